Source: an optimization exercise on an open RTL-to-GDS flow (aim: small area, a short achievable clock period and few clock cycles). Production flows keep margins and buffers that such runs may drop.
Where RTL was checked, it was by simulation tests only, not by an equivalence proof against the original.
The runs stand in the order in which they began. Some may have run side by side, so a run need not build on the results above it, and the first need not be the original design.
The series may have gaps, and a smaller design here may also do less where the tests do not look.
Only the layout flow was run in runs 2 to 4, 7 and 22; the RTL was not checked for function there.
Power and IR drop assume default switching activity.

`design/flow/run.sh`:
```
#!/bin/bash
# synth_recipe.tcl (not shown) runs the flow's synth.tcl, then flattens the netlist and writes it again
# the make line also repeats each setting of config.mk as NAME=value (left out here)
make -C /OpenROAD-flow-scripts/flow DESIGN_CONFIG=/design/flow/config.mk WORK_HOME=/design/flow/orfs CLKGATE_MAP_FILE= SYNTH_SCRIPT=/design/flow/synth_recipe.tcl finish
```
`design/flow/config.mk`:
```
export PLATFORM = sky130hd
export DESIGN_NAME = sa_tile
export DESIGN_NICKNAME = sa_tile
export VERILOG_FILES = /design/flow/design.v
export SDC_FILE = /design/flow/constraint.sdc
export NUM_CORES = 4
export LEC_CHECK = 0
export CAP_MARGIN = 20
export CORE_MARGIN = 2
export CORE_UTILIZATION = 40
export SLEW_MARGIN = 20
```
`design/flow/constraint.sdc`:
```
create_clock -name core_clock -period 9.0 [get_ports {clk}]
set_input_delay 1.8000 -clock core_clock [delete_from_list [all_inputs] [get_ports {clk}]]
set_output_delay 1.8000 -clock core_clock [all_outputs]
set_load 0.01 [all_outputs]
```
`design/flow/design.v`:
```
package sa_pkg;
    typedef enum logic [1:0] {
        IDLE  = 2'd0,
        FEED  = 2'd1,
        FLUSH = 2'd2,
        DRAIN = 2'd3
    } sa_state_t;
    localparam int DEF_WIDTH = 8;
    localparam int DEF_ACC   = 32;
    localparam int DEF_N     = 4;
    localparam int DEF_KW    = 16;
endpackage
module sa_pe_clr #(
    parameter int WIDTH = 8,
    parameter int ACC   = 32
) (
    input  logic             clk,
    input  logic             rst_n,
    input  logic             en,
    input  logic             clr,
    input  logic [WIDTH-1:0] a_in,
    input  logic [WIDTH-1:0] b_in,
    output logic [WIDTH-1:0] a_out,
    output logic [WIDTH-1:0] b_out,
    output logic [ACC-1:0]   acc
);
    logic signed [2*WIDTH-1:0] prod;
    logic signed [ACC-1:0]     prod_ext;
    assign prod     = $signed(a_in) * $signed(b_in);
    assign prod_ext = ACC'(prod);
    always_ff @(posedge clk or negedge rst_n) begin
        if (!rst_n) begin
            acc   <= '0;
            a_out <= '0;
            b_out <= '0;
        end else if (clr) begin
            acc   <= '0;
            a_out <= '0;
            b_out <= '0;
        end else if (en) begin
            acc   <= acc + prod_ext;
            a_out <= a_in;
            b_out <= b_in;
        end
    end
endmodule
module sa_tile #(
    parameter int WIDTH = sa_pkg::DEF_WIDTH,
    parameter int ACC   = sa_pkg::DEF_ACC,
    parameter int N     = sa_pkg::DEF_N,
    parameter int KW    = sa_pkg::DEF_KW,
    parameter int ROWW  = (N <= 2) ? 1 : $clog2(N)
) (
    input  logic                 clk,
    input  logic                 rst_n,
    input  logic                 start,
    input  logic [KW-1:0]        k_len,
    input  logic                 in_valid,
    output logic                 in_ready,
    input  logic [N*WIDTH-1:0]   a_in,
    input  logic [N*WIDTH-1:0]   b_in,
    output logic                 out_valid,
    input  logic                 out_ready,
    output logic [ROWW-1:0]      out_row,
    output logic [N*ACC-1:0]     out_data,
    output logic                 busy,
    output logic                 done
);
    localparam int FLUSH_LEN = 2 * N - 2;
    localparam int FW        = $clog2(FLUSH_LEN + 1);
    sa_pkg::sa_state_t       state, state_nx;
    logic [KW-1:0]   k_reg;
    logic [KW-1:0]   beat_cnt;
    logic [FW-1:0]   flush_cnt;
    logic [ROWW-1:0] row_cnt;
    logic            en;
    logic            clr;
    logic            job_go;
    logic            last_row_take;
    assign job_go        = (state == sa_pkg::IDLE) && start && (k_len != '0);
    assign last_row_take = (state == sa_pkg::DRAIN) && out_ready &&
                           (row_cnt == ROWW'(N - 1));
    always_ff @(posedge clk or negedge rst_n) begin
        if (!rst_n) begin
            state <= sa_pkg::IDLE;
        end else begin
            state <= state_nx;
        end
    end
    always_comb begin
        state_nx = state;
        en       = 1'b0;
        clr      = 1'b0;
        case (state)
            sa_pkg::IDLE: begin
                if (job_go) begin
                    clr      = 1'b1;
                    state_nx = sa_pkg::FEED;
                end
            end
            sa_pkg::FEED: begin
                en = in_valid && in_ready;
                if (en && (beat_cnt == k_reg - 1'b1)) begin
                    state_nx = sa_pkg::FLUSH;
                end
            end
            sa_pkg::FLUSH: begin
                en = 1'b1;
                if (flush_cnt == FW'(FLUSH_LEN - 1)) begin
                    state_nx = sa_pkg::DRAIN;
                end
            end
            sa_pkg::DRAIN: begin
                if (last_row_take) begin
                    state_nx = sa_pkg::IDLE;
                end
            end
            default: state_nx = sa_pkg::IDLE;
        endcase
    end
    always_ff @(posedge clk or negedge rst_n) begin
        if (!rst_n) begin
            k_reg     <= '0;
            beat_cnt  <= '0;
            flush_cnt <= '0;
            row_cnt   <= '0;
            done  <= 1'b0;
        end else begin
            done <= last_row_take;
            case (state)
                sa_pkg::IDLE: begin
                    if (job_go) begin
                        k_reg     <= k_len;
                        beat_cnt  <= '0;
                        flush_cnt <= '0;
                        row_cnt   <= '0;
                    end
                end
                sa_pkg::FEED:  if (en) beat_cnt <= beat_cnt + 1'b1;
                sa_pkg::FLUSH: flush_cnt <= flush_cnt + 1'b1;
                sa_pkg::DRAIN: begin
                    if (out_ready) begin
                        row_cnt <= last_row_take ? '0 : row_cnt + 1'b1;
                    end
                end
                default: ;
            endcase
        end
    end
    logic [WIDTH-1:0] a_src  [N];
    logic [WIDTH-1:0] b_src  [N];
    logic [WIDTH-1:0] a_edge [N];
    logic [WIDTH-1:0] b_edge [N];
    always_comb begin
        for (int i = 0; i < N; i++) begin
            a_src[i] = (state == sa_pkg::FEED) ? a_in[i*WIDTH +: WIDTH] : '0;
            b_src[i] = (state == sa_pkg::FEED) ? b_in[i*WIDTH +: WIDTH] : '0;
        end
    end
    for (genvar gi = 0; gi < N; gi++) begin : g_skew
        if (gi == 0) begin : g_direct
            assign a_edge[gi] = a_src[gi];
            assign b_edge[gi] = b_src[gi];
        end else begin : g_pipe
            logic [WIDTH-1:0] a_pipe [gi];
            logic [WIDTH-1:0] b_pipe [gi];
            always_ff @(posedge clk or negedge rst_n) begin
                if (!rst_n) begin
                    for (int s = 0; s < gi; s++) begin
                        a_pipe[s] <= '0;
                        b_pipe[s] <= '0;
                    end
                end else if (clr) begin
                    for (int s = 0; s < gi; s++) begin
                        a_pipe[s] <= '0;
                        b_pipe[s] <= '0;
                    end
                end else if (en) begin
                    a_pipe[0] <= a_src[gi];
                    b_pipe[0] <= b_src[gi];
                    for (int s = 1; s < gi; s++) begin
                        a_pipe[s] <= a_pipe[s-1];
                        b_pipe[s] <= b_pipe[s-1];
                    end
                end
            end
            assign a_edge[gi] = a_pipe[gi-1];
            assign b_edge[gi] = b_pipe[gi-1];
        end
    end
    logic [WIDTH-1:0] a_h     [N][N+1];
    logic [WIDTH-1:0] b_v     [N+1][N];
    logic [ACC-1:0]   acc_arr [N][N];
    logic [WIDTH-1:0] a_unused [N];
    logic [WIDTH-1:0] b_unused [N];
    for (genvar gi = 0; gi < N; gi++) begin : g_edges
        assign a_h[gi][0]   = a_edge[gi];
        assign b_v[0][gi]   = b_edge[gi];
        assign a_unused[gi] = a_h[gi][N];
        assign b_unused[gi] = b_v[N][gi];
    end
    for (genvar gi = 0; gi < N; gi++) begin : g_row
        for (genvar gj = 0; gj < N; gj++) begin : g_col
            sa_pe_clr #(.WIDTH(WIDTH), .ACC(ACC)) u_pe (
                .clk   (clk),
                .rst_n (rst_n),
                .en    (en),
                .clr   (clr),
                .a_in  (a_h[gi][gj]),
                .b_in  (b_v[gi][gj]),
                .a_out (a_h[gi][gj+1]),
                .b_out (b_v[gi+1][gj]),
                .acc   (acc_arr[gi][gj])
            );
        end
    end
    assign in_ready  = (state == sa_pkg::FEED);
    assign out_valid = (state == sa_pkg::DRAIN);
    assign busy      = (state != sa_pkg::IDLE);
    assign out_row   = row_cnt;
    always_comb begin
        for (int j = 0; j < N; j++) begin
            out_data[j*ACC +: ACC] = (state == sa_pkg::DRAIN) ? acc_arr[row_cnt][j] : '0;
        end
    end
endmodule
```
==> flow_metrics.tcl, run 1 <==
set metrics [dict create \
    largest_reg_flops 512 \
    synth_cell_types 84 \
    grt_usage_pct 25.2 \
    worst_slew_margin_rel_pct 10.4 \
    wl_per_cell_um 21.2 \
    finalSetupViolCount 0 \
    worstHoldPathType "flip-flop to flip-flop" \
    whs_ns 0.508 \
    status "finished clean" \
    nFillCells 24261 \
    finalSetupTns_ns 0 \
    hold_viol_final 0 \
    die_area_um2 253000 \
    cts_sinks 840 \
    cts.hold.buffers_added 0 \
    cp_slowest_stage_delay_ns 0.74 \
    cts_root_buf "clkbuf_16" \
    slew_viol_final 0 \
    die_w_um 503 \
    maxCapViolCount 0 \
    synth_area_um2 99400 \
    grt_pass1_vias 85120 \
    hpwlAfterDp_um 244000 \
    cts_post_setup_buffers_inserted 0 \
    min_from "g_skew[3].g_pipe.a_pipe[0][4]" \
    min_period_ns 8.19 \
    drtIter0Drc 6766 \
    largest-register "g_row.g_col.u_pe.acc" \
    whs_path_depth 1 \
    path_class "flip-flop to flip-flop" \
    avgSynthCellArea_um2 8.47 \
    cp.required_ns 9.65 \
    crit_path_end_kind "flip-flop" \
    fp.coreArea_um2 248000 \
    clockBufferDepth 3 \
    timing.rr.end "g_row[2].g_col[0].u_pe.acc[31]" \
    synth.area.top_cells "dfrtp_1, fa_1, ha_1, nand2_1, a21oi_1" \
    drc 0 \
    syn_inst 11737 \
    worst_slew_pin_slew_ns 1.34 \
    critical_path.max_fanout 10 \
    clk_pin_slew_worst_paths_ns 0.06 \
    num_vias 84453 \
    cts_tree "done" \
    synth-edff-count 0 \
    r2r_start "g_skew[2].g_pipe.a_pipe[1][3]" \
    rsz0062_at_grt "no" \
    synthFlopType "dfrtp_1" \
    start_kind "flip-flop" \
    post-synth-top-count-cell "nand2_1" \
    top_level_ports 219 \
    io_buffers 218 \
    min_to "g_skew[3].g_pipe.a_pipe[0][4]" \
    grt_max_degree 154 \
    clk_latency_ns 0.80 \
    wirelength_um 321000 \
    synthArstFlopShare_pct 100 \
    synth_top_area_share_pct 21.1 \
    fin_crit_sh_pct 91.0 \
    ant_nets 0 \
    vias_per_cell 5.60 \
    reg.largest.list "g_row.g_col.u_pe.acc: 512 flops, g_row.g_col.u_pe.a_out: 96 flops, g_row.g_col.u_pe.b_out: 96 flops" \
    regToRegSetupSlack_ns 0.81 \
    synth_common_cells "nand2_1, inv_1, a21oi_1" \
    dieHeight_um 503 \
    cts.repair.resized 0 \
    antenna_found_initial 17 \
    ys_seq_elements 840 \
    fmax_mhz 122 \
    drive_gt1_share_pct 3.71 \
    gr-total-overflow 0 \
    synth_top_cell_by_area "dfrtp_1" \
    layout.nets 13616 \
    drtPass1Iterations 9 \
    numCtsBuffers 110 \
    gp_congestion 0.928 \
    arrival_ns 8.84 \
    ctsHtreeMaxLevel 3 \
    core.rowCount 183 \
    crit_slowest_cell "a2111oi_0" \
    finClkSkew_ns 0.0491 \
    yosysSeqAreaShare_pct 21.1 \
    synth_warnings 31 \
    reg2regPathDepth 29 \
    initial_core_util_pct 40.1 \
    synth_nets 13693 \
    grt_first_pass_wirelength_um 498000 \
    areaGrowthSynthToFinish_pct 9.74 \
    cp_common_cell "a21oi_1" \
]
-- routing by layer --
layer / wire length (um) / part of all wire (%) / GRT usage (%)
met5: 29 / 0.0090 / 0
met4: 17600 / 5.5 / 11.9
met3: 16700 / 5.2 / 2.82
met2: 153000 / 48 / 42.3
met1: 134000 / 42 / 32.4
-- how the worst max path moves through the flow --
stage | from | endpoint | cells after the start
after floorplan | a_in[6] | g_row[0].g_col[0].u_pe.acc[29] | 27
after global placement | b_in[1] | g_row[0].g_col[0].u_pe.acc[31] | 29
after detailed placement | b_in[1] | g_row[0].g_col[0].u_pe.acc[31] | 29
after CTS | g_row[3].g_col[0].u_pe.a_out[3] | g_row[3].g_col[1].u_pe.acc[31] | 24
after global routing | g_skew[2].g_pipe.a_pipe[1][4] | g_row[2].g_col[0].u_pe.acc[31] | 30
final | g_skew[2].g_pipe.a_pipe[1][3] | g_row[2].g_col[0].u_pe.acc[31] | 29
-- kinds of logic (layout without fill, tap and decap cells) --
logic type,Yosys count,after routing,synth area share (%)
buffers and inverters,1892,1911,7.14
and+or+nand+nor,3626,3626,17.4
muxes,47,47,0.490
xor gates and xnor gates,656,656,5.78
AOI/OAI and AO/OA,2805,2805,17.7
adders and majority gates,1871,1871,30.3
DFF,840,840,21.1
other,0,5,0
-- cell usage in the layout, fill, tap and decap left out, drive strengths merged, types with 73 or more instances in the layout --
cell type | Yosys | final
a211oi | 104 | 104
a21o | 291 | 291
a21oi | 1084 | 1084
a22oi | 198 | 198
a31oi | 150 | 150
and2 | 672 | 672
and3 | 103 | 103
buf | 27 | 118
clkbuf | 497 | 147
clkdlybuf4s50 | 0 | 217
dfrtp | 840 | 840
fa | 896 | 896
ha | 975 | 975
inv | 1367 | 1371
nand2 | 1583 | 1583
nand2b | 118 | 118
nand3 | 169 | 169
nor2 | 504 | 504
nor3 | 135 | 135
o21a | 88 | 88
o21ai | 421 | 421
o21bai | 79 | 79
or3 | 73 | 73
xnor2 | 479 | 479
xor2 | 177 | 177
-- worst max-delay path, delay by kind of cell, from the launching register on --
kind,cells,cell delay [ns]
AOI/OAI and AO/OA,16,3.74
xor gates and xnor gates,2,0.60
adders and majority gates,6,2.67
buffers and inverters,2,0.13
DFF,1,0.51
and+or+nand+nor,3,0.40
-- final cells by class --
class	count	area (um^2)	share of cell area, %
multi-input cells	9005	71600	65.6
flip-flops and latches	840	21000	19.3
inverters	1368	5130	4.71
well taps	3330	4170	3.82
repair buffers	335	3240	2.97
clock buffers	147	3180	2.91
clock inverters	61	732	0.671
diodes	5	12.5	0.0115
-- metrics by stage --
step,area (um^2),instances,util [%],setup WS [ns]
4_1_cts,109000,15086,44.0,0.775
6_report,109000,15091,44.0,0.808
3_5_place_dp,105000,14878,42.4,0.0608
5_1_grt,109000,15089,44.0,0.353
2_1_floorplan,99400,11737,-,0.552
3_3_place_gp,105000,14878,42.4,0.0564
Testbench counts, summed over its fixed seeds: cycles 19,407.
Power of run 1 is not shown: the default activity estimate is doubtful for this run.
==> run 2: changes to the inputs <==
==> design/flow/design.v (replaced) <==
package sa_pkg;
    typedef enum logic [1:0] {
        IDLE  = 2'd0,
        FEED  = 2'd1,
        FLUSH = 2'd2,
        DRAIN = 2'd3
    } sa_state_t;
    localparam int DEF_WIDTH = 8;
    localparam int DEF_ACC   = 32;
    localparam int DEF_N     = 4;
    localparam int DEF_KW    = 16;
endpackage
module sa_pe_clr (
    input  logic        clk,
    input  logic        first,
    input  logic        v,
    input  logic        init_lo15,
    input  logic [14:0] init_hi,
    input  logic [7:0]  a,
    input  logic [3:0]  neg,
    input  logic [3:0]  one,
    input  logic [3:0]  two,
    output logic [30:0] acc
);
    logic [15:0] lo;
    logic [14:0] hi;
    logic        cy;
    logic [15:0] lo_m;
    logic        nv;
    logic [3:0]  ns;
    logic [7:0]  pp0, pp1, pp2, pp3;
    logic [8:0]  ax;
    logic [16:0] x, y, t;
    logic s1, c2, s3, c4, s5, c6, s7, c8, s9, c10, s11, c12, s13, c14, s15, c16, s17, c18, s19, c20, s21, c22, s23, c24, s25, c26, s27, c28, s29, c30, s31, c32, s33, c34, s35, c36, s37, c38, s39, c40, s41, c42, s43, c44, s45, c46, s47, c48, s49, c50, s51, c52, s53, c54, s55, c56, s57, c58, s59, c60, s61, c62, s63, c64, s65, c66, s67, c68, s69, c70, s71, c72, s73, c74, s75, c76, s77, c78, s79, c80;
    assign ax = {a, 1'b0};
    assign nv = ~v;
    assign lo_m = first ? {init_lo15, 15'd0} : lo;
    for (genvar m = 0; m < 8; m++) begin : g_pp
        assign pp0[m] = ((one[0] & ax[m+1]) | (two[0] & ax[m])) ^ neg[0];
        assign pp1[m] = ((one[1] & ax[m+1]) | (two[1] & ax[m])) ^ neg[1];
        assign pp2[m] = ((one[2] & ax[m+1]) | (two[2] & ax[m])) ^ neg[2];
        assign pp3[m] = ((one[3] & ax[m+1]) | (two[3] & ax[m])) ^ neg[3];
    end
    for (genvar k = 0; k < 4; k++) begin : g_ns
        assign ns[k] = ~(((one[k] | two[k]) & a[7]) ^ neg[k]);
    end
    assign s1 = pp0[4] ^ pp1[2];
    assign c2 = pp0[4] & pp1[2];
    assign s3 = pp0[5] ^ pp1[3];
    assign c4 = pp0[5] & pp1[3];
    assign s5 = pp0[6] ^ pp1[4] ^ pp2[2];
    assign c6 = (pp0[6] & pp1[4]) | (pp0[6] & pp2[2]) | (pp1[4] & pp2[2]);
    assign s7 = pp3[0] ^ neg[3];
    assign c8 = pp3[0] & neg[3];
    assign s9 = pp0[7] ^ pp1[5] ^ pp2[3];
    assign c10 = (pp0[7] & pp1[5]) | (pp0[7] & pp2[3]) | (pp1[5] & pp2[3]);
    assign s11 = pp3[1] ^ lo_m[7];
    assign c12 = pp3[1] & lo_m[7];
    assign s13 = ns[0] ^ pp1[6] ^ pp2[4];
    assign c14 = (ns[0] & pp1[6]) | (ns[0] & pp2[4]) | (pp1[6] & pp2[4]);
    assign s15 = pp3[2] ^ lo_m[8] ^ 1'b1;
    assign c16 = (pp3[2] & lo_m[8]) | (pp3[2] & 1'b1) | (lo_m[8] & 1'b1);
    assign s17 = pp1[7] ^ pp2[5] ^ pp3[3];
    assign c18 = (pp1[7] & pp2[5]) | (pp1[7] & pp3[3]) | (pp2[5] & pp3[3]);
    assign s19 = lo_m[9] ^ 1'b1;
    assign c20 = lo_m[9] & 1'b1;
    assign s21 = ns[1] ^ pp2[6] ^ pp3[4];
    assign c22 = (ns[1] & pp2[6]) | (ns[1] & pp3[4]) | (pp2[6] & pp3[4]);
    assign s23 = pp2[7] ^ pp3[5];
    assign c24 = pp2[7] & pp3[5];
    assign s25 = pp0[2] ^ pp1[0];
    assign c26 = pp0[2] & pp1[0];
    assign s27 = pp0[3] ^ pp1[1];
    assign c28 = pp0[3] & pp1[1];
    assign s29 = pp2[0] ^ neg[2] ^ lo_m[4];
    assign c30 = (pp2[0] & neg[2]) | (pp2[0] & lo_m[4]) | (neg[2] & lo_m[4]);
    assign s31 = c2 ^ pp2[1] ^ lo_m[5];
    assign c32 = (c2 & pp2[1]) | (c2 & lo_m[5]) | (pp2[1] & lo_m[5]);
    assign s33 = c4 ^ lo_m[6] ^ s5;
    assign c34 = (c4 & lo_m[6]) | (c4 & s5) | (lo_m[6] & s5);
    assign s35 = c6 ^ c8 ^ s9;
    assign c36 = (c6 & c8) | (c6 & s9) | (c8 & s9);
    assign s37 = c10 ^ c12 ^ s13;
    assign c38 = (c10 & c12) | (c10 & s13) | (c12 & s13);
    assign s39 = c14 ^ c16 ^ s17;
    assign c40 = (c14 & c16) | (c14 & s17) | (c16 & s17);
    assign s41 = c18 ^ c20 ^ lo_m[10];
    assign c42 = (c18 & c20) | (c18 & lo_m[10]) | (c20 & lo_m[10]);
    assign s43 = c22 ^ lo_m[11] ^ 1'b1;
    assign c44 = (c22 & lo_m[11]) | (c22 & 1'b1) | (lo_m[11] & 1'b1);
    assign s45 = c24 ^ ns[2] ^ pp3[6];
    assign c46 = (c24 & ns[2]) | (c24 & pp3[6]) | (ns[2] & pp3[6]);
    assign s47 = pp3[7] ^ lo_m[13];
    assign c48 = pp3[7] & lo_m[13];
    assign s49 = pp0[0] ^ neg[0];
    assign c50 = pp0[0] & neg[0];
    assign s51 = pp0[1] ^ lo_m[1];
    assign c52 = pp0[1] & lo_m[1];
    assign s53 = neg[1] ^ lo_m[2] ^ s25;
    assign c54 = (neg[1] & lo_m[2]) | (neg[1] & s25) | (lo_m[2] & s25);
    assign s55 = c26 ^ lo_m[3] ^ s27;
    assign c56 = (c26 & lo_m[3]) | (c26 & s27) | (lo_m[3] & s27);
    assign s57 = c28 ^ s1 ^ s29;
    assign c58 = (c28 & s1) | (c28 & s29) | (s1 & s29);
    assign s59 = c30 ^ s3 ^ s31;
    assign c60 = (c30 & s3) | (c30 & s31) | (s3 & s31);
    assign s61 = c32 ^ s7 ^ s33;
    assign c62 = (c32 & s7) | (c32 & s33) | (s7 & s33);
    assign s63 = c34 ^ s11 ^ s35;
    assign c64 = (c34 & s11) | (c34 & s35) | (s11 & s35);
    assign s65 = c36 ^ s15 ^ s37;
    assign c66 = (c36 & s15) | (c36 & s37) | (s15 & s37);
    assign s67 = c38 ^ s19 ^ s39;
    assign c68 = (c38 & s19) | (c38 & s39) | (s19 & s39);
    assign s69 = c40 ^ s21 ^ s41;
    assign c70 = (c40 & s21) | (c40 & s41) | (s21 & s41);
    assign s71 = c42 ^ s23 ^ s43;
    assign c72 = (c42 & s23) | (c42 & s43) | (s23 & s43);
    assign s73 = c44 ^ lo_m[12] ^ s45;
    assign c74 = (c44 & lo_m[12]) | (c44 & s45) | (lo_m[12] & s45);
    assign s75 = c46 ^ 1'b1 ^ s47;
    assign c76 = (c46 & 1'b1) | (c46 & s47) | (1'b1 & s47);
    assign s77 = c48 ^ ns[3] ^ lo_m[14];
    assign c78 = (c48 & ns[3]) | (c48 & lo_m[14]) | (ns[3] & lo_m[14]);
    assign s79 = lo_m[15] ^ nv;
    assign c80 = lo_m[15] & nv;
    assign x = {c80, c78, c76, c74, c72, c70, c68, c66, c64, c62, c60, c58, c56, c54, c52, c50, lo_m[0]};
    assign y = {nv, s79, s77, s75, s73, s71, s69, s67, s65, s63, s61, s59, s57, s55, s53, s51, s49};
    assign t = x + y;
    always_ff @(posedge clk) begin
        lo <= t[15:0];
        cy <= t[16];
        hi <= first ? init_hi : hi + {14'd0, cy};
    end
    assign acc = {hi, lo};
endmodule
module sa_tile (
    input  logic          clk,
    input  logic          rst_n,
    input  logic          start,
    input  logic [15:0]   k_len,
    input  logic          in_valid,
    output logic          in_ready,
    input  logic [31:0]   a_in,
    input  logic [31:0]   b_in,
    output logic          out_valid,
    input  logic          out_ready,
    output logic [1:0]    out_row,
    output logic [127:0]  out_data,
    output logic          busy,
    output logic          done
);
    logic        feed, wait1, wait2, drain;
    logic [15:0] rem;           
    logic        rem_is1;       
    logic        pend;          
    logic        v0, first0;    
    logic [3:0]  row_oh;
    logic        fire, job_go, last_take;
    assign fire      = feed & in_valid;
    assign job_go    = ~busy & start & (k_len != 16'd0);
    assign last_take = drain & out_ready & row_oh[3];
    always_ff @(posedge clk or negedge rst_n) begin
        if (!rst_n) begin
            feed    <= 1'b0;
            wait1   <= 1'b0;
            wait2   <= 1'b0;
            drain   <= 1'b0;
            busy    <= 1'b0;
            done    <= 1'b0;
            rem     <= 16'd0;
            rem_is1 <= 1'b0;
            pend    <= 1'b0;
            v0      <= 1'b0;
            first0  <= 1'b0;
            row_oh  <= 4'b0001;
            out_row <= 2'd0;
        end else begin
            done   <= last_take;
            v0     <= fire;
            first0 <= fire & pend;
            wait1  <= fire & rem_is1;
            wait2  <= wait1;
            if (job_go) begin
                feed    <= 1'b1;
                busy    <= 1'b1;
                rem     <= k_len;
                rem_is1 <= (k_len == 16'd1);
                pend    <= 1'b1;
            end else if (fire) begin
                rem     <= rem - 16'd1;
                rem_is1 <= (rem == 16'd2);
                pend    <= 1'b0;
                if (rem_is1) feed <= 1'b0;
            end
            if (wait2) drain <= 1'b1;
            if (drain & out_ready) begin
                row_oh  <= {row_oh[2:0], row_oh[3]};
                out_row <= out_row + 2'd1;
                if (row_oh[3]) begin
                    drain <= 1'b0;
                    busy  <= 1'b0;
                end
            end
        end
    end
    assign in_ready  = feed;
    assign out_valid = drain;
    logic [15:0] k_reg, nk;
    always_ff @(posedge clk) begin
        if (job_go) k_reg <= k_len;
    end
    assign nk = 16'd0 - k_reg;
    logic [31:0] a_r;
    logic [3:0]  neg_r [4];
    logic [3:0]  one_r [4];
    logic [3:0]  two_r [4];
    always_ff @(posedge clk) begin
        a_r <= fire ? a_in : 32'd0;
        for (int j = 0; j < 4; j++) begin
            for (int k = 0; k < 4; k++) begin
                logic b2, b1, b0;
                b2 = b_in[8*j + 2*k + 1];
                b1 = b_in[8*j + 2*k];
                b0 = (k == 0) ? 1'b0 : b_in[8*j + 2*k - 1];
                neg_r[j][k] <= b2;
                one_r[j][k] <= b1 ^ b0;
                two_r[j][k] <= (b2 & ~b1 & ~b0) | (~b2 & b1 & b0);
            end
        end
    end
    logic [30:0] acc [4][4];
    for (genvar i = 0; i < 4; i++) begin : g_row
        for (genvar j = 0; j < 4; j++) begin : g_col
            sa_pe_clr u_pe (
                .clk       (clk),
                .first     (first0),
                .v         (v0),
                .init_lo15 (nk[0]),
                .init_hi   (nk[15:1]),
                .a         (a_r[8*i +: 8]),
                .neg       (neg_r[j]),
                .one       (one_r[j]),
                .two       (two_r[j]),
                .acc       (acc[i][j])
            );
        end
    end
    always_comb begin
        for (int j = 0; j < 4; j++) begin
            logic [30:0] r;
            r = ({31{row_oh[0]}} & acc[0][j]) |
                ({31{row_oh[1]}} & acc[1][j]) |
                ({31{row_oh[2]}} & acc[2][j]) |
                ({31{row_oh[3]}} & acc[3][j]);
            out_data[32*j +: 32] = {r[30], r};
        end
    end
endmodule
==> run 2 against run 1 <==
Against the previous run: still clean; synthesized cell count is 44% lower; first-iteration DRC count is 46% lower; synthesized area down 42%; largest cell class unchanged; highest routed layer unchanged.
==> flow_metrics.tcl, run 2 <==
set metrics [dict create \
    ys_seq_elements 640 \
    arrival_ns 3.81 \
    syn_inst 6575 \
    numCtsBuffers 83 \
    rsz0062_at_grt "no" \
    dieHeight_um 384 \
    status "finished clean" \
    clk_latency_ns 0.73 \
    start_kind "flip-flop" \
    num_vias 47224 \
    slew_viol_final 0 \
    hold_viol_final 0 \
    synth_adder_area_share_pct 24.8 \
    top_level_ports 219 \
    fin_crit_sh_pct 62.4 \
    avgSynthCellArea_um2 8.79 \
    min_from "wait1" \
    crit_path_end_kind "primary output" \
    finalSetupTns_ns 0 \
    drtPass1Iterations 6 \
    cts_sinks 640 \
    maxCapViolCount 0 \
    io_buffers 218 \
    worst_slew_pin_slew_ns 1.14 \
    layout.nets 7538 \
    worst_slew_margin_rel_pct 23.7 \
    final_common_cell "a22oi_1" \
    synth_top_cell_by_area "dfxtp_1" \
    wl_per_cell_um 20.6 \
    synth_xor_area_share_pct 15.4 \
    antenna_found_initial 3 \
    grt_max_degree 193 \
    synth_area_um2 57800 \
    hpwlAfterDp_um 121000 \
    muxShareOfSynthArea_pct 0.444 \
    die_w_um 384 \
    drtIter0Drc 3634 \
    critical_path.max_fanout 75 \
    largest-register "g_row.g_col.u_pe.lo" \
    synth_cell_types 90 \
    clk_pin_slew_worst_paths_ns 0.06 \
    areaGrowthSynthToFinish_pct 11.4 \
    clockBufferDepth 3 \
    synth_common_cells "a22oi_1, inv_1, xnor2_1" \
    synth.area.top_cells "dfxtp_1, fa_1, ha_1, xnor2_1, a22oi_1" \
    yosysSeqAreaShare_pct 22.7 \
    grtUsageMet1_pct 32.5 \
    post-synth-top-count-cell "a22oi_1" \
    cts.hold.buffers_added 0 \
    cp.required_ns 7.20 \
    gp_congestion 0.886 \
    ant_nets 0 \
    grt_first_pass_wirelength_um 277000 \
    fp.coreArea_um2 143000 \
    grt_usage_pct 23.8 \
    synth_comb_area_leader "adder cells" \
    drive_gt1_share_pct 4.49 \
    drc 0 \
    largest_reg_flops 256 \
    gr-total-overflow 0 \
    synth-compound-area-share_pct 18.2 \
    synth-edff-count 16 \
    synthFlopType "dfxtp_1" \
    vias_per_cell 5.55 \
    finClkSkew_ns 0.0410 \
    synth_nets 7567 \
    synthArstFlopShare_pct 5.00 \
    cts_tree "done" \
    crit_path_start "row_oh[0]" \
    cts.repair.resized 0 \
    synth_top_area_share_pct 20.5 \
    synth_warnings 9 \
    met2_usage_pct 37.7 \
    cts_post_setup_buffers_inserted 0 \
    cts_root_buf "clkbuf_16" \
    path_class "flip-flop to primary output" \
    r2r_start "neg_r[1][1]" \
    ctsHtreeMaxLevel 3 \
    wirelength_um 176000 \
    fmax_mhz 178 \
    met3_usage_pct 4.44 \
    grt_pass1_vias 47228 \
    synthSimpleGateAreaFrac_pct 11.5 \
    worstHoldPathType "flip-flop to flip-flop" \
    top_usage_layer "met2" \
    mostFrequentLayoutCells "a22oi_1, inv_1, xnor2_1" \
    finalSetupViolCount 0 \
    initial_core_util_pct 40.3 \
    core.rowCount 139 \
    die_area_um2 148000 \
    min_period_ns 5.61 \
    reg.largest.list "g_row.g_col.u_pe.lo: 256 flops, g_row.g_col.u_pe.hi: 240 flops, a_r: 32 flops" \
    antenna_cells 0 \
]
run 2: changes by cell type after synthesis, sizes merged, moves of 496 or more:
cell / change
a22oi: +498
and2: -653
a21oi: -862
dfxtp: +592
nand2: -1146
inv: -738
fa: -496
dfrtp: -809
run 2: cells by family after synthesis:
family          after synthesis
fa+ha+maj                   907
mux                          25
simple gates               1344
buf+inv                    1055
xor+xnor                   1018
compound gates             1586
flops                       640
run 2: per-stage QoR:
stage / area (um^2) / setup WS [ns] / instances / hold WS, ns / utilization (%)
final: 64400 / 3.39 / 8515 / 0.364 / 44.9
after global routing: 64400 / 3.26 / 8515 / 0.376 / 44.9
after CTS: 64400 / 3.39 / 8515 / 0.372 / 44.9
after detailed placement: 61500 / 3.91 / 8364 / 0.352 / 42.9
after global placement: 61500 / 3.90 / 8364 / 0.339 / 42.9
after floorplan: 57800 / 4.18 / 6575 / 0.331 / -
run 2: worst paths after layout:
path | slack, ns | cells past startpoint | to
worst min-delay path | 0.36 | 0 | wait2
worst max register to register | 3.79 | 15 | g_row[0].g_col[1].u_pe.cy
min in group asynchronous | 1.48 | 2 | out_row[1]
max in group asynchronous | 7.19 | 2 | row_oh[3]
worst max-delay path | 3.39 | 4 | out_data[73]
worst min register to register | 0.36 | 0 | wait2
run 2: per-layer routing:
metal | vias to the layer above | wire length (um)
met1 | 22995 | 78000
met4 | 4 | 5350
li1 | 22402 | -
met2 | 1564 | 79400
met5 | - | 27
met3 | 259 | 13000
run 2: critical path, cell delays in order, from the launching register on:
cell,delay [ns]
dfstp_4,1.02
buf_4,0.81
a22oi_1,0.34
nand2_1,0.19
clkdlybuf4s50_1,0.55
run 2: layout make-up:
cell class	instances	area, um^2
Fill cell	14023	79000
Sequential cell	640	13200
Inverter	630	2370
Multi-Input combinational cell	4880	40700
Clock buffer	115	2360
Clock inverter	36	551
Timing Repair Buffer	311	2910
Tap cell	1903	2380
Power of run 2 is not shown: the default activity estimate is doubtful for this run.
==> run 3: changes to the inputs <==
--- a/design/flow/design.v
+++ b/design/flow/design.v
@@ -157,4 +157,6 @@
     logic        v0, first0;    
     logic [3:0]  row_oh;
+    logic [3:0]  sel [4];       
+    logic [15:0] rem_m1;
     logic        fire, job_go, last_take;
     assign fire      = feed & in_valid;
@@ -175,4 +177,5 @@
             first0  <= 1'b0;
             row_oh  <= 4'b0001;
+            for (int j = 0; j < 4; j++) sel[j] <= 4'b0001;
             out_row <= 2'd0;
         end else begin
@@ -189,6 +192,6 @@
                 pend    <= 1'b1;
             end else if (fire) begin
-                rem     <= rem - 16'd1;
-                rem_is1 <= (rem == 16'd2);
+                rem     <= rem_m1;
+                rem_is1 <= (rem_m1 == 16'd1);
                 pend    <= 1'b0;
                 if (rem_is1) feed <= 1'b0;
@@ -197,4 +200,5 @@
             if (drain & out_ready) begin
                 row_oh  <= {row_oh[2:0], row_oh[3]};
+                for (int j = 0; j < 4; j++) sel[j] <= {sel[j][2:0], sel[j][3]};
                 out_row <= out_row + 2'd1;
                 if (row_oh[3]) begin
@@ -205,4 +209,5 @@
         end
     end
+    assign rem_m1    = rem - 16'd1;
     assign in_ready  = feed;
     assign out_valid = drain;
@@ -250,8 +255,8 @@
         for (int j = 0; j < 4; j++) begin
             logic [30:0] r;
-            r = ({31{row_oh[0]}} & acc[0][j]) |
-                ({31{row_oh[1]}} & acc[1][j]) |
-                ({31{row_oh[2]}} & acc[2][j]) |
-                ({31{row_oh[3]}} & acc[3][j]);
+            r = ({31{sel[j][0]}} & acc[0][j]) |
+                ({31{sel[j][1]}} & acc[1][j]) |
+                ({31{sel[j][2]}} & acc[2][j]) |
+                ({31{sel[j][3]}} & acc[3][j]);
             out_data[32*j +: 32] = {r[30], r};
         end
==> run 3 against run 2 <==
Against the previous run: sequential cell count increased by 16; cell count rose by 2.2%; non-clock buffer count up 11; worst setup slack improved by 0.39 ns; clock skew is 0.015 ns lower; synthesized cell count grew 2.3%; routed wire length grew 5.0%; count of clock-buffer cells in the layout fell by 6; critical endpoint is now g_row[1].g_col[3].u_pe.cy.
==> flow_metrics.tcl, run 3 <==
set metrics [dict create \
    worst_slew_pin_slew_ns 1.16 \
    drtPass1Iterations 6 \
    synthArstFlopShare_pct 7.32 \
    slew_viol_final 0 \
    grt_pass1_vias 49619 \
    dieHeight_um 388 \
    synth_top_area_share_pct 20.1 \
    fmax_mhz 191 \
    antenna_cells 0 \
    clockBufferDepth 3 \
    syn_inst 6723 \
    ctsHtreeMaxLevel 3 \
    ant_nets 0 \
    finClkSkew_ns 0.0260 \
    grt_usage_pct 24.2 \
    gr-total-overflow 0 \
    grt_first_pass_wirelength_um 288000 \
    wl_per_cell_um 21.2 \
    crit_path_end_kind "flip-flop" \
    arrival_ns 5.86 \
    hpwlAfterDp_um 127000 \
    synthFlopType "dfxtp_1" \
    synth_cell_types 88 \
    wirelength_um 185000 \
    synth.area.top_cells "dfxtp_1, fa_1, ha_1, a22oi_1, xnor2_1" \
    core.rowCount 141 \
    finalSetupViolCount 0 \
    num_vias 49137 \
    mostFrequentLayoutCells "a22oi_1, inv_1, xnor2_1" \
    status "finished clean" \
    synth_adder_area_share_pct 24.3 \
    nFillCells 14338 \
    cts.repair.resized 0 \
    min_from "wait1" \
    clk_latency_ns 0.71 \
    synth_common_cells "a22oi_1, inv_1, xnor2_1" \
    critical_path.max_fanout 57 \
    grt_max_degree 131 \
    muxShareOfSynthArea_pct 0.673 \
    largest-register "g_row.g_col.u_pe.lo" \
    start_kind "flip-flop" \
    worstHoldPathType "flip-flop to flip-flop" \
    worst_slew_margin_rel_pct 22.7 \
    synthSimpleGateAreaFrac_pct 11.9 \
    yosysSeqAreaShare_pct 22.9 \
    cts_sinks 656 \
    fin_crit_sh_pct 58.1 \
    vias_per_cell 5.65 \
    die_w_um 388 \
    synth-compound-area-share_pct 18.6 \
    top_level_ports 219 \
    clk_pin_slew_worst_paths_ns 0.06 \
    largest_reg_flops 256 \
    regToRegSetupSlack_ns 3.77 \
    min_period_ns 5.23 \
    synth_comb_area_leader "adder cells" \
    path_class "flip-flop to flip-flop" \
    gp_congestion 0.868 \
    drc 0 \
    synth_area_um2 59100 \
    finalSetupTns_ns 0 \
    avgSynthCellArea_um2 8.79 \
    synth_nets 7714 \
    drive_gt1_share_pct 4.92 \
    maxCapViolCount 0 \
    io_buffers 218 \
    cts_tree "done" \
    reg2regPathDepth 14 \
    areaGrowthSynthToFinish_pct 11.3 \
    r2r_start "first0" \
    crit_path_start "first0" \
    antenna_found_initial 7 \
    synth_xor_area_share_pct 14.7 \
    fp.coreArea_um2 147000 \
    ys_seq_elements 656 \
    cts_post_setup_buffers_inserted 0 \
    multi_input_area_um2 41500 \
    cp.required_ns 9.64 \
    crit_end "g_row[1].g_col[3].u_pe.cy" \
    synth-edff-count 16 \
    rsz0062_at_grt "no" \
    numCtsBuffers 81 \
    hold_viol_final 0 \
    final_common_cell "a22oi_1" \
    timing.rr.end "g_row[1].g_col[3].u_pe.cy" \
    layout.nets 7697 \
    synth_top_cell_by_area "dfxtp_1" \
    initial_core_util_pct 40.2 \
    post-synth-top-count-cell "a22oi_1" \
    reg.largest.list "g_row.g_col.u_pe.lo: 256 flops, g_row.g_col.u_pe.hi: 240 flops, a_r: 32 flops" \
    cts_root_buf "clkbuf_16" \
    regArea_um2 13600 \
    die_area_um2 151000 \
    cts.hold.buffers_added 0 \
    synth_warnings 11 \
    drtIter0Drc 3904 \
]
[run 3: changes by cell type after synthesis, moves of 12 or more]
cell | before | now
a31oi_1 | 17 | 29
dfrtp_1 | 31 | 43
inv_1 | 625 | 647
mux2_2 | 5 | 22
nand2_1 | 436 | 407
nand2b_1 | 37 | 54
nand3_1 | 130 | 160
nor3_1 | 73 | 93
o21ai_0 | 379 | 406
xor2_1 | 419 | 394
[run 3: stage by stage]
stage / worst slack, ns / utilization, % / hold WS, ns / instance area (um^2) / std cells
3_5_place_dp: 3.84 / 42.8 / 0.335 / 62900 / 8553
3_3_place_gp: 3.91 / 42.8 / 0.333 / 62900 / 8553
6_report: 3.77 / 44.7 / 0.348 / 65800 / 8702
4_1_cts: 3.82 / 44.7 / 0.349 / 65800 / 8702
5_1_grt: 3.55 / 44.7 / 0.359 / 65800 / 8702
2_1_floorplan: 4.36 / - / 0.331 / 59100 / 6723
[run 3: worst min-delay path by stage]
stage / endpoint / slack (ns) / cells past startpoint
after floorplan: wait2 / 0.33 / 0
after global placement: wait2 / 0.33 / 0
after detailed placement: wait2 / 0.33 / 0
after CTS: wait2 / 0.35 / 0
after global routing: wait2 / 0.36 / 0
final: wait2 / 0.35 / 0
[run 3: area by class of cell]
class / instances / share of cell area [%]
Tap cell: 1930 / 3.67
Sequential cell: 656 / 20.6
Multi-Input combinational cell: 4992 / 63.1
Clock buffer: 109 / 3.54
Inverter: 653 / 3.73
Timing Repair Buffer: 322 / 4.53
Clock inverter: 40 / 0.837
[run 3: critical path: stages (launching register included)]
cell and delay [ns]:
dfrtp_4 0.74, inv_4 0.66, buf_12 0.46, nand2_1 0.12
ha_1 0.22, fa_1 0.49, fa_1 0.54, inv_1 0.04
ha_1 0.32, nor2b_1 0.30, nor4_1 0.08, o21ai_0 0.14
a31oi_1 0.19, or4b_2 0.66, nand3_1 0.09
[run 3: layer usage]
metal,wire (um),track usage (%)
met5,13,0
met3,15700,5.38
met1,78800,31.9
met4,6760,8.72
met2,83300,38.7
[run 3: logic make-up (layout without fill, tap and decap cells)]
group                    after synthesis  after routing
adder cells (fa/ha/maj)              906            906
multiplexers                          37             37
AND/OR/NAND/NOR                     1406           1406
XOR/XNOR                             993            993
AO/OA/AOI/OAI                       1650           1650
flip-flops                           656            656
buffers and inverters               1075           1124
Power of run 3 is not shown: the default activity estimate is doubtful for this run.
==> run 4: changes to the inputs <==
--- a/design/flow/config.mk
+++ b/design/flow/config.mk
@@ -6,4 +6,5 @@
 export NUM_CORES = 4
 export LEC_CHECK = 0
+export ABC_CLOCK_PERIOD_IN_PS = 3500
 export CAP_MARGIN = 20
 export CORE_MARGIN = 2
==> run 4 against run 3 <==
Against the previous run: clock skew unchanged; highest routed layer unchanged; critical path type unchanged; worst setup slack unchanged; synthesized area unchanged; critical endpoint unchanged.
==> flow_metrics.tcl, run 4 <==
set metrics [dict create \
    status "finished clean" \
    crit_family "adder cells" \
    fp.coreArea_um2 147000 \
    largest_reg_flops 256 \
    path_class "flip-flop to flip-flop" \
    antenna_found_initial 7 \
    synth_cell_types 88 \
    cp.required_ns 9.64 \
    fmax_mhz 191 \
    synth_comb_area_leader "adder cells" \
    wirelength_um 185000 \
    hpwlAfterDp_um 127000 \
    yosysSeqAreaShare_pct 22.9 \
    cts_sinks 656 \
    min_period_ns 5.23 \
    ys_seq_elements 656 \
    avgSynthCellArea_um2 8.79 \
    fin_crit_sh_pct 58.1 \
    dieHeight_um 388 \
    finClkSkew_ns 0.0260 \
    synth-edff-count 16 \
    drive_gt1_share_pct 4.92 \
    clk_pin_slew_worst_paths_ns 0.06 \
    syn_inst 6723 \
    final_area_um2 65800 \
    synth_area_um2 59100 \
    synth_xor_area_share_pct 14.7 \
    clk_latency_ns 0.71 \
    critical_path_buf_inv_count 3 \
    core.rowCount 141 \
    numCtsBuffers 81 \
    largest-register "g_row.g_col.u_pe.lo" \
    whs_path_depth 0 \
    crit_slowest_cell "dfrtp_4" \
    grt_usage_pct 24.2 \
    synth.area.top_cells "dfxtp_1, fa_1, ha_1, a22oi_1, xnor2_1" \
    slew_viol_final 0 \
    maxCapViolCount 0 \
    vias_per_cell 5.65 \
    die_w_um 388 \
    worst_slew_pin_slew_ns 1.16 \
    cts_tree "done" \
    antenna_cells 0 \
    cp_slowest_stage_delay_ns 0.74 \
    crit_path_end_kind "flip-flop" \
    critical_path.max_fanout 57 \
    die_area_um2 151000 \
    final_cells 8702 \
    reg2regPathDepth 14 \
    arrival_ns 5.86 \
    initial_core_util_pct 40.2 \
    grt_max_degree 131 \
    ctsHtreeMaxLevel 3 \
    worstHoldPathType "flip-flop to flip-flop" \
    worst_slew_margin_rel_pct 22.7 \
    synth_nets 7714 \
    drtPass1Iterations 6 \
    placed_area_um2 62900 \
    finalSetupViolCount 0 \
    cts.repair.resized 0 \
    reg.largest.list "g_row.g_col.u_pe.lo: 256 flops, g_row.g_col.u_pe.hi: 240 flops, a_r: 32 flops" \
    synthFlopType "dfxtp_1" \
    post-synth-top-count-cell "a22oi_1" \
    gp_congestion 0.868 \
    numPlacedInstances 8553 \
    io_buffers 218 \
    grt_pass1_vias 49619 \
    synth_common_cells "a22oi_1, inv_1, xnor2_1" \
    muxShareOfSynthArea_pct 0.673 \
    num_vias 49137 \
    cts_root_buf "clkbuf_16" \
    layout.nets 7697 \
    final_common_cell "a22oi_1" \
    mostFrequentLayoutCells "a22oi_1, inv_1, xnor2_1" \
    wl_per_cell_um 21.2 \
    cts.hold.buffers_added 0 \
    ant_nets 0 \
    synth_top_cell_by_area "dfxtp_1" \
    cts_post_setup_buffers_inserted 0 \
    clockBufferDepth 3 \
    cp.depth 14 \
    areaGrowthSynthToFinish_pct 11.3 \
    drtIter0Drc 3904 \
    synth_warnings 11 \
    drc 0 \
    gr-total-overflow 0 \
    rsz0062_at_grt "no" \
    synthSimpleGateAreaFrac_pct 11.9 \
    grt_first_pass_wirelength_um 288000 \
    synthArstFlopShare_pct 7.32 \
    start_kind "flip-flop" \
    finalSetupTns_ns 0 \
    synth_top_area_share_pct 20.1 \
    final_util_pct 44.7 \
    hold_viol_final 0 \
    synth-compound-area-share_pct 18.6 \
    synth_adder_area_share_pct 24.3 \
    crit_chain "inv_4, buf_12, nand2_1, ha_1, fa_1, fa_1, inv_1, ha_1, nor2b_1, nor4_1, o21ai_0, a31oi_1, or4b_2, nand3_1" \
    top_level_ports 219 \
]
[run 4: cell counts in the layout (fill, tap and decap cells not counted)]
Identical to the previous run, type by type.
[run 4: kinds of logic after synthesis]
group,after synthesis
xor+xnor,993
fa+ha+maj,906
simple gates,1406
mux,37
compound gates,1650
flops,656
buf+inv,1075
[run 4: per-layer routing]
metal / global-route usage, % / wire length, um / up-vias
met3: 5.38 / 15700 / 330
li1: - / - / 23068
met4: 8.72 / 6760 / 2
met2: 38.7 / 83300 / 1840
met1: 31.9 / 78800 / 23897
met5: 0 / 13 / -
[run 4: through the flow]
step | hold slack [ns] | worst slack (ns)
6_report | 0.348 | 3.77
2_1_floorplan | 0.331 | 4.36
4_1_cts | 0.349 | 3.82
3_5_place_dp | 0.335 | 3.84
3_3_place_gp | 0.333 | 3.91
5_1_grt | 0.359 | 3.55
[run 4: path summary, 6_finish.rpt]
| kind | from | endpoint | slack (ns) |
|---|---|---|---|
| max | first0 | g_row[1].g_col[3].u_pe.cy | 3.77 |
| min reg2reg | wait1 | wait2 | 0.35 |
| max in group asynchronous | rst_n | first0 | 7.25 |
| min | wait1 | wait2 | 0.35 |
| min in group asynchronous | rst_n | out_row[0] | 1.22 |
| max reg2reg | first0 | g_row[1].g_col[3].u_pe.cy | 3.77 |
[run 4: area by class of cell]
class,count,area (um^2)
clock buffers,109,2330
clock inverters,40,551
fillers,14338,81300
inverters,653,2450
multi-input cells,4992,41500
flip-flops and latches,656,13600
well taps,1930,2410
repair buffers,322,2980
[run 4: worst reg2reg max path, stage by stage, from the launching register on]
cell,delay (ns)
dfrtp_4,0.74
inv_4,0.71
buf_12,0.47
nand2_1,0.17
ha_1,0.22
fa_1,0.49
fa_1,0.54
inv_1,0.04
ha_1,0.32
nor2b_1,0.30
nor4_1,0.08
o21ai_0,0.14
a31oi_1,0.20
or4b_2,0.66
nand3_1,0.09
Power of run 4 is not shown: the default activity estimate is doubtful for this run.
==> run 5: changes to the inputs <==
--- a/design/flow/design.v
+++ b/design/flow/design.v
@@ -13,5 +13,5 @@
 module sa_pe_clr (
     input  logic        clk,
-    input  logic        first,
+    input  logic        job_go,
     input  logic        v,
     input  logic        init_lo15,
@@ -23,4 +23,5 @@
     output logic [30:0] acc
 );
+    logic        first;         
     logic [15:0] lo;
     logic [14:0] hi;
@@ -129,4 +130,5 @@
     assign t = x + y;
     always_ff @(posedge clk) begin
+        first <= job_go | (first & ~v);
         lo <= t[15:0];
         cy <= t[16];
@@ -154,6 +156,5 @@
     logic [15:0] rem;           
     logic        rem_is1;       
-    logic        pend;          
-    logic        v0, first0;    
+    logic        v0;            
     logic [3:0]  row_oh;
     logic [3:0]  sel [4];       
@@ -173,14 +174,10 @@
             rem     <= 16'd0;
             rem_is1 <= 1'b0;
-            pend    <= 1'b0;
             v0      <= 1'b0;
-            first0  <= 1'b0;
             row_oh  <= 4'b0001;
-            for (int j = 0; j < 4; j++) sel[j] <= 4'b0001;
             out_row <= 2'd0;
         end else begin
             done   <= last_take;
             v0     <= fire;
-            first0 <= fire & pend;
             wait1  <= fire & rem_is1;
             wait2  <= wait1;
@@ -190,9 +187,7 @@
                 rem     <= k_len;
                 rem_is1 <= (k_len == 16'd1);
-                pend    <= 1'b1;
             end else if (fire) begin
                 rem     <= rem_m1;
                 rem_is1 <= (rem_m1 == 16'd1);
-                pend    <= 1'b0;
                 if (rem_is1) feed <= 1'b0;
             end
@@ -200,5 +195,4 @@
             if (drain & out_ready) begin
                 row_oh  <= {row_oh[2:0], row_oh[3]};
-                for (int j = 0; j < 4; j++) sel[j] <= {sel[j][2:0], sel[j][3]};
                 out_row <= out_row + 2'd1;
                 if (row_oh[3]) begin
@@ -210,4 +204,10 @@
     end
     assign rem_m1    = rem - 16'd1;
+    always_ff @(posedge clk) begin
+        for (int j = 0; j < 4; j++) begin
+            if (job_go)                  sel[j] <= 4'b0001;
+            else if (drain & out_ready)  sel[j] <= {sel[j][2:0], sel[j][3]};
+        end
+    end
     assign in_ready  = feed;
     assign out_valid = drain;
@@ -240,5 +240,5 @@
             sa_pe_clr u_pe (
                 .clk       (clk),
-                .first     (first0),
+                .job_go    (job_go),
                 .v         (v0),
                 .init_lo15 (nk[0]),
--- a/design/flow/config.mk
+++ b/design/flow/config.mk
@@ -6,5 +6,4 @@
 export NUM_CORES = 4
 export LEC_CHECK = 0
-export ABC_CLOCK_PERIOD_IN_PS = 3500
 export CAP_MARGIN = 20
 export CORE_MARGIN = 2
==> run 5 against run 4 <==
Against the previous run: cell area grew 1.3%; count of clock-buffer cells in the layout grew 3; hold slack lost 0.0013 ns; core utilization grew 0.25 points; non-clock buffer count grew 15; register-to-register slack gained 0.44 ns; worst setup slack gained 0.44 ns; critical path type unchanged; highest routed layer is now met4.
==> flow_metrics.tcl, run 5 <==
set metrics [dict create \
    drtPass1Iterations 6 \
    wl_per_cell_um 20.1 \
    arrival_ns 5.43 \
    core.rowCount 141 \
    mostFrequentLayoutCells "a22oi_1, dfxtp_1, inv_1" \
    synth_top_area_share_pct 20.9 \
    finalSetupViolCount 0 \
    reg.largest.list "g_row.g_col.u_pe.lo: 256 flops, g_row.g_col.u_pe.hi: 240 flops, a_r: 32 flops" \
    io_buffers 218 \
    finalSetupTns_ns 0 \
    min_period_ns 4.78 \
    fin_crit_sh_pct 53.1 \
    grt_usage_pct 23.1 \
    vias_per_cell 5.51 \
    drive_gt1_share_pct 5.19 \
    cts.hold.buffers_added 0 \
    largest-register "g_row.g_col.u_pe.lo" \
    synth_nets 7866 \
    wirelength_um 178000 \
    clk_latency_ns 0.72 \
    die_area_um2 153000 \
    synthArstFlopShare_pct 4.48 \
    antenna_found_initial 1 \
    synth_area_um2 59800 \
    cp.required_ns 9.65 \
    layout.nets 7825 \
    areaGrowthSynthToFinish_pct 11.4 \
    gr-total-overflow 0 \
    whs_path_depth 0 \
    maxCapViolCount 0 \
    regToRegSetupSlack_ns 4.22 \
    grt_first_pass_wirelength_um 279000 \
    start_kind "flip-flop" \
    synth_cell_types 69 \
    drtIter0Drc 3912 \
    grt_pass1_vias 47626 \
    final_common_cell "a22oi_1" \
    post-synth-top-count-cell "a22oi_1" \
    dieHeight_um 391 \
    critical_path.max_fanout 21 \
    min_to "wait2" \
    synth.area.top_cells "dfxtp_1, fa_1, ha_1, a22oi_1, xnor2_1" \
    yosysSeqAreaShare_pct 22.9 \
    cts_tree "done" \
    avgSynthCellArea_um2 8.70 \
    numCtsBuffers 85 \
    drc 0 \
    hpwlAfterDp_um 126000 \
    timing.rr.end "g_row[1].g_col[0].u_pe.lo[15]" \
    fmax_mhz 209 \
    synth_common_cells "a22oi_1, dfxtp_1, inv_1" \
    final_util_pct 45.0 \
    crit_path_end_kind "flip-flop" \
    synth_warnings 11 \
    synth-edff-count 16 \
    min_from "wait1" \
    fp.coreArea_um2 148000 \
    slew_viol_final 0 \
    top_level_ports 219 \
    ant_nets 0 \
    cts_root_buf "clkbuf_16" \
    ys_seq_elements 670 \
    initial_core_util_pct 40.4 \
    die_w_um 391 \
    synth_top_cell_by_area "dfxtp_1" \
    gp_congestion 0.892 \
    worst_slew_margin_rel_pct 27.2 \
    whs_ns 0.347 \
    cts.repair.resized 0 \
    cts_post_setup_buffers_inserted 0 \
    clk_pin_slew_worst_paths_ns 0.06 \
    antenna_cells 0 \
    num_vias 48648 \
    clockBufferDepth 3 \
    syn_inst 6875 \
    synthFlopType "dfxtp_1" \
    worstHoldPathType "flip-flop to flip-flop" \
    cts_sinks 670 \
    hold_viol_final 0 \
    ctsHtreeMaxLevel 3 \
    r2r_start "neg_r[0][1]" \
    grt_max_degree 70 \
    reg2regPathDepth 17 \
    largest_reg_flops 256 \
    path_class "flip-flop to flip-flop" \
    finClkSkew_ns 0.0355 \
    rsz0062_at_grt "no" \
    worst_slew_pin_slew_ns 1.09 \
    status "finished clean" \
]
==> run 5: cell types whose count changed after synthesis, sizes merged, moves of 26 or more <==
| cell | change |
|---|---|
| a21o | +52 |
| nand2b | +69 |
| nor2 | +78 |
| xor2 | +65 |
| inv | -53 |
| xnor2 | -30 |
| nand2 | +95 |
| nand3 | -26 |
| clkbuf | +31 |
| nand4 | -31 |
| a21oi | +51 |
| o21ai | -88 |
| nor3 | -33 |
| dfxtp | +32 |
==> run 5: critical path: stages (launching register included) <==
cell and delay (ns):
dfxtp_1 0.30, buf_4 0.25, inv_2 0.59, xnor2_1 0.20
fa_1 0.53, inv_1 0.05, fa_1 0.53, inv_1 0.05
fa_1 0.53, inv_1 0.04, ha_1 0.34, inv_1 0.08
o22ai_1 0.08, a41oi_1 0.24, o21ai_0 0.18, or3_1 0.38
a31oi_1 0.21, xnor2_1 0.13
==> run 5: layer usage <==
layer  vias to the layer above  track usage (%)  wire [um]
li1                      23224                -          -
met1                     23532             32.6      82200
met2                      1663             36.0      78300
met3                       229             4.32      13000
met4                         0             6.06       4400
met5                         -                0          0
==> run 5: kinds of logic after synthesis <==
| kind of cell | share of synthesized area (%) |
|---|---|
| simple gates | 12.4 |
| flops | 22.9 |
| fa+ha+maj | 24.0 |
| xor+xnor | 15.1 |
| buf+inv | 6.72 |
| compound gates | 17.7 |
| mux | 1.21 |
==> run 5: how the worst max path moves through the flow <==
stage / slack [ns] / from / end / cells past startpoint
after floorplan: 4.45 / neg_r[0][3] / g_row[1].g_col[0].u_pe.lo[15] / 17
after global placement: 4.24 / neg_r[0][1] / g_row[1].g_col[0].u_pe.lo[15] / 17
after detailed placement: 4.25 / neg_r[0][1] / g_row[1].g_col[0].u_pe.lo[15] / 17
after CTS: 4.23 / neg_r[0][1] / g_row[1].g_col[0].u_pe.lo[15] / 17
after global routing: 3.94 / neg_r[0][1] / g_row[1].g_col[0].u_pe.lo[15] / 17
final: 4.22 / neg_r[0][1] / g_row[1].g_col[0].u_pe.lo[15] / 17
==> run 5: stage by stage <==
step           area, um^2  std cells  setup WS (ns)
6_report            66600       8833           4.22
5_1_grt             66600       8833           3.94
3_3_place_gp        63600       8677           4.24
4_1_cts             66600       8833           4.23
3_5_place_dp        63600       8677           4.25
2_1_floorplan       59800       6875           4.45
==> run 5: area by class of cell <==
class / instances / area, um^2
clock buffers: 112 / 2380
clock inverters: 44 / 606
fillers: 14298 / 81600
inverters: 600 / 2250
multi-input cells: 5140 / 42100
flip-flops and latches: 670 / 13800
well taps: 1930 / 2410
repair buffers: 337 / 3080
Testbench counts for the RTL of run 5, summed over its fixed seeds: cycles 17,359.
Power of run 5 is not shown: the default activity estimate is doubtful for this run.
==> run 6: changes to the inputs <==
--- a/design/flow/config.mk
+++ b/design/flow/config.mk
@@ -9,3 +9,4 @@
 export CORE_MARGIN = 2
 export CORE_UTILIZATION = 40
+export SETUP_SLACK_MARGIN = 5
 export SLEW_MARGIN = 20
==> run 6 against run 5 <==
Against the previous run: still clean; hold slack better by 0.0080 ns; worst setup slack better by 0.63 ns; register-to-register slack gained 0.63 ns; non-clock buffer count increased by 317; count of clock-buffer cells in the layout grew 2.
==> flow_metrics.tcl, run 6 <==
set metrics [dict create \
    final_area_um2 76200 \
    regArea_um2 14000 \
    num_vias 52799 \
    numCtsBuffers 83 \
    cp_slowest_stage_delay_ns 0.53 \
    cts_root_buf "clkbuf_16" \
    wl_per_cell_um 24.2 \
    drtPass1Iterations 8 \
    cts_tree "done" \
    synth_cell_types 69 \
    syn_inst 6875 \
    reg2regPathDepth 18 \
    synthFlopType "dfxtp_1" \
    final_util_pct 51.4 \
    nFillCells 13236 \
    cp_common_cell "fa_1" \
    status "finished clean" \
    finClkSkew_ns 0.0509 \
    finalSetupViolCount 0 \
    critical_path.max_fanout 7 \
    cp.required_ns 9.61 \
    layout_setup_ws_ns 4.85 \
    avgSynthCellArea_um2 8.70 \
    hold_viol_final 0 \
    ys_seq_elements 670 \
    antenna_found_initial 9 \
    grt_usage_pct 27.6 \
    die_w_um 391 \
    synth_area_um2 59800 \
    pre_cts_ws_ns 4.00 \
    initial_core_util_pct 40.4 \
    maxCapViolCount 0 \
    synth-edff-count 16 \
    ant_nets 0 \
    fp.coreArea_um2 148000 \
    whs_path_depth 0 \
    worst_slew_margin_rel_pct 30.6 \
    io_buffers 218 \
    arrival_ns 4.76 \
    drc 0 \
    yosysSeqAreaShare_pct 22.9 \
    worstHoldPathType "flip-flop to flip-flop" \
    cts.hold.buffers_added 0 \
    grt_first_pass_wirelength_um 322000 \
    gr-total-overflow 0 \
    fmax_mhz 241 \
    crit_chain "buf_12, buf_12, a22oi_2, xor2_1, fa_1, inv_1, fa_1, inv_2, fa_1, inv_2, ha_4, a21oi_2, o21ai_1, a21oi_1, o21ai_2, or3_4, a31oi_4, xnor2_1" \
    min_from "wait1" \
    r2r_start "a_r[11]" \
    clockBufferDepth 3 \
    synth_nets 7866 \
    final_common_cell "inv_1" \
    regToRegSetupSlack_ns 4.85 \
    largest_reg_flops 256 \
    synth_warnings 11 \
    grt_pass1_vias 51796 \
    drive_gt1_share_pct 18.7 \
    fin_crit_sh_pct 46.1 \
    min_to "wait2" \
    synth_top_area_share_pct 20.9 \
    synth.area.top_cells "dfxtp_1, fa_1, ha_1, a22oi_1, xnor2_1" \
    dieHeight_um 391 \
    crit_slowest_cell "fa_1" \
    top_level_ports 219 \
    grt_max_degree 70 \
    placed_area_um2 63700 \
    largest-register "g_row.g_col.u_pe.lo" \
    multi_input_area_um2 46100 \
    layout.nets 8140 \
    hpwlAfterDp_um 130000 \
    finalSetupTns_ns 0 \
    clk_pin_slew_worst_paths_ns 0.06 \
    mostFrequentLayoutCells "inv_1, xnor2_1, dfxtp_1" \
    post-synth-top-count-cell "a22oi_1" \
    gp_congestion 0.918 \
    wirelength_um 222000 \
    rsz0062_at_grt "yes" \
    reg.largest.list "g_row.g_col.u_pe.lo: 256 flops, g_row.g_col.u_pe.hi: 240 flops, a_r: 32 flops" \
    areaGrowthSynthToFinish_pct 27.4 \
    core.rowCount 141 \
    worst_slew_pin_slew_ns 1.04 \
    vias_per_cell 5.77 \
    crit_path_end_kind "flip-flop" \
    slew_viol_final 0 \
    min_period_ns 4.15 \
    clk_latency_ns 0.74 \
    synth_top_cell_by_area "dfxtp_1" \
    die_area_um2 153000 \
    cts_sinks 670 \
    drtIter0Drc 4954 \
    synth_common_cells "a22oi_1, dfxtp_1, inv_1" \
    path_class "flip-flop to flip-flop" \
    start_kind "flip-flop" \
    synthArstFlopShare_pct 4.48 \
    ctsHtreeMaxLevel 3 \
    timing.rr.end "g_row[1].g_col[0].u_pe.lo[15]" \
]
run 6: changes by cell type in the layout (fill, tap and decap cells not counted), moves of 38 or more:
cell / previous run / this run
buf_4: 119 / 197
dlygate4sd2_1: 0 / 70
dfxtp_4: 0 / 60
a22oi_2: 0 / 227
nand2_1: 502 / 464
dfxtp_1: 599 / 537
clkdlybuf4s50_1: 218 / 114
a22oi_1: 696 / 469
ha_1: 506 / 422
a21oi_1: 266 / 224
ha_4: 0 / 77
buf_6: 0 / 38
buf_12: 0 / 116
run 6: routing by layer:
layer  vias to the layer above  global-route usage [%]  wire (um)
met5                         -                       0          0
met4                         0                    12.5      13200
met3                       593                    6.04      22400
met2                      2502                    42.1      94700
met1                     25794                    37.1      91500
li1                      23910                       -          -
run 6: area by class of cell:
type                    instances  share of cell area [%]
multi-input cells            5140                    60.5
diodes                          2                 0.00656
inverters                     600                    3.00
repair buffers                654                    11.3
clock inverters                37                   0.625
flip-flops and latches        670                    18.3
clock buffers                 114                    3.03
well taps                    1930                    3.17
run 6: timing repair:
action,in CTS,in global routing
setup endpoints to repair,265,148
gates cloned,50,14
setup buffers,137,114
gates resized for setup,726,565
pin swaps,196,375
run 6: metrics by stage:
| step | hold WS [ns] | std cells |
|---|---|---|
| after floorplan | 0.331 | 6875 |
| after global placement | 0.335 | 8679 |
| after detailed placement | 0.343 | 8679 |
| after CTS | 0.359 | 9017 |
| after global routing | 0.366 | 9145 |
| final | 0.355 | 9147 |
run 6: cells by family after synthesis:
kind of cell / Yosys count / share of synthesized area [%]
buffers and inverters: 1065 / 6.72
DFF: 670 / 22.9
xor gates and xnor gates: 1028 / 15.1
AOI/OAI and AO/OA: 1601 / 17.7
and+or+nand+nor: 1537 / 12.4
muxes: 68 / 1.21
adders and majority gates: 906 / 24.0
run 6: critical path, delay by kind of cell, from the launching register on:
family | cells | cell delay (ns)
buffers and inverters | 5 | 0.41
AO/OA/AOI/OAI | 6 | 0.86
adder cells (fa/ha/maj) | 4 | 1.80
AND/OR/NAND/NOR | 1 | 0.41
XOR/XNOR | 2 | 0.19
flip-flops | 1 | 0.37
run 6: how the worst max path moves through the flow:
stage                startpoint                       endpoint  slack, ns
global route            a_r[19]      g_row[2].g_col[0].u_pe.cy       4.72
floorplan           one_r[0][2]  g_row[1].g_col[0].u_pe.lo[15]       4.90
CTS                   sel[2][0]                   out_data[76]       4.83
finish                  a_r[11]  g_row[1].g_col[0].u_pe.lo[15]       4.85
global placement        a_r[26]      g_row[3].g_col[0].u_pe.cy       4.14
detailed placement  neg_r[0][1]  g_row[1].g_col[0].u_pe.lo[15]       4.00
Power of run 6 is not shown: the default activity estimate is doubtful for this run.
==> run 7: changes to the inputs <==
==> design/flow/design.v (replaced) <==
package sa_pkg;
    typedef enum logic [1:0] {
        IDLE  = 2'd0,
        FEED  = 2'd1,
        FLUSH = 2'd2,
        DRAIN = 2'd3
    } sa_state_t;
    localparam int DEF_WIDTH = 8;
    localparam int DEF_ACC   = 32;
    localparam int DEF_N     = 4;
    localparam int DEF_KW    = 16;
endpackage
module sa_pe_clr (
    input  logic        clk,
    input  logic        job_go,
    input  logic        v,
    input  logic        init_lo15,
    input  logic [14:0] init_hi,
    input  logic [7:0]  a,
    input  logic [3:0]  neg,
    input  logic [3:0]  one,
    input  logic [3:0]  two,
    output logic [30:0] acc
);
    logic        first;         
    logic [15:0] lo;
    logic [14:0] hi;
    logic        cy;
    logic [15:0] lo_m;
    logic        nv;
    logic [3:0]  ns;
    logic [7:0]  pp0, pp1, pp2, pp3;
    logic [8:0]  ax;
    logic [16:0] x, y;
    logic [8:0]    tl;
    logic [8:0] th;
    logic        k0, k0_m;
    logic s1, c2, s3, c4, s5, c6, s7, c8, s9, c10, s11, c12, s13, c14, s15, c16, s17, c18, s19, c20, s21, c22, s23, c24, s25, c26, s27, c28, s29, c30, s31, c32, s33, c34, s35, c36, s37, c38, s39, c40, s41, c42, s43, c44, s45, c46, s47, c48, s49, c50, s51, c52, s53, c54, s55, c56, s57, c58, s59, c60, s61, c62, s63, c64, s65, c66, s67, c68, s69, c70, s71, c72, s73, c74, s75, c76, s77, c78, s79, c80, s81, c82;
    assign ax = {a, 1'b0};
    assign nv = ~v;
    assign lo_m = first ? {init_lo15, 15'd0} : lo;
    assign k0_m = ~first & k0;
    for (genvar m = 0; m < 8; m++) begin : g_pp
        assign pp0[m] = ((one[0] & ax[m+1]) | (two[0] & ax[m])) ^ neg[0];
        assign pp1[m] = ((one[1] & ax[m+1]) | (two[1] & ax[m])) ^ neg[1];
        assign pp2[m] = ((one[2] & ax[m+1]) | (two[2] & ax[m])) ^ neg[2];
        assign pp3[m] = ((one[3] & ax[m+1]) | (two[3] & ax[m])) ^ neg[3];
    end
    for (genvar k = 0; k < 4; k++) begin : g_ns
        assign ns[k] = ~(((one[k] | two[k]) & a[7]) ^ neg[k]);
    end
    assign s1 = ns[0] ^ pp1[6];
    assign c2 = ns[0] & pp1[6];
    assign s3 = pp0[4] ^ pp1[2];
    assign c4 = pp0[4] & pp1[2];
    assign s5 = pp0[5] ^ pp1[3];
    assign c6 = pp0[5] & pp1[3];
    assign s7 = pp0[6] ^ pp1[4] ^ pp2[2];
    assign c8 = (pp0[6] & pp1[4]) | (pp0[6] & pp2[2]) | (pp1[4] & pp2[2]);
    assign s9 = pp3[0] ^ neg[3];
    assign c10 = pp3[0] & neg[3];
    assign s11 = pp0[7] ^ pp1[5] ^ pp2[3];
    assign c12 = (pp0[7] & pp1[5]) | (pp0[7] & pp2[3]) | (pp1[5] & pp2[3]);
    assign s13 = pp3[1] ^ lo_m[7];
    assign c14 = pp3[1] & lo_m[7];
    assign s15 = pp2[4] ^ pp3[2] ^ lo_m[8];
    assign c16 = (pp2[4] & pp3[2]) | (pp2[4] & lo_m[8]) | (pp3[2] & lo_m[8]);
    assign s17 = 1'b1 ^ k0_m ^ s1;
    assign c18 = (1'b1 & k0_m) | (1'b1 & s1) | (k0_m & s1);
    assign s19 = c2 ^ pp1[7] ^ pp2[5];
    assign c20 = (c2 & pp1[7]) | (c2 & pp2[5]) | (pp1[7] & pp2[5]);
    assign s21 = pp3[3] ^ lo_m[9] ^ 1'b1;
    assign c22 = (pp3[3] & lo_m[9]) | (pp3[3] & 1'b1) | (lo_m[9] & 1'b1);
    assign s23 = ns[1] ^ pp2[6] ^ pp3[4];
    assign c24 = (ns[1] & pp2[6]) | (ns[1] & pp3[4]) | (pp2[6] & pp3[4]);
    assign s25 = pp2[7] ^ pp3[5];
    assign c26 = pp2[7] & pp3[5];
    assign s27 = pp0[2] ^ pp1[0];
    assign c28 = pp0[2] & pp1[0];
    assign s29 = pp0[3] ^ pp1[1];
    assign c30 = pp0[3] & pp1[1];
    assign s31 = pp2[0] ^ neg[2] ^ lo_m[4];
    assign c32 = (pp2[0] & neg[2]) | (pp2[0] & lo_m[4]) | (neg[2] & lo_m[4]);
    assign s33 = c4 ^ pp2[1] ^ lo_m[5];
    assign c34 = (c4 & pp2[1]) | (c4 & lo_m[5]) | (pp2[1] & lo_m[5]);
    assign s35 = c6 ^ lo_m[6] ^ s7;
    assign c36 = (c6 & lo_m[6]) | (c6 & s7) | (lo_m[6] & s7);
    assign s37 = c8 ^ c10 ^ s11;
    assign c38 = (c8 & c10) | (c8 & s11) | (c10 & s11);
    assign s39 = c12 ^ c14 ^ s15;
    assign c40 = (c12 & c14) | (c12 & s15) | (c14 & s15);
    assign s41 = c16 ^ c18 ^ s19;
    assign c42 = (c16 & c18) | (c16 & s19) | (c18 & s19);
    assign s43 = c20 ^ c22 ^ lo_m[10];
    assign c44 = (c20 & c22) | (c20 & lo_m[10]) | (c22 & lo_m[10]);
    assign s45 = c24 ^ lo_m[11] ^ 1'b1;
    assign c46 = (c24 & lo_m[11]) | (c24 & 1'b1) | (lo_m[11] & 1'b1);
    assign s47 = c26 ^ ns[2] ^ pp3[6];
    assign c48 = (c26 & ns[2]) | (c26 & pp3[6]) | (ns[2] & pp3[6]);
    assign s49 = pp3[7] ^ lo_m[13];
    assign c50 = pp3[7] & lo_m[13];
    assign s51 = pp0[0] ^ neg[0];
    assign c52 = pp0[0] & neg[0];
    assign s53 = pp0[1] ^ lo_m[1];
    assign c54 = pp0[1] & lo_m[1];
    assign s55 = neg[1] ^ lo_m[2] ^ s27;
    assign c56 = (neg[1] & lo_m[2]) | (neg[1] & s27) | (lo_m[2] & s27);
    assign s57 = c28 ^ lo_m[3] ^ s29;
    assign c58 = (c28 & lo_m[3]) | (c28 & s29) | (lo_m[3] & s29);
    assign s59 = c30 ^ s3 ^ s31;
    assign c60 = (c30 & s3) | (c30 & s31) | (s3 & s31);
    assign s61 = c32 ^ s5 ^ s33;
    assign c62 = (c32 & s5) | (c32 & s33) | (s5 & s33);
    assign s63 = c34 ^ s9 ^ s35;
    assign c64 = (c34 & s9) | (c34 & s35) | (s9 & s35);
    assign s65 = c36 ^ s13 ^ s37;
    assign c66 = (c36 & s13) | (c36 & s37) | (s13 & s37);
    assign s67 = c38 ^ s17 ^ s39;
    assign c68 = (c38 & s17) | (c38 & s39) | (s17 & s39);
    assign s69 = c40 ^ s21 ^ s41;
    assign c70 = (c40 & s21) | (c40 & s41) | (s21 & s41);
    assign s71 = c42 ^ s23 ^ s43;
    assign c72 = (c42 & s23) | (c42 & s43) | (s23 & s43);
    assign s73 = c44 ^ s25 ^ s45;
    assign c74 = (c44 & s25) | (c44 & s45) | (s25 & s45);
    assign s75 = c46 ^ lo_m[12] ^ s47;
    assign c76 = (c46 & lo_m[12]) | (c46 & s47) | (lo_m[12] & s47);
    assign s77 = c48 ^ 1'b1 ^ s49;
    assign c78 = (c48 & 1'b1) | (c48 & s49) | (1'b1 & s49);
    assign s79 = c50 ^ ns[3] ^ lo_m[14];
    assign c80 = (c50 & ns[3]) | (c50 & lo_m[14]) | (ns[3] & lo_m[14]);
    assign s81 = lo_m[15] ^ nv;
    assign c82 = lo_m[15] & nv;
    assign x = {c82, c80, c78, c76, c74, c72, c70, c68, c66, c64, c62, c60, c58, c56, c54, c52, lo_m[0]};
    assign y = {nv, s81, s79, s77, s75, s73, s71, s69, s67, s65, s63, s61, s59, s57, s55, s53, s51};
    assign tl = {1'b0, x[7:0]} + {1'b0, y[7:0]};
    assign th = x[16:8] + y[16:8];
    always_ff @(posedge clk) begin
        first <= job_go | (first & ~v);
        lo <= {th[7:0], tl[7:0]};
        k0 <= tl[8];
        cy <= th[8];
        hi <= first ? init_hi : hi + {14'd0, cy};
    end
    assign acc = {hi, lo};
endmodule
module sa_tile (
    input  logic          clk,
    input  logic          rst_n,
    input  logic          start,
    input  logic [15:0]   k_len,
    input  logic          in_valid,
    output logic          in_ready,
    input  logic [31:0]   a_in,
    input  logic [31:0]   b_in,
    output logic          out_valid,
    input  logic          out_ready,
    output logic [1:0]    out_row,
    output logic [127:0]  out_data,
    output logic          busy,
    output logic          done
);
    logic        feed, wait1, wait2, wait3, drain;
    logic [15:0] rem;           
    logic        rem_is1;       
    logic        v0;            
    logic [3:0]  row_oh;
    logic [3:0]  sel [4];       
    logic [15:0] rem_m1;
    logic        fire, job_go, last_take;
    assign fire      = feed & in_valid;
    assign job_go    = ~busy & start & (k_len != 16'd0);
    assign last_take = drain & out_ready & row_oh[3];
    always_ff @(posedge clk or negedge rst_n) begin
        if (!rst_n) begin
            feed    <= 1'b0;
            wait1   <= 1'b0;
            wait2   <= 1'b0;
            wait3   <= 1'b0;
            drain   <= 1'b0;
            busy    <= 1'b0;
            done    <= 1'b0;
            rem     <= 16'd0;
            rem_is1 <= 1'b0;
            v0      <= 1'b0;
            row_oh  <= 4'b0001;
            out_row <= 2'd0;
        end else begin
            done   <= last_take;
            v0     <= fire;
            wait1  <= fire & rem_is1;
            wait2  <= wait1;
            wait3  <= wait2;
            if (job_go) begin
                feed    <= 1'b1;
                busy    <= 1'b1;
                rem     <= k_len;
                rem_is1 <= (k_len == 16'd1);
            end else if (fire) begin
                rem     <= rem_m1;
                rem_is1 <= (rem_m1 == 16'd1);
                if (rem_is1) feed <= 1'b0;
            end
            if (wait3) drain <= 1'b1;
            if (drain & out_ready) begin
                row_oh  <= {row_oh[2:0], row_oh[3]};
                out_row <= out_row + 2'd1;
                if (row_oh[3]) begin
                    drain <= 1'b0;
                    busy  <= 1'b0;
                end
            end
        end
    end
    assign rem_m1    = rem - 16'd1;
    always_ff @(posedge clk) begin
        for (int j = 0; j < 4; j++) begin
            if (job_go)                  sel[j] <= 4'b0001;
            else if (drain & out_ready)  sel[j] <= {sel[j][2:0], sel[j][3]};
        end
    end
    assign in_ready  = feed;
    assign out_valid = drain;
    logic [15:0] k_reg, nk;
    always_ff @(posedge clk) begin
        if (job_go) k_reg <= k_len;
    end
    assign nk = 16'd0 - k_reg;
    logic [31:0] a_r;
    logic [3:0]  neg_r [4];
    logic [3:0]  one_r [4];
    logic [3:0]  two_r [4];
    always_ff @(posedge clk) begin
        a_r <= a_in;
        for (int j = 0; j < 4; j++) begin
            for (int k = 0; k < 4; k++) begin
                logic b2, b1, b0;
                b2 = b_in[8*j + 2*k + 1];
                b1 = b_in[8*j + 2*k];
                b0 = (k == 0) ? 1'b0 : b_in[8*j + 2*k - 1];
                neg_r[j][k] <= fire & b2;
                one_r[j][k] <= fire & (b1 ^ b0);
                two_r[j][k] <= fire & ((b2 & ~b1 & ~b0) | (~b2 & b1 & b0));
            end
        end
    end
    logic [30:0] acc [4][4];
    for (genvar i = 0; i < 4; i++) begin : g_row
        for (genvar j = 0; j < 4; j++) begin : g_col
            sa_pe_clr u_pe (
                .clk       (clk),
                .job_go    (job_go),
                .v         (v0),
                .init_lo15 (nk[0]),
                .init_hi   (nk[15:1]),
                .a         (a_r[8*i +: 8]),
                .neg       (neg_r[j]),
                .one       (one_r[j]),
                .two       (two_r[j]),
                .acc       (acc[i][j])
            );
        end
    end
    always_comb begin
        for (int j = 0; j < 4; j++) begin
            logic [30:0] r;
            r = ({31{sel[j][0]}} & acc[0][j]) |
                ({31{sel[j][1]}} & acc[1][j]) |
                ({31{sel[j][2]}} & acc[2][j]) |
                ({31{sel[j][3]}} & acc[3][j]);
            out_data[32*j +: 32] = {r[30], r};
        end
    end
endmodule
--- a/design/flow/config.mk
+++ b/design/flow/config.mk
@@ -9,4 +9,3 @@
 export CORE_MARGIN = 2
 export CORE_UTILIZATION = 40
-export SETUP_SLACK_MARGIN = 5
 export SLEW_MARGIN = 20
==> run 7 against run 6 <==
Against the previous run: cell count fell by 6.7%; first-iteration DRC count fell by 33%; still clean; hold slack got worse by 0.0050 ns; critical path type unchanged; sequential share of layout area rose by 3.2 points; count of clock-buffer cells in the layout fell by 5; die area fell by 2.1%; non-clock buffer count fell by 317.
==> flow_metrics.tcl, run 7 <==
set metrics [dict create \
    finClkSkew_ns 0.0224 \
    cts.hold.buffers_added 0 \
    gp_congestion 0.870 \
    syn_inst 6585 \
    finalSetupViolCount 0 \
    p_switching_mw 11.6 \
    num_vias 46291 \
    worst_slew_margin_rel_pct 24.9 \
    p_clk_share_pct 14.2 \
    critical_path.max_fanout 25 \
    total_power_mw 26.5 \
    avgSynthCellArea_um2 8.89 \
    drtIter0Drc 3308 \
    die_w_um 387 \
    cts_root_buf "clkbuf_16" \
    ys_seq_elements 687 \
    final_common_cell "a22oi_1" \
    yosysSeqAreaShare_pct 24.0 \
    dieHeight_um 387 \
    worstHoldPathType "flip-flop to flip-flop" \
    grt_first_pass_wirelength_um 274000 \
    start_kind "flip-flop" \
    peakVddDrop_mv 0.218 \
    vias_per_cell 5.42 \
    die_area_um2 149000 \
    fin_crit_sh_pct 60.7 \
    cts_sinks 687 \
    synthFlopType "dfxtp_1" \
    post-synth-top-count-cell "a22oi_1" \
    hold_viol_final 0 \
    ctsHtreeMaxLevel 3 \
    crit_path_end_kind "flip-flop" \
    synth_warnings 11 \
    antenna_found_initial 5 \
    drc 0 \
    io_buffers 218 \
    path_class "flip-flop to flip-flop" \
    slew_viol_final 0 \
    cts_tree "done" \
    worst_slew_pin_slew_ns 1.12 \
    synth_nets 7628 \
    layout.nets 7594 \
    status "finished clean" \
    crit_slowest_cell "clkinv_1" \
    leakagePower_nw 28.3 \
    clockBufferDepth 3 \
    numCtsBuffers 83 \
    p_int_mw 14.9 \
    critical_path_buf_inv_count 3 \
    grt_usage_pct 23.2 \
    synth_cell_types 53 \
    wl_per_cell_um 20.6 \
    rsz0062_at_grt "no" \
    largest_reg_flops 256 \
    mostFrequentLayoutCells "a22oi_1, xnor2_1, dfxtp_1" \
    top_level_ports 219 \
    p_sw_share_pct 43.9 \
    synth_top_cell_by_area "dfxtp_1" \
    grt_max_degree 61 \
    reg.largest.list "g_row.g_col.u_pe.lo: 256 flops, g_row.g_col.u_pe.hi: 240 flops, a_r: 32 flops" \
    synth_area_um2 58600 \
    finalSetupTns_ns 0 \
    fp.coreArea_um2 146000 \
    areaGrowthSynthToFinish_pct 11.8 \
    cts_post_setup_buffers_inserted 0 \
    crit_family "adder cells" \
    wirelength_um 176000 \
    hpwlAfterDp_um 122000 \
    initial_core_util_pct 40.2 \
    drive_gt1_share_pct 5.34 \
    synth-edff-count 16 \
    synth.area.top_cells "dfxtp_1, fa_1, ha_1, xnor2_1, a22oi_1" \
    power_frac_comb_pct 63.7 \
    synthArstFlopShare_pct 4.51 \
    largest-register "g_row.g_col.u_pe.lo" \
    cp_slowest_stage_delay_ns 0.91 \
    fmax_mhz 183 \
    drtPass1Iterations 7 \
    clk_latency_ns 0.72 \
    ant_nets 0 \
    synth_common_cells "a22oi_1, xnor2_1, dfxtp_1" \
    clk_pin_slew_worst_paths_ns 0.06 \
    cp.required_ns 9.64 \
    arrival_ns 6.10 \
    min_period_ns 5.46 \
    cts.repair.resized 0 \
    power.density_nw_per_um2 405 \
    cp_common_cell "fa_1" \
    grt_pass1_vias 46799 \
    gr-total-overflow 0 \
    core.rowCount 140 \
    seq_power_share_pct 22.1 \
    crit_chain "buf_4, clkinv_1, xnor2_1, fa_1, inv_1, fa_1, fa_1, ha_1, fa_1, a21o_1, a21oi_1, o21ai_0, o41ai_1, xnor2_1" \
    maxCapViolCount 0 \
    synth_top_area_share_pct 21.9 \
]
==> run 7: cell types whose count changed in the layout (fill, tap and decap cells not counted), moves of 78 or more <==
cell             before  now
a22oi_1             469  696
a22oi_2             227    0
clkdlybuf4s50_1     114  218
buf_12              116    0
xnor2_1             546  672
buf_4               197  119
ha_1                422  542
==> run 7: layout make-up <==
type / count / area, um^2
clock buffer: 109 / 2340
sequential: 687 / 14100
antenna: 1 / 2.50
tap: 1917 / 2400
timing repair buffer: 337 / 3080
clock inverter: 41 / 697
multi-input combinational: 4837 / 40500
inverter: 605 / 2270
fill: 14075 / 80100
==> run 7: worst paths after layout <==
check                            startpoint                   endpoint  slack, ns  cells after the start
worst min-delay path                  wait1                      wait2       0.35                      0
worst max-delay path            neg_r[2][1]  g_row[1].g_col[2].u_pe.cy       3.54                     14
worst min register to register        wait1                      wait2       0.35                      0
worst max register to register  neg_r[2][1]  g_row[1].g_col[2].u_pe.cy       3.54                     14
max in group asynchronous             rst_n                  row_oh[0]       7.17                      2
min in group asynchronous             rst_n                     rem[8]       1.49                      2
==> run 7: layer usage <==
| layer | wire [um] | part of all wire [%] | track usage (%) | vias to the layer above |
|---|---|---|---|---|
| met5 | 27 | 0.015 | 0 | - |
| li1 | - | - | - | 21964 |
| met3 | 11700 | 6.7 | 4.02 | 280 |
| met1 | 78600 | 45 | 31.4 | 22487 |
| met2 | 79900 | 45 | 37.7 | 1556 |
| met4 | 5440 | 3.1 | 7.02 | 4 |
==> run 7: cells by family after synthesis <==
kind of cell / count (synthesis) / share of synthesized area (%)
simple gates: 1453 / 11.6
compound gates: 1325 / 15.1
buf+inv: 1061 / 6.85
xor+xnor: 1035 / 15.5
fa+ha+maj: 958 / 25.8
flops: 687 / 24.0
mux: 66 / 1.20
==> run 7: power by group through the flow <==
stage	Clock [mW]	Combinational, mW	Sequential, mW
5_1_grt	3.96	19.2	6.01
3_3_place_gp	0	16.4	5.88
3_5_place_dp	0	16.8	5.90
4_1_cts	3.84	17.0	5.85
2_1_floorplan	0	13.0	5.46
6_report	3.77	16.9	5.85
==> run 7: worst reg2reg max path, stage by stage, from the launching register on <==
cell,delay (ns)
dfxtp_1,0.30
buf_4,0.40
clkinv_1,0.92
xnor2_1,0.43
fa_1,0.54
inv_1,0.06
fa_1,0.50
fa_1,0.44
ha_1,0.25
fa_1,0.47
a21o_1,0.18
a21oi_1,0.20
o21ai_0,0.17
o41ai_1,0.37
xnor2_1,0.18
==> run 7: stage by stage <==
step	setup WS [ns]	utilization, %	std cells	hold slack [ns]	instance area [um^2]
5_1_grt	3.23	45.0	8534	0.361	65400
6_report	3.54	45.0	8534	0.350	65400
3_3_place_gp	3.62	42.9	8383	0.333	62400
3_5_place_dp	3.49	42.9	8383	0.336	62400
4_1_cts	3.49	45.0	8533	0.350	65400
2_1_floorplan	4.39	-	6585	0.331	58600
==> run 8: changes to the inputs <==
--- a/design/flow/design.v
+++ b/design/flow/design.v
@@ -50,30 +50,30 @@
         assign ns[k] = ~(((one[k] | two[k]) & a[7]) ^ neg[k]);
     end
-    assign s1 = ns[0] ^ pp1[6];
-    assign c2 = ns[0] & pp1[6];
-    assign s3 = pp0[4] ^ pp1[2];
-    assign c4 = pp0[4] & pp1[2];
-    assign s5 = pp0[5] ^ pp1[3];
-    assign c6 = pp0[5] & pp1[3];
-    assign s7 = pp0[6] ^ pp1[4] ^ pp2[2];
-    assign c8 = (pp0[6] & pp1[4]) | (pp0[6] & pp2[2]) | (pp1[4] & pp2[2]);
-    assign s9 = pp3[0] ^ neg[3];
-    assign c10 = pp3[0] & neg[3];
-    assign s11 = pp0[7] ^ pp1[5] ^ pp2[3];
-    assign c12 = (pp0[7] & pp1[5]) | (pp0[7] & pp2[3]) | (pp1[5] & pp2[3]);
-    assign s13 = pp3[1] ^ lo_m[7];
-    assign c14 = pp3[1] & lo_m[7];
-    assign s15 = pp2[4] ^ pp3[2] ^ lo_m[8];
-    assign c16 = (pp2[4] & pp3[2]) | (pp2[4] & lo_m[8]) | (pp3[2] & lo_m[8]);
-    assign s17 = 1'b1 ^ k0_m ^ s1;
-    assign c18 = (1'b1 & k0_m) | (1'b1 & s1) | (k0_m & s1);
-    assign s19 = c2 ^ pp1[7] ^ pp2[5];
-    assign c20 = (c2 & pp1[7]) | (c2 & pp2[5]) | (pp1[7] & pp2[5]);
-    assign s21 = pp3[3] ^ lo_m[9] ^ 1'b1;
-    assign c22 = (pp3[3] & lo_m[9]) | (pp3[3] & 1'b1) | (lo_m[9] & 1'b1);
-    assign s23 = ns[1] ^ pp2[6] ^ pp3[4];
-    assign c24 = (ns[1] & pp2[6]) | (ns[1] & pp3[4]) | (pp2[6] & pp3[4]);
-    assign s25 = pp2[7] ^ pp3[5];
-    assign c26 = pp2[7] & pp3[5];
+    assign s1 = pp0[4] ^ pp1[2];
+    assign c2 = pp0[4] & pp1[2];
+    assign s3 = pp0[5] ^ pp1[3];
+    assign c4 = pp0[5] & pp1[3];
+    assign s5 = pp0[6] ^ pp1[4] ^ pp2[2];
+    assign c6 = (pp0[6] & pp1[4]) | (pp0[6] & pp2[2]) | (pp1[4] & pp2[2]);
+    assign s7 = pp3[0] ^ neg[3];
+    assign c8 = pp3[0] & neg[3];
+    assign s9 = pp0[7] ^ pp1[5] ^ pp2[3];
+    assign c10 = (pp0[7] & pp1[5]) | (pp0[7] & pp2[3]) | (pp1[5] & pp2[3]);
+    assign s11 = pp3[1] ^ lo_m[7];
+    assign c12 = pp3[1] & lo_m[7];
+    assign s13 = ns[0] ^ pp1[6] ^ pp2[4];
+    assign c14 = (ns[0] & pp1[6]) | (ns[0] & pp2[4]) | (pp1[6] & pp2[4]);
+    assign s15 = pp3[2] ^ lo_m[8] ^ ~k0_m;
+    assign c16 = (pp3[2] & lo_m[8]) | (pp3[2] & ~k0_m) | (lo_m[8] & ~k0_m);
+    assign s17 = pp1[7] ^ pp2[5] ^ pp3[3];
+    assign c18 = (pp1[7] & pp2[5]) | (pp1[7] & pp3[3]) | (pp2[5] & pp3[3]);
+    assign s19 = lo_m[9] ^ ~k0_m;
+    assign c20 = lo_m[9] & ~k0_m;
+    assign s21 = ns[1] ^ pp2[6] ^ pp3[4];
+    assign c22 = (ns[1] & pp2[6]) | (ns[1] & pp3[4]) | (pp2[6] & pp3[4]);
+    assign s23 = lo_m[10] ^ k0_m;
+    assign c24 = lo_m[10] & k0_m;
+    assign s25 = pp2[7] ^ pp3[5] ^ lo_m[11];
+    assign c26 = (pp2[7] & pp3[5]) | (pp2[7] & lo_m[11]) | (pp3[5] & lo_m[11]);
     assign s27 = pp0[2] ^ pp1[0];
     assign c28 = pp0[2] & pp1[0];
@@ -82,18 +82,18 @@
     assign s31 = pp2[0] ^ neg[2] ^ lo_m[4];
     assign c32 = (pp2[0] & neg[2]) | (pp2[0] & lo_m[4]) | (neg[2] & lo_m[4]);
-    assign s33 = c4 ^ pp2[1] ^ lo_m[5];
-    assign c34 = (c4 & pp2[1]) | (c4 & lo_m[5]) | (pp2[1] & lo_m[5]);
-    assign s35 = c6 ^ lo_m[6] ^ s7;
-    assign c36 = (c6 & lo_m[6]) | (c6 & s7) | (lo_m[6] & s7);
-    assign s37 = c8 ^ c10 ^ s11;
-    assign c38 = (c8 & c10) | (c8 & s11) | (c10 & s11);
-    assign s39 = c12 ^ c14 ^ s15;
-    assign c40 = (c12 & c14) | (c12 & s15) | (c14 & s15);
-    assign s41 = c16 ^ c18 ^ s19;
-    assign c42 = (c16 & c18) | (c16 & s19) | (c18 & s19);
-    assign s43 = c20 ^ c22 ^ lo_m[10];
-    assign c44 = (c20 & c22) | (c20 & lo_m[10]) | (c22 & lo_m[10]);
-    assign s45 = c24 ^ lo_m[11] ^ 1'b1;
-    assign c46 = (c24 & lo_m[11]) | (c24 & 1'b1) | (lo_m[11] & 1'b1);
+    assign s33 = c2 ^ pp2[1] ^ lo_m[5];
+    assign c34 = (c2 & pp2[1]) | (c2 & lo_m[5]) | (pp2[1] & lo_m[5]);
+    assign s35 = c4 ^ lo_m[6] ^ s5;
+    assign c36 = (c4 & lo_m[6]) | (c4 & s5) | (lo_m[6] & s5);
+    assign s37 = c6 ^ c8 ^ s9;
+    assign c38 = (c6 & c8) | (c6 & s9) | (c8 & s9);
+    assign s39 = c10 ^ c12 ^ s13;
+    assign c40 = (c10 & c12) | (c10 & s13) | (c12 & s13);
+    assign s41 = c14 ^ c16 ^ s17;
+    assign c42 = (c14 & c16) | (c14 & s17) | (c16 & s17);
+    assign s43 = c18 ^ c20 ^ s21;
+    assign c44 = (c18 & c20) | (c18 & s21) | (c20 & s21);
+    assign s45 = c22 ^ c24 ^ 1'b1;
+    assign c46 = (c22 & c24) | (c22 & 1'b1) | (c24 & 1'b1);
     assign s47 = c26 ^ ns[2] ^ pp3[6];
     assign c48 = (c26 & ns[2]) | (c26 & pp3[6]) | (ns[2] & pp3[6]);
@@ -108,16 +108,16 @@
     assign s57 = c28 ^ lo_m[3] ^ s29;
     assign c58 = (c28 & lo_m[3]) | (c28 & s29) | (lo_m[3] & s29);
-    assign s59 = c30 ^ s3 ^ s31;
-    assign c60 = (c30 & s3) | (c30 & s31) | (s3 & s31);
-    assign s61 = c32 ^ s5 ^ s33;
-    assign c62 = (c32 & s5) | (c32 & s33) | (s5 & s33);
-    assign s63 = c34 ^ s9 ^ s35;
-    assign c64 = (c34 & s9) | (c34 & s35) | (s9 & s35);
-    assign s65 = c36 ^ s13 ^ s37;
-    assign c66 = (c36 & s13) | (c36 & s37) | (s13 & s37);
-    assign s67 = c38 ^ s17 ^ s39;
-    assign c68 = (c38 & s17) | (c38 & s39) | (s17 & s39);
-    assign s69 = c40 ^ s21 ^ s41;
-    assign c70 = (c40 & s21) | (c40 & s41) | (s21 & s41);
+    assign s59 = c30 ^ s1 ^ s31;
+    assign c60 = (c30 & s1) | (c30 & s31) | (s1 & s31);
+    assign s61 = c32 ^ s3 ^ s33;
+    assign c62 = (c32 & s3) | (c32 & s33) | (s3 & s33);
+    assign s63 = c34 ^ s7 ^ s35;
+    assign c64 = (c34 & s7) | (c34 & s35) | (s7 & s35);
+    assign s65 = c36 ^ s11 ^ s37;
+    assign c66 = (c36 & s11) | (c36 & s37) | (s11 & s37);
+    assign s67 = c38 ^ s15 ^ s39;
+    assign c68 = (c38 & s15) | (c38 & s39) | (s15 & s39);
+    assign s69 = c40 ^ s19 ^ s41;
+    assign c70 = (c40 & s19) | (c40 & s41) | (s19 & s41);
     assign s71 = c42 ^ s23 ^ s43;
     assign c72 = (c42 & s23) | (c42 & s43) | (s23 & s43);
@@ -227,19 +227,25 @@
     end
     assign nk = 16'd0 - k_reg;
-    logic [31:0] a_r;
-    logic [3:0]  neg_r [4];
-    logic [3:0]  one_r [4];
-    logic [3:0]  two_r [4];
-    always_ff @(posedge clk) begin
-        a_r <= a_in;
+    logic [31:0] a_r, a_rn;
+    logic [3:0]  neg_r [4], one_r [4], two_r [4];
+    logic [3:0]  neg_rn [4], one_rn [4], two_rn [4];
+    always_ff @(posedge clk) begin
+        a_r  <= a_in;
+        a_rn <= ~a_in;
         for (int j = 0; j < 4; j++) begin
             for (int k = 0; k < 4; k++) begin
-                logic b2, b1, b0;
+                logic b2, b1, b0, dn, d1, d2;
                 b2 = b_in[8*j + 2*k + 1];
                 b1 = b_in[8*j + 2*k];
                 b0 = (k == 0) ? 1'b0 : b_in[8*j + 2*k - 1];
-                neg_r[j][k] <= fire & b2;
-                one_r[j][k] <= fire & (b1 ^ b0);
-                two_r[j][k] <= fire & ((b2 & ~b1 & ~b0) | (~b2 & b1 & b0));
+                dn = fire & b2;
+                d1 = fire & (b1 ^ b0);
+                d2 = fire & ((b2 & ~b1 & ~b0) | (~b2 & b1 & b0));
+                neg_r[j][k]  <= dn;
+                one_r[j][k]  <= d1;
+                two_r[j][k]  <= d2;
+                neg_rn[j][k] <= ~dn;
+                one_rn[j][k] <= ~d1;
+                two_rn[j][k] <= ~d2;
             end
         end
@@ -254,8 +260,8 @@
                 .init_lo15 (nk[0]),
                 .init_hi   (nk[15:1]),
-                .a         (a_r[8*i +: 8]),
-                .neg       (neg_r[j]),
-                .one       (one_r[j]),
-                .two       (two_r[j]),
+                .a         ((j < 2) ? a_r[8*i +: 8] : ~a_rn[8*i +: 8]),
+                .neg       ((i < 2) ? neg_r[j] : ~neg_rn[j]),
+                .one       ((i < 2) ? one_r[j] : ~one_rn[j]),
+                .two       ((i < 2) ? two_r[j] : ~two_rn[j]),
                 .acc       (acc[i][j])
             );
==> run 8 against run 7 <==
Against the previous run: critical path depth is the same; highest routed layer unchanged; count of clock-buffer cells in the layout grew 16; sequential share of layout area grew 1.5 points; worst setup slack gained 0.31 ns; sequential cell count grew 80; total power grew 6.7%; clock skew grew 0.012 ns; synthesized cell count grew 3.4%; still clean; first-iteration DRC count grew 23%; synthesized area grew 3.9%.
==> flow_metrics.tcl, run 8 <==
set metrics [dict create \
    grt_max_degree 56 \
    areaGrowthSynthToFinish_pct 11.6 \
    reg.largest.list "g_row.g_col.u_pe.lo: 256 flops, g_row.g_col.u_pe.hi: 240 flops" \
    status "finished clean" \
    fin_crit_sh_pct 57.2 \
    drtIter0Drc 4073 \
    drc 0 \
    power.density_nw_per_um2 417 \
    antenna_found_initial 13 \
    min_period_ns 5.15 \
    slew_viol_final 0 \
    maxCapViolCount 0 \
    regToRegSetupSlack_ns 3.85 \
    final_area_um2 67900 \
    grt_usage_pct 23.2 \
    start_kind "flip-flop" \
    regArea_um2 15700 \
    vias_per_cell 5.31 \
    whs_path_depth 0 \
    pre_cts_ws_ns 3.87 \
    multi_input_area_um2 40700 \
    mostFrequentLayoutCells "inv_1, dfxtp_1, xnor2_1" \
    min_from "wait1" \
    crit_path_start "neg_rn[1][0]" \
    cts.hold.buffers_added 0 \
    avgSynthCellArea_um2 8.94 \
    critical_path.max_fanout 15 \
    final_cells 8863 \
    min_to "wait2" \
    hpwlAfterDp_um 137000 \
    numPlacedInstances 8683 \
    dieHeight_um 394 \
    worst_slew_margin_rel_pct 23.8 \
    ant_nets 0 \
    clockBufferDepth 3 \
    post-synth-top-count-cell "inv_1" \
    hold_viol_final 0 \
    synthArstFlopShare_pct 4.04 \
    drtPass1Iterations 6 \
    crit_path_end_kind "flip-flop" \
    ys_seq_elements 767 \
    cp_common_cell "fa_1" \
    clk_pin_slew_worst_paths_ns 0.07 \
    finalSetupViolCount 0 \
    synth_warnings 17 \
    synth_common_cells "inv_1, dfxtp_1, xnor2_1" \
    cp.required_ns 9.61 \
    synth_top_cell_by_area "dfxtp_1" \
    synth.area.top_cells "dfxtp_1, fa_1, ha_1, xnor2_1, xor2_1" \
    grt_first_pass_wirelength_um 282000 \
    synthFlopType "dfxtp_1" \
    cp_slowest_stage_delay_ns 0.82 \
    die_w_um 394 \
    io_buffers 218 \
    wirelength_um 182000 \
    critical_path_buf_inv_count 2 \
    core.rowCount 143 \
    finClkSkew_ns 0.0346 \
    synth-edff-count 16 \
    largest-register "g_row.g_col.u_pe.lo" \
    top_level_ports 219 \
    syn_inst 6810 \
    leakagePower_nw 29.7 \
    gp_congestion 0.898 \
    synth_nets 7850 \
    drive_gt1_share_pct 5.02 \
    reg2regPathDepth 14 \
    worstHoldPathType "flip-flop to flip-flop" \
    crit_slowest_cell "dfxtp_1" \
    cts_sinks 767 \
    gr-total-overflow 0 \
    yosysSeqAreaShare_pct 25.8 \
    worst_slew_pin_slew_ns 1.14 \
    finalSetupTns_ns 0 \
    synth_area_um2 60900 \
    synth_cell_types 62 \
    die_area_um2 155000 \
    cts_root_buf "clkbuf_16" \
    num_vias 47032 \
    ctsHtreeMaxLevel 3 \
    initial_core_util_pct 40.2 \
    numCtsBuffers 94 \
    layout.nets 7789 \
    clk_latency_ns 0.72 \
    layout_setup_ws_ns 3.85 \
    synth_top_area_share_pct 23.7 \
    nFillCells 14538 \
    crit_family "adder cells" \
    largest_reg_flops 256 \
    arrival_ns 5.76 \
    total_power_mw 28.3 \
    fp.coreArea_um2 152000 \
    rsz0062_at_grt "no" \
    path_class "flip-flop to flip-flop" \
    placed_area_um2 64600 \
    wl_per_cell_um 20.5 \
    cts.repair.resized 0 \
    whs_ns 0.351 \
    timing.rr.end "g_row[2].g_col[1].u_pe.cy" \
    final_common_cell "inv_1" \
    cts_tree "done" \
    final_util_pct 44.8 \
    crit_chain "clkinv_1, xnor2_1, fa_1, fa_1, inv_1, fa_1, ha_1, fa_1, a21o_1, a21oi_1, nor2b_1, o21a_1, o41a_1, xor2_1" \
    r2r_start "neg_rn[1][0]" \
    fmax_mhz 194 \
    grt_pass1_vias 46917 \
    peakVddDrop_mv 0.192 \
    cts_post_setup_buffers_inserted 0 \
]
==> run 8: changes by cell type in the layout (fill, tap and decap cells not counted), moves of 32 or more <==
cell,delta
fa_1,+32
o22ai_1,+336
a22oi_1,-336
ha_1,-35
buf_4,-47
nand2_1,-48
and3_1,-34
nor2b_1,+94
xnor2_1,-44
o21a_1,+36
inv_1,+153
dfxtp_1,+109
o21ai_0,-61
==> run 8: report_power, final <==
| part | leakage (nW) | internal, mW | switching, mW | total [mW] |
|---|---|---|---|---|
| clock network | 1.61 | 2.44 | 1.66 | 4.10 |
| registers | 6.57 | 5.10 | 1.30 | 6.40 |
| logic | 21.5 | 8.48 | 9.31 | 17.8 |
| total | 29.7 | 16.0 | 12.3 | 28.3 |
==> run 8: cell type report <==
| cell class | instances | area share [%] |
|---|---|---|
| inverter | 772 | 4.27 |
| clock inverter | 49 | 0.949 |
| tap | 2030 | 3.74 |
| sequential | 767 | 23.1 |
| clock buffer | 125 | 3.93 |
| multi-input combinational | 4824 | 60.0 |
| timing repair buffer | 290 | 4.01 |
| antenna | 6 | 0.0221 |
==> run 8: cell families (layout without fill, tap and decap cells) <==
logic type	after synthesis	in the layout	synth area share, %
multiplexers	74	74	1.30
AND/OR/NAND/NOR	1479	1479	11.7
other	0	6	0
flip-flops	767	767	25.8
buffers and inverters	1219	1236	7.59
XOR/XNOR	1021	1021	14.7
adder cells (fa/ha/maj)	955	955	25.2
AO/OA/AOI/OAI	1295	1295	13.8
==> run 8: worst max path at each step <==
stage | end | slack [ns] | depth (start not counted)
2_1_floorplan | g_row[0].g_col[2].u_pe.cy | 4.27 | 17
3_3_place_gp | g_row[0].g_col[2].u_pe.cy | 3.94 | 15
3_5_place_dp | g_row[2].g_col[1].u_pe.cy | 3.87 | 14
6_report | g_row[2].g_col[1].u_pe.cy | 3.85 | 14
4_1_cts | g_row[2].g_col[1].u_pe.cy | 3.86 | 14
5_1_grt | g_row[2].g_col[1].u_pe.cy | 3.58 | 14
==> run 8: worst reg2reg max path, cell delays in order, from the launching register on <==
cell	delay [ns]
dfxtp_1	0.82
clkinv_1	0.48
xnor2_1	0.32
fa_1	0.48
fa_1	0.55
inv_1	0.05
fa_1	0.47
ha_1	0.23
fa_1	0.47
a21o_1	0.19
a21oi_1	0.24
nor2b_1	0.08
o21a_1	0.18
o41a_1	0.33
xor2_1	0.16
==> run 8: metal layers <==
| layer | up-vias | GRT usage (%) | part of all wire [%] |
|---|---|---|---|
| met2 | 1581 | 35.2 | 44 |
| li1 | 22377 | - | - |
| met4 | 12 | 8.50 | 3.5 |
| met5 | - | 0 | 0.038 |
| met1 | 22793 | 33.0 | 45 |
| met3 | 269 | 3.84 | 7.8 |
Testbench counts for the RTL of run 8, summed over its fixed seeds: cycles 17,871.
==> run 9: changes to the inputs <==
--- a/design/flow/design.v
+++ b/design/flow/design.v
@@ -33,12 +33,9 @@
     logic [8:0]  ax;
     logic [16:0] x, y;
-    logic [8:0]    tl;
-    logic [8:0] th;
-    logic        k0, k0_m;
-    logic s1, c2, s3, c4, s5, c6, s7, c8, s9, c10, s11, c12, s13, c14, s15, c16, s17, c18, s19, c20, s21, c22, s23, c24, s25, c26, s27, c28, s29, c30, s31, c32, s33, c34, s35, c36, s37, c38, s39, c40, s41, c42, s43, c44, s45, c46, s47, c48, s49, c50, s51, c52, s53, c54, s55, c56, s57, c58, s59, c60, s61, c62, s63, c64, s65, c66, s67, c68, s69, c70, s71, c72, s73, c74, s75, c76, s77, c78, s79, c80, s81, c82;
+    logic [16:0] t;
+    logic s1, c2, s3, c4, s5, c6, s7, c8, s9, c10, s11, c12, s13, c14, s15, c16, s17, c18, s19, c20, s21, c22, s23, c24, s25, c26, s27, c28, s29, c30, s31, c32, s33, c34, s35, c36, s37, c38, s39, c40, s41, c42, s43, c44, s45, c46, s47, c48, s49, c50, s51, c52, s53, c54, s55, c56, s57, c58, s59, c60, s61, c62, s63, c64, s65, c66, s67, c68, s69, c70, s71, c72, s73, c74, s75, c76, s77, c78, s79, c80;
     assign ax = {a, 1'b0};
     assign nv = ~v;
     assign lo_m = first ? {init_lo15, 15'd0} : lo;
-    assign k0_m = ~first & k0;
     for (genvar m = 0; m < 8; m++) begin : g_pp
         assign pp0[m] = ((one[0] & ax[m+1]) | (two[0] & ax[m])) ^ neg[0];
@@ -64,81 +61,77 @@
     assign s13 = ns[0] ^ pp1[6] ^ pp2[4];
     assign c14 = (ns[0] & pp1[6]) | (ns[0] & pp2[4]) | (pp1[6] & pp2[4]);
-    assign s15 = pp3[2] ^ lo_m[8] ^ ~k0_m;
-    assign c16 = (pp3[2] & lo_m[8]) | (pp3[2] & ~k0_m) | (lo_m[8] & ~k0_m);
+    assign s15 = pp3[2] ^ lo_m[8] ^ 1'b1;
+    assign c16 = (pp3[2] & lo_m[8]) | (pp3[2] & 1'b1) | (lo_m[8] & 1'b1);
     assign s17 = pp1[7] ^ pp2[5] ^ pp3[3];
     assign c18 = (pp1[7] & pp2[5]) | (pp1[7] & pp3[3]) | (pp2[5] & pp3[3]);
-    assign s19 = lo_m[9] ^ ~k0_m;
-    assign c20 = lo_m[9] & ~k0_m;
+    assign s19 = lo_m[9] ^ 1'b1;
+    assign c20 = lo_m[9] & 1'b1;
     assign s21 = ns[1] ^ pp2[6] ^ pp3[4];
     assign c22 = (ns[1] & pp2[6]) | (ns[1] & pp3[4]) | (pp2[6] & pp3[4]);
-    assign s23 = lo_m[10] ^ k0_m;
-    assign c24 = lo_m[10] & k0_m;
-    assign s25 = pp2[7] ^ pp3[5] ^ lo_m[11];
-    assign c26 = (pp2[7] & pp3[5]) | (pp2[7] & lo_m[11]) | (pp3[5] & lo_m[11]);
-    assign s27 = pp0[2] ^ pp1[0];
-    assign c28 = pp0[2] & pp1[0];
-    assign s29 = pp0[3] ^ pp1[1];
-    assign c30 = pp0[3] & pp1[1];
-    assign s31 = pp2[0] ^ neg[2] ^ lo_m[4];
-    assign c32 = (pp2[0] & neg[2]) | (pp2[0] & lo_m[4]) | (neg[2] & lo_m[4]);
-    assign s33 = c2 ^ pp2[1] ^ lo_m[5];
-    assign c34 = (c2 & pp2[1]) | (c2 & lo_m[5]) | (pp2[1] & lo_m[5]);
-    assign s35 = c4 ^ lo_m[6] ^ s5;
-    assign c36 = (c4 & lo_m[6]) | (c4 & s5) | (lo_m[6] & s5);
-    assign s37 = c6 ^ c8 ^ s9;
-    assign c38 = (c6 & c8) | (c6 & s9) | (c8 & s9);
-    assign s39 = c10 ^ c12 ^ s13;
-    assign c40 = (c10 & c12) | (c10 & s13) | (c12 & s13);
-    assign s41 = c14 ^ c16 ^ s17;
-    assign c42 = (c14 & c16) | (c14 & s17) | (c16 & s17);
-    assign s43 = c18 ^ c20 ^ s21;
-    assign c44 = (c18 & c20) | (c18 & s21) | (c20 & s21);
-    assign s45 = c22 ^ c24 ^ 1'b1;
-    assign c46 = (c22 & c24) | (c22 & 1'b1) | (c24 & 1'b1);
-    assign s47 = c26 ^ ns[2] ^ pp3[6];
-    assign c48 = (c26 & ns[2]) | (c26 & pp3[6]) | (ns[2] & pp3[6]);
-    assign s49 = pp3[7] ^ lo_m[13];
-    assign c50 = pp3[7] & lo_m[13];
-    assign s51 = pp0[0] ^ neg[0];
-    assign c52 = pp0[0] & neg[0];
-    assign s53 = pp0[1] ^ lo_m[1];
-    assign c54 = pp0[1] & lo_m[1];
-    assign s55 = neg[1] ^ lo_m[2] ^ s27;
-    assign c56 = (neg[1] & lo_m[2]) | (neg[1] & s27) | (lo_m[2] & s27);
-    assign s57 = c28 ^ lo_m[3] ^ s29;
-    assign c58 = (c28 & lo_m[3]) | (c28 & s29) | (lo_m[3] & s29);
-    assign s59 = c30 ^ s1 ^ s31;
-    assign c60 = (c30 & s1) | (c30 & s31) | (s1 & s31);
-    assign s61 = c32 ^ s3 ^ s33;
-    assign c62 = (c32 & s3) | (c32 & s33) | (s3 & s33);
-    assign s63 = c34 ^ s7 ^ s35;
-    assign c64 = (c34 & s7) | (c34 & s35) | (s7 & s35);
-    assign s65 = c36 ^ s11 ^ s37;
-    assign c66 = (c36 & s11) | (c36 & s37) | (s11 & s37);
-    assign s67 = c38 ^ s15 ^ s39;
-    assign c68 = (c38 & s15) | (c38 & s39) | (s15 & s39);
-    assign s69 = c40 ^ s19 ^ s41;
-    assign c70 = (c40 & s19) | (c40 & s41) | (s19 & s41);
+    assign s23 = pp2[7] ^ pp3[5];
+    assign c24 = pp2[7] & pp3[5];
+    assign s25 = pp0[2] ^ pp1[0];
+    assign c26 = pp0[2] & pp1[0];
+    assign s27 = pp0[3] ^ pp1[1];
+    assign c28 = pp0[3] & pp1[1];
+    assign s29 = pp2[0] ^ neg[2] ^ lo_m[4];
+    assign c30 = (pp2[0] & neg[2]) | (pp2[0] & lo_m[4]) | (neg[2] & lo_m[4]);
+    assign s31 = c2 ^ pp2[1] ^ lo_m[5];
+    assign c32 = (c2 & pp2[1]) | (c2 & lo_m[5]) | (pp2[1] & lo_m[5]);
+    assign s33 = c4 ^ lo_m[6] ^ s5;
+    assign c34 = (c4 & lo_m[6]) | (c4 & s5) | (lo_m[6] & s5);
+    assign s35 = c6 ^ c8 ^ s9;
+    assign c36 = (c6 & c8) | (c6 & s9) | (c8 & s9);
+    assign s37 = c10 ^ c12 ^ s13;
+    assign c38 = (c10 & c12) | (c10 & s13) | (c12 & s13);
+    assign s39 = c14 ^ c16 ^ s17;
+    assign c40 = (c14 & c16) | (c14 & s17) | (c16 & s17);
+    assign s41 = c18 ^ c20 ^ lo_m[10];
+    assign c42 = (c18 & c20) | (c18 & lo_m[10]) | (c20 & lo_m[10]);
+    assign s43 = c22 ^ lo_m[11] ^ 1'b1;
+    assign c44 = (c22 & lo_m[11]) | (c22 & 1'b1) | (lo_m[11] & 1'b1);
+    assign s45 = c24 ^ ns[2] ^ pp3[6];
+    assign c46 = (c24 & ns[2]) | (c24 & pp3[6]) | (ns[2] & pp3[6]);
+    assign s47 = pp3[7] ^ lo_m[13];
+    assign c48 = pp3[7] & lo_m[13];
+    assign s49 = pp0[0] ^ neg[0];
+    assign c50 = pp0[0] & neg[0];
+    assign s51 = pp0[1] ^ lo_m[1];
+    assign c52 = pp0[1] & lo_m[1];
+    assign s53 = neg[1] ^ lo_m[2] ^ s25;
+    assign c54 = (neg[1] & lo_m[2]) | (neg[1] & s25) | (lo_m[2] & s25);
+    assign s55 = c26 ^ lo_m[3] ^ s27;
+    assign c56 = (c26 & lo_m[3]) | (c26 & s27) | (lo_m[3] & s27);
+    assign s57 = c28 ^ s1 ^ s29;
+    assign c58 = (c28 & s1) | (c28 & s29) | (s1 & s29);
+    assign s59 = c30 ^ s3 ^ s31;
+    assign c60 = (c30 & s3) | (c30 & s31) | (s3 & s31);
+    assign s61 = c32 ^ s7 ^ s33;
+    assign c62 = (c32 & s7) | (c32 & s33) | (s7 & s33);
+    assign s63 = c34 ^ s11 ^ s35;
+    assign c64 = (c34 & s11) | (c34 & s35) | (s11 & s35);
+    assign s65 = c36 ^ s15 ^ s37;
+    assign c66 = (c36 & s15) | (c36 & s37) | (s15 & s37);
+    assign s67 = c38 ^ s19 ^ s39;
+    assign c68 = (c38 & s19) | (c38 & s39) | (s19 & s39);
+    assign s69 = c40 ^ s21 ^ s41;
+    assign c70 = (c40 & s21) | (c40 & s41) | (s21 & s41);
     assign s71 = c42 ^ s23 ^ s43;
     assign c72 = (c42 & s23) | (c42 & s43) | (s23 & s43);
-    assign s73 = c44 ^ s25 ^ s45;
-    assign c74 = (c44 & s25) | (c44 & s45) | (s25 & s45);
-    assign s75 = c46 ^ lo_m[12] ^ s47;
-    assign c76 = (c46 & lo_m[12]) | (c46 & s47) | (lo_m[12] & s47);
-    assign s77 = c48 ^ 1'b1 ^ s49;
-    assign c78 = (c48 & 1'b1) | (c48 & s49) | (1'b1 & s49);
-    assign s79 = c50 ^ ns[3] ^ lo_m[14];
-    assign c80 = (c50 & ns[3]) | (c50 & lo_m[14]) | (ns[3] & lo_m[14]);
-    assign s81 = lo_m[15] ^ nv;
-    assign c82 = lo_m[15] & nv;
-    assign x = {c82, c80, c78, c76, c74, c72, c70, c68, c66, c64, c62, c60, c58, c56, c54, c52, lo_m[0]};
-    assign y = {nv, s81, s79, s77, s75, s73, s71, s69, s67, s65, s63, s61, s59, s57, s55, s53, s51};
-    assign tl = {1'b0, x[7:0]} + {1'b0, y[7:0]};
-    assign th = x[16:8] + y[16:8];
+    assign s73 = c44 ^ lo_m[12] ^ s45;
+    assign c74 = (c44 & lo_m[12]) | (c44 & s45) | (lo_m[12] & s45);
+    assign s75 = c46 ^ 1'b1 ^ s47;
+    assign c76 = (c46 & 1'b1) | (c46 & s47) | (1'b1 & s47);
+    assign s77 = c48 ^ ns[3] ^ lo_m[14];
+    assign c78 = (c48 & ns[3]) | (c48 & lo_m[14]) | (ns[3] & lo_m[14]);
+    assign s79 = lo_m[15] ^ nv;
+    assign c80 = lo_m[15] & nv;
+    assign x = {c80, c78, c76, c74, c72, c70, c68, c66, c64, c62, c60, c58, c56, c54, c52, c50, lo_m[0]};
+    assign y = {nv, s79, s77, s75, s73, s71, s69, s67, s65, s63, s61, s59, s57, s55, s53, s51, s49};
+    assign t = x + y;
     always_ff @(posedge clk) begin
         first <= job_go | (first & ~v);
-        lo <= {th[7:0], tl[7:0]};
-        k0 <= tl[8];
-        cy <= th[8];
+        lo <= t[15:0];
+        cy <= t[16];
         hi <= first ? init_hi : hi + {14'd0, cy};
     end
@@ -161,5 +154,5 @@
     output logic          done
 );
-    logic        feed, wait1, wait2, wait3, drain;
+    logic        feed, wait1, wait2, drain;
     logic [15:0] rem;           
     logic        rem_is1;       
@@ -177,5 +170,4 @@
             wait1   <= 1'b0;
             wait2   <= 1'b0;
-            wait3   <= 1'b0;
             drain   <= 1'b0;
             busy    <= 1'b0;
@@ -191,5 +183,4 @@
             wait1  <= fire & rem_is1;
             wait2  <= wait1;
-            wait3  <= wait2;
             if (job_go) begin
                 feed    <= 1'b1;
@@ -202,5 +193,5 @@
                 if (rem_is1) feed <= 1'b0;
             end
-            if (wait3) drain <= 1'b1;
+            if (wait2) drain <= 1'b1;
             if (drain & out_ready) begin
                 row_oh  <= {row_oh[2:0], row_oh[3]};
==> run 9 against run 8 <==
Against the previous run: first-iteration DRC count up 9.9%; via count rose by 5.1%; cell area decreased by 0.32%; register-to-register slack gained 0.10 ns; largest cell class unchanged; worst setup slack got worse by 0.0056 ns; synthesized cell count increased by 2.2%; sequential cell count down 17; clock skew rose by 0.0030 ns; count of clock-buffer cells in the layout is the same.
==> flow_metrics.tcl, run 9 <==
set metrics [dict create \
    drc 0 \
    crit_path_end_kind "primary output" \
    synthArstFlopShare_pct 4.00 \
    post-synth-top-count-cell "dfxtp_1" \
    fmax_mhz 194 \
    wl_met1_um 88200 \
    finClkSkew_ns 0.0376 \
    ant_nets 0 \
    top_level_ports 219 \
    top_layer_used "met4" \
    synth-edff-count 16 \
    vias_per_cell 5.50 \
    synth_area_um2 60700 \
    clk_pin_slew_worst_paths_ns 0.06 \
    initial_core_util_pct 40.4 \
    route.met3.wl_um 14600 \
    synth_top_cell_by_area "dfxtp_1" \
    min_period_ns 5.16 \
    cts_sinks 750 \
    gr-total-overflow 0 \
    drtPass1Iterations 6 \
    numCtsBuffers 93 \
    grt_usage_pct 24.0 \
    worst_slew_pin_slew_ns 1.19 \
    worstHoldPathType "flip-flop to flip-flop" \
    synthFlopType "dfxtp_1" \
    cp.required_ns 7.20 \
    clk_latency_ns 0.74 \
    arrival_ns 3.36 \
    ys_seq_elements 750 \
    num_vias 49451 \
    layout.nets 7879 \
    dr_wl_met2_um 80400 \
    mostFrequentLayoutCells "dfxtp_1, inv_1, xnor2_1" \
    cts_tree "done" \
    wl_per_cell_um 21.1 \
    die_w_um 394 \
    hpwlAfterDp_um 145000 \
    grt_max_degree 48 \
    avgSynthCellArea_um2 8.73 \
    ctsHtreeMaxLevel 3 \
    r2r_start "one_r[2][3]" \
    path_class "flip-flop to primary output" \
    rsz0062_at_grt "no" \
    cts.repair.resized 0 \
    status "finished clean" \
    finalSetupTns_ns 0 \
    areaGrowthSynthToFinish_pct 11.4 \
    reg.largest.list "g_row.g_col.u_pe.lo: 256 flops, g_row.g_col.u_pe.hi: 240 flops" \
    critical_path.max_fanout 18 \
    cts.hold.buffers_added 0 \
    cts_root_buf "clkbuf_16" \
    largest-register "g_row.g_col.u_pe.lo" \
    hold_viol_final 0 \
    slew_viol_final 0 \
    synth.area.top_cells "dfxtp_1, fa_1, ha_1, xnor2_1, xor2_1" \
    nFillCells 14653 \
    start_kind "flip-flop" \
    core.rowCount 142 \
    io_buffers 218 \
    largest_reg_flops 256 \
    maxCapViolCount 0 \
    synth_nets 7945 \
    die_area_um2 155000 \
    cts_post_setup_buffers_inserted 0 \
    synth_top_area_share_pct 23.2 \
    synth_common_cells "dfxtp_1, inv_1, xnor2_1" \
    syn_inst 6959 \
    dieHeight_um 394 \
    synth_cell_types 78 \
    grt_first_pass_wirelength_um 290000 \
    wirelength_um 190000 \
    timing.rr.end "g_row[0].g_col[2].u_pe.cy" \
    antenna_found_initial 18 \
    worst_slew_margin_rel_pct 20.3 \
    drtIter0Drc 4478 \
    reg2regPathDepth 15 \
    grt_pass1_vias 47835 \
    fp.coreArea_um2 150000 \
    final_common_cell "dfxtp_1" \
    fin_crit_sh_pct 57.3 \
    drive_gt1_share_pct 4.75 \
    synth_warnings 17 \
    gp_congestion 0.923 \
    finalSetupViolCount 0 \
    crit_path_start "sel[1][3]" \
    clockBufferDepth 3 \
    crit_end "out_data[62]" \
    regToRegSetupSlack_ns 3.95 \
    yosysSeqAreaShare_pct 25.2 \
]
run 9: changes by cell type after synthesis, moves of 32 or more:
cell / previous run / this run
a21oi_1: 248 / 343
o21ai_0: 149 / 222
inv_1: 754 / 682
nor2b_1: 233 / 183
fa_1: 448 / 400
nand3_1: 89 / 130
xnor2_1: 633 / 673
nand2_1: 461 / 499
o21bai_1: 17 / 51
a211oi_1: 0 / 32
run 9: worst max-delay path, cell delays in order, from the launching register on:
cell and delay [ns]:
dfxtp_1 0.85, buf_4 0.38, a22oi_1 0.15, nand2_1 0.58
clkdlybuf4s50_1 0.67
run 9: metal layers:
metal	track usage (%)	vias up
met5	0	-
met4	8.44	0
met3	3.45	286
met2	35.7	1863
met1	35.2	24062
li1	-	23240
run 9: final cells by class:
class	count	area, um^2	share of cell area, %
well taps	2016	2520	3.73
flip-flops and latches	750	15300	22.6
diodes	2	5.00	0.00739
clock inverters	42	667	0.985
repair buffers	282	2660	3.93
clock buffers	125	2600	3.84
inverters	702	2640	3.89
multi-input cells	5064	41300	61.0
run 9: through the flow:
stage                     cell area (um^2)  instances  setup slack [ns]  hold WS (ns)  util (%)
after floorplan                      60700       6959              4.25         0.331         -
after global placement               64400       8814              4.10         0.340      42.9
after detailed placement             64400       8814              4.03         0.350      42.9
after CTS                            67700       8981              3.88         0.362      45.0
after global routing                 67700       8981              3.67         0.378      45.0
final                                67700       8983              3.84         0.359      45.0
run 9: kinds of logic after synthesis:
kind of cell / synth area share, %
simple gates: 11.7
mux: 1.03
buf+inv: 7.13
compound gates: 16.3
xor+xnor: 15.1
flops: 25.2
fa+ha+maj: 23.5
run 9: worst min-delay path by stage:
| stage | from | endpoint | slack [ns] | depth (start not counted) |
|---|---|---|---|---|
| 5_1_grt | wait1 | wait2 | 0.38 | 0 |
| 3_5_place_dp | wait1 | wait2 | 0.35 | 0 |
| 2_1_floorplan | wait1 | wait2 | 0.33 | 0 |
| 6_report | wait1 | wait2 | 0.36 | 0 |
| 3_3_place_gp | wait1 | wait2 | 0.34 | 0 |
| 4_1_cts | wait1 | wait2 | 0.36 | 0 |
Testbench counts for the RTL of run 9, summed over its fixed seeds: cycles 17,359.
Power of run 9 is not shown: the default activity estimate is doubtful for this run.
==> run 10: changes to the inputs <==
==> design/flow/design.v: back to that of run 5 <==
--- a/design/flow/config.mk
+++ b/design/flow/config.mk
@@ -9,3 +9,4 @@
 export CORE_MARGIN = 2
 export CORE_UTILIZATION = 40
+export SETUP_SLACK_MARGIN = 4
 export SLEW_MARGIN = 20
==> run 10 against run 9 <==
Against the previous run: still clean; worst setup slack improved by 0.42 ns; critical path depth increased by 11; clock skew shrank 0.0025 ns; global-route usage shrank 0.91 points; via count shrank 1.6%; non-clock buffer count up 55; fmax rose by 8.9%; register-to-register slack gained 0.31 ns; die area down 1.5%; routed wire length is 6.3% lower; synthesized area shrank 1.5%; largest cell class unchanged.
==> flow_metrics.tcl, run 10 <==
set metrics [dict create \
    die_w_um 391 \
    synth_cell_types 69 \
    start_kind "flip-flop" \
    synth-compound-area-share_pct 17.7 \
    maxCapViolCount 0 \
    largest_reg_flops 256 \
    drtPass1Iterations 6 \
    ctsHtreeMaxLevel 3 \
    drc 0 \
    synth_nets 7866 \
    ys_seq_elements 670 \
    wl_per_cell_um 20.1 \
    dieHeight_um 391 \
    ant_nets 0 \
    worst_slew_pin_slew_ns 1.09 \
    cp_common_cell "fa_1" \
    wirelength_um 178000 \
    min_period_ns 4.74 \
    arrival_ns 5.38 \
    slew_viol_final 0 \
    hold_viol_final 0 \
    initial_core_util_pct 40.4 \
    core.rowCount 141 \
    worst_slew_margin_rel_pct 27.1 \
    critical_path.max_fanout 23 \
    synth_xor_area_share_pct 15.1 \
    cp.required_ns 9.64 \
    synthArstFlopShare_pct 4.48 \
    grt_first_pass_wirelength_um 279000 \
    grt_pass1_vias 47626 \
    vias_per_cell 5.51 \
    numPlacedInstances 8677 \
    layout.nets 7825 \
    synth_warnings 11 \
    final_common_cell "a22oi_1" \
    gp_congestion 0.892 \
    cp_slowest_stage_delay_ns 0.53 \
    gr-total-overflow 0 \
    cts_tree "done" \
    synthSimpleGateAreaFrac_pct 12.4 \
    num_vias 48666 \
    mostFrequentLayoutCells "a22oi_1, dfxtp_1, inv_1" \
    synth_adder_area_share_pct 24.0 \
    post-synth-top-count-cell "a22oi_1" \
    synth_comb_area_leader "adder cells" \
    synth_top_area_share_pct 20.9 \
    avgSynthCellArea_um2 8.70 \
    numCtsBuffers 85 \
    rsz0062_at_grt "no" \
    status "finished clean" \
    worstHoldPathType "flip-flop to flip-flop" \
    reg.largest.list "g_row.g_col.u_pe.lo: 256 flops, g_row.g_col.u_pe.hi: 240 flops, a_r: 32 flops" \
    die_area_um2 153000 \
    yosysSeqAreaShare_pct 22.9 \
    cts_sinks 670 \
    path_class "flip-flop to flip-flop" \
    synth.area.top_cells "dfxtp_1, fa_1, ha_1, a22oi_1, xnor2_1" \
    synth_area_um2 59800 \
    fmax_mhz 211 \
    drtIter0Drc 3912 \
    top_level_ports 219 \
    grt_max_degree 70 \
    cts_root_buf "clkbuf_16" \
    crit_slowest_cell "fa_1" \
    grt_usage_pct 23.1 \
    finClkSkew_ns 0.0351 \
    antenna_cells 0 \
    cts.hold.buffers_added 0 \
    synth-edff-count 16 \
    final_cells 8833 \
    io_buffers 218 \
    cts_post_setup_buffers_inserted 0 \
    synth_top_cell_by_area "dfxtp_1" \
    largest-register "g_row.g_col.u_pe.lo" \
    whs_ns 0.347 \
    syn_inst 6875 \
    synth_common_cells "a22oi_1, dfxtp_1, inv_1" \
    finalSetupViolCount 0 \
    fin_crit_sh_pct 52.6 \
    antenna_found_initial 1 \
    muxShareOfSynthArea_pct 1.21 \
    clockBufferDepth 3 \
    synthFlopType "dfxtp_1" \
    hpwlAfterDp_um 126000 \
    fp.coreArea_um2 148000 \
    crit_path_end_kind "flip-flop" \
    crit_chain "buf_4, inv_2, xnor2_1, fa_1, inv_1, fa_1, fa_1, ha_1, o21ai_0, a21oi_1, o31ai_1, a31oi_1, nor4_1, nor3_1, xor2_1" \
    clk_pin_slew_worst_paths_ns 0.06 \
    clk_latency_ns 0.72 \
    drive_gt1_share_pct 5.19 \
    areaGrowthSynthToFinish_pct 11.4 \
    finalSetupTns_ns 0 \
]
-- run 10: cell families after synthesis --
group	Yosys count
fa+ha+maj	906
buf+inv	1065
simple gates	1537
mux	68
flops	670
compound gates	1601
xor+xnor	1028
-- run 10: critical path: cells and delay by family, from the launching register on --
family / cells / cell delay [ns]
compound gates: 4 / 0.79
flops: 1 / 0.30
fa+ha+maj: 4 / 1.89
xor+xnor: 2 / 0.44
simple gates: 2 / 0.39
buf+inv: 3 / 0.84
-- run 10: cell type report --
class                           instances  area, um^2
Multi-Input combinational cell       5140       42100
Sequential cell                       670       13800
Inverter                              600        2250
Tap cell                             1930        2410
Fill cell                           14298       81600
Clock inverter                         44         606
Timing Repair Buffer                  337        3080
Clock buffer                          112        2380
-- run 10: repair_timing --
item | 4_1_cts | 5_1_grt
resized for setup | 0 | 2
setup endpoints to repair | 0 | 2
endpoints found under the hold margin | 0 | 0
-- run 10: path summary, 6_finish.rpt --
kind | startpoint | cells after the start | end | slack [ns]
setup / recovery | neg_r[2][1] | 15 | g_row[2].g_col[2].u_pe.cy | 4.26
hold / removal | wait1 | 0 | wait2 | 0.35
setup reg to reg | neg_r[2][1] | 15 | g_row[2].g_col[2].u_pe.cy | 4.26
hold reg to reg | wait1 | 0 | wait2 | 0.35
max in group asynchronous | rst_n | 2 | row_oh[0] | 7.16
min in group asynchronous | rst_n | 2 | done | 1.49
-- run 10: per-layer routing --
metal / up-vias / global-route usage (%) / part of all wire [%]
li1: 23226 / - / -
met1: 23520 / 32.6 / 46
met2: 1687 / 36.0 / 44
met3: 233 / 4.32 / 7.3
met4: 0 / 6.06 / 2.5
met5: - / 0 / 0
-- run 10: per-stage QoR --
stage / instance area (um^2) / util (%) / setup WS [ns]
2_1_floorplan: 59800 / - / 4.45
3_5_place_dp: 63600 / 42.9 / 4.25
6_report: 66600 / 45.0 / 4.26
4_1_cts: 66600 / 45.0 / 4.23
3_3_place_gp: 63600 / 42.9 / 4.24
5_1_grt: 66600 / 45.0 / 4.02
Testbench counts for the RTL of run 10, summed over its fixed seeds: cycles 17,359.
Power of run 10 is not shown: the default activity estimate is doubtful for this run.
==> run 11: changes to the inputs <==
==> design/flow/design.v (replaced) <==
package sa_pkg;
    typedef enum logic [1:0] {
        IDLE  = 2'd0,
        FEED  = 2'd1,
        FLUSH = 2'd2,
        DRAIN = 2'd3
    } sa_state_t;
    localparam int DEF_WIDTH = 8;
    localparam int DEF_ACC   = 32;
    localparam int DEF_N     = 4;
    localparam int DEF_KW    = 16;
endpackage
module sa_pe_clr (
    input  logic        clk,
    input  logic        job_go,
    input  logic        v,
    input  logic [30:0] init,
    input  logic [7:0]  a,
    input  logic [3:0]  neg,
    input  logic [3:0]  one,
    input  logic [3:0]  two,
    output logic [15:0] lo,
    output logic [2:0]  k,
    output logic        cy,
    output logic [14:0] hi
);
    logic        first;         
    logic [15:0] lo_m;
    logic [2:0]  k_m;
    logic [3:0]  ns;
    logic [7:0]  pp0, pp1, pp2, pp3;
    logic [8:0]  ax;
    logic [16:0] x, y;
    logic s1, c2, s3, c4, s5, c6, s7, c8, s9, c10, s11, c12, s13, c14, s15, c16, s17, c18, s19, c20, s21, c22, s23, c24, s25, c26, s27, c28, s29, c30, s31, c32, s33, c34, s35, c36, s37, c38, s39, c40, s41, c42, s43, c44, s45, c46, s47, c48, s49, c50, s51, c52, s53, c54, s55, c56, s57, c58, s59, c60, s61, c62, s63, c64, s65, c66, s67, c68, s69, c70, s71, c72;
    assign ax   = {a, 1'b0};
    assign lo_m = first ? init[15:0] : lo;
    assign k_m  = first ? '0 : k;
    for (genvar m = 0; m < 8; m++) begin : g_pp
        assign pp0[m] = ((one[0] & ax[m+1]) | (two[0] & ax[m])) ^ neg[0];
        assign pp1[m] = ((one[1] & ax[m+1]) | (two[1] & ax[m])) ^ neg[1];
        assign pp2[m] = ((one[2] & ax[m+1]) | (two[2] & ax[m])) ^ neg[2];
        assign pp3[m] = ((one[3] & ax[m+1]) | (two[3] & ax[m])) ^ neg[3];
    end
    for (genvar j = 0; j < 4; j++) begin : g_ns
        assign ns[j] = v & ~(((one[j] | two[j]) & a[7]) ^ neg[j]);
    end
    assign s1 = pp0[4] ^ pp1[2] ^ pp2[0];
    assign c2 = (pp0[4] & pp1[2]) | (pp0[4] & pp2[0]) | (pp1[2] & pp2[0]);
    assign s3 = pp0[5] ^ pp1[3];
    assign c4 = pp0[5] & pp1[3];
    assign s5 = pp0[6] ^ pp1[4] ^ pp2[2];
    assign c6 = (pp0[6] & pp1[4]) | (pp0[6] & pp2[2]) | (pp1[4] & pp2[2]);
    assign s7 = pp3[0] ^ neg[3];
    assign c8 = pp3[0] & neg[3];
    assign s9 = pp0[7] ^ pp1[5] ^ pp2[3];
    assign c10 = (pp0[7] & pp1[5]) | (pp0[7] & pp2[3]) | (pp1[5] & pp2[3]);
    assign s11 = pp3[1] ^ lo_m[7];
    assign c12 = pp3[1] & lo_m[7];
    assign s13 = ns[0] ^ pp1[6] ^ pp2[4];
    assign c14 = (ns[0] & pp1[6]) | (ns[0] & pp2[4]) | (pp1[6] & pp2[4]);
    assign s15 = pp3[2] ^ lo_m[8] ^ k_m[1];
    assign c16 = (pp3[2] & lo_m[8]) | (pp3[2] & k_m[1]) | (lo_m[8] & k_m[1]);
    assign s17 = pp1[7] ^ pp2[5] ^ pp3[3];
    assign c18 = (pp1[7] & pp2[5]) | (pp1[7] & pp3[3]) | (pp2[5] & pp3[3]);
    assign s19 = ns[1] ^ pp2[6];
    assign c20 = ns[1] & pp2[6];
    assign s21 = pp0[2] ^ pp1[0];
    assign c22 = pp0[2] & pp1[0];
    assign s23 = pp0[3] ^ pp1[1];
    assign c24 = pp0[3] & pp1[1];
    assign s25 = neg[2] ^ lo_m[4] ^ k_m[0];
    assign c26 = (neg[2] & lo_m[4]) | (neg[2] & k_m[0]) | (lo_m[4] & k_m[0]);
    assign s27 = c2 ^ pp2[1] ^ lo_m[5];
    assign c28 = (c2 & pp2[1]) | (c2 & lo_m[5]) | (pp2[1] & lo_m[5]);
    assign s29 = c4 ^ lo_m[6] ^ s5;
    assign c30 = (c4 & lo_m[6]) | (c4 & s5) | (lo_m[6] & s5);
    assign s31 = c6 ^ c8 ^ s9;
    assign c32 = (c6 & c8) | (c6 & s9) | (c8 & s9);
    assign s33 = c10 ^ c12 ^ s13;
    assign c34 = (c10 & c12) | (c10 & s13) | (c12 & s13);
    assign s35 = c14 ^ c16 ^ lo_m[9];
    assign c36 = (c14 & c16) | (c14 & lo_m[9]) | (c16 & lo_m[9]);
    assign s37 = c18 ^ pp3[4] ^ lo_m[10];
    assign c38 = (c18 & pp3[4]) | (c18 & lo_m[10]) | (pp3[4] & lo_m[10]);
    assign s39 = c20 ^ pp2[7] ^ pp3[5];
    assign c40 = (c20 & pp2[7]) | (c20 & pp3[5]) | (pp2[7] & pp3[5]);
    assign s41 = ns[2] ^ pp3[6] ^ lo_m[12];
    assign c42 = (ns[2] & pp3[6]) | (ns[2] & lo_m[12]) | (pp3[6] & lo_m[12]);
    assign s43 = pp0[0] ^ neg[0];
    assign c44 = pp0[0] & neg[0];
    assign s45 = pp0[1] ^ lo_m[1];
    assign c46 = pp0[1] & lo_m[1];
    assign s47 = neg[1] ^ lo_m[2] ^ s21;
    assign c48 = (neg[1] & lo_m[2]) | (neg[1] & s21) | (lo_m[2] & s21);
    assign s49 = c22 ^ lo_m[3] ^ s23;
    assign c50 = (c22 & lo_m[3]) | (c22 & s23) | (lo_m[3] & s23);
    assign s51 = c24 ^ s1 ^ s25;
    assign c52 = (c24 & s1) | (c24 & s25) | (s1 & s25);
    assign s53 = c26 ^ s3 ^ s27;
    assign c54 = (c26 & s3) | (c26 & s27) | (s3 & s27);
    assign s55 = c28 ^ s7 ^ s29;
    assign c56 = (c28 & s7) | (c28 & s29) | (s7 & s29);
    assign s57 = c30 ^ s11 ^ s31;
    assign c58 = (c30 & s11) | (c30 & s31) | (s11 & s31);
    assign s59 = c32 ^ s15 ^ s33;
    assign c60 = (c32 & s15) | (c32 & s33) | (s15 & s33);
    assign s61 = c34 ^ s17 ^ s35;
    assign c62 = (c34 & s17) | (c34 & s35) | (s17 & s35);
    assign s63 = c36 ^ s19 ^ s37;
    assign c64 = (c36 & s19) | (c36 & s37) | (s19 & s37);
    assign s65 = c38 ^ lo_m[11] ^ s39;
    assign c66 = (c38 & lo_m[11]) | (c38 & s39) | (lo_m[11] & s39);
    assign s67 = c40 ^ k_m[2] ^ s41;
    assign c68 = (c40 & k_m[2]) | (c40 & s41) | (k_m[2] & s41);
    assign s69 = c42 ^ pp3[7] ^ lo_m[13];
    assign c70 = (c42 & pp3[7]) | (c42 & lo_m[13]) | (pp3[7] & lo_m[13]);
    assign s71 = ns[3] ^ lo_m[14];
    assign c72 = ns[3] & lo_m[14];
    assign x = {1'b0, c72, c70, c68, c66, c64, c62, c60, c58, c56, c54, c52, c50, c48, c46, c44, lo_m[0]};
    assign y = {1'b0, lo_m[15], s71, s69, s67, s65, s63, s61, s59, s57, s55, s53, s51, s49, s47, s45, s43};
    logic [4:0] t0;
    assign t0 = {1'b0, x[3:0]} + {1'b0, y[3:0]};
    logic [4:0] t1;
    assign t1 = {1'b0, x[7:4]} + {1'b0, y[7:4]};
    logic [4:0] t2;
    assign t2 = {1'b0, x[11:8]} + {1'b0, y[11:8]};
    logic [5:0] t3;
    assign t3 = {1'b0, x[16:12]} + {1'b0, y[16:12]};
    always_ff @(posedge clk) begin
        first <= job_go | (first & ~v);
        lo[3:0] <= t0[3:0];
        k[0] <= t0[4];
        lo[7:4] <= t1[3:0];
        k[1] <= t1[4];
        lo[11:8] <= t2[3:0];
        k[2] <= t2[4];
        lo[15:12] <= t3[3:0];
        cy <= t3[4];
        hi <= first ? init[30:16] : hi + {14'd0, cy};
    end
endmodule
module sa_tile (
    input  logic          clk,
    input  logic          rst_n,
    input  logic          start,
    input  logic [15:0]   k_len,
    input  logic          in_valid,
    output logic          in_ready,
    input  logic [31:0]   a_in,
    input  logic [31:0]   b_in,
    output logic          out_valid,
    input  logic          out_ready,
    output logic [1:0]    out_row,
    output logic [127:0]  out_data,
    output logic          busy,
    output logic          done
);
    logic        feed, wait1, wait2, drain;
    logic [15:0] rem;           
    logic [15:0] rem_m1;
    logic        rem_is1;       
    logic        v0;            
    logic        fire, job_go, last_take, take, load;
    assign fire      = feed & in_valid;
    assign job_go    = ~busy & start & (k_len != 16'd0);
    assign take      = drain & out_ready;
    assign last_take = take & (out_row == 2'd3);
    assign load      = wait2 | take;
    always_ff @(posedge clk or negedge rst_n) begin
        if (!rst_n) begin
            feed    <= 1'b0;
            wait1   <= 1'b0;
            wait2   <= 1'b0;
            drain   <= 1'b0;
            busy    <= 1'b0;
            done    <= 1'b0;
            rem     <= 16'd0;
            rem_is1 <= 1'b0;
            v0      <= 1'b0;
            out_row <= 2'd0;
        end else begin
            done   <= last_take;
            v0     <= fire;
            wait1  <= fire & rem_is1;
            wait2  <= wait1;
            if (job_go) begin
                feed    <= 1'b1;
                busy    <= 1'b1;
                rem     <= k_len;
                rem_is1 <= (k_len == 16'd1);
            end else if (fire) begin
                rem     <= rem_m1;
                rem_is1 <= (rem_m1 == 16'd1);
                if (rem_is1) feed <= 1'b0;
            end
            if (wait2) drain <= 1'b1;
            if (take) begin
                out_row <= out_row + 2'd1;
                if (last_take) begin
                    drain <= 1'b0;
                    busy  <= 1'b0;
                end
            end
        end
    end
    assign rem_m1    = rem - 16'd1;
    assign in_ready  = feed;
    assign out_valid = drain;
    logic [15:0] k_reg;
    logic [22:0] k85;
    logic [30:0] init_r;
    always_ff @(posedge clk) begin
        if (job_go) k_reg <= k_len;
        init_r <= {23'd0 - k85, 8'd0};
    end
    assign k85 = {7'd0, k_reg} + {5'd0, k_reg, 2'd0} + {3'd0, k_reg, 4'd0} + {1'd0, k_reg, 6'd0};
    logic [31:0] a_r;
    logic [3:0]  neg_r [4];
    logic [3:0]  one_r [4];
    logic [3:0]  two_r [4];
    always_ff @(posedge clk) begin
        a_r <= a_in;
        for (int j = 0; j < 4; j++) begin
            for (int k = 0; k < 4; k++) begin
                logic b2, b1, b0;
                b2 = b_in[8*j + 2*k + 1];
                b1 = b_in[8*j + 2*k];
                b0 = (k == 0) ? 1'b0 : b_in[8*j + 2*k - 1];
                neg_r[j][k] <= fire & b2;
                one_r[j][k] <= fire & (b1 ^ b0);
                two_r[j][k] <= fire & ((b2 & ~b1 & ~b0) | (~b2 & b1 & b0));
            end
        end
    end
    logic [15:0] lo [4][4];
    logic [2:0]  kc [4][4];
    logic        cy [4][4];
    logic [14:0] hi [4][4];
    for (genvar i = 0; i < 4; i++) begin : g_row
        for (genvar j = 0; j < 4; j++) begin : g_col
            sa_pe_clr u_pe (
                .clk    (clk),
                .job_go (job_go),
                .v      (v0),
                .init   (init_r),
                .a      (a_r[8*i +: 8]),
                .neg    (neg_r[j]),
                .one    (one_r[j]),
                .two    (two_r[j]),
                .lo     (lo[i][j]),
                .k      (kc[i][j]),
                .cy     (cy[i][j]),
                .hi     (hi[i][j])
            );
        end
    end
    logic [3:0]  nxt [4];
    logic [30:0] out_r [4];
    always_ff @(posedge clk) begin
        for (int j = 0; j < 4; j++) begin
            if (job_go)     nxt[j] <= 4'b0001;
            else if (load)  nxt[j] <= {nxt[j][2:0], nxt[j][3]};
        end
    end
    for (genvar j = 0; j < 4; j++) begin : g_out
        logic [15:0] s_lo;
        logic [2:0]  s_k;
        logic        s_cy;
        logic [14:0] s_hi;
        logic [16:0] r_lo;
        logic [14:0] r_hi;
        always_comb begin
            s_lo = '0; s_k = '0; s_cy = 1'b0; s_hi = '0;
            for (int i = 0; i < 4; i++) begin
                s_lo = s_lo | ({16{nxt[j][i]}} & lo[i][j]);
                s_k  = s_k  | ({3{nxt[j][i]}}  & kc[i][j]);
                s_cy = s_cy | (nxt[j][i] & cy[i][j]);
                s_hi = s_hi | ({15{nxt[j][i]}} & hi[i][j]);
            end
        end
        assign r_lo = {1'b0, s_lo} + {4'd0, s_k[2], 3'd0, s_k[1], 3'd0, s_k[0], 4'd0};
        assign r_hi = s_hi + {13'd0, {1'b0, s_cy} + {1'b0, r_lo[16]}};
        always_ff @(posedge clk) begin
            if (load) out_r[j] <= {r_hi, r_lo[15:0]};
        end
        assign out_data[32*j +: 32] = {out_r[j][30], out_r[j]};
    end
endmodule
--- a/design/flow/config.mk
+++ b/design/flow/config.mk
@@ -9,4 +9,3 @@
 export CORE_MARGIN = 2
 export CORE_UTILIZATION = 40
-export SETUP_SLACK_MARGIN = 4
 export SLEW_MARGIN = 20
==> run 11 against run 10 <==
Against the previous run: cell area grew 12%; largest cell class unchanged; still clean; critical endpoint is now out_r[3][30]; critical path depth shrank 2; clock skew grew 0.0048 ns.
==> flow_metrics.tcl, run 11 <==
set metrics [dict create \
    synthFlopType "dfxtp_1" \
    synth.area.top_cells "dfxtp_1, fa_1, ha_1, a22oi_1, xnor2_1" \
    synth_common_cells "inv_1, a22oi_1, dfxtp_1" \
    antenna_found_initial 17 \
    nFillCells 16057 \
    cp.required_ns 9.46 \
    slew_viol_final 0 \
    synth_area_um2 66900 \
    ant_nets 0 \
    top_level_ports 219 \
    placed_area_um2 70900 \
    clockBufferDepth 3 \
    arrival_ns 4.96 \
    worstHoldPathType "flip-flop to flip-flop" \
    cts_sinks 861 \
    r2r_start "nxt[3][3]" \
    min_from "wait1" \
    synth_nets 8186 \
    cts_tree "done" \
    synth-edff-count 140 \
    cts.repair.resized 0 \
    dieHeight_um 413 \
    synthArstFlopShare_pct 3.02 \
    ctsHtreeMaxLevel 3 \
    maxCapViolCount 0 \
    yosysSeqAreaShare_pct 28.1 \
    finalSetupViolCount 0 \
    crit_slowest_cell "dfxtp_1" \
    drtPass1Iterations 5 \
    status "finished clean" \
    numCtsBuffers 105 \
    fmax_mhz 222 \
    drtIter0Drc 3821 \
    wirelength_um 198000 \
    crit_family "simple AND/OR/NAND/NOR gates" \
    vias_per_cell 5.41 \
    rsz0062_at_grt "no" \
    final_util_pct 44.8 \
    core.rowCount 150 \
    final_common_cell "inv_1" \
    io_buffers 218 \
    ys_seq_elements 861 \
    synth_warnings 16 \
    drive_gt1_share_pct 6.12 \
    synth_top_area_share_pct 20.8 \
    hold_viol_final 0 \
    min_period_ns 4.50 \
    drc 0 \
    gr-total-overflow 0 \
    areaGrowthSynthToFinish_pct 11.5 \
    hpwlAfterDp_um 136000 \
    wl_per_cell_um 21.2 \
    start_kind "flip-flop" \
    cts_post_setup_buffers_inserted 0 \
    die_area_um2 170000 \
    synth_cell_types 68 \
    avgSynthCellArea_um2 9.45 \
    crit_path_start "nxt[3][3]" \
    grt_usage_pct 23.1 \
    fp.coreArea_um2 167000 \
    reg.largest.list "g_row.g_col.u_pe.lo: 256 flops, g_row.g_col.u_pe.hi: 240 flops, out_r: 124 flops" \
    clk_latency_ns 0.76 \
    grt_pass1_vias 52129 \
    grt_first_pass_wirelength_um 308000 \
    finalSetupTns_ns 0 \
    crit_path_end_kind "flip-flop" \
    finClkSkew_ns 0.0399 \
    post-synth-top-count-cell "inv_1" \
    fin_crit_sh_pct 50.0 \
    layout.nets 8139 \
    critical_path.max_fanout 20 \
    crit_chain "buf_4, a22oi_1, nand2_1, ha_1, ha_1, a41oi_1, nor2_1, o211a_1, fa_1, ha_1, or3b_1, nor3_1, xnor2_1" \
    largest-register "g_row.g_col.u_pe.lo" \
    worst_slew_pin_slew_ns 1.11 \
    final_area_um2 74600 \
    mostFrequentLayoutCells "inv_1, a22oi_1, dfxtp_1" \
    gp_congestion 0.877 \
    pre_cts_ws_ns 4.29 \
    path_class "flip-flop to flip-flop" \
    cp_common_cell "ha_1" \
    die_w_um 413 \
    worst_slew_margin_rel_pct 25.9 \
    cp_slowest_stage_delay_ns 0.84 \
    num_vias 50488 \
    layout_setup_ws_ns 4.50 \
    cts.hold.buffers_added 0 \
    syn_inst 7079 \
    critical_path_buf_inv_count 1 \
    largest_reg_flops 256 \
    clk_pin_slew_worst_paths_ns 0.06 \
    cts_root_buf "clkbuf_16" \
    grt_max_degree 56 \
    initial_core_util_pct 40.1 \
    synth_top_cell_by_area "dfxtp_1" \
]
==> run 11: metrics by stage <==
stage / hold slack [ns] / instances
detailed placement: 0.336 / 9129
global route: 0.370 / 9328
finish: 0.349 / 9331
floorplan: 0.331 / 7079
global placement: 0.338 / 9129
CTS: 0.347 / 9327
==> run 11: logic make-up after synthesis <==
logic type,share of synthesized area [%]
AOI/OAI and AO/OA,14.0
xor gates and xnor gates,13.6
adders and majority gates,25.0
buffers and inverters,7.14
DFF,28.1
muxes,2.61
and+or+nand+nor,9.64
==> run 11: final timing paths <==
kind | depth (start not counted) | endpoint | slack [ns]
max in group asynchronous | 2 | rem[4] | 7.29
hold reg to reg | 0 | wait2 | 0.35
hold / removal | 0 | wait2 | 0.35
min in group asynchronous | 2 | rem[7] | 1.43
setup reg to reg | 13 | out_r[3][30] | 4.50
setup / recovery | 13 | out_r[3][30] | 4.50
==> run 11: routing by layer <==
metal  wire [um]  part of all wire, %  up-vias  GRT usage (%)
li1            -                    -    23515              -
met1       84300                   43    24886           30.3
met2       93600                   47     1716           38.9
met3       13100                  6.6      353           3.82
met4        6460                  3.3       18           7.21
met5         110                0.056        -              0
==> run 11: layout make-up <==
class                   instances  area [um^2]  share of cell area, %
well taps                    2204         2760                   3.70
diodes                          4         10.0                 0.0134
clock inverters                57          703                  0.943
multi-input cells            4950        43300                   58.1
flip-flops and latches        861        18800                   25.2
clock buffers                 141         2970                   3.98
repair buffers                339         3090                   4.14
inverters                     775         2910                   3.91
Testbench counts for the RTL of run 11, summed over its fixed seeds: cycles 17,359.
Power of run 11 is not shown: the default activity estimate is doubtful for this run.
==> run 12: changes to the inputs <==
==> design/flow/design.v: back to that of run 5 <==
--- a/design/flow/config.mk
+++ b/design/flow/config.mk
@@ -8,4 +8,5 @@
 export CAP_MARGIN = 20
 export CORE_MARGIN = 2
-export CORE_UTILIZATION = 40
+export CORE_UTILIZATION = 55
+export SETUP_SLACK_MARGIN = 4.5
 export SLEW_MARGIN = 20
==> run 12 against run 11 <==
Against the previous run: still clean on timing, DRC and antenna; die area fell by 35%; count of clock-buffer cells in the layout fell by 19; clock skew fell by 0.0079 ns; critical path type is now flip-flop to primary output.
==> flow_metrics.tcl, run 12 <==
set metrics [dict create \
    status "finished clean" \
    finClkSkew_ns 0.0320 \
    vias_per_cell 5.87 \
    hpwlAfterDp_um 122000 \
    cts.hold.buffers_added 0 \
    clk_pin_slew_worst_paths_ns 0.06 \
    hold_viol_final 0 \
    path_class "flip-flop to primary output" \
    worst_slew_pin_slew_ns 1.10 \
    synth_area_um2 59800 \
    cts_sinks 670 \
    drtPass1Iterations 7 \
    synthFlopType "dfxtp_1" \
    wirelength_um 177000 \
    synth_common_cells "a22oi_1, dfxtp_1, inv_1" \
    top_level_ports 219 \
    layout.nets 7826 \
    cts_tree "done" \
    clockBufferDepth 3 \
    numPlacedInstances 8144 \
    min_period_ns 4.44 \
    final_cells 8297 \
    grt_usage_pct 31.4 \
    synth.area.top_cells "dfxtp_1, fa_1, ha_1, a22oi_1, xnor2_1" \
    areaGrowthSynthToFinish_pct 11.0 \
    maxCapViolCount 0 \
    arrival_ns 2.64 \
    synth_cell_types 69 \
    cts_root_buf "clkbuf_16" \
    ctsHtreeMaxLevel 3 \
    synth_nets 7866 \
    wl_per_cell_um 21.3 \
    fp.coreArea_um2 108000 \
    dieHeight_um 334 \
    drtIter0Drc 3868 \
    worst_slew_margin_rel_pct 26.5 \
    numCtsBuffers 83 \
    io_buffers 218 \
    slew_viol_final 0 \
    critical_path.max_fanout 33 \
    ant_nets 0 \
    post-synth-top-count-cell "a22oi_1" \
    mostFrequentLayoutCells "a22oi_1, inv_1, dfxtp_1" \
    largest-register "g_row.g_col.u_pe.lo" \
    finalSetupViolCount 0 \
    whs_ns 0.371 \
    num_vias 48734 \
    core.rowCount 120 \
    gr-total-overflow 0 \
    drive_gt1_share_pct 5.30 \
    synth-edff-count 16 \
    antenna_found_initial 2 \
    rsz0062_at_grt "yes" \
    synth_warnings 11 \
    synth_top_area_share_pct 20.9 \
    grt_max_degree 58 \
    synth_top_cell_by_area "dfxtp_1" \
    ys_seq_elements 670 \
    drc 0 \
    final_util_pct 61.8 \
    cp.required_ns 7.20 \
    die_area_um2 111000 \
    fmax_mhz 225 \
    clk_latency_ns 0.69 \
    synthArstFlopShare_pct 4.48 \
    largest_reg_flops 256 \
    grt_pass1_vias 48336 \
    reg.largest.list "g_row.g_col.u_pe.lo: 256 flops, g_row.g_col.u_pe.hi: 240 flops, a_r: 32 flops" \
    final_common_cell "a22oi_1" \
    initial_core_util_pct 55.6 \
    die_w_um 334 \
    syn_inst 6875 \
    crit_path_end_kind "primary output" \
    nFillCells 9440 \
    fin_crit_sh_pct 49.4 \
    avgSynthCellArea_um2 8.70 \
    start_kind "flip-flop" \
    gp_congestion 0.886 \
    worstHoldPathType "flip-flop to flip-flop" \
    finalSetupTns_ns 0 \
    yosysSeqAreaShare_pct 22.9 \
    grt_first_pass_wirelength_um 278000 \
    regToRegSetupSlack_ns 4.59 \
]
[run 12: what timing repair did]
item,CTS,global route
gates cloned,0,2
resized for setup,27,156
setup buffers,0,6
setup endpoints to repair,36,44
pin swaps,0,3
[run 12: path summary, 6_finish.rpt]
path	depth (start not counted)	to	start
worst min-delay path	0	wait2	wait1
worst max register to register	17	g_row[1].g_col[0].u_pe.lo[15]	a_r[9]
worst min register to register	0	wait2	wait1
min in group asynchronous	2	busy	rst_n
max in group asynchronous	2	row_oh[0]	rst_n
worst max-delay path	4	out_data[47]	sel[1][1]
[run 12: final cells by class]
cell class	instances	area, um^2	area share, %
Antenna cell	1	2.50	0.00377
Clock inverter	21	290	0.437
Sequential cell	670	13800	20.8
Clock buffer	122	2380	3.59
Multi-Input combinational cell	5140	42300	63.7
Tap cell	1403	1760	2.64
Timing Repair Buffer	340	3640	5.49
Inverter	600	2270	3.42
[run 12: layer usage]
metal  track usage [%]  share of wire, %  vias to the layer above
met5                 0                 0                        -
met4              10.4               3.4                        0
met3              5.03               7.1                      293
met2              50.5                45                     1711
met1              43.0                44                    23534
li1                  -                 -                    23196
[run 12: worst max-delay path: stages, from the launching register on]
cell	delay [ns]
dfxtp_1	0.30
buf_4	0.39
a22oi_1	0.28
nand2_1	0.36
clkdlybuf4s50_1	0.62
[run 12: stage by stage]
stage | worst slack, ns | area, um^2
after floorplan | 4.54 | 59800
after global placement | 4.27 | 63000
after detailed placement | 4.13 | 63000
after CTS | 4.38 | 65800
after global routing | 4.39 | 66400
final | 4.56 | 66400
[run 12: kinds of logic after synthesis]
family                     count (synthesis)  share of synthesized area, %
adders and majority gates                906                          24.0
buffers and inverters                   1065                          6.72
DFF                                      670                          22.9
and+or+nand+nor                         1537                          12.4
xor gates and xnor gates                1028                          15.1
AOI/OAI and AO/OA                       1601                          17.7
muxes                                     68                          1.21
Testbench counts for the RTL of run 12, summed over its fixed seeds: cycles 17,359.
Power of run 12 is not shown: the default activity estimate is doubtful for this run.
==> run 13: changes to the inputs <==
--- a/design/flow/config.mk
+++ b/design/flow/config.mk
@@ -8,5 +8,6 @@
 export CAP_MARGIN = 20
 export CORE_MARGIN = 2
-export CORE_UTILIZATION = 55
-export SETUP_SLACK_MARGIN = 4.5
+export CORE_UTILIZATION = 65
+export PLACE_DENSITY = 0.72
+export SETUP_SLACK_MARGIN = 5
 export SLEW_MARGIN = 20
==> run 13 against run 12 <==
Against the previous run: critical path depth increased by 13; sequential share of layout area decreased by 1.8 points; clock skew increased by 0.0083 ns; register-to-register slack improved by 0.07 ns; fmax increased by 2.4%; count of clock-buffer cells in the layout decreased by 22; first-iteration DRC count increased by 78%; synthesized cell count unchanged.
==> flow_metrics.tcl, run 13 <==
set metrics [dict create \
    status "finished clean" \
    layout.nets 8055 \
    syn_inst 6875 \
    clockBufferDepth 3 \
    hpwlAfterDp_um 119000 \
    clk_latency_ns 0.72 \
    drtIter0Drc 6888 \
    synthArstFlopShare_pct 4.48 \
    grt_max_degree 70 \
    cts_sinks 670 \
    cp.required_ns 9.63 \
    reg.largest.list "g_row.g_col.u_pe.lo: 256 flops, g_row.g_col.u_pe.hi: 240 flops, a_r: 32 flops" \
    cts.hold.buffers_added 0 \
    min_period_ns 4.34 \
    synthFlopType "dfxtp_1" \
    drc 0 \
    grt_first_pass_wirelength_um 295000 \
    worst_slew_margin_rel_pct 24.5 \
    post-synth-top-count-cell "a22oi_1" \
    synth_warnings 11 \
    finClkSkew_ns 0.0402 \
    vias_per_cell 6.60 \
    cts_root_buf "clkbuf_16" \
    fp.coreArea_um2 91400 \
    worstHoldPathType "flip-flop to flip-flop" \
    synth_common_cells "a22oi_1, dfxtp_1, inv_1" \
    slew_viol_final 0 \
    r2r_start "a_r[4]" \
    gp_congestion 0.917 \
    min_from "wait1" \
    numCtsBuffers 81 \
    drive_gt1_share_pct 15.7 \
    synth.area.top_cells "dfxtp_1, fa_1, ha_1, a22oi_1, xnor2_1" \
    initial_core_util_pct 65.5 \
    ctsHtreeMaxLevel 3 \
    dieHeight_um 307 \
    finalSetupTns_ns 0 \
    crit_path_start "a_r[4]" \
    critical_path.max_fanout 10 \
    final_common_cell "inv_1" \
    areaGrowthSynthToFinish_pct 22.9 \
    synth_top_area_share_pct 20.9 \
    ys_seq_elements 670 \
    synth_cell_types 69 \
    cts_tree "done" \
    synth_top_cell_by_area "dfxtp_1" \
    rsz0062_at_grt "yes" \
    grt_pass1_vias 51241 \
    top_level_ports 219 \
    hold_viol_final 0 \
    largest_reg_flops 256 \
    fmax_mhz 230 \
    ant_nets 0 \
    start_kind "flip-flop" \
    maxCapViolCount 0 \
    arrival_ns 4.97 \
    multi_input_area_um2 45300 \
    fin_crit_sh_pct 48.2 \
    wirelength_um 221000 \
    io_buffers 218 \
    clk_pin_slew_worst_paths_ns 0.07 \
    largest-register "g_row.g_col.u_pe.lo" \
    grt_usage_pct 40.1 \
    finalSetupViolCount 0 \
    wl_per_cell_um 26.6 \
    num_vias 54911 \
    mostFrequentLayoutCells "inv_1, xnor2_1, dfxtp_1" \
    crit_path_end_kind "flip-flop" \
    avgSynthCellArea_um2 8.70 \
    drtPass1Iterations 9 \
    synth-edff-count 16 \
    core.rowCount 111 \
    antenna_found_initial 12 \
    gr-total-overflow 0 \
    regArea_um2 14000 \
    nFillCells 5756 \
    yosysSeqAreaShare_pct 22.9 \
    worst_slew_pin_slew_ns 1.13 \
    synth_nets 7866 \
    path_class "flip-flop to flip-flop" \
    synth_area_um2 59800 \
    die_w_um 307 \
    die_area_um2 94500 \
]
## run 13: repair_timing
action / in CTS / in global routing
setup buffers: 41 / 116
gates cloned: 33 / 40
pin swaps: 71 / 262
endpoints found under the setup margin: 246 / 147
gates resized for setup: 427 / 563
## run 13: logic make-up (layout without fill, tap and decap cells)
logic type	Yosys count	after routing	synth area share, %
XOR/XNOR	1028	1028	15.1
other	0	4	0
AO/OA/AOI/OAI	1601	1601	17.7
multiplexers	68	68	1.21
buffers and inverters	1065	1318	6.72
AND/OR/NAND/NOR	1537	1537	12.4
flip-flops	670	670	22.9
adder cells (fa/ha/maj)	906	906	24.0
## run 13: area by class of cell
type | instances | share of cell area, %
sequential | 670 | 19.0
inverter | 600 | 3.10
clock inverter | 47 | 0.778
antenna | 4 | 0.0136
clock buffer | 100 | 3.08
tap | 1186 | 2.02
timing repair buffer | 571 | 10.4
multi-input combinational | 5140 | 61.6
## run 13: through the flow
stage	instances	utilization [%]	worst slack (ns)	cell area [um^2]	hold WS, ns
finish	8318	80.5	4.66	73500	0.354
global route	8315	80.4	4.62	73500	0.361
CTS	8158	75.5	4.92	69000	0.353
detailed placement	7937	68.7	4.25	62800	0.338
global placement	7937	68.7	4.28	62800	0.333
floorplan	6875	-	4.90	60000	0.331
## run 13: path summary, 6_finish.rpt
check / to / slack (ns) / depth (start not counted)
worst max-delay path: g_row[0].g_col[0].u_pe.lo[14] / 4.66 / 17
worst min-delay path: wait2 / 0.35 / 0
worst max register to register: g_row[0].g_col[0].u_pe.lo[14] / 4.66 / 17
worst min register to register: wait2 / 0.35 / 0
max in group asynchronous: row_oh[0] / 7.17 / 2
min in group asynchronous: busy / 1.50 / 2
## run 13: worst max-delay path, stage by stage, from the launching register on
cell and delay, ns:
dfxtp_4 0.37, buf_12 0.17, buf_12 0.14, buf_12 0.12, a22oi_2 0.29, xnor2_2 0.20
fa_1 0.49, fa_1 0.51, inv_1 0.07, fa_1 0.49, ha_4 0.35, nand3_2 0.10
a21oi_2 0.16, o31ai_4 0.12, a31oi_4 0.22, nor4_2 0.08, nor3_2 0.21, xor2_1 0.15
## run 13: per-layer routing
layer	track usage, %	share of wire, %
met1	51.1	35
met2	63.2	43
met3	9.26	14
met4	21.4	8.4
met5	0	0.026
Power of run 13 is not shown: the default activity estimate is doubtful for this run.
==> run 14: changes to the inputs <==
--- a/design/flow/config.mk
+++ b/design/flow/config.mk
@@ -8,6 +8,6 @@
 export CAP_MARGIN = 20
 export CORE_MARGIN = 2
-export CORE_UTILIZATION = 65
-export PLACE_DENSITY = 0.72
-export SETUP_SLACK_MARGIN = 5
+export CORE_UTILIZATION = 60
+export PLACE_DENSITY = 0.68
+export SETUP_SLACK_MARGIN = 4.7
 export SLEW_MARGIN = 20
==> run 14 against run 13 <==
Against the previous run: routed wire length fell by 18%; register-to-register slack improved by 0.10 ns; worst setup slack improved by 0.049 ns; core utilization fell by 12 points; fmax rose by 1.2%; via count fell by 8.6%; sequential cell count did not move; clock skew fell by 0.012 ns; die area rose by 8.2%.
==> flow_metrics.tcl, run 14 <==
set metrics [dict create \
    cp.required_ns 7.20 \
    final_common_cell "a22oi_1" \
    largest-register "g_row.g_col.u_pe.lo" \
    grt_usage_pct 33.7 \
    avgSynthCellArea_um2 8.70 \
    fin_crit_sh_pct 47.7 \
    top_level_ports 219 \
    synth_warnings 11 \
    clockBufferDepth 3 \
    worstHoldPathType "flip-flop to flip-flop" \
    vias_per_cell 6.11 \
    finClkSkew_ns 0.0282 \
    synthFlopType "dfxtp_1" \
    finalSetupViolCount 0 \
    wl_per_cell_um 22.0 \
    numCtsBuffers 81 \
    fmax_mhz 233 \
    dieHeight_um 320 \
    grt_first_pass_wirelength_um 275000 \
    hpwlAfterDp_um 119000 \
    wirelength_um 181000 \
    synth_area_um2 59800 \
    die_w_um 320 \
    maxCapViolCount 0 \
    post-synth-top-count-cell "a22oi_1" \
    core.rowCount 115 \
    cts_tree "done" \
    finalSetupTns_ns 0 \
    areaGrowthSynthToFinish_pct 13.2 \
    ant_nets 0 \
    path_class "flip-flop to primary output" \
    start_kind "flip-flop" \
    io_buffers 218 \
    mostFrequentLayoutCells "a22oi_1, inv_1, dfxtp_1" \
    gp_congestion 0.939 \
    synth-edff-count 16 \
    synth_common_cells "a22oi_1, dfxtp_1, inv_1" \
    critical_path.max_fanout 33 \
    die_area_um2 102000 \
    largest_reg_flops 256 \
    reg.largest.list "g_row.g_col.u_pe.lo: 256 flops, g_row.g_col.u_pe.hi: 240 flops, a_r: 32 flops" \
    synth_cell_types 69 \
    drtIter0Drc 4375 \
    synthArstFlopShare_pct 4.48 \
    ctsHtreeMaxLevel 3 \
    synth_nets 7866 \
    num_vias 50199 \
    synth_top_area_share_pct 20.9 \
    initial_core_util_pct 60.7 \
    cts_sinks 670 \
    worst_slew_pin_slew_ns 1.14 \
    worst_slew_margin_rel_pct 24.1 \
    gr-total-overflow 0 \
    clk_pin_slew_worst_paths_ns 0.06 \
    rsz0062_at_grt "yes" \
    ys_seq_elements 670 \
    layout.nets 7849 \
    grt_max_degree 70 \
    cts_root_buf "clkbuf_16" \
    syn_inst 6875 \
    drtPass1Iterations 6 \
    slew_viol_final 0 \
    antenna_found_initial 2 \
    crit_path_end_kind "primary output" \
    drc 0 \
    status "finished clean" \
    hold_viol_final 0 \
    drive_gt1_share_pct 6.80 \
    grt_pass1_vias 49798 \
    synth_top_cell_by_area "dfxtp_1" \
    yosysSeqAreaShare_pct 22.9 \
    synth.area.top_cells "dfxtp_1, fa_1, ha_1, a22oi_1, xnor2_1" \
    clk_latency_ns 0.69 \
    arrival_ns 2.49 \
    fp.coreArea_um2 98600 \
    min_period_ns 4.29 \
]
run 14: cells by family after synthesis:
family | Yosys count | share of synthesized area (%)
AOI/OAI and AO/OA | 1601 | 17.7
xor gates and xnor gates | 1028 | 15.1
adders and majority gates | 906 | 24.0
buffers and inverters | 1065 | 6.72
DFF | 670 | 22.9
muxes | 68 | 1.21
and+or+nand+nor | 1537 | 12.4
run 14: per-layer routing:
layer / global-route usage, % / wire length (um) / vias to the layer above
li1: - / - / 23283
met1: 44.2 / 74000 / 24313
met2: 54.8 / 82100 / 2139
met3: 5.97 / 16100 / 462
met4: 14.5 / 8690 / 2
met5: 0 / 10 / -
run 14: repair_timing:
action	CTS	global route
hold buffers	0	0
gates resized for setup	87	240
setup buffers	1	18
cloned	0	15
pin swaps	0	28
endpoints found under the setup margin	115	61
run 14: layout make-up:
type | count | area, um^2
flip-flops and latches | 670 | 13800
repair buffers | 365 | 4320
fillers | 8007 | 30900
multi-input cells | 5140 | 42700
inverters | 600 | 2270
clock buffers | 105 | 2290
clock inverters | 46 | 717
diodes | 1 | 2.50
well taps | 1287 | 1610
run 14: critical path: stages, from the launching register on:
cell and delay [ns]:
dfxtp_1 0.31, buf_6 0.21, a22oi_1 0.43, nand2_1 0.29
clkdlybuf4s50_1 0.56
run 14: path summary, 6_finish.rpt:
check,startpoint,endpoint,slack (ns),cells after the start
worst max-delay path,sel[3][2],out_data[111],4.71,4
worst min-delay path,wait1,wait2,0.35,0
worst max register to register,a_r[2],g_row[0].g_col[1].u_pe.lo[15],4.76,15
worst min register to register,wait1,wait2,0.35,0
max in group asynchronous,rst_n,row_oh[0],7.17,2
min in group asynchronous,rst_n,done,1.51,2
run 14: through the flow:
stage                     hold WS [ns]  cell area, um^2  instances  utilization (%)  setup WS [ns]
after floorplan                  0.331            59800       6875                -           4.68
final                            0.354            67700       8214             68.7           4.71
after CTS                        0.351            66100       8180             67.1           4.56
after global routing             0.365            67700       8213             68.7           4.63
after global placement           0.337            62800       8028             63.7           4.13
after detailed placement         0.338            62800       8028             63.7           4.03
Power of run 14 is not shown: the default activity estimate is doubtful for this run.
==> run 15: changes to the inputs <==
--- a/design/flow/design.v
+++ b/design/flow/design.v
@@ -32,9 +32,13 @@
     logic [7:0]  pp0, pp1, pp2, pp3;
     logic [8:0]  ax;
-    logic [16:0] x, y, t;
-    logic s1, c2, s3, c4, s5, c6, s7, c8, s9, c10, s11, c12, s13, c14, s15, c16, s17, c18, s19, c20, s21, c22, s23, c24, s25, c26, s27, c28, s29, c30, s31, c32, s33, c34, s35, c36, s37, c38, s39, c40, s41, c42, s43, c44, s45, c46, s47, c48, s49, c50, s51, c52, s53, c54, s55, c56, s57, c58, s59, c60, s61, c62, s63, c64, s65, c66, s67, c68, s69, c70, s71, c72, s73, c74, s75, c76, s77, c78, s79, c80;
+    logic [16:0] x, y;
+    logic [8:0]    tl;
+    logic [8:0] th;
+    logic        k0, k0_m;
+    logic s1, c2, s3, c4, s5, c6, s7, c8, s9, c10, s11, c12, s13, c14, s15, c16, s17, c18, s19, c20, s21, c22, s23, c24, s25, c26, s27, c28, s29, c30, s31, c32, s33, c34, s35, c36, s37, c38, s39, c40, s41, c42, s43, c44, s45, c46, s47, c48, s49, c50, s51, c52, s53, c54, s55, c56, s57, c58, s59, c60, s61, c62, s63, c64, s65, c66, s67, c68, s69, c70, s71, c72, s73, c74, s75, c76, s77, c78, s79, c80, s81, c82;
     assign ax = {a, 1'b0};
     assign nv = ~v;
     assign lo_m = first ? {init_lo15, 15'd0} : lo;
+    assign k0_m = ~first & k0;
     for (genvar m = 0; m < 8; m++) begin : g_pp
         assign pp0[m] = ((one[0] & ax[m+1]) | (two[0] & ax[m])) ^ neg[0];
@@ -60,77 +64,81 @@
     assign s13 = ns[0] ^ pp1[6] ^ pp2[4];
     assign c14 = (ns[0] & pp1[6]) | (ns[0] & pp2[4]) | (pp1[6] & pp2[4]);
-    assign s15 = pp3[2] ^ lo_m[8] ^ 1'b1;
-    assign c16 = (pp3[2] & lo_m[8]) | (pp3[2] & 1'b1) | (lo_m[8] & 1'b1);
+    assign s15 = pp3[2] ^ lo_m[8] ^ ~k0_m;
+    assign c16 = (pp3[2] & lo_m[8]) | (pp3[2] & ~k0_m) | (lo_m[8] & ~k0_m);
     assign s17 = pp1[7] ^ pp2[5] ^ pp3[3];
     assign c18 = (pp1[7] & pp2[5]) | (pp1[7] & pp3[3]) | (pp2[5] & pp3[3]);
-    assign s19 = lo_m[9] ^ 1'b1;
-    assign c20 = lo_m[9] & 1'b1;
+    assign s19 = lo_m[9] ^ ~k0_m;
+    assign c20 = lo_m[9] & ~k0_m;
     assign s21 = ns[1] ^ pp2[6] ^ pp3[4];
     assign c22 = (ns[1] & pp2[6]) | (ns[1] & pp3[4]) | (pp2[6] & pp3[4]);
-    assign s23 = pp2[7] ^ pp3[5];
-    assign c24 = pp2[7] & pp3[5];
-    assign s25 = pp0[2] ^ pp1[0];
-    assign c26 = pp0[2] & pp1[0];
-    assign s27 = pp0[3] ^ pp1[1];
-    assign c28 = pp0[3] & pp1[1];
-    assign s29 = pp2[0] ^ neg[2] ^ lo_m[4];
-    assign c30 = (pp2[0] & neg[2]) | (pp2[0] & lo_m[4]) | (neg[2] & lo_m[4]);
-    assign s31 = c2 ^ pp2[1] ^ lo_m[5];
-    assign c32 = (c2 & pp2[1]) | (c2 & lo_m[5]) | (pp2[1] & lo_m[5]);
-    assign s33 = c4 ^ lo_m[6] ^ s5;
-    assign c34 = (c4 & lo_m[6]) | (c4 & s5) | (lo_m[6] & s5);
-    assign s35 = c6 ^ c8 ^ s9;
-    assign c36 = (c6 & c8) | (c6 & s9) | (c8 & s9);
-    assign s37 = c10 ^ c12 ^ s13;
-    assign c38 = (c10 & c12) | (c10 & s13) | (c12 & s13);
-    assign s39 = c14 ^ c16 ^ s17;
-    assign c40 = (c14 & c16) | (c14 & s17) | (c16 & s17);
-    assign s41 = c18 ^ c20 ^ lo_m[10];
-    assign c42 = (c18 & c20) | (c18 & lo_m[10]) | (c20 & lo_m[10]);
-    assign s43 = c22 ^ lo_m[11] ^ 1'b1;
-    assign c44 = (c22 & lo_m[11]) | (c22 & 1'b1) | (lo_m[11] & 1'b1);
-    assign s45 = c24 ^ ns[2] ^ pp3[6];
-    assign c46 = (c24 & ns[2]) | (c24 & pp3[6]) | (ns[2] & pp3[6]);
-    assign s47 = pp3[7] ^ lo_m[13];
-    assign c48 = pp3[7] & lo_m[13];
-    assign s49 = pp0[0] ^ neg[0];
-    assign c50 = pp0[0] & neg[0];
-    assign s51 = pp0[1] ^ lo_m[1];
-    assign c52 = pp0[1] & lo_m[1];
-    assign s53 = neg[1] ^ lo_m[2] ^ s25;
-    assign c54 = (neg[1] & lo_m[2]) | (neg[1] & s25) | (lo_m[2] & s25);
-    assign s55 = c26 ^ lo_m[3] ^ s27;
-    assign c56 = (c26 & lo_m[3]) | (c26 & s27) | (lo_m[3] & s27);
-    assign s57 = c28 ^ s1 ^ s29;
-    assign c58 = (c28 & s1) | (c28 & s29) | (s1 & s29);
-    assign s59 = c30 ^ s3 ^ s31;
-    assign c60 = (c30 & s3) | (c30 & s31) | (s3 & s31);
-    assign s61 = c32 ^ s7 ^ s33;
-    assign c62 = (c32 & s7) | (c32 & s33) | (s7 & s33);
-    assign s63 = c34 ^ s11 ^ s35;
-    assign c64 = (c34 & s11) | (c34 & s35) | (s11 & s35);
-    assign s65 = c36 ^ s15 ^ s37;
-    assign c66 = (c36 & s15) | (c36 & s37) | (s15 & s37);
-    assign s67 = c38 ^ s19 ^ s39;
-    assign c68 = (c38 & s19) | (c38 & s39) | (s19 & s39);
-    assign s69 = c40 ^ s21 ^ s41;
-    assign c70 = (c40 & s21) | (c40 & s41) | (s21 & s41);
+    assign s23 = lo_m[10] ^ k0_m;
+    assign c24 = lo_m[10] & k0_m;
+    assign s25 = pp2[7] ^ pp3[5] ^ lo_m[11];
+    assign c26 = (pp2[7] & pp3[5]) | (pp2[7] & lo_m[11]) | (pp3[5] & lo_m[11]);
+    assign s27 = pp0[2] ^ pp1[0];
+    assign c28 = pp0[2] & pp1[0];
+    assign s29 = pp0[3] ^ pp1[1];
+    assign c30 = pp0[3] & pp1[1];
+    assign s31 = pp2[0] ^ neg[2] ^ lo_m[4];
+    assign c32 = (pp2[0] & neg[2]) | (pp2[0] & lo_m[4]) | (neg[2] & lo_m[4]);
+    assign s33 = c2 ^ pp2[1] ^ lo_m[5];
+    assign c34 = (c2 & pp2[1]) | (c2 & lo_m[5]) | (pp2[1] & lo_m[5]);
+    assign s35 = c4 ^ lo_m[6] ^ s5;
+    assign c36 = (c4 & lo_m[6]) | (c4 & s5) | (lo_m[6] & s5);
+    assign s37 = c6 ^ c8 ^ s9;
+    assign c38 = (c6 & c8) | (c6 & s9) | (c8 & s9);
+    assign s39 = c10 ^ c12 ^ s13;
+    assign c40 = (c10 & c12) | (c10 & s13) | (c12 & s13);
+    assign s41 = c14 ^ c16 ^ s17;
+    assign c42 = (c14 & c16) | (c14 & s17) | (c16 & s17);
+    assign s43 = c18 ^ c20 ^ s21;
+    assign c44 = (c18 & c20) | (c18 & s21) | (c20 & s21);
+    assign s45 = c22 ^ c24 ^ 1'b1;
+    assign c46 = (c22 & c24) | (c22 & 1'b1) | (c24 & 1'b1);
+    assign s47 = c26 ^ ns[2] ^ pp3[6];
+    assign c48 = (c26 & ns[2]) | (c26 & pp3[6]) | (ns[2] & pp3[6]);
+    assign s49 = pp3[7] ^ lo_m[13];
+    assign c50 = pp3[7] & lo_m[13];
+    assign s51 = pp0[0] ^ neg[0];
+    assign c52 = pp0[0] & neg[0];
+    assign s53 = pp0[1] ^ lo_m[1];
+    assign c54 = pp0[1] & lo_m[1];
+    assign s55 = neg[1] ^ lo_m[2] ^ s27;
+    assign c56 = (neg[1] & lo_m[2]) | (neg[1] & s27) | (lo_m[2] & s27);
+    assign s57 = c28 ^ lo_m[3] ^ s29;
+    assign c58 = (c28 & lo_m[3]) | (c28 & s29) | (lo_m[3] & s29);
+    assign s59 = c30 ^ s1 ^ s31;
+    assign c60 = (c30 & s1) | (c30 & s31) | (s1 & s31);
+    assign s61 = c32 ^ s3 ^ s33;
+    assign c62 = (c32 & s3) | (c32 & s33) | (s3 & s33);
+    assign s63 = c34 ^ s7 ^ s35;
+    assign c64 = (c34 & s7) | (c34 & s35) | (s7 & s35);
+    assign s65 = c36 ^ s11 ^ s37;
+    assign c66 = (c36 & s11) | (c36 & s37) | (s11 & s37);
+    assign s67 = c38 ^ s15 ^ s39;
+    assign c68 = (c38 & s15) | (c38 & s39) | (s15 & s39);
+    assign s69 = c40 ^ s19 ^ s41;
+    assign c70 = (c40 & s19) | (c40 & s41) | (s19 & s41);
     assign s71 = c42 ^ s23 ^ s43;
     assign c72 = (c42 & s23) | (c42 & s43) | (s23 & s43);
-    assign s73 = c44 ^ lo_m[12] ^ s45;
-    assign c74 = (c44 & lo_m[12]) | (c44 & s45) | (lo_m[12] & s45);
-    assign s75 = c46 ^ 1'b1 ^ s47;
-    assign c76 = (c46 & 1'b1) | (c46 & s47) | (1'b1 & s47);
-    assign s77 = c48 ^ ns[3] ^ lo_m[14];
-    assign c78 = (c48 & ns[3]) | (c48 & lo_m[14]) | (ns[3] & lo_m[14]);
-    assign s79 = lo_m[15] ^ nv;
-    assign c80 = lo_m[15] & nv;
-    assign x = {c80, c78, c76, c74, c72, c70, c68, c66, c64, c62, c60, c58, c56, c54, c52, c50, lo_m[0]};
-    assign y = {nv, s79, s77, s75, s73, s71, s69, s67, s65, s63, s61, s59, s57, s55, s53, s51, s49};
-    assign t = x + y;
+    assign s73 = c44 ^ s25 ^ s45;
+    assign c74 = (c44 & s25) | (c44 & s45) | (s25 & s45);
+    assign s75 = c46 ^ lo_m[12] ^ s47;
+    assign c76 = (c46 & lo_m[12]) | (c46 & s47) | (lo_m[12] & s47);
+    assign s77 = c48 ^ 1'b1 ^ s49;
+    assign c78 = (c48 & 1'b1) | (c48 & s49) | (1'b1 & s49);
+    assign s79 = c50 ^ ns[3] ^ lo_m[14];
+    assign c80 = (c50 & ns[3]) | (c50 & lo_m[14]) | (ns[3] & lo_m[14]);
+    assign s81 = lo_m[15] ^ nv;
+    assign c82 = lo_m[15] & nv;
+    assign x = {c82, c80, c78, c76, c74, c72, c70, c68, c66, c64, c62, c60, c58, c56, c54, c52, lo_m[0]};
+    assign y = {nv, s81, s79, s77, s75, s73, s71, s69, s67, s65, s63, s61, s59, s57, s55, s53, s51};
+    assign tl = {1'b0, x[7:0]} + {1'b0, y[7:0]};
+    assign th = x[16:8] + y[16:8];
     always_ff @(posedge clk) begin
         first <= job_go | (first & ~v);
-        lo <= t[15:0];
-        cy <= t[16];
+        lo <= {th[7:0], tl[7:0]};
+        k0 <= tl[8];
+        cy <= th[8];
         hi <= first ? init_hi : hi + {14'd0, cy};
     end
@@ -153,5 +161,5 @@
     output logic          done
 );
-    logic        feed, wait1, wait2, drain;
+    logic        feed, wait1, wait2, wait3, drain;
     logic [15:0] rem;           
     logic        rem_is1;       
@@ -169,4 +177,5 @@
             wait1   <= 1'b0;
             wait2   <= 1'b0;
+            wait3   <= 1'b0;
             drain   <= 1'b0;
             busy    <= 1'b0;
@@ -182,4 +191,5 @@
             wait1  <= fire & rem_is1;
             wait2  <= wait1;
+            wait3  <= wait2;
             if (job_go) begin
                 feed    <= 1'b1;
@@ -192,5 +202,5 @@
                 if (rem_is1) feed <= 1'b0;
             end
-            if (wait2) drain <= 1'b1;
+            if (wait3) drain <= 1'b1;
             if (drain & out_ready) begin
                 row_oh  <= {row_oh[2:0], row_oh[3]};
@@ -222,5 +232,5 @@
     logic [3:0]  two_r [4];
     always_ff @(posedge clk) begin
-        a_r <= fire ? a_in : 32'd0;
+        a_r <= a_in;
         for (int j = 0; j < 4; j++) begin
             for (int k = 0; k < 4; k++) begin
@@ -229,7 +239,7 @@
                 b1 = b_in[8*j + 2*k];
                 b0 = (k == 0) ? 1'b0 : b_in[8*j + 2*k - 1];
-                neg_r[j][k] <= b2;
-                one_r[j][k] <= b1 ^ b0;
-                two_r[j][k] <= (b2 & ~b1 & ~b0) | (~b2 & b1 & b0);
+                neg_r[j][k] <= fire & b2;
+                one_r[j][k] <= fire & (b1 ^ b0);
+                two_r[j][k] <= fire & ((b2 & ~b1 & ~b0) | (~b2 & b1 & b0));
             end
         end
==> run 15 against run 14 <==
Against the previous run: first-iteration DRC count is 17% higher; clock skew is 0.0044 ns higher; die area is 1.4% lower; core utilization is 1.5 points higher; count of clock-buffer cells in the layout is 16 higher; global-route usage is 1.7 points higher; critical endpoint is now out_data[38]; register-to-register slack worse by 0.02 ns.
==> flow_metrics.tcl, run 15 <==
set metrics [dict create \
    status "finished clean" \
    initial_core_util_pct 60.3 \
    largest_reg_flops 256 \
    critical_path.max_fanout 33 \
    cts_root_buf "clkbuf_16" \
    layout_setup_ws_ns 4.70 \
    grt_pass1_vias 47641 \
    finalSetupViolCount 0 \
    finClkSkew_ns 0.0326 \
    layout.nets 7757 \
    pre_cts_ws_ns 3.45 \
    ys_seq_elements 687 \
    synth_cell_types 58 \
    start_kind "flip-flop" \
    mostFrequentLayoutCells "inv_1, a22oi_1, nand2_1, xnor2_1, dfxtp_1" \
    grt_usage_pct 35.4 \
    dieHeight_um 318 \
    wl_per_cell_um 23.8 \
    clk_pin_slew_worst_paths_ns 0.06 \
    path_class "flip-flop to primary output" \
    cp.required_ns 7.20 \
    final_common_cell "inv_1" \
    num_vias 49120 \
    areaGrowthSynthToFinish_pct 16.3 \
    rsz0062_at_grt "yes" \
    drtIter0Drc 5140 \
    die_w_um 318 \
    wirelength_um 192000 \
    gr-total-overflow 0 \
    reg.largest.list "g_row.g_col.u_pe.lo: 256 flops, g_row.g_col.u_pe.hi: 240 flops, a_r: 32 flops" \
    synth.area.top_cells "dfxtp_1, fa_1, ha_1, xnor2_1, a22oi_1" \
    synth_warnings 11 \
    fin_crit_sh_pct 47.8 \
    synthFlopType "dfxtp_1" \
    drive_gt1_share_pct 10.2 \
    largest-register "g_row.g_col.u_pe.lo" \
    worst_slew_margin_rel_pct 31.3 \
    post-synth-top-count-cell "a22oi_1" \
    maxCapViolCount 0 \
    antenna_found_initial 1 \
    top_level_ports 219 \
    min_period_ns 4.30 \
    cts.hold.buffers_added 0 \
    synth_top_area_share_pct 21.7 \
    numCtsBuffers 83 \
    finalSetupTns_ns 0 \
    synthArstFlopShare_pct 4.51 \
    drtPass1Iterations 6 \
    fmax_mhz 232 \
    drc 0 \
    crit_path_end_kind "primary output" \
    grt_first_pass_wirelength_um 279000 \
    syn_inst 6612 \
    die_area_um2 101000 \
    cts_sinks 687 \
    io_buffers 218 \
    ant_nets 0 \
    slew_viol_final 0 \
    worstHoldPathType "flip-flop to flip-flop" \
    worst_slew_pin_slew_ns 1.03 \
    synth-edff-count 16 \
    arrival_ns 2.50 \
    vias_per_cell 6.09 \
    cts_tree "done" \
    grt_max_degree 56 \
    synth_common_cells "a22oi_1, inv_1, xnor2_1" \
    ctsHtreeMaxLevel 3 \
    yosysSeqAreaShare_pct 23.9 \
    gp_congestion 0.890 \
    synth_area_um2 59000 \
    synth_top_cell_by_area "dfxtp_1" \
    hold_viol_final 0 \
    fp.coreArea_um2 97800 \
    clockBufferDepth 3 \
    avgSynthCellArea_um2 8.92 \
    hpwlAfterDp_um 120000 \
    synth_nets 7655 \
    core.rowCount 115 \
    clk_latency_ns 0.69 \
]
==> run 15: changes by cell type in the layout (fill, tap and decap cells not counted), moves of 41 or more <==
cell | previous run | this run
a211oi_1 | 42 | 0
a21o_1 | 134 | 61
a21oi_1 | 263 | 159
and3_1 | 108 | 48
buf_4 | 43 | 104
inv_1 | 594 | 662
nand2_1 | 502 | 639
nand2b_1 | 123 | 2
nand3_1 | 134 | 93
o21ai_0 | 295 | 239
xnor2_1 | 562 | 639
xor2_1 | 447 | 360
==> run 15: worst paths after layout <==
kind	start	endpoint	slack, ns	cells after the start
worst max-delay path	sel[1][0]	out_data[38]	4.70	4
worst min-delay path	wait2	wait3	0.36	0
worst max register to register	a_r[4]	g_row[0].g_col[3].u_pe.cy	4.74	16
worst min register to register	wait2	wait3	0.36	0
max in group asynchronous	rst_n	row_oh[0]	7.11	2
min in group asynchronous	rst_n	rem[3]	1.54	2
==> run 15: per-layer routing <==
metal	track usage [%]	part of all wire, %
met5	0	0.035
met4	15.4	5.9
met3	7.29	11
met2	55.4	44
met1	47.6	40
==> run 15: final cells by class <==
type                            instances  area [um^2]
Clock buffer                          121         2460
Inverter                              680         2610
Timing Repair Buffer                  461         5850
Sequential cell                       687        14200
Antenna cell                            1         2.50
Multi-Input combinational cell       4801        41500
Tap cell                             1287         1610
Clock inverter                         28          339
Fill cell                            7626        29200
==> run 15: worst max-delay path, cell delays in order (launching register included) <==
cell and delay [ns]:
dfxtp_1 0.30, buf_4 0.41, a22oi_1 0.25, nand2_1 0.25, clkdlybuf4s50_1 0.60
==> run 15: kinds of logic (layout without fill, tap and decap cells) <==
| family | count (synthesis) | count (layout) | share of synthesized area [%] |
|---|---|---|---|
| AO/OA/AOI/OAI | 1289 | 1289 | 14.6 |
| XOR/XNOR | 1031 | 1031 | 15.4 |
| adder cells (fa/ha/maj) | 958 | 958 | 26.0 |
| buffers and inverters | 1124 | 1290 | 7.31 |
| flip-flops | 687 | 687 | 23.9 |
| multiplexers | 105 | 105 | 1.86 |
| other | 0 | 1 | 0 |
| AND/OR/NAND/NOR | 1418 | 1418 | 11.0 |
==> run 15: repair_timing <==
| item | in CTS | in global routing |
|---|---|---|
| endpoints found under the setup margin | 152 | 52 |
| setup buffers | 27 | 40 |
| pin swaps | 9 | 90 |
| cloned | 14 | 30 |
| gates resized for setup | 262 | 245 |
==> run 15: stage by stage <==
step | hold slack, ns | utilization [%] | std cells | area, um^2
2_1_floorplan | 0.331 | - | 6612 | 59100
3_3_place_gp | 0.334 | 63.5 | 7805 | 62100
3_5_place_dp | 0.337 | 63.5 | 7805 | 62100
4_1_cts | 0.354 | 68.1 | 7995 | 66600
5_1_grt | 0.356 | 70.1 | 8065 | 68600
6_report | 0.356 | 70.1 | 8066 | 68600
Testbench counts for the RTL of run 15, summed over its fixed seeds: cycles 17,871.
Power of run 15 is not shown: the default activity estimate is doubtful for this run.
==> run 16: changes to the inputs <==
==> design/flow/design.v (replaced) <==
package sa_pkg;
    typedef enum logic [1:0] {
        IDLE  = 2'd0,
        FEED  = 2'd1,
        FLUSH = 2'd2,
        DRAIN = 2'd3
    } sa_state_t;
    localparam int DEF_WIDTH = 8;
    localparam int DEF_ACC   = 32;
    localparam int DEF_N     = 4;
    localparam int DEF_KW    = 16;
endpackage
module sa_pe_clr (
    input  logic        clk,
    input  logic        job_go,
    input  logic        v,
    input  logic [30:0] init,
    input  logic [7:0]  a,
    input  logic [3:0]  neg,
    input  logic [3:0]  one,
    input  logic [3:0]  two,
    output logic [15:0] s,
    output logic [15:0] c,
    output logic        ov,
    output logic [14:0] hi
);
    logic        first;         
    logic [15:0] s_m, c_m;
    logic [3:0]  ns;
    logic [7:0]  pp0, pp1, pp2, pp3;
    logic [8:0]  ax;
    logic [17:0] x, y;
    logic s1, c2, s3, c4, s5, c6, s7, c8, s9, c10, s11, c12, s13, c14, s15, c16, s17, c18, s19, c20, s21, c22, s23, c24, s25, c26, s27, c28, s29, c30, s31, c32, s33, c34, s35, c36, s37, c38, s39, c40, s41, c42, s43, c44, s45, c46, s47, c48, s49, c50, s51, c52, s53, c54, s55, c56, s57, c58, s59, c60, s61, c62, s63, c64, s65, c66, s67, c68, s69, c70, s71, c72, s73, c74, s75, c76, s77, c78, s79, c80, s81, c82, s83, c84, s85, c86, s87, c88, s89, c90, s91, c92, s93, c94, s95, c96, s97, c98, s99, c100, s101, c102, s103, c104;
    assign ax  = {a, 1'b0};
    assign s_m = first ? init[15:0] : s;
    assign c_m = first ? 16'd0 : c;
    for (genvar m = 0; m < 8; m++) begin : g_pp
        assign pp0[m] = ((one[0] & ax[m+1]) | (two[0] & ax[m])) ^ neg[0];
        assign pp1[m] = ((one[1] & ax[m+1]) | (two[1] & ax[m])) ^ neg[1];
        assign pp2[m] = ((one[2] & ax[m+1]) | (two[2] & ax[m])) ^ neg[2];
        assign pp3[m] = ((one[3] & ax[m+1]) | (two[3] & ax[m])) ^ neg[3];
    end
    for (genvar j = 0; j < 4; j++) begin : g_ns
        assign ns[j] = v & ~(((one[j] | two[j]) & a[7]) ^ neg[j]);
    end
    assign s1 = pp0[6] ^ pp1[4];
    assign c2 = pp0[6] & pp1[4];
    assign s3 = pp0[7] ^ pp1[5];
    assign c4 = pp0[7] & pp1[5];
    assign s5 = ns[0] ^ pp1[6];
    assign c6 = ns[0] & pp1[6];
    assign s7 = pp0[2] ^ pp1[0];
    assign c8 = pp0[2] & pp1[0];
    assign s9 = pp0[3] ^ pp1[1];
    assign c10 = pp0[3] & pp1[1];
    assign s11 = pp0[4] ^ pp1[2] ^ pp2[0];
    assign c12 = (pp0[4] & pp1[2]) | (pp0[4] & pp2[0]) | (pp1[2] & pp2[0]);
    assign s13 = neg[2] ^ s_m[4];
    assign c14 = neg[2] & s_m[4];
    assign s15 = pp0[5] ^ pp1[3] ^ pp2[1];
    assign c16 = (pp0[5] & pp1[3]) | (pp0[5] & pp2[1]) | (pp1[3] & pp2[1]);
    assign s17 = s_m[5] ^ c_m[5];
    assign c18 = s_m[5] & c_m[5];
    assign s19 = pp2[2] ^ pp3[0] ^ neg[3];
    assign c20 = (pp2[2] & pp3[0]) | (pp2[2] & neg[3]) | (pp3[0] & neg[3]);
    assign s21 = s_m[6] ^ c_m[6] ^ s1;
    assign c22 = (s_m[6] & c_m[6]) | (s_m[6] & s1) | (c_m[6] & s1);
    assign s23 = c2 ^ pp2[3] ^ pp3[1];
    assign c24 = (c2 & pp2[3]) | (c2 & pp3[1]) | (pp2[3] & pp3[1]);
    assign s25 = s_m[7] ^ c_m[7] ^ s3;
    assign c26 = (s_m[7] & c_m[7]) | (s_m[7] & s3) | (c_m[7] & s3);
    assign s27 = c4 ^ pp2[4] ^ pp3[2];
    assign c28 = (c4 & pp2[4]) | (c4 & pp3[2]) | (pp2[4] & pp3[2]);
    assign s29 = s_m[8] ^ c_m[8] ^ s5;
    assign c30 = (s_m[8] & c_m[8]) | (s_m[8] & s5) | (c_m[8] & s5);
    assign s31 = c6 ^ pp1[7] ^ pp2[5];
    assign c32 = (c6 & pp1[7]) | (c6 & pp2[5]) | (pp1[7] & pp2[5]);
    assign s33 = pp3[3] ^ s_m[9] ^ c_m[9];
    assign c34 = (pp3[3] & s_m[9]) | (pp3[3] & c_m[9]) | (s_m[9] & c_m[9]);
    assign s35 = ns[1] ^ pp2[6] ^ pp3[4];
    assign c36 = (ns[1] & pp2[6]) | (ns[1] & pp3[4]) | (pp2[6] & pp3[4]);
    assign s37 = s_m[10] ^ c_m[10];
    assign c38 = s_m[10] & c_m[10];
    assign s39 = pp2[7] ^ pp3[5] ^ s_m[11];
    assign c40 = (pp2[7] & pp3[5]) | (pp2[7] & s_m[11]) | (pp3[5] & s_m[11]);
    assign s41 = ns[2] ^ pp3[6];
    assign c42 = ns[2] & pp3[6];
    assign s43 = pp0[0] ^ neg[0];
    assign c44 = pp0[0] & neg[0];
    assign s45 = pp0[1] ^ s_m[1];
    assign c46 = pp0[1] & s_m[1];
    assign s47 = neg[1] ^ s_m[2] ^ c_m[2];
    assign c48 = (neg[1] & s_m[2]) | (neg[1] & c_m[2]) | (s_m[2] & c_m[2]);
    assign s49 = c8 ^ s_m[3] ^ c_m[3];
    assign c50 = (c8 & s_m[3]) | (c8 & c_m[3]) | (s_m[3] & c_m[3]);
    assign s51 = c10 ^ c_m[4] ^ s11;
    assign c52 = (c10 & c_m[4]) | (c10 & s11) | (c_m[4] & s11);
    assign s53 = c12 ^ c14 ^ s15;
    assign c54 = (c12 & c14) | (c12 & s15) | (c14 & s15);
    assign s55 = c16 ^ c18 ^ s19;
    assign c56 = (c16 & c18) | (c16 & s19) | (c18 & s19);
    assign s57 = c20 ^ c22 ^ s23;
    assign c58 = (c20 & c22) | (c20 & s23) | (c22 & s23);
    assign s59 = c24 ^ c26 ^ s27;
    assign c60 = (c24 & c26) | (c24 & s27) | (c26 & s27);
    assign s61 = c28 ^ c30 ^ s31;
    assign c62 = (c28 & c30) | (c28 & s31) | (c30 & s31);
    assign s63 = c32 ^ c34 ^ s35;
    assign c64 = (c32 & c34) | (c32 & s35) | (c34 & s35);
    assign s65 = c36 ^ c38 ^ c_m[11];
    assign c66 = (c36 & c38) | (c36 & c_m[11]) | (c38 & c_m[11]);
    assign s67 = c40 ^ s_m[12] ^ c_m[12];
    assign c68 = (c40 & s_m[12]) | (c40 & c_m[12]) | (s_m[12] & c_m[12]);
    assign s69 = c42 ^ pp3[7] ^ s_m[13];
    assign c70 = (c42 & pp3[7]) | (c42 & s_m[13]) | (pp3[7] & s_m[13]);
    assign s71 = ns[3] ^ s_m[14];
    assign c72 = ns[3] & s_m[14];
    assign s73 = s_m[0] ^ c_m[0];
    assign c74 = s_m[0] & c_m[0];
    assign s75 = c44 ^ c_m[1] ^ s45;
    assign c76 = (c44 & c_m[1]) | (c44 & s45) | (c_m[1] & s45);
    assign s77 = c46 ^ s7 ^ s47;
    assign c78 = (c46 & s7) | (c46 & s47) | (s7 & s47);
    assign s79 = c48 ^ s9 ^ s49;
    assign c80 = (c48 & s9) | (c48 & s49) | (s9 & s49);
    assign s81 = c50 ^ s13 ^ s51;
    assign c82 = (c50 & s13) | (c50 & s51) | (s13 & s51);
    assign s83 = c52 ^ s17 ^ s53;
    assign c84 = (c52 & s17) | (c52 & s53) | (s17 & s53);
    assign s85 = c54 ^ s21 ^ s55;
    assign c86 = (c54 & s21) | (c54 & s55) | (s21 & s55);
    assign s87 = c56 ^ s25 ^ s57;
    assign c88 = (c56 & s25) | (c56 & s57) | (s25 & s57);
    assign s89 = c58 ^ s29 ^ s59;
    assign c90 = (c58 & s29) | (c58 & s59) | (s29 & s59);
    assign s91 = c60 ^ s33 ^ s61;
    assign c92 = (c60 & s33) | (c60 & s61) | (s33 & s61);
    assign s93 = c62 ^ s37 ^ s63;
    assign c94 = (c62 & s37) | (c62 & s63) | (s37 & s63);
    assign s95 = c64 ^ s39 ^ s65;
    assign c96 = (c64 & s39) | (c64 & s65) | (s39 & s65);
    assign s97 = c66 ^ s41 ^ s67;
    assign c98 = (c66 & s41) | (c66 & s67) | (s41 & s67);
    assign s99 = c68 ^ c_m[13] ^ s69;
    assign c100 = (c68 & c_m[13]) | (c68 & s69) | (c_m[13] & s69);
    assign s101 = c70 ^ c_m[14] ^ s71;
    assign c102 = (c70 & c_m[14]) | (c70 & s71) | (c_m[14] & s71);
    assign s103 = c72 ^ s_m[15] ^ c_m[15];
    assign c104 = (c72 & s_m[15]) | (c72 & c_m[15]) | (s_m[15] & c_m[15]);
    assign x = {1'b0, c104, c102, c100, c98, c96, c94, c92, c90, c88, c86, c84, c82, c80, c78, c76, c74, s43};
    assign y = {1'b0, 1'b0, s103, s101, s99, s97, s95, s93, s91, s89, s87, s85, s83, s81, s79, s77, s75, s73};
    always_ff @(posedge clk) begin
        first <= job_go | (first & ~v);
        s  <= x[15:0];
        c  <= y[15:0];
        ov <= x[16];
        hi <= first ? init[30:16] : hi + {14'd0, ov};
    end
endmodule
module sa_tile (
    input  logic          clk,
    input  logic          rst_n,
    input  logic          start,
    input  logic [15:0]   k_len,
    input  logic          in_valid,
    output logic          in_ready,
    input  logic [31:0]   a_in,
    input  logic [31:0]   b_in,
    output logic          out_valid,
    input  logic          out_ready,
    output logic [1:0]    out_row,
    output logic [127:0]  out_data,
    output logic          busy,
    output logic          done
);
    logic        feed, wait1, wait2, drain;
    logic [15:0] rem;           
    logic [15:0] rem_m1;
    logic        rem_is1;       
    logic        v0;            
    logic        fire, job_go, last_take, take, load;
    assign fire      = feed & in_valid;
    assign job_go    = ~busy & start & (k_len != 16'd0);
    assign take      = drain & out_ready;
    assign last_take = take & (out_row == 2'd3);
    assign load      = wait2 | take;
    always_ff @(posedge clk or negedge rst_n) begin
        if (!rst_n) begin
            feed    <= 1'b0;
            wait1   <= 1'b0;
            wait2   <= 1'b0;
            drain   <= 1'b0;
            busy    <= 1'b0;
            done    <= 1'b0;
            rem     <= 16'd0;
            rem_is1 <= 1'b0;
            v0      <= 1'b0;
            out_row <= 2'd0;
        end else begin
            done   <= last_take;
            v0     <= fire;
            wait1  <= fire & rem_is1;
            wait2  <= wait1;
            if (job_go) begin
                feed    <= 1'b1;
                busy    <= 1'b1;
                rem     <= k_len;
                rem_is1 <= (k_len == 16'd1);
            end else if (fire) begin
                rem     <= rem_m1;
                rem_is1 <= (rem_m1 == 16'd1);
                if (rem_is1) feed <= 1'b0;
            end
            if (wait2) drain <= 1'b1;
            if (take) begin
                out_row <= out_row + 2'd1;
                if (last_take) begin
                    drain <= 1'b0;
                    busy  <= 1'b0;
                end
            end
        end
    end
    assign rem_m1    = rem - 16'd1;
    assign in_ready  = feed;
    assign out_valid = drain;
    logic [15:0] k_reg;
    logic [22:0] k85;
    logic [30:0] init_r;
    always_ff @(posedge clk) begin
        if (job_go) k_reg <= k_len;
        init_r <= {23'd0 - k85, 8'd0};
    end
    assign k85 = {7'd0, k_reg} + {5'd0, k_reg, 2'd0} + {3'd0, k_reg, 4'd0} + {1'd0, k_reg, 6'd0};
    logic [31:0] a_r;
    logic [3:0]  neg_r [4];
    logic [3:0]  one_r [4];
    logic [3:0]  two_r [4];
    always_ff @(posedge clk) begin
        a_r <= a_in;
        for (int j = 0; j < 4; j++) begin
            for (int k = 0; k < 4; k++) begin
                logic b2, b1, b0;
                b2 = b_in[8*j + 2*k + 1];
                b1 = b_in[8*j + 2*k];
                b0 = (k == 0) ? 1'b0 : b_in[8*j + 2*k - 1];
                neg_r[j][k] <= fire & b2;
                one_r[j][k] <= fire & (b1 ^ b0);
                two_r[j][k] <= fire & ((b2 & ~b1 & ~b0) | (~b2 & b1 & b0));
            end
        end
    end
    logic [15:0] ss [4][4];
    logic [15:0] cs [4][4];
    logic        ov [4][4];
    logic [14:0] hi [4][4];
    for (genvar i = 0; i < 4; i++) begin : g_row
        for (genvar j = 0; j < 4; j++) begin : g_col
            sa_pe_clr u_pe (
                .clk    (clk),
                .job_go (job_go),
                .v      (v0),
                .init   (init_r),
                .a      (a_r[8*i +: 8]),
                .neg    (neg_r[j]),
                .one    (one_r[j]),
                .two    (two_r[j]),
                .s      (ss[i][j]),
                .c      (cs[i][j]),
                .ov     (ov[i][j]),
                .hi     (hi[i][j])
            );
        end
    end
    logic [3:0]  nxt [4];
    logic [30:0] out_r [4];
    always_ff @(posedge clk) begin
        for (int j = 0; j < 4; j++) begin
            if (job_go)     nxt[j] <= 4'b0001;
            else if (load)  nxt[j] <= {nxt[j][2:0], nxt[j][3]};
        end
    end
    for (genvar j = 0; j < 4; j++) begin : g_out
        logic [15:0] s_s, s_c;
        logic        s_ov;
        logic [14:0] s_hi;
        logic [16:0] r_lo;
        logic [14:0] r_hi;
        always_comb begin
            s_s = '0; s_c = '0; s_ov = 1'b0; s_hi = '0;
            for (int i = 0; i < 4; i++) begin
                s_s  = s_s  | ({16{nxt[j][i]}} & ss[i][j]);
                s_c  = s_c  | ({16{nxt[j][i]}} & cs[i][j]);
                s_ov = s_ov | (nxt[j][i] & ov[i][j]);
                s_hi = s_hi | ({15{nxt[j][i]}} & hi[i][j]);
            end
        end
        assign r_lo = {1'b0, s_s} + {1'b0, s_c};
        assign r_hi = s_hi + {13'd0, {1'b0, s_ov} + {1'b0, r_lo[16]}};
        always_ff @(posedge clk) begin
            if (load) out_r[j] <= {r_hi, r_lo[15:0]};
        end
        assign out_data[32*j +: 32] = {out_r[j][30], out_r[j]};
    end
endmodule
--- a/design/flow/config.mk
+++ b/design/flow/config.mk
@@ -10,4 +10,4 @@
 export CORE_UTILIZATION = 60
 export PLACE_DENSITY = 0.68
-export SETUP_SLACK_MARGIN = 4.7
+export SETUP_SLACK_MARGIN = 5
 export SLEW_MARGIN = 20
==> run 16 against run 15 <==
Against the previous run: fmax increased by 4.6%; worst setup slack improved by 0.19 ns; sequential share of layout area increased by 8.3 points; count of clock-buffer cells in the layout increased by 38; die area increased by 20%; non-clock buffer count decreased by 77; synthesized area increased by 20%; routed wire length increased by 10%; first-iteration DRC count decreased by 7.9%; critical endpoint is now out_r[2][30]; largest cell class unchanged; highest routed layer unchanged.
==> flow_metrics.tcl, run 16 <==
set metrics [dict create \
    die_w_um 348 \
    crit_family "simple AND/OR/NAND/NOR gates" \
    cp.depth 19 \
    whs_path_depth 0 \
    synth_cell_types 74 \
    cts_root_buf "clkbuf_16" \
    synth_top_cell_by_area "dfxtp_1" \
    reg.largest.list "g_row.g_col.u_pe.c: 256 flops, g_row.g_col.u_pe.s: 256 flops, g_row.g_col.u_pe.hi: 240 flops" \
    ys_seq_elements 1069 \
    grt_max_degree 91 \
    wl_per_cell_um 24.4 \
    drc 0 \
    critical_path_buf_inv_count 1 \
    drive_gt1_share_pct 9.76 \
    fmax_mhz 243 \
    grt_first_pass_wirelength_um 325000 \
    syn_inst 7107 \
    reg2regPathDepth 19 \
    ctsHtreeMaxLevel 3 \
    drtIter0Drc 4736 \
    io_buffers 218 \
    grt_pass1_vias 54826 \
    cp.required_ns 9.47 \
    initial_core_util_pct 60.3 \
    arrival_ns 4.58 \
    clockBufferDepth 3 \
    synth_warnings 16 \
    finalSetupViolCount 0 \
    hold_viol_final 0 \
    min_period_ns 4.11 \
    drtPass1Iterations 7 \
    layout.nets 8145 \
    layout_setup_ws_ns 4.89 \
    yosysSeqAreaShare_pct 32.3 \
    final_util_pct 67.4 \
    antenna_found_initial 16 \
    cts_sinks 1069 \
    synth_nets 8190 \
    clk_latency_ns 0.75 \
    post-synth-top-count-cell "dfxtp_1" \
    synthArstFlopShare_pct 2.43 \
    status "finished clean" \
    dieHeight_um 348 \
    num_vias 53320 \
    core.rowCount 126 \
    mostFrequentLayoutCells "dfxtp_1, a22oi_1, nand2_1" \
    avgSynthCellArea_um2 9.97 \
    ant_nets 0 \
    critical_path.max_fanout 13 \
    clk_pin_slew_worst_paths_ns 0.06 \
    slew_viol_final 0 \
    synth_common_cells "dfxtp_1, a22oi_1, nand2_1" \
    synth_top_area_share_pct 25.5 \
    die_area_um2 121000 \
    worst_slew_margin_rel_pct 18.0 \
    crit_slowest_cell "dfxtp_4" \
    grt_usage_pct 35.0 \
    vias_per_cell 6.13 \
    synth-edff-count 140 \
    power.density_nw_per_um2 395 \
    numCtsBuffers 115 \
    path_class "flip-flop to flip-flop" \
    wirelength_um 212000 \
    finClkSkew_ns 0.0282 \
    rsz0062_at_grt "yes" \
    fp.coreArea_um2 118000 \
    cts_tree "done" \
    gr-total-overflow 0 \
    top_level_ports 219 \
    gp_congestion 0.910 \
    synth.area.top_cells "dfxtp_1, fa_1, a22oi_1, xnor2_1, ha_1" \
    peakVddDrop_mv 0.243 \
    final_common_cell "dfxtp_1" \
    hpwlAfterDp_um 138000 \
    whs_ns 0.344 \
    areaGrowthSynthToFinish_pct 11.9 \
    worst_slew_pin_slew_ns 1.23 \
    fin_crit_sh_pct 45.7 \
    start_kind "flip-flop" \
    cp_slowest_stage_delay_ns 0.41 \
    crit_chain "buf_12, a22oi_1, nand2_1, ha_2, fa_2, a21oi_4, nor2_4, o31ai_4, a311oi_2, o21bai_1, and3b_2, nor3_4, fa_2, ha_4, nand3_4, or2_4, nor3b_4, nand4_1, xor2_1" \
    crit_path_end_kind "flip-flop" \
    cp_common_cell "fa_2" \
    synthFlopType "dfxtp_1" \
    leakagePower_nw 32.8 \
    synth_area_um2 70900 \
    maxCapViolCount 0 \
    pre_cts_ws_ns 3.94 \
    finalSetupTns_ns 0 \
    worstHoldPathType "flip-flop to flip-flop" \
]
==> run 16: cell count changes in the layout (fill, tap and decap cells not counted), moves of 94 or more <==
cell / change
dfxtp_1: +263
fa_1: +204
nor2_1: -193
inv_1: -185
ha_1: -154
nand2_1: +136
a22oi_1: +131
edfxtp_1: +124
mux2_2: +94
==> run 16: final cells by class <==
class / instances / area, um^2
fill: 9137 / 38300
clock buffer: 159 / 3390
sequential: 1069 / 23000
timing repair buffer: 384 / 3870
inverter: 483 / 1820
antenna: 2 / 5.00
tap: 1536 / 1920
clock inverter: 60 / 606
multi-input combinational: 5009 / 44600
==> run 16: cells by family (layout without fill, tap and decap cells) <==
family | after synthesis | in the layout | share of synthesized area (%)
AND/OR/NAND/NOR | 1539 | 1539 | 10.5
AO/OA/AOI/OAI | 1367 | 1367 | 13.1
buffers and inverters | 1029 | 1086 | 5.51
XOR/XNOR | 927 | 927 | 11.5
adder cells (fa/ha/maj) | 998 | 998 | 24.4
other | 0 | 2 | 0
flip-flops | 1069 | 1069 | 32.3
multiplexers | 178 | 178 | 2.74
==> run 16: path summary, 6_finish.rpt <==
kind                       startpoint      endpoint  slack (ns)
max in group asynchronous       rst_n            v0        7.26
min in group asynchronous       rst_n         wait2        1.45
max reg2reg                 nxt[2][3]  out_r[2][30]        4.89
min reg2reg                     wait1         wait2        0.34
max                         nxt[2][3]  out_r[2][30]        4.89
min                             wait1         wait2        0.34
==> run 16: power by group <==
group          internal, mW  total [mW]  switching, mW  leakage [nW]
clock                  2.89        4.99           2.10          1.95
combinational          7.20        16.7           9.50          21.7
sequential             7.56        9.67           2.11          9.20
total                  17.7        31.4           13.7          32.8
==> run 16: timing repair <==
item                                    CTS  global route
hold buffers                              0             0
endpoints found under the setup margin   66            39
cloned                                   10             2
gates resized for setup                  80            67
setup buffers                            31            12
pin swaps                                34            45
==> run 16: through the flow <==
stage	area (um^2)	power, mW	std cells
after floorplan	71200	20.3	7107
after global placement	73900	24.6	8426
after detailed placement	73900	25.3	8426
after CTS	78900	31.0	8686
after global routing	79300	33.9	8700
final	79300	31.4	8702
==> run 16: per-layer routing <==
layer  routed length, um  part of all wire [%]  global-route usage, %
met5                 180                 0.085                      0
met4                9840                   4.6                   15.4
met3               20400                   9.6                   7.77
met2               97900                    46                   56.3
met1               83900                    40                   45.4
Testbench counts for the RTL of run 16, summed over its fixed seeds: cycles 17,359.
==> run 17: changes to the inputs <==
==> design/flow/design.v: back to that of run 5 <==
==> design/flow/flow/run.sh (new file) <==
#!/bin/bash
# Standard layout, with plain buffers (buf_2) as the port buffers instead of
# the resizer's default pick. make's full output goes to flow_make.log.
set -euo pipefail
bash standard.sh "BUFFER_PORTS_ARGS=-buffer_cell sky130_fd_sc_hd__buf_2" finish > flow_make.log 2>&1
==> design/flow/standard.sh (new file) <==
#!/bin/bash
# synth_recipe.tcl (not shown) runs the flow's synth.tcl, then flattens the netlist and writes it again
# the make line also repeats each setting of config.mk as NAME=value (left out here)
make -C /OpenROAD-flow-scripts/flow DESIGN_CONFIG=/design/flow/config.mk WORK_HOME=/design/flow/orfs CLKGATE_MAP_FILE= SYNTH_SCRIPT=/design/flow/synth_recipe.tcl "${@:-finish}"
--- a/design/flow/config.mk
+++ b/design/flow/config.mk
@@ -10,4 +10,4 @@
 export CORE_UTILIZATION = 60
 export PLACE_DENSITY = 0.68
-export SETUP_SLACK_MARGIN = 5
+export SETUP_SLACK_MARGIN = 4.7
 export SLEW_MARGIN = 20
removed: design/flow/run.sh
==> run 17 against run 16 <==
Against the previous run: fmax is 2.4% lower; count of clock-buffer cells in the layout shrank 43; hold slack improved by 0.021 ns; synthesized area shrank 16%; critical path depth down 3; still clean; register-to-register slack got worse by 0.10 ns; clock skew is 0.0037 ns lower; global-route usage shrank 1.6 points; cell area is 16% lower; sequential share of layout area shrank 8.3 points; critical path type unchanged; critical endpoint is now g_row[0].g_col[2].u_pe.cy; cell count is 5.6% lower.
==> flow_metrics.tcl, run 17 <==
set metrics [dict create \
    status "finished clean" \
    grt_first_pass_wirelength_um 272000 \
    grt_max_degree 70 \
    largest_reg_flops 256 \
    cp_common_cell "fa_1" \
    synth.area.top_cells "dfxtp_1, fa_1, ha_1, a22oi_1, xnor2_1" \
    synth_warnings 11 \
    maxCapViolCount 0 \
    layout_setup_ws_ns 4.78 \
    avgSynthCellArea_um2 8.70 \
    finClkSkew_ns 0.0246 \
    synth_top_cell_by_area "dfxtp_1" \
    synth_top_area_share_pct 20.9 \
    cts.hold.buffers_added 0 \
    fin_crit_sh_pct 46.8 \
    syn_inst 6875 \
    post-synth-top-count-cell "a22oi_1" \
    final_common_cell "a22oi_1" \
    worst_slew_pin_slew_ns 1.17 \
    arrival_ns 4.77 \
    antenna_found_initial 3 \
    cts_root_buf "clkbuf_16" \
    min_period_ns 4.22 \
    vias_per_cell 6.06 \
    initial_core_util_pct 60.7 \
    gr-total-overflow 0 \
    numCtsBuffers 81 \
    ys_seq_elements 670 \
    synthArstFlopShare_pct 4.48 \
    finalSetupTns_ns 0 \
    top_level_ports 219 \
    hold_viol_final 0 \
    regToRegSetupSlack_ns 4.78 \
    hpwlAfterDp_um 119000 \
    ctsHtreeMaxLevel 3 \
    num_vias 49815 \
    drtPass1Iterations 6 \
    drc 0 \
    fp.coreArea_um2 98600 \
    grt_usage_pct 33.4 \
    reg.largest.list "g_row.g_col.u_pe.lo: 256 flops, g_row.g_col.u_pe.hi: 240 flops, a_r: 32 flops" \
    synth_nets 7866 \
    yosysSeqAreaShare_pct 22.9 \
    synth_common_cells "a22oi_1, dfxtp_1, inv_1" \
    cts_sinks 670 \
    dieHeight_um 320 \
    largest-register "g_row.g_col.u_pe.lo" \
    slew_viol_final 0 \
    io_buffers 218 \
    ant_nets 0 \
    crit_path_end_kind "flip-flop" \
    path_class "flip-flop to flip-flop" \
    fmax_mhz 237 \
    drtIter0Drc 4132 \
    whs_ns 0.364 \
    clk_pin_slew_worst_paths_ns 0.06 \
    drive_gt1_share_pct 9.85 \
    grt_pass1_vias 48966 \
    die_w_um 320 \
    clk_latency_ns 0.69 \
    clockBufferDepth 3 \
    finalSetupViolCount 0 \
    rsz0062_at_grt "yes" \
    crit_slowest_cell "fa_1" \
    cp.required_ns 9.55 \
    wl_per_cell_um 22.0 \
    mostFrequentLayoutCells "a22oi_1, inv_1, dfxtp_1" \
    synth-edff-count 16 \
    crit_chain "buf_12, a22oi_1, xnor2_1, fa_1, inv_1, fa_1, fa_1, inv_1, ha_1, a21o_1, a21oi_2, o31ai_4, a21oi_2, o21bai_2, mux2i_1, nand3_1" \
    cts_tree "done" \
    start_kind "flip-flop" \
    worst_slew_margin_rel_pct 21.7 \
    cp_slowest_stage_delay_ns 0.57 \
    synthFlopType "dfxtp_1" \
    gp_congestion 0.927 \
    synth_cell_types 69 \
    synth_area_um2 59800 \
    pre_cts_ws_ns 4.22 \
    core.rowCount 115 \
    layout.nets 7856 \
    areaGrowthSynthToFinish_pct 11.2 \
    worstHoldPathType "flip-flop to flip-flop" \
    die_area_um2 102000 \
    critical_path.max_fanout 16 \
    wirelength_um 181000 \
]
[run 17: cell count changes after synthesis, sizes merged, moves of 109 or more]
| cell | before | now |
|---|---|---|
| nor2 | 87 | 311 |
| edfxtp | 140 | 16 |
| a22oi | 812 | 696 |
| a21o | 25 | 134 |
| xor2 | 274 | 459 |
| inv | 477 | 599 |
| fa | 640 | 400 |
| nand2 | 784 | 502 |
| dfxtp | 903 | 624 |
| a21oi | 89 | 266 |
| ha | 358 | 506 |
| nand2b | 10 | 123 |
[run 17: what timing repair did]
item | CTS | global route
setup endpoints to repair | 71 | 62
setup buffers | 0 | 27
endpoints found under the hold margin | 0 | 0
resized for setup | 76 | 244
pin swaps | 1 | 19
cloned | 0 | 19
[run 17: layout make-up]
type	count	area, um^2
Timing Repair Buffer	372	3340
Fill cell	8214	32100
Tap cell	1287	1610
Multi-Input combinational cell	5140	42600
Clock buffer	116	2340
Sequential cell	670	13800
Antenna cell	1	2.50
Inverter	600	2270
Clock inverter	33	528
[run 17: path summary, 6_finish.rpt]
path                                             end  cells past startpoint  startpoint
max in group asynchronous                    rem[10]                      1       rst_n
setup reg to reg           g_row[0].g_col[2].u_pe.cy                     16      a_r[4]
min in group asynchronous                      wait2                      1       rst_n
hold reg to reg                                wait2                      0       wait1
setup / recovery           g_row[0].g_col[2].u_pe.cy                     16      a_r[4]
hold / removal                                 wait2                      0       wait1
[run 17: critical path: cells and delay by family (launching register included)]
kind / cells / cell delay [ns]
and+or+nand+nor: 1 / 0.10
muxes: 1 / 0.15
xor gates and xnor gates: 1 / 0.16
buffers and inverters: 3 / 0.32
adders and majority gates: 4 / 2.01
AOI/OAI and AO/OA: 6 / 0.94
DFF: 1 / 0.40
[run 17: cells by family after synthesis]
group | count (synthesis) | synth area share [%]
AOI/OAI and AO/OA | 1601 | 17.7
and+or+nand+nor | 1537 | 12.4
buffers and inverters | 1065 | 6.72
xor gates and xnor gates | 1028 | 15.1
adders and majority gates | 906 | 24.0
DFF | 670 | 22.9
muxes | 68 | 1.21
[run 17: per-layer routing]
metal | wire [um] | share of wire, % | track usage (%)
met5 | 13 | 0.0072 | 0
met4 | 9070 | 5.0 | 13.5
met3 | 14800 | 8.2 | 5.33
met2 | 82600 | 46 | 54.7
met1 | 74600 | 41 | 44.0
[run 17: stage by stage]
| step | utilization, % | instance area, um^2 | cells |
|---|---|---|---|
| 5_1_grt | 67.5 | 66500 | 8218 |
| 3_3_place_gp | 62.6 | 61700 | 8023 |
| 4_1_cts | 65.8 | 64800 | 8172 |
| 6_report | 67.5 | 66500 | 8219 |
| 3_5_place_dp | 62.6 | 61700 | 8023 |
| 2_1_floorplan | - | 59800 | 6875 |
Testbench counts for the RTL of run 17, summed over its fixed seeds: cycles 17,359.
Power of run 17 is not shown: the default activity estimate is doubtful for this run.
==> run 18: changes to the inputs <==
==> design/flow/run.sh (new file) <==
#!/bin/bash
# synth_recipe.tcl (not shown) runs the flow's synth.tcl, then flattens the netlist and writes it again
# the make line also repeats each setting of config.mk as NAME=value (left out here)
make -C /OpenROAD-flow-scripts/flow DESIGN_CONFIG=/design/flow/config.mk WORK_HOME=/design/flow/orfs CLKGATE_MAP_FILE= SYNTH_SCRIPT=/design/flow/synth_recipe.tcl finish
--- a/design/flow/config.mk
+++ b/design/flow/config.mk
@@ -9,4 +9,6 @@
 export CORE_MARGIN = 2
 export CORE_UTILIZATION = 60
+export CTS_CLUSTER_DIAMETER = 80
+export CTS_CLUSTER_SIZE = 24
 export PLACE_DENSITY = 0.68
 export SETUP_SLACK_MARGIN = 4.7
removed: design/flow/flow/run.sh
removed: design/flow/standard.sh
==> run 18 against run 17 <==
Against the previous run: still clean on timing, DRC and antenna; sequential cell count did not move; routed wire length down 0.77%; cell count shrank 0.89%; sequential share of layout area up 0.060 points; clock skew increased by 0.021 ns; non-clock buffer count is 8 lower; critical path depth down 13; cell area shrank 0.23%; worst setup slack got worse by 0.046 ns; core utilization down 0.15 points; via count down 0.17%.
==> flow_metrics.tcl, run 18 <==
set metrics [dict create \
    synth-edff-count 16 \
    drive_gt1_share_pct 6.04 \
    drtIter0Drc 4499 \
    synth_cell_types 69 \
    worstHoldPathType "flip-flop to flip-flop" \
    critical_path.max_fanout 33 \
    synthFlopType "dfxtp_1" \
    placed_area_um2 62800 \
    cts_root_buf "clkbuf_16" \
    numCtsBuffers 47 \
    hpwlAfterDp_um 119000 \
    dieHeight_um 320 \
    final_area_um2 66400 \
    finalSetupViolCount 0 \
    avgSynthCellArea_um2 8.70 \
    antenna_found_initial 4 \
    cts_sinks 670 \
    ys_seq_elements 670 \
    fin_crit_sh_pct 47.3 \
    synth_common_cells "a22oi_1, dfxtp_1, inv_1" \
    maxCapViolCount 0 \
    die_w_um 320 \
    wl_per_cell_um 22.1 \
    top_level_ports 219 \
    grt_max_degree 70 \
    io_buffers 218 \
    post-synth-top-count-cell "a22oi_1" \
    path_class "flip-flop to primary output" \
    synth_nets 7866 \
    areaGrowthSynthToFinish_pct 10.9 \
    status "finished clean" \
    cp.required_ns 7.20 \
    layout.nets 7814 \
    cts_tree "done" \
    synth_top_cell_by_area "dfxtp_1" \
    vias_per_cell 6.11 \
    synth_top_area_share_pct 20.9 \
    regToRegSetupSlack_ns 4.81 \
    largest-register "g_row.g_col.u_pe.lo" \
    ctsHtreeMaxLevel 2 \
    drtPass1Iterations 8 \
    wirelength_um 180000 \
    slew_viol_final 0 \
    finClkSkew_ns 0.0454 \
    fp.coreArea_um2 98600 \
    grt_first_pass_wirelength_um 272000 \
    ant_nets 0 \
    rsz0062_at_grt "yes" \
    worst_slew_margin_rel_pct 24.3 \
    clk_pin_slew_worst_paths_ns 0.09 \
    clk_latency_ns 0.69 \
    largest_reg_flops 256 \
    hold_viol_final 0 \
    pre_cts_ws_ns 4.03 \
    mostFrequentLayoutCells "a22oi_1, inv_1, dfxtp_1" \
    worst_slew_pin_slew_ns 1.14 \
    grt_usage_pct 33.3 \
    min_period_ns 4.26 \
    synthArstFlopShare_pct 4.48 \
    synth.area.top_cells "dfxtp_1, fa_1, ha_1, a22oi_1, xnor2_1" \
    crit_path_end_kind "primary output" \
    cts.hold.buffers_added 0 \
    die_area_um2 102000 \
    syn_inst 6875 \
    fmax_mhz 235 \
    core.rowCount 115 \
    gr-total-overflow 0 \
    initial_core_util_pct 60.7 \
    final_common_cell "a22oi_1" \
    synth_warnings 11 \
    clockBufferDepth 3 \
    gp_congestion 0.939 \
    reg.largest.list "g_row.g_col.u_pe.lo: 256 flops, g_row.g_col.u_pe.hi: 240 flops, a_r: 32 flops" \
    synth_area_um2 59800 \
    finalSetupTns_ns 0 \
    start_kind "flip-flop" \
    num_vias 49732 \
    yosysSeqAreaShare_pct 22.9 \
    layout_setup_ws_ns 4.74 \
    grt_pass1_vias 49268 \
    arrival_ns 2.46 \
    drc 0 \
]
==> run 18: cells by family (layout without fill, tap and decap cells) <==
| logic type | after synthesis | in the layout | share of synthesized area [%] |
|---|---|---|---|
| simple gates | 1537 | 1537 | 12.4 |
| buf+inv | 1065 | 1048 | 6.72 |
| mux | 68 | 68 | 1.21 |
| other cells | 0 | 1 | 0 |
| compound gates | 1601 | 1601 | 17.7 |
| fa+ha+maj | 906 | 906 | 24.0 |
| xor+xnor | 1028 | 1028 | 15.1 |
| flops | 670 | 670 | 22.9 |
==> run 18: stage by stage <==
stage / hold WS (ns) / cells / utilization (%)
floorplan: 0.331 / 6875 / -
global placement: 0.337 / 8028 / 63.7
detailed placement: 0.338 / 8028 / 63.7
CTS: 0.357 / 8113 / 65.7
global route: 0.371 / 8145 / 67.3
finish: 0.360 / 8146 / 67.3
==> run 18: area by class of cell <==
cell class / instances / area (um^2)
multi-input cells: 5140 / 42600
fillers: 8180 / 32200
flip-flops and latches: 670 / 13800
repair buffers: 364 / 4320
inverters: 600 / 2270
well taps: 1287 / 1610
clock buffers: 51 / 1200
clock inverters: 33 / 467
diodes: 1 / 2.50
==> run 18: final timing paths <==
check                            startpoint                            end  cells after the start
max in group asynchronous             rst_n                      row_oh[0]                      2
worst min-delay path                  wait1                          wait2                      0
worst max-delay path              sel[0][2]                   out_data[11]                      3
worst max register to register  neg_r[0][3]  g_row[1].g_col[0].u_pe.lo[15]                     16
min in group asynchronous             rst_n                           done                      2
worst min register to register        wait1                          wait2                      0
==> run 18: worst max-delay path, cell delays in order (launching register included) <==
cell	delay, ns
dfxtp_4	0.70
a22oi_1	0.24
nand2_1	0.25
clkdlybuf4s50_1	0.58
==> run 18: repair_timing <==
item | CTS | global route
cloned | 0 | 17
setup buffers | 1 | 15
pin swaps | 0 | 27
gates resized for setup | 75 | 263
setup endpoints to repair | 118 | 70
==> run 18: layer usage <==
layer	GRT usage (%)	vias up	share of wire [%]
met4	13.1	6	4.5
met3	5.29	425	8.4
met1	44.0	24136	41
li1	-	23200	-
met2	54.5	1965	46
met5	0	-	0.019
Power of run 18 is not shown: the default activity estimate is doubtful for this run.
==> run 19: changes to the inputs <==
==> design/flow/design.v: back to that of run 15 <==
==> design/flow/flow/run.sh (new file) <==
#!/bin/bash
# Standard layout, with plain buffers (buf_2) as the port buffers instead of
# the resizer's default pick. make's full output goes to flow_make.log.
set -euo pipefail
bash standard.sh "BUFFER_PORTS_ARGS=-buffer_cell sky130_fd_sc_hd__buf_2" finish > flow_make.log 2>&1
==> design/flow/standard.sh (new file) <==
#!/bin/bash
# synth_recipe.tcl (not shown) runs the flow's synth.tcl, then flattens the netlist and writes it again
# the make line also repeats each setting of config.mk as NAME=value (left out here)
make -C /OpenROAD-flow-scripts/flow DESIGN_CONFIG=/design/flow/config.mk WORK_HOME=/design/flow/orfs CLKGATE_MAP_FILE= SYNTH_SCRIPT=/design/flow/synth_recipe.tcl "${@:-finish}"
--- a/design/flow/config.mk
+++ b/design/flow/config.mk
@@ -9,7 +9,5 @@
 export CORE_MARGIN = 2
 export CORE_UTILIZATION = 60
-export CTS_CLUSTER_DIAMETER = 80
-export CTS_CLUSTER_SIZE = 24
 export PLACE_DENSITY = 0.68
-export SETUP_SLACK_MARGIN = 4.7
+export SETUP_SLACK_MARGIN = 5
 export SLEW_MARGIN = 20
removed: design/flow/run.sh
==> run 19 against run 18 <==
Against the previous run: fmax increased by 1.6%; first-iteration DRC count increased by 16%; cell count increased by 1.1%; still clean.
==> flow_metrics.tcl, run 19 <==
set metrics [dict create \
    reg.largest.list "g_row.g_col.u_pe.lo: 256 flops, g_row.g_col.u_pe.hi: 240 flops, a_r: 32 flops" \
    finalSetupViolCount 0 \
    top_level_ports 219 \
    synth_warnings 11 \
    core.rowCount 115 \
    crit_chain "buf_16, buf_4, a22oi_2, xor2_1, fa_1, fa_1, inv_1, fa_1, ha_4, fa_2, a21o_1, a21oi_2, o21ai_2, o41ai_2, xnor2_1" \
    wl_per_cell_um 24.4 \
    ys_seq_elements 687 \
    status "finished clean" \
    synth-edff-count 16 \
    synth_common_cells "a22oi_1, inv_1, xnor2_1" \
    synth.area.top_cells "dfxtp_1, fa_1, ha_1, xnor2_1, a22oi_1" \
    synth_top_cell_by_area "dfxtp_1" \
    final_common_cell "nand2_1" \
    drc 0 \
    worst_slew_pin_slew_ns 1.05 \
    start_kind "flip-flop" \
    antenna_found_initial 15 \
    grt_first_pass_wirelength_um 297000 \
    clk_latency_ns 0.68 \
    cts_tree "done" \
    numCtsBuffers 83 \
    largest_reg_flops 256 \
    initial_core_util_pct 60.3 \
    crit_path_end_kind "flip-flop" \
    avgSynthCellArea_um2 8.92 \
    cp.required_ns 9.55 \
    rsz0062_at_grt "yes" \
    grt_usage_pct 38.2 \
    slew_viol_final 0 \
    reg2regPathDepth 15 \
    die_w_um 318 \
    dieHeight_um 318 \
    worst_slew_margin_rel_pct 29.6 \
    regArea_um2 14300 \
    grt_pass1_vias 49744 \
    yosysSeqAreaShare_pct 23.9 \
    finalSetupTns_ns 0 \
    gr-total-overflow 0 \
    clockBufferDepth 3 \
    fp.coreArea_um2 97800 \
    synth_nets 7655 \
    synth_cell_types 58 \
    nFillCells 7322 \
    crit_family "adder cells" \
    multi_input_area_um2 42500 \
    clk_pin_slew_worst_paths_ns 0.06 \
    num_vias 50664 \
    synthFlopType "dfxtp_1" \
    io_buffers 218 \
    wirelength_um 201000 \
    fmax_mhz 239 \
    maxCapViolCount 0 \
    hpwlAfterDp_um 119000 \
    layout.nets 7922 \
    finClkSkew_ns 0.0318 \
    critical_path_buf_inv_count 3 \
    die_area_um2 101000 \
    cts_sinks 687 \
    ctsHtreeMaxLevel 3 \
    drtIter0Drc 5204 \
    synth_top_area_share_pct 21.7 \
    largest-register "g_row.g_col.u_pe.lo" \
    cp_slowest_stage_delay_ns 0.52 \
    critical_path.max_fanout 4 \
    path_class "flip-flop to flip-flop" \
    arrival_ns 4.74 \
    cp_common_cell "fa_1" \
    hold_viol_final 0 \
    drive_gt1_share_pct 18.6 \
    min_period_ns 4.19 \
    post-synth-top-count-cell "a22oi_1" \
    cp.depth 15 \
    synth_area_um2 59000 \
    synthArstFlopShare_pct 4.51 \
    whs_path_depth 0 \
    crit_slowest_cell "fa_1" \
    vias_per_cell 6.15 \
    syn_inst 6612 \
    mostFrequentLayoutCells "nand2_1, inv_1, xnor2_1" \
    grt_max_degree 56 \
    worstHoldPathType "flip-flop to flip-flop" \
    cts_root_buf "clkbuf_16" \
    gp_congestion 0.895 \
    areaGrowthSynthToFinish_pct 19.4 \
    fin_crit_sh_pct 46.6 \
    ant_nets 0 \
    drtPass1Iterations 6 \
]
==> run 19: cell count changes after synthesis, moves of 73 or more <==
cell and delta:
nand2b_1 -121, a21oi_1 -88, inv_1 +73, xor2_1 -89
nand2_1 +138, xnor2_1 +89, a21o_1 -73
==> run 19: path summary, 6_finish.rpt <==
check	slack (ns)	end	startpoint
setup / recovery	4.81	g_row[2].g_col[0].u_pe.cy	a_r[20]
hold / removal	0.35	wait2	wait1
setup reg to reg	4.81	g_row[2].g_col[0].u_pe.cy	a_r[20]
hold reg to reg	0.35	wait2	wait1
max in group asynchronous	7.26	feed	rst_n
min in group asynchronous	1.21	rem[6]	rst_n
==> run 19: worst reg2reg max path: stages (launching register included) <==
cell	delay [ns]
dfxtp_4	0.39
buf_16	0.16
buf_4	0.19
a22oi_2	0.14
xor2_1	0.21
fa_1	0.46
fa_1	0.50
inv_1	0.05
fa_1	0.52
ha_4	0.21
fa_2	0.36
a21o_1	0.19
a21oi_2	0.18
o21ai_2	0.09
o41ai_2	0.30
xnor2_1	0.10
==> run 19: cells by family after synthesis <==
family          Yosys count  synth area share (%)
buf+inv                1124                  7.31
simple gates           1418                  11.0
compound gates         1289                  14.6
mux                     105                  1.86
flops                   687                  23.9
fa+ha+maj               958                  26.0
xor+xnor               1031                  15.4
==> run 19: what timing repair did <==
item / in CTS / in global routing
cloned: 44 / 8
gates resized for setup: 443 / 274
pin swaps: 157 / 271
setup buffers: 144 / 80
hold buffers: 0 / 0
setup endpoints to repair: 155 / 62
==> run 19: through the flow <==
stage / instances / utilization, % / instance area [um^2] / hold slack [ns] / worst slack, ns
2_1_floorplan: 6612 / - / 59900 / 0.331 / 4.96
3_3_place_gp: 7805 / 62.7 / 61400 / 0.333 / 4.08
3_5_place_dp: 7805 / 62.7 / 61400 / 0.337 / 3.98
4_1_cts: 8140 / 69.8 / 68300 / 0.350 / 4.87
5_1_grt: 8228 / 72.0 / 70400 / 0.357 / 4.69
6_report: 8237 / 72.0 / 70400 / 0.350 / 4.81
==> run 19: layout make-up <==
type / count / area share, %
timing repair buffer: 626 / 9.46
multi-input combinational: 4801 / 60.4
antenna: 9 / 0.0320
inverter: 680 / 3.76
tap: 1287 / 2.29
sequential: 687 / 20.3
clock buffer: 117 / 3.34
clock inverter: 30 / 0.451
==> run 19: layer usage <==
metal  global-route usage (%)  up-vias  part of all wire, %
met4                     21.5       14                  6.7
met3                     9.32      717                   12
met1                     49.6    24612                   38
met2                     58.5     2756                   43
met5                        0        -                0.045
li1                         -    22565                    -
Testbench counts for the RTL of run 19, summed over its fixed seeds: cycles 17,871.
Power of run 19 is not shown: the default activity estimate is doubtful for this run.
==> run 20: changes to the inputs <==
==> design/flow/design.v: back to that of run 5 <==
--- a/design/flow/config.mk
+++ b/design/flow/config.mk
@@ -10,4 +10,4 @@
 export CORE_UTILIZATION = 60
 export PLACE_DENSITY = 0.68
-export SETUP_SLACK_MARGIN = 5
+export SETUP_SLACK_MARGIN = 4.85
 export SLEW_MARGIN = 20
==> run 20 against run 19 <==
Against the previous run: synthesized area increased by 1.4%; routed wire length decreased by 2.9%; first-iteration DRC count is 1.1% higher; hold slack gained 0.018 ns; sequential share of layout area shrank 0.20 points; critical path depth is the same.
==> flow_metrics.tcl, run 20 <==
set metrics [dict create \
    clk_pin_slew_worst_paths_ns 0.06 \
    die_area_um2 102000 \
    top_level_ports 219 \
    wl_per_cell_um 23.5 \
    drtPass1Iterations 7 \
    synth_area_um2 59800 \
    crit_path_end_kind "flip-flop" \
    crit_path_start "two_r[0][1]" \
    min_from "wait1" \
    synth_warnings 11 \
    yosysSeqAreaShare_pct 22.9 \
    synth-edff-count 16 \
    synth_cell_types 69 \
    cts_sinks 670 \
    worstHoldPathType "flip-flop to flip-flop" \
    core.rowCount 115 \
    status "finished clean" \
    synthFlopType "dfxtp_1" \
    finalSetupTns_ns 0 \
    drive_gt1_share_pct 13.6 \
    cts_tree "done" \
    gr-total-overflow 0 \
    dr_wl_met2_um 86000 \
    wl_met1_um 76900 \
    arrival_ns 4.76 \
    final_common_cell "a22oi_1" \
    cp.required_ns 9.62 \
    drc 0 \
    io_buffers 218 \
    wirelength_um 195000 \
    num_vias 51788 \
    synth.area.top_cells "dfxtp_1, fa_1, ha_1, a22oi_1, xnor2_1" \
    dieHeight_um 320 \
    ys_seq_elements 670 \
    synth_adder_area_share_pct 24.0 \
    rsz0062_at_grt "yes" \
    muxShareOfSynthArea_pct 1.21 \
    cts_root_buf "clkbuf_16" \
    synth_top_area_share_pct 20.9 \
    synthSimpleGateAreaFrac_pct 12.4 \
    grt_pass1_vias 48884 \
    worst_slew_pin_slew_ns 1.13 \
    grt_usage_pct 33.8 \
    gp_congestion 0.929 \
    largest_reg_flops 256 \
    synth_xor_area_share_pct 15.1 \
    grt_first_pass_wirelength_um 275000 \
    route.met3.wl_um 20600 \
    nFillCells 7713 \
    synth_common_cells "a22oi_1, dfxtp_1, inv_1" \
    areaGrowthSynthToFinish_pct 16.1 \
    slew_viol_final 0 \
    path_class "flip-flop to flip-flop" \
    antenna_found_initial 7 \
    syn_inst 6875 \
    worst_slew_margin_rel_pct 24.6 \
    post-synth-top-count-cell "a22oi_1" \
    synthArstFlopShare_pct 4.48 \
    ant_nets 0 \
    mostFrequentLayoutCells "a22oi_1, inv_1, xnor2_1" \
    min_period_ns 4.14 \
    critical_path.max_fanout 16 \
    ctsHtreeMaxLevel 3 \
    finalSetupViolCount 0 \
    reg.largest.list "g_row.g_col.u_pe.lo: 256 flops, g_row.g_col.u_pe.hi: 240 flops, a_r: 32 flops" \
    synth_nets 7866 \
    vias_per_cell 6.24 \
    synth_comb_area_leader "adder cells" \
    largest-register "g_row.g_col.u_pe.lo" \
    avgSynthCellArea_um2 8.70 \
    r2r_start "two_r[0][1]" \
    fin_crit_sh_pct 46.0 \
    initial_core_util_pct 60.7 \
    layout.nets 7933 \
    clk_latency_ns 0.70 \
    die_w_um 320 \
    drtIter0Drc 5260 \
    numCtsBuffers 83 \
    synth-compound-area-share_pct 17.7 \
    grt_max_degree 70 \
    finClkSkew_ns 0.0450 \
    synth_top_cell_by_area "dfxtp_1" \
    fp.coreArea_um2 98600 \
    maxCapViolCount 0 \
    start_kind "flip-flop" \
    clockBufferDepth 3 \
    top_layer_used "met5" \
    fmax_mhz 242 \
    hold_viol_final 0 \
    hpwlAfterDp_um 120000 \
]
[run 20: cell families (layout without fill, tap and decap cells)]
logic type,count (synthesis),count (layout)
adder cells (fa/ha/maj),906,906
AO/OA/AOI/OAI,1601,1601
multiplexers,68,68
flip-flops,670,670
other,0,4
AND/OR/NAND/NOR,1537,1537
buffers and inverters,1065,1199
XOR/XNOR,1028,1028
[run 20: metrics by stage]
stage	area [um^2]	hold slack (ns)	setup slack (ns)	instances	utilization [%]
after detailed placement	61700	0.354	4.15	8024	62.6
final	69400	0.368	4.86	8300	70.5
after floorplan	59900	0.331	4.78	6875	-
after CTS	65700	0.365	4.77	8197	66.7
after global placement	61700	0.332	4.24	8024	62.6
after global routing	69400	0.378	4.74	8296	70.4
[run 20: cell type report]
| cell class | instances | area (um^2) | area share (%) |
|---|---|---|---|
| clock buffer | 111 | 2280 | 3.29 |
| sequential | 670 | 13900 | 20.1 |
| multi-input combinational | 5140 | 43900 | 63.3 |
| antenna | 4 | 10.0 | 0.0144 |
| clock inverter | 41 | 597 | 0.859 |
| tap | 1287 | 1610 | 2.32 |
| inverter | 600 | 2290 | 3.30 |
| timing repair buffer | 447 | 4800 | 6.91 |
[run 20: final timing paths]
check	slack, ns	cells after the start	endpoint
setup / recovery	4.86	15	g_row[1].g_col[0].u_pe.lo[15]
hold / removal	0.37	0	wait2
setup reg to reg	4.86	15	g_row[1].g_col[0].u_pe.lo[15]
hold reg to reg	0.37	0	wait2
max in group asynchronous	7.37	1	rem[13]
min in group asynchronous	1.16	1	feed
[run 20: metal layers]
metal,vias up,global-route usage (%)
met5,-,0
met4,4,14.2
met3,627,5.82
met2,2723,53.8
met1,24983,45.3
li1,23451,-
[run 20: repair_timing]
item                       4_1_cts  5_1_grt
gates cloned                     7       49
setup endpoints to repair      108       68
setup buffers                   14       50
hold buffers                     0        0
pin swaps                        7      142
resized for setup              196      409
hold endpoints to repair         0        0
[run 20: critical path, cell delays in order, from the launching register on]
cell and delay, ns:
dfxtp_4 0.39, buf_12 0.17, a22oi_2 0.10, xnor2_1 0.26, fa_1 0.49, fa_1 0.54
inv_1 0.05, fa_1 0.57, ha_4 0.23, a21oi_1 0.14, o21ai_0 0.12, a21oi_1 0.20
o21ai_2 0.10, or3_4 0.35, a31oi_2 0.19, xnor2_1 0.13
Testbench counts for the RTL of run 20, summed over its fixed seeds: cycles 17,359.
Power of run 20 is not shown: the default activity estimate is doubtful for this run.
==> run 21: changes to the inputs <==
--- a/design/flow/config.mk
+++ b/design/flow/config.mk
@@ -9,5 +9,7 @@
 export CORE_MARGIN = 2
 export CORE_UTILIZATION = 60
+export CTS_CLUSTER_DIAMETER = 80
+export CTS_CLUSTER_SIZE = 24
 export PLACE_DENSITY = 0.68
-export SETUP_SLACK_MARGIN = 4.85
+export SETUP_SLACK_MARGIN = 4.7
 export SLEW_MARGIN = 20
==> run 21 against run 20 <==
Against the previous run: hold slack improved by 0.0050 ns; fmax decreased by 1.5%; cell area down 5.8%; synthesized cell count unchanged; clock skew is 0.013 ns lower; synthesized area unchanged; sequential share of layout area is 1.1 points higher; count of clock-buffer cells in the layout decreased by 56; cell count is 1.8% lower; die area unchanged; sequential cell count unchanged; critical endpoint is now g_row[2].g_col[0].u_pe.cy; highest routed layer unchanged.
==> flow_metrics.tcl, run 21 <==
set metrics [dict create \
    clockBufferDepth 3 \
    cts.hold.buffers_added 0 \
    hpwlAfterDp_um 119000 \
    mostFrequentLayoutCells "a22oi_1, inv_1, dfxtp_1" \
    slew_viol_final 0 \
    ctsHtreeMaxLevel 2 \
    crit_path_end_kind "flip-flop" \
    cp_common_cell "fa_1" \
    fin_crit_sh_pct 46.7 \
    crit_chain "buf_12, a22oi_1, xor2_1, fa_1, fa_1, inv_1, fa_1, ha_2, nand3_1, a21oi_1, o31ai_1, a31oi_1, nor4_1, nor3_1, xor2_1" \
    die_area_um2 102000 \
    fp.coreArea_um2 98600 \
    final_area_um2 65400 \
    drtIter0Drc 4248 \
    top_layer_used "met5" \
    final_cells 8153 \
    synth_nets 7866 \
    gr-total-overflow 0 \
    worst_slew_margin_rel_pct 25.7 \
    rsz0062_at_grt "yes" \
    yosysSeqAreaShare_pct 22.9 \
    largest-register "g_row.g_col.u_pe.lo" \
    regArea_um2 13800 \
    clk_latency_ns 0.71 \
    synthArstFlopShare_pct 4.48 \
    cp_slowest_stage_delay_ns 0.56 \
    worstHoldPathType "flip-flop to flip-flop" \
    vias_per_cell 6.08 \
    ant_nets 0 \
    grt_max_degree 70 \
    synth-edff-count 16 \
    final_common_cell "a22oi_1" \
    num_vias 49584 \
    synth_top_cell_by_area "dfxtp_1" \
    cts_sinks 670 \
    largest_reg_flops 256 \
    wirelength_um 179000 \
    cts_tree "done" \
    antenna_found_initial 4 \
    path_class "flip-flop to flip-flop" \
    maxCapViolCount 0 \
    wl_per_cell_um 22.0 \
    drc 0 \
    synth_warnings 11 \
    areaGrowthSynthToFinish_pct 9.35 \
    avgSynthCellArea_um2 8.70 \
    numPlacedInstances 8023 \
    grt_first_pass_wirelength_um 270000 \
    core.rowCount 115 \
    worst_slew_pin_slew_ns 1.11 \
    synthFlopType "dfxtp_1" \
    ys_seq_elements 670 \
    clk_pin_slew_worst_paths_ns 0.10 \
    wl_met1_um 73400 \
    synth.area.top_cells "dfxtp_1, fa_1, ha_1, a22oi_1, xnor2_1" \
    crit_family "adder cells" \
    grt_pass1_vias 48512 \
    hold_viol_final 0 \
    finalSetupViolCount 0 \
    dr_wl_met2_um 82400 \
    pre_cts_ws_ns 4.22 \
    finClkSkew_ns 0.0323 \
    fmax_mhz 238 \
    dieHeight_um 320 \
    start_kind "flip-flop" \
    cp.required_ns 9.64 \
    route.met3.wl_um 15500 \
    die_w_um 320 \
    io_buffers 218 \
    finalSetupTns_ns 0 \
    gp_congestion 0.927 \
    syn_inst 6875 \
    cts_root_buf "clkbuf_16" \
    drtPass1Iterations 6 \
    layout_setup_ws_ns 4.80 \
    arrival_ns 4.84 \
    synth_cell_types 69 \
    post-synth-top-count-cell "a22oi_1" \
    reg.largest.list "g_row.g_col.u_pe.lo: 256 flops, g_row.g_col.u_pe.hi: 240 flops, a_r: 32 flops" \
    crit_slowest_cell "fa_1" \
    grt_usage_pct 33.1 \
    status "finished clean" \
    synth_common_cells "a22oi_1, dfxtp_1, inv_1" \
    layout.nets 7814 \
    nFillCells 8331 \
    numCtsBuffers 50 \
    critical_path.max_fanout 32 \
    min_period_ns 4.20 \
    placed_area_um2 61700 \
    synth_top_area_share_pct 20.9 \
    critical_path_buf_inv_count 2 \
    initial_core_util_pct 60.7 \
    synth_area_um2 59800 \
    multi_input_area_um2 42600 \
    drive_gt1_share_pct 9.39 \
    top_level_ports 219 \
]
[run 21: cell counts after synthesis]
Identical to the previous run, type by type.
[run 21: cells by family after synthesis]
logic type / share of synthesized area, %
flip-flops: 22.9
AO/OA/AOI/OAI: 17.7
buffers and inverters: 6.72
multiplexers: 1.21
adder cells (fa/ha/maj): 24.0
AND/OR/NAND/NOR: 12.4
XOR/XNOR: 15.1
[run 21: path summary, 6_finish.rpt]
kind	endpoint	slack, ns	cells after the start	from
worst max-delay path	g_row[2].g_col[0].u_pe.cy	4.80	15	a_r[19]
worst min-delay path	wait2	0.37	0	wait1
worst max register to register	g_row[2].g_col[0].u_pe.cy	4.80	15	a_r[19]
worst min register to register	wait2	0.37	0	wait1
max in group asynchronous	rem[13]	7.38	1	rst_n
min in group asynchronous	done	1.13	1	rst_n
[run 21: through the flow]
step	utilization [%]	hold slack (ns)
after floorplan	-	0.331
after global placement	62.6	0.342
after detailed placement	62.6	0.348
after CTS	64.8	0.370
after global routing	66.4	0.387
final	66.4	0.373
[run 21: area by class of cell]
| class | instances | share of cell area, % |
|---|---|---|
| flip-flops and latches | 670 | 21.2 |
| clock buffers | 55 | 1.99 |
| diodes | 4 | 0.0153 |
| inverters | 600 | 3.47 |
| multi-input cells | 5140 | 65.2 |
| clock inverters | 36 | 0.756 |
| well taps | 1287 | 2.46 |
| repair buffers | 361 | 4.98 |
[run 21: repair_timing]
action / 4_1_cts / 5_1_grt
endpoints found under the setup margin: 68 / 63
endpoints found under the hold margin: 0 / 0
gates cloned: 1 / 17
resized for setup: 87 / 249
pin swaps: 1 / 19
setup buffers: 0 / 17
[run 21: worst reg2reg max path: cells and delay by family, from the launching register on]
family	cells	cell delay, ns
flops	1	0.36
fa+ha+maj	4	1.97
compound gates	4	0.70
buf+inv	2	0.33
simple gates	3	0.46
xor+xnor	2	0.34
[run 21: layer usage]
metal  vias to the layer above  global-route usage, %
met4                         2                   12.3
met5                         -                      0
met3                       371                   4.21
met1                     24020                   44.4
met2                      1986                   54.8
li1                      23205                      -
Power of run 21 is not shown: the default activity estimate is doubtful for this run.
==> run 22: changes to the inputs <==
--- a/design/flow/design.v
+++ b/design/flow/design.v
@@ -154,4 +154,5 @@
 );
     logic        feed, wait1, wait2, drain;
+    logic        feed2, fire2;      
     logic [15:0] rem;           
     logic        rem_is1;       
@@ -162,4 +163,5 @@
     logic        fire, job_go, last_take;
     assign fire      = feed & in_valid;
+    assign fire2     = feed2 & in_valid;
     assign job_go    = ~busy & start & (k_len != 16'd0);
     assign last_take = drain & out_ready & row_oh[3];
@@ -167,4 +169,5 @@
         if (!rst_n) begin
             feed    <= 1'b0;
+            feed2   <= 1'b0;
             wait1   <= 1'b0;
             wait2   <= 1'b0;
@@ -184,4 +187,5 @@
             if (job_go) begin
                 feed    <= 1'b1;
+                feed2   <= 1'b1;
                 busy    <= 1'b1;
                 rem     <= k_len;
@@ -191,4 +195,7 @@
                 rem_is1 <= (rem_m1 == 16'd1);
                 if (rem_is1) feed <= 1'b0;
+            end
+            if (!job_go && fire2 && rem_is1) begin
+                feed2 <= 1'b0;
             end
             if (wait2) drain <= 1'b1;
@@ -217,10 +224,11 @@
     end
     assign nk = 16'd0 - k_reg;
-    logic [31:0] a_r;
-    logic [3:0]  neg_r [4];
-    logic [3:0]  one_r [4];
-    logic [3:0]  two_r [4];
-    always_ff @(posedge clk) begin
-        a_r <= fire ? a_in : 32'd0;
+    logic [31:0] a_r [2];
+    logic [3:0]  neg_r [2][4];
+    logic [3:0]  one_r [2][4];
+    logic [3:0]  two_r [2][4];
+    always_ff @(posedge clk) begin
+        a_r[0] <= a_in;
+        if (fire) a_r[1] <= a_in;
         for (int j = 0; j < 4; j++) begin
             for (int k = 0; k < 4; k++) begin
@@ -229,7 +237,10 @@
                 b1 = b_in[8*j + 2*k];
                 b0 = (k == 0) ? 1'b0 : b_in[8*j + 2*k - 1];
-                neg_r[j][k] <= b2;
-                one_r[j][k] <= b1 ^ b0;
-                two_r[j][k] <= (b2 & ~b1 & ~b0) | (~b2 & b1 & b0);
+                neg_r[0][j][k] <= fire & b2;
+                neg_r[1][j][k] <= b2;
+                one_r[0][j][k] <= fire & (b1 ^ b0);
+                two_r[0][j][k] <= fire & ((b2 & ~b1 & ~b0) | (~b2 & b1 & b0));
+                one_r[1][j][k] <= fire2 & (b1 ^ b0);
+                two_r[1][j][k] <= fire2 & ((b2 & ~b1 & ~b0) | (~b2 & b1 & b0));
             end
         end
@@ -244,8 +255,8 @@
                 .init_lo15 (nk[0]),
                 .init_hi   (nk[15:1]),
-                .a         (a_r[8*i +: 8]),
-                .neg       (neg_r[j]),
-                .one       (one_r[j]),
-                .two       (two_r[j]),
+                .a         (a_r[j / 2][8*i +: 8]),
+                .neg       (neg_r[i / 2][j]),
+                .one       (one_r[i / 2][j]),
+                .two       (two_r[i / 2][j]),
                 .acc       (acc[i][j])
             );
==> run 22 against run 21 <==
Against the previous run: die area is 4.0% higher; clock skew is 0.0026 ns higher; hold slack worse by 0.0094 ns; fmax is 1.9% lower; critical path depth stayed put; routed wire length is 6.9% higher; first-iteration DRC count is 18% higher; synthesized cell count is 2.2% higher; core utilization is 0.51 points lower; sequential share of layout area is 2.4 points higher; highest routed layer unchanged.
==> flow_metrics.tcl, run 22 <==
set metrics [dict create \
    status "finished clean" \
    yosysSeqAreaShare_pct 25.2 \
    vias_per_cell 6.12 \
    ant_nets 0 \
    clk_pin_slew_worst_paths_ns 0.10 \
    grt_pass1_vias 50167 \
    syn_inst 7023 \
    ctsHtreeMaxLevel 2 \
    top_level_ports 219 \
    multi_input_area_um2 43500 \
    hold_viol_final 0 \
    finalSetupTns_ns 0 \
    fp.coreArea_um2 103000 \
    cp_slowest_stage_delay_ns 0.59 \
    ys_seq_elements 751 \
    hpwlAfterDp_um 142000 \
    cts_tree "done" \
    mostFrequentLayoutCells "a22oi_1, inv_1, xnor2_1" \
    maxCapViolCount 0 \
    synth-edff-count 48 \
    clk_latency_ns 0.71 \
    crit_slowest_cell "fa_1" \
    wl_met1_um 76800 \
    whs_ns 0.364 \
    drtIter0Drc 4998 \
    clockBufferDepth 3 \
    synth.area.top_cells "dfxtp_1, fa_1, ha_1, a22oi_1, xnor2_1" \
    antenna_found_initial 30 \
    cts.hold.buffers_added 0 \
    placed_area_um2 63900 \
    finalSetupViolCount 0 \
    post-synth-top-count-cell "a22oi_1" \
    timing.rr.end "g_row[0].g_col[3].u_pe.cy" \
    synth_warnings 13 \
    worst_slew_margin_rel_pct 34.1 \
    drive_gt1_share_pct 12.1 \
    num_vias 51735 \
    layout.nets 8011 \
    grt_max_degree 75 \
    die_area_um2 106000 \
    regArea_um2 16000 \
    worst_slew_pin_slew_ns 0.989 \
    numCtsBuffers 51 \
    whs_path_depth 0 \
    dr_wl_met2_um 90700 \
    final_area_um2 68000 \
    rsz0062_at_grt "yes" \
    synth_area_um2 62200 \
    synth_top_area_share_pct 21.6 \
    r2r_start "a_r[1][4]" \
    fmax_mhz 233 \
    drc 0 \
    synthArstFlopShare_pct 4.13 \
    regToRegSetupSlack_ns 4.72 \
    synth_nets 8006 \
    crit_family "adder cells" \
    wirelength_um 192000 \
    crit_path_end_kind "flip-flop" \
    grt_usage_pct 35.2 \
    cts_root_buf "clkbuf_16" \
    path_class "flip-flop to flip-flop" \
    min_from "wait1" \
    finClkSkew_ns 0.0348 \
    critical_path.max_fanout 5 \
    grt_first_pass_wirelength_um 292000 \
    dieHeight_um 326 \
    fin_crit_sh_pct 47.6 \
    largest-register "g_row.g_col.u_pe.lo" \
    core.rowCount 118 \
    synth_top_cell_by_area "dfxtp_1" \
    areaGrowthSynthToFinish_pct 9.20 \
    min_period_ns 4.28 \
    route.met3.wl_um 13300 \
    min_to "wait2" \
    io_buffers 218 \
    synth_common_cells "a22oi_1, dfxtp_1, inv_1" \
    worstHoldPathType "flip-flop to flip-flop" \
    gp_congestion 0.924 \
    arrival_ns 4.88 \
    wl_per_cell_um 22.7 \
    cp.required_ns 9.59 \
    synthFlopType "dfxtp_1" \
    synth_cell_types 74 \
    avgSynthCellArea_um2 8.86 \
    reg.largest.list "g_row.g_col.u_pe.lo: 256 flops, g_row.g_col.u_pe.hi: 240 flops, a_r: 64 flops" \
    die_w_um 326 \
    initial_core_util_pct 60.3 \
    gr-total-overflow 0 \
    slew_viol_final 0 \
    critical_path_buf_inv_count 4 \
    nFillCells 8658 \
    start_kind "flip-flop" \
    crit_chain "buf_4, buf_6, buf_4, a22oi_2, xnor2_1, fa_2, inv_1, fa_1, fa_1, ha_4, a21o_1, a31o_2, a31o_4, o221a_2, xor2_1" \
    final_common_cell "a22oi_1" \
    top_layer_used "met5" \
    reg2regPathDepth 15 \
    drtPass1Iterations 10 \
    largest_reg_flops 256 \
    cts_sinks 751 \
]
-- run 22: changes by cell type in the layout (fill, tap and decap cells not counted), moves of 20 or more --
cell      before  now
buf_4         47  180
a21o_1       134   77
and3_1       108   53
dfxtp_4       21   75
o21ai_0      295  246
buf_12        49    5
nand4_1       20   57
a21oi_1      260  292
edfxtp_1      16   48
nor3_1        61   91
a31oi_1       10   31
o21a_1        21   42
nor2_1       311  331
xor2_1       447  427
-- run 22: how the worst max path moves through the flow --
stage	from	slack (ns)	endpoint	depth (start not counted)
2_1_floorplan	one_r[1][2]	4.67	g_row[1].g_col[1].u_pe.cy	15
3_3_place_gp	neg_r[0][2]	4.19	g_row[1].g_col[0].u_pe.cy	12
3_5_place_dp	neg_r[0][2]	4.14	g_row[1].g_col[0].u_pe.cy	12
4_1_cts	sel[3][2]	4.61	out_data[105]	4
5_1_grt	one_r[6][1]	4.54	g_row[3].g_col[2].u_pe.cy	13
6_report	a_r[1][4]	4.72	g_row[0].g_col[3].u_pe.cy	15
-- run 22: per-layer routing --
metal / vias to the layer above / track usage (%)
li1: 23949 / -
met1: 25343 / 45.2
met2: 1940 / 57.8
met3: 471 / 5.40
met4: 32 / 17.8
met5: - / 0
-- run 22: final cells by class --
type | instances | area share [%]
tap | 1380 | 2.54
multi-input combinational | 5215 | 64.0
antenna | 9 | 0.0331
sequential | 751 | 23.5
inverter | 595 | 3.30
clock buffer | 61 | 2.02
timing repair buffer | 414 | 3.92
clock inverter | 32 | 0.665
-- run 22: cells by family (layout without fill, tap and decap cells) --
family	Yosys count	after routing	share of synthesized area, %
compound gates	1619	1619	17.4
xor+xnor	1012	1012	14.2
fa+ha+maj	898	898	22.9
buf+inv	1057	1102	6.42
flops	751	751	25.2
mux	75	75	1.27
other cells	0	9	0
simple gates	1611	1611	12.6
-- run 22: stage by stage --
step,setup WS (ns),util [%],std cells
floorplan,4.67,-,7023
global placement,4.19,62.0,8229
detailed placement,4.14,62.0,8229
CTS,4.61,64.7,8410
global route,4.54,65.9,8452
finish,4.72,65.9,8457
-- run 22: repair_timing --
action                     CTS  global route
gates resized for setup    148           228
pin swaps                    3            58
setup endpoints to repair   92            80
setup buffers               88            38
Power of run 22 is not shown: default switching activity piles up to over one toggle a cycle in this logic, so the estimate is an artifact.
==> run 23: changes to the inputs <==
==> design/flow/design.v: back to that of run 5 <==
--- a/design/flow/config.mk
+++ b/design/flow/config.mk
@@ -8,8 +8,8 @@
 export CAP_MARGIN = 20
 export CORE_MARGIN = 2
-export CORE_UTILIZATION = 60
-export CTS_CLUSTER_DIAMETER = 80
-export CTS_CLUSTER_SIZE = 24
-export PLACE_DENSITY = 0.68
+export CORE_UTILIZATION = 63
+export CTS_CLUSTER_DIAMETER = 100
+export CTS_CLUSTER_SIZE = 30
+export PLACE_DENSITY = 0.7
 export SETUP_SLACK_MARGIN = 4.7
 export SLEW_MARGIN = 20
==> run 23 against run 22 <==
Against the previous run: sequential cell count decreased by 81; largest cell class unchanged; via count fell by 2.2%; critical path depth down 11.
==> flow_metrics.tcl, run 23 <==
set metrics [dict create \
    timing.rr.end "g_row[0].g_col[2].u_pe.cy" \
    fmax_mhz 237 \
    fin_crit_sh_pct 46.9 \
    reg.largest.list "g_row.g_col.u_pe.lo: 256 flops, g_row.g_col.u_pe.hi: 240 flops, a_r: 32 flops" \
    arrival_ns 2.42 \
    initial_core_util_pct 63.2 \
    synth_common_cells "a22oi_1, dfxtp_1, inv_1" \
    clk_pin_slew_worst_paths_ns 0.12 \
    cts.hold.buffers_added 0 \
    worst_slew_pin_slew_ns 1.16 \
    grt_max_degree 70 \
    ys_seq_elements 670 \
    finalSetupViolCount 0 \
    synth-edff-count 16 \
    avgSynthCellArea_um2 8.70 \
    synth.area.top_cells "dfxtp_1, fa_1, ha_1, a22oi_1, xnor2_1" \
    synthFlopType "dfxtp_1" \
    cts_root_buf "clkbuf_16" \
    num_vias 50574 \
    vias_per_cell 6.20 \
    cts_tree "done" \
    worstHoldPathType "flip-flop to flip-flop" \
    synth_warnings 11 \
    io_buffers 218 \
    syn_inst 6875 \
    synth_top_area_share_pct 20.9 \
    r2r_start "neg_r[2][1]" \
    ant_nets 0 \
    min_to "wait2" \
    dieHeight_um 312 \
    core.rowCount 113 \
    status "finished clean" \
    maxCapViolCount 0 \
    path_class "flip-flop to primary output" \
    drtIter0Drc 5162 \
    whs_path_depth 0 \
    min_from "wait1" \
    synth_top_cell_by_area "dfxtp_1" \
    areaGrowthSynthToFinish_pct 10.0 \
    cts_sinks 670 \
    wl_per_cell_um 22.9 \
    slew_viol_final 0 \
    mostFrequentLayoutCells "a22oi_1, inv_1, xnor2_1" \
    grt_usage_pct 34.9 \
    min_period_ns 4.22 \
    wirelength_um 187000 \
    cp.required_ns 7.20 \
    crit_path_start "sel[2][0]" \
    synth_cell_types 69 \
    synthArstFlopShare_pct 4.48 \
    layout.nets 7851 \
    synth_area_um2 59800 \
    largest_reg_flops 256 \
    post-synth-top-count-cell "a22oi_1" \
    crit_path_end_kind "primary output" \
    antenna_found_initial 4 \
    finClkSkew_ns 0.0356 \
    grt_pass1_vias 48892 \
    final_common_cell "a22oi_1" \
    fp.coreArea_um2 94600 \
    critical_path.max_fanout 18 \
    die_w_um 312 \
    largest-register "g_row.g_col.u_pe.lo" \
    finalSetupTns_ns 0 \
    clk_latency_ns 0.67 \
    rsz0062_at_grt "yes" \
    drtPass1Iterations 6 \
    drive_gt1_share_pct 10.1 \
    nFillCells 7638 \
    numCtsBuffers 38 \
    drc 0 \
    hpwlAfterDp_um 120000 \
    gp_congestion 0.914 \
    grt_first_pass_wirelength_um 272000 \
    synth_nets 7866 \
    ctsHtreeMaxLevel 2 \
    worst_slew_margin_rel_pct 22.4 \
    regToRegSetupSlack_ns 4.79 \
    die_area_um2 97400 \
    gr-total-overflow 0 \
    yosysSeqAreaShare_pct 22.9 \
    clockBufferDepth 3 \
    top_level_ports 219 \
    start_kind "flip-flop" \
    hold_viol_final 0 \
    reg2regPathDepth 14 \
]
-- run 23: critical path, cell delays in order (launching register included) --
cell     delay [ns]
dfxtp_1        0.73
buf_4          0.40
a22oi_1        0.24
nand2_1        0.21
buf_2          0.16
-- run 23: how the worst max path moves through the flow --
stage | slack (ns) | endpoint | cells past startpoint
finish | 4.78 | out_data[79] | 4
global placement | 4.25 | g_row[1].g_col[0].u_pe.lo[15] | 17
floorplan | 4.68 | g_row[1].g_col[0].u_pe.lo[15] | 18
global route | 4.62 | g_row[1].g_col[1].u_pe.cy | 15
CTS | 4.64 | g_row[1].g_col[0].u_pe.lo[15] | 17
detailed placement | 4.16 | g_row[1].g_col[0].u_pe.lo[15] | 17
-- run 23: logic make-up after synthesis --
| group | Yosys count | share of synthesized area, % |
|---|---|---|
| AOI/OAI and AO/OA | 1601 | 17.7 |
| and+or+nand+nor | 1537 | 12.4 |
| buffers and inverters | 1065 | 6.72 |
| xor gates and xnor gates | 1028 | 15.1 |
| adders and majority gates | 906 | 24.0 |
| DFF | 670 | 22.9 |
| muxes | 68 | 1.21 |
-- run 23: metal layers --
metal | GRT usage, % | share of wire [%] | wire (um)
met4 | 15.5 | 6.2 | 11500
met3 | 5.30 | 9.5 | 17800
met2 | 56.6 | 44 | 83000
met5 | 0 | 0.037 | 69
met1 | 46.2 | 40 | 74400
-- run 23: layout make-up --
class	count	area, um^2	share of cell area (%)
Inverter	600	2280	3.46
Multi-Input combinational cell	5140	42800	65.0
Clock buffer	47	1040	1.57
Sequential cell	670	13900	21.1
Timing Repair Buffer	410	3900	5.92
Antenna cell	2	5.00	0.00761
Tap cell	1265	1580	2.41
Clock inverter	22	352	0.534
-- run 23: timing repair --
action,4_1_cts,5_1_grt
pin swaps,1,46
endpoints found under the setup margin,82,53
gates resized for setup,124,266
gates cloned,2,32
setup buffers,1,41
-- run 23: through the flow --
step / setup slack [ns] / cells / utilization (%) / instance area (um^2) / hold slack [ns]
4_1_cts: 4.64 / 8081 / 67.3 / 63600 / 0.363
3_3_place_gp: 4.25 / 8009 / 65.2 / 61700 / 0.333
5_1_grt: 4.62 / 8154 / 69.6 / 65800 / 0.374
3_5_place_dp: 4.16 / 8009 / 65.2 / 61700 / 0.336
2_1_floorplan: 4.68 / 6875 / - / 59800 / 0.331
6_report: 4.78 / 8156 / 69.6 / 65800 / 0.361
Testbench counts for the RTL of run 23, summed over its fixed seeds: cycles 17,359.
Power of run 23 is not shown: the default activity estimate is doubtful for this run.
==> run 24: changes to the inputs <==
==> design/flow/config.mk (replaced) <==
export PLATFORM = sky130hd
export DESIGN_NAME = sa_tile
export DESIGN_NICKNAME = sa_tile
export VERILOG_FILES = /design/flow/design.v
export SDC_FILE = /design/flow/constraint.sdc
export NUM_CORES = 4
export LEC_CHECK = 0
export CAP_MARGIN = 10
export CORE_MARGIN = 2
export CORE_UTILIZATION = 60
export CTS_CLUSTER_DIAMETER = 80
export CTS_CLUSTER_SIZE = 24
export PLACE_DENSITY = 0.68
export SETUP_SLACK_MARGIN = 4.7
export SLEW_MARGIN = 10
==> run 24 against run 23 <==
Against the previous run: clock skew is 0.0028 ns higher; still clean; non-clock buffer count is 50 lower; cell count hardly changed; hold slack better by 0.011 ns; synthesized area stayed put; cell area is 0.81% lower.
==> flow_metrics.tcl, run 24 <==
set metrics [dict create \
    numCtsBuffers 49 \
    cts_sinks 670 \
    synth_cell_types 69 \
    grt_max_degree 70 \
    yosysSeqAreaShare_pct 22.9 \
    gp_congestion 0.927 \
    clk_latency_ns 0.69 \
    fmax_mhz 239 \
    path_class "flip-flop to flip-flop" \
    nFillCells 8341 \
    min_to "wait2" \
    critical_path.max_fanout 16 \
    die_area_um2 102000 \
    drtPass1Iterations 6 \
    regToRegSetupSlack_ns 4.81 \
    cts.hold.buffers_added 0 \
    clk_pin_slew_worst_paths_ns 0.10 \
    synthFlopType "dfxtp_1" \
    worst_slew_margin_rel_pct 23.1 \
    wl_per_cell_um 22.1 \
    placed_area_um2 61700 \
    arrival_ns 4.81 \
    initial_core_util_pct 60.7 \
    crit_slowest_cell "fa_1" \
    whs_ns 0.373 \
    synth_common_cells "a22oi_1, dfxtp_1, inv_1" \
    gr-total-overflow 0 \
    timing.rr.end "g_row[1].g_col[0].u_pe.lo[15]" \
    whs_path_depth 0 \
    ant_nets 0 \
    drtIter0Drc 4489 \
    ctsHtreeMaxLevel 2 \
    final_common_cell "a22oi_1" \
    reg2regPathDepth 17 \
    rsz0062_at_grt "yes" \
    fin_crit_sh_pct 46.6 \
    finClkSkew_ns 0.0385 \
    synth_warnings 11 \
    final_area_um2 65300 \
    mostFrequentLayoutCells "a22oi_1, inv_1, dfxtp_1" \
    crit_chain "buf_12, a22oi_2, xor2_1, fa_1, inv_1, fa_1, inv_1, fa_1, inv_1, ha_2, a21oi_1, o21ai_0, a21oi_1, o21ai_2, or3_4, a31oi_2, xnor2_1" \
    synth_top_cell_by_area "dfxtp_1" \
    clockBufferDepth 3 \
    maxCapViolCount 0 \
    min_period_ns 4.19 \
    crit_path_end_kind "flip-flop" \
    fp.coreArea_um2 98600 \
    cp_slowest_stage_delay_ns 0.53 \
    io_buffers 218 \
    r2r_start "a_r[13]" \
    grtUsageMet1_pct 43.8 \
    met2_usage_pct 53.9 \
    cts_root_buf "clkbuf_16" \
    largest-register "g_row.g_col.u_pe.lo" \
    slew_viol_final 0 \
    worst_slew_pin_slew_ns 1.15 \
    dieHeight_um 320 \
    top_level_ports 219 \
    layout.nets 7812 \
    die_w_um 320 \
    worstHoldPathType "flip-flop to flip-flop" \
    reg.largest.list "g_row.g_col.u_pe.lo: 256 flops, g_row.g_col.u_pe.hi: 240 flops, a_r: 32 flops" \
    top_usage_layer "met2" \
    finalSetupTns_ns 0 \
    core.rowCount 115 \
    drc 0 \
    finalSetupViolCount 0 \
    largest_reg_flops 256 \
    wirelength_um 180000 \
    synth.area.top_cells "dfxtp_1, fa_1, ha_1, a22oi_1, xnor2_1" \
    grt_pass1_vias 48760 \
    synth_nets 7866 \
    vias_per_cell 6.10 \
    grt_usage_pct 33.1 \
    syn_inst 6875 \
    synth_area_um2 59800 \
    areaGrowthSynthToFinish_pct 9.10 \
    cts_tree "done" \
    synthArstFlopShare_pct 4.48 \
    synth-edff-count 16 \
    hpwlAfterDp_um 119000 \
    post-synth-top-count-cell "a22oi_1" \
    status "finished clean" \
    hold_viol_final 0 \
    min_from "wait1" \
    drive_gt1_share_pct 9.23 \
    ys_seq_elements 670 \
    met3_usage_pct 5.33 \
    antenna_found_initial 5 \
    grt_first_pass_wirelength_um 270000 \
    synth_top_area_share_pct 20.9 \
    cp.required_ns 9.62 \
    start_kind "flip-flop" \
    num_vias 49707 \
    avgSynthCellArea_um2 8.70 \
]
## run 24: cell counts after synthesis
Identical to the previous run, type by type.
## run 24: logic make-up (layout without fill, tap and decap cells)
kind of cell	Yosys count	after routing	synth area share, %
AND/OR/NAND/NOR	1537	1537	12.4
multiplexers	68	68	1.21
flip-flops	670	670	22.9
adder cells (fa/ha/maj)	906	906	24.0
XOR/XNOR	1028	1028	15.1
buffers and inverters	1065	1050	6.72
other	0	1	0
AO/OA/AOI/OAI	1601	1601	17.7
## run 24: worst max path at each step
| stage | end | startpoint | slack (ns) |
|---|---|---|---|
| global route | g_row[1].g_col[0].u_pe.lo[15] | a_r[11] | 4.57 |
| CTS | g_row[1].g_col[1].u_pe.cy | a_r[9] | 4.70 |
| floorplan | g_row[1].g_col[0].u_pe.lo[15] | one_r[0][3] | 4.68 |
| finish | g_row[1].g_col[0].u_pe.lo[15] | a_r[13] | 4.81 |
| detailed placement | g_row[1].g_col[0].u_pe.lo[15] | neg_r[0][1] | 4.21 |
| global placement | g_row[1].g_col[0].u_pe.lo[15] | neg_r[0][1] | 4.26 |
## run 24: metrics by stage
stage | instances | util, % | setup slack, ns
floorplan | 6875 | - | 4.68
global placement | 8023 | 62.6 | 4.26
detailed placement | 8023 | 62.6 | 4.21
CTS | 8115 | 64.8 | 4.70
global route | 8147 | 66.2 | 4.57
finish | 8148 | 66.2 | 4.81
## run 24: worst max-delay path, delay by kind of cell (launching register included)
| kind | cells | cell delay [ns] |
|---|---|---|
| adder cells (fa/ha/maj) | 4 | 1.88 |
| AO/OA/AOI/OAI | 6 | 0.80 |
| flip-flops | 1 | 0.42 |
| buffers and inverters | 4 | 0.36 |
| AND/OR/NAND/NOR | 1 | 0.35 |
| XOR/XNOR | 2 | 0.30 |
## run 24: timing repair
item,in CTS,in global routing
gates cloned,2,18
resized for setup,86,229
setup endpoints to repair,69,59
setup buffers,0,14
pin swaps,2,24
## run 24: layer usage
metal	wire length, um	up-vias	share of wire [%]
met5	56	-	0.031
met4	9400	8	5.2
met3	15600	432	8.6
met2	81200	2065	45
met1	73900	24028	41
li1	-	23174	-
## run 24: area by class of cell
cell class / instances / area, um^2 / share of cell area (%)
repair buffers: 360 / 3200 / 4.90
well taps: 1287 / 1610 / 2.47
flip-flops and latches: 670 / 13800 / 21.2
multi-input cells: 5140 / 42600 / 65.3
diodes: 1 / 2.50 / 0.00383
clock inverters: 30 / 405 / 0.621
inverters: 600 / 2270 / 3.48
clock buffers: 60 / 1350 / 2.07
Power of run 24 is not shown: the default activity estimate is doubtful for this run.
==> run 25: changes to the inputs <==
--- a/design/flow/design.v
+++ b/design/flow/design.v
@@ -157,5 +157,4 @@
     logic        rem_is1;       
     logic        v0;            
-    logic [3:0]  row_oh;
     logic [3:0]  sel [4];       
     logic [15:0] rem_m1;
@@ -163,5 +162,5 @@
     assign fire      = feed & in_valid;
     assign job_go    = ~busy & start & (k_len != 16'd0);
-    assign last_take = drain & out_ready & row_oh[3];
+    assign last_take = drain & out_ready & (out_row == 2'd3);
     always_ff @(posedge clk or negedge rst_n) begin
         if (!rst_n) begin
@@ -175,5 +174,4 @@
             rem_is1 <= 1'b0;
             v0      <= 1'b0;
-            row_oh  <= 4'b0001;
             out_row <= 2'd0;
         end else begin
@@ -194,7 +192,6 @@
             if (wait2) drain <= 1'b1;
             if (drain & out_ready) begin
-                row_oh  <= {row_oh[2:0], row_oh[3]};
                 out_row <= out_row + 2'd1;
-                if (row_oh[3]) begin
+                if (out_row == 2'd3) begin
                     drain <= 1'b0;
                     busy  <= 1'b0;
@@ -212,9 +209,6 @@
     assign in_ready  = feed;
     assign out_valid = drain;
-    logic [15:0] k_reg, nk;
-    always_ff @(posedge clk) begin
-        if (job_go) k_reg <= k_len;
-    end
-    assign nk = 16'd0 - k_reg;
+    logic [15:0] nk;
+    assign nk = ~rem;
     logic [31:0] a_r;
     logic [3:0]  neg_r [4];
--- a/design/flow/config.mk
+++ b/design/flow/config.mk
@@ -6,5 +6,5 @@
 export NUM_CORES = 4
 export LEC_CHECK = 0
-export CAP_MARGIN = 10
+export CAP_MARGIN = 20
 export CORE_MARGIN = 2
 export CORE_UTILIZATION = 60
@@ -13,3 +13,3 @@
 export PLACE_DENSITY = 0.68
 export SETUP_SLACK_MARGIN = 4.7
-export SLEW_MARGIN = 10
+export SLEW_MARGIN = 20
==> run 25 against run 24 <==
Against the previous run: cell count down 0.68%; synthesized area down 1.7%; synthesized cell count is 1.6% lower; global-route usage up 3.0 points; first-iteration DRC count increased by 22%; sequential cell count shrank 20; core utilization grew 2.4 points; critical path depth fell by 2; via count is 1.3% higher; fmax down 2.5%; non-clock buffer count rose by 68.
==> flow_metrics.tcl, run 25 <==
set metrics [dict create \
    final_common_cell "xnor2_1" \
    largest_reg_flops 256 \
    final_area_um2 66400 \
    synth-edff-count 0 \
    crit_path_start "a_r[15]" \
    slew_viol_final 0 \
    cts.hold.buffers_added 0 \
    finalSetupViolCount 0 \
    nFillCells 7839 \
    yosysSeqAreaShare_pct 22.4 \
    synth_area_um2 58800 \
    synthFlopType "dfxtp_1" \
    core.rowCount 114 \
    avgSynthCellArea_um2 8.69 \
    io_buffers 218 \
    antenna_found_initial 7 \
    finalSetupTns_ns 0 \
    cp.required_ns 9.60 \
    synth_top_cell_by_area "dfxtp_1" \
    worst_slew_margin_rel_pct 23.8 \
    drtIter0Drc 5465 \
    fmax_mhz 233 \
    maxCapViolCount 0 \
    wl_per_cell_um 23.9 \
    fin_crit_sh_pct 47.8 \
    die_area_um2 101000 \
    synth_cell_types 69 \
    start_kind "flip-flop" \
    ant_nets 0 \
    finClkSkew_ns 0.0343 \
    cts_sinks 650 \
    multi_input_area_um2 42700 \
    critical_path.max_fanout 16 \
    drc 0 \
    min_from "wait1" \
    status "finished clean" \
    grt_max_degree 55 \
    arrival_ns 4.90 \
    vias_per_cell 6.22 \
    dieHeight_um 317 \
    synthArstFlopShare_pct 4.00 \
    die_w_um 317 \
    clockBufferDepth 3 \
    hold_viol_final 0 \
    syn_inst 6766 \
    regArea_um2 13300 \
    cts_tree "done" \
    ctsHtreeMaxLevel 2 \
    crit_path_end_kind "flip-flop" \
    synth.area.top_cells "dfxtp_1, fa_1, ha_1, xnor2_1, a22oi_1" \
    clk_pin_slew_worst_paths_ns 0.09 \
    drive_gt1_share_pct 12.3 \
    r2r_start "a_r[15]" \
    rsz0062_at_grt "yes" \
    gp_congestion 0.917 \
    num_vias 50356 \
    areaGrowthSynthToFinish_pct 13.0 \
    reg.largest.list "g_row.g_col.u_pe.lo: 256 flops, g_row.g_col.u_pe.hi: 240 flops, a_r: 32 flops" \
    synth_nets 7757 \
    grt_usage_pct 36.1 \
    top_level_ports 219 \
    initial_core_util_pct 60.7 \
    grt_first_pass_wirelength_um 280000 \
    numCtsBuffers 49 \
    grt_pass1_vias 48215 \
    gr-total-overflow 0 \
    layout.nets 7767 \
    largest-register "g_row.g_col.u_pe.lo" \
    placed_area_um2 60600 \
    synth_warnings 11 \
    fp.coreArea_um2 96900 \
    path_class "flip-flop to flip-flop" \
    ys_seq_elements 650 \
    post-synth-top-count-cell "a22oi_1" \
    synth_common_cells "a22oi_1, xnor2_1, dfxtp_1" \
    mostFrequentLayoutCells "xnor2_1, a22oi_1, inv_1" \
    synth_top_area_share_pct 21.2 \
    worst_slew_pin_slew_ns 1.14 \
    drtPass1Iterations 6 \
    min_period_ns 4.30 \
    worstHoldPathType "flip-flop to flip-flop" \
    wirelength_um 194000 \
    cts_root_buf "clkbuf_16" \
    hpwlAfterDp_um 121000 \
    clk_latency_ns 0.70 \
]
## run 25: changes by cell type in the layout (fill, tap and decap cells not counted), moves of 50 or more
| cell | change |
|---|---|
| xor2_1 | -124 |
| nand2_1 | -89 |
| a21o_1 | -50 |
| and3_1 | -53 |
| a21oi_1 | +59 |
| nor2_1 | +51 |
| xnor2_1 | +99 |
| o21ai_0 | -116 |
## run 25: final cells by class
cell class,instances,area share (%)
diodes,2,0.00753
clock buffers,54,1.92
clock inverters,36,0.810
inverters,624,3.59
multi-input cells,5022,64.3
flip-flops and latches,650,20.1
well taps,1276,2.40
repair buffers,428,6.90
repair inverters,1,0.00753
## run 25: kinds of logic (layout without fill, tap and decap cells)
group                    after synthesis  after routing  synth area share, %
multiplexers                          56             56                0.987
adder cells (fa/ha/maj)              906            906                 24.4
XOR/XNOR                            1004           1004                 15.0
AO/OA/AOI/OAI                       1576           1576                 18.1
buffers and inverters               1094           1143                 7.02
flip-flops                           650            650                 22.4
AND/OR/NAND/NOR                     1480           1480                 12.2
other                                  0              2                    0
## run 25: layer usage
metal  GRT usage [%]  vias to the layer above  wire length, um
met5               0                        -               65
met4            16.5                       10            11100
met3            8.41                      568            21700
met2            56.6                     2461            84300
met1            47.3                    24286            76400
li1                -                    23031                -
## run 25: path summary, 6_finish.rpt
check / endpoint / slack (ns) / cells after the start
max: g_row[1].g_col[3].u_pe.cy / 4.70 / 15
min: wait2 / 0.36 / 0
max reg2reg: g_row[1].g_col[3].u_pe.cy / 4.70 / 15
min reg2reg: wait2 / 0.36 / 0
max in group asynchronous: busy / 7.49 / 1
min in group asynchronous: rem[12] / 1.10 / 1
## run 25: stage by stage
step           setup WS (ns)  utilization, %  cells  hold WS (ns)
3_5_place_dp            3.89            62.6   7904         0.339
6_report                4.70            68.6   8093         0.359
4_1_cts                 4.63            66.6   8038         0.360
3_3_place_gp            3.93            62.6   7904         0.334
5_1_grt                 4.54            68.6   8092         0.364
2_1_floorplan           4.61               -   6766         0.331
## run 25: critical path: stages (launching register included)
cell       delay, ns
dfxtp_4         0.44
buf_12          0.22
a22oi_2         0.12
xor2_2          0.17
fa_1            0.54
fa_1            0.59
inv_1           0.08
fa_2            0.45
ha_1            0.22
a21o_1          0.18
a21o_1          0.20
a21oi_4         0.20
a2bb2oi_2       0.17
o21ai_1         0.11
o31a_1          0.27
o311ai_1        0.25
## run 25: what timing repair did
item                                    4_1_cts  5_1_grt
gates resized for setup                     304      253
endpoints found under the setup margin      114       71
pin swaps                                    10      108
setup buffers                                22       27
cloned                                       22       26
Testbench counts for the RTL of run 25, summed over its fixed seeds: cycles 17,359.
Power of run 25 is not shown: the default activity estimate is doubtful for this run.
==> run 26: changes to the inputs <==
--- a/design/flow/config.mk
+++ b/design/flow/config.mk
@@ -6,5 +6,5 @@
 export NUM_CORES = 4
 export LEC_CHECK = 0
-export CAP_MARGIN = 20
+export CAP_MARGIN = 10
 export CORE_MARGIN = 2
 export CORE_UTILIZATION = 60
@@ -13,3 +13,3 @@
 export PLACE_DENSITY = 0.68
 export SETUP_SLACK_MARGIN = 4.7
-export SLEW_MARGIN = 20
+export SLEW_MARGIN = 10
==> run 26 against run 25 <==
Against the previous run: still clean on timing, DRC and antenna; sequential cell count stayed put; core utilization stayed put; die area stayed put; clock skew stayed put; cell count stayed put; routed wire length stayed put; count of clock-buffer cells in the layout stayed put; via count stayed put; synthesized area stayed put; non-clock buffer count stayed put; first-iteration DRC count stayed put.
==> flow_metrics.tcl, run 26 <==
set metrics [dict create \
    crit_path_end_kind "flip-flop" \
    min_period_ns 4.30 \
    path_class "flip-flop to flip-flop" \
    synth_cell_types 69 \
    antenna_found_initial 7 \
    critical_path.max_fanout 16 \
    status "finished clean" \
    synthArstFlopShare_pct 4.00 \
    largest-register "g_row.g_col.u_pe.lo" \
    cp.required_ns 9.60 \
    vias_per_cell 6.22 \
    fp.coreArea_um2 96900 \
    synth_common_cells "a22oi_1, xnor2_1, dfxtp_1" \
    numCtsBuffers 49 \
    synth_top_cell_by_area "dfxtp_1" \
    top_level_ports 219 \
    wirelength_um 194000 \
    worstHoldPathType "flip-flop to flip-flop" \
    synth_area_um2 58800 \
    maxCapViolCount 0 \
    top_layer_used "met5" \
    hpwlAfterDp_um 121000 \
    gr-total-overflow 0 \
    dr_wl_met2_um 84300 \
    syn_inst 6766 \
    route.met3.wl_um 21700 \
    ctsHtreeMaxLevel 2 \
    numPlacedInstances 7904 \
    finalSetupViolCount 0 \
    min_from "wait1" \
    layout.nets 7767 \
    mostFrequentLayoutCells "xnor2_1, a22oi_1, inv_1" \
    cts_root_buf "clkbuf_16" \
    wl_met1_um 76400 \
    hold_viol_final 0 \
    fmax_mhz 233 \
    largest_reg_flops 256 \
    synth-edff-count 0 \
    areaGrowthSynthToFinish_pct 13.0 \
    die_area_um2 101000 \
    post-synth-top-count-cell "a22oi_1" \
    ys_seq_elements 650 \
    core.rowCount 114 \
    slew_viol_final 0 \
    arrival_ns 4.90 \
    final_area_um2 66400 \
    min_to "wait2" \
    clk_latency_ns 0.70 \
    start_kind "flip-flop" \
    num_vias 50356 \
    whs_path_depth 0 \
    dieHeight_um 317 \
    ant_nets 0 \
    initial_core_util_pct 60.7 \
    worst_slew_margin_rel_pct 23.8 \
    placed_area_um2 60600 \
    cts_sinks 650 \
    worst_slew_pin_slew_ns 1.14 \
    avgSynthCellArea_um2 8.69 \
    drtPass1Iterations 6 \
    cts.hold.buffers_added 0 \
    synth.area.top_cells "dfxtp_1, fa_1, ha_1, xnor2_1, a22oi_1" \
    yosysSeqAreaShare_pct 22.4 \
    timing.rr.end "g_row[1].g_col[3].u_pe.cy" \
    die_w_um 317 \
    gp_congestion 0.917 \
    synthFlopType "dfxtp_1" \
    fin_crit_sh_pct 47.8 \
    drtIter0Drc 5465 \
    clk_pin_slew_worst_paths_ns 0.09 \
    synth_nets 7757 \
    finalSetupTns_ns 0 \
    cts_tree "done" \
    final_cells 8093 \
    r2r_start "a_r[15]" \
    clockBufferDepth 3 \
    drive_gt1_share_pct 12.3 \
    drc 0 \
    grt_first_pass_wirelength_um 280000 \
    final_common_cell "xnor2_1" \
    grt_max_degree 55 \
    grt_usage_pct 36.1 \
    reg.largest.list "g_row.g_col.u_pe.lo: 256 flops, g_row.g_col.u_pe.hi: 240 flops, a_r: 32 flops" \
    reg2regPathDepth 15 \
    regToRegSetupSlack_ns 4.70 \
    synth_top_area_share_pct 21.2 \
    finClkSkew_ns 0.0343 \
    wl_per_cell_um 23.9 \
    synth_warnings 11 \
    rsz0062_at_grt "yes" \
    grt_pass1_vias 48215 \
    io_buffers 218 \
]
[run 26: cell counts in the layout (fill, tap and decap cells not counted)]
No cell type changed its count.
[run 26: how the worst max path moves through the flow]
stage | endpoint | slack, ns | cells after the start | start
2_1_floorplan | g_row[0].g_col[0].u_pe.cy | 4.61 | 16 | one_r[0][2]
3_3_place_gp | g_row[1].g_col[3].u_pe.cy | 3.93 | 15 | a_r[11]
3_5_place_dp | g_row[1].g_col[3].u_pe.cy | 3.89 | 15 | a_r[11]
4_1_cts | g_row[1].g_col[3].u_pe.cy | 4.63 | 15 | a_r[12]
5_1_grt | g_row[1].g_col[3].u_pe.cy | 4.54 | 15 | a_r[15]
6_report | g_row[1].g_col[3].u_pe.cy | 4.70 | 15 | a_r[15]
[run 26: what timing repair did]
action | 4_1_cts | 5_1_grt
cloned | 22 | 26
setup buffers | 22 | 27
endpoints found under the setup margin | 114 | 71
pin swaps | 10 | 108
gates resized for setup | 304 | 253
endpoints found under the hold margin | 0 | 0
[run 26: cell families (layout without fill, tap and decap cells)]
logic type,count (synthesis),in the layout,synth area share (%)
compound gates,1576,1576,18.1
simple gates,1480,1480,12.2
buf+inv,1094,1143,7.02
xor+xnor,1004,1004,15.0
fa+ha+maj,906,906,24.4
flops,650,650,22.4
mux,56,56,0.987
other cells,0,2,0
[run 26: critical path, stage by stage, from the launching register on]
cell and delay, ns:
dfxtp_4 0.44, buf_12 0.22, a22oi_2 0.12, xor2_2 0.17
fa_1 0.54, fa_1 0.59, inv_1 0.08, fa_2 0.45
ha_1 0.22, a21o_1 0.18, a21o_1 0.20, a21oi_4 0.20
a2bb2oi_2 0.17, o21ai_1 0.11, o31a_1 0.27, o311ai_1 0.25
[run 26: routing by layer]
layer | global-route usage [%] | vias to the layer above
met3 | 8.41 | 568
met5 | 0 | -
met2 | 56.6 | 2461
li1 | - | 23031
met1 | 47.3 | 24286
met4 | 16.5 | 10
[run 26: cell type report]
cell class,instances,area [um^2]
Sequential cell,650,13300
Clock inverter,36,538
Fill cell,7839,30400
Inverter,624,2390
Clock buffer,54,1280
Timing Repair Buffer,428,4580
Multi-Input combinational cell,5022,42700
Antenna cell,2,5.00
Tap cell,1276,1600
Timing Repair inverter,1,5.00
[run 26: metrics by stage]
stage                     setup slack (ns)  hold slack, ns  utilization [%]
after detailed placement              3.89           0.339             62.6
after global routing                  4.54           0.364             68.6
after floorplan                       4.61           0.331                -
final                                 4.70           0.359             68.6
after global placement                3.93           0.334             62.6
after CTS                             4.63           0.360             66.6
Power of run 26 is not shown: the default activity estimate is doubtful for this run.
==> run 27: changes to the inputs <==
--- a/design/flow/config.mk
+++ b/design/flow/config.mk
@@ -6,5 +6,5 @@
 export NUM_CORES = 4
 export LEC_CHECK = 0
-export CAP_MARGIN = 10
+export CAP_MARGIN = 20
 export CORE_MARGIN = 2
 export CORE_UTILIZATION = 60
@@ -12,4 +12,4 @@
 export CTS_CLUSTER_SIZE = 24
 export PLACE_DENSITY = 0.68
-export SETUP_SLACK_MARGIN = 4.7
-export SLEW_MARGIN = 10
+export SETUP_SLACK_MARGIN = 4.6
+export SLEW_MARGIN = 20
==> run 27 against run 26 <==
Against the previous run: sequential cell count unchanged; critical path depth decreased by 11; synthesized area unchanged; first-iteration DRC count decreased by 8.6%; via count about the same; routed wire length decreased by 0.42%; core utilization decreased by 0.98 points; sequential share of layout area increased by 0.22 points; fmax decreased by 2.3%; cell area decreased by 1.4%; synthesized cell count unchanged; count of clock-buffer cells in the layout decreased by 3; highest routed layer unchanged.
==> flow_metrics.tcl, run 27 <==
set metrics [dict create \
    yosysSeqAreaShare_pct 22.4 \
    ctsHtreeMaxLevel 2 \
    min_period_ns 4.40 \
    ys_seq_elements 650 \
    synth_top_cell_by_area "dfxtp_1" \
    final_area_um2 65500 \
    synth_nets 7757 \
    hpwlAfterDp_um 123000 \
    clk_latency_ns 0.70 \
    clk_pin_slew_worst_paths_ns 0.10 \
    worst_slew_pin_slew_ns 1.18 \
    gr-total-overflow 0 \
    synthFlopType "dfxtp_1" \
    die_w_um 317 \
    grt_first_pass_wirelength_um 282000 \
    fp.coreArea_um2 96900 \
    fin_crit_sh_pct 48.9 \
    crit_path_start "sel[0][2]" \
    largest_reg_flops 256 \
    regToRegSetupSlack_ns 4.66 \
    die_area_um2 101000 \
    num_vias 50372 \
    fmax_mhz 227 \
    drtPass1Iterations 6 \
    grt_usage_pct 36.2 \
    largest-register "g_row.g_col.u_pe.lo" \
    gp_congestion 0.952 \
    post-synth-top-count-cell "a22oi_1" \
    synth_area_um2 58800 \
    drtIter0Drc 4994 \
    synth_top_area_share_pct 21.2 \
    cp_slowest_stage_delay_ns 0.69 \
    placed_area_um2 60600 \
    cts.hold.buffers_added 0 \
    critical_path_buf_inv_count 2 \
    avgSynthCellArea_um2 8.69 \
    initial_core_util_pct 60.7 \
    regArea_um2 13300 \
    clockBufferDepth 3 \
    reg2regPathDepth 15 \
    synth_cell_types 69 \
    drive_gt1_share_pct 10.6 \
    dieHeight_um 317 \
    syn_inst 6766 \
    mostFrequentLayoutCells "a22oi_1, xnor2_1, inv_1" \
    reg.largest.list "g_row.g_col.u_pe.lo: 256 flops, g_row.g_col.u_pe.hi: 240 flops, a_r: 32 flops" \
    synth_common_cells "a22oi_1, xnor2_1, dfxtp_1" \
    antenna_found_initial 14 \
    path_class "flip-flop to primary output" \
    numCtsBuffers 47 \
    ant_nets 0 \
    rsz0062_at_grt "yes" \
    wl_per_cell_um 23.9 \
    grt_max_degree 55 \
    synth.area.top_cells "dfxtp_1, fa_1, ha_1, xnor2_1, a22oi_1" \
    layout.nets 7739 \
    areaGrowthSynthToFinish_pct 11.3 \
    finalSetupTns_ns 0 \
    cp.depth 4 \
    hold_viol_final 0 \
    grt_pass1_vias 48422 \
    drc 0 \
    crit_end "out_data[13]" \
    finalSetupViolCount 0 \
    cts_sinks 650 \
    cts_root_buf "clkbuf_16" \
    start_kind "flip-flop" \
    vias_per_cell 6.25 \
    crit_chain "buf_4, a22oi_1, nand2_1, buf_2" \
    crit_path_end_kind "primary output" \
    synth-edff-count 0 \
    cp.required_ns 7.20 \
    cts_tree "done" \
    crit_slowest_cell "a22oi_1" \
    maxCapViolCount 0 \
    synthArstFlopShare_pct 4.00 \
    crit_family "compound AO/OA/AOI/OAI gates" \
    worst_slew_margin_rel_pct 21.2 \
    nFillCells 8049 \
    multi_input_area_um2 42300 \
    io_buffers 218 \
    finClkSkew_ns 0.0287 \
    worstHoldPathType "flip-flop to flip-flop" \
    status "finished clean" \
    final_common_cell "a22oi_1" \
    timing.rr.end "g_row[1].g_col[3].u_pe.cy" \
    top_level_ports 219 \
    critical_path.max_fanout 18 \
    slew_viol_final 0 \
    core.rowCount 114 \
    synth_warnings 11 \
    r2r_start "a_r[9]" \
    arrival_ns 2.60 \
    wirelength_um 193000 \
]
run 27: layout make-up:
class | count | share of cell area, %
repair inverters | 1 | 0.00764
diodes | 2 | 0.00764
multi-input cells | 5022 | 64.6
inverters | 624 | 3.63
flip-flops and latches | 650 | 20.3
well taps | 1276 | 2.44
repair buffers | 402 | 6.24
clock buffers | 51 | 1.83
clock inverters | 34 | 0.898
run 27: timing repair:
item / 4_1_cts / 5_1_grt
gates resized for setup: 234 / 207
pin swaps: 3 / 45
endpoints found under the setup margin: 88 / 51
cloned: 15 / 22
setup buffers: 14 / 17
endpoints found under the hold margin: 0 / 0
run 27: worst reg2reg max path: stages (launching register included):
cell      delay, ns
dfxtp_4        0.39
buf_12         0.15
buf_4          0.17
a22oi_1        0.20
xor2_1         0.13
fa_1           0.56
inv_1          0.06
fa_1           0.57
fa_2           0.43
ha_1           0.20
or3_1          0.41
o21bai_2       0.23
nand3_2        0.13
o21ai_2        0.09
o311ai_0       0.34
o311ai_1       0.16
run 27: per-stage QoR:
step           hold slack [ns]  utilization [%]  setup slack (ns)  cells
2_1_floorplan            0.331                -              4.51   6766
3_3_place_gp             0.339             62.6              4.11   7907
3_5_place_dp             0.337             62.6              3.92   7907
4_1_cts                  0.359             65.9              4.56   8021
5_1_grt                  0.363             67.6              4.51   8060
6_report                 0.360             67.6              4.60   8062
run 27: cell families after synthesis:
family                   share of synthesized area (%)
AO/OA/AOI/OAI                                     18.1
AND/OR/NAND/NOR                                   12.2
buffers and inverters                             7.02
XOR/XNOR                                          15.0
adder cells (fa/ha/maj)                           24.4
flip-flops                                        22.4
multiplexers                                     0.987
run 27: layer usage:
metal	up-vias	share of wire (%)	GRT usage, %
met5	-	0.032	0
met4	10	6.2	17.7
met3	601	11	8.33
met2	2488	44	57.2
met1	24354	39	46.6
li1	22919	-	-
run 27: worst min-delay path by stage:
stage          startpoint     to  depth (start not counted)
2_1_floorplan       wait1  wait2                          0
3_3_place_gp        wait1  wait2                          0
3_5_place_dp        wait1  wait2                          0
4_1_cts             wait1  wait2                          0
5_1_grt             wait1  wait2                          0
6_report            wait1  wait2                          0
Power of run 27 is not shown: the default activity estimate is doubtful for this run.
==> run 28: changes to the inputs <==
--- a/design/flow/design.v
+++ b/design/flow/design.v
@@ -157,4 +157,5 @@
     logic        rem_is1;       
     logic        v0;            
+    logic [3:0]  row_oh;
     logic [3:0]  sel [4];       
     logic [15:0] rem_m1;
@@ -162,5 +163,5 @@
     assign fire      = feed & in_valid;
     assign job_go    = ~busy & start & (k_len != 16'd0);
-    assign last_take = drain & out_ready & (out_row == 2'd3);
+    assign last_take = drain & out_ready & row_oh[3];
     always_ff @(posedge clk or negedge rst_n) begin
         if (!rst_n) begin
@@ -174,4 +175,5 @@
             rem_is1 <= 1'b0;
             v0      <= 1'b0;
+            row_oh  <= 4'b0001;
             out_row <= 2'd0;
         end else begin
@@ -192,6 +194,7 @@
             if (wait2) drain <= 1'b1;
             if (drain & out_ready) begin
+                row_oh  <= {row_oh[2:0], row_oh[3]};
                 out_row <= out_row + 2'd1;
-                if (out_row == 2'd3) begin
+                if (row_oh[3]) begin
                     drain <= 1'b0;
                     busy  <= 1'b0;
@@ -209,6 +212,9 @@
     assign in_ready  = feed;
     assign out_valid = drain;
-    logic [15:0] nk;
-    assign nk = ~rem;
+    logic [15:0] k_reg, nk;
+    always_ff @(posedge clk) begin
+        if (job_go) k_reg <= k_len;
+    end
+    assign nk = 16'd0 - k_reg;
     logic [31:0] a_r;
     logic [3:0]  neg_r [4];
==> run 28 against run 27 <==
Against the previous run: die area increased by 1.7%; register-to-register slack improved by 0.09 ns; core utilization is 2.3 points lower; sequential cell count rose by 20; synthesized area increased by 1.7%; clock skew increased by 0.0039 ns; cell count rose by 0.76%.
==> flow_metrics.tcl, run 28 <==
set metrics [dict create \
    finClkSkew_ns 0.0326 \
    worst_slew_margin_rel_pct 25.6 \
    synth_area_um2 59800 \
    synthSimpleGateAreaFrac_pct 12.4 \
    largest-register "g_row.g_col.u_pe.lo" \
    clockBufferDepth 3 \
    synth_nets 7866 \
    die_w_um 320 \
    clk_pin_slew_worst_paths_ns 0.10 \
    synth_xor_area_share_pct 15.1 \
    synth_top_area_share_pct 20.9 \
    avgSynthCellArea_um2 8.70 \
    reg.largest.list "g_row.g_col.u_pe.lo: 256 flops, g_row.g_col.u_pe.hi: 240 flops, a_r: 32 flops" \
    muxShareOfSynthArea_pct 1.21 \
    crit_path_start "sel[3][2]" \
    synth.area.top_cells "dfxtp_1, fa_1, ha_1, a22oi_1, xnor2_1" \
    post-synth-top-count-cell "a22oi_1" \
    die_area_um2 102000 \
    ctsHtreeMaxLevel 2 \
    clk_latency_ns 0.69 \
    yosysSeqAreaShare_pct 22.9 \
    layout.nets 7791 \
    num_vias 49210 \
    synthFlopType "dfxtp_1" \
    drtPass1Iterations 6 \
    mostFrequentLayoutCells "a22oi_1, inv_1, dfxtp_1" \
    synth_adder_area_share_pct 24.0 \
    status "finished clean" \
    wl_per_cell_um 21.2 \
    finalSetupViolCount 0 \
    cts.hold.buffers_added 0 \
    gp_congestion 0.921 \
    timing.rr.end "g_row[0].g_col[2].u_pe.cy" \
    min_period_ns 4.31 \
    drc 0 \
    synth-compound-area-share_pct 17.7 \
    worstHoldPathType "flip-flop to flip-flop" \
    regToRegSetupSlack_ns 4.75 \
    arrival_ns 2.51 \
    hold_viol_final 0 \
    drive_gt1_share_pct 8.13 \
    grt_first_pass_wirelength_um 268000 \
    areaGrowthSynthToFinish_pct 7.59 \
    wirelength_um 172000 \
    fp.coreArea_um2 98600 \
    rsz0062_at_grt "yes" \
    drtIter0Drc 4122 \
    reg2regPathDepth 15 \
    min_from "wait1" \
    min_to "wait2" \
    worst_slew_pin_slew_ns 1.12 \
    whs_path_depth 0 \
    crit_path_end_kind "primary output" \
    vias_per_cell 6.06 \
    ys_seq_elements 670 \
    io_buffers 218 \
    synth_common_cells "a22oi_1, dfxtp_1, inv_1" \
    critical_path.max_fanout 17 \
    cp.required_ns 7.20 \
    cts_root_buf "clkbuf_16" \
    synth_comb_area_leader "adder cells" \
    synth_cell_types 69 \
    ant_nets 0 \
    whs_ns 0.383 \
    synthArstFlopShare_pct 4.48 \
    slew_viol_final 0 \
    antenna_found_initial 5 \
    cts_tree "done" \
    final_common_cell "a22oi_1" \
    final_util_pct 65.3 \
    numCtsBuffers 46 \
    maxCapViolCount 0 \
    fin_crit_sh_pct 47.9 \
    top_level_ports 219 \
    synth-edff-count 16 \
    synth_top_cell_by_area "dfxtp_1" \
    dieHeight_um 320 \
    synth_warnings 11 \
    gr-total-overflow 0 \
    cts_sinks 670 \
    start_kind "flip-flop" \
    syn_inst 6875 \
    initial_core_util_pct 60.7 \
    fmax_mhz 232 \
    r2r_start "a_r[0]" \
    grt_usage_pct 32.8 \
    path_class "flip-flop to primary output" \
    grt_pass1_vias 48187 \
    largest_reg_flops 256 \
    hpwlAfterDp_um 119000 \
    grt_max_degree 70 \
    finalSetupTns_ns 0 \
    core.rowCount 115 \
]
## run 28: cell types whose count changed after synthesis, sizes merged, moves of 21 or more
cell / previous run / this run
a21o: 84 / 134
a21oi: 335 / 266
and3: 55 / 108
inv: 624 / 599
nand2: 413 / 502
nand3: 113 / 134
nand4: 44 / 20
nor2: 366 / 311
o21a: 46 / 21
o21ai: 199 / 321
or3: 27 / 3
xnor2: 669 / 569
xor2: 335 / 459
## run 28: critical path, stage by stage, from the launching register on
cell and delay, ns:
dfxtp_1 0.75, buf_4 0.40, a22oi_1 0.20, nand2_1 0.26, buf_2 0.19
## run 28: repair_timing
| item | in CTS | in global routing |
|---|---|---|
| setup buffers | 0 | 3 |
| endpoints found under the setup margin | 46 | 44 |
| cloned | 0 | 7 |
| pin swaps | 0 | 7 |
| resized for setup | 63 | 169 |
## run 28: metrics by stage
stage	instances	setup slack (ns)	cell area, um^2
2_1_floorplan	6875	4.63	59800
3_3_place_gp	8029	4.21	61700
3_5_place_dp	8029	4.15	61700
4_1_cts	8112	4.60	63600
5_1_grt	8122	4.53	64400
6_report	8123	4.69	64400
## run 28: worst max-delay path by stage
stage | end | slack [ns] | cells past startpoint
2_1_floorplan | g_row[0].g_col[3].u_pe.lo[12] | 4.63 | 16
3_3_place_gp | g_row[3].g_col[0].u_pe.cy | 4.21 | 15
3_5_place_dp | g_row[3].g_col[0].u_pe.cy | 4.15 | 15
4_1_cts | g_row[1].g_col[0].u_pe.lo[15] | 4.60 | 17
5_1_grt | g_row[3].g_col[2].u_pe.cy | 4.53 | 15
6_report | out_data[111] | 4.69 | 4
## run 28: area by class of cell
type                            count  area, um^2
Antenna cell                        1        2.50
Clock buffer                       54        1250
Clock inverter                     29         389
Fill cell                        8388       34200
Inverter                          600        2270
Multi-Input combinational cell   5140       42300
Sequential cell                   670       13800
Tap cell                         1287        1610
Timing Repair Buffer              342        2730
## run 28: cells by family after synthesis
group / after synthesis
simple gates: 1537
fa+ha+maj: 906
xor+xnor: 1028
flops: 670
compound gates: 1601
mux: 68
buf+inv: 1065
## run 28: metal layers
| layer | vias up | wire, um | GRT usage, % |
|---|---|---|---|
| li1 | 23133 | - | - |
| met1 | 23752 | 73900 | 44.2 |
| met2 | 1985 | 77700 | 52.8 |
| met3 | 334 | 13800 | 5.42 |
| met4 | 6 | 6460 | 12.3 |
| met5 | - | 41 | 0 |
Testbench counts for the RTL of run 28, summed over its fixed seeds: cycles 17,359.
Power of run 28 is not shown: the default activity estimate is doubtful for this run.
==> run 29: changes to the inputs <==
--- a/design/flow/config.mk
+++ b/design/flow/config.mk
@@ -11,5 +11,6 @@
 export CTS_CLUSTER_DIAMETER = 80
 export CTS_CLUSTER_SIZE = 24
+export GPL_ROUTABILITY_DRIVEN = 0
 export PLACE_DENSITY = 0.68
-export SETUP_SLACK_MARGIN = 4.6
+export SETUP_SLACK_MARGIN = 4.7
 export SLEW_MARGIN = 20
==> run 29 against run 28 <==
Against the previous run: critical path depth rose by 11; first-iteration DRC count grew 7.4%; core utilization increased by 1.1 points; largest cell class unchanged.
==> flow_metrics.tcl, run 29 <==
set metrics [dict create \
    final_util_pct 66.4 \
    min_period_ns 4.24 \
    critical_path_buf_inv_count 2 \
    whs_ns 0.361 \
    top_level_ports 219 \
    cts_tree "done" \
    synth_common_cells "a22oi_1, dfxtp_1, inv_1" \
    mostFrequentLayoutCells "a22oi_1, inv_1, dfxtp_1" \
    cp.required_ns 9.63 \
    fp.coreArea_um2 98600 \
    ant_nets 0 \
    fmax_mhz 236 \
    initial_core_util_pct 60.7 \
    critical_path.max_fanout 32 \
    ys_seq_elements 670 \
    num_vias 49607 \
    gr-total-overflow 0 \
    areaGrowthSynthToFinish_pct 9.33 \
    cts.hold.buffers_added 0 \
    io_buffers 218 \
    core.rowCount 115 \
    synth_warnings 11 \
    r2r_start "a_r[15]" \
    status "finished clean" \
    final_common_cell "a22oi_1" \
    finClkSkew_ns 0.0396 \
    synth_top_cell_by_area "dfxtp_1" \
    fin_crit_sh_pct 47.1 \
    wl_per_cell_um 22.1 \
    reg.largest.list "g_row.g_col.u_pe.lo: 256 flops, g_row.g_col.u_pe.hi: 240 flops, a_r: 32 flops" \
    path_class "flip-flop to flip-flop" \
    antenna_found_initial 3 \
    synth_cell_types 69 \
    die_area_um2 102000 \
    grt_usage_pct 33.2 \
    hpwlAfterDp_um 119000 \
    wirelength_um 180000 \
    syn_inst 6875 \
    synthFlopType "dfxtp_1" \
    yosysSeqAreaShare_pct 22.9 \
    drtIter0Drc 4429 \
    hold_viol_final 0 \
    avgSynthCellArea_um2 8.70 \
    layout.nets 7823 \
    reg2regPathDepth 15 \
    synth_top_area_share_pct 20.9 \
    min_from "wait1" \
    largest_reg_flops 256 \
    drc 0 \
    synth_nets 7866 \
    rsz0062_at_grt "yes" \
    whs_path_depth 0 \
    worstHoldPathType "flip-flop to flip-flop" \
    clockBufferDepth 3 \
    start_kind "flip-flop" \
    dieHeight_um 320 \
    synth_area_um2 59800 \
    grt_max_degree 70 \
    grt_pass1_vias 48491 \
    synth.area.top_cells "dfxtp_1, fa_1, ha_1, a22oi_1, xnor2_1" \
    cp_slowest_stage_delay_ns 0.57 \
    clk_pin_slew_worst_paths_ns 0.09 \
    timing.rr.end "g_row[1].g_col[0].u_pe.lo[15]" \
    clk_latency_ns 0.70 \
    numCtsBuffers 48 \
    cp_common_cell "fa_1" \
    synth-edff-count 16 \
    worst_slew_margin_rel_pct 24.6 \
    crit_family "adder cells" \
    grt_first_pass_wirelength_um 270000 \
    worst_slew_pin_slew_ns 1.13 \
    drive_gt1_share_pct 9.39 \
    crit_path_end_kind "flip-flop" \
    crit_slowest_cell "fa_1" \
    slew_viol_final 0 \
    maxCapViolCount 0 \
    cts_sinks 670 \
    crit_chain "clkbuf_8, a22oi_1, xor2_1, fa_1, fa_1, inv_1, fa_1, ha_2, a21oi_1, o21ai_0, a21oi_1, o21ai_1, or3_1, a31oi_1, xnor2_1" \
    finalSetupTns_ns 0 \
    ctsHtreeMaxLevel 2 \
    post-synth-top-count-cell "a22oi_1" \
    regToRegSetupSlack_ns 4.76 \
    finalSetupViolCount 0 \
    drtPass1Iterations 6 \
    synthArstFlopShare_pct 4.48 \
    min_to "wait2" \
    arrival_ns 4.88 \
    vias_per_cell 6.08 \
    largest-register "g_row.g_col.u_pe.lo" \
    die_w_um 320 \
    cts_root_buf "clkbuf_16" \
]
-- run 29: cells by family (layout without fill, tap and decap cells) --
kind of cell	count (synthesis)	count (layout)	synth area share, %
adders and majority gates	906	906	24.0
buffers and inverters	1065	1059	6.72
and+or+nand+nor	1537	1537	12.4
xor gates and xnor gates	1028	1028	15.1
muxes	68	68	1.21
AOI/OAI and AO/OA	1601	1601	17.7
other	0	3	0
DFF	670	670	22.9
-- run 29: worst max path at each step --
stage / slack (ns) / to / cells past startpoint / start
after CTS: 4.67 / g_row[0].g_col[2].u_pe.cy / 15 / a_r[4]
final: 4.76 / g_row[1].g_col[0].u_pe.lo[15] / 15 / a_r[15]
after detailed placement: 4.11 / g_row[0].g_col[2].u_pe.cy / 14 / two_r[2][1]
after floorplan: 4.68 / g_row[1].g_col[0].u_pe.lo[15] / 18 / one_r[0][3]
after global placement: 4.28 / g_row[0].g_col[2].u_pe.cy / 14 / two_r[2][1]
after global routing: 4.64 / g_row[1].g_col[3].u_pe.cy / 16 / a_r[11]
-- run 29: layout make-up --
class                           count  area (um^2)
Multi-Input combinational cell   5140        42600
Clock inverter                     36          464
Tap cell                         1287         1610
Clock buffer                       51         1220
Antenna cell                        3         7.51
Fill cell                        8254        33200
Sequential cell                   670        13900
Timing Repair Buffer              372         3320
Inverter                          600         2270
-- run 29: stage by stage --
| stage | setup WS (ns) | cell area [um^2] | std cells |
|---|---|---|---|
| finish | 4.76 | 65400 | 8159 |
| global route | 4.64 | 65400 | 8156 |
| CTS | 4.67 | 63900 | 8114 |
| detailed placement | 4.11 | 61700 | 8020 |
| global placement | 4.28 | 61700 | 8020 |
| floorplan | 4.68 | 59800 | 6875 |
-- run 29: what timing repair did --
item                                    CTS  global route
endpoints found under the hold margin     0             0
resized for setup                       105           218
pin swaps                                 0            35
gates cloned                              3            16
endpoints found under the setup margin   76            56
setup buffers                             4            26
-- run 29: worst reg2reg max path, cell delays in order, from the launching register on --
cell,delay [ns]
dfxtp_1,0.31
clkbuf_8,0.25
a22oi_1,0.27
xor2_1,0.21
fa_1,0.47
fa_1,0.57
inv_1,0.06
fa_1,0.54
ha_2,0.30
a21oi_1,0.13
o21ai_0,0.10
a21oi_1,0.14
o21ai_1,0.11
or3_1,0.37
a31oi_1,0.21
xnor2_1,0.13
-- run 29: metal layers --
metal,GRT usage [%],up-vias,part of all wire [%]
met5,0,-,0.019
met3,5.97,419,9.2
li1,-,23181,-
met4,13.5,6,4.9
met2,54.0,1959,45
met1,43.7,24042,41
Power of run 29 is not shown: the default activity estimate is doubtful for this run.
==> run 30: changes to the inputs <==
--- a/design/flow/config.mk
+++ b/design/flow/config.mk
@@ -11,6 +11,5 @@
 export CTS_CLUSTER_DIAMETER = 80
 export CTS_CLUSTER_SIZE = 24
-export GPL_ROUTABILITY_DRIVEN = 0
-export PLACE_DENSITY = 0.68
+export PLACE_DENSITY = 0.75
 export SETUP_SLACK_MARGIN = 4.7
 export SLEW_MARGIN = 20
==> run 30 against run 29 <==
Against the previous run: die area stayed put; synthesized cell count stayed put; register-to-register slack hardly changed; cell count is 0.20% lower.
==> flow_metrics.tcl, run 30 <==
set metrics [dict create \
    post-synth-top-count-cell "a22oi_1" \
    layout_setup_ws_ns 4.72 \
    finalSetupViolCount 0 \
    wirelength_um 183000 \
    core.rowCount 115 \
    fin_crit_sh_pct 47.5 \
    drtIter0Drc 5054 \
    grt_usage_pct 33.4 \
    ctsHtreeMaxLevel 2 \
    ant_nets 0 \
    whs_path_depth 0 \
    cp.required_ns 7.20 \
    synth_top_area_share_pct 20.9 \
    critical_path.max_fanout 33 \
    status "finished clean" \
    top_level_ports 219 \
    cts.hold.buffers_added 0 \
    cts_root_buf "clkbuf_16" \
    largest-register "g_row.g_col.u_pe.lo" \
    slew_viol_final 0 \
    areaGrowthSynthToFinish_pct 8.99 \
    gp_congestion 0.936 \
    wl_per_cell_um 22.5 \
    min_from "wait1" \
    worst_slew_pin_slew_ns 1.13 \
    drc 0 \
    hpwlAfterDp_um 120000 \
    clk_latency_ns 0.66 \
    yosysSeqAreaShare_pct 22.9 \
    min_to "wait2" \
    layout.nets 7813 \
    rsz0062_at_grt "yes" \
    dieHeight_um 320 \
    nFillCells 7948 \
    critical_path_buf_inv_count 1 \
    ys_seq_elements 670 \
    synth.area.top_cells "dfxtp_1, fa_1, ha_1, a22oi_1, xnor2_1" \
    min_period_ns 4.28 \
    num_vias 50979 \
    final_area_um2 65200 \
    timing.rr.end "g_row[1].g_col[0].u_pe.lo[15]" \
    reg2regPathDepth 16 \
    crit_path_end_kind "primary output" \
    path_class "flip-flop to primary output" \
    io_buffers 218 \
    hold_viol_final 0 \
    pre_cts_ws_ns 4.26 \
    avgSynthCellArea_um2 8.70 \
    gr-total-overflow 0 \
    final_common_cell "a22oi_1" \
    finClkSkew_ns 0.0415 \
    cts_sinks 670 \
    synth_common_cells "a22oi_1, dfxtp_1, inv_1" \
    reg.largest.list "g_row.g_col.u_pe.lo: 256 flops, g_row.g_col.u_pe.hi: 240 flops, a_r: 32 flops" \
    finalSetupTns_ns 0 \
    synth-edff-count 16 \
    synthFlopType "dfxtp_1" \
    antenna_found_initial 6 \
    regToRegSetupSlack_ns 4.77 \
    clk_pin_slew_worst_paths_ns 0.10 \
    start_kind "flip-flop" \
    crit_chain "a22oi_1, nand2_1, buf_2" \
    initial_core_util_pct 60.7 \
    crit_slowest_cell "dfxtp_2" \
    r2r_start "neg_r[0][3]" \
    grt_first_pass_wirelength_um 274000 \
    synth_area_um2 59800 \
    drtPass1Iterations 6 \
    drive_gt1_share_pct 9.18 \
    placed_area_um2 61700 \
    grt_max_degree 70 \
    die_area_um2 102000 \
    crit_family "flip-flops" \
    synth_nets 7866 \
    cp_slowest_stage_delay_ns 0.95 \
    vias_per_cell 6.26 \
    syn_inst 6875 \
    clockBufferDepth 3 \
    grt_pass1_vias 50925 \
    arrival_ns 2.48 \
    cts_tree "done" \
    numCtsBuffers 44 \
    fp.coreArea_um2 98600 \
    synthArstFlopShare_pct 4.48 \
    largest_reg_flops 256 \
    synth_cell_types 69 \
    mostFrequentLayoutCells "a22oi_1, inv_1, dfxtp_1" \
    worstHoldPathType "flip-flop to flip-flop" \
    maxCapViolCount 0 \
    synth_top_cell_by_area "dfxtp_1" \
    die_w_um 320 \
    fmax_mhz 234 \
    synth_warnings 11 \
    worst_slew_margin_rel_pct 24.7 \
]
==> run 30: cell count changes in the layout (fill, tap and decap cells not counted), moves of 7 or more <==
cell	change
dfxtp_4	-14
buf_4	-9
a22oi_1	-7
dfxtp_1	+11
a22oi_2	+7
==> run 30: what timing repair did <==
action | in CTS | in global routing
gates resized for setup | 87 | 251
cloned | 1 | 18
endpoints found under the hold margin | 0 | 0
setup buffers | 0 | 8
endpoints found under the setup margin | 73 | 69
pin swaps | 1 | 29
==> run 30: final cells by class <==
class / count / area [um^2] / share of cell area [%]
Antenna cell: 3 / 7.51 / 0.0115
Clock buffer: 48 / 1150 / 1.76
Clock inverter: 29 / 382 / 0.585
Inverter: 600 / 2270 / 3.49
Multi-Input combinational cell: 5140 / 42700 / 65.5
Sequential cell: 670 / 13800 / 21.2
Tap cell: 1287 / 1610 / 2.47
Timing Repair Buffer: 366 / 3280 / 5.04
==> run 30: worst max path at each step <==
stage,from,end,slack [ns],cells after the start
floorplan,one_r[0][3],g_row[1].g_col[0].u_pe.lo[15],4.68,18
global placement,neg_r[0][1],g_row[1].g_col[0].u_pe.lo[15],4.30,17
detailed placement,neg_r[0][1],g_row[1].g_col[0].u_pe.lo[15],4.26,17
CTS,two_r[0][1],g_row[1].g_col[0].u_pe.lo[15],4.59,17
global route,a_r[24],g_row[3].g_col[2].u_pe.cy,4.62,14
finish,sel[0][2],out_data[13],4.72,3
==> run 30: cells by family after synthesis <==
family	Yosys count	synth area share (%)
AO/OA/AOI/OAI	1601	17.7
XOR/XNOR	1028	15.1
adder cells (fa/ha/maj)	906	24.0
buffers and inverters	1065	6.72
flip-flops	670	22.9
multiplexers	68	1.21
AND/OR/NAND/NOR	1537	12.4
==> run 30: metrics by stage <==
| step | cells | utilization (%) | hold slack (ns) |
|---|---|---|---|
| 6_report | 8143 | 66.2 | 0.361 |
| 5_1_grt | 8140 | 66.1 | 0.377 |
| 4_1_cts | 8114 | 64.6 | 0.359 |
| 3_5_place_dp | 8036 | 62.6 | 0.339 |
| 3_3_place_gp | 8035 | 62.6 | 0.332 |
| 2_1_floorplan | 6875 | - | 0.331 |
==> run 30: routing by layer <==
layer  up-vias  track usage (%)  part of all wire (%)
met5         -                0                0.0082
li1      23180                -                     -
met1     24617             42.9                    39
met2      2545             56.2                    46
met4         2             13.9                   5.7
met3       635             5.10                   9.7
Power of run 30 is not shown: the default activity estimate is doubtful for this run.

[afterwards: timing with drivers on the ports]
Ports are ideal in the flow. The routed layouts listed here were re-timed in OpenROAD. Step 1, drivers: a clkbuf_16 drives clk and a buf_2 each remaining input, both assumed. Step 2 moves the port delays by t, midway between the first and last clock arrival at a register: inputs arrive t later, outputs are due t later. That takes back most of the time a late clock gives input paths. Slacks: ideal ports / drivers / drivers and shift; pairs: ideal ports / drivers.
run | t (ns) | setup WS [ns] | worst setup path at the end | worst data-port slew with drivers (ns)
run 1 | 0.877 | 0.808 / 0.808 / 0.013 | input to register | 0.12
run 2 | 0.783 | 3.386 / 3.311 / 3.788 | register to register | 0.16
run 3 | 0.778 | 3.773 / 3.773 / 3.773 | register to register | 0.17
run 4 | 0.778 | 3.773 / 3.773 / 3.773 | register to register | 0.17
run 5 | 0.787 | 4.217 / 4.217 / 4.217 | register to register | 0.08
run 6 | 0.789 | 4.848 / 4.848 / 4.545 | input to register | 0.07
run 7 | 0.784 | 3.539 / 3.539 / 3.539 | register to register | 0.16
run 8 | 0.784 | 3.848 / 3.848 / 3.848 | register to register | 0.17
run 9 | 0.786 | 3.843 / 3.769 / 3.947 | register to register | 0.14
run 10 | 0.787 | 4.265 / 4.260 / 4.265 | register to register | 0.08
run 11 | 0.815 | 4.500 / 4.500 / 4.210 | input to register | 0.14
run 12 | 0.752 | 4.556 / 4.477 / 4.146 | input to register | 0.05
run 13 | 0.772 | 4.659 / 4.659 / 4.557 | input to register | 0.07
run 14 | 0.754 | 4.708 / 4.636 / 4.479 | input to register | 0.06
run 15 | 0.746 | 4.698 / 4.621 / 4.370 | input to register | 0.06
run 16 | 0.824 | 4.887 / 4.887 / 4.396 | input to register | 0.14
run 17 | 0.749 | 4.785 / 4.785 / 4.785 | register to register | 0.06
run 18 | 0.746 | 4.739 / 4.664 / 4.515 | input to register | 0.07
run 19 | 0.742 | 4.808 / 4.808 / 4.609 | input to register | 0.17
run 20 | 0.756 | 4.861 / 4.861 / 4.861 | register to register | 0.11
run 21 | 0.764 | 4.797 / 4.749 / 4.797 | register to register | 0.06
run 22 | 0.766 | 4.716 / 4.681 / 4.716 | register to register | 0.17
run 23 | 0.727 | 4.777 / 4.701 / 4.786 | register to register | 0.04
run 24 | 0.744 | 4.809 / 4.774 / 4.809 | register to register | 0.05
run 25 | 0.763 | 4.699 / 4.684 / 4.699 | register to register | 0.12
run 26 | 0.763 | 4.699 / 4.684 / 4.699 | register to register | 0.12
run 27 | 0.768 | 4.597 / 4.519 / 4.658 | register to register | 0.14
run 28 | 0.749 | 4.688 / 4.614 / 4.753 | register to register | 0.04
run 29 | 0.753 | 4.758 / 4.758 / 4.758 | register to register | 0.06
run 30 | 0.718 | 4.725 / 4.651 / 4.606 | input to register | 0.06
After both steps every run listed still meets setup and hold. The setup slack of run 1, which loses most, moves by 0.000 ns with the drivers and by -0.795 ns with both steps.
